Context: an optimization exercise on an open-source flow, tuned for small area and a short achievable clock period. The choices shown serve that exercise and are no tape-out recipe. At most, simulation tests tie the RTL to the original design; equivalence was not proved. The runs stand in the order in which they began. Some may have run side by side, so a run need not build on the results above it, and the first need not be the original design. Not every run is shown, and edits may drop behaviour that the tests do not exercise. No functional check of the RTL was part of runs 2, 4 to 6, 9 to 13, 15, 18 to 20, 23, 28 and 29. Power is estimated from default activity; no workload was simulated.

<file path="flow/design.v">
package spritePkg;
    typedef logic [9:0] coordT;
    typedef logic [11:0] colorT;
    typedef logic [3:0] digitT;
    typedef logic [15:0] frameCountT;
    localparam colorT BarrelColor = 12'hD60;
    localparam colorT DigitColor  = 12'hFFF;
    localparam colorT GirderColor = 12'hB04;
    localparam colorT BackColor   = 12'h000;
    localparam int GirderCount = 7;
    localparam logic [GirderCount*10-1:0] GirderLeft = {
        10'd125, 10'd30, 10'd80, 10'd30, 10'd80, 10'd30, 10'd30
    };
    localparam logic [GirderCount*10-1:0] GirderRight = {
        10'd200, 10'd560, 10'd610, 10'd560, 10'd610, 10'd560, 10'd610
    };
    localparam logic [GirderCount*10-1:0] GirderTop = {
        10'd90, 10'd130, 10'd190, 10'd250, 10'd310, 10'd370, 10'd430
    };
    localparam logic [GirderCount*10-1:0] GirderBottom = {
        10'd100, 10'd140, 10'd200, 10'd260, 10'd320, 10'd380, 10'd440
    };
endpackage
`timescale 1ns/1ps
module apbRegs (
    input  logic             frame_clk,
    input  logic             reset,
    input  logic             PSEL,
    input  logic             PENABLE,
    input  logic             PWRITE,
    input  logic [7:0]       PADDR,
    input  logic [15:0]      PWDATA,
    output logic [15:0]      PRDATA,
    output logic             PREADY,
    output logic             PSLVERR,
    output spritePkg::coordT barrel0X,
    output spritePkg::coordT barrel0Y,
    output spritePkg::coordT barrel1X,
    output spritePkg::coordT barrel1Y,
    output spritePkg::coordT barrelSize,
    output logic             timerRestart
);
    localparam logic [7:0] AddrBarrel0X   = 8'h00;
    localparam logic [7:0] AddrBarrel0Y   = 8'h04;
    localparam logic [7:0] AddrBarrel1X   = 8'h08;
    localparam logic [7:0] AddrBarrel1Y   = 8'h0C;
    localparam logic [7:0] AddrBarrelSize = 8'h10;
    localparam logic [7:0] AddrControl    = 8'h14;
    localparam logic [9:0] OffScreen   = 10'd700;
    localparam logic [9:0] DefaultSize = 10'd8;
    logic        access;
    logic        writeEn;
    logic        addrMapped;
    logic [15:0] readData;
    assign PREADY  = 1'b1;
    assign access  = PSEL & PENABLE;
    assign writeEn = access & PWRITE & addrMapped;
    assign PSLVERR = access & ~addrMapped;
    assign PRDATA  = (access && !PWRITE) ? readData : 16'd0;
    always_comb begin
        addrMapped = 1'b1;
        readData   = 16'd0;
        case (PADDR)
            AddrBarrel0X:   readData = {6'd0, barrel0X};
            AddrBarrel0Y:   readData = {6'd0, barrel0Y};
            AddrBarrel1X:   readData = {6'd0, barrel1X};
            AddrBarrel1Y:   readData = {6'd0, barrel1Y};
            AddrBarrelSize: readData = {6'd0, barrelSize};
            AddrControl:    readData = 16'd0;
            default:        addrMapped = 1'b0;
        endcase
    end
    always_ff @(posedge frame_clk or posedge reset) begin
        if (reset) begin
            barrel0X   <= OffScreen;
            barrel0Y   <= OffScreen;
            barrel1X   <= OffScreen;
            barrel1Y   <= OffScreen;
            barrelSize <= DefaultSize;
        end else if (writeEn) begin
            case (PADDR)
                AddrBarrel0X:   barrel0X   <= PWDATA[9:0];
                AddrBarrel0Y:   barrel0Y   <= PWDATA[9:0];
                AddrBarrel1X:   barrel1X   <= PWDATA[9:0];
                AddrBarrel1Y:   barrel1Y   <= PWDATA[9:0];
                AddrBarrelSize: barrelSize <= PWDATA[9:0];
                default: ;
            endcase
        end
    end
    always_ff @(posedge frame_clk or posedge reset) begin
        if (reset) begin
            timerRestart <= 1'b0;
        end else begin
            timerRestart <= writeEn && (PADDR == AddrControl) && PWDATA[0];
        end
    end
endmodule
`timescale 1ns/1ps
module countdownTimer #(
    parameter int TimerStart      = 6059,
    parameter int FramesPerSecond = 60
) (
    input  logic                  frame_clk,
    input  logic                  reset,
    input  logic                  frameStart,
    input  logic                  timerRestart,
    output spritePkg::frameCountT timeLeft,
    output spritePkg::digitT      hundreds,
    output spritePkg::digitT      tens,
    output spritePkg::digitT      ones
);
    spritePkg::frameCountT seconds;
    always_ff @(posedge frame_clk or posedge reset) begin
        if (reset) begin
            timeLeft <= spritePkg::frameCountT'(TimerStart);
        end else if (timerRestart) begin
            timeLeft <= spritePkg::frameCountT'(TimerStart);
        end else if (frameStart && (timeLeft != '0)) begin
            timeLeft <= timeLeft - 1'b1;
        end
    end
    assign seconds  = timeLeft / spritePkg::frameCountT'(FramesPerSecond);
    assign hundreds = spritePkg::digitT'(seconds / spritePkg::frameCountT'(100));
    assign tens     = spritePkg::digitT'((seconds % spritePkg::frameCountT'(100)) / spritePkg::frameCountT'(10));
    assign ones     = spritePkg::digitT'(seconds % spritePkg::frameCountT'(10));
endmodule
`timescale 1ns/1ps
module digitGlyph (
    input  spritePkg::digitT digit,
    input  logic [2:0]       cellX,
    input  logic [3:0]       cellY,
    output logic             lit
);
    logic [6:0] segOn;
    logic [6:0] segArea;
    always_comb begin
        case (digit)
            4'd0:    segOn = 7'b1111110;
            4'd1:    segOn = 7'b0110000;
            4'd2:    segOn = 7'b1101101;
            4'd3:    segOn = 7'b1111001;
            4'd4:    segOn = 7'b0110011;
            4'd5:    segOn = 7'b1011011;
            4'd6:    segOn = 7'b1011111;
            4'd7:    segOn = 7'b1110000;
            4'd8:    segOn = 7'b1111111;
            4'd9:    segOn = 7'b1111011;
            default: segOn = 7'b0000000;
        endcase
    end
    assign segArea[6] = (cellY <= 4'd1) && (cellX >= 3'd1) && (cellX <= 3'd6);
    assign segArea[0] = (cellY >= 4'd7) && (cellY <= 4'd8)
                        && (cellX >= 3'd1) && (cellX <= 3'd6);
    assign segArea[3] = (cellY >= 4'd14) && (cellX >= 3'd1) && (cellX <= 3'd6);
    assign segArea[5] = (cellX >= 3'd6) && (cellY >= 4'd1) && (cellY <= 4'd7);
    assign segArea[1] = (cellX <= 3'd1) && (cellY >= 4'd1) && (cellY <= 4'd7);
    assign segArea[4] = (cellX >= 3'd6) && (cellY >= 4'd8) && (cellY <= 4'd14);
    assign segArea[2] = (cellX <= 3'd1) && (cellY >= 4'd8) && (cellY <= 4'd14);
    assign lit = |(segOn & segArea);
endmodule
`timescale 1ns/1ps
module sceneHitTest (
    input  logic             frame_clk,
    input  logic             reset,
    input  spritePkg::coordT drawX,
    input  spritePkg::coordT drawY,
    input  spritePkg::coordT barrel0X,
    input  spritePkg::coordT barrel0Y,
    input  spritePkg::coordT barrel1X,
    input  spritePkg::coordT barrel1Y,
    input  spritePkg::coordT barrelSize,
    input  spritePkg::digitT hundreds,
    input  spritePkg::digitT tens,
    input  spritePkg::digitT ones,
    output logic             barrelHit,
    output logic             digitHit,
    output logic             girderHit
);
    logic  barrelNext;
    logic  girderNext;
    logic  digitNext;
    logic  inDigitArea;
    logic  glyphLit;
    spritePkg::digitT cellDigit;
    function automatic logic circleHit(input spritePkg::coordT px, input spritePkg::coordT py,
                                       input spritePkg::coordT cx, input spritePkg::coordT cy,
                                       input spritePkg::coordT radius);
        logic signed [10:0] dx;
        logic signed [10:0] dy;
        logic [22:0]        dxSq;
        logic [22:0]        dySq;
        logic [22:0]        distSq;
        logic [22:0]        radSq;
        dx        = $signed({1'b0, px}) - $signed({1'b0, cx});
        dy        = $signed({1'b0, py}) - $signed({1'b0, cy});
        dxSq      = dx * dx;
        dySq      = dy * dy;
        distSq    = dxSq + dySq;
        radSq     = {13'd0, radius} * {13'd0, radius};
        circleHit = distSq <= radSq;
    endfunction
    assign barrelNext = circleHit(drawX, drawY, barrel0X, barrel0Y, barrelSize)
                        || circleHit(drawX, drawY, barrel1X, barrel1Y, barrelSize);
    always_comb begin
        girderNext = 1'b0;
        for (int i = 0; i < spritePkg::GirderCount; i++) begin
            if ((drawX > spritePkg::GirderLeft[10*i +: 10]) && (drawX < spritePkg::GirderRight[10*i +: 10])
                    && (drawY >= spritePkg::GirderTop[10*i +: 10]) && (drawY <= spritePkg::GirderBottom[10*i +: 10])) begin
                girderNext = 1'b1;
            end
        end
    end
    assign inDigitArea = (drawX < spritePkg::coordT'(24)) && (drawY < spritePkg::coordT'(16));
    always_comb begin
        case (drawX[4:3])
            2'd0:    cellDigit = hundreds;
            2'd1:    cellDigit = tens;
            default: cellDigit = ones;
        endcase
    end
    digitGlyph glyph (
        .digit (cellDigit),
        .cellX (drawX[2:0]),
        .cellY (drawY[3:0]),
        .lit   (glyphLit)
    );
    assign digitNext = inDigitArea & glyphLit;
    always_ff @(posedge frame_clk or posedge reset) begin
        if (reset) begin
            barrelHit <= 1'b0;
            digitHit  <= 1'b0;
            girderHit <= 1'b0;
        end else begin
            barrelHit <= barrelNext;
            digitHit  <= digitNext;
            girderHit <= girderNext;
        end
    end
endmodule
`timescale 1ns/1ps
module pixelMixer (
    input  logic             frame_clk,
    input  logic             reset,
    input  logic             barrelHit,
    input  logic             digitHit,
    input  logic             girderHit,
    output spritePkg::colorT rgb
);
    spritePkg::colorT colorNext;
    always_comb begin
        if (barrelHit) begin
            colorNext = spritePkg::BarrelColor;
        end else if (digitHit) begin
            colorNext = spritePkg::DigitColor;
        end else if (girderHit) begin
            colorNext = spritePkg::GirderColor;
        end else begin
            colorNext = spritePkg::BackColor;
        end
    end
    always_ff @(posedge frame_clk or posedge reset) begin
        if (reset) begin
            rgb <= spritePkg::BackColor;
        end else begin
            rgb <= colorNext;
        end
    end
endmodule
`timescale 1ns/1ps
module donkeyScreen #(
    parameter int TimerStart      = 6059,
    parameter int FramesPerSecond = 60
) (
    input  logic                  frame_clk,
    input  logic                  reset,
    input  logic                  PSEL,
    input  logic                  PENABLE,
    input  logic                  PWRITE,
    input  logic [7:0]            PADDR,
    input  logic [15:0]           PWDATA,
    output logic [15:0]           PRDATA,
    output logic                  PREADY,
    output logic                  PSLVERR,
    input  logic                  frameStart,
    input  spritePkg::coordT      drawX,
    input  spritePkg::coordT      drawY,
    output spritePkg::colorT      rgb,
    output spritePkg::frameCountT timeLeft
);
    spritePkg::coordT barrel0X;
    spritePkg::coordT barrel0Y;
    spritePkg::coordT barrel1X;
    spritePkg::coordT barrel1Y;
    spritePkg::coordT barrelSize;
    logic  timerRestart;
    spritePkg::digitT hundreds;
    spritePkg::digitT tens;
    spritePkg::digitT ones;
    logic  barrelHit;
    logic  digitHit;
    logic  girderHit;
    apbRegs regs (
        .frame_clk, .reset,
        .PSEL, .PENABLE, .PWRITE, .PADDR, .PWDATA,
        .PRDATA, .PREADY, .PSLVERR,
        .barrel0X, .barrel0Y, .barrel1X, .barrel1Y, .barrelSize,
        .timerRestart
    );
    countdownTimer #(
        .TimerStart      (TimerStart),
        .FramesPerSecond (FramesPerSecond)
    ) timer (
        .frame_clk, .reset, .frameStart, .timerRestart,
        .timeLeft, .hundreds, .tens, .ones
    );
    sceneHitTest hitTest (
        .frame_clk, .reset, .drawX, .drawY,
        .barrel0X, .barrel0Y, .barrel1X, .barrel1Y, .barrelSize,
        .hundreds, .tens, .ones,
        .barrelHit, .digitHit, .girderHit
    );
    pixelMixer mixer (
        .frame_clk, .reset,
        .barrelHit, .digitHit, .girderHit,
        .rgb
    );
endmodule
</file>
<file path="flow/run.sh">
#!/bin/bash
# synth_recipe.tcl (not shown) runs the flow's synth.tcl, then flattens the netlist and writes it again
# the make line also repeats each setting of config.mk as NAME=value (left out here)
make -C /OpenROAD-flow-scripts/flow DESIGN_CONFIG=/design/flow/config.mk WORK_HOME=/design/flow/orfs CLKGATE_MAP_FILE= SYNTH_SCRIPT=/design/flow/synth_recipe.tcl finish
</file>
<file path="flow/config.mk">
export PLATFORM = sky130hd
export DESIGN_NAME = donkeyScreen
export DESIGN_NICKNAME = donkeyScreen
export VERILOG_FILES = /design/flow/design.v
export SDC_FILE = /design/flow/constraint.sdc
export NUM_CORES = 4
export LEC_CHECK = 0
export CAP_MARGIN = 20
export CORE_MARGIN = 2
export CORE_UTILIZATION = 40
export SLEW_MARGIN = 20
</file>
<file path="flow/constraint.sdc">
create_clock -name core_clock -period 14.0 [get_ports {frame_clk}]
set_input_delay 2.8000 -clock core_clock [delete_from_list [all_inputs] [get_ports {frame_clk}]]
set_output_delay 2.8000 -clock core_clock [all_outputs]
set_load 0.01 [all_outputs]
</file>
==> results.json, run 1 <==
{
  "post_cts_resize_count": 0,
  "numPortBuffers": 82,
  "critical_path.startpoint_type": "input pin",
  "die_w_um": 275,
  "critical_path_arrival_ns": 13.17,
  "post_synth_main_area_contributors": "sky130_fd_sc_hd__fa_1 (32%), sky130_fd_sc_hd__ha_1 (15%), sky130_fd_sc_hd__inv_1 (9.2%)",
  "cts.reportedPaths.clkPinSlew_ns": 0.07,
  "whs_ns": 0.507,
  "stdcell_count": 4346,
  "grt_start_max_net_pins": 63,
  "finalWeightedCongestion": 0.891,
  "status": "no timing/DRC/antenna violations",
  "grt_most_used_layer": "met2",
  "drt-initial-drc-count": 1328,
  "synth_sequential_area_ratio": 0.0645,
  "synthesis.area_mm2": 0.0294,
  "core-area_mm2": 0.0728,
  "post_synth_mux_area_share": 0.0301,
  "setup_viol": 0,
  "timing.critical_path.slowest_stage_cell": "sky130_fd_sc_hd__or4_1",
  "finalMaxSlewViolations": 0,
  "global_route.overflow_total": 0,
  "post_cts_buffers": 0,
  "cts_hold_buf": 0,
  "postLayoutCoreUtil": 0.433,
  "critical_path_peak_fanout": 9,
  "synth_top_cell_area_share": 0.319,
  "synth_comb_area_leader": "adder cells",
  "cts_made_buffers": 9,
  "worst_hold_path_type": "reg -> reg",
  "drive_above_1_share": 0.0603,
  "synthArstFlopShare": 1.00,
  "die_area_mm2": 0.0757,
  "max_cap_violations": 0,
  "relSlewSlack": 0.297,
  "synth_top_cells_by_count": "sky130_fd_sc_hd__inv_1 (722), sky130_fd_sc_hd__fa_1 (469), sky130_fd_sc_hd__ha_1 (357)",
  "rsz_0062_raised_after_global_routing": "no",
  "grt_pass1_wl_mm": 115,
  "clk_latency_ns": 0.36,
  "htreeDepth": 3,
  "synth-warning-count": 5,
  "initial_utilization": 0.403,
  "critical_path.endpoint_type": "flip-flop",
  "drt_drc_violations_left": 0,
  "vias": 22149,
  "tritoncts_clock_tree": "done",
  "synth_enable_flop_cells": 0,
  "globalRouteTotalUtil": 0.191,
  "setup-tns-final_ns": 0,
  "viasPerCell": 5.10,
  "hold_viol": 0,
  "antenna_violations_before_repair": 15,
  "synth_fa_ha_area_frac": 0.472,
  "synth_xor_xnor_area_share": 0.0649,
  "fp-row-count": 99,
  "grt_util_met3": 0.0388,
  "synth.most_common_cell": "sky130_fd_sc_hd__inv_1",
  "grt_pass1_vias": 22450,
  "placed_cells": 4322,
  "routed_wire_length_per_instance_um": 16.0,
  "detailedPlacementHpwl_mm": 60.2,
  "syn_avg_cell_area_um2": 8.83,
  "ant_nets": 0,
  "tightestPinTransition_ns": 1.05,
  "period_minus_slack_ns": 12.88,
  "number_of_unique_standard_cell_types_used_by_synthesis": 114,
  "yosys.area.top_type": "sky130_fd_sc_hd__fa_1",
  "globalRouteMet1Util": 0.269,
  "clock-root-buffer": "sky130_fd_sc_hd__clkbuf_16",
  "finalClockSkew_ns": 0.00837,
  "detail_route.first_pass.iterations": 6,
  "postSynthRegisterBits": 74,
  "finish.net_count": 4252,
  "critical_path.most_common_cell": "sky130_fd_sc_hd__a21oi_1",
  "synth_compound_area_frac": 0.144,
  "die-height_um": 275,
  "syn-instance-count": 3330,
  "areaGrowthSynthToFinish_pct": 7.26,
  "timing.critical_path.required_ns": 14.29,
  "final_min_period_over_clock_period": 0.920,
  "category_of_the_critical_setup_timing_path": "in -> reg",
  "max_freq_mhz": 77.6,
  "i_o_pin_total": 96,
  "gr-usage-met2": 0.300,
  "ys.flop_type": "sky130_fd_sc_hd__dfrtp_1",
  "clockBufferDepth": 2,
  "postRouteWirelength_mm": 69.4,
  "max_stage_delay_ns": 0.56,
  "simple_gate_share_of_the_synthesized_area": 0.112,
  "clkSinkCount": 74
}
==> kinds of logic after synthesis <==
| group | count (synthesis) |
|---|---|
| buffers and inverters | 827 |
| and+or+nand+nor | 705 |
| other | 2 |
| DFF | 74 |
| AOI/OAI and AO/OA | 607 |
| adders and majority gates | 828 |
| xor gates and xnor gates | 217 |
| muxes | 70 |
==> worst paths after layout <==
kind / startpoint / to / slack, ns / depth (start not counted)
setup / recovery: drawX[0] / hitTest.barrelHit / 1.12 / 40
hold / removal: hitTest.girderHit / mixer.rgb[8] / 0.51 / 1
setup reg to reg: regs.barrel1X[0] / hitTest.barrelHit / 3.96 / 38
hold reg to reg: hitTest.girderHit / mixer.rgb[8] / 0.51 / 1
max in group asynchronous: reset / regs.barrelSize[5] / 10.26 / 3
min in group asynchronous: reset / mixer.rgb[7] / 2.67 / 2
==> per-stage QoR <==
stage / setup slack [ns] / area, um2
floorplan: 2.96 / 29400
global placement: 0.796 / 31200
detailed placement: 0.692 / 31200
CTS: 1.08 / 31500
global route: 0.375 / 31500
finish: 1.12 / 31500
==> state kept, by name, indices dropped and copies added, names as in the netlist <==
| register | cells |
|---|---|
| regs.barrel1Y | 10 |
| timer.timeLeft | 16 |
| regs.timerRestart | 1 |
| regs.barrel1X | 10 |
| mixer.rgb | 4 |
| regs.barrel0Y | 10 |
| hitTest.digitHit | 1 |
| regs.barrelSize | 10 |
| regs.barrel0X | 10 |
| hitTest.girderHit | 1 |
| hitTest.barrelHit | 1 |
==> layout by cell type (no fill, tap or decap), drive strengths merged, types with 36 or more instances in the layout <==
master         netlist  layout
xnor2              182     182
o21ai               90      90
buf                 45      36
o21bai              95      95
nand2              216     216
dfrtp               40      40
clkdlybuf4s50        0      82
ha                 357     357
inv                723     725
and2                41      41
nor2               248     248
mux2                44      44
fa                 469     469
a21oi              177     177
a21o                53      53
==> layer usage <==
metal | vias up | wire [um]
met5 | - | 80
met4 | 14 | 1520
met3 | 83 | 4940
met2 | 487 | 30600
met1 | 10745 | 32300
li1 | 10820 | -
==> area by class of cell <==
class,instances,area [um2]
Fill cell,7322,41300
Multi-Input combinational cell,2434,24200
Inverter,739,2780
Sequential cell,74,1890
Tap cell,959,1200
Timing Repair Buffer,118,1090
Clock buffer,12,289
Clock inverter,4,26.3
Antenna cell,6,15.0
==> critical path, delay by kind of cell <==
family | cells | cell delay, ns
adder cells (fa/ha/maj) | 10 | 4.10
AO/OA/AOI/OAI | 16 | 2.84
AND/OR/NAND/NOR | 6 | 1.39
buffers and inverters | 5 | 1.35
XOR/XNOR | 3 | 0.68
Power of run 1 is not shown: default switching activity piles up to over one toggle a cycle in this logic, so the estimate is an artifact.
==> run 2, diff against run 1 <==
--- a/flow/design.v
+++ b/flow/design.v
@@ -41,34 +41,21 @@
     output logic             timerRestart
 );
-    localparam logic [7:0] AddrBarrel0X   = 8'h00;
-    localparam logic [7:0] AddrBarrel0Y   = 8'h04;
-    localparam logic [7:0] AddrBarrel1X   = 8'h08;
-    localparam logic [7:0] AddrBarrel1Y   = 8'h0C;
-    localparam logic [7:0] AddrBarrelSize = 8'h10;
-    localparam logic [7:0] AddrControl    = 8'h14;
     localparam logic [9:0] OffScreen   = 10'd700;
     localparam logic [9:0] DefaultSize = 10'd8;
-    logic        access;
-    logic        writeEn;
-    logic        addrMapped;
-    logic [15:0] readData;
-    assign PREADY  = 1'b1;
-    assign access  = PSEL & PENABLE;
-    assign writeEn = access & PWRITE & addrMapped;
-    assign PSLVERR = access & ~addrMapped;
-    assign PRDATA  = (access && !PWRITE) ? readData : 16'd0;
+    logic       highZero;
+    logic       addrMapped;
+    logic [5:0] sel;
+    logic       writeAcc;
+    assign highZero   = (PADDR[7:5] == 3'd0) && (PADDR[1:0] == 2'd0);
+    assign addrMapped = highZero && !(PADDR[4] && PADDR[3]);
     always_comb begin
-        addrMapped = 1'b1;
-        readData   = 16'd0;
-        case (PADDR)
-            AddrBarrel0X:   readData = {6'd0, barrel0X};
-            AddrBarrel0Y:   readData = {6'd0, barrel0Y};
-            AddrBarrel1X:   readData = {6'd0, barrel1X};
-            AddrBarrel1Y:   readData = {6'd0, barrel1Y};
-            AddrBarrelSize: readData = {6'd0, barrelSize};
-            AddrControl:    readData = 16'd0;
-            default:        addrMapped = 1'b0;
-        endcase
+        for (int i = 0; i < 6; i++) sel[i] = highZero && (PADDR[4:2] == 3'(i));
     end
+    assign PREADY  = 1'b1;
+    assign PSLVERR = ~addrMapped;
+    assign PRDATA  = {6'd0, ({10{sel[0]}} & barrel0X) | ({10{sel[1]}} & barrel0Y)
+                          | ({10{sel[2]}} & barrel1X) | ({10{sel[3]}} & barrel1Y)
+                          | ({10{sel[4]}} & barrelSize)};
+    assign writeAcc = PSEL & PENABLE & PWRITE;
     always_ff @(posedge frame_clk or posedge reset) begin
         if (reset) begin
@@ -78,13 +65,10 @@
             barrel1Y   <= OffScreen;
             barrelSize <= DefaultSize;
-        end else if (writeEn) begin
-            case (PADDR)
-                AddrBarrel0X:   barrel0X   <= PWDATA[9:0];
-                AddrBarrel0Y:   barrel0Y   <= PWDATA[9:0];
-                AddrBarrel1X:   barrel1X   <= PWDATA[9:0];
-                AddrBarrel1Y:   barrel1Y   <= PWDATA[9:0];
-                AddrBarrelSize: barrelSize <= PWDATA[9:0];
-                default: ;
-            endcase
+        end else if (writeAcc) begin
+            if (sel[0]) barrel0X   <= PWDATA[9:0];
+            if (sel[1]) barrel0Y   <= PWDATA[9:0];
+            if (sel[2]) barrel1X   <= PWDATA[9:0];
+            if (sel[3]) barrel1Y   <= PWDATA[9:0];
+            if (sel[4]) barrelSize <= PWDATA[9:0];
         end
     end
@@ -93,13 +77,10 @@
             timerRestart <= 1'b0;
         end else begin
-            timerRestart <= writeEn && (PADDR == AddrControl) && PWDATA[0];
+            timerRestart <= writeAcc && sel[5] && PWDATA[0];
         end
     end
 endmodule
 `timescale 1ns/1ps
-module countdownTimer #(
-    parameter int TimerStart      = 6059,
-    parameter int FramesPerSecond = 60
-) (
+module countdownTimer (
     input  logic                  frame_clk,
     input  logic                  reset,
@@ -107,22 +88,41 @@
     input  logic                  timerRestart,
     output spritePkg::frameCountT timeLeft,
-    output spritePkg::digitT      hundreds,
+    output logic                  hundreds,
     output spritePkg::digitT      tens,
     output spritePkg::digitT      ones
 );
-    spritePkg::frameCountT seconds;
+    localparam logic [12:0] TimerStart = 13'd6059;
+    logic [12:0] count;
+    logic [5:0]  frames;
+    logic        tick;
+    logic        secBorrow;
+    logic        onesBorrow;
+    logic        tensBorrow;
+    assign timeLeft = {3'd0, count};
+    assign tick       = frameStart && (count != 13'd0);
+    assign secBorrow  = (frames == 6'd0);
+    assign onesBorrow = secBorrow && (ones == 4'd0);
+    assign tensBorrow = onesBorrow && (tens == 4'd0);
     always_ff @(posedge frame_clk or posedge reset) begin
         if (reset) begin
-            timeLeft <= spritePkg::frameCountT'(TimerStart);
+            count    <= TimerStart;
+            frames   <= 6'd59;
+            ones     <= 4'd0;
+            tens     <= 4'd0;
+            hundreds <= 1'b1;
         end else if (timerRestart) begin
-            timeLeft <= spritePkg::frameCountT'(TimerStart);
-        end else if (frameStart && (timeLeft != '0)) begin
-            timeLeft <= timeLeft - 1'b1;
+            count    <= TimerStart;
+            frames   <= 6'd59;
+            ones     <= 4'd0;
+            tens     <= 4'd0;
+            hundreds <= 1'b1;
+        end else if (tick) begin
+            count  <= count - 13'd1;
+            frames <= secBorrow ? 6'd59 : frames - 6'd1;
+            if (secBorrow) ones <= (ones == 4'd0) ? 4'd9 : ones - 4'd1;
+            if (onesBorrow) tens <= (tens == 4'd0) ? 4'd9 : tens - 4'd1;
+            if (tensBorrow) hundreds <= 1'b0;
         end
     end
-    assign seconds  = timeLeft / spritePkg::frameCountT'(FramesPerSecond);
-    assign hundreds = spritePkg::digitT'(seconds / spritePkg::frameCountT'(100));
-    assign tens     = spritePkg::digitT'((seconds % spritePkg::frameCountT'(100)) / spritePkg::frameCountT'(10));
-    assign ones     = spritePkg::digitT'(seconds % spritePkg::frameCountT'(10));
 endmodule
 `timescale 1ns/1ps
@@ -171,5 +171,5 @@
     input  spritePkg::coordT barrel1Y,
     input  spritePkg::coordT barrelSize,
-    input  spritePkg::digitT hundreds,
+    input  logic             hundreds,
     input  spritePkg::digitT tens,
     input  spritePkg::digitT ones,
@@ -184,23 +184,26 @@
     logic  glyphLit;
     spritePkg::digitT cellDigit;
+    logic [19:0] radSq;
+    function automatic logic [9:0] absDiff(input spritePkg::coordT a, input spritePkg::coordT b);
+        absDiff = (a >= b) ? (a - b) : (b - a);
+    endfunction
     function automatic logic circleHit(input spritePkg::coordT px, input spritePkg::coordT py,
                                        input spritePkg::coordT cx, input spritePkg::coordT cy,
-                                       input spritePkg::coordT radius);
-        logic signed [10:0] dx;
-        logic signed [10:0] dy;
-        logic [22:0]        dxSq;
-        logic [22:0]        dySq;
-        logic [22:0]        distSq;
-        logic [22:0]        radSq;
-        dx        = $signed({1'b0, px}) - $signed({1'b0, cx});
-        dy        = $signed({1'b0, py}) - $signed({1'b0, cy});
+                                       input logic [19:0] rr);
+        logic [9:0]  dx;
+        logic [9:0]  dy;
+        logic [19:0] dxSq;
+        logic [19:0] dySq;
+        logic [20:0] distSq;
+        dx        = absDiff(px, cx);
+        dy        = absDiff(py, cy);
         dxSq      = dx * dx;
         dySq      = dy * dy;
-        distSq    = dxSq + dySq;
-        radSq     = {13'd0, radius} * {13'd0, radius};
-        circleHit = distSq <= radSq;
+        distSq    = {1'b0, dxSq} + {1'b0, dySq};
+        circleHit = distSq <= {1'b0, rr};
     endfunction
-    assign barrelNext = circleHit(drawX, drawY, barrel0X, barrel0Y, barrelSize)
-                        || circleHit(drawX, drawY, barrel1X, barrel1Y, barrelSize);
+    assign radSq = barrelSize * barrelSize;
+    assign barrelNext = circleHit(drawX, drawY, barrel0X, barrel0Y, radSq)
+                        || circleHit(drawX, drawY, barrel1X, barrel1Y, radSq);
     always_comb begin
         girderNext = 1'b0;
@@ -215,5 +218,5 @@
     always_comb begin
         case (drawX[4:3])
-            2'd0:    cellDigit = hundreds;
+            2'd0:    cellDigit = {3'd0, hundreds};
             2'd1:    cellDigit = tens;
             default: cellDigit = ones;
@@ -248,23 +251,21 @@
     output spritePkg::colorT rgb
 );
-    spritePkg::colorT colorNext;
-    always_comb begin
-        if (barrelHit) begin
-            colorNext = spritePkg::BarrelColor;
-        end else if (digitHit) begin
-            colorNext = spritePkg::DigitColor;
-        end else if (girderHit) begin
-            colorNext = spritePkg::GirderColor;
-        end else begin
-            colorNext = spritePkg::BackColor;
-        end
-    end
+    logic [1:0] code;
     always_ff @(posedge frame_clk or posedge reset) begin
         if (reset) begin
-            rgb <= spritePkg::BackColor;
+            code <= 2'b00;
         end else begin
-            rgb <= colorNext;
+            code[1] <= barrelHit | digitHit;
+            code[0] <= barrelHit | (~digitHit & girderHit);
         end
     end
+    logic anyHit, digit, barrelOrDigit, digitOrGirder;
+    assign anyHit        = code[1] | code[0];
+    assign digit         = code[1] & ~code[0];
+    assign barrelOrDigit = code[1];
+    assign digitOrGirder = code[1] ^ code[0];
+    assign rgb = {anyHit, barrelOrDigit, digitOrGirder, anyHit,
+                  digit, barrelOrDigit, barrelOrDigit, digit,
+                  digit, digitOrGirder, digit, digit};
 endmodule
 `timescale 1ns/1ps
@@ -295,5 +296,5 @@
     spritePkg::coordT barrelSize;
     logic  timerRestart;
-    spritePkg::digitT hundreds;
+    logic  hundreds;
     spritePkg::digitT tens;
     spritePkg::digitT ones;
@@ -308,8 +309,5 @@
         .timerRestart
     );
-    countdownTimer #(
-        .TimerStart      (TimerStart),
-        .FramesPerSecond (FramesPerSecond)
-    ) timer (
+    countdownTimer timer (
         .frame_clk, .reset, .frameStart, .timerRestart,
         .timeLeft, .hundreds, .tens, .ones
==> results.json, run 2 <==
{
  "status": "no timing/DRC/antenna violations",
  "category_of_the_critical_setup_timing_path": "in -> reg",
  "max_flop_register": "timer.count",
  "finish.net_count": 3401,
  "synth.most_common_cell": "sky130_fd_sc_hd__inv_1",
  "postRouteWirelength_mm": 60.4,
  "die_area_mm2": 0.0589,
  "whs_ns": 0.452,
  "finalWeightedCongestion": 1.02,
  "routed_wire_length_per_instance_um": 17.5,
  "syn_avg_cell_area_um2": 8.86,
  "leading_cell_type_in_the_layout_fill_and_taps_excluded": "sky130_fd_sc_hd__inv_1",
  "mostFrequentLayoutCells": "sky130_fd_sc_hd__inv_1 (515), sky130_fd_sc_hd__ha_1 (351), sky130_fd_sc_hd__fa_1 (314)",
  "clockBufferDepth": 2,
  "tritoncts_clock_tree": "done",
  "syn-instance-count": 2573,
  "post_synth_main_area_contributors": "sky130_fd_sc_hd__fa_1 (28%), sky130_fd_sc_hd__ha_1 (19%), sky130_fd_sc_hd__inv_1 (8.5%)",
  "cts_made_buffers": 9,
  "synth_enable_flop_cells": 0,
  "max_cap_violations": 0,
  "synth_top_cells_by_count": "sky130_fd_sc_hd__inv_1 (516), sky130_fd_sc_hd__ha_1 (351), sky130_fd_sc_hd__fa_1 (314)",
  "worst_hold_path_type": "reg -> reg",
  "postLayoutCoreUtil": 0.446,
  "antenna_violations_before_repair": 0,
  "final_min_period_over_clock_period": 0.948,
  "critical_path_peak_fanout": 10,
  "setup-tns-final_ns": 0,
  "drive_above_1_share": 0.0933,
  "clk_latency_ns": 0.35,
  "grt_start_max_net_pins": 58,
  "core-area_mm2": 0.0564,
  "ant_nets": 0,
  "numPortBuffers": 79,
  "synth_top_cell_area_share": 0.276,
  "cts_hold_buf": 0,
  "synth_sequential_area_ratio": 0.0944,
  "detailedPlacementHpwl_mm": 52.3,
  "grt_pass1_wl_mm": 98.5,
  "r2r_slack_ns": 3.48,
  "critical_path_arrival_ns": 13.54,
  "number_of_unique_standard_cell_types_used_by_synthesis": 85,
  "die_w_um": 243,
  "clkSinkCount": 84,
  "finalMaxSlewViolations": 0,
  "ys.flop_type": "sky130_fd_sc_hd__dfrtp_1",
  "tightestPinTransition_ns": 1.02,
  "vias": 18107,
  "hold_viol": 0,
  "period_minus_slack_ns": 13.27,
  "largest_reg_flops": 13,
  "grt_pass1_vias": 19073,
  "cts.reportedPaths.clkPinSlew_ns": 0.07,
  "post_cts_resize_count": 0,
  "drt_drc_violations_left": 0,
  "setup_viol": 0,
  "clock-root-buffer": "sky130_fd_sc_hd__clkbuf_16",
  "i_o_pin_total": 96,
  "initial_utilization": 0.404,
  "critical_path.most_common_cell": "sky130_fd_sc_hd__fa_1",
  "postSynthRegisterBits": 84,
  "synthesis.area_mm2": 0.0228,
  "max_freq_mhz": 75.3,
  "yosys.area.top_type": "sky130_fd_sc_hd__fa_1",
  "rsz_0062_raised_after_global_routing": "no",
  "fp-row-count": 87,
  "drt-initial-drc-count": 995,
  "htreeDepth": 3,
  "areaGrowthSynthToFinish_pct": 10.3,
  "globalRouteTotalUtil": 0.208,
  "critical_path.startpoint_type": "input pin",
  "viasPerCell": 5.25,
  "critical_path.endpoint_type": "flip-flop",
  "timing.critical_path.required_ns": 14.27,
  "max_stage_delay_ns": 0.91,
  "global_route.overflow_total": 0,
  "detail_route.first_pass.iterations": 5,
  "relSlewSlack": 0.314,
  "synth-warning-count": 5,
  "post_cts_buffers": 0,
  "timing.critical_path.slowest_stage_cell": "sky130_fd_sc_hd__clkdlybuf4s50_1",
  "synthArstFlopShare": 1.00,
  "die-height_um": 243,
  "finalClockSkew_ns": 0.00867
}
[run 2: cell families (layout without fill, tap and decap cells)]
family,Yosys count,in the layout,share of synthesized area
compound gates,388,388,0.112
xor+xnor,115,115,0.0475
fa+ha+maj,665,665,0.468
buf+inv,604,714,0.105
flops,84,84,0.0944
mux,76,76,0.0365
other cells,2,11,0.000329
simple gates,639,639,0.136
[run 2: final timing paths]
check | startpoint | end | cells past startpoint
max | drawX[1] | hitTest.barrelHit | 38
min in group asynchronous | reset | timer.count[4] | 2
min reg2reg | hitTest.girderHit | mixer.code[0] | 1
max reg2reg | regs.barrel1X[0] | hitTest.barrelHit | 39
max in group asynchronous | reset | regs.barrel0Y[8] | 3
min | hitTest.girderHit | mixer.code[0] | 1
[run 2: stage by stage]
stage	instances	setup slack, ns	instance area (um2)
after floorplan	2581	1.91	22800
after global placement	3431	0.490	24900
after detailed placement	3431	0.359	24900
after CTS	3447	0.709	25200
after global routing	3447	0.221	25200
final	3448	0.726	25200
[run 2: layer usage]
metal,share of wire,GRT usage
met1,0.44,0.272
met2,0.48,0.364
met3,0.052,0.0199
met4,0.032,0.0628
met5,0,0
[run 2: worst max-delay path: cells and delay by family]
family / cells / cell delay [ns]
buffers and inverters: 7 / 1.68
adder cells (fa/ha/maj): 10 / 4.45
AND/OR/NAND/NOR: 6 / 1.06
XOR/XNOR: 2 / 0.69
AO/OA/AOI/OAI: 13 / 2.85
[run 2: cell type report]
class                      instances  area (um2)
fill                            5592       31200
clock inverter                     6        72.6
timing repair buffer             175        1510
sequential                        84        2150
clock buffer                      10         229
antenna                            1        2.50
tap                              756         946
inverter                         523        1960
multi-input combinational       1893       18300
Power of run 2 is left out for the same reason.
==> run 3, diff against run 2 <==
--- a/flow/design.v
+++ b/flow/design.v
@@ -184,26 +184,10 @@
     logic  glyphLit;
     spritePkg::digitT cellDigit;
-    logic [19:0] radSq;
-    function automatic logic [9:0] absDiff(input spritePkg::coordT a, input spritePkg::coordT b);
-        absDiff = (a >= b) ? (a - b) : (b - a);
-    endfunction
-    function automatic logic circleHit(input spritePkg::coordT px, input spritePkg::coordT py,
-                                       input spritePkg::coordT cx, input spritePkg::coordT cy,
-                                       input logic [19:0] rr);
-        logic [9:0]  dx;
-        logic [9:0]  dy;
-        logic [19:0] dxSq;
-        logic [19:0] dySq;
-        logic [20:0] distSq;
-        dx        = absDiff(px, cx);
-        dy        = absDiff(py, cy);
-        dxSq      = dx * dx;
-        dySq      = dy * dy;
-        distSq    = {1'b0, dxSq} + {1'b0, dySq};
-        circleHit = distSq <= {1'b0, rr};
-    endfunction
-    assign radSq = barrelSize * barrelSize;
-    assign barrelNext = circleHit(drawX, drawY, barrel0X, barrel0Y, radSq)
-                        || circleHit(drawX, drawY, barrel1X, barrel1Y, radSq);
+    barrelHits circles (
+        .px (drawX), .py (drawY),
+        .c0x (barrel0X), .c0y (barrel0Y), .c1x (barrel1X), .c1y (barrel1Y),
+        .radius (barrelSize),
+        .hit (barrelNext)
+    );
     always_comb begin
         girderNext = 1'b0;
@@ -242,4 +226,884 @@
     end
 endmodule
+module barrelHits (
+    input  logic [9:0] px,
+    input  logic [9:0] py,
+    input  logic [9:0] c0x,
+    input  logic [9:0] c0y,
+    input  logic [9:0] c1x,
+    input  logic [9:0] c1y,
+    input  logic [9:0] radius,
+    output logic       hit
+);
+    wire rq0 = radius[0] & radius[1];
+    wire rq1 = radius[0] & radius[2];
+    wire rq2 = radius[0] & radius[3];
+    wire rq3 = radius[0] & radius[4];
+    wire rq4 = radius[0] & radius[5];
+    wire rq5 = radius[0] & radius[6];
+    wire rq6 = radius[0] & radius[7];
+    wire rq7 = radius[0] & radius[8];
+    wire rq8 = radius[0] & radius[9];
+    wire rq9 = radius[1] & radius[2];
+    wire rq10 = radius[1] & radius[3];
+    wire rq11 = radius[1] & radius[4];
+    wire rq12 = radius[1] & radius[5];
+    wire rq13 = radius[1] & radius[6];
+    wire rq14 = radius[1] & radius[7];
+    wire rq15 = radius[1] & radius[8];
+    wire rq16 = radius[1] & radius[9];
+    wire rq17 = radius[2] & radius[3];
+    wire rq18 = radius[2] & radius[4];
+    wire rq19 = radius[2] & radius[5];
+    wire rq20 = radius[2] & radius[6];
+    wire rq21 = radius[2] & radius[7];
+    wire rq22 = radius[2] & radius[8];
+    wire rq23 = radius[2] & radius[9];
+    wire rq24 = radius[3] & radius[4];
+    wire rq25 = radius[3] & radius[5];
+    wire rq26 = radius[3] & radius[6];
+    wire rq27 = radius[3] & radius[7];
+    wire rq28 = radius[3] & radius[8];
+    wire rq29 = radius[3] & radius[9];
+    wire rq30 = radius[4] & radius[5];
+    wire rq31 = radius[4] & radius[6];
+    wire rq32 = radius[4] & radius[7];
+    wire rq33 = radius[4] & radius[8];
+    wire rq34 = radius[4] & radius[9];
+    wire rq35 = radius[5] & radius[6];
+    wire rq36 = radius[5] & radius[7];
+    wire rq37 = radius[5] & radius[8];
+    wire rq38 = radius[5] & radius[9];
+    wire rq39 = radius[6] & radius[7];
+    wire rq40 = radius[6] & radius[8];
+    wire rq41 = radius[6] & radius[9];
+    wire rq42 = radius[7] & radius[8];
+    wire rq43 = radius[7] & radius[9];
+    wire rq44 = radius[8] & radius[9];
+    wire rqs0, rqc0;
+    fullAdder rqfa0 (.a(radius[2]), .b(rq2), .c(rq9), .s(rqs0), .co(rqc0));
+    wire rqs1, rqc1;
+    fullAdder rqfa1 (.a(rq3), .b(rq10), .c(rqc0), .s(rqs1), .co(rqc1));
+    wire rqs2, rqc2;
+    fullAdder rqfa2 (.a(radius[3]), .b(rq4), .c(rq11), .s(rqs2), .co(rqc2));
+    wire rqs3, rqc3;
+    fullAdder rqfa3 (.a(rq17), .b(rqs2), .c(rqc1), .s(rqs3), .co(rqc3));
+    wire rqs4, rqc4;
+    fullAdder rqfa4 (.a(rq5), .b(rq12), .c(rq18), .s(rqs4), .co(rqc4));
+    wire rqs5, rqc5;
+    fullAdder rqfa5 (.a(rqc2), .b(rqs4), .c(rqc3), .s(rqs5), .co(rqc5));
+    wire rqs6, rqc6;
+    fullAdder rqfa6 (.a(radius[4]), .b(rq6), .c(rq13), .s(rqs6), .co(rqc6));
+    wire rqs7, rqc7;
+    fullAdder rqfa7 (.a(rq19), .b(rq24), .c(rqc4), .s(rqs7), .co(rqc7));
+    wire rqs8, rqc8;
+    fullAdder rqfa8 (.a(rqs6), .b(rqs7), .c(rqc5), .s(rqs8), .co(rqc8));
+    wire rqs9, rqc9;
+    fullAdder rqfa9 (.a(rq7), .b(rq14), .c(rq20), .s(rqs9), .co(rqc9));
+    wire rqs10, rqc10;
+    fullAdder rqfa10 (.a(rq25), .b(rqc6), .c(rqs9), .s(rqs10), .co(rqc10));
+    wire rqs11, rqc11;
+    fullAdder rqfa11 (.a(rqc7), .b(rqs10), .c(rqc8), .s(rqs11), .co(rqc11));
+    wire rqs12, rqc12;
+    fullAdder rqfa12 (.a(radius[5]), .b(rq8), .c(rq15), .s(rqs12), .co(rqc12));
+    wire rqs13, rqc13;
+    fullAdder rqfa13 (.a(rq21), .b(rq26), .c(rq30), .s(rqs13), .co(rqc13));
+    wire rqs14, rqc14;
+    fullAdder rqfa14 (.a(rqc9), .b(rqs12), .c(rqs13), .s(rqs14), .co(rqc14));
+    wire rqs15, rqc15;
+    fullAdder rqfa15 (.a(rqc10), .b(rqs14), .c(rqc11), .s(rqs15), .co(rqc15));
+    wire rqs16, rqc16;
+    fullAdder rqfa16 (.a(rq16), .b(rq22), .c(rq27), .s(rqs16), .co(rqc16));
+    wire rqs17, rqc17;
+    fullAdder rqfa17 (.a(rq31), .b(rqc12), .c(rqc13), .s(rqs17), .co(rqc17));
+    wire rqs18, rqc18;
+    fullAdder rqfa18 (.a(rqs16), .b(rqc14), .c(rqs17), .s(rqs18), .co(rqc18));
+    wire rqs19, rqc19;
+    fullAdder rqfa19 (.a(radius[6]), .b(rq23), .c(rq28), .s(rqs19), .co(rqc19));
+    wire rqs20, rqc20;
+    fullAdder rqfa20 (.a(rq32), .b(rq35), .c(rqc16), .s(rqs20), .co(rqc20));
+    wire rqs21, rqc21;
+    fullAdder rqfa21 (.a(rqs19), .b(rqc17), .c(rqs20), .s(rqs21), .co(rqc21));
+    wire rqs22, rqc22;
+    fullAdder rqfa22 (.a(rq29), .b(rq33), .c(rq36), .s(rqs22), .co(rqc22));
+    wire rqs23, rqc23;
+    fullAdder rqfa23 (.a(rqc19), .b(rqs22), .c(rqc20), .s(rqs23), .co(rqc23));
+    wire rqs24, rqc24;
+    fullAdder rqfa24 (.a(radius[7]), .b(rq34), .c(rq37), .s(rqs24), .co(rqc24));
+    wire rqs25, rqc25;
+    fullAdder rqfa25 (.a(rq39), .b(rqc22), .c(rqs24), .s(rqs25), .co(rqc25));
+    wire rqs26, rqc26;
+    fullAdder rqfa26 (.a(rq38), .b(rq40), .c(rqc24), .s(rqs26), .co(rqc26));
+    wire rqs27, rqc27;
+    fullAdder rqfa27 (.a(radius[8]), .b(rq41), .c(rq42), .s(rqs27), .co(rqc27));
+    wire [19:0] rqA = {1'b0, radius[9], rq43, rqc26, rqc25, rqc23, rqc21, rqc18, rqc15, rqs15, rqs11, rqs8, rqs5, rqs3, rqs1, rqs0, rq1, radius[1], 1'b0, radius[0]};
+    wire [19:0] rqB = {1'b0, rq44, rqc27, rqs27, rqs26, rqs25, rqs23, rqs21, rqs18, 1'b0, 1'b0, 1'b0, 1'b0, 1'b0, 1'b0, 1'b0, 1'b0, rq0, 1'b0, 1'b0};
+    wire [19:0] radSq = rqA + rqB;
+    wire [10:0] b0dx = {1'b0, px} - {1'b0, c0x};
+    wire [10:0] b0dy = {1'b0, py} - {1'b0, c0y};
+    wire b0_0 = b0dx[0] & b0dx[1];
+    wire b0_1 = b0dx[0] & b0dx[2];
+    wire b0_2 = b0dx[0] & b0dx[3];
+    wire b0_3 = b0dx[0] & b0dx[4];
+    wire b0_4 = b0dx[0] & b0dx[5];
+    wire b0_5 = b0dx[0] & b0dx[6];
+    wire b0_6 = b0dx[0] & b0dx[7];
+    wire b0_7 = b0dx[0] & b0dx[8];
+    wire b0_8 = b0dx[0] & b0dx[9];
+    wire b0_9 = b0dx[1] & b0dx[2];
+    wire b0_10 = b0dx[1] & b0dx[3];
+    wire b0_11 = b0dx[1] & b0dx[4];
+    wire b0_12 = b0dx[1] & b0dx[5];
+    wire b0_13 = b0dx[1] & b0dx[6];
+    wire b0_14 = b0dx[1] & b0dx[7];
+    wire b0_15 = b0dx[1] & b0dx[8];
+    wire b0_16 = b0dx[1] & b0dx[9];
+    wire b0_17 = b0dx[2] & b0dx[3];
+    wire b0_18 = b0dx[2] & b0dx[4];
+    wire b0_19 = b0dx[2] & b0dx[5];
+    wire b0_20 = b0dx[2] & b0dx[6];
+    wire b0_21 = b0dx[2] & b0dx[7];
+    wire b0_22 = b0dx[2] & b0dx[8];
+    wire b0_23 = b0dx[2] & b0dx[9];
+    wire b0_24 = b0dx[3] & b0dx[4];
+    wire b0_25 = b0dx[3] & b0dx[5];
+    wire b0_26 = b0dx[3] & b0dx[6];
+    wire b0_27 = b0dx[3] & b0dx[7];
+    wire b0_28 = b0dx[3] & b0dx[8];
+    wire b0_29 = b0dx[3] & b0dx[9];
+    wire b0_30 = b0dx[4] & b0dx[5];
+    wire b0_31 = b0dx[4] & b0dx[6];
+    wire b0_32 = b0dx[4] & b0dx[7];
+    wire b0_33 = b0dx[4] & b0dx[8];
+    wire b0_34 = b0dx[4] & b0dx[9];
+    wire b0_35 = b0dx[5] & b0dx[6];
+    wire b0_36 = b0dx[5] & b0dx[7];
+    wire b0_37 = b0dx[5] & b0dx[8];
+    wire b0_38 = b0dx[5] & b0dx[9];
+    wire b0_39 = b0dx[6] & b0dx[7];
+    wire b0_40 = b0dx[6] & b0dx[8];
+    wire b0_41 = b0dx[6] & b0dx[9];
+    wire b0_42 = b0dx[7] & b0dx[8];
+    wire b0_43 = b0dx[7] & b0dx[9];
+    wire b0_44 = b0dx[8] & b0dx[9];
+    wire b0_45 = ~(b0dx[10] & b0dx[0]);
+    wire b0_46 = ~(b0dx[10] & b0dx[1]);
+    wire b0_47 = ~(b0dx[10] & b0dx[2]);
+    wire b0_48 = ~(b0dx[10] & b0dx[3]);
+    wire b0_49 = ~(b0dx[10] & b0dx[4]);
+    wire b0_50 = ~(b0dx[10] & b0dx[5]);
+    wire b0_51 = ~(b0dx[10] & b0dx[6]);
+    wire b0_52 = ~(b0dx[10] & b0dx[7]);
+    wire b0_53 = ~(b0dx[10] & b0dx[8]);
+    wire b0_54 = ~(b0dx[10] & b0dx[9]);
+    wire b0_55 = b0dy[0] & b0dy[1];
+    wire b0_56 = b0dy[0] & b0dy[2];
+    wire b0_57 = b0dy[0] & b0dy[3];
+    wire b0_58 = b0dy[0] & b0dy[4];
+    wire b0_59 = b0dy[0] & b0dy[5];
+    wire b0_60 = b0dy[0] & b0dy[6];
+    wire b0_61 = b0dy[0] & b0dy[7];
+    wire b0_62 = b0dy[0] & b0dy[8];
+    wire b0_63 = b0dy[0] & b0dy[9];
+    wire b0_64 = b0dy[1] & b0dy[2];
+    wire b0_65 = b0dy[1] & b0dy[3];
+    wire b0_66 = b0dy[1] & b0dy[4];
+    wire b0_67 = b0dy[1] & b0dy[5];
+    wire b0_68 = b0dy[1] & b0dy[6];
+    wire b0_69 = b0dy[1] & b0dy[7];
+    wire b0_70 = b0dy[1] & b0dy[8];
+    wire b0_71 = b0dy[1] & b0dy[9];
+    wire b0_72 = b0dy[2] & b0dy[3];
+    wire b0_73 = b0dy[2] & b0dy[4];
+    wire b0_74 = b0dy[2] & b0dy[5];
+    wire b0_75 = b0dy[2] & b0dy[6];
+    wire b0_76 = b0dy[2] & b0dy[7];
+    wire b0_77 = b0dy[2] & b0dy[8];
+    wire b0_78 = b0dy[2] & b0dy[9];
+    wire b0_79 = b0dy[3] & b0dy[4];
+    wire b0_80 = b0dy[3] & b0dy[5];
+    wire b0_81 = b0dy[3] & b0dy[6];
+    wire b0_82 = b0dy[3] & b0dy[7];
+    wire b0_83 = b0dy[3] & b0dy[8];
+    wire b0_84 = b0dy[3] & b0dy[9];
+    wire b0_85 = b0dy[4] & b0dy[5];
+    wire b0_86 = b0dy[4] & b0dy[6];
+    wire b0_87 = b0dy[4] & b0dy[7];
+    wire b0_88 = b0dy[4] & b0dy[8];
+    wire b0_89 = b0dy[4] & b0dy[9];
+    wire b0_90 = b0dy[5] & b0dy[6];
+    wire b0_91 = b0dy[5] & b0dy[7];
+    wire b0_92 = b0dy[5] & b0dy[8];
+    wire b0_93 = b0dy[5] & b0dy[9];
+    wire b0_94 = b0dy[6] & b0dy[7];
+    wire b0_95 = b0dy[6] & b0dy[8];
+    wire b0_96 = b0dy[6] & b0dy[9];
+    wire b0_97 = b0dy[7] & b0dy[8];
+    wire b0_98 = b0dy[7] & b0dy[9];
+    wire b0_99 = b0dy[8] & b0dy[9];
+    wire b0_100 = ~(b0dy[10] & b0dy[0]);
+    wire b0_101 = ~(b0dy[10] & b0dy[1]);
+    wire b0_102 = ~(b0dy[10] & b0dy[2]);
+    wire b0_103 = ~(b0dy[10] & b0dy[3]);
+    wire b0_104 = ~(b0dy[10] & b0dy[4]);
+    wire b0_105 = ~(b0dy[10] & b0dy[5]);
+    wire b0_106 = ~(b0dy[10] & b0dy[6]);
+    wire b0_107 = ~(b0dy[10] & b0dy[7]);
+    wire b0_108 = ~(b0dy[10] & b0dy[8]);
+    wire b0_109 = ~(b0dy[10] & b0dy[9]);
+    wire b0_110 = ~radSq[0];
+    wire b0_111 = ~radSq[1];
+    wire b0_112 = ~radSq[2];
+    wire b0_113 = ~radSq[3];
+    wire b0_114 = ~radSq[4];
+    wire b0_115 = ~radSq[5];
+    wire b0_116 = ~radSq[6];
+    wire b0_117 = ~radSq[7];
+    wire b0_118 = ~radSq[8];
+    wire b0_119 = ~radSq[9];
+    wire b0_120 = ~radSq[10];
+    wire b0_121 = ~radSq[11];
+    wire b0_122 = ~radSq[12];
+    wire b0_123 = ~radSq[13];
+    wire b0_124 = ~radSq[14];
+    wire b0_125 = ~radSq[15];
+    wire b0_126 = ~radSq[16];
+    wire b0_127 = ~radSq[17];
+    wire b0_128 = ~radSq[18];
+    wire b0_129 = ~radSq[19];
+    wire b0_s0, b0_c0;
+    fullAdder b0_fa0 (.a(b0_110), .b(b0dx[0]), .c(b0dy[0]), .s(b0_s0), .co(b0_c0));
+    wire b0_s1, b0_c1;
+    fullAdder b0_fa1 (.a(b0_112), .b(b0dx[1]), .c(b0dy[1]), .s(b0_s1), .co(b0_c1));
+    wire b0_s2, b0_c2;
+    fullAdder b0_fa2 (.a(b0_0), .b(b0_55), .c(b0_s1), .s(b0_s2), .co(b0_c2));
+    wire b0_s3, b0_c3;
+    fullAdder b0_fa3 (.a(b0_113), .b(b0_1), .c(b0_56), .s(b0_s3), .co(b0_c3));
+    wire b0_s4, b0_c4;
+    fullAdder b0_fa4 (.a(b0_c1), .b(b0_s3), .c(b0_c2), .s(b0_s4), .co(b0_c4));
+    wire b0_s5, b0_c5;
+    fullAdder b0_fa5 (.a(b0_114), .b(b0dx[2]), .c(b0dy[2]), .s(b0_s5), .co(b0_c5));
+    wire b0_s6, b0_c6;
+    fullAdder b0_fa6 (.a(b0_2), .b(b0_9), .c(b0_57), .s(b0_s6), .co(b0_c6));
+    wire b0_s7, b0_c7;
+    fullAdder b0_fa7 (.a(b0_64), .b(b0_s5), .c(b0_c3), .s(b0_s7), .co(b0_c7));
+    wire b0_s8, b0_c8;
+    fullAdder b0_fa8 (.a(b0_s6), .b(b0_s7), .c(b0_c4), .s(b0_s8), .co(b0_c8));
+    wire b0_s9, b0_c9;
+    fullAdder b0_fa9 (.a(b0_115), .b(b0_3), .c(b0_10), .s(b0_s9), .co(b0_c9));
+    wire b0_s10, b0_c10;
+    fullAdder b0_fa10 (.a(b0_58), .b(b0_65), .c(b0_c5), .s(b0_s10), .co(b0_c10));
+    wire b0_s11, b0_c11;
+    fullAdder b0_fa11 (.a(b0_c6), .b(b0_s9), .c(b0_s10), .s(b0_s11), .co(b0_c11));
+    wire b0_s12, b0_c12;
+    fullAdder b0_fa12 (.a(b0_c7), .b(b0_s11), .c(b0_c8), .s(b0_s12), .co(b0_c12));
+    wire b0_s13, b0_c13;
+    fullAdder b0_fa13 (.a(b0_116), .b(b0dx[3]), .c(b0dy[3]), .s(b0_s13), .co(b0_c13));
+    wire b0_s14, b0_c14;
+    fullAdder b0_fa14 (.a(b0_4), .b(b0_11), .c(b0_17), .s(b0_s14), .co(b0_c14));
+    wire b0_s15, b0_c15;
+    fullAdder b0_fa15 (.a(b0_59), .b(b0_66), .c(b0_72), .s(b0_s15), .co(b0_c15));
+    wire b0_s16, b0_c16;
+    fullAdder b0_fa16 (.a(b0_s13), .b(b0_c9), .c(b0_s14), .s(b0_s16), .co(b0_c16));
+    wire b0_s17, b0_c17;
+    fullAdder b0_fa17 (.a(b0_s15), .b(b0_c10), .c(b0_s16), .s(b0_s17), .co(b0_c17));
+    wire b0_s18, b0_c18;
+    fullAdder b0_fa18 (.a(b0_c11), .b(b0_s17), .c(b0_c12), .s(b0_s18), .co(b0_c18));
+    wire b0_s19, b0_c19;
+    fullAdder b0_fa19 (.a(b0_117), .b(b0_5), .c(b0_12), .s(b0_s19), .co(b0_c19));
+    wire b0_s20, b0_c20;
+    fullAdder b0_fa20 (.a(b0_18), .b(b0_60), .c(b0_67), .s(b0_s20), .co(b0_c20));
+    wire b0_s21, b0_c21;
+    fullAdder b0_fa21 (.a(b0_73), .b(b0_c13), .c(b0_c14), .s(b0_s21), .co(b0_c21));
+    wire b0_s22, b0_c22;
+    fullAdder b0_fa22 (.a(b0_c15), .b(b0_s19), .c(b0_s20), .s(b0_s22), .co(b0_c22));
+    wire b0_s23, b0_c23;
+    fullAdder b0_fa23 (.a(b0_c16), .b(b0_s21), .c(b0_s22), .s(b0_s23), .co(b0_c23));
+    wire b0_s24, b0_c24;
+    fullAdder b0_fa24 (.a(b0_c17), .b(b0_s23), .c(b0_c18), .s(b0_s24), .co(b0_c24));
+    wire b0_s25, b0_c25;
+    fullAdder b0_fa25 (.a(b0_118), .b(b0dx[4]), .c(b0dy[4]), .s(b0_s25), .co(b0_c25));
+    wire b0_s26, b0_c26;
+    fullAdder b0_fa26 (.a(b0_6), .b(b0_13), .c(b0_19), .s(b0_s26), .co(b0_c26));
+    wire b0_s27, b0_c27;
+    fullAdder b0_fa27 (.a(b0_24), .b(b0_61), .c(b0_68), .s(b0_s27), .co(b0_c27));
+    wire b0_s28, b0_c28;
+    fullAdder b0_fa28 (.a(b0_74), .b(b0_79), .c(b0_s25), .s(b0_s28), .co(b0_c28));
+    wire b0_s29, b0_c29;
+    fullAdder b0_fa29 (.a(b0_c19), .b(b0_c20), .c(b0_s26), .s(b0_s29), .co(b0_c29));
+    wire b0_s30, b0_c30;
+    fullAdder b0_fa30 (.a(b0_s27), .b(b0_s28), .c(b0_c21), .s(b0_s30), .co(b0_c30));
+    wire b0_s31, b0_c31;
+    fullAdder b0_fa31 (.a(b0_c22), .b(b0_s29), .c(b0_c23), .s(b0_s31), .co(b0_c31));
+    wire b0_s32, b0_c32;
+    fullAdder b0_fa32 (.a(b0_s30), .b(b0_s31), .c(b0_c24), .s(b0_s32), .co(b0_c32));
+    wire b0_s33, b0_c33;
+    fullAdder b0_fa33 (.a(b0_119), .b(b0_7), .c(b0_14), .s(b0_s33), .co(b0_c33));
+    wire b0_s34, b0_c34;
+    fullAdder b0_fa34 (.a(b0_20), .b(b0_25), .c(b0_62), .s(b0_s34), .co(b0_c34));
+    wire b0_s35, b0_c35;
+    fullAdder b0_fa35 (.a(b0_69), .b(b0_75), .c(b0_80), .s(b0_s35), .co(b0_c35));
+    wire b0_s36, b0_c36;
+    fullAdder b0_fa36 (.a(b0_c25), .b(b0_c26), .c(b0_c27), .s(b0_s36), .co(b0_c36));
+    wire b0_s37, b0_c37;
+    fullAdder b0_fa37 (.a(b0_s33), .b(b0_s34), .c(b0_s35), .s(b0_s37), .co(b0_c37));
+    wire b0_s38, b0_c38;
+    fullAdder b0_fa38 (.a(b0_c28), .b(b0_c29), .c(b0_s36), .s(b0_s38), .co(b0_c38));
+    wire b0_s39, b0_c39;
+    fullAdder b0_fa39 (.a(b0_s37), .b(b0_c30), .c(b0_s38), .s(b0_s39), .co(b0_c39));
+    wire b0_s40, b0_c40;
+    fullAdder b0_fa40 (.a(b0_c31), .b(b0_s39), .c(b0_c32), .s(b0_s40), .co(b0_c40));
+    wire b0_s41, b0_c41;
+    fullAdder b0_fa41 (.a(b0_120), .b(b0dx[5]), .c(b0dy[5]), .s(b0_s41), .co(b0_c41));
+    wire b0_s42, b0_c42;
+    fullAdder b0_fa42 (.a(b0_8), .b(b0_15), .c(b0_21), .s(b0_s42), .co(b0_c42));
+    wire b0_s43, b0_c43;
+    fullAdder b0_fa43 (.a(b0_26), .b(b0_30), .c(b0_63), .s(b0_s43), .co(b0_c43));
+    wire b0_s44, b0_c44;
+    fullAdder b0_fa44 (.a(b0_70), .b(b0_76), .c(b0_81), .s(b0_s44), .co(b0_c44));
+    wire b0_s45, b0_c45;
+    fullAdder b0_fa45 (.a(b0_85), .b(b0_s41), .c(b0_c33), .s(b0_s45), .co(b0_c45));
+    wire b0_s46, b0_c46;
+    fullAdder b0_fa46 (.a(b0_c34), .b(b0_c35), .c(b0_s42), .s(b0_s46), .co(b0_c46));
+    wire b0_s47, b0_c47;
+    fullAdder b0_fa47 (.a(b0_s43), .b(b0_s44), .c(b0_c36), .s(b0_s47), .co(b0_c47));
+    wire b0_s48, b0_c48;
+    fullAdder b0_fa48 (.a(b0_c37), .b(b0_s45), .c(b0_s46), .s(b0_s48), .co(b0_c48));
+    wire b0_s49, b0_c49;
+    fullAdder b0_fa49 (.a(b0_c38), .b(b0_s47), .c(b0_s48), .s(b0_s49), .co(b0_c49));
+    wire b0_s50, b0_c50;
+    fullAdder b0_fa50 (.a(b0_c39), .b(b0_s49), .c(b0_c40), .s(b0_s50), .co(b0_c50));
+    wire b0_s51, b0_c51;
+    fullAdder b0_fa51 (.a(b0_121), .b(b0_16), .c(b0_22), .s(b0_s51), .co(b0_c51));
+    wire b0_s52, b0_c52;
+    fullAdder b0_fa52 (.a(b0_27), .b(b0_31), .c(b0_45), .s(b0_s52), .co(b0_c52));
+    wire b0_s53, b0_c53;
+    fullAdder b0_fa53 (.a(b0_71), .b(b0_77), .c(b0_82), .s(b0_s53), .co(b0_c53));
+    wire b0_s54, b0_c54;
+    fullAdder b0_fa54 (.a(b0_86), .b(b0_100), .c(b0_c41), .s(b0_s54), .co(b0_c54));
+    wire b0_s55, b0_c55;
+    fullAdder b0_fa55 (.a(b0_c42), .b(b0_c43), .c(b0_c44), .s(b0_s55), .co(b0_c55));
+    wire b0_s56, b0_c56;
+    fullAdder b0_fa56 (.a(b0_s51), .b(b0_s52), .c(b0_s53), .s(b0_s56), .co(b0_c56));
+    wire b0_s57, b0_c57;
+    fullAdder b0_fa57 (.a(b0_s54), .b(b0_c45), .c(b0_c46), .s(b0_s57), .co(b0_c57));
+    wire b0_s58, b0_c58;
+    fullAdder b0_fa58 (.a(b0_s55), .b(b0_s56), .c(b0_c47), .s(b0_s58), .co(b0_c58));
+    wire b0_s59, b0_c59;
+    fullAdder b0_fa59 (.a(b0_c48), .b(b0_s57), .c(b0_c49), .s(b0_s59), .co(b0_c59));
+    wire b0_s60, b0_c60;
+    fullAdder b0_fa60 (.a(b0_s58), .b(b0_s59), .c(b0_c50), .s(b0_s60), .co(b0_c60));
+    wire b0_s61, b0_c61;
+    fullAdder b0_fa61 (.a(1'b1), .b(b0_122), .c(b0dx[6]), .s(b0_s61), .co(b0_c61));
+    wire b0_s62, b0_c62;
+    fullAdder b0_fa62 (.a(b0dy[6]), .b(b0_23), .c(b0_28), .s(b0_s62), .co(b0_c62));
+    wire b0_s63, b0_c63;
+    fullAdder b0_fa63 (.a(b0_32), .b(b0_35), .c(b0_46), .s(b0_s63), .co(b0_c63));
+    wire b0_s64, b0_c64;
+    fullAdder b0_fa64 (.a(b0_78), .b(b0_83), .c(b0_87), .s(b0_s64), .co(b0_c64));
+    wire b0_s65, b0_c65;
+    fullAdder b0_fa65 (.a(b0_90), .b(b0_101), .c(b0_s61), .s(b0_s65), .co(b0_c65));
+    wire b0_s66, b0_c66;
+    fullAdder b0_fa66 (.a(b0_c51), .b(b0_c52), .c(b0_c53), .s(b0_s66), .co(b0_c66));
+    wire b0_s67, b0_c67;
+    fullAdder b0_fa67 (.a(b0_s62), .b(b0_s63), .c(b0_s64), .s(b0_s67), .co(b0_c67));
+    wire b0_s68, b0_c68;
+    fullAdder b0_fa68 (.a(b0_c54), .b(b0_s65), .c(b0_c55), .s(b0_s68), .co(b0_c68));
+    wire b0_s69, b0_c69;
+    fullAdder b0_fa69 (.a(b0_c56), .b(b0_s66), .c(b0_s67), .s(b0_s69), .co(b0_c69));
+    wire b0_s70, b0_c70;
+    fullAdder b0_fa70 (.a(b0_c57), .b(b0_s68), .c(b0_s69), .s(b0_s70), .co(b0_c70));
+    wire b0_s71, b0_c71;
+    fullAdder b0_fa71 (.a(b0_c58), .b(b0_s70), .c(b0_c59), .s(b0_s71), .co(b0_c71));
+    wire b0_s72, b0_c72;
+    fullAdder b0_fa72 (.a(b0_123), .b(b0_29), .c(b0_33), .s(b0_s72), .co(b0_c72));
+    wire b0_s73, b0_c73;
+    fullAdder b0_fa73 (.a(b0_36), .b(b0_47), .c(b0_84), .s(b0_s73), .co(b0_c73));
+    wire b0_s74, b0_c74;
+    fullAdder b0_fa74 (.a(b0_88), .b(b0_91), .c(b0_102), .s(b0_s74), .co(b0_c74));
+    wire b0_s75, b0_c75;
+    fullAdder b0_fa75 (.a(b0_c61), .b(b0_c62), .c(b0_c63), .s(b0_s75), .co(b0_c75));
+    wire b0_s76, b0_c76;
+    fullAdder b0_fa76 (.a(b0_c64), .b(b0_s72), .c(b0_s73), .s(b0_s76), .co(b0_c76));
+    wire b0_s77, b0_c77;
+    fullAdder b0_fa77 (.a(b0_s74), .b(b0_c65), .c(b0_c66), .s(b0_s77), .co(b0_c77));
+    wire b0_s78, b0_c78;
+    fullAdder b0_fa78 (.a(b0_c67), .b(b0_s75), .c(b0_s76), .s(b0_s78), .co(b0_c78));
+    wire b0_s79, b0_c79;
+    fullAdder b0_fa79 (.a(b0_c68), .b(b0_c69), .c(b0_s77), .s(b0_s79), .co(b0_c79));
+    wire b0_s80, b0_c80;
+    fullAdder b0_fa80 (.a(b0_s78), .b(b0_c70), .c(b0_s79), .s(b0_s80), .co(b0_c80));
+    wire b0_s81, b0_c81;
+    fullAdder b0_fa81 (.a(b0_124), .b(b0dx[7]), .c(b0dy[7]), .s(b0_s81), .co(b0_c81));
+    wire b0_s82, b0_c82;
+    fullAdder b0_fa82 (.a(b0_34), .b(b0_37), .c(b0_39), .s(b0_s82), .co(b0_c82));
+    wire b0_s83, b0_c83;
+    fullAdder b0_fa83 (.a(b0_48), .b(b0_89), .c(b0_92), .s(b0_s83), .co(b0_c83));
+    wire b0_s84, b0_c84;
+    fullAdder b0_fa84 (.a(b0_94), .b(b0_103), .c(b0_s81), .s(b0_s84), .co(b0_c84));
+    wire b0_s85, b0_c85;
+    fullAdder b0_fa85 (.a(b0_c72), .b(b0_c73), .c(b0_c74), .s(b0_s85), .co(b0_c85));
+    wire b0_s86, b0_c86;
+    fullAdder b0_fa86 (.a(b0_s82), .b(b0_s83), .c(b0_s84), .s(b0_s86), .co(b0_c86));
+    wire b0_s87, b0_c87;
+    fullAdder b0_fa87 (.a(b0_c75), .b(b0_c76), .c(b0_s85), .s(b0_s87), .co(b0_c87));
+    wire b0_s88, b0_c88;
+    fullAdder b0_fa88 (.a(b0_s86), .b(b0_c77), .c(b0_c78), .s(b0_s88), .co(b0_c88));
+    wire b0_s89, b0_c89;
+    fullAdder b0_fa89 (.a(b0_s87), .b(b0_c79), .c(b0_s88), .s(b0_s89), .co(b0_c89));
+    wire b0_s90, b0_c90;
+    fullAdder b0_fa90 (.a(b0_125), .b(b0_38), .c(b0_40), .s(b0_s90), .co(b0_c90));
+    wire b0_s91, b0_c91;
+    fullAdder b0_fa91 (.a(b0_49), .b(b0_93), .c(b0_95), .s(b0_s91), .co(b0_c91));
+    wire b0_s92, b0_c92;
+    fullAdder b0_fa92 (.a(b0_104), .b(b0_c81), .c(b0_c82), .s(b0_s92), .co(b0_c92));
+    wire b0_s93, b0_c93;
+    fullAdder b0_fa93 (.a(b0_c83), .b(b0_s90), .c(b0_s91), .s(b0_s93), .co(b0_c93));
+    wire b0_s94, b0_c94;
+    fullAdder b0_fa94 (.a(b0_c84), .b(b0_c85), .c(b0_s92), .s(b0_s94), .co(b0_c94));
+    wire b0_s95, b0_c95;
+    fullAdder b0_fa95 (.a(b0_s93), .b(b0_c86), .c(b0_c87), .s(b0_s95), .co(b0_c95));
+    wire b0_s96, b0_c96;
+    fullAdder b0_fa96 (.a(b0_s94), .b(b0_c88), .c(b0_s95), .s(b0_s96), .co(b0_c96));
+    wire b0_s97, b0_c97;
+    fullAdder b0_fa97 (.a(b0_126), .b(b0dx[8]), .c(b0dy[8]), .s(b0_s97), .co(b0_c97));
+    wire b0_s98, b0_c98;
+    fullAdder b0_fa98 (.a(b0_41), .b(b0_42), .c(b0_50), .s(b0_s98), .co(b0_c98));
+    wire b0_s99, b0_c99;
+    fullAdder b0_fa99 (.a(b0_96), .b(b0_97), .c(b0_105), .s(b0_s99), .co(b0_c99));
+    wire b0_s100, b0_c100;
+    fullAdder b0_fa100 (.a(b0_s97), .b(b0_c90), .c(b0_c91), .s(b0_s100), .co(b0_c100));
+    wire b0_s101, b0_c101;
+    fullAdder b0_fa101 (.a(b0_s98), .b(b0_s99), .c(b0_c92), .s(b0_s101), .co(b0_c101));
+    wire b0_s102, b0_c102;
+    fullAdder b0_fa102 (.a(b0_c93), .b(b0_s100), .c(b0_c94), .s(b0_s102), .co(b0_c102));
+    wire b0_s103, b0_c103;
+    fullAdder b0_fa103 (.a(b0_s101), .b(b0_c95), .c(b0_s102), .s(b0_s103), .co(b0_c103));
+    wire b0_s104, b0_c104;
+    fullAdder b0_fa104 (.a(b0_127), .b(b0_43), .c(b0_51), .s(b0_s104), .co(b0_c104));
+    wire b0_s105, b0_c105;
+    fullAdder b0_fa105 (.a(b0_98), .b(b0_106), .c(b0_c97), .s(b0_s105), .co(b0_c105));
+    wire b0_s106, b0_c106;
+    fullAdder b0_fa106 (.a(b0_c98), .b(b0_c99), .c(b0_s104), .s(b0_s106), .co(b0_c106));
+    wire b0_s107, b0_c107;
+    fullAdder b0_fa107 (.a(b0_s105), .b(b0_c100), .c(b0_s106), .s(b0_s107), .co(b0_c107));
+    wire b0_s108, b0_c108;
+    fullAdder b0_fa108 (.a(b0_c101), .b(b0_s107), .c(b0_c102), .s(b0_s108), .co(b0_c108));
+    wire b0_s109, b0_c109;
+    fullAdder b0_fa109 (.a(b0_128), .b(b0dx[9]), .c(b0dy[9]), .s(b0_s109), .co(b0_c109));
+    wire b0_s110, b0_c110;
+    fullAdder b0_fa110 (.a(b0_44), .b(b0_52), .c(b0_99), .s(b0_s110), .co(b0_c110));
+    wire b0_s111, b0_c111;
+    fullAdder b0_fa111 (.a(b0_107), .b(b0_s109), .c(b0_c104), .s(b0_s111), .co(b0_c111));
+    wire b0_s112, b0_c112;
+    fullAdder b0_fa112 (.a(b0_s110), .b(b0_c105), .c(b0_c106), .s(b0_s112), .co(b0_c112));
+    wire b0_s113, b0_c113;
+    fullAdder b0_fa113 (.a(b0_s111), .b(b0_c107), .c(b0_s112), .s(b0_s113), .co(b0_c113));
+    wire b0_s114, b0_c114;
+    fullAdder b0_fa114 (.a(b0_129), .b(b0_53), .c(b0_108), .s(b0_s114), .co(b0_c114));
+    wire b0_s115, b0_c115;
+    fullAdder b0_fa115 (.a(b0_c109), .b(b0_c110), .c(b0_s114), .s(b0_s115), .co(b0_c115));
+    wire b0_s116, b0_c116;
+    fullAdder b0_fa116 (.a(b0_c111), .b(b0_s115), .c(b0_c112), .s(b0_s116), .co(b0_c116));
+    wire b0_s117, b0_c117;
+    fullAdder b0_fa117 (.a(1'b1), .b(b0dx[10]), .c(b0dy[10]), .s(b0_s117), .co(b0_c117));
+    wire b0_s118, b0_c118;
+    fullAdder b0_fa118 (.a(b0_54), .b(b0_109), .c(b0_s117), .s(b0_s118), .co(b0_c118));
+    wire b0_s119, b0_c119;
+    fullAdder b0_fa119 (.a(b0_c114), .b(b0_s118), .c(b0_c115), .s(b0_s119), .co(b0_c119));
+    wire b0_s120, b0_c120;
+    fullAdder b0_fa120 (.a(1'b1), .b(b0_c117), .c(b0_c118), .s(b0_s120), .co(b0_c120));
+    wire [21:0] b0A = {b0_c119, b0_c116, b0_c113, b0_c108, b0_c103, b0_c96, b0_c89, b0_c80, b0_c71, b0_c60, b0_s60, b0_s50, b0_s40, b0_s32, b0_s24, b0_s18, b0_s12, b0_s8, b0_s4, b0_s2, b0_111, b0_s0};
+    wire [21:0] b0B = {b0_s120, b0_s119, b0_s116, b0_s113, b0_s108, b0_s103, b0_s96, b0_s89, b0_s80, b0_s71, 1'b0, 1'b0, 1'b0, 1'b0, 1'b0, 1'b0, 1'b0, 1'b0, 1'b0, 1'b0, b0_c0, 1'b0};
+    wire [21:0] b0S = b0A + b0B;
+    wire [10:0] b1dx = {1'b0, px} - {1'b0, c1x};
+    wire [10:0] b1dy = {1'b0, py} - {1'b0, c1y};
+    wire b1_0 = b1dx[0] & b1dx[1];
+    wire b1_1 = b1dx[0] & b1dx[2];
+    wire b1_2 = b1dx[0] & b1dx[3];
+    wire b1_3 = b1dx[0] & b1dx[4];
+    wire b1_4 = b1dx[0] & b1dx[5];
+    wire b1_5 = b1dx[0] & b1dx[6];
+    wire b1_6 = b1dx[0] & b1dx[7];
+    wire b1_7 = b1dx[0] & b1dx[8];
+    wire b1_8 = b1dx[0] & b1dx[9];
+    wire b1_9 = b1dx[1] & b1dx[2];
+    wire b1_10 = b1dx[1] & b1dx[3];
+    wire b1_11 = b1dx[1] & b1dx[4];
+    wire b1_12 = b1dx[1] & b1dx[5];
+    wire b1_13 = b1dx[1] & b1dx[6];
+    wire b1_14 = b1dx[1] & b1dx[7];
+    wire b1_15 = b1dx[1] & b1dx[8];
+    wire b1_16 = b1dx[1] & b1dx[9];
+    wire b1_17 = b1dx[2] & b1dx[3];
+    wire b1_18 = b1dx[2] & b1dx[4];
+    wire b1_19 = b1dx[2] & b1dx[5];
+    wire b1_20 = b1dx[2] & b1dx[6];
+    wire b1_21 = b1dx[2] & b1dx[7];
+    wire b1_22 = b1dx[2] & b1dx[8];
+    wire b1_23 = b1dx[2] & b1dx[9];
+    wire b1_24 = b1dx[3] & b1dx[4];
+    wire b1_25 = b1dx[3] & b1dx[5];
+    wire b1_26 = b1dx[3] & b1dx[6];
+    wire b1_27 = b1dx[3] & b1dx[7];
+    wire b1_28 = b1dx[3] & b1dx[8];
+    wire b1_29 = b1dx[3] & b1dx[9];
+    wire b1_30 = b1dx[4] & b1dx[5];
+    wire b1_31 = b1dx[4] & b1dx[6];
+    wire b1_32 = b1dx[4] & b1dx[7];
+    wire b1_33 = b1dx[4] & b1dx[8];
+    wire b1_34 = b1dx[4] & b1dx[9];
+    wire b1_35 = b1dx[5] & b1dx[6];
+    wire b1_36 = b1dx[5] & b1dx[7];
+    wire b1_37 = b1dx[5] & b1dx[8];
+    wire b1_38 = b1dx[5] & b1dx[9];
+    wire b1_39 = b1dx[6] & b1dx[7];
+    wire b1_40 = b1dx[6] & b1dx[8];
+    wire b1_41 = b1dx[6] & b1dx[9];
+    wire b1_42 = b1dx[7] & b1dx[8];
+    wire b1_43 = b1dx[7] & b1dx[9];
+    wire b1_44 = b1dx[8] & b1dx[9];
+    wire b1_45 = ~(b1dx[10] & b1dx[0]);
+    wire b1_46 = ~(b1dx[10] & b1dx[1]);
+    wire b1_47 = ~(b1dx[10] & b1dx[2]);
+    wire b1_48 = ~(b1dx[10] & b1dx[3]);
+    wire b1_49 = ~(b1dx[10] & b1dx[4]);
+    wire b1_50 = ~(b1dx[10] & b1dx[5]);
+    wire b1_51 = ~(b1dx[10] & b1dx[6]);
+    wire b1_52 = ~(b1dx[10] & b1dx[7]);
+    wire b1_53 = ~(b1dx[10] & b1dx[8]);
+    wire b1_54 = ~(b1dx[10] & b1dx[9]);
+    wire b1_55 = b1dy[0] & b1dy[1];
+    wire b1_56 = b1dy[0] & b1dy[2];
+    wire b1_57 = b1dy[0] & b1dy[3];
+    wire b1_58 = b1dy[0] & b1dy[4];
+    wire b1_59 = b1dy[0] & b1dy[5];
+    wire b1_60 = b1dy[0] & b1dy[6];
+    wire b1_61 = b1dy[0] & b1dy[7];
+    wire b1_62 = b1dy[0] & b1dy[8];
+    wire b1_63 = b1dy[0] & b1dy[9];
+    wire b1_64 = b1dy[1] & b1dy[2];
+    wire b1_65 = b1dy[1] & b1dy[3];
+    wire b1_66 = b1dy[1] & b1dy[4];
+    wire b1_67 = b1dy[1] & b1dy[5];
+    wire b1_68 = b1dy[1] & b1dy[6];
+    wire b1_69 = b1dy[1] & b1dy[7];
+    wire b1_70 = b1dy[1] & b1dy[8];
+    wire b1_71 = b1dy[1] & b1dy[9];
+    wire b1_72 = b1dy[2] & b1dy[3];
+    wire b1_73 = b1dy[2] & b1dy[4];
+    wire b1_74 = b1dy[2] & b1dy[5];
+    wire b1_75 = b1dy[2] & b1dy[6];
+    wire b1_76 = b1dy[2] & b1dy[7];
+    wire b1_77 = b1dy[2] & b1dy[8];
+    wire b1_78 = b1dy[2] & b1dy[9];
+    wire b1_79 = b1dy[3] & b1dy[4];
+    wire b1_80 = b1dy[3] & b1dy[5];
+    wire b1_81 = b1dy[3] & b1dy[6];
+    wire b1_82 = b1dy[3] & b1dy[7];
+    wire b1_83 = b1dy[3] & b1dy[8];
+    wire b1_84 = b1dy[3] & b1dy[9];
+    wire b1_85 = b1dy[4] & b1dy[5];
+    wire b1_86 = b1dy[4] & b1dy[6];
+    wire b1_87 = b1dy[4] & b1dy[7];
+    wire b1_88 = b1dy[4] & b1dy[8];
+    wire b1_89 = b1dy[4] & b1dy[9];
+    wire b1_90 = b1dy[5] & b1dy[6];
+    wire b1_91 = b1dy[5] & b1dy[7];
+    wire b1_92 = b1dy[5] & b1dy[8];
+    wire b1_93 = b1dy[5] & b1dy[9];
+    wire b1_94 = b1dy[6] & b1dy[7];
+    wire b1_95 = b1dy[6] & b1dy[8];
+    wire b1_96 = b1dy[6] & b1dy[9];
+    wire b1_97 = b1dy[7] & b1dy[8];
+    wire b1_98 = b1dy[7] & b1dy[9];
+    wire b1_99 = b1dy[8] & b1dy[9];
+    wire b1_100 = ~(b1dy[10] & b1dy[0]);
+    wire b1_101 = ~(b1dy[10] & b1dy[1]);
+    wire b1_102 = ~(b1dy[10] & b1dy[2]);
+    wire b1_103 = ~(b1dy[10] & b1dy[3]);
+    wire b1_104 = ~(b1dy[10] & b1dy[4]);
+    wire b1_105 = ~(b1dy[10] & b1dy[5]);
+    wire b1_106 = ~(b1dy[10] & b1dy[6]);
+    wire b1_107 = ~(b1dy[10] & b1dy[7]);
+    wire b1_108 = ~(b1dy[10] & b1dy[8]);
+    wire b1_109 = ~(b1dy[10] & b1dy[9]);
+    wire b1_110 = ~radSq[0];
+    wire b1_111 = ~radSq[1];
+    wire b1_112 = ~radSq[2];
+    wire b1_113 = ~radSq[3];
+    wire b1_114 = ~radSq[4];
+    wire b1_115 = ~radSq[5];
+    wire b1_116 = ~radSq[6];
+    wire b1_117 = ~radSq[7];
+    wire b1_118 = ~radSq[8];
+    wire b1_119 = ~radSq[9];
+    wire b1_120 = ~radSq[10];
+    wire b1_121 = ~radSq[11];
+    wire b1_122 = ~radSq[12];
+    wire b1_123 = ~radSq[13];
+    wire b1_124 = ~radSq[14];
+    wire b1_125 = ~radSq[15];
+    wire b1_126 = ~radSq[16];
+    wire b1_127 = ~radSq[17];
+    wire b1_128 = ~radSq[18];
+    wire b1_129 = ~radSq[19];
+    wire b1_s0, b1_c0;
+    fullAdder b1_fa0 (.a(b1_110), .b(b1dx[0]), .c(b1dy[0]), .s(b1_s0), .co(b1_c0));
+    wire b1_s1, b1_c1;
+    fullAdder b1_fa1 (.a(b1_112), .b(b1dx[1]), .c(b1dy[1]), .s(b1_s1), .co(b1_c1));
+    wire b1_s2, b1_c2;
+    fullAdder b1_fa2 (.a(b1_0), .b(b1_55), .c(b1_s1), .s(b1_s2), .co(b1_c2));
+    wire b1_s3, b1_c3;
+    fullAdder b1_fa3 (.a(b1_113), .b(b1_1), .c(b1_56), .s(b1_s3), .co(b1_c3));
+    wire b1_s4, b1_c4;
+    fullAdder b1_fa4 (.a(b1_c1), .b(b1_s3), .c(b1_c2), .s(b1_s4), .co(b1_c4));
+    wire b1_s5, b1_c5;
+    fullAdder b1_fa5 (.a(b1_114), .b(b1dx[2]), .c(b1dy[2]), .s(b1_s5), .co(b1_c5));
+    wire b1_s6, b1_c6;
+    fullAdder b1_fa6 (.a(b1_2), .b(b1_9), .c(b1_57), .s(b1_s6), .co(b1_c6));
+    wire b1_s7, b1_c7;
+    fullAdder b1_fa7 (.a(b1_64), .b(b1_s5), .c(b1_c3), .s(b1_s7), .co(b1_c7));
+    wire b1_s8, b1_c8;
+    fullAdder b1_fa8 (.a(b1_s6), .b(b1_s7), .c(b1_c4), .s(b1_s8), .co(b1_c8));
+    wire b1_s9, b1_c9;
+    fullAdder b1_fa9 (.a(b1_115), .b(b1_3), .c(b1_10), .s(b1_s9), .co(b1_c9));
+    wire b1_s10, b1_c10;
+    fullAdder b1_fa10 (.a(b1_58), .b(b1_65), .c(b1_c5), .s(b1_s10), .co(b1_c10));
+    wire b1_s11, b1_c11;
+    fullAdder b1_fa11 (.a(b1_c6), .b(b1_s9), .c(b1_s10), .s(b1_s11), .co(b1_c11));
+    wire b1_s12, b1_c12;
+    fullAdder b1_fa12 (.a(b1_c7), .b(b1_s11), .c(b1_c8), .s(b1_s12), .co(b1_c12));
+    wire b1_s13, b1_c13;
+    fullAdder b1_fa13 (.a(b1_116), .b(b1dx[3]), .c(b1dy[3]), .s(b1_s13), .co(b1_c13));
+    wire b1_s14, b1_c14;
+    fullAdder b1_fa14 (.a(b1_4), .b(b1_11), .c(b1_17), .s(b1_s14), .co(b1_c14));
+    wire b1_s15, b1_c15;
+    fullAdder b1_fa15 (.a(b1_59), .b(b1_66), .c(b1_72), .s(b1_s15), .co(b1_c15));
+    wire b1_s16, b1_c16;
+    fullAdder b1_fa16 (.a(b1_s13), .b(b1_c9), .c(b1_s14), .s(b1_s16), .co(b1_c16));
+    wire b1_s17, b1_c17;
+    fullAdder b1_fa17 (.a(b1_s15), .b(b1_c10), .c(b1_s16), .s(b1_s17), .co(b1_c17));
+    wire b1_s18, b1_c18;
+    fullAdder b1_fa18 (.a(b1_c11), .b(b1_s17), .c(b1_c12), .s(b1_s18), .co(b1_c18));
+    wire b1_s19, b1_c19;
+    fullAdder b1_fa19 (.a(b1_117), .b(b1_5), .c(b1_12), .s(b1_s19), .co(b1_c19));
+    wire b1_s20, b1_c20;
+    fullAdder b1_fa20 (.a(b1_18), .b(b1_60), .c(b1_67), .s(b1_s20), .co(b1_c20));
+    wire b1_s21, b1_c21;
+    fullAdder b1_fa21 (.a(b1_73), .b(b1_c13), .c(b1_c14), .s(b1_s21), .co(b1_c21));
+    wire b1_s22, b1_c22;
+    fullAdder b1_fa22 (.a(b1_c15), .b(b1_s19), .c(b1_s20), .s(b1_s22), .co(b1_c22));
+    wire b1_s23, b1_c23;
+    fullAdder b1_fa23 (.a(b1_c16), .b(b1_s21), .c(b1_s22), .s(b1_s23), .co(b1_c23));
+    wire b1_s24, b1_c24;
+    fullAdder b1_fa24 (.a(b1_c17), .b(b1_s23), .c(b1_c18), .s(b1_s24), .co(b1_c24));
+    wire b1_s25, b1_c25;
+    fullAdder b1_fa25 (.a(b1_118), .b(b1dx[4]), .c(b1dy[4]), .s(b1_s25), .co(b1_c25));
+    wire b1_s26, b1_c26;
+    fullAdder b1_fa26 (.a(b1_6), .b(b1_13), .c(b1_19), .s(b1_s26), .co(b1_c26));
+    wire b1_s27, b1_c27;
+    fullAdder b1_fa27 (.a(b1_24), .b(b1_61), .c(b1_68), .s(b1_s27), .co(b1_c27));
+    wire b1_s28, b1_c28;
+    fullAdder b1_fa28 (.a(b1_74), .b(b1_79), .c(b1_s25), .s(b1_s28), .co(b1_c28));
+    wire b1_s29, b1_c29;
+    fullAdder b1_fa29 (.a(b1_c19), .b(b1_c20), .c(b1_s26), .s(b1_s29), .co(b1_c29));
+    wire b1_s30, b1_c30;
+    fullAdder b1_fa30 (.a(b1_s27), .b(b1_s28), .c(b1_c21), .s(b1_s30), .co(b1_c30));
+    wire b1_s31, b1_c31;
+    fullAdder b1_fa31 (.a(b1_c22), .b(b1_s29), .c(b1_c23), .s(b1_s31), .co(b1_c31));
+    wire b1_s32, b1_c32;
+    fullAdder b1_fa32 (.a(b1_s30), .b(b1_s31), .c(b1_c24), .s(b1_s32), .co(b1_c32));
+    wire b1_s33, b1_c33;
+    fullAdder b1_fa33 (.a(b1_119), .b(b1_7), .c(b1_14), .s(b1_s33), .co(b1_c33));
+    wire b1_s34, b1_c34;
+    fullAdder b1_fa34 (.a(b1_20), .b(b1_25), .c(b1_62), .s(b1_s34), .co(b1_c34));
+    wire b1_s35, b1_c35;
+    fullAdder b1_fa35 (.a(b1_69), .b(b1_75), .c(b1_80), .s(b1_s35), .co(b1_c35));
+    wire b1_s36, b1_c36;
+    fullAdder b1_fa36 (.a(b1_c25), .b(b1_c26), .c(b1_c27), .s(b1_s36), .co(b1_c36));
+    wire b1_s37, b1_c37;
+    fullAdder b1_fa37 (.a(b1_s33), .b(b1_s34), .c(b1_s35), .s(b1_s37), .co(b1_c37));
+    wire b1_s38, b1_c38;
+    fullAdder b1_fa38 (.a(b1_c28), .b(b1_c29), .c(b1_s36), .s(b1_s38), .co(b1_c38));
+    wire b1_s39, b1_c39;
+    fullAdder b1_fa39 (.a(b1_s37), .b(b1_c30), .c(b1_s38), .s(b1_s39), .co(b1_c39));
+    wire b1_s40, b1_c40;
+    fullAdder b1_fa40 (.a(b1_c31), .b(b1_s39), .c(b1_c32), .s(b1_s40), .co(b1_c40));
+    wire b1_s41, b1_c41;
+    fullAdder b1_fa41 (.a(b1_120), .b(b1dx[5]), .c(b1dy[5]), .s(b1_s41), .co(b1_c41));
+    wire b1_s42, b1_c42;
+    fullAdder b1_fa42 (.a(b1_8), .b(b1_15), .c(b1_21), .s(b1_s42), .co(b1_c42));
+    wire b1_s43, b1_c43;
+    fullAdder b1_fa43 (.a(b1_26), .b(b1_30), .c(b1_63), .s(b1_s43), .co(b1_c43));
+    wire b1_s44, b1_c44;
+    fullAdder b1_fa44 (.a(b1_70), .b(b1_76), .c(b1_81), .s(b1_s44), .co(b1_c44));
+    wire b1_s45, b1_c45;
+    fullAdder b1_fa45 (.a(b1_85), .b(b1_s41), .c(b1_c33), .s(b1_s45), .co(b1_c45));
+    wire b1_s46, b1_c46;
+    fullAdder b1_fa46 (.a(b1_c34), .b(b1_c35), .c(b1_s42), .s(b1_s46), .co(b1_c46));
+    wire b1_s47, b1_c47;
+    fullAdder b1_fa47 (.a(b1_s43), .b(b1_s44), .c(b1_c36), .s(b1_s47), .co(b1_c47));
+    wire b1_s48, b1_c48;
+    fullAdder b1_fa48 (.a(b1_c37), .b(b1_s45), .c(b1_s46), .s(b1_s48), .co(b1_c48));
+    wire b1_s49, b1_c49;
+    fullAdder b1_fa49 (.a(b1_c38), .b(b1_s47), .c(b1_s48), .s(b1_s49), .co(b1_c49));
+    wire b1_s50, b1_c50;
+    fullAdder b1_fa50 (.a(b1_c39), .b(b1_s49), .c(b1_c40), .s(b1_s50), .co(b1_c50));
+    wire b1_s51, b1_c51;
+    fullAdder b1_fa51 (.a(b1_121), .b(b1_16), .c(b1_22), .s(b1_s51), .co(b1_c51));
+    wire b1_s52, b1_c52;
+    fullAdder b1_fa52 (.a(b1_27), .b(b1_31), .c(b1_45), .s(b1_s52), .co(b1_c52));
+    wire b1_s53, b1_c53;
+    fullAdder b1_fa53 (.a(b1_71), .b(b1_77), .c(b1_82), .s(b1_s53), .co(b1_c53));
+    wire b1_s54, b1_c54;
+    fullAdder b1_fa54 (.a(b1_86), .b(b1_100), .c(b1_c41), .s(b1_s54), .co(b1_c54));
+    wire b1_s55, b1_c55;
+    fullAdder b1_fa55 (.a(b1_c42), .b(b1_c43), .c(b1_c44), .s(b1_s55), .co(b1_c55));
+    wire b1_s56, b1_c56;
+    fullAdder b1_fa56 (.a(b1_s51), .b(b1_s52), .c(b1_s53), .s(b1_s56), .co(b1_c56));
+    wire b1_s57, b1_c57;
+    fullAdder b1_fa57 (.a(b1_s54), .b(b1_c45), .c(b1_c46), .s(b1_s57), .co(b1_c57));
+    wire b1_s58, b1_c58;
+    fullAdder b1_fa58 (.a(b1_s55), .b(b1_s56), .c(b1_c47), .s(b1_s58), .co(b1_c58));
+    wire b1_s59, b1_c59;
+    fullAdder b1_fa59 (.a(b1_c48), .b(b1_s57), .c(b1_c49), .s(b1_s59), .co(b1_c59));
+    wire b1_s60, b1_c60;
+    fullAdder b1_fa60 (.a(b1_s58), .b(b1_s59), .c(b1_c50), .s(b1_s60), .co(b1_c60));
+    wire b1_s61, b1_c61;
+    fullAdder b1_fa61 (.a(1'b1), .b(b1_122), .c(b1dx[6]), .s(b1_s61), .co(b1_c61));
+    wire b1_s62, b1_c62;
+    fullAdder b1_fa62 (.a(b1dy[6]), .b(b1_23), .c(b1_28), .s(b1_s62), .co(b1_c62));
+    wire b1_s63, b1_c63;
+    fullAdder b1_fa63 (.a(b1_32), .b(b1_35), .c(b1_46), .s(b1_s63), .co(b1_c63));
+    wire b1_s64, b1_c64;
+    fullAdder b1_fa64 (.a(b1_78), .b(b1_83), .c(b1_87), .s(b1_s64), .co(b1_c64));
+    wire b1_s65, b1_c65;
+    fullAdder b1_fa65 (.a(b1_90), .b(b1_101), .c(b1_s61), .s(b1_s65), .co(b1_c65));
+    wire b1_s66, b1_c66;
+    fullAdder b1_fa66 (.a(b1_c51), .b(b1_c52), .c(b1_c53), .s(b1_s66), .co(b1_c66));
+    wire b1_s67, b1_c67;
+    fullAdder b1_fa67 (.a(b1_s62), .b(b1_s63), .c(b1_s64), .s(b1_s67), .co(b1_c67));
+    wire b1_s68, b1_c68;
+    fullAdder b1_fa68 (.a(b1_c54), .b(b1_s65), .c(b1_c55), .s(b1_s68), .co(b1_c68));
+    wire b1_s69, b1_c69;
+    fullAdder b1_fa69 (.a(b1_c56), .b(b1_s66), .c(b1_s67), .s(b1_s69), .co(b1_c69));
+    wire b1_s70, b1_c70;
+    fullAdder b1_fa70 (.a(b1_c57), .b(b1_s68), .c(b1_s69), .s(b1_s70), .co(b1_c70));
+    wire b1_s71, b1_c71;
+    fullAdder b1_fa71 (.a(b1_c58), .b(b1_s70), .c(b1_c59), .s(b1_s71), .co(b1_c71));
+    wire b1_s72, b1_c72;
+    fullAdder b1_fa72 (.a(b1_123), .b(b1_29), .c(b1_33), .s(b1_s72), .co(b1_c72));
+    wire b1_s73, b1_c73;
+    fullAdder b1_fa73 (.a(b1_36), .b(b1_47), .c(b1_84), .s(b1_s73), .co(b1_c73));
+    wire b1_s74, b1_c74;
+    fullAdder b1_fa74 (.a(b1_88), .b(b1_91), .c(b1_102), .s(b1_s74), .co(b1_c74));
+    wire b1_s75, b1_c75;
+    fullAdder b1_fa75 (.a(b1_c61), .b(b1_c62), .c(b1_c63), .s(b1_s75), .co(b1_c75));
+    wire b1_s76, b1_c76;
+    fullAdder b1_fa76 (.a(b1_c64), .b(b1_s72), .c(b1_s73), .s(b1_s76), .co(b1_c76));
+    wire b1_s77, b1_c77;
+    fullAdder b1_fa77 (.a(b1_s74), .b(b1_c65), .c(b1_c66), .s(b1_s77), .co(b1_c77));
+    wire b1_s78, b1_c78;
+    fullAdder b1_fa78 (.a(b1_c67), .b(b1_s75), .c(b1_s76), .s(b1_s78), .co(b1_c78));
+    wire b1_s79, b1_c79;
+    fullAdder b1_fa79 (.a(b1_c68), .b(b1_c69), .c(b1_s77), .s(b1_s79), .co(b1_c79));
+    wire b1_s80, b1_c80;
+    fullAdder b1_fa80 (.a(b1_s78), .b(b1_c70), .c(b1_s79), .s(b1_s80), .co(b1_c80));
+    wire b1_s81, b1_c81;
+    fullAdder b1_fa81 (.a(b1_124), .b(b1dx[7]), .c(b1dy[7]), .s(b1_s81), .co(b1_c81));
+    wire b1_s82, b1_c82;
+    fullAdder b1_fa82 (.a(b1_34), .b(b1_37), .c(b1_39), .s(b1_s82), .co(b1_c82));
+    wire b1_s83, b1_c83;
+    fullAdder b1_fa83 (.a(b1_48), .b(b1_89), .c(b1_92), .s(b1_s83), .co(b1_c83));
+    wire b1_s84, b1_c84;
+    fullAdder b1_fa84 (.a(b1_94), .b(b1_103), .c(b1_s81), .s(b1_s84), .co(b1_c84));
+    wire b1_s85, b1_c85;
+    fullAdder b1_fa85 (.a(b1_c72), .b(b1_c73), .c(b1_c74), .s(b1_s85), .co(b1_c85));
+    wire b1_s86, b1_c86;
+    fullAdder b1_fa86 (.a(b1_s82), .b(b1_s83), .c(b1_s84), .s(b1_s86), .co(b1_c86));
+    wire b1_s87, b1_c87;
+    fullAdder b1_fa87 (.a(b1_c75), .b(b1_c76), .c(b1_s85), .s(b1_s87), .co(b1_c87));
+    wire b1_s88, b1_c88;
+    fullAdder b1_fa88 (.a(b1_s86), .b(b1_c77), .c(b1_c78), .s(b1_s88), .co(b1_c88));
+    wire b1_s89, b1_c89;
+    fullAdder b1_fa89 (.a(b1_s87), .b(b1_c79), .c(b1_s88), .s(b1_s89), .co(b1_c89));
+    wire b1_s90, b1_c90;
+    fullAdder b1_fa90 (.a(b1_125), .b(b1_38), .c(b1_40), .s(b1_s90), .co(b1_c90));
+    wire b1_s91, b1_c91;
+    fullAdder b1_fa91 (.a(b1_49), .b(b1_93), .c(b1_95), .s(b1_s91), .co(b1_c91));
+    wire b1_s92, b1_c92;
+    fullAdder b1_fa92 (.a(b1_104), .b(b1_c81), .c(b1_c82), .s(b1_s92), .co(b1_c92));
+    wire b1_s93, b1_c93;
+    fullAdder b1_fa93 (.a(b1_c83), .b(b1_s90), .c(b1_s91), .s(b1_s93), .co(b1_c93));
+    wire b1_s94, b1_c94;
+    fullAdder b1_fa94 (.a(b1_c84), .b(b1_c85), .c(b1_s92), .s(b1_s94), .co(b1_c94));
+    wire b1_s95, b1_c95;
+    fullAdder b1_fa95 (.a(b1_s93), .b(b1_c86), .c(b1_c87), .s(b1_s95), .co(b1_c95));
+    wire b1_s96, b1_c96;
+    fullAdder b1_fa96 (.a(b1_s94), .b(b1_c88), .c(b1_s95), .s(b1_s96), .co(b1_c96));
+    wire b1_s97, b1_c97;
+    fullAdder b1_fa97 (.a(b1_126), .b(b1dx[8]), .c(b1dy[8]), .s(b1_s97), .co(b1_c97));
+    wire b1_s98, b1_c98;
+    fullAdder b1_fa98 (.a(b1_41), .b(b1_42), .c(b1_50), .s(b1_s98), .co(b1_c98));
+    wire b1_s99, b1_c99;
+    fullAdder b1_fa99 (.a(b1_96), .b(b1_97), .c(b1_105), .s(b1_s99), .co(b1_c99));
+    wire b1_s100, b1_c100;
+    fullAdder b1_fa100 (.a(b1_s97), .b(b1_c90), .c(b1_c91), .s(b1_s100), .co(b1_c100));
+    wire b1_s101, b1_c101;
+    fullAdder b1_fa101 (.a(b1_s98), .b(b1_s99), .c(b1_c92), .s(b1_s101), .co(b1_c101));
+    wire b1_s102, b1_c102;
+    fullAdder b1_fa102 (.a(b1_c93), .b(b1_s100), .c(b1_c94), .s(b1_s102), .co(b1_c102));
+    wire b1_s103, b1_c103;
+    fullAdder b1_fa103 (.a(b1_s101), .b(b1_c95), .c(b1_s102), .s(b1_s103), .co(b1_c103));
+    wire b1_s104, b1_c104;
+    fullAdder b1_fa104 (.a(b1_127), .b(b1_43), .c(b1_51), .s(b1_s104), .co(b1_c104));
+    wire b1_s105, b1_c105;
+    fullAdder b1_fa105 (.a(b1_98), .b(b1_106), .c(b1_c97), .s(b1_s105), .co(b1_c105));
+    wire b1_s106, b1_c106;
+    fullAdder b1_fa106 (.a(b1_c98), .b(b1_c99), .c(b1_s104), .s(b1_s106), .co(b1_c106));
+    wire b1_s107, b1_c107;
+    fullAdder b1_fa107 (.a(b1_s105), .b(b1_c100), .c(b1_s106), .s(b1_s107), .co(b1_c107));
+    wire b1_s108, b1_c108;
+    fullAdder b1_fa108 (.a(b1_c101), .b(b1_s107), .c(b1_c102), .s(b1_s108), .co(b1_c108));
+    wire b1_s109, b1_c109;
+    fullAdder b1_fa109 (.a(b1_128), .b(b1dx[9]), .c(b1dy[9]), .s(b1_s109), .co(b1_c109));
+    wire b1_s110, b1_c110;
+    fullAdder b1_fa110 (.a(b1_44), .b(b1_52), .c(b1_99), .s(b1_s110), .co(b1_c110));
+    wire b1_s111, b1_c111;
+    fullAdder b1_fa111 (.a(b1_107), .b(b1_s109), .c(b1_c104), .s(b1_s111), .co(b1_c111));
+    wire b1_s112, b1_c112;
+    fullAdder b1_fa112 (.a(b1_s110), .b(b1_c105), .c(b1_c106), .s(b1_s112), .co(b1_c112));
+    wire b1_s113, b1_c113;
+    fullAdder b1_fa113 (.a(b1_s111), .b(b1_c107), .c(b1_s112), .s(b1_s113), .co(b1_c113));
+    wire b1_s114, b1_c114;
+    fullAdder b1_fa114 (.a(b1_129), .b(b1_53), .c(b1_108), .s(b1_s114), .co(b1_c114));
+    wire b1_s115, b1_c115;
+    fullAdder b1_fa115 (.a(b1_c109), .b(b1_c110), .c(b1_s114), .s(b1_s115), .co(b1_c115));
+    wire b1_s116, b1_c116;
+    fullAdder b1_fa116 (.a(b1_c111), .b(b1_s115), .c(b1_c112), .s(b1_s116), .co(b1_c116));
+    wire b1_s117, b1_c117;
+    fullAdder b1_fa117 (.a(1'b1), .b(b1dx[10]), .c(b1dy[10]), .s(b1_s117), .co(b1_c117));
+    wire b1_s118, b1_c118;
+    fullAdder b1_fa118 (.a(b1_54), .b(b1_109), .c(b1_s117), .s(b1_s118), .co(b1_c118));
+    wire b1_s119, b1_c119;
+    fullAdder b1_fa119 (.a(b1_c114), .b(b1_s118), .c(b1_c115), .s(b1_s119), .co(b1_c119));
+    wire b1_s120, b1_c120;
+    fullAdder b1_fa120 (.a(1'b1), .b(b1_c117), .c(b1_c118), .s(b1_s120), .co(b1_c120));
+    wire [21:0] b1A = {b1_c119, b1_c116, b1_c113, b1_c108, b1_c103, b1_c96, b1_c89, b1_c80, b1_c71, b1_c60, b1_s60, b1_s50, b1_s40, b1_s32, b1_s24, b1_s18, b1_s12, b1_s8, b1_s4, b1_s2, b1_111, b1_s0};
+    wire [21:0] b1B = {b1_s120, b1_s119, b1_s116, b1_s113, b1_s108, b1_s103, b1_s96, b1_s89, b1_s80, b1_s71, 1'b0, 1'b0, 1'b0, 1'b0, 1'b0, 1'b0, 1'b0, 1'b0, 1'b0, 1'b0, b1_c0, 1'b0};
+    wire [21:0] b1S = b1A + b1B;
+    assign hit = b0S[21] | b1S[21];
+endmodule
+module fullAdder (
+    input  logic a,
+    input  logic b,
+    input  logic c,
+    output logic s,
+    output logic co
+);
+    assign s  = a ^ b ^ c;
+    assign co = (a & b) | (a & c) | (b & c);
+endmodule
 `timescale 1ns/1ps
 module pixelMixer (
--- a/flow/config.mk
+++ b/flow/config.mk
@@ -10,2 +10,4 @@
 export CORE_UTILIZATION = 40
 export SLEW_MARGIN = 20
+export SYNTH_HIERARCHICAL = 1
+export SYNTH_MINIMUM_KEEP_SIZE = 0
==> results.json, run 3 <==
{
  "synthesis.area_mm2": 0.0150,
  "final_min_period_over_clock_period": 0.805,
  "power.density_mw_per_mm2": 156,
  "intPower_mw": 1.33,
  "die_area_mm2": 0.0392,
  "max_cap_violations": 0,
  "tritoncts_clock_tree": "done",
  "hold_viol": 0,
  "p_sw_frac": 0.486,
  "syn-instance-count": 1508,
  "period_minus_slack_ns": 11.27,
  "grt_pass1_vias": 12250,
  "viasPerCell": 5.57,
  "cts_hold_buf": 0,
  "post_synth_main_area_contributors": "sky130_fd_sc_hd__fa_1 (36%), sky130_fd_sc_hd__dfrtp_1 (7.3%), sky130_fd_sc_hd__dfstp_2 (7.0%)",
  "max_freq_mhz": 88.7,
  "worst_hold_path_type": "reg -> reg",
  "fp-row-count": 71,
  "synth-warning-count": 11,
  "multi_input_area_mm2": 0.0121,
  "critical_path_peak_fanout": 10,
  "antennaDiodeCount": 0,
  "detailedPlacementHpwl_mm": 33.2,
  "setup-tns-final_ns": 0,
  "finalClockSkew_ns": 0.00937,
  "syn_avg_cell_area_um2": 9.98,
  "drt-initial-drc-count": 650,
  "globalRouteTotalUtil": 0.215,
  "leading_cell_type_in_the_layout_fill_and_taps_excluded": "sky130_fd_sc_hd__fa_1",
  "numPortBuffers": 79,
  "area.sequential_mm2": 0.00215,
  "vdd_ir_drop_max_uv": 158,
  "synth.most_common_cell": "sky130_fd_sc_hd__fa_1",
  "clock-root-buffer": "sky130_fd_sc_hd__clkbuf_16",
  "clkSinkCount": 84,
  "synthArstFlopShare": 1.00,
  "seq_power_share": 0.128,
  "grt_pass1_wl_mm": 65.6,
  "finalWeightedCongestion": 0.906,
  "synth_sequential_area_ratio": 0.143,
  "routed_wire_length_per_instance_um": 19.9,
  "synth_enable_flop_cells": 0,
  "core-area_mm2": 0.0373,
  "timing.hold.worst_path_depth": 1,
  "die_w_um": 198,
  "htreeDepth": 3,
  "drt_drc_violations_left": 0,
  "relSlewSlack": 0.282,
  "ys.flop_type": "sky130_fd_sc_hd__dfrtp_1",
  "cell_leakage_power_nw": 6.75,
  "ant_nets": 0,
  "postSynthRegisterBits": 84,
  "critical_path.endpoint_type": "flip-flop",
  "detail_route.first_pass.iterations": 5,
  "rsz_0062_raised_after_global_routing": "no",
  "clockBufferDepth": 2,
  "mostFrequentLayoutCells": "sky130_fd_sc_hd__fa_1 (274), sky130_fd_sc_hd__nor2_1 (229), sky130_fd_sc_hd__inv_1 (113)",
  "clock_power_share": 0.092,
  "i_o_pin_total": 96,
  "grt_start_max_net_pins": 52,
  "synth_top_cells_by_count": "sky130_fd_sc_hd__fa_1 (274), sky130_fd_sc_hd__nor2_1 (229), sky130_fd_sc_hd__inv_1 (114)",
  "drive_above_1_share": 0.126,
  "number_of_unique_standard_cell_types_used_by_synthesis": 95,
  "initial_utilization": 0.403,
  "finalMaxSlewViolations": 0,
  "timing.critical_path.required_ns": 14.19,
  "setup_viol": 0,
  "ff2ff_path_depth": 25,
  "postRouteWirelength_mm": 40.8,
  "switchingPower_mw": 1.26,
  "finish.net_count": 1977,
  "vias": 11422,
  "layout.filler_cells": 3679,
  "category_of_the_critical_setup_timing_path": "in -> reg",
  "max_flop_register": "timer.count",
  "global_route.overflow_total": 0,
  "p_comb_frac": 0.780,
  "critical_path_arrival_ns": 11.46,
  "whs_ns": 0.471,
  "clk_latency_ns": 0.35,
  "largest_reg_flops": 13,
  "cts_made_buffers": 9,
  "areaGrowthSynthToFinish_pct": 9.96,
  "status": "no timing/DRC/antenna violations",
  "cts.reportedPaths.clkPinSlew_ns": 0.07,
  "post_cts_buffers": 0,
  "yosys.area.top_type": "sky130_fd_sc_hd__fa_1",
  "die-height_um": 198,
  "synth_top_cell_area_share": 0.365,
  "tightestPinTransition_ns": 1.05,
  "critical_path.startpoint_type": "input pin",
  "post_cts_resize_count": 0,
  "antenna_violations_before_repair": 0
}
-- run 3: cell count changes in the layout (fill, tap and decap cells not counted), moves of 35 or more --
cell,delta
sky130_fd_sc_hd__a21o_1,-46
sky130_fd_sc_hd__fa_1,-40
sky130_fd_sc_hd__o21ai_0,-56
sky130_fd_sc_hd__ha_1,-269
sky130_fd_sc_hd__inv_1,-402
sky130_fd_sc_hd__nand2_1,-41
sky130_fd_sc_hd__xnor2_1,-47
sky130_fd_sc_hd__a21oi_1,-39
sky130_fd_sc_hd__nor3_1,-35
sky130_fd_sc_hd__buf_4,-74
-- run 3: power groups by stage --
| stage | clock [mW] | combinational, mW | sequential [mW] |
|---|---|---|---|
| 2_1_floorplan | 0 | 1.45 | 0.328 |
| 3_3_place_gp | 0 | 1.97 | 0.333 |
| 3_5_place_dp | 0 | 2.05 | 0.335 |
| 4_1_cts | 0.242 | 2.06 | 0.331 |
| 5_1_grt | 0.252 | 2.32 | 0.339 |
| 6_report | 0.237 | 2.01 | 0.331 |
-- run 3: metal layers --
metal / up-vias / global-route usage / wire length, um
met1: 5890 / 0.283 / 17700
met4: 0 / 0.0688 / 1210
met3: 57 / 0.0179 / 1650
met2: 309 / 0.376 / 20200
met5: - / 0 / 0
li1: 5166 / - / -
-- run 3: worst paths after layout --
check                                   startpoint                 to  slack (ns)
worst max-delay path                      drawX[0]  hitTest.barrelHit        2.73
worst min-delay path             hitTest.girderHit      mixer.code[0]        0.47
worst max register to register  regs.barrelSize[1]  hitTest.barrelHit        4.36
worst min register to register   hitTest.girderHit      mixer.code[0]        0.47
max in group asynchronous                    reset   regs.barrel0X[1]       10.31
min in group asynchronous                    reset      mixer.code[1]        2.84
-- run 3: cell type report --
| type | instances | area share |
|---|---|---|
| sequential | 84 | 0.130 |
| multi-input combinational | 1252 | 0.731 |
| inverter | 123 | 0.0280 |
| clock buffer | 9 | 0.0136 |
| clock inverter | 7 | 0.00401 |
| tap | 474 | 0.0359 |
| timing repair buffer | 101 | 0.0578 |
-- run 3: cell families after synthesis --
family,synth area share
compound gates,0.101
xor+xnor,0.0335
fa+ha+maj,0.433
buf+inv,0.0565
flops,0.143
mux,0.0557
other cells,0.000998
simple gates,0.177
-- run 3: per-module statistics from Yosys (local to each module, per instance), a selection --
module          cell area, um2  times used  cells
countdownTimer            1770           1    185
apbRegs                   2540           1    192
pixelMixer                 198           1     23
barrelHits                4240           1    706
digitGlyph                 342           1     48
fullAdder                 20.0         270      1
sceneHitTest               548           1     84
-- run 3: stage by stage --
step	area, um2	total power, mW	setup WS (ns)	util	instances
2_1_floorplan	15100	1.78	4.26	-	1520
3_3_place_gp	16200	2.30	2.36	0.436	2034
3_5_place_dp	16200	2.38	2.30	0.436	2034
4_1_cts	16500	2.63	2.62	0.443	2050
5_1_grt	16500	2.91	2.37	0.443	2050
6_report	16500	2.58	2.73	0.443	2050
-- run 3: critical path: stages --
cell,delay (ns)
sky130_fd_sc_hd__clkdlybuf4s50_1,0.50
sky130_fd_sc_hd__inv_1,0.19
sky130_fd_sc_hd__ha_1,0.19
sky130_fd_sc_hd__inv_1,0.05
sky130_fd_sc_hd__fa_1,0.39
sky130_fd_sc_hd__xnor2_1,0.76
sky130_fd_sc_hd__inv_1,0.22
sky130_fd_sc_hd__fa_1,0.60
sky130_fd_sc_hd__fa_1,0.45
sky130_fd_sc_hd__fa_1,0.41
sky130_fd_sc_hd__fa_1,0.39
sky130_fd_sc_hd__fa_1,0.44
sky130_fd_sc_hd__fa_1,0.41
sky130_fd_sc_hd__fa_1,0.41
sky130_fd_sc_hd__fa_1,0.40
sky130_fd_sc_hd__fa_1,0.39
sky130_fd_sc_hd__fa_1,0.39
sky130_fd_sc_hd__ha_1,0.30
sky130_fd_sc_hd__nand4_1,0.07
sky130_fd_sc_hd__o31ai_1,0.39
sky130_fd_sc_hd__a41o_1,0.27
sky130_fd_sc_hd__a2111oi_0,0.21
sky130_fd_sc_hd__a211o_1,0.31
sky130_fd_sc_hd__or4_1,0.50
--- run 4: outline of the changes from run 3 ---
flow/design.v: 1190 -> 1216 lines; modules unchanged: 3
  apbRegs: edited, 58 -> 74 lines
  sceneHitTest: edited, 65 -> 77 lines
  barrelHits: edited, 870 -> 876 lines, shown in part
  halfAdder: new, 9 lines
  pixelMixer: edited, 26 -> 13 lines
  donkeyScreen: edited, 55 -> 51 lines
==> module apbRegs as of run 4 <==
module apbRegs (
    input  logic             frame_clk,
    input  logic             reset,
    input  logic             PSEL,
    input  logic             PENABLE,
    input  logic             PWRITE,
    input  logic [7:0]       PADDR,
    input  logic [15:0]      PWDATA,
    output logic [15:0]      PRDATA,
    output logic             PREADY,
    output logic             PSLVERR,
    output spritePkg::coordT barrel0X,
    output spritePkg::coordT barrel0Y,
    output spritePkg::coordT barrel1X,
    output spritePkg::coordT barrel1Y,
    output spritePkg::coordT barrelSize,
    output logic             timerRestart
);
    localparam logic [9:0] OffScreen   = 10'd700;
    localparam logic [9:0] DefaultSize = 10'd8;
    logic       highZero;
    logic       addrMapped;
    logic [5:0] sel;
    logic       writeAcc;
    logic [4:0] pendSel;    
    logic [9:0] pendData;
    logic       pendHit;
    logic [9:0] regData;
    assign highZero   = (PADDR[7:5] == 3'd0) && (PADDR[1:0] == 2'd0);
    assign addrMapped = highZero && !(PADDR[4] && PADDR[3]);
    always_comb begin
        for (int i = 0; i < 6; i++) sel[i] = highZero && (PADDR[4:2] == 3'(i));
    end
    assign PREADY  = 1'b1;
    assign PSLVERR = ~addrMapped;
    assign regData = ({10{sel[0]}} & barrel0X) | ({10{sel[1]}} & barrel0Y)
                   | ({10{sel[2]}} & barrel1X) | ({10{sel[3]}} & barrel1Y)
                   | ({10{sel[4]}} & barrelSize);
    assign pendHit = |(sel[4:0] & pendSel);
    assign PRDATA  = {6'd0, pendHit ? pendData : regData};
    assign writeAcc = PSEL & PENABLE & PWRITE;
    always_ff @(posedge frame_clk) begin
        pendData <= PWDATA[9:0];
    end
    always_ff @(posedge frame_clk or posedge reset) begin
        if (reset) begin
            pendSel <= 5'd0;
        end else begin
            pendSel <= {5{writeAcc}} & sel[4:0];
        end
    end
    always_ff @(posedge frame_clk or posedge reset) begin
        if (reset) begin
            barrel0X   <= OffScreen;
            barrel0Y   <= OffScreen;
            barrel1X   <= OffScreen;
            barrel1Y   <= OffScreen;
            barrelSize <= DefaultSize;
        end else begin
            if (pendSel[0]) barrel0X   <= pendData;
            if (pendSel[1]) barrel0Y   <= pendData;
            if (pendSel[2]) barrel1X   <= pendData;
            if (pendSel[3]) barrel1Y   <= pendData;
            if (pendSel[4]) barrelSize <= pendData;
        end
    end
    always_ff @(posedge frame_clk or posedge reset) begin
        if (reset) begin
            timerRestart <= 1'b0;
        end else begin
            timerRestart <= writeAcc && sel[5] && PWDATA[0];
        end
    end
endmodule
==> module sceneHitTest as of run 4 <==
module sceneHitTest (
    input  logic             frame_clk,
    input  logic             reset,
    input  spritePkg::coordT drawX,
    input  spritePkg::coordT drawY,
    input  spritePkg::coordT barrel0X,
    input  spritePkg::coordT barrel0Y,
    input  spritePkg::coordT barrel1X,
    input  spritePkg::coordT barrel1Y,
    input  spritePkg::coordT barrelSize,
    input  logic             hundreds,
    input  spritePkg::digitT tens,
    input  spritePkg::digitT ones,
    output logic [1:0]       code
);
    spritePkg::coordT pixX;
    spritePkg::coordT pixY;
    logic  pixValid;
    logic  digitHit;
    logic  barrelNext;
    logic  girderNext;
    logic  digitNext;
    logic  inDigitArea;
    logic  glyphLit;
    spritePkg::digitT cellDigit;
    assign inDigitArea = (drawX < 10'd24) && (drawY < 10'd16);
    always_comb begin
        case (drawX[4:3])
            2'd0:    cellDigit = {3'd0, hundreds};
            2'd1:    cellDigit = tens;
            default: cellDigit = ones;
        endcase
    end
    digitGlyph glyph (
        .digit (cellDigit),
        .cellX (drawX[2:0]),
        .cellY (drawY[3:0]),
        .lit   (glyphLit)
    );
    assign digitNext = inDigitArea & glyphLit;
    always_ff @(posedge frame_clk) begin
        pixX <= drawX;
        pixY <= drawY;
    end
    always_ff @(posedge frame_clk or posedge reset) begin
        if (reset) begin
            pixValid <= 1'b0;
            digitHit <= 1'b0;
        end else begin
            pixValid <= 1'b1;
            digitHit <= digitNext;
        end
    end
    barrelHits circles (
        .px (pixX), .py (pixY),
        .c0x (barrel0X), .c0y (barrel0Y), .c1x (barrel1X), .c1y (barrel1Y),
        .radius (barrelSize),
        .hit (barrelNext)
    );
    always_comb begin
        girderNext = 1'b0;
        for (int i = 0; i < spritePkg::GirderCount; i++) begin
            if ((pixX > spritePkg::GirderLeft[10*i +: 10]) && (pixX < spritePkg::GirderRight[10*i +: 10])
                    && (pixY >= spritePkg::GirderTop[10*i +: 10]) && (pixY <= spritePkg::GirderBottom[10*i +: 10])) begin
                girderNext = 1'b1;
            end
        end
    end
    always_ff @(posedge frame_clk or posedge reset) begin
        if (reset) begin
            code <= 2'b00;
        end else begin
            code[1] <= (pixValid & barrelNext) | digitHit;
            code[0] <= pixValid & (barrelNext | (~digitHit & girderNext));
        end
    end
endmodule
==> module barrelHits as of run 4, first 50 of 876 lines <==
module barrelHits (
    input  logic [9:0] px,
    input  logic [9:0] py,
    input  logic [9:0] c0x,
    input  logic [9:0] c0y,
    input  logic [9:0] c1x,
    input  logic [9:0] c1y,
    input  logic [9:0] radius,
    output logic       hit
);
    wire pp0 = radius[0] & radius[1];
    wire pp1 = radius[0] & radius[2];
    wire pp2 = radius[0] & radius[3];
    wire pp3 = radius[0] & radius[4];
    wire pp4 = radius[0] & radius[5];
    wire pp5 = radius[0] & radius[6];
    wire pp6 = radius[0] & radius[7];
    wire pp7 = radius[0] & radius[8];
    wire pp8 = radius[0] & radius[9];
    wire pp9 = radius[1] & radius[2];
    wire pp10 = radius[1] & radius[3];
    wire pp11 = radius[1] & radius[4];
    wire pp12 = radius[1] & radius[5];
    wire pp13 = radius[1] & radius[6];
    wire pp14 = radius[1] & radius[7];
    wire pp15 = radius[1] & radius[8];
    wire pp16 = radius[1] & radius[9];
    wire pp17 = radius[2] & radius[3];
    wire pp18 = radius[2] & radius[4];
    wire pp19 = radius[2] & radius[5];
    wire pp20 = radius[2] & radius[6];
    wire pp21 = radius[2] & radius[7];
    wire pp22 = radius[2] & radius[8];
    wire pp23 = radius[2] & radius[9];
    wire pp24 = radius[3] & radius[4];
    wire pp25 = radius[3] & radius[5];
    wire pp26 = radius[3] & radius[6];
    wire pp27 = radius[3] & radius[7];
    wire pp28 = radius[3] & radius[8];
    wire pp29 = radius[3] & radius[9];
    wire pp30 = radius[4] & radius[5];
    wire pp31 = radius[4] & radius[6];
    wire pp32 = radius[4] & radius[7];
    wire pp33 = radius[4] & radius[8];
    wire pp34 = radius[4] & radius[9];
    wire pp35 = radius[5] & radius[6];
    wire pp36 = radius[5] & radius[7];
    wire pp37 = radius[5] & radius[8];
    wire pp38 = radius[5] & radius[9];
    wire pp39 = radius[6] & radius[7];
==> module halfAdder as of run 4 <==
module halfAdder (
    input  logic a,
    input  logic b,
    output logic s,
    output logic co
);
    assign s  = a ^ b;
    assign co = a & b;
endmodule
==> module pixelMixer as of run 4 <==
module pixelMixer (
    input  logic [1:0]       code,
    output spritePkg::colorT rgb
);
    logic anyHit, digit, barrelOrDigit, digitOrGirder;
    assign anyHit        = code[1] | code[0];
    assign digit         = code[1] & ~code[0];
    assign barrelOrDigit = code[1];
    assign digitOrGirder = code[1] ^ code[0];
    assign rgb = {anyHit, barrelOrDigit, digitOrGirder, anyHit,
                  digit, barrelOrDigit, barrelOrDigit, digit,
                  digit, digitOrGirder, digit, digit};
endmodule
==> module donkeyScreen, changes in run 4 <==
@@ -28,7 +28,5 @@
     spritePkg::digitT tens;
     spritePkg::digitT ones;
-    logic  barrelHit;
-    logic  digitHit;
-    logic  girderHit;
+    logic [1:0] code;
     apbRegs regs (
         .frame_clk, .reset,
@@ -46,10 +44,8 @@
         .barrel0X, .barrel0Y, .barrel1X, .barrel1Y, .barrelSize,
         .hundreds, .tens, .ones,
-        .barrelHit, .digitHit, .girderHit
+        .code
     );
     pixelMixer mixer (
-        .frame_clk, .reset,
-        .barrelHit, .digitHit, .girderHit,
-        .rgb
+        .code, .rgb
     );
 endmodule
==> results.json, run 4 <==
{
  "fp-row-count": 73,
  "setup_viol": 0,
  "max_cap_violations": 0,
  "status": "no timing/DRC/antenna violations",
  "post_synth_main_area_contributors": "sky130_fd_sc_hd__fa_1 (27%), sky130_fd_sc_hd__ha_1 (11%), sky130_fd_sc_hd__dfrtp_1 (7.5%)",
  "clock-root-buffer": "sky130_fd_sc_hd__clkbuf_16",
  "power.density_mw_per_mm2": 155,
  "postRouteWirelength_mm": 41.2,
  "syn-instance-count": 1614,
  "largest_reg_flops": 13,
  "layout_setup_ws_ns": 5.45,
  "worst_hold_path_type": "reg -> reg",
  "category_of_the_critical_setup_timing_path": "reg -> reg",
  "tightestPinTransition_ns": 1.18,
  "die-height_um": 204,
  "final_min_period_over_clock_period": 0.610,
  "initial_utilization": 0.404,
  "cts.reportedPaths.clkPinSlew_ns": 0.05,
  "synth_top_cell_area_share": 0.269,
  "grt_pass1_wl_mm": 67.0,
  "rsz_0062_raised_after_global_routing": "no",
  "ant_nets": 0,
  "synthArstFlopShare": 0.746,
  "max_flop_register": "timer.count",
  "leading_cell_type_in_the_layout_fill_and_taps_excluded": "sky130_fd_sc_hd__nor2_1",
  "critical_path.endpoint_type": "flip-flop",
  "detail_route.first_pass.iterations": 5,
  "max_freq_mhz": 117,
  "detailedPlacementHpwl_mm": 33.1,
  "die_w_um": 204,
  "grt_pass1_vias": 12588,
  "globalRouteTotalUtil": 0.204,
  "relSlewSlack": 0.208,
  "clockBufferDepth": 2,
  "finalClockSkew_ns": 0.00815,
  "i_o_pin_total": 96,
  "cts_hold_buf": 0,
  "postSynthRegisterBits": 118,
  "tritoncts_clock_tree": "done",
  "synth_sequential_area_ratio": 0.178,
  "drive_above_1_share": 0.128,
  "vdd_ir_drop_max_uv": 117,
  "period_minus_slack_ns": 8.55,
  "viasPerCell": 5.50,
  "synth_enable_flop_cells": 0,
  "post_cts_resize_count": 0,
  "finalMaxSlewViolations": 0,
  "core-area_mm2": 0.0396,
  "critical_path.startpoint_type": "flip-flop",
  "clkSinkCount": 118,
  "cell_leakage_power_nw": 7.75,
  "cts_made_buffers": 17,
  "clk_latency_ns": 0.42,
  "grt_start_max_net_pins": 57,
  "critical_path_peak_fanout": 15,
  "synth-warning-count": 10,
  "hold_viol": 0,
  "layout.filler_cells": 3892,
  "routed_wire_length_per_instance_um": 18.7,
  "mostFrequentLayoutCells": "sky130_fd_sc_hd__nor2_1 (234), sky130_fd_sc_hd__fa_1 (215), sky130_fd_sc_hd__ha_1 (142)",
  "global_route.overflow_total": 0,
  "antennaDiodeCount": 0,
  "numPortBuffers": 79,
  "timing.hold.worst_path_depth": 2,
  "yosys.area.top_type": "sky130_fd_sc_hd__fa_1",
  "timing.critical_path.required_ns": 14.32,
  "die_area_mm2": 0.0416,
  "synthesis.area_mm2": 0.0160,
  "htreeDepth": 4,
  "ys.flop_type": "sky130_fd_sc_hd__dfrtp_1",
  "number_of_unique_standard_cell_types_used_by_synthesis": 99,
  "synth.most_common_cell": "sky130_fd_sc_hd__nor2_1",
  "post_cts_buffers": 0,
  "ff2ff_path_depth": 22,
  "preCtsSetupSlack_ns": 5.49,
  "synth_top_cells_by_count": "sky130_fd_sc_hd__nor2_1 (234), sky130_fd_sc_hd__fa_1 (215), sky130_fd_sc_hd__ha_1 (142)",
  "drt_drc_violations_left": 0,
  "setup-tns-final_ns": 0,
  "finalWeightedCongestion": 0.872,
  "drt-initial-drc-count": 798,
  "syn_avg_cell_area_um2": 9.91,
  "areaGrowthSynthToFinish_pct": 11.1,
  "critical_path_arrival_ns": 8.86,
  "antenna_violations_before_repair": 0,
  "finish.net_count": 2072,
  "vias": 12118
}
[run 4: changes by cell type after synthesis, moves of 10 or more]
cell,delta
sky130_fd_sc_hd__ha_1,+60
sky130_fd_sc_hd__fa_1,-59
sky130_fd_sc_hd__dfxtp_1,+30
sky130_fd_sc_hd__nand2_1,-27
sky130_fd_sc_hd__mux2i_1,+18
sky130_fd_sc_hd__xnor2_1,-17
sky130_fd_sc_hd__inv_1,+16
sky130_fd_sc_hd__mux2_2,-15
sky130_fd_sc_hd__xnor2_2,+14
sky130_fd_sc_hd__a21o_1,+13
sky130_fd_sc_hd__nand3_1,-11
sky130_fd_sc_hd__clkbuf_1,+10
[run 4: stage by stage]
stage	power (mW)	cell area (um2)	hold WS, ns	util	cells
floorplan	1.85	16000	0.411	-	1621
global placement	2.23	17100	0.429	0.433	2171
detailed placement	2.29	17100	0.429	0.433	2171
CTS	2.77	17800	0.441	0.448	2203
global route	3.08	17800	0.490	0.448	2203
finish	2.75	17800	0.438	0.448	2203
[run 4: area by class of cell]
cell class                      instances  area (um2)  share of cell area
Clock buffer                           22         474              0.0267
Timing Repair Buffer                   92         888              0.0500
Sequential cell                       118        2850               0.161
Tap cell                              525         657              0.0370
Multi-Input combinational cell       1305       12300               0.690
Clock inverter                         10         145             0.00817
Inverter                              131         492              0.0277
[run 4: worst paths after layout]
check	slack, ns	end	startpoint
max reg2reg	5.45	hitTest.code[0]	hitTest.pixY[3]
min	0.44	hitTest.code[1]	hitTest.digitHit
min reg2reg	0.44	hitTest.code[1]	hitTest.digitHit
max	5.45	hitTest.code[0]	hitTest.pixY[3]
min in group asynchronous	2.77	hitTest.digitHit	reset
max in group asynchronous	10.46	regs.barrel1X[1]	reset
[run 4: Yosys stat by module, one instance, submodules excluded, a selection]
module          copies in the design  cell area (um2)  flip-flops and latches
halfAdder                         31             12.5                       0
fullAdder                        199             20.0                       0
apbRegs                            1             2980                      66
countdownTimer                     1             1770                      28
pixelMixer                         1              126                       0
digitGlyph                         1              342                       0
barrelHits                         1             5380                       0
sceneHitTest                       1             1020                      24
[run 4: critical path, cell delays in order (launching register included)]
cell and delay (ns):
sky130_fd_sc_hd__dfxtp_1 0.68, sky130_fd_sc_hd__ha_1 0.40, sky130_fd_sc_hd__and3b_1 0.25, sky130_fd_sc_hd__o21ai_1 0.22
sky130_fd_sc_hd__a32oi_2 0.18, sky130_fd_sc_hd__a21oi_1 0.85, sky130_fd_sc_hd__mux2i_1 0.25, sky130_fd_sc_hd__xnor2_2 0.61
sky130_fd_sc_hd__inv_1 0.14, sky130_fd_sc_hd__fa_1 0.52, sky130_fd_sc_hd__fa_1 0.46, sky130_fd_sc_hd__fa_1 0.45
sky130_fd_sc_hd__fa_1 0.51, sky130_fd_sc_hd__fa_1 0.42, sky130_fd_sc_hd__ha_1 0.31, sky130_fd_sc_hd__a21o_1 0.19
sky130_fd_sc_hd__a211oi_1 0.28, sky130_fd_sc_hd__a21oi_1 0.16, sky130_fd_sc_hd__a2111oi_0 0.46, sky130_fd_sc_hd__o2bb2ai_1 0.35
sky130_fd_sc_hd__o21ai_0 0.25, sky130_fd_sc_hd__a211o_1 0.31, sky130_fd_sc_hd__o221ai_1 0.18
[run 4: cell families (layout without fill, tap and decap cells)]
family / after synthesis / count (layout) / share of synthesized area
AND/OR/NAND/NOR: 515 / 515 / 0.160
AO/OA/AOI/OAI: 288 / 288 / 0.128
other: 4 / 11 / 0.000938
XOR/XNOR: 43 / 43 / 0.0310
buffers and inverters: 198 / 255 / 0.0572
adder cells (fa/ha/maj): 357 / 357 / 0.380
flip-flops: 118 / 118 / 0.178
multiplexers: 91 / 91 / 0.0647
[run 4: power by group]
part | leakage (nW) | total, mW | switching (mW) | internal [mW]
combinational | 6.13 | 1.85 | 0.981 | 0.867
sequential | 1.32 | 0.445 | 0.0560 | 0.390
clock | 0.297 | 0.452 | 0.158 | 0.295
total | 7.75 | 2.75 | 1.19 | 1.55
[run 4: metal layers]
metal / track usage / wire [um]
met2: 0.355 / 20600
met4: 0.0538 / 804
met1: 0.270 / 18200
met5: 0 / 0
met3: 0.0254 / 1600
==> run 5: too many edits to list; what changed since run 4 <==
flow/design.v: 1216 -> 1089 lines; modules unchanged: 6
  apbRegs: edited, 74 -> 58 lines
  sceneHitTest: edited, 77 -> 87 lines
  barrelHits: edited, 876 -> 706 lines, shown in part
  absDiff10: new, 49 lines
==> module apbRegs as of run 5 <==
module apbRegs (
    input  logic             frame_clk,
    input  logic             reset,
    input  logic             PSEL,
    input  logic             PENABLE,
    input  logic             PWRITE,
    input  logic [7:0]       PADDR,
    input  logic [15:0]      PWDATA,
    output logic [15:0]      PRDATA,
    output logic             PREADY,
    output logic             PSLVERR,
    output spritePkg::coordT barrel0X,
    output spritePkg::coordT barrel0Y,
    output spritePkg::coordT barrel1X,
    output spritePkg::coordT barrel1Y,
    output spritePkg::coordT barrelSize,
    output logic             timerRestart
);
    localparam logic [9:0] OffScreen   = 10'd700;
    localparam logic [9:0] DefaultSize = 10'd8;
    logic       highZero;
    logic       addrMapped;
    logic [5:0] sel;
    logic       writeAcc;
    assign highZero   = (PADDR[7:5] == 3'd0) && (PADDR[1:0] == 2'd0);
    assign addrMapped = highZero && !(PADDR[4] && PADDR[3]);
    always_comb begin
        for (int i = 0; i < 6; i++) sel[i] = highZero && (PADDR[4:2] == 3'(i));
    end
    assign PREADY  = 1'b1;
    assign PSLVERR = ~addrMapped;
    assign PRDATA  = {6'd0, ({10{sel[0]}} & barrel0X) | ({10{sel[1]}} & barrel0Y)
                          | ({10{sel[2]}} & barrel1X) | ({10{sel[3]}} & barrel1Y)
                          | ({10{sel[4]}} & barrelSize)};
    assign writeAcc = PSEL & PENABLE & PWRITE;
    always_ff @(posedge frame_clk or posedge reset) begin
        if (reset) begin
            barrel0X   <= OffScreen;
            barrel0Y   <= OffScreen;
            barrel1X   <= OffScreen;
            barrel1Y   <= OffScreen;
            barrelSize <= DefaultSize;
        end else if (writeAcc) begin
            if (sel[0]) barrel0X   <= PWDATA[9:0];
            if (sel[1]) barrel0Y   <= PWDATA[9:0];
            if (sel[2]) barrel1X   <= PWDATA[9:0];
            if (sel[3]) barrel1Y   <= PWDATA[9:0];
            if (sel[4]) barrelSize <= PWDATA[9:0];
        end
    end
    always_ff @(posedge frame_clk or posedge reset) begin
        if (reset) begin
            timerRestart <= 1'b0;
        end else begin
            timerRestart <= writeAcc && sel[5] && PWDATA[0];
        end
    end
endmodule
==> module sceneHitTest as of run 5 <==
module sceneHitTest (
    input  logic             frame_clk,
    input  logic             reset,
    input  spritePkg::coordT drawX,
    input  spritePkg::coordT drawY,
    input  spritePkg::coordT barrel0X,
    input  spritePkg::coordT barrel0Y,
    input  spritePkg::coordT barrel1X,
    input  spritePkg::coordT barrel1Y,
    input  spritePkg::coordT barrelSize,
    input  logic             hundreds,
    input  spritePkg::digitT tens,
    input  spritePkg::digitT ones,
    output logic [1:0]       code
);
    spritePkg::coordT dist0X, dist0Y, dist1X, dist1Y;
    spritePkg::coordT dist0XNext, dist0YNext, dist1XNext, dist1YNext;
    spritePkg::coordT radius;
    logic  distValid;
    logic  digitHit;
    logic  girderHit;
    logic  barrelNext;
    logic  girderNext;
    logic  digitNext;
    logic  inDigitArea;
    logic  glyphLit;
    spritePkg::digitT cellDigit;
    absDiff10 diff0X (.a (drawX), .b (barrel0X), .d (dist0XNext));
    absDiff10 diff0Y (.a (drawY), .b (barrel0Y), .d (dist0YNext));
    absDiff10 diff1X (.a (drawX), .b (barrel1X), .d (dist1XNext));
    absDiff10 diff1Y (.a (drawY), .b (barrel1Y), .d (dist1YNext));
    always_comb begin
        girderNext = 1'b0;
        for (int i = 0; i < spritePkg::GirderCount; i++) begin
            if ((drawX > spritePkg::GirderLeft[10*i +: 10]) && (drawX < spritePkg::GirderRight[10*i +: 10])
                    && (drawY >= spritePkg::GirderTop[10*i +: 10]) && (drawY <= spritePkg::GirderBottom[10*i +: 10])) begin
                girderNext = 1'b1;
            end
        end
    end
    assign inDigitArea = (drawX < 10'd24) && (drawY < 10'd16);
    always_comb begin
        case (drawX[4:3])
            2'd0:    cellDigit = {3'd0, hundreds};
            2'd1:    cellDigit = tens;
            default: cellDigit = ones;
        endcase
    end
    digitGlyph glyph (
        .digit (cellDigit),
        .cellX (drawX[2:0]),
        .cellY (drawY[3:0]),
        .lit   (glyphLit)
    );
    assign digitNext = inDigitArea & glyphLit;
    always_ff @(posedge frame_clk) begin
        dist0X <= dist0XNext;
        dist0Y <= dist0YNext;
        dist1X <= dist1XNext;
        dist1Y <= dist1YNext;
        radius <= barrelSize;
    end
    always_ff @(posedge frame_clk or posedge reset) begin
        if (reset) begin
            distValid <= 1'b0;
            digitHit  <= 1'b0;
            girderHit <= 1'b0;
        end else begin
            distValid <= 1'b1;
            digitHit  <= digitNext;
            girderHit <= girderNext;
        end
    end
    barrelHits circles (
        .a0x (dist0X), .a0y (dist0Y), .a1x (dist1X), .a1y (dist1Y),
        .radius (radius),
        .hit (barrelNext)
    );
    always_ff @(posedge frame_clk or posedge reset) begin
        if (reset) begin
            code <= 2'b00;
        end else begin
            code[1] <= (distValid & barrelNext) | digitHit;
            code[0] <= (distValid & barrelNext) | (~digitHit & girderHit);
        end
    end
endmodule
==> module barrelHits, changes in run 5, first 44 of 674 lines <==
@@ -1,9 +1,7 @@
 module barrelHits (
-    input  logic [9:0] px,
-    input  logic [9:0] py,
-    input  logic [9:0] c0x,
-    input  logic [9:0] c0y,
-    input  logic [9:0] c1x,
-    input  logic [9:0] c1y,
+    input  logic [9:0] a0x,
+    input  logic [9:0] a0y,
+    input  logic [9:0] a1x,
+    input  logic [9:0] a1y,
     input  logic [9:0] radius,
     output logic       hit
@@ -113,184 +111,100 @@
     wire [19:0] rqB = {1'b0, pp44, pp43, fs72, fs71, fs70, fs69, fs68, fs67, fs66, fs65, fs64, fs63, fs62, hs61, pp9, 1'b0, pp0, 1'b0, 1'b0};
     wire [19:0] radSq = rqA + rqB;
-    wire [9:0] b0xp = ~(px ^ c0x);
-    wire [9:0] b0xg = px & ~c0x;
-    wire b0xG0_1 = b0xg[1] | (b0xp[1] & b0xg[0]);
-    wire b0xP0_1 = b0xp[1] & b0xp[0];
-    wire b0xG0_3 = b0xg[3] | (b0xp[3] & b0xg[2]);
-    wire b0xP0_3 = b0xp[3] & b0xp[2];
-    wire b0xG0_5 = b0xg[5] | (b0xp[5] & b0xg[4]);
-    wire b0xP0_5 = b0xp[5] & b0xp[4];
-    wire b0xG0_7 = b0xg[7] | (b0xp[7] & b0xg[6]);
-    wire b0xP0_7 = b0xp[7] & b0xp[6];
-    wire b0xG0_9 = b0xg[9] | (b0xp[9] & b0xg[8]);
-    wire b0xP0_9 = b0xp[9] & b0xp[8];
-    wire b0xG1_2 = b0xg[2] | (b0xp[2] & b0xG0_1);
-    wire b0xP1_2 = b0xp[2] & b0xP0_1;
-    wire b0xG1_3 = b0xG0_3 | (b0xP0_3 & b0xG0_1);
-    wire b0xP1_3 = b0xP0_3 & b0xP0_1;
-    wire b0xG1_6 = b0xg[6] | (b0xp[6] & b0xG0_5);
-    wire b0xP1_6 = b0xp[6] & b0xP0_5;
-    wire b0xG1_7 = b0xG0_7 | (b0xP0_7 & b0xG0_5);
-    wire b0xP1_7 = b0xP0_7 & b0xP0_5;
-    wire b0xG2_4 = b0xg[4] | (b0xp[4] & b0xG1_3);
-    wire b0xP2_4 = b0xp[4] & b0xP1_3;
-    wire b0xG2_5 = b0xG0_5 | (b0xP0_5 & b0xG1_3);
-    wire b0xP2_5 = b0xP0_5 & b0xP1_3;
-    wire b0xG2_6 = b0xG1_6 | (b0xP1_6 & b0xG1_3);
-    wire b0xP2_6 = b0xP1_6 & b0xP1_3;
-    wire b0xG2_7 = b0xG1_7 | (b0xP1_7 & b0xG1_3);
==> module absDiff10 as of run 5 <==
module absDiff10 (
    input  logic [9:0] a,
    input  logic [9:0] b,
    output logic [9:0] d
);
    wire [9:0] dp = ~(a ^ b);
    wire [9:0] dg = a & ~b;
    wire dG0_1 = dg[1] | (dp[1] & dg[0]);
    wire dP0_1 = dp[1] & dp[0];
    wire dG0_3 = dg[3] | (dp[3] & dg[2]);
    wire dP0_3 = dp[3] & dp[2];
    wire dG0_5 = dg[5] | (dp[5] & dg[4]);
    wire dP0_5 = dp[5] & dp[4];
    wire dG0_7 = dg[7] | (dp[7] & dg[6]);
    wire dP0_7 = dp[7] & dp[6];
    wire dG0_9 = dg[9] | (dp[9] & dg[8]);
    wire dP0_9 = dp[9] & dp[8];
    wire dG1_2 = dg[2] | (dp[2] & dG0_1);
    wire dP1_2 = dp[2] & dP0_1;
    wire dG1_3 = dG0_3 | (dP0_3 & dG0_1);
    wire dP1_3 = dP0_3 & dP0_1;
    wire dG1_6 = dg[6] | (dp[6] & dG0_5);
    wire dP1_6 = dp[6] & dP0_5;
    wire dG1_7 = dG0_7 | (dP0_7 & dG0_5);
    wire dP1_7 = dP0_7 & dP0_5;
    wire dG2_4 = dg[4] | (dp[4] & dG1_3);
    wire dP2_4 = dp[4] & dP1_3;
    wire dG2_5 = dG0_5 | (dP0_5 & dG1_3);
    wire dP2_5 = dP0_5 & dP1_3;
    wire dG2_6 = dG1_6 | (dP1_6 & dG1_3);
    wire dP2_6 = dP1_6 & dP1_3;
    wire dG2_7 = dG1_7 | (dP1_7 & dG1_3);
    wire dP2_7 = dP1_7 & dP1_3;
    wire dG3_8 = dg[8] | (dp[8] & dG2_7);
    wire dP3_8 = dp[8] & dP2_7;
    wire dG3_9 = dG0_9 | (dP0_9 & dG2_7);
    wire dP3_9 = dP0_9 & dP2_7;
    wire do0 = dG3_9 ? (dp[0] ^ 1'b1) : ~(dp[0] ^ 1'b0);
    wire do1 = dG3_9 ? (dp[1] ^ (dg[0] | dp[0])) : ~(dp[1] ^ dg[0]);
    wire do2 = dG3_9 ? (dp[2] ^ (dG0_1 | dP0_1)) : ~(dp[2] ^ dG0_1);
    wire do3 = dG3_9 ? (dp[3] ^ (dG1_2 | dP1_2)) : ~(dp[3] ^ dG1_2);
    wire do4 = dG3_9 ? (dp[4] ^ (dG1_3 | dP1_3)) : ~(dp[4] ^ dG1_3);
    wire do5 = dG3_9 ? (dp[5] ^ (dG2_4 | dP2_4)) : ~(dp[5] ^ dG2_4);
    wire do6 = dG3_9 ? (dp[6] ^ (dG2_5 | dP2_5)) : ~(dp[6] ^ dG2_5);
    wire do7 = dG3_9 ? (dp[7] ^ (dG2_6 | dP2_6)) : ~(dp[7] ^ dG2_6);
    wire do8 = dG3_9 ? (dp[8] ^ (dG2_7 | dP2_7)) : ~(dp[8] ^ dG2_7);
    wire do9 = dG3_9 ? (dp[9] ^ (dG3_8 | dP3_8)) : ~(dp[9] ^ dG3_8);
    assign d = {do9, do8, do7, do6, do5, do4, do3, do2, do1, do0};
endmodule
==> results.json, run 5 <==
{
  "status": "no timing/DRC/antenna violations",
  "timing.critical_path.required_ns": 11.20,
  "die_area_mm2": 0.0432,
  "cell_leakage_power_nw": 7.69,
  "stdcell_count": 2171,
  "placed_cells": 2139,
  "grt_start_max_net_pins": 52,
  "worst_hold_path_type": "reg -> reg",
  "finalMaxSlewViolations": 0,
  "stdcell_area_mm2": 0.0180,
  "areaGrowthSynthToFinish_pct": 8.41,
  "setup_viol": 0,
  "clkSinkCount": 134,
  "drt-initial-drc-count": 604,
  "postSynthRegisterBits": 134,
  "cells_traversed_along_the_worst_timing_path": "clkdlybuf4s50_1, nor3b_1, nand2_1, a21oi_1, clkdlybuf4s50_1",
  "cts_made_buffers": 17,
  "vias": 11800,
  "hold_viol": 0,
  "clk_latency_ns": 0.44,
  "layout_setup_ws_ns": 5.62,
  "clock_power_share": 0.156,
  "intPower_mw": 1.54,
  "initial_utilization": 0.406,
  "cts_hold_buf": 0,
  "r2r_slack_ns": 6.65,
  "p_comb_frac": 0.648,
  "ff2ff_path_depth": 21,
  "finalClockSkew_ns": 0.00897,
  "globalRouteTotalUtil": 0.189,
  "postRouteWirelength_mm": 39.6,
  "switchingPower_mw": 1.23,
  "detailedPlacementHpwl_mm": 32.0,
  "synthArstFlopShare": 0.627,
  "synth_comb_area_leader": "adder cells",
  "design_power_total_mw": 2.77,
  "grt_pass1_wl_mm": 65.4,
  "synthesis.area_mm2": 0.0166,
  "leading_cell_type_in_the_layout_fill_and_taps_excluded": "sky130_fd_sc_hd__and2_1",
  "number_of_unique_standard_cell_types_used_by_synthesis": 91,
  "critical_path.most_common_cell": "sky130_fd_sc_hd__clkdlybuf4s50_1",
  "timing.critical_path.slowest_stage_cell": "sky130_fd_sc_hd__clkdlybuf4s50_1",
  "power.density_mw_per_mm2": 154,
  "placed_area_mm2": 0.0174,
  "synth.most_common_cell": "sky130_fd_sc_hd__and2_1",
  "p_sw_frac": 0.443,
  "synth_enable_flop_cells": 0,
  "relSlewSlack": 0.343,
  "antennaDiodeCount": 0,
  "tightestPinTransition_ns": 0.982,
  "cts.reportedPaths.clkPinSlew_ns": 0.07,
  "synth_xor_xnor_area_share": 0.0243,
  "critical_path.startpoint_type": "input pin",
  "ant_nets": 0,
  "drive_above_1_share": 0.118,
  "tritoncts_clock_tree": "done",
  "final_min_period_over_clock_period": 0.599,
  "worstSetupStartpoint": "PADDR[3]",
  "core-area_mm2": 0.0409,
  "finalWeightedCongestion": 0.877,
  "fp-row-count": 74,
  "syn-instance-count": 1610,
  "critical_path.endpoint_type": "output pin",
  "die_w_um": 208,
  "preCtsSetupSlack_ns": 5.64,
  "post_synth_mux_area_share": 0.0629,
  "drt_drc_violations_left": 0,
  "simple_gate_share_of_the_synthesized_area": 0.182,
  "clockBufferDepth": 2,
  "global_route.overflow_total": 0,
  "grt_pass1_vias": 12211,
  "max_flop_register": "timer.count",
  "synth_compound_area_frac": 0.109,
  "detail_route.first_pass.iterations": 5,
  "htreeDepth": 4,
  "critical_path.reg2reg.endpoint": "hitTest.code[0]",
  "finish.net_count": 2033,
  "largest_reg_flops": 13,
  "routed_wire_length_per_instance_um": 18.2,
  "mostFrequentLayoutCells": "sky130_fd_sc_hd__and2_1 (219), sky130_fd_sc_hd__fa_1 (215), sky130_fd_sc_hd__ha_1 (142)",
  "antenna_violations_before_repair": 1,
  "category_of_the_critical_setup_timing_path": "in -> out",
  "max_freq_mhz": 119,
  "synth_fa_ha_area_frac": 0.366,
  "rsz_0062_raised_after_global_routing": "no",
  "setup_crit_end": "PRDATA[7]",
  "critical_path_arrival_ns": 5.58,
  "max_cap_violations": 0,
  "post_synth_main_area_contributors": "sky130_fd_sc_hd__fa_1 (26%), sky130_fd_sc_hd__ha_1 (11%), sky130_fd_sc_hd__and2_1 (8.2%)",
  "timing.rr.start": "hitTest.radius[1]",
  "synth_top_cells_by_count": "sky130_fd_sc_hd__and2_1 (219), sky130_fd_sc_hd__fa_1 (215), sky130_fd_sc_hd__ha_1 (142)",
  "seq_power_share": 0.197,
  "post_cts_buffers": 0,
  "i_o_pin_total": 96,
  "synth_sequential_area_ratio": 0.190,
  "clock-root-buffer": "sky130_fd_sc_hd__clkbuf_16",
  "vdd_ir_drop_max_uv": 132,
  "period_minus_slack_ns": 8.38,
  "die-height_um": 208,
  "min-delay-start": "regs.barrelSize[7]",
  "synth_top_cell_area_share": 0.259,
  "synth-warning-count": 10,
  "max_stage_delay_ns": 1.12,
  "post_cts_resize_count": 0,
  "critical_path_peak_fanout": 21,
  "numPortBuffers": 79,
  "setup-tns-final_ns": 0,
  "ys.flop_type": "sky130_fd_sc_hd__dfxtp_1",
  "yosys.area.top_type": "sky130_fd_sc_hd__fa_1",
  "viasPerCell": 5.44,
  "syn_avg_cell_area_um2": 10.3
}
## run 5: cell types whose count changed after synthesis, sizes merged, moves of 11 or more
cell / previous run / this run
nor2: 235 / 47
and2: 46 / 225
buf: 36 / 79
inv: 131 / 101
nand2: 59 / 83
dfxtp: 30 / 50
xor2: 21 / 40
xnor2: 22 / 6
mux2: 60 / 75
clkbuf: 31 / 17
o21ai: 56 / 43
mux2i: 31 / 20
## run 5: cell type report
class	count	area [um2]
Clock inverter	15	135
Inverter	101	379
Fill cell	3951	22900
Timing Repair Buffer	86	843
Clock buffer	17	425
Tap cell	532	666
Multi-Input combinational cell	1286	12400
Sequential cell	134	3150
## run 5: routing by layer
layer	global-route usage	routed length (um)	vias up
li1	-	-	5547
met1	0.257	17900	5939
met2	0.315	19200	254
met3	0.0200	1350	60
met4	0.0655	1130	0
met5	0	0	-
## run 5: worst max-delay path: cells and delay by family
family / cells / cell delay (ns)
simple gates: 2 / 0.91
compound gates: 1 / 0.18
buf+inv: 2 / 1.69
## run 5: cell families after synthesis
family                   after synthesis
AO/OA/AOI/OAI                        258
XOR/XNOR                              46
adder cells (fa/ha/maj)              357
buffers and inverters                197
flip-flops                           134
multiplexers                          95
other                                  4
AND/OR/NAND/NOR                      519
## run 5: per-module statistics from Yosys (local to each module, per instance), a selection
module	flops+latches	cell area (um2)	cells
apbRegs	51	2540	192
fullAdder	0	20.0	1
barrelHits	0	3070	443
absDiff10	0	691	90
pixelMixer	0	126	17
digitGlyph	0	342	48
## run 5: worst min path at each step
stage	end	slack, ns	cells past startpoint
finish	hitTest.radius[7]	0.40	0
detailed placement	hitTest.radius[8]	0.38	0
floorplan	hitTest.radius[9]	0.36	0
global placement	hitTest.radius[8]	0.38	0
CTS	hitTest.radius[8]	0.40	0
global route	hitTest.radius[5]	0.41	0
## run 5: power groups by stage
stage / Combinational, mW / Sequential [mW] / Clock (mW)
2_1_floorplan: 1.41 / 0.514 / 0
3_3_place_gp: 1.77 / 0.551 / 0
3_5_place_dp: 1.82 / 0.552 / 0
4_1_cts: 1.83 / 0.545 / 0.439
5_1_grt: 2.12 / 0.559 / 0.457
6_report: 1.79 / 0.545 / 0.431
## run 5: metrics by stage
step                      hold WS [ns]   util
final                            0.402  0.440
after global routing             0.413  0.440
after CTS                        0.400  0.440
after detailed placement         0.384  0.426
after global placement           0.382  0.426
after floorplan                  0.356      -
==> run 6, diff against run 5 <==
==> flow/flow/run.sh (new file) <==
#!/bin/bash
# The standard layout, with plain buffers on the ports instead of the delay cells
# that port buffering picks by default; each tool's output goes to its own log under orfs/logs
set -euo pipefail
bash standard.sh finish BUFFER_PORTS_ARGS="-buffer_cell sky130_fd_sc_hd__buf_2" > make_finish.log 2>&1
==> flow/standard.sh (new file) <==
#!/bin/bash
# synth_recipe.tcl (not shown) runs the flow's synth.tcl, then flattens the netlist and writes it again
# the make line also repeats each setting of config.mk as NAME=value (left out here)
make -C /OpenROAD-flow-scripts/flow DESIGN_CONFIG=/design/flow/config.mk WORK_HOME=/design/flow/orfs CLKGATE_MAP_FILE= SYNTH_SCRIPT=/design/flow/synth_recipe.tcl "${@:-finish}"
removed: flow/run.sh
==> results.json, run 6 <==
{
  "multi_input_area_mm2": 0.0124,
  "setup-tns-final_ns": 0,
  "status": "no timing/DRC/antenna violations",
  "htreeDepth": 4,
  "mostFrequentLayoutCells": "sky130_fd_sc_hd__and2_1 (219), sky130_fd_sc_hd__fa_1 (215), sky130_fd_sc_hd__ha_1 (142)",
  "critical_path.endpoint_type": "flip-flop",
  "placed_cells": 2136,
  "number_of_unique_standard_cell_types_used_by_synthesis": 91,
  "drt_drc_violations_left": 0,
  "layout.filler_cells": 4017,
  "cells_traversed_along_the_worst_timing_path": "and2_1, fa_1, fa_1, fa_1, ha_1, a21oi_1, o221ai_1, a21oi_1, xor2_1, fa_1, fa_1, fa_1, fa_1, ha_1, nand2_1, o21ai_0, a211oi_1, o211ai_1, o22ai_1, nand2_1, o21ai_0",
  "syn-instance-count": 1610,
  "antennaDiodeCount": 0,
  "timing.critical_path.slowest_stage_cell": "sky130_fd_sc_hd__fa_1",
  "globalRouteTotalUtil": 0.190,
  "global_route.overflow_total": 0,
  "fp-row-count": 74,
  "worstHoldEndpoint": "hitTest.radius[8]",
  "critical_path.reg2reg.endpoint": "hitTest.code[0]",
  "area.sequential_mm2": 0.00315,
  "timing.critical_path.required_ns": 14.35,
  "rsz_0062_raised_after_global_routing": "no",
  "post_synth_main_area_contributors": "sky130_fd_sc_hd__fa_1 (26%), sky130_fd_sc_hd__ha_1 (11%), sky130_fd_sc_hd__and2_1 (8.2%)",
  "max_flop_register": "timer.count",
  "vias": 11781,
  "cts.reportedPaths.clkPinSlew_ns": 0.06,
  "synth_top_cell_area_share": 0.259,
  "synth_sequential_area_ratio": 0.190,
  "areaGrowthSynthToFinish_pct": 5.96,
  "detail_route.first_pass.iterations": 5,
  "ant_nets": 0,
  "worst_hold_path_type": "reg -> reg",
  "numPortBuffers": 79,
  "finish.net_count": 2030,
  "setup_viol": 0,
  "final_min_period_over_clock_period": 0.525,
  "stdcell_area_mm2": 0.0176,
  "finalMaxSlewViolations": 0,
  "placed_area_mm2": 0.0170,
  "timing.rr.start": "hitTest.radius[1]",
  "cts_hold_buf": 0,
  "vdd_ir_drop_max_uv": 112,
  "grt_pass1_wl_mm": 65.3,
  "ys.flop_type": "sky130_fd_sc_hd__dfxtp_1",
  "r2r_slack_ns": 6.65,
  "postRouteWirelength_mm": 40.1,
  "power.density_mw_per_mm2": 156,
  "ff2ff_path_depth": 21,
  "synth_top_cells_by_count": "sky130_fd_sc_hd__and2_1 (219), sky130_fd_sc_hd__fa_1 (215), sky130_fd_sc_hd__ha_1 (142)",
  "drt-initial-drc-count": 690,
  "tightestPinTransition_ns": 0.864,
  "stdcell_count": 2168,
  "initial_utilization": 0.406,
  "relSlewSlack": 0.423,
  "largest_reg_flops": 13,
  "syn_avg_cell_area_um2": 10.3,
  "yosys.area.top_type": "sky130_fd_sc_hd__fa_1",
  "routed_wire_length_per_instance_um": 18.5,
  "max_stage_delay_ns": 0.51,
  "clk_latency_ns": 0.44,
  "timing.hold.worst_path_depth": 0,
  "min-delay-start": "regs.barrelSize[8]",
  "hold_viol": 0,
  "cts_made_buffers": 17,
  "post_cts_buffers": 0,
  "worstSetupStartpoint": "hitTest.radius[1]",
  "synth-warning-count": 10,
  "grt_start_max_net_pins": 52,
  "postSynthRegisterBits": 134,
  "critical_path_arrival_ns": 7.70,
  "drive_above_1_share": 0.164,
  "antenna_violations_before_repair": 0,
  "max_freq_mhz": 136,
  "die-height_um": 208,
  "synth.most_common_cell": "sky130_fd_sc_hd__and2_1",
  "critical_path_peak_fanout": 11,
  "clock-root-buffer": "sky130_fd_sc_hd__clkbuf_16",
  "synthArstFlopShare": 0.627,
  "viasPerCell": 5.43,
  "leading_cell_type_in_the_layout_fill_and_taps_excluded": "sky130_fd_sc_hd__and2_1",
  "detailedPlacementHpwl_mm": 32.1,
  "critical_path.startpoint_type": "flip-flop",
  "max_cap_violations": 0,
  "critical_path.most_common_cell": "sky130_fd_sc_hd__fa_1",
  "post_cts_resize_count": 0,
  "die_w_um": 208,
  "tritoncts_clock_tree": "done",
  "finalClockSkew_ns": 0.00663,
  "grt_pass1_vias": 12214,
  "period_minus_slack_ns": 7.35,
  "synthesis.area_mm2": 0.0166,
  "whs_ns": 0.396,
  "core-area_mm2": 0.0409,
  "clkSinkCount": 134,
  "category_of_the_critical_setup_timing_path": "reg -> reg",
  "clockBufferDepth": 2,
  "cell_leakage_power_nw": 7.71,
  "finalWeightedCongestion": 0.866,
  "i_o_pin_total": 96,
  "die_area_mm2": 0.0432,
  "synth_enable_flop_cells": 0
}
## run 6: cell counts after synthesis
Identical to the previous run, type by type.
## run 6: report_power, final
part           leakage [nW]  switching (mW)  internal, mW
combinational          6.01           0.940         0.827
clock                 0.271           0.173         0.257
sequential             1.43          0.0982         0.447
## run 6: worst max-delay path by stage
stage,endpoint,slack (ns),cells past startpoint
6_report,hitTest.code[0],6.65,21
5_1_grt,hitTest.code[0],6.34,21
4_1_cts,hitTest.code[0],6.59,21
3_5_place_dp,hitTest.code[0],6.61,21
3_3_place_gp,hitTest.code[0],6.77,21
2_1_floorplan,PRDATA[0],7.03,5
## run 6: area by class of cell
cell class,instances,area share
Sequential cell,134,0.179
Tap cell,532,0.0378
Clock buffer,21,0.0267
Inverter,101,0.0215
Timing Repair Buffer,83,0.0242
Clock inverter,11,0.00576
Multi-Input combinational cell,1286,0.705
## run 6: through the flow
stage / util / power [mW] / worst slack (ns)
floorplan: - / 1.93 / 7.03
global placement: 0.416 / 2.30 / 6.77
detailed placement: 0.416 / 2.35 / 6.61
CTS: 0.430 / 2.79 / 6.59
global route: 0.430 / 3.11 / 6.34
finish: 0.430 / 2.74 / 6.65
## run 6: per-module statistics from Yosys (local to each module, per instance), excerpt
module	flip-flops and latches	times used	area, um2
apbRegs	51	1	2540
halfAdder	0	31	12.5
pixelMixer	0	1	126
fullAdder	0	199	20.0
digitGlyph	0	1	342
barrelHits	0	1	3070
absDiff10	0	4	691
countdownTimer	28	1	1770
sceneHitTest	55	1	1620
## run 6: logic make-up (layout without fill, tap and decap cells)
| family | after synthesis | in the layout | synth area share |
|---|---|---|---|
| adder cells (fa/ha/maj) | 357 | 357 | 0.366 |
| multiplexers | 95 | 95 | 0.0629 |
| AO/OA/AOI/OAI | 258 | 258 | 0.109 |
| flip-flops | 134 | 134 | 0.190 |
| AND/OR/NAND/NOR | 519 | 519 | 0.182 |
| buffers and inverters | 197 | 216 | 0.0649 |
| XOR/XNOR | 46 | 46 | 0.0243 |
| other | 4 | 11 | 0.000904 |
## run 6: worst max-delay path, delay by kind of cell (launching register included)
family | cells | cell delay (ns)
fa+ha+maj | 9 | 3.90
compound gates | 8 | 1.99
simple gates | 3 | 0.51
flops | 1 | 0.49
xor+xnor | 1 | 0.39
## run 6: per-layer routing
layer / routed length (um) / GRT usage
met1: 18200 / 0.261
met2: 19200 / 0.310
met3: 1380 / 0.0186
met4: 1230 / 0.0709
met5: 0 / 0
--- run 7: outline of the changes from run 6 ---
flow/design.v: 1089 -> 1096 lines; modules unchanged: 8
  sceneHitTest: edited, 87 -> 89 lines
  barrelHits: edited, 706 -> 602 lines, shown in part
  radiusSquare: new, 109 lines
==> module sceneHitTest, changes in run 7 <==
@@ -16,5 +16,6 @@
     spritePkg::coordT dist0X, dist0Y, dist1X, dist1Y;
     spritePkg::coordT dist0XNext, dist0YNext, dist1XNext, dist1YNext;
-    spritePkg::coordT radius;
+    logic [19:0] radSqNext;
+    logic [19:0] radSqN;
     logic  distValid;
     logic  digitHit;
@@ -30,4 +31,5 @@
     absDiff10 diff1X (.a (drawX), .b (barrel1X), .d (dist1XNext));
     absDiff10 diff1Y (.a (drawY), .b (barrel1Y), .d (dist1YNext));
+    radiusSquare radSquare (.r (barrelSize), .sq (radSqNext));
     always_comb begin
         girderNext = 1'b0;
@@ -59,5 +61,5 @@
         dist1X <= dist1XNext;
         dist1Y <= dist1YNext;
-        radius <= barrelSize;
+        radSqN <= ~radSqNext;
     end
     always_ff @(posedge frame_clk or posedge reset) begin
@@ -74,5 +76,5 @@
     barrelHits circles (
         .a0x (dist0X), .a0y (dist0Y), .a1x (dist1X), .a1y (dist1Y),
-        .radius (radius),
+        .radSqN (radSqN),
         .hit (barrelNext)
     );
==> module barrelHits as of run 7, first 56 of 602 lines <==
module barrelHits (
    input  logic [9:0] a0x,
    input  logic [9:0] a0y,
    input  logic [9:0] a1x,
    input  logic [9:0] a1y,
    input  logic [19:0] radSqN,   
    output logic       hit
);
    wire pp0 = a0x[0] & a0x[1];
    wire pp1 = a0x[0] & a0x[2];
    wire pp2 = a0x[0] & a0x[3];
    wire pp3 = a0x[0] & a0x[4];
    wire pp4 = a0x[0] & a0x[5];
    wire pp5 = a0x[0] & a0x[6];
    wire pp6 = a0x[0] & a0x[7];
    wire pp7 = a0x[0] & a0x[8];
    wire pp8 = a0x[0] & a0x[9];
    wire pp9 = a0x[1] & a0x[2];
    wire pp10 = a0x[1] & a0x[3];
    wire pp11 = a0x[1] & a0x[4];
    wire pp12 = a0x[1] & a0x[5];
    wire pp13 = a0x[1] & a0x[6];
    wire pp14 = a0x[1] & a0x[7];
    wire pp15 = a0x[1] & a0x[8];
    wire pp16 = a0x[1] & a0x[9];
    wire pp17 = a0x[2] & a0x[3];
    wire pp18 = a0x[2] & a0x[4];
    wire pp19 = a0x[2] & a0x[5];
    wire pp20 = a0x[2] & a0x[6];
    wire pp21 = a0x[2] & a0x[7];
    wire pp22 = a0x[2] & a0x[8];
    wire pp23 = a0x[2] & a0x[9];
    wire pp24 = a0x[3] & a0x[4];
    wire pp25 = a0x[3] & a0x[5];
    wire pp26 = a0x[3] & a0x[6];
    wire pp27 = a0x[3] & a0x[7];
    wire pp28 = a0x[3] & a0x[8];
    wire pp29 = a0x[3] & a0x[9];
    wire pp30 = a0x[4] & a0x[5];
    wire pp31 = a0x[4] & a0x[6];
    wire pp32 = a0x[4] & a0x[7];
    wire pp33 = a0x[4] & a0x[8];
    wire pp34 = a0x[4] & a0x[9];
    wire pp35 = a0x[5] & a0x[6];
    wire pp36 = a0x[5] & a0x[7];
    wire pp37 = a0x[5] & a0x[8];
    wire pp38 = a0x[5] & a0x[9];
    wire pp39 = a0x[6] & a0x[7];
    wire pp40 = a0x[6] & a0x[8];
    wire pp41 = a0x[6] & a0x[9];
    wire pp42 = a0x[7] & a0x[8];
    wire pp43 = a0x[7] & a0x[9];
    wire pp44 = a0x[8] & a0x[9];
    wire pp45 = a0y[0] & a0y[1];
    wire pp46 = a0y[0] & a0y[2];
    wire pp47 = a0y[0] & a0y[3];
==> module radiusSquare as of run 7 <==
module radiusSquare (
    input  logic [9:0]  r,
    output logic [19:0] sq
);
    wire pp0 = r[0] & r[1];
    wire pp1 = r[0] & r[2];
    wire pp2 = r[0] & r[3];
    wire pp3 = r[0] & r[4];
    wire pp4 = r[0] & r[5];
    wire pp5 = r[0] & r[6];
    wire pp6 = r[0] & r[7];
    wire pp7 = r[0] & r[8];
    wire pp8 = r[0] & r[9];
    wire pp9 = r[1] & r[2];
    wire pp10 = r[1] & r[3];
    wire pp11 = r[1] & r[4];
    wire pp12 = r[1] & r[5];
    wire pp13 = r[1] & r[6];
    wire pp14 = r[1] & r[7];
    wire pp15 = r[1] & r[8];
    wire pp16 = r[1] & r[9];
    wire pp17 = r[2] & r[3];
    wire pp18 = r[2] & r[4];
    wire pp19 = r[2] & r[5];
    wire pp20 = r[2] & r[6];
    wire pp21 = r[2] & r[7];
    wire pp22 = r[2] & r[8];
    wire pp23 = r[2] & r[9];
    wire pp24 = r[3] & r[4];
    wire pp25 = r[3] & r[5];
    wire pp26 = r[3] & r[6];
    wire pp27 = r[3] & r[7];
    wire pp28 = r[3] & r[8];
    wire pp29 = r[3] & r[9];
    wire pp30 = r[4] & r[5];
    wire pp31 = r[4] & r[6];
    wire pp32 = r[4] & r[7];
    wire pp33 = r[4] & r[8];
    wire pp34 = r[4] & r[9];
    wire pp35 = r[5] & r[6];
    wire pp36 = r[5] & r[7];
    wire pp37 = r[5] & r[8];
    wire pp38 = r[5] & r[9];
    wire pp39 = r[6] & r[7];
    wire pp40 = r[6] & r[8];
    wire pp41 = r[6] & r[9];
    wire pp42 = r[7] & r[8];
    wire pp43 = r[7] & r[9];
    wire pp44 = r[8] & r[9];
    wire hs45, hc45;
    halfAdder u45 (.a(r[4]), .b(pp6), .s(hs45), .co(hc45));
    wire hs46, hc46;
    halfAdder u46 (.a(pp7), .b(pp14), .s(hs46), .co(hc46));
    wire fs47, fc47;
    fullAdder u47 (.a(r[5]), .b(pp8), .c(pp15), .s(fs47), .co(fc47));
    wire hs48, hc48;
    halfAdder u48 (.a(pp21), .b(pp26), .s(hs48), .co(hc48));
    wire fs49, fc49;
    fullAdder u49 (.a(pp16), .b(pp22), .c(pp27), .s(fs49), .co(fc49));
    wire fs50, fc50;
    fullAdder u50 (.a(r[6]), .b(pp23), .c(pp28), .s(fs50), .co(fc50));
    wire hs51, hc51;
    halfAdder u51 (.a(r[3]), .b(pp4), .s(hs51), .co(hc51));
    wire hs52, hc52;
    halfAdder u52 (.a(pp5), .b(pp12), .s(hs52), .co(hc52));
    wire fs53, fc53;
    fullAdder u53 (.a(pp13), .b(pp19), .c(pp24), .s(fs53), .co(fc53));
    wire fs54, fc54;
    fullAdder u54 (.a(pp20), .b(pp25), .c(hc45), .s(fs54), .co(fc54));
    wire fs55, fc55;
    fullAdder u55 (.a(pp30), .b(hc46), .c(hs48), .s(fs55), .co(fc55));
    wire fs56, fc56;
    fullAdder u56 (.a(pp31), .b(hc48), .c(fc47), .s(fs56), .co(fc56));
    wire fs57, fc57;
    fullAdder u57 (.a(pp32), .b(pp35), .c(fc49), .s(fs57), .co(fc57));
    wire fs58, fc58;
    fullAdder u58 (.a(pp29), .b(pp33), .c(pp36), .s(fs58), .co(fc58));
    wire fs59, fc59;
    fullAdder u59 (.a(r[7]), .b(pp34), .c(pp37), .s(fs59), .co(fc59));
    wire hs60, hc60;
    halfAdder u60 (.a(r[2]), .b(pp2), .s(hs60), .co(hc60));
    wire hs61, hc61;
    halfAdder u61 (.a(pp3), .b(pp10), .s(hs61), .co(hc61));
    wire fs62, fc62;
    fullAdder u62 (.a(pp11), .b(pp17), .c(hs51), .s(fs62), .co(fc62));
    wire fs63, fc63;
    fullAdder u63 (.a(pp18), .b(hc51), .c(hs52), .s(fs63), .co(fc63));
    wire fs64, fc64;
    fullAdder u64 (.a(hc52), .b(hs45), .c(fs53), .s(fs64), .co(fc64));
    wire fs65, fc65;
    fullAdder u65 (.a(hs46), .b(fc53), .c(fs54), .s(fs65), .co(fc65));
    wire fs66, fc66;
    fullAdder u66 (.a(fs47), .b(fc54), .c(fs55), .s(fs66), .co(fc66));
    wire fs67, fc67;
    fullAdder u67 (.a(fs49), .b(fc55), .c(fs56), .s(fs67), .co(fc67));
    wire fs68, fc68;
    fullAdder u68 (.a(fs50), .b(fc56), .c(fs57), .s(fs68), .co(fc68));
    wire fs69, fc69;
    fullAdder u69 (.a(fc50), .b(fs58), .c(fc57), .s(fs69), .co(fc69));
    wire fs70, fc70;
    fullAdder u70 (.a(pp39), .b(fc58), .c(fs59), .s(fs70), .co(fc70));
    wire fs71, fc71;
    fullAdder u71 (.a(pp38), .b(pp40), .c(fc59), .s(fs71), .co(fc71));
    wire fs72, fc72;
    fullAdder u72 (.a(r[8]), .b(pp41), .c(pp42), .s(fs72), .co(fc72));
    wire [19:0] rqA = {1'b0, r[9], fc72, fc71, fc70, fc69, fc68, fc67, fc66, fc65, fc64, fc63, fc62, hc61, hc60, hs60, pp1, r[1], 1'b0, r[0]};
    wire [19:0] rqB = {1'b0, pp44, pp43, fs72, fs71, fs70, fs69, fs68, fs67, fs66, fs65, fs64, fs63, fs62, hs61, pp9, 1'b0, pp0, 1'b0, 1'b0};
    assign sq = rqA + rqB;
endmodule
==> results.json, run 7 <==
{
  "post_synth_mux_area_share": 0.0608,
  "post_synth_main_area_contributors": "sky130_fd_sc_hd__fa_1 (25%), sky130_fd_sc_hd__ha_1 (11%), sky130_fd_sc_hd__and2_1 (8.3%)",
  "vias": 11709,
  "antennaDiodeCount": 0,
  "detailedPlacementHpwl_mm": 32.4,
  "viasPerCell": 5.34,
  "setup-tns-final_ns": 0,
  "ys.flop_type": "sky130_fd_sc_hd__dfxtp_1",
  "synth_fa_ha_area_frac": 0.361,
  "synth_compound_area_frac": 0.110,
  "htreeDepth": 4,
  "cts.reportedPaths.clkPinSlew_ns": 0.07,
  "timing.critical_path.required_ns": 11.20,
  "syn-instance-count": 1632,
  "clock-root-buffer": "sky130_fd_sc_hd__clkbuf_16",
  "category_of_the_critical_setup_timing_path": "in -> out",
  "path_buf_inv": 2,
  "max_cap_violations": 0,
  "clock_power_share": 0.176,
  "global_route.overflow_total": 0,
  "grt_pass1_wl_mm": 66.1,
  "i_o_pin_total": 96,
  "synth_xor_xnor_area_share": 0.0243,
  "relSlewSlack": 0.422,
  "cts_made_buffers": 17,
  "timing.rr.start": "hitTest.dist1X[8]",
  "synth_comb_area_leader": "adder cells",
  "rsz_0062_raised_after_global_routing": "no",
  "max_freq_mhz": 140,
  "synthesis.area_mm2": 0.0169,
  "areaGrowthSynthToFinish_pct": 5.94,
  "synth_enable_flop_cells": 0,
  "setup_viol": 0,
  "drt_drc_violations_left": 0,
  "max_stage_delay_ns": 0.69,
  "tightestPinTransition_ns": 0.857,
  "postSynthRegisterBits": 144,
  "cell_leakage_power_nw": 7.91,
  "preCtsSetupSlack_ns": 6.94,
  "worstHoldEndpoint": "hitTest.code[0]",
  "grt_pass1_vias": 12277,
  "postLayoutCoreUtil": 0.428,
  "worst_hold_path_type": "reg -> reg",
  "grt_start_max_net_pins": 52,
  "synth.most_common_cell": "sky130_fd_sc_hd__and2_1",
  "syn_avg_cell_area_um2": 10.4,
  "finalMaxSlewViolations": 0,
  "intPower_mw": 1.54,
  "routed_wire_length_per_instance_um": 18.2,
  "layout_setup_ws_ns": 6.88,
  "whs_ns": 0.447,
  "synth_top_cell_area_share": 0.254,
  "min-delay-start": "hitTest.digitHit",
  "globalRouteTotalUtil": 0.191,
  "die_w_um": 210,
  "placed_cells": 2162,
  "synth-warning-count": 10,
  "power.density_mw_per_mm2": 152,
  "critical_path.startpoint_type": "input pin",
  "fp-row-count": 75,
  "drive_above_1_share": 0.161,
  "synth_sequential_area_ratio": 0.198,
  "number_of_unique_standard_cell_types_used_by_synthesis": 93,
  "finalClockSkew_ns": 0.0111,
  "initial_utilization": 0.404,
  "switchingPower_mw": 1.20,
  "finish.net_count": 2051,
  "critical_path.reg2reg.endpoint": "hitTest.code[0]",
  "clockBufferDepth": 2,
  "final_min_period_over_clock_period": 0.509,
  "p_sw_frac": 0.438,
  "crit_family": "simple AND/OR/NAND/NOR gates",
  "timing.critical_path.slowest_stage_cell": "sky130_fd_sc_hd__nor3b_1",
  "antenna_violations_before_repair": 0,
  "clk_latency_ns": 0.44,
  "timing.hold.worst_path_depth": 1,
  "critical_path_peak_fanout": 21,
  "numPortBuffers": 79,
  "synth_top_cells_by_count": "sky130_fd_sc_hd__and2_1 (225), sky130_fd_sc_hd__fa_1 (215), sky130_fd_sc_hd__ha_1 (144)",
  "placed_area_mm2": 0.0173,
  "core-area_mm2": 0.0419,
  "stdcell_area_mm2": 0.0179,
  "largest_reg_flops": 20,
  "clkSinkCount": 144,
  "leading_cell_type_in_the_layout_fill_and_taps_excluded": "sky130_fd_sc_hd__and2_1",
  "post_cts_buffers": 0,
  "design_power_total_mw": 2.73,
  "tritoncts_clock_tree": "done",
  "synthArstFlopShare": 0.583,
  "critical_path.most_common_cell": "sky130_fd_sc_hd__buf_2",
  "drt-initial-drc-count": 628,
  "postRouteWirelength_mm": 40.0,
  "period_minus_slack_ns": 7.12,
  "yosys.area.top_type": "sky130_fd_sc_hd__fa_1",
  "r2r_slack_ns": 9.13,
  "die_area_mm2": 0.0440,
  "critical_path.endpoint_type": "output pin",
  "mostFrequentLayoutCells": "sky130_fd_sc_hd__and2_1 (225), sky130_fd_sc_hd__fa_1 (215), sky130_fd_sc_hd__ha_1 (144)",
  "cts_hold_buf": 0,
  "die-height_um": 210,
  "status": "no timing/DRC/antenna violations",
  "hold_viol": 0,
  "cells_traversed_along_the_worst_timing_path": "buf_2, nor3b_1, nand2_1, a21oi_1, buf_2",
  "detail_route.first_pass.iterations": 5,
  "finalWeightedCongestion": 0.883,
  "post_cts_resize_count": 0,
  "simple_gate_share_of_the_synthesized_area": 0.176,
  "max_flop_register": "hitTest.radSqN",
  "p_comb_frac": 0.614,
  "ff2ff_path_depth": 14,
  "seq_power_share": 0.210,
  "critical_path_arrival_ns": 4.32,
  "biggestRegsByFlops": "hitTest.radSqN x20, timer.count x13",
  "vdd_ir_drop_max_uv": 121,
  "ant_nets": 0,
  "stdcell_count": 2194
}
## run 7: changes by cell type in the layout (fill, tap and decap cells not counted), moves of 5 or more
cell and delta:
sky130_fd_sc_hd__dfxtp_1 +10, sky130_fd_sc_hd__or3_1 -5, sky130_fd_sc_hd__inv_6 +5, sky130_fd_sc_hd__and2_1 +6, sky130_fd_sc_hd__nand2_1 +6, sky130_fd_sc_hd__inv_1 +15, sky130_fd_sc_hd__and2_2 -6
## run 7: cells by family after synthesis
kind of cell | after synthesis
compound gates | 254
xor+xnor | 47
fa+ha+maj | 359
buf+inv | 214
flops | 144
mux | 94
other cells | 5
simple gates | 515
## run 7: power groups by stage
stage	clock [mW]	sequential, mW	combinational, mW
6_report	0.482	0.573	1.68
5_1_grt	0.510	0.587	1.98
3_3_place_gp	0	0.580	1.64
2_1_floorplan	0	0.544	1.35
3_5_place_dp	0	0.582	1.69
4_1_cts	0.491	0.574	1.71
## run 7: routing by layer
| layer | GRT usage | vias up | wire, um |
|---|---|---|---|
| li1 | - | 5579 | - |
| met1 | 0.253 | 5914 | 18500 |
| met2 | 0.334 | 175 | 19900 |
| met3 | 0.0159 | 41 | 773 |
| met4 | 0.0562 | 0 | 926 |
| met5 | 0 | - | 0 |
## run 7: area by class of cell
| type | instances | area [um2] |
|---|---|---|
| fill | 4048 | 23900 |
| multi-input combinational | 1281 | 12400 |
| inverter | 116 | 437 |
| tap | 539 | 674 |
| clock inverter | 13 | 161 |
| timing repair buffer | 82 | 418 |
| sequential | 144 | 3350 |
| clock buffer | 19 | 454 |
## run 7: modules after synthesis, one instance, submodules excluded, a selection
module	times used	cells
apbRegs	1	192
barrelHits	1	278
countdownTimer	1	185
digitGlyph	1	48
fullAdder	199	1
halfAdder	31	1
radiusSquare	1	155
sceneHitTest	1	167
## run 7: worst register-to-register path: cells and delay by family, from the launching register on
family,cells,cell delay [ns]
flops,1,0.59
simple gates,4,0.51
compound gates,4,1.12
fa+ha+maj,6,2.57
## run 7: worst max-delay path by stage
stage / start / to / slack (ns) / cells past startpoint
floorplan: PADDR[3] / PRDATA[0] / 7.03 / 5
global placement: PADDR[3] / PRDATA[5] / 6.97 / 5
detailed placement: PADDR[3] / PRDATA[7] / 6.94 / 5
CTS: PADDR[3] / PRDATA[7] / 6.93 / 5
global route: PADDR[3] / PRDATA[7] / 6.74 / 5
finish: PADDR[3] / PRDATA[7] / 6.88 / 5
==> run 8, diff against run 7 <==
==> flow/flow/run.sh (replaced) <==
#!/bin/bash
# The standard layout, with plain buffers on the ports instead of the delay cells
# that port buffering picks by default, and timing repair aimed at a shorter period than
# the clock (the margin); make's output goes to make_finish.log, each tool's to orfs/logs
set -euo pipefail
bash standard.sh finish BUFFER_PORTS_ARGS="-buffer_cell sky130_fd_sc_hd__buf_2" SETUP_SLACK_MARGIN=8 > make_finish.log 2>&1
==> results.json, run 8 <==
{
  "status": "no timing/DRC/antenna violations",
  "fp-row-count": 75,
  "period_minus_slack_ns": 6.54,
  "cts.reportedPaths.clkPinSlew_ns": 0.07,
  "cts_hold_buf": 0,
  "preCtsSetupSlack_ns": 6.78,
  "drt_drc_violations_left": 0,
  "seq_power_share": 0.211,
  "htreeDepth": 4,
  "whs_ns": 0.452,
  "clockBufferDepth": 2,
  "clk_latency_ns": 0.44,
  "synth_enable_flop_cells": 0,
  "viasPerCell": 5.31,
  "placed_cells": 2161,
  "numPortBuffers": 79,
  "finalWeightedCongestion": 0.865,
  "finish.net_count": 2069,
  "number_of_unique_standard_cell_types_used_by_synthesis": 93,
  "grt_start_max_net_pins": 52,
  "syn_avg_cell_area_um2": 10.4,
  "globalRouteTotalUtil": 0.193,
  "vias": 11753,
  "synth_xor_xnor_area_share": 0.0243,
  "yosys.area.top_type": "sky130_fd_sc_hd__fa_1",
  "finalMaxSlewViolations": 0,
  "stdcell_count": 2212,
  "max_freq_mhz": 153,
  "critical_path.startpoint_type": "input pin",
  "layout_setup_ws_ns": 7.46,
  "initial_utilization": 0.404,
  "setup_viol": 0,
  "routed_wire_length_per_instance_um": 18.4,
  "ys.flop_type": "sky130_fd_sc_hd__dfxtp_1",
  "post_synth_mux_area_share": 0.0608,
  "areaGrowthSynthToFinish_pct": 9.17,
  "grt_pass1_wl_mm": 66.7,
  "clock_power_share": 0.173,
  "detail_route.first_pass.iterations": 5,
  "hold_viol": 0,
  "power.density_mw_per_mm2": 147,
  "grt_pass1_vias": 12314,
  "postSynthRegisterBits": 144,
  "antenna_violations_before_repair": 0,
  "synthArstFlopShare": 0.583,
  "synth_sequential_area_ratio": 0.198,
  "synth_compound_area_frac": 0.110,
  "biggestRegsByFlops": "hitTest.radSqN x20, timer.count x13",
  "category_of_the_critical_setup_timing_path": "in -> out",
  "postRouteWirelength_mm": 40.6,
  "p_sw_frac": 0.439,
  "synth.most_common_cell": "sky130_fd_sc_hd__and2_1",
  "cts_made_buffers": 17,
  "relSlewSlack": 0.410,
  "tritoncts_clock_tree": "done",
  "postLayoutCoreUtil": 0.441,
  "p_comb_frac": 0.616,
  "synth_fa_ha_area_frac": 0.361,
  "synth_top_cell_area_share": 0.254,
  "leading_cell_type_in_the_layout_fill_and_taps_excluded": "sky130_fd_sc_hd__and2_1",
  "stdcell_area_mm2": 0.0185,
  "setup-tns-final_ns": 0,
  "synth_comb_area_leader": "adder cells",
  "tightestPinTransition_ns": 0.885,
  "worst_hold_path_type": "reg -> reg",
  "clkSinkCount": 144,
  "vdd_ir_drop_max_uv": 123,
  "synth_top_cells_by_count": "sky130_fd_sc_hd__and2_1 (225), sky130_fd_sc_hd__fa_1 (215), sky130_fd_sc_hd__ha_1 (144)",
  "die_w_um": 210,
  "die-height_um": 210,
  "critical_path_peak_fanout": 6,
  "syn-instance-count": 1632,
  "switchingPower_mw": 1.20,
  "synth-warning-count": 10,
  "rsz_0062_raised_after_global_routing": "yes",
  "cell_leakage_power_nw": 8.14,
  "global_route.overflow_total": 0,
  "design_power_total_mw": 2.72,
  "intPower_mw": 1.53,
  "placed_area_mm2": 0.0174,
  "antennaDiodeCount": 0,
  "simple_gate_share_of_the_synthesized_area": 0.176,
  "critical_path.endpoint_type": "output pin",
  "drive_above_1_share": 0.188,
  "finalClockSkew_ns": 0.00886,
  "die_area_mm2": 0.0440,
  "detailedPlacementHpwl_mm": 32.1,
  "timing.critical_path.required_ns": 11.20,
  "mostFrequentLayoutCells": "sky130_fd_sc_hd__and2_1 (225), sky130_fd_sc_hd__fa_1 (215), sky130_fd_sc_hd__ha_1 (144)",
  "max_flop_register": "hitTest.radSqN",
  "ant_nets": 0,
  "final_min_period_over_clock_period": 0.467,
  "clock-root-buffer": "sky130_fd_sc_hd__clkbuf_16",
  "core-area_mm2": 0.0419,
  "post_synth_main_area_contributors": "sky130_fd_sc_hd__fa_1 (25%), sky130_fd_sc_hd__ha_1 (11%), sky130_fd_sc_hd__and2_1 (8.3%)",
  "drt-initial-drc-count": 622,
  "i_o_pin_total": 96,
  "max_cap_violations": 0,
  "synthesis.area_mm2": 0.0169,
  "largest_reg_flops": 20,
  "critical_path_arrival_ns": 3.74
}
run 8: worst paths after layout:
path	startpoint	endpoint	slack [ns]	depth (start not counted)
worst max-delay path	PADDR[3]	PRDATA[9]	7.46	5
worst min-delay path	hitTest.digitHit	hitTest.code[0]	0.45	1
worst max register to register	hitTest.dist0X[7]	hitTest.code[0]	9.27	13
worst min register to register	hitTest.digitHit	hitTest.code[0]	0.45	1
max in group asynchronous	reset	regs.barrel0Y[6]	10.89	2
min in group asynchronous	reset	hitTest.digitHit	2.33	2
run 8: final cells by class:
type,instances,area [um2]
Multi-Input combinational cell,1281,12600
Clock inverter,15,173
Clock buffer,17,425
Inverter,116,437
Fill cell,3918,23400
Tap cell,539,674
Sequential cell,144,3350
Timing Repair Buffer,100,766
run 8: routing by layer:
| metal | vias up | share of wire | track usage |
|---|---|---|---|
| li1 | 5614 | - | - |
| met1 | 5895 | 0.46 | 0.257 |
| met5 | - | 0 | 0 |
| met3 | 53 | 0.032 | 0.0274 |
| met2 | 191 | 0.48 | 0.328 |
| met4 | 0 | 0.025 | 0.0580 |
run 8: power groups by stage:
stage	sequential [mW]	combinational (mW)	clock (mW)
global placement	0.580	1.64	0
floorplan	0.544	1.35	0
finish	0.575	1.68	0.471
detailed placement	0.583	1.69	0
CTS	0.575	1.72	0.480
global route	0.588	1.99	0.497
run 8: per-module statistics from Yosys (local to each module, per instance), a selection:
module          flops+latches  cells inside
countdownTimer             28           185
radiusSquare                0           155
digitGlyph                  0            48
pixelMixer                  0            17
fullAdder                   0             1
sceneHitTest               65           167
barrelHits                  0           278
absDiff10                   0            90
apbRegs                    51           192
halfAdder                   0             1
run 8: worst max-delay path, cell delays in order:
cell and delay [ns]:
sky130_fd_sc_hd__buf_16 0.12, sky130_fd_sc_hd__mux2_4 0.31, sky130_fd_sc_hd__a221oi_4 0.28, sky130_fd_sc_hd__nor2_1 0.08, sky130_fd_sc_hd__buf_2 0.15
run 8: cell families after synthesis:
kind of cell	count (synthesis)
multiplexers	94
flip-flops	144
other	5
buffers and inverters	214
adder cells (fa/ha/maj)	359
XOR/XNOR	47
AO/OA/AOI/OAI	254
AND/OR/NAND/NOR	515
run 8: repair_timing:
| action | in CTS | in global routing |
|---|---|---|
| endpoints found under the setup margin | 11 | 11 |
| resized for setup | 55 | 5 |
| pin swaps | 19 | 4 |
| setup buffers | 14 | 0 |
| gates cloned | 4 | 1 |
==> run 9: too many edits to list; what changed since run 8 <==
flow/design.v: 1096 -> 1238 lines; modules unchanged: 9
  sceneHitTest: edited, 89 -> 89 lines
  barrelHits: edited, 602 -> 744 lines, shown in part
==> module sceneHitTest, changes in run 9 <==
@@ -17,5 +17,5 @@
     spritePkg::coordT dist0XNext, dist0YNext, dist1XNext, dist1YNext;
     logic [19:0] radSqNext;
-    logic [19:0] radSqN;
+    logic [19:0] radSq;
     logic  distValid;
     logic  digitHit;
@@ -61,5 +61,5 @@
         dist1X <= dist1XNext;
         dist1Y <= dist1YNext;
-        radSqN <= ~radSqNext;
+        radSq  <= radSqNext;
     end
     always_ff @(posedge frame_clk or posedge reset) begin
@@ -76,5 +76,5 @@
     barrelHits circles (
         .a0x (dist0X), .a0y (dist0Y), .a1x (dist1X), .a1y (dist1Y),
-        .radSqN (radSqN),
+        .radSq (radSq),
         .hit (barrelNext)
     );
==> module barrelHits as of run 9, first 55 of 744 lines <==
module barrelHits (
    input  logic [9:0] a0x,
    input  logic [9:0] a0y,
    input  logic [9:0] a1x,
    input  logic [9:0] a1y,
    input  logic [19:0] radSq,
    output logic       hit
);
    wire pd0 = ~a0x[0];
    wire pd1 = ~a0x[1];
    wire pd2 = ~a0x[2];
    wire pd3 = ~a0x[3];
    wire pd4 = ~a0x[4];
    wire pd5 = ~a0x[5];
    wire pd6 = ~a0x[6];
    wire pd7 = ~a0x[7];
    wire pd8 = ~a0x[8];
    wire pd9 = ~a0x[9];
    wire pp10 = ~(a0x[0] & a0x[1]);
    wire pp11 = ~(a0x[0] & a0x[2]);
    wire pp12 = ~(a0x[0] & a0x[3]);
    wire pp13 = ~(a0x[0] & a0x[4]);
    wire pp14 = ~(a0x[0] & a0x[5]);
    wire pp15 = ~(a0x[0] & a0x[6]);
    wire pp16 = ~(a0x[0] & a0x[7]);
    wire pp17 = ~(a0x[0] & a0x[8]);
    wire pp18 = ~(a0x[0] & a0x[9]);
    wire pp19 = ~(a0x[1] & a0x[2]);
    wire pp20 = ~(a0x[1] & a0x[3]);
    wire pp21 = ~(a0x[1] & a0x[4]);
    wire pp22 = ~(a0x[1] & a0x[5]);
    wire pp23 = ~(a0x[1] & a0x[6]);
    wire pp24 = ~(a0x[1] & a0x[7]);
    wire pp25 = ~(a0x[1] & a0x[8]);
    wire pp26 = ~(a0x[1] & a0x[9]);
    wire pp27 = ~(a0x[2] & a0x[3]);
    wire pp28 = ~(a0x[2] & a0x[4]);
    wire pp29 = ~(a0x[2] & a0x[5]);
    wire pp30 = ~(a0x[2] & a0x[6]);
    wire pp31 = ~(a0x[2] & a0x[7]);
    wire pp32 = ~(a0x[2] & a0x[8]);
    wire pp33 = ~(a0x[2] & a0x[9]);
    wire pp34 = ~(a0x[3] & a0x[4]);
    wire pp35 = ~(a0x[3] & a0x[5]);
    wire pp36 = ~(a0x[3] & a0x[6]);
    wire pp37 = ~(a0x[3] & a0x[7]);
    wire pp38 = ~(a0x[3] & a0x[8]);
    wire pp39 = ~(a0x[3] & a0x[9]);
    wire pp40 = ~(a0x[4] & a0x[5]);
    wire pp41 = ~(a0x[4] & a0x[6]);
    wire pp42 = ~(a0x[4] & a0x[7]);
    wire pp43 = ~(a0x[4] & a0x[8]);
    wire pp44 = ~(a0x[4] & a0x[9]);
    wire pp45 = ~(a0x[5] & a0x[6]);
    wire pp46 = ~(a0x[5] & a0x[7]);
==> results.json, run 9 <==
{
  "cts.reportedPaths.clkPinSlew_ns": 0.06,
  "layout_setup_ws_ns": 7.51,
  "biggestRegsByFlops": "hitTest.radSq x20, timer.count x13",
  "critical_path_peak_fanout": 8,
  "leading_cell_type_in_the_layout_fill_and_taps_excluded": "sky130_fd_sc_hd__nand2_1",
  "finalClockSkew_ns": 0.00817,
  "core-area_mm2": 0.0408,
  "ant_nets": 0,
  "i_o_pin_total": 96,
  "finalWeightedCongestion": 0.873,
  "synth_top_cells_by_count": "sky130_fd_sc_hd__nand2_1 (239), sky130_fd_sc_hd__fa_1 (215), sky130_fd_sc_hd__inv_1 (171)",
  "synthArstFlopShare": 0.583,
  "final_min_period_over_clock_period": 0.464,
  "global_route.overflow_total": 0,
  "max_flop_register": "hitTest.radSq",
  "r2r_slack_ns": 9.28,
  "htreeDepth": 4,
  "grt_pass1_vias": 12374,
  "critical_path.endpoint_type": "output pin",
  "antennaDiodeCount": 0,
  "largest_reg_flops": 20,
  "critical_path.startpoint_type": "input pin",
  "postLayoutCoreUtil": 0.433,
  "yosys.area.top_type": "sky130_fd_sc_hd__fa_1",
  "cells_traversed_along_the_worst_timing_path": "buf_12, nor3b_4, nand2_1, a21oi_2, buf_2",
  "numPortBuffers": 79,
  "routed_wire_length_per_instance_um": 18.4,
  "syn-instance-count": 1704,
  "die_area_mm2": 0.0430,
  "postSynthRegisterBits": 144,
  "ys.flop_type": "sky130_fd_sc_hd__dfxtp_1",
  "antenna_violations_before_repair": 0,
  "hold_viol": 0,
  "timing.critical_path.required_ns": 11.20,
  "post_synth_main_area_contributors": "sky130_fd_sc_hd__fa_1 (26%), sky130_fd_sc_hd__ha_1 (8.0%), sky130_fd_sc_hd__dfxtp_1 (7.3%)",
  "clkSinkCount": 144,
  "finalMaxSlewViolations": 0,
  "postRouteWirelength_mm": 41.0,
  "number_of_unique_standard_cell_types_used_by_synthesis": 96,
  "whs_ns": 0.443,
  "max_cap_violations": 0,
  "synthesis.area_mm2": 0.0165,
  "relSlewSlack": 0.424,
  "syn_avg_cell_area_um2": 9.70,
  "mostFrequentLayoutCells": "sky130_fd_sc_hd__nand2_1 (238), sky130_fd_sc_hd__fa_1 (215), sky130_fd_sc_hd__inv_1 (170)",
  "vias": 12041,
  "die-height_um": 207,
  "synth_sequential_area_ratio": 0.203,
  "power.density_mw_per_mm2": 150,
  "viasPerCell": 5.40,
  "clockBufferDepth": 2,
  "setup_viol": 0,
  "globalRouteTotalUtil": 0.196,
  "synth_top_cell_area_share": 0.260,
  "stdcell_count": 2231,
  "path_buf_inv": 2,
  "tightestPinTransition_ns": 0.865,
  "areaGrowthSynthToFinish_pct": 7.00,
  "drive_above_1_share": 0.174,
  "placed_area_mm2": 0.0169,
  "cell_leakage_power_nw": 7.65,
  "worst_hold_path_type": "reg -> reg",
  "tritoncts_clock_tree": "done",
  "detail_route.first_pass.iterations": 5,
  "detailedPlacementHpwl_mm": 32.8,
  "crit_family": "simple AND/OR/NAND/NOR gates",
  "preCtsSetupSlack_ns": 6.80,
  "placed_cells": 2190,
  "rsz_0062_raised_after_global_routing": "yes",
  "grt_pass1_wl_mm": 67.1,
  "setup-tns-final_ns": 0,
  "finish.net_count": 2057,
  "stdcell_area_mm2": 0.0177,
  "design_power_total_mw": 2.65,
  "die_w_um": 207,
  "synth_enable_flop_cells": 0,
  "status": "no timing/DRC/antenna violations",
  "period_minus_slack_ns": 6.49,
  "vdd_ir_drop_max_uv": 98.9,
  "critical_path_arrival_ns": 3.69,
  "drt_drc_violations_left": 0,
  "cts_made_buffers": 17,
  "synth.most_common_cell": "sky130_fd_sc_hd__nand2_1",
  "initial_utilization": 0.405,
  "max_stage_delay_ns": 0.33,
  "max_freq_mhz": 154,
  "fp-row-count": 74,
  "timing.critical_path.slowest_stage_cell": "sky130_fd_sc_hd__nor3b_4",
  "clock-root-buffer": "sky130_fd_sc_hd__clkbuf_16",
  "category_of_the_critical_setup_timing_path": "in -> out",
  "clk_latency_ns": 0.43,
  "grt_start_max_net_pins": 52,
  "drt-initial-drc-count": 772,
  "synth-warning-count": 10
}
run 9: cell types whose count changed after synthesis, moves of 5 or more:
cell | previous run | this run
sky130_fd_sc_hd__o22ai_1 | 3 | 9
sky130_fd_sc_hd__nor4_1 | 17 | 12
sky130_fd_sc_hd__nand2_1 | 89 | 239
sky130_fd_sc_hd__a222oi_1 | 0 | 7
sky130_fd_sc_hd__o31ai_1 | 8 | 14
sky130_fd_sc_hd__clkbuf_1 | 13 | 53
sky130_fd_sc_hd__o21ai_0 | 37 | 46
sky130_fd_sc_hd__a21oi_1 | 74 | 58
sky130_fd_sc_hd__ha_1 | 144 | 106
sky130_fd_sc_hd__and2_1 | 225 | 63
sky130_fd_sc_hd__nand4_1 | 18 | 13
sky130_fd_sc_hd__nor2_1 | 45 | 51
sky130_fd_sc_hd__and3_1 | 13 | 18
sky130_fd_sc_hd__inv_1 | 116 | 171
run 9: repair_timing:
item / CTS / global route
setup buffers: 4 / 1
gates resized for setup: 34 / 3
setup endpoints to repair: 11 / 11
hold buffers: 0 / 0
gates cloned: 2 / 2
pin swaps: 13 / 8
run 9: cell families after synthesis:
kind of cell / Yosys count / synth area share
buffers and inverters: 306 / 0.0900
XOR/XNOR: 47 / 0.0249
adder cells (fa/ha/maj): 323 / 0.342
flip-flops: 144 / 0.203
multiplexers: 94 / 0.0622
AND/OR/NAND/NOR: 508 / 0.153
other: 5 / 0.00114
AO/OA/AOI/OAI: 277 / 0.124
run 9: layout make-up:
cell class	count	area [um2]
clock buffer	21	460
inverter	171	643
sequential	144	3350
timing repair buffer	90	618
fill	3911	23200
tap	532	666
clock inverter	11	81.3
multi-input combinational	1262	11900
run 9: power by group:
part / switching (mW) / total [mW] / internal (mW)
logic: 0.889 / 1.65 / 0.760
clock network: 0.185 / 0.422 / 0.237
registers: 0.0982 / 0.574 / 0.476
run 9: path summary, 6_finish.rpt:
kind                                    from                  to  cells after the start
min reg2reg                 hitTest.digitHit     hitTest.code[0]                      1
max in group asynchronous              reset  regs.barrelSize[8]                      2
max reg2reg                hitTest.dist1Y[4]     hitTest.code[0]                     14
min in group asynchronous              reset    hitTest.digitHit                      2
max                                 PADDR[2]           PRDATA[4]                      5
min                         hitTest.digitHit     hitTest.code[0]                      1
run 9: modules after synthesis, one instance, submodules excluded, a selection:
module          copies in the design  cells  flip-flops and latches  area [um2]
absDiff10                          4     90                       0         707
apbRegs                            1    192                      51        2540
barrelHits                         1    396                       0        1950
countdownTimer                     1    185                      28        1770
digitGlyph                         1     48                       0         342
fullAdder                        199      1                       0        20.0
halfAdder                          7      1                       0        12.5
pixelMixer                         1     17                       0         126
radiusSquare                       1    155                       0        1080
sceneHitTest                       1    145                      65        1810
run 9: routing by layer:
metal	vias up	track usage	routed length [um]
met1	6045	0.260	18400
met2	269	0.330	19800
met4	0	0.0741	1370
met3	59	0.0207	1380
met5	-	0	0
li1	5668	-	-
==> run 10, diff against run 9 <==
--- a/flow/config.mk
+++ b/flow/config.mk
@@ -9,4 +9,5 @@
 export CORE_MARGIN = 2
 export CORE_UTILIZATION = 40
+export CTS_BUF_LIST = sky130_fd_sc_hd__clkbuf_4 sky130_fd_sc_hd__clkbuf_8
 export SLEW_MARGIN = 20
 export SYNTH_HIERARCHICAL = 1
==> results.json, run 10 <==
{
  "critical_path_arrival_ns": 3.69,
  "synthesis.area_mm2": 0.0165,
  "drt_drc_violations_left": 0,
  "initial_utilization": 0.405,
  "preCtsSetupSlack_ns": 6.80,
  "max_flop_register": "hitTest.radSq",
  "finalMaxSlewViolations": 0,
  "largest_reg_flops": 20,
  "grt_most_used_layer": "met2",
  "ff2ff_path_depth": 14,
  "detail_route.first_pass.iterations": 5,
  "ant_nets": 0,
  "critical_path_peak_fanout": 8,
  "antenna_violations_before_repair": 0,
  "die_area_mm2": 0.0430,
  "min-delay-start": "hitTest.digitHit",
  "category_of_the_critical_setup_timing_path": "in -> out",
  "die_w_um": 207,
  "synth_enable_flop_cells": 0,
  "number_of_unique_standard_cell_types_used_by_synthesis": 96,
  "grt_pass1_vias": 12339,
  "synth_fa_ha_area_frac": 0.342,
  "biggestRegsByFlops": "hitTest.radSq x20, timer.count x13",
  "synth.most_common_cell": "sky130_fd_sc_hd__nand2_1",
  "critical_path.endpoint_type": "output pin",
  "grt_pass1_wl_mm": 67.0,
  "vdd_ir_drop_max_uv": 96.3,
  "rsz_0062_raised_after_global_routing": "yes",
  "hold_viol": 0,
  "globalRouteMet1Util": 0.260,
  "clockBufferDepth": 2,
  "detailedPlacementHpwl_mm": 32.8,
  "timing.rr.start": "hitTest.dist1Y[4]",
  "timing.hold.worst_path_depth": 1,
  "gr-usage-met2": 0.331,
  "mostFrequentLayoutCells": "sky130_fd_sc_hd__nand2_1 (238), sky130_fd_sc_hd__fa_1 (215), sky130_fd_sc_hd__inv_1 (170)",
  "setup-tns-final_ns": 0,
  "tritoncts_clock_tree": "done",
  "design_power_total_mw": 2.53,
  "fp-row-count": 74,
  "post_synth_mux_area_share": 0.0622,
  "synth_compound_area_frac": 0.124,
  "clock-root-buffer": "sky130_fd_sc_hd__clkbuf_8",
  "drive_above_1_share": 0.175,
  "leading_cell_type_in_the_layout_fill_and_taps_excluded": "sky130_fd_sc_hd__nand2_1",
  "core-area_mm2": 0.0408,
  "areaGrowthSynthToFinish_pct": 5.88,
  "power.density_mw_per_mm2": 144,
  "yosys.area.top_type": "sky130_fd_sc_hd__fa_1",
  "worst_hold_path_type": "reg -> reg",
  "cts.reportedPaths.clkPinSlew_ns": 0.08,
  "synthArstFlopShare": 0.583,
  "post_synth_main_area_contributors": "sky130_fd_sc_hd__fa_1 (26%), sky130_fd_sc_hd__ha_1 (8.0%), sky130_fd_sc_hd__dfxtp_1 (7.3%)",
  "cell_leakage_power_nw": 7.57,
  "period_minus_slack_ns": 6.49,
  "syn_avg_cell_area_um2": 9.70,
  "finish.net_count": 2057,
  "global_route.overflow_total": 0,
  "timing.critical_path.required_ns": 11.20,
  "worstSetupStartpoint": "PADDR[2]",
  "max_freq_mhz": 154,
  "postSynthRegisterBits": 144,
  "synth-warning-count": 10,
  "die-height_um": 207,
  "grt_util_met3": 0.0201,
  "viasPerCell": 5.38,
  "synth_sequential_area_ratio": 0.203,
  "numPortBuffers": 79,
  "drt-initial-drc-count": 855,
  "ys.flop_type": "sky130_fd_sc_hd__dfxtp_1",
  "synth_xor_xnor_area_share": 0.0249,
  "final_min_period_over_clock_period": 0.464,
  "antennaDiodeCount": 0,
  "cts_hold_buf": 0,
  "vias": 11996,
  "whs_ns": 0.446,
  "simple_gate_share_of_the_synthesized_area": 0.153,
  "synth_top_cell_area_share": 0.260,
  "setup_viol": 0,
  "globalRouteTotalUtil": 0.195,
  "finalWeightedCongestion": 0.873,
  "clkSinkCount": 144,
  "routed_wire_length_per_instance_um": 18.3,
  "clk_latency_ns": 0.45,
  "syn-instance-count": 1704,
  "finalClockSkew_ns": 0.0111,
  "max_cap_violations": 0,
  "postRouteWirelength_mm": 40.8,
  "cts_made_buffers": 17,
  "layout_setup_ws_ns": 7.51,
  "grt_start_max_net_pins": 52,
  "status": "no timing/DRC/antenna violations",
  "synth_top_cells_by_count": "sky130_fd_sc_hd__nand2_1 (239), sky130_fd_sc_hd__fa_1 (215), sky130_fd_sc_hd__inv_1 (171)",
  "i_o_pin_total": 96,
  "synth_comb_area_leader": "adder cells",
  "tightestPinTransition_ns": 0.856,
  "relSlewSlack": 0.429,
  "htreeDepth": 4,
  "critical_path.startpoint_type": "input pin"
}
## run 10: cell counts after synthesis
No cell type changed its count.
## run 10: final cells by class
type	count	area, um2
Clock buffer	21	277
Inverter	171	643
Clock inverter	11	81.3
Multi-Input combinational cell	1262	11900
Tap cell	532	666
Sequential cell	144	3350
Fill cell	3946	23300
Timing Repair Buffer	90	618
## run 10: worst paths after layout
check | slack (ns) | end
worst max-delay path | 7.51 | PRDATA[2]
worst min-delay path | 0.45 | hitTest.code[0]
worst max register to register | 9.27 | hitTest.code[0]
worst min register to register | 0.45 | hitTest.code[0]
max in group asynchronous | 10.93 | regs.barrelSize[8]
min in group asynchronous | 2.30 | hitTest.digitHit
## run 10: critical path, cell delays in order
cell	delay, ns
sky130_fd_sc_hd__buf_12	0.12
sky130_fd_sc_hd__nor3b_4	0.33
sky130_fd_sc_hd__nand2_1	0.11
sky130_fd_sc_hd__a21oi_2	0.18
sky130_fd_sc_hd__buf_2	0.15
## run 10: stage by stage
step           cells   util  instance area, um2
2_1_floorplan   1711      -               16700
3_5_place_dp    2190  0.413               16900
4_1_cts         2228  0.427               17400
3_3_place_gp    2190  0.413               16900
5_1_grt         2231  0.429               17500
6_report        2231  0.429               17500
## run 10: per-module statistics from Yosys (local to each module, per instance), excerpt
module | flops+latches | times used | cells
radiusSquare | 0 | 1 | 155
barrelHits | 0 | 1 | 396
countdownTimer | 28 | 1 | 185
fullAdder | 0 | 199 | 1
apbRegs | 51 | 1 | 192
halfAdder | 0 | 7 | 1
pixelMixer | 0 | 1 | 17
absDiff10 | 0 | 4 | 90
sceneHitTest | 65 | 1 | 145
digitGlyph | 0 | 1 | 48
## run 10: power breakdown
group	total [mW]	leakage, nW	internal, mW	switching, mW
clock	0.304	0.185	0.137	0.166
sequential	0.574	1.51	0.475	0.0985
combinational	1.65	5.87	0.760	0.889
total	2.53	7.57	1.37	1.15
## run 10: cells by family (layout without fill, tap and decap cells)
group | Yosys count | after routing
fa+ha+maj | 323 | 323
other cells | 5 | 12
buf+inv | 306 | 293
mux | 94 | 94
xor+xnor | 47 | 47
flops | 144 | 144
simple gates | 508 | 509
compound gates | 277 | 277
## run 10: routing by layer
layer | wire length, um | part of all wire
met1 | 18200 | 0.45
met2 | 19700 | 0.48
met3 | 1530 | 0.038
met4 | 1320 | 0.032
met5 | 0 | 0
## run 10: repair_timing
action | CTS | global route
gates resized for setup | 34 | 3
setup buffers | 4 | 1
setup endpoints to repair | 11 | 11
pin swaps | 13 | 8
cloned | 2 | 2
==> run 11, diff against run 10 <==
==> flow/flow/run.sh (replaced) <==
#!/bin/bash
# The standard layout, with plain buffers on the ports instead of the delay cells
# that port buffering picks by default, and timing repair aimed at a shorter period than
# the clock (the margin); make's output goes to make_finish.log, each tool's to orfs/logs
set -euo pipefail
bash standard.sh finish BUFFER_PORTS_ARGS="-buffer_cell sky130_fd_sc_hd__buf_1" SETUP_SLACK_MARGIN=8 > make_finish.log 2>&1
--- a/flow/config.mk
+++ b/flow/config.mk
@@ -9,5 +9,4 @@
 export CORE_MARGIN = 2
 export CORE_UTILIZATION = 40
-export CTS_BUF_LIST = sky130_fd_sc_hd__clkbuf_4 sky130_fd_sc_hd__clkbuf_8
 export SLEW_MARGIN = 20
 export SYNTH_HIERARCHICAL = 1
==> results.json, run 11 <==
{
  "status": "no timing/DRC/antenna violations",
  "path_buf_inv": 2,
  "die_w_um": 207,
  "die-height_um": 207,
  "globalRouteTotalUtil": 0.195,
  "synth-warning-count": 10,
  "dr_wl_met2_mm": 19.9,
  "viasPerCell": 5.40,
  "crit_family": "multiplexers",
  "area.sequential_mm2": 0.00335,
  "synth_compound_area_frac": 0.124,
  "critical_path.startpoint_type": "input pin",
  "tightestPinTransition_ns": 0.859,
  "postLayoutCoreUtil": 0.436,
  "synth_fa_ha_area_frac": 0.342,
  "synth_comb_area_leader": "adder cells",
  "grt_pass1_wl_mm": 67.2,
  "hold_viol": 0,
  "path_depth": 5,
  "max_freq_mhz": 154,
  "worst_hold_path_type": "reg -> reg",
  "global_route.overflow_total": 0,
  "ys.flop_type": "sky130_fd_sc_hd__dfxtp_1",
  "final_min_period_over_clock_period": 0.465,
  "drive_above_1_share": 0.146,
  "tritoncts_clock_tree": "done",
  "finalWeightedCongestion": 0.876,
  "route.met3.wl_mm": 1.32,
  "synth_top_cell_area_share": 0.260,
  "grt_pass1_vias": 12541,
  "post_synth_main_area_contributors": "sky130_fd_sc_hd__fa_1 (26%), sky130_fd_sc_hd__ha_1 (8.0%), sky130_fd_sc_hd__dfxtp_1 (7.3%)",
  "post_synth_mux_area_share": 0.0622,
  "initial_utilization": 0.405,
  "finalMaxSlewViolations": 0,
  "layout.filler_cells": 3919,
  "top_signal_layer_used": "met4",
  "detailedPlacementHpwl_mm": 32.6,
  "finalClockSkew_ns": 0.00922,
  "biggestRegsByFlops": "hitTest.radSq x20, timer.count x13",
  "cts.reportedPaths.clkPinSlew_ns": 0.06,
  "placed_area_mm2": 0.0168,
  "detail_route.first_pass.iterations": 5,
  "relSlewSlack": 0.427,
  "setup-tns-final_ns": 0,
  "clkSinkCount": 144,
  "synthesis.area_mm2": 0.0165,
  "clock-root-buffer": "sky130_fd_sc_hd__clkbuf_16",
  "cell_leakage_power_nw": 7.58,
  "clockBufferDepth": 2,
  "synth_sequential_area_ratio": 0.203,
  "setup_viol": 0,
  "cts_made_buffers": 17,
  "timing.critical_path.required_ns": 11.20,
  "postSynthRegisterBits": 144,
  "timing.rr.start": "hitTest.dist1Y[4]",
  "core-area_mm2": 0.0408,
  "preCtsSetupSlack_ns": 6.54,
  "vias": 12095,
  "max_stage_delay_ns": 0.30,
  "category_of_the_critical_setup_timing_path": "in -> out",
  "power.density_mw_per_mm2": 150,
  "simple_gate_share_of_the_synthesized_area": 0.153,
  "postRouteWirelength_mm": 40.9,
  "mostFrequentLayoutCells": "sky130_fd_sc_hd__nand2_1 (232), sky130_fd_sc_hd__fa_1 (215), sky130_fd_sc_hd__inv_1 (170)",
  "layout_setup_ws_ns": 7.49,
  "areaGrowthSynthToFinish_pct": 7.63,
  "cells_traversed_along_the_worst_timing_path": "buf_16, mux2_4, a221oi_2, nor2_1, buf_2",
  "fp-row-count": 74,
  "synth_top_cells_by_count": "sky130_fd_sc_hd__nand2_1 (239), sky130_fd_sc_hd__fa_1 (215), sky130_fd_sc_hd__inv_1 (171)",
  "routed_wire_length_per_instance_um": 18.3,
  "timing.critical_path.slowest_stage_cell": "sky130_fd_sc_hd__mux2_4",
  "clk_latency_ns": 0.43,
  "rsz_0062_raised_after_global_routing": "yes",
  "drt_drc_violations_left": 0,
  "syn_avg_cell_area_um2": 9.70,
  "critical_path.reg2reg.endpoint": "hitTest.code[0]",
  "finish.net_count": 2066,
  "critical_path.endpoint_type": "output pin",
  "number_of_unique_standard_cell_types_used_by_synthesis": 96,
  "synth_enable_flop_cells": 0,
  "critical_path_peak_fanout": 6,
  "critical_path_arrival_ns": 3.71,
  "die_area_mm2": 0.0430,
  "vdd_ir_drop_max_uv": 104,
  "largest_reg_flops": 20,
  "synth.most_common_cell": "sky130_fd_sc_hd__nand2_1",
  "yosys.area.top_type": "sky130_fd_sc_hd__fa_1",
  "min-delay-start": "hitTest.digitHit",
  "antenna_violations_before_repair": 0,
  "drt-initial-drc-count": 930,
  "max_flop_register": "hitTest.radSq",
  "htreeDepth": 4,
  "max_cap_violations": 0,
  "stdcell_area_mm2": 0.0178,
  "synthArstFlopShare": 0.583,
  "numPortBuffers": 79,
  "timing.hold.worst_path_depth": 1,
  "ff2ff_path_depth": 14,
  "leading_cell_type_in_the_layout_fill_and_taps_excluded": "sky130_fd_sc_hd__nand2_1",
  "syn-instance-count": 1704,
  "m1WireLength_mm": 18.5,
  "ant_nets": 0,
  "r2r_slack_ns": 9.26,
  "synth_xor_xnor_area_share": 0.0249,
  "i_o_pin_total": 96,
  "antennaDiodeCount": 0,
  "period_minus_slack_ns": 6.51,
  "multi_input_area_mm2": 0.0119,
  "grt_start_max_net_pins": 52,
  "worstHoldEndpoint": "hitTest.code[0]",
  "whs_ns": 0.448
}
## run 11: cell counts after synthesis
Identical to the previous run, type by type.
## run 11: what timing repair did
action	4_1_cts	5_1_grt
pin swaps	21	10
resized for setup	71	6
setup endpoints to repair	11	11
setup buffers	5	3
gates cloned	5	0
hold buffers	0	0
## run 11: cell type report
class / count / area share
flip-flops and latches: 144 / 0.189
multi-input cells: 1263 / 0.670
repair buffers: 98 / 0.0345
clock buffers: 19 / 0.0255
inverters: 171 / 0.0362
well taps: 532 / 0.0374
clock inverters: 13 / 0.00767
## run 11: logic make-up (layout without fill, tap and decap cells)
family | Yosys count | in the layout
other | 5 | 12
DFF | 144 | 144
and+or+nand+nor | 508 | 510
xor gates and xnor gates | 47 | 47
muxes | 94 | 94
adders and majority gates | 323 | 323
AOI/OAI and AO/OA | 277 | 277
buffers and inverters | 306 | 301
## run 11: through the flow
step,total power [mW],instances
after CTS,2.70,2237
after detailed placement,2.22,2195
after floorplan,1.84,1711
after global placement,2.17,2195
final,2.67,2240
after global routing,2.96,2240
## run 11: worst reg2reg max path, stage by stage (launching register included)
cell and delay [ns]:
sky130_fd_sc_hd__dfxtp_1 0.60, sky130_fd_sc_hd__inv_1 0.15, sky130_fd_sc_hd__fa_1 0.41, sky130_fd_sc_hd__fa_1 0.49, sky130_fd_sc_hd__fa_1 0.42, sky130_fd_sc_hd__fa_1 0.51, sky130_fd_sc_hd__fa_1 0.45, sky130_fd_sc_hd__o31ai_1 0.26
sky130_fd_sc_hd__a31oi_1 0.18, sky130_fd_sc_hd__nand2_1 0.12, sky130_fd_sc_hd__nand4_1 0.21, sky130_fd_sc_hd__a31oi_1 0.38, sky130_fd_sc_hd__o211ai_1 0.24, sky130_fd_sc_hd__nand2_1 0.12, sky130_fd_sc_hd__o21ai_0 0.08
## run 11: modules after synthesis (local to each module, per instance), a selection
module / times used / cells / cell area [um2]
fullAdder: 199 / 1 / 20.0
sceneHitTest: 1 / 145 / 1810
halfAdder: 7 / 1 / 12.5
digitGlyph: 1 / 48 / 342
barrelHits: 1 / 396 / 1950
pixelMixer: 1 / 17 / 126
absDiff10: 4 / 90 / 707
apbRegs: 1 / 192 / 2540
radiusSquare: 1 / 155 / 1080
countdownTimer: 1 / 185 / 1770
## run 11: worst max-delay path by stage
| stage | startpoint | to | slack (ns) |
|---|---|---|---|
| 5_1_grt | PADDR[3] | PRDATA[9] | 7.43 |
| 3_3_place_gp | PADDR[4] | PRDATA[4] | 6.57 |
| 2_1_floorplan | PADDR[3] | PRDATA[9] | 7.55 |
| 6_report | PADDR[3] | PRDATA[9] | 7.49 |
| 3_5_place_dp | PADDR[4] | PRDATA[7] | 6.54 |
| 4_1_cts | PADDR[3] | PRDATA[9] | 7.54 |
## run 11: routing by layer
layer | up-vias | track usage
met5 | - | 0
met4 | 0 | 0.0650
met3 | 62 | 0.0218
met2 | 289 | 0.333
met1 | 6057 | 0.259
li1 | 5687 | -
## run 11: where the power goes
part           switching, mW  internal (mW)
logic                  0.881          0.752
registers              0.101          0.476
clock network          0.200          0.262
==> run 12, diff against run 11 <==
--- a/flow/design.v
+++ b/flow/design.v
@@ -178,5 +178,5 @@
     spritePkg::coordT dist0X, dist0Y, dist1X, dist1Y;
     spritePkg::coordT dist0XNext, dist0YNext, dist1XNext, dist1YNext;
-    logic [19:0] radSqNext;
+    spritePkg::coordT radius;
     logic [19:0] radSq;
     logic  distValid;
@@ -193,5 +193,4 @@
     absDiff10 diff1X (.a (drawX), .b (barrel1X), .d (dist1XNext));
     absDiff10 diff1Y (.a (drawY), .b (barrel1Y), .d (dist1YNext));
-    radiusSquare radSquare (.r (barrelSize), .sq (radSqNext));
     always_comb begin
         girderNext = 1'b0;
@@ -223,5 +222,5 @@
         dist1X <= dist1XNext;
         dist1Y <= dist1YNext;
-        radSq  <= radSqNext;
+        radius <= barrelSize;
     end
     always_ff @(posedge frame_clk or posedge reset) begin
@@ -236,4 +235,5 @@
         end
     end
+    radiusSquare radSquare (.r (radius), .sq (radSq));
     barrelHits circles (
         .a0x (dist0X), .a0y (dist0Y), .a1x (dist1X), .a1y (dist1Y),
@@ -369,114 +369,114 @@
     wire pp109 = ~(a0y[8] & a0y[9]);
     wire fs110, fc110;
-    fullAdder u110 (.a(radSq[8]), .b(pd4), .c(pd59), .s(fs110), .co(fc110));
+    fullAdder u110 (.a(pd4), .b(pd59), .c(pp16), .s(fs110), .co(fc110));
     wire hs111, hc111;
-    assign hs111 = ~(radSq[9] ^ pp17);
-    assign hc111 = radSq[9] | pp17;
+    assign hs111 = ~(pp17 ^ pp24);
+    assign hc111 = pp17 | pp24;
     wire fs112, fc112;
-    fullAdder u112 (.a(radSq[10]), .b(pd5), .c(pd60), .s(fs112), .co(fc112));
+    fullAdder u112 (.a(pd5), .b(pd60), .c(pp18), .s(fs112), .co(fc112));
     wire fs113, fc113;
-    fullAdder u113 (.a(pp18), .b(pp25), .c(pp31), .s(fs113), .co(fc113));
+    fullAdder u113 (.a(pp25), .b(pp31), .c(pp36), .s(fs113), .co(fc113));
     wire hs114, hc114;
-    assign hs114 = ~(pp36 ^ pp40);
-    assign hc114 = pp36 | pp40;
+    assign hs114 = ~(pp40 ^ pp73);
+    assign hc114 = pp40 | pp73;
     wire fs115, fc115;
-    fullAdder u115 (.a(radSq[11]), .b(pp26), .c(pp32), .s(fs115), .co(fc115));
+    fullAdder u115 (.a(pp26), .b(pp32), .c(pp37), .s(fs115), .co(fc115));
     wire hs116, hc116;
-    assign hs116 = ~(pp37 ^ pp41);
-    assign hc116 = pp37 | pp41;
+    assign hs116 = ~(pp41 ^ pp81);
+    assign hc116 = pp41 | pp81;
     wire fs117, fc117;
-    fullAdder u117 (.a(radSq[12]), .b(pd6), .c(pd61), .s(fs117), .co(fc117));
+    fullAdder u117 (.a(pd6), .b(pd61), .c(pp33), .s(fs117), .co(fc117));
     wire fs118, fc118;
-    fullAdder u118 (.a(pp33), .b(pp38), .c(pp42), .s(fs118), .co(fc118));
+    fullAdder u118 (.a(pp38), .b(pp42), .c(pp45), .s(fs118), .co(fc118));
     wire hs119, hc119;
-    assign hs119 = ~(radSq[4] ^ pd2);
-    assign hc119 = radSq[4] | pd2;
+    assign hs119 = ~(pd2 ^ pd57);
+    assign hc119 = pd2 | pd57;
     wire fs120, fc120;
-    fullAdder u120 (.a(radSq[6]), .b(pd3), .c(pd58), .s(fs120), .co(fc120));
+    fullAdder u120 (.a(pd3), .b(pd58), .c(pp14), .s(fs120), .co(fc120));
     wire hs121, hc121;
-    assign hs121 = ~(pp14 ^ pp21);
-    assign hc121 = pp14 | pp21;
+    assign hs121 = ~(pp21 ^ pp27);
+    assign hc121 = pp21 | pp27;
     wire fs122, fc122;
-    fullAdder u122 (.a(radSq[7]), .b(pp15), .c(pp22), .s(fs122), .co(fc122));
+    fullAdder u122 (.a(pp15), .b(pp22), .c(pp28), .s(fs122), .co(fc122));
     wire hs123, hc123;
-    assign hs123 = ~(pp28 ^ pp70);
-    assign hc123 = pp28 | pp70;
+    assign hs123 = ~(pp70 ^ pp77);
+    assign hc123 = pp70 | pp77;
     wire fs124, fc124;
-    fullAdder u124 (.a(pp16), .b(pp23), .c(pp29), .s(fs124), .co(fc124));
+    fullAdder u124 (.a(pp23), .b(pp29), .c(pp34), .s(fs124), .co(fc124));
     wire fs125, fc125;
-    fullAdder u125 (.a(pp34), .b(pp71), .c(pp78), .s(fs125), .co(fc125));
+    fullAdder u125 (.a(pp71), .b(pp78), .c(pp84), .s(fs125), .co(fc125));
     wire hs126, hc126;
-    assign hs126 = ~(pp84 ^ pp89);
-    assign hc126 = pp84 | pp89;
+    assign hs126 = ~(pp89 ^ fs110);
+    assign hc126 = pp89 | fs110;
     wire fs127, fc127;
-    fullAdder u127 (.a(pp24), .b(pp30), .c(pp35), .s(fs127), .co(fc127));
+    fullAdder u127 (.a(pp30), .b(pp35), .c(pp72), .s(fs127), .co(fc127));
     wire fs128, fc128;
-    fullAdder u128 (.a(pp72), .b(pp79), .c(pp85), .s(fs128), .co(fc128));
+    fullAdder u128 (.a(pp79), .b(pp85), .c(pp90), .s(fs128), .co(fc128));
     wire fs129, fc129;
-    fullAdder u129 (.a(pp90), .b(fc110), .c(hs111), .s(fs129), .co(fc129));
+    fullAdder u129 (.a(hs111), .b(fc110), .c(radSq[9]), .s(fs129), .co(fc129));
     wire fs130, fc130;
-    fullAdder u130 (.a(pp73), .b(pp80), .c(pp86), .s(fs130), .co(fc130));
+    fullAdder u130 (.a(pp80), .b(pp86), .c(pp91), .s(fs130), .co(fc130));
     wire fs131, fc131;
-    fullAdder u131 (.a(pp91), .b(pp95), .c(hc111), .s(fs131), .co(fc131));
+    fullAdder u131 (.a(pp95), .b(hc111), .c(hs114), .s(fs131), .co(fc131));
     wire fs132, fc132;
-    fullAdder u132 (.a(hs114), .b(fs112), .c(fs113), .s(fs132), .co(fc132));
+    fullAdder u132 (.a(fs112), .b(fs113), .c(radSq[10]), .s(fs132), .co(fc132));
     wire fs133, fc133;
-    fullAdder u133 (.a(pp81), .b(pp87), .c(pp92), .s(fs133), .co(fc133));
+    fullAdder u133 (.a(pp87), .b(pp92), .c(pp96), .s(fs133), .co(fc133));
     wire fs134, fc134;
-    fullAdder u134 (.a(pp96), .b(hc114), .c(fc112), .s(fs134), .co(fc134));
+    fullAdder u134 (.a(hc114), .b(hs116), .c(fc112), .s(fs134), .co(fc134));
     wire fs135, fc135;
-    fullAdder u135 (.a(hs116), .b(fc113), .c(fs115), .s(fs135), .co(fc135));
+    fullAdder u135 (.a(fc113), .b(fs115), .c(radSq[11]), .s(fs135), .co(fc135));
     wire fs136, fc136;
-    fullAdder u136 (.a(pp45), .b(pp88), .c(pp93), .s(fs136), .co(fc136));
+    fullAdder u136 (.a(pp88), .b(pp93), .c(pp97), .s(fs136), .co(fc136));
     wire fs137, fc137;
-    fullAdder u137 (.a(pp97), .b(pp100), .c(hc116), .s(fs137), .co(fc137));
+    fullAdder u137 (.a(pp100), .b(hc116), .c(fc115), .s(fs137), .co(fc137));
     wire fs138, fc138;
-    fullAdder u138 (.a(fc115), .b(fs117), .c(fs118), .s(fs138), .co(fc138));
+    fullAdder u138 (.a(fs117), .b(fs118), .c(radSq[12]), .s(fs138), .co(fc138));
     wire fs139, fc139;
-    fullAdder u139 (.a(radSq[13]), .b(pp39), .c(pp43), .s(fs139), .co(fc139));
+    fullAdder u139 (.a(pp39), .b(pp43), .c(pp46), .s(fs139), .co(fc139));
     wire fs140, fc140;
-    fullAdder u140 (.a(pp46), .b(pp94), .c(pp98), .s(fs140), .co(fc140));
+    fullAdder u140 (.a(pp94), .b(pp98), .c(pp101), .s(fs140), .co(fc140));
     wire fs141, fc141;
-    fullAdder u141 (.a(pp101), .b(fc117), .c(fc118), .s(fs141), .co(fc141));
+    fullAdder u141 (.a(fc117), .b(fc118), .c(radSq[13]), .s(fs141), .co(fc141));
     wire fs142, fc142;
-    fullAdder u142 (.a(radSq[14]), .b(pd7), .c(pd62), .s(fs142), .co(fc142));
+    fullAdder u142 (.a(pd7), .b(pd62), .c(pp44), .s(fs142), .co(fc142));
     wire fs143, fc143;
-    fullAdder u143 (.a(pp44), .b(pp47), .c(pp49), .s(fs143), .co(fc143));
+    fullAdder u143 (.a(pp47), .b(pp49), .c(pp99), .s(fs143), .co(fc143));
     wire fs144, fc144;
-    fullAdder u144 (.a(pp99), .b(pp102), .c(pp104), .s(fs144), .co(fc144));
+    fullAdder u144 (.a(pp102), .b(pp104), .c(radSq[14]), .s(fs144), .co(fc144));
     wire fs145, fc145;
-    fullAdder u145 (.a(radSq[15]), .b(pp48), .c(pp50), .s(fs145), .co(fc145));
+    fullAdder u145 (.a(pp48), .b(pp50), .c(pp103), .s(fs145), .co(fc145));
     wire fs146, fc146;
-    fullAdder u146 (.a(radSq[16]), .b(pd8), .c(pd63), .s(fs146), .co(fc146));
+    fullAdder u146 (.a(pd8), .b(pd63), .c(pp51), .s(fs146), .co(fc146));
     wire hs147, hc147;
-    assign hs147 = ~(radSq[2] ^ pd1);
-    assign hc147 = radSq[2] | pd1;
+    assign hs147 = ~(pd1 ^ pd56);
+    assign hc147 = pd1 | pd56;
     wire fs148, fc148;
-    fullAdder u148 (.a(pd57), .b(pp12), .c(pp19), .s(fs148), .co(fc148));
+    fullAdder u148 (.a(pp12), .b(pp19), .c(pp67), .s(fs148), .co(fc148));
     wire fs149, fc149;
-    fullAdder u149 (.a(radSq[5]), .b(pp13), .c(pp20), .s(fs149), .co(fc149));
+    fullAdder u149 (.a(pp13), .b(pp20), .c(pp68), .s(fs149), .co(fc149));
     wire hs150, hc150;
-    assign hs150 = ~(pp68 ^ pp75);
-    assign hc150 = pp68 | pp75;
+    assign hs150 = ~(pp75 ^ hc119);
+    assign hc150 = pp75 | hc119;
     wire fs151, fc151;
-    fullAdder u151 (.a(pp27), .b(pp69), .c(pp76), .s(fs151), .co(fc151));
+    fullAdder u151 (.a(pp69), .b(pp76), .c(pp82), .s(fs151), .co(fc151));
     wire fs152, fc152;
-    fullAdder u152 (.a(pp82), .b(hs121), .c(fs120), .s(fs152), .co(fc152));
+    fullAdder u152 (.a(hs121), .b(fs120), .c(radSq[6]), .s(fs152), .co(fc152));
     wire fs153, fc153;
-    fullAdder u153 (.a(pp77), .b(pp83), .c(hc121), .s(fs153), .co(fc153));
+    fullAdder u153 (.a(pp83), .b(hc121), .c(hs123), .s(fs153), .co(fc153));
     wire fs154, fc154;
-    fullAdder u154 (.a(fc120), .b(hs123), .c(fs122), .s(fs154), .co(fc154));
+    fullAdder u154 (.a(fc120), .b(fs122), .c(radSq[7]), .s(fs154), .co(fc154));
     wire fs155, fc155;
-    fullAdder u155 (.a(hc123), .b(hs126), .c(fc122), .s(fs155), .co(fc155));
+    fullAdder u155 (.a(hc123), .b(fc122), .c(fs124), .s(fs155), .co(fc155));
     wire fs156, fc156;
-    fullAdder u156 (.a(fs110), .b(fs124), .c(fs125), .s(fs156), .co(fc156));
+    fullAdder u156 (.a(fs125), .b(hs126), .c(radSq[8]), .s(fs156), .co(fc156));
     wire fs157, fc157;
-    fullAdder u157 (.a(hc126), .b(fc124), .c(fc125), .s(fs157), .co(fc157));
+    fullAdder u157 (.a(fc124), .b(fc125), .c(fs127), .s(fs157), .co(fc157));
     wire fs158, fc158;
-    fullAdder u158 (.a(fs127), .b(fs128), .c(fs129), .s(fs158), .co(fc158));
+    fullAdder u158 (.a(fs128), .b(hc126), .c(fs129), .s(fs158), .co(fc158));
     wire fs159, fc159;
     fullAdder u159 (.a(fc127), .b(fc128), .c(fs130), .s(fs159), .co(fc159));
     wire fs160, fc160;
-    fullAdder u160 (.a(fc129), .b(fs131), .c(fs132), .s(fs160), .co(fc160));
+    fullAdder u160 (.a(fs131), .b(fc129), .c(fs132), .s(fs160), .co(fc160));
     wire fs161, fc161;
     fullAdder u161 (.a(fc130), .b(fs133), .c(fc131), .s(fs161), .co(fc161));
@@ -494,34 +494,34 @@
     fullAdder u167 (.a(fc139), .b(fc140), .c(fs142), .s(fs167), .co(fc167));
     wire fs168, fc168;
-    fullAdder u168 (.a(fs143), .b(fs144), .c(fc141), .s(fs168), .co(fc168));
+    fullAdder u168 (.a(fs143), .b(fc141), .c(fs144), .s(fs168), .co(fc168));
     wire fs169, fc169;
-    fullAdder u169 (.a(pp103), .b(pp105), .c(fc142), .s(fs169), .co(fc169));
+    fullAdder u169 (.a(pp105), .b(fc142), .c(fc143), .s(fs169), .co(fc169));
     wire fs170, fc170;
-    fullAdder u170 (.a(fc143), .b(fc144), .c(fs145), .s(fs170), .co(fc170));
+    fullAdder u170 (.a(fs145), .b(radSq[15]), .c(fc144), .s(fs170), .co(fc170));
     wire fs171, fc171;
-    fullAdder u171 (.a(pp51), .b(pp52), .c(pp106), .s(fs171), .co(fc171));
+    fullAdder u171 (.a(pp52), .b(pp106), .c(pp107), .s(fs171), .co(fc171));
     wire fs172, fc172;
-    fullAdder u172 (.a(pp107), .b(fc145), .c(fs146), .s(fs172), .co(fc172));
+    fullAdder u172 (.a(fc145), .b(fs146), .c(radSq[16]), .s(fs172), .co(fc172));
     wire fs173, fc173;
-    fullAdder u173 (.a(radSq[17]), .b(pp53), .c(pp108), .s(fs173), .co(fc173));
+    fullAdder u173 (.a(pp53), .b(pp108), .c(fc146), .s(fs173), .co(fc173));
     wire fs174, fc174;
-    fullAdder u174 (.a(radSq[18]), .b(pd9), .c(pd64), .s(fs174), .co(fc174));
+    fullAdder u174 (.a(pd9), .b(pd64), .c(pp54), .s(fs174), .co(fc174));
     wire hs175, hc175;
-    assign hs175 = ~(pd56 ^ pp10);
-    assign hc175 = pd56 | pp10;
+    assign hs175 = ~(pp10 ^ pp65);
+    assign hc175 = pp10 | pp65;
     wire fs176, fc176;
-    fullAdder u176 (.a(radSq[3]), .b(pp11), .c(pp66), .s(fs176), .co(fc176));
+    fullAdder u176 (.a(pp11), .b(pp66), .c(hc147), .s(fs176), .co(fc176));
     wire fs177, fc177;
-    fullAdder u177 (.a(pp67), .b(pp74), .c(hs119), .s(fs177), .co(fc177));
+    fullAdder u177 (.a(pp74), .b(hs119), .c(fs148), .s(fs177), .co(fc177));
     wire fs178, fc178;
-    fullAdder u178 (.a(hc119), .b(hs150), .c(fc148), .s(fs178), .co(fc178));
+    fullAdder u178 (.a(fc148), .b(fs149), .c(hs150), .s(fs178), .co(fc178));
     wire fs179, fc179;
-    fullAdder u179 (.a(hc150), .b(fc149), .c(fs151), .s(fs179), .co(fc179));
+    fullAdder u179 (.a(fc149), .b(hc150), .c(fs151), .s(fs179), .co(fc179));
     wire fs180, fc180;
     fullAdder u180 (.a(fc151), .b(fs153), .c(fc152), .s(fs180), .co(fc180));
     wire fs181, fc181;
-    fullAdder u181 (.a(fc153), .b(fc154), .c(fs155), .s(fs181), .co(fc181));
+    fullAdder u181 (.a(fc153), .b(fs155), .c(fc154), .s(fs181), .co(fc181));
     wire fs182, fc182;
-    fullAdder u182 (.a(fc155), .b(fc156), .c(fs157), .s(fs182), .co(fc182));
+    fullAdder u182 (.a(fc155), .b(fs157), .c(fc156), .s(fs182), .co(fc182));
     wire fs183, fc183;
     fullAdder u183 (.a(fc157), .b(fs159), .c(fc158), .s(fs183), .co(fc183));
@@ -535,25 +535,25 @@
     fullAdder u187 (.a(fc165), .b(fs167), .c(fc166), .s(fs187), .co(fc187));
     wire fs188, fc188;
-    fullAdder u188 (.a(fc167), .b(fs169), .c(fs170), .s(fs188), .co(fc188));
+    fullAdder u188 (.a(fc167), .b(fs169), .c(fc168), .s(fs188), .co(fc188));
     wire fs189, fc189;
-    fullAdder u189 (.a(fs171), .b(fc169), .c(fc170), .s(fs189), .co(fc189));
+    fullAdder u189 (.a(fs171), .b(fc169), .c(fs172), .s(fs189), .co(fc189));
     wire fs190, fc190;
-    fullAdder u190 (.a(fc146), .b(fc171), .c(fs173), .s(fs190), .co(fc190));
+    fullAdder u190 (.a(fc171), .b(fs173), .c(radSq[17]), .s(fs190), .co(fc190));
     wire fs191, fc191;
-    fullAdder u191 (.a(pp54), .b(pp109), .c(fc173), .s(fs191), .co(fc191));
+    fullAdder u191 (.a(pp109), .b(fs174), .c(fc173), .s(fs191), .co(fc191));
     wire hs192, hc192;
-    assign hs192 = ~(radSq[0] ^ pd0);
-    assign hc192 = radSq[0] | pd0;
+    assign hs192 = ~(pd0 ^ pd55);
+    assign hc192 = pd0 | pd55;
     wire hs193, hc193;
-    assign hs193 = ~(pp65 ^ hs147);
-    assign hc193 = pp65 | hs147;
+    assign hs193 = ~(hs147 ^ hs175);
+    assign hc193 = hs147 | hs175;
     wire fs194, fc194;
-    fullAdder u194 (.a(hc147), .b(hc175), .c(fs176), .s(fs194), .co(fc194));
+    fullAdder u194 (.a(hc175), .b(fs176), .c(radSq[3]), .s(fs194), .co(fc194));
     wire fs195, fc195;
-    fullAdder u195 (.a(fc176), .b(fs148), .c(fs177), .s(fs195), .co(fc195));
+    fullAdder u195 (.a(fc176), .b(fs177), .c(radSq[4]), .s(fs195), .co(fc195));
     wire fs196, fc196;
-    fullAdder u196 (.a(fs149), .b(fc177), .c(fs178), .s(fs196), .co(fc196));
+    fullAdder u196 (.a(fc177), .b(fs178), .c(radSq[5]), .s(fs196), .co(fc196));
     wire fs197, fc197;
-    fullAdder u197 (.a(fc178), .b(fs152), .c(fs179), .s(fs197), .co(fc197));
+    fullAdder u197 (.a(fc178), .b(fs179), .c(fs152), .s(fs197), .co(fc197));
     wire fs198, fc198;
     fullAdder u198 (.a(fc179), .b(fs154), .c(fs180), .s(fs198), .co(fc198));
@@ -561,5 +561,5 @@
     fullAdder u199 (.a(fs156), .b(fc180), .c(fs181), .s(fs199), .co(fc199));
     wire fs200, fc200;
-    fullAdder u200 (.a(fc181), .b(fs158), .c(fs182), .s(fs200), .co(fc200));
+    fullAdder u200 (.a(fc181), .b(fs182), .c(fs158), .s(fs200), .co(fc200));
     wire fs201, fc201;
     fullAdder u201 (.a(fc182), .b(fs160), .c(fs183), .s(fs201), .co(fc201));
@@ -573,15 +573,15 @@
     fullAdder u205 (.a(fs168), .b(fc186), .c(fs187), .s(fs205), .co(fc205));
     wire fs206, fc206;
-    fullAdder u206 (.a(fc168), .b(fs188), .c(fc187), .s(fs206), .co(fc206));
+    fullAdder u206 (.a(fs170), .b(fc187), .c(fs188), .s(fs206), .co(fc206));
     wire fs207, fc207;
-    fullAdder u207 (.a(fs172), .b(fc188), .c(fs189), .s(fs207), .co(fc207));
+    fullAdder u207 (.a(fc170), .b(fs189), .c(fc188), .s(fs207), .co(fc207));
     wire fs208, fc208;
     fullAdder u208 (.a(fc172), .b(fs190), .c(fc189), .s(fs208), .co(fc208));
     wire fs209, fc209;
-    fullAdder u209 (.a(fs174), .b(fc190), .c(fs191), .s(fs209), .co(fc209));
+    fullAdder u209 (.a(fs191), .b(radSq[18]), .c(fc190), .s(fs209), .co(fc209));
     wire fs210, fc210;
-    fullAdder u210 (.a(radSq[19]), .b(fc174), .c(fc191), .s(fs210), .co(fc210));
+    fullAdder u210 (.a(fc174), .b(fc191), .c(radSq[19]), .s(fs210), .co(fc210));
     wire [19:0] b0A = {~fc209, ~fc208, ~fc207, ~fc206, ~fc205, ~fc204, ~fc203, ~fc202, ~fc201, ~fc200, ~fc199, ~fc198, ~fc197, ~fc196, ~fc195, ~fc194, ~hc193, ~hs193, ~hc192, ~hs192};
-    wire [19:0] b0B = {~fs210, ~fs209, ~fs208, ~fs207, ~fs206, ~fs205, ~fs204, ~fs203, ~fs202, ~fs201, ~fs200, ~fs199, ~fs198, ~fs197, ~fs196, ~fs195, ~fs194, ~hs175, ~radSq[1], ~pd55};
+    wire [19:0] b0B = {~fs210, ~fs209, ~fs208, ~fs207, ~fs206, ~fs205, ~fs204, ~fs203, ~fs202, ~fs201, ~fs200, ~fs199, ~fs198, ~fs197, ~fs196, ~fs195, ~fs194, ~radSq[2], ~radSq[1], ~radSq[0]};
     wire [19:0] b0g = b0A & b0B;
     wire [19:0] b0t = b0A | b0B;
@@ -736,114 +736,114 @@
     wire pp320 = ~(a1y[8] & a1y[9]);
     wire fs321, fc321;
-    fullAdder u321 (.a(radSq[8]), .b(pd215), .c(pd270), .s(fs321), .co(fc321));
+    fullAdder u321 (.a(pd215), .b(pd270), .c(pp227), .s(fs321), .co(fc321));
     wire hs322, hc322;
-    assign hs322 = ~(radSq[9] ^ pp228);
-    assign hc322 = radSq[9] | pp228;
+    assign hs322 = ~(pp228 ^ pp235);
+    assign hc322 = pp228 | pp235;
     wire fs323, fc323;
-    fullAdder u323 (.a(radSq[10]), .b(pd216), .c(pd271), .s(fs323), .co(fc323));
+    fullAdder u323 (.a(pd216), .b(pd271), .c(pp229), .s(fs323), .co(fc323));
     wire fs324, fc324;
-    fullAdder u324 (.a(pp229), .b(pp236), .c(pp242), .s(fs324), .co(fc324));
+    fullAdder u324 (.a(pp236), .b(pp242), .c(pp247), .s(fs324), .co(fc324));
     wire hs325, hc325;
-    assign hs325 = ~(pp247 ^ pp251);
-    assign hc325 = pp247 | pp251;
+    assign hs325 = ~(pp251 ^ pp284);
+    assign hc325 = pp251 | pp284;
     wire fs326, fc326;
-    fullAdder u326 (.a(radSq[11]), .b(pp237), .c(pp243), .s(fs326), .co(fc326));
+    fullAdder u326 (.a(pp237), .b(pp243), .c(pp248), .s(fs326), .co(fc326));
     wire hs327, hc327;
-    assign hs327 = ~(pp248 ^ pp252);
-    assign hc327 = pp248 | pp252;
+    assign hs327 = ~(pp252 ^ pp292);
+    assign hc327 = pp252 | pp292;
     wire fs328, fc328;
-    fullAdder u328 (.a(radSq[12]), .b(pd217), .c(pd272), .s(fs328), .co(fc328));
+    fullAdder u328 (.a(pd217), .b(pd272), .c(pp244), .s(fs328), .co(fc328));
     wire fs329, fc329;
-    fullAdder u329 (.a(pp244), .b(pp249), .c(pp253), .s(fs329), .co(fc329));
+    fullAdder u329 (.a(pp249), .b(pp253), .c(pp256), .s(fs329), .co(fc329));
     wire hs330, hc330;
-    assign hs330 = ~(radSq[4] ^ pd213);
-    assign hc330 = radSq[4] | pd213;
+    assign hs330 = ~(pd213 ^ pd268);
+    assign hc330 = pd213 | pd268;
     wire fs331, fc331;
-    fullAdder u331 (.a(radSq[6]), .b(pd214), .c(pd269), .s(fs331), .co(fc331));
+    fullAdder u331 (.a(pd214), .b(pd269), .c(pp225), .s(fs331), .co(fc331));
     wire hs332, hc332;
-    assign hs332 = ~(pp225 ^ pp232);
-    assign hc332 = pp225 | pp232;
+    assign hs332 = ~(pp232 ^ pp238);
+    assign hc332 = pp232 | pp238;
     wire fs333, fc333;
-    fullAdder u333 (.a(radSq[7]), .b(pp226), .c(pp233), .s(fs333), .co(fc333));
+    fullAdder u333 (.a(pp226), .b(pp233), .c(pp239), .s(fs333), .co(fc333));
     wire hs334, hc334;
-    assign hs334 = ~(pp239 ^ pp281);
-    assign hc334 = pp239 | pp281;
+    assign hs334 = ~(pp281 ^ pp288);
+    assign hc334 = pp281 | pp288;
     wire fs335, fc335;
-    fullAdder u335 (.a(pp227), .b(pp234), .c(pp240), .s(fs335), .co(fc335));
+    fullAdder u335 (.a(pp234), .b(pp240), .c(pp245), .s(fs335), .co(fc335));
     wire fs336, fc336;
-    fullAdder u336 (.a(pp245), .b(pp282), .c(pp289), .s(fs336), .co(fc336));
+    fullAdder u336 (.a(pp282), .b(pp289), .c(pp295), .s(fs336), .co(fc336));
     wire hs337, hc337;
-    assign hs337 = ~(pp295 ^ pp300);
-    assign hc337 = pp295 | pp300;
+    assign hs337 = ~(pp300 ^ fs321);
+    assign hc337 = pp300 | fs321;
     wire fs338, fc338;
-    fullAdder u338 (.a(pp235), .b(pp241), .c(pp246), .s(fs338), .co(fc338));
+    fullAdder u338 (.a(pp241), .b(pp246), .c(pp283), .s(fs338), .co(fc338));
     wire fs339, fc339;
-    fullAdder u339 (.a(pp283), .b(pp290), .c(pp296), .s(fs339), .co(fc339));
+    fullAdder u339 (.a(pp290), .b(pp296), .c(pp301), .s(fs339), .co(fc339));
     wire fs340, fc340;
-    fullAdder u340 (.a(pp301), .b(fc321), .c(hs322), .s(fs340), .co(fc340));
+    fullAdder u340 (.a(hs322), .b(fc321), .c(radSq[9]), .s(fs340), .co(fc340));
     wire fs341, fc341;
-    fullAdder u341 (.a(pp284), .b(pp291), .c(pp297), .s(fs341), .co(fc341));
+    fullAdder u341 (.a(pp291), .b(pp297), .c(pp302), .s(fs341), .co(fc341));
     wire fs342, fc342;
-    fullAdder u342 (.a(pp302), .b(pp306), .c(hc322), .s(fs342), .co(fc342));
+    fullAdder u342 (.a(pp306), .b(hc322), .c(hs325), .s(fs342), .co(fc342));
     wire fs343, fc343;
-    fullAdder u343 (.a(hs325), .b(fs323), .c(fs324), .s(fs343), .co(fc343));
+    fullAdder u343 (.a(fs323), .b(fs324), .c(radSq[10]), .s(fs343), .co(fc343));
     wire fs344, fc344;
-    fullAdder u344 (.a(pp292), .b(pp298), .c(pp303), .s(fs344), .co(fc344));
+    fullAdder u344 (.a(pp298), .b(pp303), .c(pp307), .s(fs344), .co(fc344));
     wire fs345, fc345;
-    fullAdder u345 (.a(pp307), .b(hc325), .c(fc323), .s(fs345), .co(fc345));
+    fullAdder u345 (.a(hc325), .b(hs327), .c(fc323), .s(fs345), .co(fc345));
     wire fs346, fc346;
-    fullAdder u346 (.a(hs327), .b(fc324), .c(fs326), .s(fs346), .co(fc346));
+    fullAdder u346 (.a(fc324), .b(fs326), .c(radSq[11]), .s(fs346), .co(fc346));
     wire fs347, fc347;
-    fullAdder u347 (.a(pp256), .b(pp299), .c(pp304), .s(fs347), .co(fc347));
+    fullAdder u347 (.a(pp299), .b(pp304), .c(pp308), .s(fs347), .co(fc347));
     wire fs348, fc348;
-    fullAdder u348 (.a(pp308), .b(pp311), .c(hc327), .s(fs348), .co(fc348));
+    fullAdder u348 (.a(pp311), .b(hc327), .c(fc326), .s(fs348), .co(fc348));
     wire fs349, fc349;
-    fullAdder u349 (.a(fc326), .b(fs328), .c(fs329), .s(fs349), .co(fc349));
+    fullAdder u349 (.a(fs328), .b(fs329), .c(radSq[12]), .s(fs349), .co(fc349));
     wire fs350, fc350;
-    fullAdder u350 (.a(radSq[13]), .b(pp250), .c(pp254), .s(fs350), .co(fc350));
+    fullAdder u350 (.a(pp250), .b(pp254), .c(pp257), .s(fs350), .co(fc350));
     wire fs351, fc351;
-    fullAdder u351 (.a(pp257), .b(pp305), .c(pp309), .s(fs351), .co(fc351));
+    fullAdder u351 (.a(pp305), .b(pp309), .c(pp312), .s(fs351), .co(fc351));
     wire fs352, fc352;
-    fullAdder u352 (.a(pp312), .b(fc328), .c(fc329), .s(fs352), .co(fc352));
+    fullAdder u352 (.a(fc328), .b(fc329), .c(radSq[13]), .s(fs352), .co(fc352));
     wire fs353, fc353;
-    fullAdder u353 (.a(radSq[14]), .b(pd218), .c(pd273), .s(fs353), .co(fc353));
+    fullAdder u353 (.a(pd218), .b(pd273), .c(pp255), .s(fs353), .co(fc353));
     wire fs354, fc354;
-    fullAdder u354 (.a(pp255), .b(pp258), .c(pp260), .s(fs354), .co(fc354));
+    fullAdder u354 (.a(pp258), .b(pp260), .c(pp310), .s(fs354), .co(fc354));
     wire fs355, fc355;
-    fullAdder u355 (.a(pp310), .b(pp313), .c(pp315), .s(fs355), .co(fc355));
+    fullAdder u355 (.a(pp313), .b(pp315), .c(radSq[14]), .s(fs355), .co(fc355));
     wire fs356, fc356;
-    fullAdder u356 (.a(radSq[15]), .b(pp259), .c(pp261), .s(fs356), .co(fc356));
+    fullAdder u356 (.a(pp259), .b(pp261), .c(pp314), .s(fs356), .co(fc356));
     wire fs357, fc357;
-    fullAdder u357 (.a(radSq[16]), .b(pd219), .c(pd274), .s(fs357), .co(fc357));
+    fullAdder u357 (.a(pd219), .b(pd274), .c(pp262), .s(fs357), .co(fc357));
     wire hs358, hc358;
-    assign hs358 = ~(radSq[2] ^ pd212);
-    assign hc358 = radSq[2] | pd212;
+    assign hs358 = ~(pd212 ^ pd267);
+    assign hc358 = pd212 | pd267;
     wire fs359, fc359;
-    fullAdder u359 (.a(pd268), .b(pp223), .c(pp230), .s(fs359), .co(fc359));
+    fullAdder u359 (.a(pp223), .b(pp230), .c(pp278), .s(fs359), .co(fc359));
     wire fs360, fc360;
-    fullAdder u360 (.a(radSq[5]), .b(pp224), .c(pp231), .s(fs360), .co(fc360));
+    fullAdder u360 (.a(pp224), .b(pp231), .c(pp279), .s(fs360), .co(fc360));
     wire hs361, hc361;
-    assign hs361 = ~(pp279 ^ pp286);
-    assign hc361 = pp279 | pp286;
+    assign hs361 = ~(pp286 ^ hc330);
+    assign hc361 = pp286 | hc330;
     wire fs362, fc362;
-    fullAdder u362 (.a(pp238), .b(pp280), .c(pp287), .s(fs362), .co(fc362));
+    fullAdder u362 (.a(pp280), .b(pp287), .c(pp293), .s(fs362), .co(fc362));
     wire fs363, fc363;
-    fullAdder u363 (.a(pp293), .b(hs332), .c(fs331), .s(fs363), .co(fc363));
+    fullAdder u363 (.a(hs332), .b(fs331), .c(radSq[6]), .s(fs363), .co(fc363));
     wire fs364, fc364;
-    fullAdder u364 (.a(pp288), .b(pp294), .c(hc332), .s(fs364), .co(fc364));
+    fullAdder u364 (.a(pp294), .b(hc332), .c(hs334), .s(fs364), .co(fc364));
     wire fs365, fc365;
-    fullAdder u365 (.a(fc331), .b(hs334), .c(fs333), .s(fs365), .co(fc365));
+    fullAdder u365 (.a(fc331), .b(fs333), .c(radSq[7]), .s(fs365), .co(fc365));
     wire fs366, fc366;
-    fullAdder u366 (.a(hc334), .b(hs337), .c(fc333), .s(fs366), .co(fc366));
+    fullAdder u366 (.a(hc334), .b(fc333), .c(fs335), .s(fs366), .co(fc366));
     wire fs367, fc367;
-    fullAdder u367 (.a(fs321), .b(fs335), .c(fs336), .s(fs367), .co(fc367));
+    fullAdder u367 (.a(fs336), .b(hs337), .c(radSq[8]), .s(fs367), .co(fc367));
     wire fs368, fc368;
-    fullAdder u368 (.a(hc337), .b(fc335), .c(fc336), .s(fs368), .co(fc368));
+    fullAdder u368 (.a(fc335), .b(fc336), .c(fs338), .s(fs368), .co(fc368));
     wire fs369, fc369;
-    fullAdder u369 (.a(fs338), .b(fs339), .c(fs340), .s(fs369), .co(fc369));
+    fullAdder u369 (.a(fs339), .b(hc337), .c(fs340), .s(fs369), .co(fc369));
     wire fs370, fc370;
     fullAdder u370 (.a(fc338), .b(fc339), .c(fs341), .s(fs370), .co(fc370));
     wire fs371, fc371;
-    fullAdder u371 (.a(fc340), .b(fs342), .c(fs343), .s(fs371), .co(fc371));
+    fullAdder u371 (.a(fs342), .b(fc340), .c(fs343), .s(fs371), .co(fc371));
     wire fs372, fc372;
     fullAdder u372 (.a(fc341), .b(fs344), .c(fc342), .s(fs372), .co(fc372));
@@ -861,34 +861,34 @@
     fullAdder u378 (.a(fc350), .b(fc351), .c(fs353), .s(fs378), .co(fc378));
     wire fs379, fc379;
-    fullAdder u379 (.a(fs354), .b(fs355), .c(fc352), .s(fs379), .co(fc379));
+    fullAdder u379 (.a(fs354), .b(fc352), .c(fs355), .s(fs379), .co(fc379));
     wire fs380, fc380;
-    fullAdder u380 (.a(pp314), .b(pp316), .c(fc353), .s(fs380), .co(fc380));
+    fullAdder u380 (.a(pp316), .b(fc353), .c(fc354), .s(fs380), .co(fc380));
     wire fs381, fc381;
-    fullAdder u381 (.a(fc354), .b(fc355), .c(fs356), .s(fs381), .co(fc381));
+    fullAdder u381 (.a(fs356), .b(radSq[15]), .c(fc355), .s(fs381), .co(fc381));
     wire fs382, fc382;
-    fullAdder u382 (.a(pp262), .b(pp263), .c(pp317), .s(fs382), .co(fc382));
+    fullAdder u382 (.a(pp263), .b(pp317), .c(pp318), .s(fs382), .co(fc382));
     wire fs383, fc383;
-    fullAdder u383 (.a(pp318), .b(fc356), .c(fs357), .s(fs383), .co(fc383));
+    fullAdder u383 (.a(fc356), .b(fs357), .c(radSq[16]), .s(fs383), .co(fc383));
     wire fs384, fc384;
-    fullAdder u384 (.a(radSq[17]), .b(pp264), .c(pp319), .s(fs384), .co(fc384));
+    fullAdder u384 (.a(pp264), .b(pp319), .c(fc357), .s(fs384), .co(fc384));
     wire fs385, fc385;
-    fullAdder u385 (.a(radSq[18]), .b(pd220), .c(pd275), .s(fs385), .co(fc385));
+    fullAdder u385 (.a(pd220), .b(pd275), .c(pp265), .s(fs385), .co(fc385));
     wire hs386, hc386;
-    assign hs386 = ~(pd267 ^ pp221);
-    assign hc386 = pd267 | pp221;
+    assign hs386 = ~(pp221 ^ pp276);
+    assign hc386 = pp221 | pp276;
     wire fs387, fc387;
-    fullAdder u387 (.a(radSq[3]), .b(pp222), .c(pp277), .s(fs387), .co(fc387));
+    fullAdder u387 (.a(pp222), .b(pp277), .c(hc358), .s(fs387), .co(fc387));
     wire fs388, fc388;
-    fullAdder u388 (.a(pp278), .b(pp285), .c(hs330), .s(fs388), .co(fc388));
+    fullAdder u388 (.a(pp285), .b(hs330), .c(fs359), .s(fs388), .co(fc388));
     wire fs389, fc389;
-    fullAdder u389 (.a(hc330), .b(hs361), .c(fc359), .s(fs389), .co(fc389));
+    fullAdder u389 (.a(fc359), .b(fs360), .c(hs361), .s(fs389), .co(fc389));
     wire fs390, fc390;
-    fullAdder u390 (.a(hc361), .b(fc360), .c(fs362), .s(fs390), .co(fc390));
+    fullAdder u390 (.a(fc360), .b(hc361), .c(fs362), .s(fs390), .co(fc390));
     wire fs391, fc391;
     fullAdder u391 (.a(fc362), .b(fs364), .c(fc363), .s(fs391), .co(fc391));
     wire fs392, fc392;
-    fullAdder u392 (.a(fc364), .b(fc365), .c(fs366), .s(fs392), .co(fc392));
+    fullAdder u392 (.a(fc364), .b(fs366), .c(fc365), .s(fs392), .co(fc392));
     wire fs393, fc393;
-    fullAdder u393 (.a(fc366), .b(fc367), .c(fs368), .s(fs393), .co(fc393));
+    fullAdder u393 (.a(fc366), .b(fs368), .c(fc367), .s(fs393), .co(fc393));
     wire fs394, fc394;
     fullAdder u394 (.a(fc368), .b(fs370), .c(fc369), .s(fs394), .co(fc394));
@@ -902,25 +902,25 @@
     fullAdder u398 (.a(fc376), .b(fs378), .c(fc377), .s(fs398), .co(fc398));
     wire fs399, fc399;
-    fullAdder u399 (.a(fc378), .b(fs380), .c(fs381), .s(fs399), .co(fc399));
+    fullAdder u399 (.a(fc378), .b(fs380), .c(fc379), .s(fs399), .co(fc399));
     wire fs400, fc400;
-    fullAdder u400 (.a(fs382), .b(fc380), .c(fc381), .s(fs400), .co(fc400));
+    fullAdder u400 (.a(fs382), .b(fc380), .c(fs383), .s(fs400), .co(fc400));
     wire fs401, fc401;
-    fullAdder u401 (.a(fc357), .b(fc382), .c(fs384), .s(fs401), .co(fc401));
+    fullAdder u401 (.a(fc382), .b(fs384), .c(radSq[17]), .s(fs401), .co(fc401));
     wire fs402, fc402;
-    fullAdder u402 (.a(pp265), .b(pp320), .c(fc384), .s(fs402), .co(fc402));
+    fullAdder u402 (.a(pp320), .b(fs385), .c(fc384), .s(fs402), .co(fc402));
     wire hs403, hc403;
-    assign hs403 = ~(radSq[0] ^ pd211);
-    assign hc403 = radSq[0] | pd211;
+    assign hs403 = ~(pd211 ^ pd266);
+    assign hc403 = pd211 | pd266;
     wire hs404, hc404;
-    assign hs404 = ~(pp276 ^ hs358);
-    assign hc404 = pp276 | hs358;
+    assign hs404 = ~(hs358 ^ hs386);
+    assign hc404 = hs358 | hs386;
     wire fs405, fc405;
-    fullAdder u405 (.a(hc358), .b(hc386), .c(fs387), .s(fs405), .co(fc405));
+    fullAdder u405 (.a(hc386), .b(fs387), .c(radSq[3]), .s(fs405), .co(fc405));
     wire fs406, fc406;
-    fullAdder u406 (.a(fc387), .b(fs359), .c(fs388), .s(fs406), .co(fc406));
+    fullAdder u406 (.a(fc387), .b(fs388), .c(radSq[4]), .s(fs406), .co(fc406));
     wire fs407, fc407;
-    fullAdder u407 (.a(fs360), .b(fc388), .c(fs389), .s(fs407), .co(fc407));
+    fullAdder u407 (.a(fc388), .b(fs389), .c(radSq[5]), .s(fs407), .co(fc407));
     wire fs408, fc408;
-    fullAdder u408 (.a(fc389), .b(fs363), .c(fs390), .s(fs408), .co(fc408));
+    fullAdder u408 (.a(fc389), .b(fs390), .c(fs363), .s(fs408), .co(fc408));
     wire fs409, fc409;
     fullAdder u409 (.a(fc390), .b(fs365), .c(fs391), .s(fs409), .co(fc409));
@@ -928,5 +928,5 @@
     fullAdder u410 (.a(fs367), .b(fc391), .c(fs392), .s(fs410), .co(fc410));
     wire fs411, fc411;
-    fullAdder u411 (.a(fc392), .b(fs369), .c(fs393), .s(fs411), .co(fc411));
+    fullAdder u411 (.a(fc392), .b(fs393), .c(fs369), .s(fs411), .co(fc411));
     wire fs412, fc412;
     fullAdder u412 (.a(fc393), .b(fs371), .c(fs394), .s(fs412), .co(fc412));
@@ -940,15 +940,15 @@
     fullAdder u416 (.a(fs379), .b(fc397), .c(fs398), .s(fs416), .co(fc416));
     wire fs417, fc417;
-    fullAdder u417 (.a(fc379), .b(fs399), .c(fc398), .s(fs417), .co(fc417));
+    fullAdder u417 (.a(fs381), .b(fc398), .c(fs399), .s(fs417), .co(fc417));
     wire fs418, fc418;
-    fullAdder u418 (.a(fs383), .b(fc399), .c(fs400), .s(fs418), .co(fc418));
+    fullAdder u418 (.a(fc381), .b(fs400), .c(fc399), .s(fs418), .co(fc418));
     wire fs419, fc419;
     fullAdder u419 (.a(fc383), .b(fs401), .c(fc400), .s(fs419), .co(fc419));
     wire fs420, fc420;
-    fullAdder u420 (.a(fs385), .b(fc401), .c(fs402), .s(fs420), .co(fc420));
+    fullAdder u420 (.a(fs402), .b(radSq[18]), .c(fc401), .s(fs420), .co(fc420));
     wire fs421, fc421;
-    fullAdder u421 (.a(radSq[19]), .b(fc385), .c(fc402), .s(fs421), .co(fc421));
+    fullAdder u421 (.a(fc385), .b(fc402), .c(radSq[19]), .s(fs421), .co(fc421));
     wire [19:0] b1A = {~fc420, ~fc419, ~fc418, ~fc417, ~fc416, ~fc415, ~fc414, ~fc413, ~fc412, ~fc411, ~fc410, ~fc409, ~fc408, ~fc407, ~fc406, ~fc405, ~hc404, ~hs404, ~hc403, ~hs403};
-    wire [19:0] b1B = {~fs421, ~fs420, ~fs419, ~fs418, ~fs417, ~fs416, ~fs415, ~fs414, ~fs413, ~fs412, ~fs411, ~fs410, ~fs409, ~fs408, ~fs407, ~fs406, ~fs405, ~hs386, ~radSq[1], ~pd266};
+    wire [19:0] b1B = {~fs421, ~fs420, ~fs419, ~fs418, ~fs417, ~fs416, ~fs415, ~fs414, ~fs413, ~fs412, ~fs411, ~fs410, ~fs409, ~fs408, ~fs407, ~fs406, ~fs405, ~radSq[2], ~radSq[1], ~radSq[0]};
     wire [19:0] b1g = b1A & b1B;
     wire [19:0] b1t = b1A | b1B;
==> flow/flow/run.sh (replaced) <==
#!/bin/bash
# The standard layout, with plain buffers on the ports instead of the delay cells
# that port buffering picks by default, and timing repair aimed at a shorter period than
# the clock (the margin); make's output goes to make_finish.log, each tool's to orfs/logs
set -euo pipefail
bash standard.sh finish BUFFER_PORTS_ARGS="-buffer_cell sky130_fd_sc_hd__buf_2" SETUP_SLACK_MARGIN=8 > make_finish.log 2>&1
==> results.json, run 12 <==
{
  "status": "no timing/DRC/antenna violations",
  "synth_enable_flop_cells": 0,
  "antenna_violations_before_repair": 2,
  "detail_route.first_pass.iterations": 5,
  "layout_setup_ws_ns": 7.49,
  "synth_compound_area_frac": 0.128,
  "worstHoldEndpoint": "hitTest.radius[6]",
  "syn-instance-count": 1685,
  "synth_comb_area_leader": "adder cells",
  "synthArstFlopShare": 0.627,
  "synth_sequential_area_ratio": 0.193,
  "cts_made_buffers": 17,
  "post_synth_main_area_contributors": "sky130_fd_sc_hd__fa_1 (26%), sky130_fd_sc_hd__ha_1 (8.1%), sky130_fd_sc_hd__dfrtp_1 (6.7%)",
  "finalWeightedCongestion": 0.854,
  "numPortBuffers": 79,
  "detailedPlacementHpwl_mm": 32.4,
  "min-delay-start": "regs.barrelSize[6]",
  "critical_path.reg2reg.endpoint": "hitTest.code[0]",
  "cell_leakage_power_nw": 7.72,
  "setup-tns-final_ns": 0,
  "cells_traversed_along_the_worst_timing_path": "buf_12, nor3b_4, nand2_1, a21oi_2, buf_2",
  "critical_path_arrival_ns": 3.71,
  "hold_viol": 0,
  "relSlewSlack": 0.431,
  "synthesis.area_mm2": 0.0163,
  "synth_xor_xnor_area_share": 0.0252,
  "finalMaxSlewViolations": 0,
  "drt_drc_violations_left": 0,
  "clkSinkCount": 134,
  "drive_above_1_share": 0.214,
  "period_minus_slack_ns": 6.51,
  "clk_latency_ns": 0.43,
  "category_of_the_critical_setup_timing_path": "in -> out",
  "max_freq_mhz": 154,
  "die_w_um": 206,
  "max_flop_register": "timer.count",
  "tritoncts_clock_tree": "done",
  "syn_avg_cell_area_um2": 9.70,
  "viasPerCell": 5.44,
  "yosys.area.top_type": "sky130_fd_sc_hd__fa_1",
  "multi_input_area_mm2": 0.0121,
  "grt_pass1_wl_mm": 68.3,
  "number_of_unique_standard_cell_types_used_by_synthesis": 97,
  "worstSetupStartpoint": "PADDR[2]",
  "critical_path_peak_fanout": 8,
  "finish.net_count": 2066,
  "critical_path.endpoint_type": "output pin",
  "grt_pass1_vias": 12702,
  "ff2ff_path_depth": 22,
  "post_synth_mux_area_share": 0.0629,
  "max_cap_violations": 0,
  "synth_fa_ha_area_frac": 0.347,
  "preCtsSetupSlack_ns": 6.76,
  "clockBufferDepth": 2,
  "vdd_ir_drop_max_uv": 124,
  "tightestPinTransition_ns": 0.854,
  "worst_hold_path_type": "reg -> reg",
  "synth.most_common_cell": "sky130_fd_sc_hd__nand2_1",
  "synth-warning-count": 10,
  "drt-initial-drc-count": 836,
  "cts_hold_buf": 0,
  "synth_top_cells_by_count": "sky130_fd_sc_hd__nand2_1 (228), sky130_fd_sc_hd__fa_1 (215), sky130_fd_sc_hd__inv_1 (168)",
  "mostFrequentLayoutCells": "sky130_fd_sc_hd__nand2_1 (226), sky130_fd_sc_hd__fa_1 (211), sky130_fd_sc_hd__inv_1 (167)",
  "die_area_mm2": 0.0425,
  "timing.critical_path.slowest_stage_cell": "sky130_fd_sc_hd__nor3b_4",
  "postRouteWirelength_mm": 41.8,
  "timing.hold.worst_path_depth": 0,
  "cts.reportedPaths.clkPinSlew_ns": 0.07,
  "die-height_um": 206,
  "max_stage_delay_ns": 0.37,
  "core-area_mm2": 0.0406,
  "layout.filler_cells": 3909,
  "power.density_mw_per_mm2": 158,
  "global_route.overflow_total": 0,
  "setup_viol": 0,
  "clock-root-buffer": "sky130_fd_sc_hd__clkbuf_16",
  "i_o_pin_total": 96,
  "synth_top_cell_area_share": 0.263,
  "critical_path.startpoint_type": "input pin",
  "initial_utilization": 0.403,
  "globalRouteTotalUtil": 0.206,
  "areaGrowthSynthToFinish_pct": 10.5,
  "vias": 12201,
  "simple_gate_share_of_the_synthesized_area": 0.152,
  "grt_start_max_net_pins": 52,
  "design_power_total_mw": 2.86,
  "htreeDepth": 4,
  "timing.critical_path.required_ns": 11.20,
  "rsz_0062_raised_after_global_routing": "yes",
  "area.sequential_mm2": 0.00319,
  "ant_nets": 0,
  "finalClockSkew_ns": 0.0123,
  "routed_wire_length_per_instance_um": 18.7,
  "leading_cell_type_in_the_layout_fill_and_taps_excluded": "sky130_fd_sc_hd__nand2_1",
  "final_min_period_over_clock_period": 0.465,
  "ys.flop_type": "sky130_fd_sc_hd__dfxtp_1",
  "largest_reg_flops": 13,
  "r2r_slack_ns": 7.70,
  "postSynthRegisterBits": 134,
  "fp-row-count": 74,
  "timing.rr.start": "hitTest.radius[0]"
}
run 12: cell types whose count changed in the layout (fill, tap and decap cells not counted), moves of 6 or more:
cell	delta
sky130_fd_sc_hd__buf_1	-64
sky130_fd_sc_hd__buf_2	+64
sky130_fd_sc_hd__buf_4	+20
sky130_fd_sc_hd__dfxtp_1	-20
sky130_fd_sc_hd__o21ai_0	-9
sky130_fd_sc_hd__dfxtp_4	+8
sky130_fd_sc_hd__mux2_2	-8
sky130_fd_sc_hd__mux2_4	+8
sky130_fd_sc_hd__and3_1	-6
sky130_fd_sc_hd__ha_1	-6
sky130_fd_sc_hd__ha_4	+6
sky130_fd_sc_hd__nand2_1	-6
run 12: final cells by class:
| type | count | share of cell area |
|---|---|---|
| Inverter | 168 | 0.0349 |
| Clock buffer | 17 | 0.0236 |
| Multi-Input combinational cell | 1256 | 0.673 |
| Tap cell | 532 | 0.0369 |
| Sequential cell | 134 | 0.176 |
| Clock inverter | 15 | 0.00894 |
| Antenna cell | 1 | 0.000139 |
| Timing Repair Buffer | 118 | 0.0466 |
run 12: cells by family (layout without fill, tap and decap cells):
group	Yosys count	in the layout
other	5	13
adder cells (fa/ha/maj)	325	325
flip-flops	134	134
AO/OA/AOI/OAI	281	281
AND/OR/NAND/NOR	496	497
multiplexers	94	94
buffers and inverters	303	318
XOR/XNOR	47	47
run 12: per-module statistics from Yosys, one instance, submodules excluded, a selection:
module | flip-flops and latches | cells
apbRegs | 51 | 192
barrelHits | 0 | 390
countdownTimer | 28 | 185
sceneHitTest | 55 | 132
radiusSquare | 0 | 155
absDiff10 | 0 | 90
digitGlyph | 0 | 48
pixelMixer | 0 | 17
fullAdder | 0 | 1
halfAdder | 0 | 1
run 12: what timing repair did:
item | 4_1_cts | 5_1_grt
gates cloned | 3 | 1
setup endpoints to repair | 13 | 13
gates resized for setup | 99 | 10
setup buffers | 24 | 9
pin swaps | 36 | 18
run 12: worst max-delay path, delay by kind of cell:
family                 cells  cell delay, ns
AOI/OAI and AO/OA          1            0.14
buffers and inverters      2            0.26
and+or+nand+nor            2            0.51
run 12: layer usage:
| metal | vias to the layer above | global-route usage | part of all wire |
|---|---|---|---|
| met5 | - | 0 | 0.00017 |
| met4 | 2 | 0.0704 | 0.027 |
| met3 | 58 | 0.0289 | 0.046 |
| met1 | 6175 | 0.282 | 0.46 |
| met2 | 305 | 0.336 | 0.47 |
| li1 | 5661 | - | - |
run 12: through the flow:
step,instance area (um2),hold slack (ns),cells,utilization
5_1_grt,18100,0.414,2240,0.445
3_5_place_dp,16700,0.399,2171,0.412
2_1_floorplan,16500,0.356,1692,-
4_1_cts,17900,0.414,2230,0.442
3_3_place_gp,16700,0.399,2171,0.412
6_report,18100,0.412,2241,0.445
run 12: worst max path at each step:
| stage | end | slack (ns) | depth (start not counted) |
|---|---|---|---|
| 2_1_floorplan | PRDATA[9] | 7.55 | 5 |
| 3_3_place_gp | PRDATA[2] | 6.84 | 5 |
| 3_5_place_dp | PRDATA[4] | 6.76 | 5 |
| 4_1_cts | PRDATA[4] | 7.50 | 5 |
| 5_1_grt | PRDATA[2] | 7.44 | 5 |
| 6_report | PRDATA[4] | 7.49 | 5 |
run 12: report_power, final:
group	internal, mW	total (mW)	leakage, nW	switching (mW)
Clock	0.252	0.449	0.278	0.197
Combinational	0.892	1.86	6.00	0.967
Sequential	0.446	0.548	1.44	0.103
==> run 13, diff against run 12 <==
==> flow/design.v: back to that of run 9 <==
--- a/flow/config.mk
+++ b/flow/config.mk
@@ -8,5 +8,6 @@
 export CAP_MARGIN = 20
 export CORE_MARGIN = 2
-export CORE_UTILIZATION = 40
+export CORE_UTILIZATION = 65
+export CTS_BUF_LIST = sky130_fd_sc_hd__clkbuf_4 sky130_fd_sc_hd__clkbuf_8
 export SLEW_MARGIN = 20
 export SYNTH_HIERARCHICAL = 1
==> results.json, run 13 <==
{
  "status": "no timing/DRC/antenna violations",
  "post_synth_main_area_contributors": "sky130_fd_sc_hd__fa_1 (26%), sky130_fd_sc_hd__ha_1 (8.0%), sky130_fd_sc_hd__dfxtp_1 (7.3%)",
  "drt-initial-drc-count": 922,
  "postRouteWirelength_mm": 40.3,
  "viasPerCell": 6.06,
  "layout.filler_cells": 1955,
  "area.sequential_mm2": 0.00335,
  "relSlewSlack": 0.430,
  "critical_path_peak_fanout": 8,
  "category_of_the_critical_setup_timing_path": "in -> out",
  "vdd_ir_drop_max_uv": 282,
  "initial_utilization": 0.660,
  "yosys.area.top_type": "sky130_fd_sc_hd__fa_1",
  "detailedPlacementHpwl_mm": 31.8,
  "core-area_mm2": 0.0250,
  "synth.most_common_cell": "sky130_fd_sc_hd__nand2_1",
  "htreeDepth": 4,
  "global_route.overflow_total": 0,
  "ys.flop_type": "sky130_fd_sc_hd__dfxtp_1",
  "syn_avg_cell_area_um2": 9.70,
  "antenna_violations_before_repair": 0,
  "clock-root-buffer": "sky130_fd_sc_hd__clkbuf_8",
  "max_flop_register": "hitTest.radSq",
  "placed_area_mm2": 0.0166,
  "whs_ns": 0.459,
  "synth-warning-count": 10,
  "period_minus_slack_ns": 6.50,
  "stdcell_count": 2029,
  "areaGrowthSynthToFinish_pct": 5.13,
  "power.density_mw_per_mm2": 152,
  "setup-tns-final_ns": 0,
  "final_min_period_over_clock_period": 0.464,
  "stdcell_area_mm2": 0.0174,
  "grt_pass1_vias": 12301,
  "detail_route.first_pass.iterations": 5,
  "die_w_um": 163,
  "clkSinkCount": 144,
  "drt_drc_violations_left": 0,
  "mostFrequentLayoutCells": "sky130_fd_sc_hd__nand2_1 (238), sky130_fd_sc_hd__fa_1 (215), sky130_fd_sc_hd__inv_1 (170)",
  "i_o_pin_total": 96,
  "setup_viol": 0,
  "die_area_mm2": 0.0267,
  "worst_hold_path_type": "reg -> reg",
  "design_power_total_mw": 2.64,
  "multi_input_area_mm2": 0.0119,
  "finalWeightedCongestion": 0.917,
  "numPortBuffers": 79,
  "postSynthRegisterBits": 144,
  "cts.reportedPaths.clkPinSlew_ns": 0.07,
  "finalMaxSlewViolations": 0,
  "largest_reg_flops": 20,
  "syn-instance-count": 1704,
  "biggestRegsByFlops": "hitTest.radSq x20, timer.count x13",
  "drive_above_1_share": 0.176,
  "fp-row-count": 58,
  "clockBufferDepth": 2,
  "antennaDiodeCount": 0,
  "placed_cells": 1987,
  "leading_cell_type_in_the_layout_fill_and_taps_excluded": "sky130_fd_sc_hd__nand2_1",
  "routed_wire_length_per_instance_um": 19.9,
  "critical_path.startpoint_type": "input pin",
  "synth_enable_flop_cells": 0,
  "critical_path.endpoint_type": "output pin",
  "cts_made_buffers": 17,
  "grt_pass1_wl_mm": 65.6,
  "number_of_unique_standard_cell_types_used_by_synthesis": 96,
  "finalClockSkew_ns": 0.0153,
  "vias": 12301,
  "globalRouteTotalUtil": 0.319,
  "timing.critical_path.required_ns": 11.20,
  "tritoncts_clock_tree": "done",
  "synth_sequential_area_ratio": 0.203,
  "cts_hold_buf": 0,
  "max_freq_mhz": 154,
  "synthArstFlopShare": 0.583,
  "ant_nets": 0,
  "grt_start_max_net_pins": 52,
  "cell_leakage_power_nw": 7.62,
  "synthesis.area_mm2": 0.0165,
  "critical_path_arrival_ns": 3.70,
  "max_cap_violations": 0,
  "rsz_0062_raised_after_global_routing": "yes",
  "finish.net_count": 2057,
  "synth_top_cells_by_count": "sky130_fd_sc_hd__nand2_1 (239), sky130_fd_sc_hd__fa_1 (215), sky130_fd_sc_hd__inv_1 (171)",
  "die-height_um": 163,
  "clk_latency_ns": 0.46,
  "hold_viol": 0,
  "synth_top_cell_area_share": 0.260,
  "tightestPinTransition_ns": 0.854
}
-- run 13: modules after synthesis, one instance, submodules excluded, excerpt --
module	copies in the design	cell area, um2
apbRegs	1	2540
barrelHits	1	1950
sceneHitTest	1	1810
countdownTimer	1	1770
radiusSquare	1	1080
absDiff10	4	707
digitGlyph	1	342
pixelMixer	1	126
fullAdder	199	20.0
halfAdder	7	12.5
-- run 13: cells by family (layout without fill, tap and decap cells) --
kind of cell / count (synthesis) / after routing / synth area share
and+or+nand+nor: 508 / 509 / 0.153
adders and majority gates: 323 / 323 / 0.342
buffers and inverters: 306 / 293 / 0.0900
AOI/OAI and AO/OA: 277 / 277 / 0.124
DFF: 144 / 144 / 0.203
muxes: 94 / 94 / 0.0622
xor gates and xnor gates: 47 / 47 / 0.0249
other: 5 / 12 / 0.00114
-- run 13: path summary, 6_finish.rpt --
check / from / to / slack (ns) / cells after the start
setup / recovery: PADDR[2] / PRDATA[2] / 7.50 / 5
hold / removal: hitTest.digitHit / hitTest.code[0] / 0.46 / 1
setup reg to reg: hitTest.dist1Y[4] / hitTest.code[0] / 9.22 / 14
hold reg to reg: hitTest.digitHit / hitTest.code[0] / 0.46 / 1
max in group asynchronous: reset / regs.barrelSize[2] / 10.94 / 2
min in group asynchronous: reset / hitTest.code[1] / 2.30 / 2
-- run 13: timing repair --
item	4_1_cts	5_1_grt
setup endpoints to repair	11	11
gates cloned	4	0
pin swaps	13	7
setup buffers	4	2
resized for setup	39	3
-- run 13: routing by layer --
metal | track usage | part of all wire | vias to the layer above
met2 | 0.525 | 0.48 | 407
met3 | 0.0411 | 0.050 | 79
li1 | - | - | 5664
met5 | 0 | 0 | -
met1 | 0.437 | 0.44 | 6151
met4 | 0.111 | 0.035 | 0
-- run 13: cell type report --
cell class / instances / share of cell area
Sequential cell: 144 / 0.193
Tap cell: 330 / 0.0238
Multi-Input combinational cell: 1262 / 0.684
Clock buffer: 20 / 0.0151
Clock inverter: 12 / 0.0119
Timing Repair Buffer: 90 / 0.0357
Inverter: 171 / 0.0370
-- run 13: critical path: stages --
cell and delay [ns]:
sky130_fd_sc_hd__buf_12 0.11, sky130_fd_sc_hd__nor3b_4 0.33, sky130_fd_sc_hd__nand2_1 0.11, sky130_fd_sc_hd__a21oi_2 0.19
sky130_fd_sc_hd__buf_2 0.15
-- run 13: report_power, final --
group,internal [mW],switching (mW)
Sequential,0.475,0.0959
Combinational,0.765,0.910
Clock,0.222,0.168
-- run 13: through the flow --
stage / util / setup slack [ns]
finish: 0.694 / 7.50
floorplan: - / 7.55
global route: 0.694 / 7.44
CTS: 0.693 / 7.52
global placement: 0.663 / 6.81
detailed placement: 0.663 / 6.78
==> run 14, diff against run 13 <==
--- a/flow/design.v
+++ b/flow/design.v
@@ -83,10 +83,10 @@
 `timescale 1ns/1ps
 module countdownTimer (
-    input  logic                  frame_clk,
-    input  logic                  reset,
-    input  logic                  frameStart,
-    input  logic                  timerRestart,
+    input  logic        frame_clk,
+    input  logic        reset,
+    input  logic        frameStart,
+    input  logic        timerRestart,
     output spritePkg::frameCountT timeLeft,
-    output logic                  hundreds,
+    output logic        hundreds,
     output spritePkg::digitT      tens,
     output spritePkg::digitT      ones
@@ -95,13 +95,26 @@
     logic [12:0] count;
     logic [5:0]  frames;
-    logic        tick;
-    logic        secBorrow;
-    logic        onesBorrow;
-    logic        tensBorrow;
+    logic framesZero, onesZero, tensZero, tick, secTick, onesTick, tensTick;
+    logic [13:0] cb;    
+    logic [6:0]  fb;
+    logic [4:0]  ob, tb;
     assign timeLeft = {3'd0, count};
-    assign tick       = frameStart && (count != 13'd0);
-    assign secBorrow  = (frames == 6'd0);
-    assign onesBorrow = secBorrow && (ones == 4'd0);
-    assign tensBorrow = onesBorrow && (tens == 4'd0);
+    assign framesZero = (frames == 6'd0);
+    assign onesZero   = (ones == 4'd0);
+    assign tensZero   = (tens == 4'd0);
+    assign tick     = frameStart & ~(framesZero & onesZero & tensZero & ~hundreds);
+    assign secTick  = tick & framesZero;
+    assign onesTick = secTick & onesZero;
+    assign tensTick = onesTick & tensZero;
+    always_comb begin
+        cb[0] = tick;
+        for (int i = 0; i < 13; i++) cb[i+1] = cb[i] & ~count[i];
+        fb[0] = tick & ~framesZero;
+        for (int i = 0; i < 6; i++) fb[i+1] = fb[i] & ~frames[i];
+        ob[0] = secTick & ~onesZero;
+        for (int i = 0; i < 4; i++) ob[i+1] = ob[i] & ~ones[i];
+        tb[0] = onesTick & ~tensZero;
+        for (int i = 0; i < 4; i++) tb[i+1] = tb[i] & ~tens[i];
+    end
     always_ff @(posedge frame_clk or posedge reset) begin
         if (reset) begin
@@ -117,10 +130,10 @@
             tens     <= 4'd0;
             hundreds <= 1'b1;
-        end else if (tick) begin
-            count  <= count - 13'd1;
-            frames <= secBorrow ? 6'd59 : frames - 6'd1;
-            if (secBorrow) ones <= (ones == 4'd0) ? 4'd9 : ones - 4'd1;
-            if (onesBorrow) tens <= (tens == 4'd0) ? 4'd9 : tens - 4'd1;
-            if (tensBorrow) hundreds <= 1'b0;
+        end else begin
+            count  <= count ^ cb[12:0];
+            frames <= frames ^ (fb[5:0] | {secTick, secTick, secTick, 1'b0, secTick, secTick});
+            ones   <= ones ^ (ob[3:0] | {onesTick, 2'b00, onesTick});
+            tens   <= tens ^ (tb[3:0] | {tensTick, 2'b00, tensTick});
+            if (tensTick) hundreds <= 1'b0;
         end
     end
==> flow/flow/run.sh (replaced) <==
#!/bin/bash
# The standard layout, with plain buffers on the ports instead of the delay cells
# that port buffering picks by default, and timing repair aimed at a shorter period than
# the clock (the margin); make's output goes to make_finish.log, each tool's to orfs/logs
set -euo pipefail
bash standard.sh finish BUFFER_PORTS_ARGS="-buffer_cell sky130_fd_sc_hd__buf_2" SETUP_SLACK_MARGIN=8.6 > make_finish.log 2>&1
--- a/flow/config.mk
+++ b/flow/config.mk
@@ -8,5 +8,5 @@
 export CAP_MARGIN = 20
 export CORE_MARGIN = 2
-export CORE_UTILIZATION = 65
+export CORE_UTILIZATION = 40
 export CTS_BUF_LIST = sky130_fd_sc_hd__clkbuf_4 sky130_fd_sc_hd__clkbuf_8
 export SLEW_MARGIN = 20
==> results.json, run 14 <==
{
  "placed_area_mm2": 0.0166,
  "die_area_mm2": 0.0422,
  "clk_latency_ns": 0.46,
  "stdcell_count": 2187,
  "routed_wire_length_per_instance_um": 18.0,
  "finalClockSkew_ns": 0.0115,
  "drive_above_1_share": 0.181,
  "category_of_the_critical_setup_timing_path": "in -> out",
  "intPower_mw": 1.37,
  "drt-initial-drc-count": 792,
  "hold_viol": 0,
  "clock-root-buffer": "sky130_fd_sc_hd__clkbuf_8",
  "setup_viol": 0,
  "final_min_period_over_clock_period": 0.466,
  "placed_cells": 2142,
  "timing.critical_path.required_ns": 11.20,
  "setup-tns-final_ns": 0,
  "initial_utilization": 0.406,
  "ant_nets": 0,
  "worst_hold_path_type": "reg -> reg",
  "p_sw_frac": 0.450,
  "grt_pass1_wl_mm": 65.2,
  "relSlewSlack": 0.421,
  "drt_drc_violations_left": 0,
  "i_o_pin_total": 96,
  "tightestPinTransition_ns": 0.868,
  "die_w_um": 205,
  "synth_sequential_area_ratio": 0.207,
  "clockBufferDepth": 2,
  "detailedPlacementHpwl_mm": 31.5,
  "numPortBuffers": 79,
  "timing.rr.start": "hitTest.dist0X[2]",
  "worstSetupStartpoint": "PADDR[2]",
  "finish.net_count": 2029,
  "cell_leakage_power_nw": 7.71,
  "syn_avg_cell_area_um2": 9.76,
  "r2r_slack_ns": 9.22,
  "fp-row-count": 73,
  "power.density_mw_per_mm2": 144,
  "antennaDiodeCount": 0,
  "detail_route.first_pass.iterations": 5,
  "viasPerCell": 5.29,
  "tritoncts_clock_tree": "done",
  "critical_path_arrival_ns": 3.73,
  "p_comb_frac": 0.643,
  "htreeDepth": 4,
  "switchingPower_mw": 1.12,
  "synthesis.area_mm2": 0.0162,
  "synth_enable_flop_cells": 0,
  "clkSinkCount": 144,
  "whs_ns": 0.472,
  "synth.most_common_cell": "sky130_fd_sc_hd__nand2_1",
  "critical_path.startpoint_type": "input pin",
  "core-area_mm2": 0.0399,
  "min-delay-start": "hitTest.digitHit",
  "yosys.area.top_type": "sky130_fd_sc_hd__fa_1",
  "leading_cell_type_in_the_layout_fill_and_taps_excluded": "sky130_fd_sc_hd__nand2_1",
  "postRouteWirelength_mm": 39.3,
  "cells_traversed_along_the_worst_timing_path": "buf_12, nor2b_4, buf_6, buf_12, a22oi_2, a21oi_2, buf_2",
  "critical_path.most_common_cell": "sky130_fd_sc_hd__buf_12",
  "global_route.overflow_total": 0,
  "rsz_0062_raised_after_global_routing": "yes",
  "period_minus_slack_ns": 6.53,
  "vdd_ir_drop_max_uv": 123,
  "vias": 11570,
  "finalMaxSlewViolations": 0,
  "synth_top_cell_area_share": 0.265,
  "timing.critical_path.slowest_stage_cell": "sky130_fd_sc_hd__a21oi_2",
  "stdcell_area_mm2": 0.0173,
  "max_flop_register": "hitTest.radSq",
  "antenna_violations_before_repair": 0,
  "largest_reg_flops": 20,
  "max_cap_violations": 0,
  "number_of_unique_standard_cell_types_used_by_synthesis": 94,
  "finalWeightedCongestion": 0.850,
  "ys.flop_type": "sky130_fd_sc_hd__dfxtp_1",
  "cts_made_buffers": 17,
  "areaGrowthSynthToFinish_pct": 6.84,
  "biggestRegsByFlops": "hitTest.radSq x20, timer.count x13",
  "seq_power_share": 0.219,
  "max_stage_delay_ns": 0.19,
  "synth-warning-count": 10,
  "postSynthRegisterBits": 144,
  "post_synth_main_area_contributors": "sky130_fd_sc_hd__fa_1 (27%), sky130_fd_sc_hd__ha_1 (8.9%), sky130_fd_sc_hd__dfxtp_1 (7.4%)",
  "max_freq_mhz": 153,
  "clock_power_share": 0.138,
  "syn-instance-count": 1662,
  "die-height_um": 205,
  "grt_start_max_net_pins": 52,
  "globalRouteTotalUtil": 0.199,
  "mostFrequentLayoutCells": "sky130_fd_sc_hd__nand2_1 (231), sky130_fd_sc_hd__fa_1 (215), sky130_fd_sc_hd__inv_1 (168)",
  "design_power_total_mw": 2.49,
  "critical_path_peak_fanout": 5,
  "cts.reportedPaths.clkPinSlew_ns": 0.09,
  "status": "no timing/DRC/antenna violations",
  "grt_pass1_vias": 12236,
  "critical_path.endpoint_type": "output pin",
  "synth_top_cells_by_count": "sky130_fd_sc_hd__nand2_1 (232), sky130_fd_sc_hd__fa_1 (215), sky130_fd_sc_hd__inv_1 (170)",
  "synthArstFlopShare": 0.583
}
-- run 14: per-module statistics from Yosys (local to each module, per instance), excerpt --
module          cells inside  copies in the design
pixelMixer                17                     1
countdownTimer           138                     1
halfAdder                  1                     7
barrelHits               401                     1
apbRegs                  192                     1
radiusSquare             155                     1
absDiff10                 90                     4
sceneHitTest             145                     1
digitGlyph                48                     1
fullAdder                  1                   199
-- run 14: per-layer routing --
metal / track usage / part of all wire
met1: 0.265 / 0.45
met5: 0 / 0
met2: 0.337 / 0.48
met4: 0.0632 / 0.028
met3: 0.0231 / 0.033
-- run 14: worst max-delay path, delay by kind of cell --
family	cells	cell delay [ns]
buffers and inverters	4	0.49
AO/OA/AOI/OAI	2	0.26
AND/OR/NAND/NOR	1	0.18
-- run 14: kinds of logic (layout without fill, tap and decap cells) --
logic type                 Yosys count  in the layout  synth area share
buffers and inverters              308            300            0.0906
adders and majority gates          332            332             0.355
AOI/OAI and AO/OA                  252            252             0.114
muxes                               92             92            0.0621
and+or+nand+nor                    479            480             0.143
other                                5             12           0.00116
DFF                                144            144             0.207
xor gates and xnor gates            50             50            0.0270
-- run 14: layout make-up --
| type | count | area [um2] |
|---|---|---|
| Fill cell | 3819 | 22600 |
| Multi-Input combinational cell | 1218 | 11600 |
| Sequential cell | 144 | 3350 |
| Inverter | 177 | 666 |
| Tap cell | 525 | 657 |
| Timing Repair Buffer | 91 | 651 |
| Clock buffer | 19 | 262 |
| Clock inverter | 13 | 151 |
-- run 14: metrics by stage --
stage	util	worst slack, ns
6_report	0.434	7.47
5_1_grt	0.434	7.44
4_1_cts	0.434	7.50
3_5_place_dp	0.415	6.80
3_3_place_gp	0.415	6.84
2_1_floorplan	-	7.55
-- run 14: final timing paths --
path,end,depth (start not counted)
hold reg to reg,hitTest.code[0],1
max in group asynchronous,regs.barrelSize[8],2
hold / removal,hitTest.code[0],1
setup / recovery,PRDATA[8],7
setup reg to reg,hitTest.code[0],12
min in group asynchronous,hitTest.distValid,2
-- run 14: repair_timing --
item,4_1_cts,5_1_grt
pin swaps,12,2
gates resized for setup,44,2
cloned,4,0
hold buffers,0,0
endpoints found under the setup margin,11,12
setup buffers,9,0
-- run 14: power by group through the flow --
stage | clock [mW] | sequential, mW | combinational [mW]
floorplan | 0 | 0.500 | 1.28
global placement | 0 | 0.553 | 1.55
detailed placement | 0 | 0.554 | 1.59
CTS | 0.354 | 0.545 | 1.61
global route | 0.374 | 0.554 | 1.84
finish | 0.344 | 0.545 | 1.60
==> run 15, diff against run 14 <==
--- a/flow/design.v
+++ b/flow/design.v
@@ -202,8 +202,11 @@
     logic  glyphLit;
     spritePkg::digitT cellDigit;
-    absDiff10 diff0X (.a (drawX), .b (barrel0X), .d (dist0XNext));
-    absDiff10 diff0Y (.a (drawY), .b (barrel0Y), .d (dist0YNext));
-    absDiff10 diff1X (.a (drawX), .b (barrel1X), .d (dist1XNext));
-    absDiff10 diff1Y (.a (drawY), .b (barrel1Y), .d (dist1YNext));
+    spritePkg::coordT drawXN, drawYN;
+    assign drawXN = ~drawX;
+    assign drawYN = ~drawY;
+    absDiff10 diff0X (.a (barrel0X), .nb (drawXN), .d (dist0XNext));
+    absDiff10 diff0Y (.a (barrel0Y), .nb (drawYN), .d (dist0YNext));
+    absDiff10 diff1X (.a (barrel1X), .nb (drawXN), .d (dist1XNext));
+    absDiff10 diff1Y (.a (barrel1Y), .nb (drawYN), .d (dist1YNext));
     radiusSquare radSquare (.r (barrelSize), .sq (radSqNext));
     always_comb begin
@@ -384,6 +387,6 @@
     fullAdder u110 (.a(radSq[8]), .b(pd4), .c(pd59), .s(fs110), .co(fc110));
     wire hs111, hc111;
-    assign hs111 = ~(radSq[9] ^ pp17);
-    assign hc111 = radSq[9] | pp17;
+    xnorGate u111s (.a(radSq[9]), .b(pp17), .y(hs111));
+    orGate u111c (.a(radSq[9]), .b(pp17), .y(hc111));
     wire fs112, fc112;
     fullAdder u112 (.a(radSq[10]), .b(pd5), .c(pd60), .s(fs112), .co(fc112));
@@ -391,11 +394,11 @@
     fullAdder u113 (.a(pp18), .b(pp25), .c(pp31), .s(fs113), .co(fc113));
     wire hs114, hc114;
-    assign hs114 = ~(pp36 ^ pp40);
-    assign hc114 = pp36 | pp40;
+    xnorGate u114s (.a(pp36), .b(pp40), .y(hs114));
+    orGate u114c (.a(pp36), .b(pp40), .y(hc114));
     wire fs115, fc115;
     fullAdder u115 (.a(radSq[11]), .b(pp26), .c(pp32), .s(fs115), .co(fc115));
     wire hs116, hc116;
-    assign hs116 = ~(pp37 ^ pp41);
-    assign hc116 = pp37 | pp41;
+    xnorGate u116s (.a(pp37), .b(pp41), .y(hs116));
+    orGate u116c (.a(pp37), .b(pp41), .y(hc116));
     wire fs117, fc117;
     fullAdder u117 (.a(radSq[12]), .b(pd6), .c(pd61), .s(fs117), .co(fc117));
@@ -403,16 +406,16 @@
     fullAdder u118 (.a(pp33), .b(pp38), .c(pp42), .s(fs118), .co(fc118));
     wire hs119, hc119;
-    assign hs119 = ~(radSq[4] ^ pd2);
-    assign hc119 = radSq[4] | pd2;
+    xnorGate u119s (.a(radSq[4]), .b(pd2), .y(hs119));
+    orGate u119c (.a(radSq[4]), .b(pd2), .y(hc119));
     wire fs120, fc120;
     fullAdder u120 (.a(radSq[6]), .b(pd3), .c(pd58), .s(fs120), .co(fc120));
     wire hs121, hc121;
-    assign hs121 = ~(pp14 ^ pp21);
-    assign hc121 = pp14 | pp21;
+    xnorGate u121s (.a(pp14), .b(pp21), .y(hs121));
+    orGate u121c (.a(pp14), .b(pp21), .y(hc121));
     wire fs122, fc122;
     fullAdder u122 (.a(radSq[7]), .b(pp15), .c(pp22), .s(fs122), .co(fc122));
     wire hs123, hc123;
-    assign hs123 = ~(pp28 ^ pp70);
-    assign hc123 = pp28 | pp70;
+    xnorGate u123s (.a(pp28), .b(pp70), .y(hs123));
+    orGate u123c (.a(pp28), .b(pp70), .y(hc123));
     wire fs124, fc124;
     fullAdder u124 (.a(pp16), .b(pp23), .c(pp29), .s(fs124), .co(fc124));
@@ -420,6 +423,6 @@
     fullAdder u125 (.a(pp34), .b(pp71), .c(pp78), .s(fs125), .co(fc125));
     wire hs126, hc126;
-    assign hs126 = ~(pp84 ^ pp89);
-    assign hc126 = pp84 | pp89;
+    xnorGate u126s (.a(pp84), .b(pp89), .y(hs126));
+    orGate u126c (.a(pp84), .b(pp89), .y(hc126));
     wire fs127, fc127;
     fullAdder u127 (.a(pp24), .b(pp30), .c(pp35), .s(fs127), .co(fc127));
@@ -463,6 +466,6 @@
     fullAdder u146 (.a(radSq[16]), .b(pd8), .c(pd63), .s(fs146), .co(fc146));
     wire hs147, hc147;
-    assign hs147 = ~(radSq[2] ^ pd1);
-    assign hc147 = radSq[2] | pd1;
+    xnorGate u147s (.a(radSq[2]), .b(pd1), .y(hs147));
+    orGate u147c (.a(radSq[2]), .b(pd1), .y(hc147));
     wire fs148, fc148;
     fullAdder u148 (.a(pd57), .b(pp12), .c(pp19), .s(fs148), .co(fc148));
@@ -470,6 +473,6 @@
     fullAdder u149 (.a(radSq[5]), .b(pp13), .c(pp20), .s(fs149), .co(fc149));
     wire hs150, hc150;
-    assign hs150 = ~(pp68 ^ pp75);
-    assign hc150 = pp68 | pp75;
+    xnorGate u150s (.a(pp68), .b(pp75), .y(hs150));
+    orGate u150c (.a(pp68), .b(pp75), .y(hc150));
     wire fs151, fc151;
     fullAdder u151 (.a(pp27), .b(pp69), .c(pp76), .s(fs151), .co(fc151));
@@ -521,6 +524,6 @@
     fullAdder u174 (.a(radSq[18]), .b(pd9), .c(pd64), .s(fs174), .co(fc174));
     wire hs175, hc175;
-    assign hs175 = ~(pd56 ^ pp10);
-    assign hc175 = pd56 | pp10;
+    xnorGate u175s (.a(pd56), .b(pp10), .y(hs175));
+    orGate u175c (.a(pd56), .b(pp10), .y(hc175));
     wire fs176, fc176;
     fullAdder u176 (.a(radSq[3]), .b(pp11), .c(pp66), .s(fs176), .co(fc176));
@@ -556,9 +559,9 @@
     fullAdder u191 (.a(pp54), .b(pp109), .c(fc173), .s(fs191), .co(fc191));
     wire hs192, hc192;
-    assign hs192 = ~(radSq[0] ^ pd0);
-    assign hc192 = radSq[0] | pd0;
+    xnorGate u192s (.a(radSq[0]), .b(pd0), .y(hs192));
+    orGate u192c (.a(radSq[0]), .b(pd0), .y(hc192));
     wire hs193, hc193;
-    assign hs193 = ~(pp65 ^ hs147);
-    assign hc193 = pp65 | hs147;
+    xnorGate u193s (.a(pp65), .b(hs147), .y(hs193));
+    orGate u193c (.a(pp65), .b(hs147), .y(hc193));
     wire fs194, fc194;
     fullAdder u194 (.a(hc147), .b(hc175), .c(fs176), .s(fs194), .co(fc194));
@@ -751,6 +754,6 @@
     fullAdder u321 (.a(radSq[8]), .b(pd215), .c(pd270), .s(fs321), .co(fc321));
     wire hs322, hc322;
-    assign hs322 = ~(radSq[9] ^ pp228);
-    assign hc322 = radSq[9] | pp228;
+    xnorGate u322s (.a(radSq[9]), .b(pp228), .y(hs322));
+    orGate u322c (.a(radSq[9]), .b(pp228), .y(hc322));
     wire fs323, fc323;
     fullAdder u323 (.a(radSq[10]), .b(pd216), .c(pd271), .s(fs323), .co(fc323));
@@ -758,11 +761,11 @@
     fullAdder u324 (.a(pp229), .b(pp236), .c(pp242), .s(fs324), .co(fc324));
     wire hs325, hc325;
-    assign hs325 = ~(pp247 ^ pp251);
-    assign hc325 = pp247 | pp251;
+    xnorGate u325s (.a(pp247), .b(pp251), .y(hs325));
+    orGate u325c (.a(pp247), .b(pp251), .y(hc325));
     wire fs326, fc326;
     fullAdder u326 (.a(radSq[11]), .b(pp237), .c(pp243), .s(fs326), .co(fc326));
     wire hs327, hc327;
-    assign hs327 = ~(pp248 ^ pp252);
-    assign hc327 = pp248 | pp252;
+    xnorGate u327s (.a(pp248), .b(pp252), .y(hs327));
+    orGate u327c (.a(pp248), .b(pp252), .y(hc327));
     wire fs328, fc328;
     fullAdder u328 (.a(radSq[12]), .b(pd217), .c(pd272), .s(fs328), .co(fc328));
@@ -770,16 +773,16 @@
     fullAdder u329 (.a(pp244), .b(pp249), .c(pp253), .s(fs329), .co(fc329));
     wire hs330, hc330;
-    assign hs330 = ~(radSq[4] ^ pd213);
-    assign hc330 = radSq[4] | pd213;
+    xnorGate u330s (.a(radSq[4]), .b(pd213), .y(hs330));
+    orGate u330c (.a(radSq[4]), .b(pd213), .y(hc330));
     wire fs331, fc331;
     fullAdder u331 (.a(radSq[6]), .b(pd214), .c(pd269), .s(fs331), .co(fc331));
     wire hs332, hc332;
-    assign hs332 = ~(pp225 ^ pp232);
-    assign hc332 = pp225 | pp232;
+    xnorGate u332s (.a(pp225), .b(pp232), .y(hs332));
+    orGate u332c (.a(pp225), .b(pp232), .y(hc332));
     wire fs333, fc333;
     fullAdder u333 (.a(radSq[7]), .b(pp226), .c(pp233), .s(fs333), .co(fc333));
     wire hs334, hc334;
-    assign hs334 = ~(pp239 ^ pp281);
-    assign hc334 = pp239 | pp281;
+    xnorGate u334s (.a(pp239), .b(pp281), .y(hs334));
+    orGate u334c (.a(pp239), .b(pp281), .y(hc334));
     wire fs335, fc335;
     fullAdder u335 (.a(pp227), .b(pp234), .c(pp240), .s(fs335), .co(fc335));
@@ -787,6 +790,6 @@
     fullAdder u336 (.a(pp245), .b(pp282), .c(pp289), .s(fs336), .co(fc336));
     wire hs337, hc337;
-    assign hs337 = ~(pp295 ^ pp300);
-    assign hc337 = pp295 | pp300;
+    xnorGate u337s (.a(pp295), .b(pp300), .y(hs337));
+    orGate u337c (.a(pp295), .b(pp300), .y(hc337));
     wire fs338, fc338;
     fullAdder u338 (.a(pp235), .b(pp241), .c(pp246), .s(fs338), .co(fc338));
@@ -830,6 +833,6 @@
     fullAdder u357 (.a(radSq[16]), .b(pd219), .c(pd274), .s(fs357), .co(fc357));
     wire hs358, hc358;
-    assign hs358 = ~(radSq[2] ^ pd212);
-    assign hc358 = radSq[2] | pd212;
+    xnorGate u358s (.a(radSq[2]), .b(pd212), .y(hs358));
+    orGate u358c (.a(radSq[2]), .b(pd212), .y(hc358));
     wire fs359, fc359;
     fullAdder u359 (.a(pd268), .b(pp223), .c(pp230), .s(fs359), .co(fc359));
@@ -837,6 +840,6 @@
     fullAdder u360 (.a(radSq[5]), .b(pp224), .c(pp231), .s(fs360), .co(fc360));
     wire hs361, hc361;
-    assign hs361 = ~(pp279 ^ pp286);
-    assign hc361 = pp279 | pp286;
+    xnorGate u361s (.a(pp279), .b(pp286), .y(hs361));
+    orGate u361c (.a(pp279), .b(pp286), .y(hc361));
     wire fs362, fc362;
     fullAdder u362 (.a(pp238), .b(pp280), .c(pp287), .s(fs362), .co(fc362));
@@ -888,6 +891,6 @@
     fullAdder u385 (.a(radSq[18]), .b(pd220), .c(pd275), .s(fs385), .co(fc385));
     wire hs386, hc386;
-    assign hs386 = ~(pd267 ^ pp221);
-    assign hc386 = pd267 | pp221;
+    xnorGate u386s (.a(pd267), .b(pp221), .y(hs386));
+    orGate u386c (.a(pd267), .b(pp221), .y(hc386));
     wire fs387, fc387;
     fullAdder u387 (.a(radSq[3]), .b(pp222), .c(pp277), .s(fs387), .co(fc387));
@@ -923,9 +926,9 @@
     fullAdder u402 (.a(pp265), .b(pp320), .c(fc384), .s(fs402), .co(fc402));
     wire hs403, hc403;
-    assign hs403 = ~(radSq[0] ^ pd211);
-    assign hc403 = radSq[0] | pd211;
+    xnorGate u403s (.a(radSq[0]), .b(pd211), .y(hs403));
+    orGate u403c (.a(radSq[0]), .b(pd211), .y(hc403));
     wire hs404, hc404;
-    assign hs404 = ~(pp276 ^ hs358);
-    assign hc404 = pp276 | hs358;
+    xnorGate u404s (.a(pp276), .b(hs358), .y(hs404));
+    orGate u404c (.a(pp276), .b(hs358), .y(hc404));
     wire fs405, fc405;
     fullAdder u405 (.a(hc358), .b(hc386), .c(fs387), .s(fs405), .co(fc405));
@@ -1118,9 +1121,9 @@
 module absDiff10 (
     input  logic [9:0] a,
-    input  logic [9:0] b,
+    input  logic [9:0] nb,
     output logic [9:0] d
 );
-    wire [9:0] dp = ~(a ^ b);
-    wire [9:0] dg = a & ~b;
+    wire [9:0] dp = a ^ nb;
+    wire [9:0] dg = a & nb;
     wire dG0_1 = dg[1] | (dp[1] & dg[0]);
     wire dP0_1 = dp[1] & dp[0];
@@ -1175,4 +1178,18 @@
     assign co = (a & b) | (a & c) | (b & c);
 endmodule
+module xnorGate (
+    input  logic a,
+    input  logic b,
+    output logic y
+);
+    assign y = ~(a ^ b);
+endmodule
+module orGate (
+    input  logic a,
+    input  logic b,
+    output logic y
+);
+    assign y = a | b;
+endmodule
 module halfAdder (
     input  logic a,
==> flow/flow/run.sh (replaced) <==
#!/bin/bash
# The standard layout, with plain buffers on the ports instead of the delay cells
# that port buffering picks by default, and timing repair aimed at a shorter period than
# the clock (the margin); make's output goes to make_finish.log, each tool's to orfs/logs
set -euo pipefail
bash standard.sh finish BUFFER_PORTS_ARGS="-buffer_cell sky130_fd_sc_hd__buf_2" SETUP_SLACK_MARGIN=8 > make_finish.log 2>&1
==> results.json, run 15 <==
{
  "status": "no timing/DRC/antenna violations",
  "grt_pass1_vias": 11929,
  "ys.flop_type": "sky130_fd_sc_hd__dfxtp_1",
  "leading_cell_type_in_the_layout_fill_and_taps_excluded": "sky130_fd_sc_hd__nand2_1",
  "max_cap_violations": 0,
  "cell_leakage_power_nw": 7.88,
  "detailedPlacementHpwl_mm": 31.8,
  "postRouteWirelength_mm": 39.8,
  "stdcell_count": 2208,
  "finalClockSkew_ns": 0.0199,
  "core-area_mm2": 0.0406,
  "rsz_0062_raised_after_global_routing": "yes",
  "max_flop_register": "hitTest.radSq",
  "clock-root-buffer": "sky130_fd_sc_hd__clkbuf_8",
  "die_area_mm2": 0.0425,
  "vdd_ir_drop_max_uv": 84.0,
  "tightestPinTransition_ns": 0.858,
  "final_min_period_over_clock_period": 0.463,
  "grt_start_max_net_pins": 52,
  "die-height_um": 206,
  "synth_sequential_area_ratio": 0.205,
  "areaGrowthSynthToFinish_pct": 6.56,
  "setup-tns-final_ns": 0,
  "globalRouteTotalUtil": 0.194,
  "syn_avg_cell_area_um2": 9.73,
  "grt_pass1_wl_mm": 64.1,
  "die_w_um": 206,
  "initial_utilization": 0.403,
  "cts.reportedPaths.clkPinSlew_ns": 0.10,
  "vias": 11783,
  "category_of_the_critical_setup_timing_path": "in -> out",
  "detail_route.first_pass.iterations": 6,
  "global_route.overflow_total": 0,
  "drive_above_1_share": 0.190,
  "synth_top_cells_by_count": "sky130_fd_sc_hd__nand2_1 (261), sky130_fd_sc_hd__fa_1 (215), sky130_fd_sc_hd__inv_1 (150)",
  "clk_latency_ns": 0.49,
  "period_minus_slack_ns": 6.49,
  "i_o_pin_total": 96,
  "biggestRegsByFlops": "hitTest.radSq x20, timer.count x13",
  "numPortBuffers": 79,
  "timing.rr.start": "hitTest.dist1X[2]",
  "largest_reg_flops": 20,
  "synthesis.area_mm2": 0.0164,
  "synth-warning-count": 10,
  "antenna_violations_before_repair": 0,
  "hold_viol": 0,
  "finalWeightedCongestion": 0.882,
  "power.density_mw_per_mm2": 92.9,
  "clockBufferDepth": 2,
  "ant_nets": 0,
  "post_synth_main_area_contributors": "sky130_fd_sc_hd__fa_1 (26%), sky130_fd_sc_hd__dfxtp_1 (7.3%), sky130_fd_sc_hd__ha_1 (7.0%)",
  "ff2ff_path_depth": 14,
  "critical_path.endpoint_type": "output pin",
  "cts_made_buffers": 17,
  "routed_wire_length_per_instance_um": 18.0,
  "syn-instance-count": 1681,
  "setup_viol": 0,
  "mostFrequentLayoutCells": "sky130_fd_sc_hd__nand2_1 (259), sky130_fd_sc_hd__fa_1 (215), sky130_fd_sc_hd__inv_1 (148)",
  "finish.net_count": 2019,
  "whs_ns": 0.457,
  "synth.most_common_cell": "sky130_fd_sc_hd__nand2_1",
  "htreeDepth": 4,
  "antennaDiodeCount": 0,
  "max_freq_mhz": 154,
  "placed_cells": 2163,
  "r2r_slack_ns": 9.41,
  "drt-initial-drc-count": 697,
  "drt_drc_violations_left": 0,
  "critical_path.reg2reg.endpoint": "hitTest.code[0]",
  "critical_path_peak_fanout": 8,
  "synthArstFlopShare": 0.583,
  "synth_enable_flop_cells": 0,
  "relSlewSlack": 0.427,
  "postSynthRegisterBits": 144,
  "worstSetupStartpoint": "PADDR[2]",
  "number_of_unique_standard_cell_types_used_by_synthesis": 94,
  "critical_path.startpoint_type": "input pin",
  "worst_hold_path_type": "reg -> reg",
  "setup_crit_end": "PRDATA[0]",
  "finalMaxSlewViolations": 0,
  "yosys.area.top_type": "sky130_fd_sc_hd__fa_1",
  "synth_top_cell_area_share": 0.263,
  "cts_hold_buf": 0,
  "viasPerCell": 5.34,
  "fp-row-count": 74,
  "critical_path_arrival_ns": 3.69,
  "tritoncts_clock_tree": "done",
  "timing.critical_path.required_ns": 11.20,
  "clkSinkCount": 144
}
## run 15: cell count changes in the layout (fill, tap and decap cells not counted), moves of 9 or more
cell,delta
sky130_fd_sc_hd__xor2_1,-16
sky130_fd_sc_hd__inv_1,-20
sky130_fd_sc_hd__ha_1,-24
sky130_fd_sc_hd__and2_1,-13
sky130_fd_sc_hd__xnor2_1,+44
sky130_fd_sc_hd__nor2_1,-22
sky130_fd_sc_hd__nand2_1,+28
sky130_fd_sc_hd__or2_1,+28
sky130_fd_sc_hd__o21ai_0,+9
## run 15: worst min path at each step
stage,start,end,slack (ns),cells past startpoint
floorplan,hitTest.digitHit,hitTest.code[0],0.43,1
finish,hitTest.digitHit,hitTest.code[0],0.46,1
CTS,hitTest.digitHit,hitTest.code[0],0.46,1
global route,hitTest.digitHit,hitTest.code[0],0.47,1
global placement,hitTest.digitHit,hitTest.code[0],0.44,1
detailed placement,hitTest.digitHit,hitTest.code[0],0.45,1
## run 15: what timing repair did
item,in CTS,in global routing
gates resized for setup,40,9
pin swaps,20,18
cloned,4,0
endpoints found under the setup margin,11,11
setup buffers,5,4
## run 15: kinds of logic after synthesis
group                    Yosys count  synth area share
XOR/XNOR                          78            0.0418
multiplexers                      92            0.0616
AO/OA/AOI/OAI                    256             0.115
AND/OR/NAND/NOR                  511             0.154
buffers and inverters            286            0.0862
adder cells (fa/ha/maj)          309             0.335
other                              5           0.00115
flip-flops                       144             0.205
## run 15: report_power, final
part	total (mW)	internal [mW]	switching, mW
Combinational	0.763	0.352	0.411
Clock	0.346	0.150	0.196
Sequential	0.509	0.458	0.0513
## run 15: per-module statistics from Yosys, one instance, submodules excluded, excerpt
module	cells	copies in the design	flops+latches	area, um2
countdownTimer	138	1	28	1420
digitGlyph	48	1	0	342
fullAdder	1	199	0	20.0
absDiff10	95	4	0	746
sceneHitTest	158	1	65	1890
halfAdder	1	7	0	12.5
orGate	1	24	0	6.26
apbRegs	192	1	51	2540
pixelMixer	17	1	0	126
barrelHits	339	1	0	1530
radiusSquare	155	1	0	1080
xnorGate	1	24	0	8.76
## run 15: metrics by stage
stage,power [mW],instance area (um2),utilization,setup slack (ns)
floorplan,1.10,16500,-,7.55
global placement,1.25,16700,0.411,6.83
detailed placement,1.27,16700,0.411,6.78
CTS,1.63,17300,0.428,7.51
global route,1.75,17400,0.430,7.50
finish,1.62,17400,0.430,7.51
## run 15: layout make-up
type / count / area (um2)
inverters: 150 / 564
clock inverters: 15 / 163
repair buffers: 91 / 647
clock buffers: 17 / 234
multi-input cells: 1259 / 11800
flip-flops and latches: 144 / 3350
well taps: 532 / 666
fillers: 3928 / 23100
## run 15: critical path: stages
cell	delay, ns
sky130_fd_sc_hd__buf_12	0.12
sky130_fd_sc_hd__nor3b_4	0.20
sky130_fd_sc_hd__buf_6	0.16
sky130_fd_sc_hd__nand2_1	0.07
sky130_fd_sc_hd__a21oi_2	0.18
sky130_fd_sc_hd__buf_2	0.15
## run 15: per-layer routing
layer	vias to the layer above	global-route usage	wire [um]
li1	5493	-	-
met1	5961	0.269	18100
met2	272	0.312	18700
met3	57	0.0238	1690
met4	0	0.0722	1270
met5	-	0	0
==> run 16, diff against run 15 <==
==> flow/design.v: back to that of run 14 <==
==> results.json, run 16 <==
{
  "status": "no timing/DRC/antenna violations",
  "antenna_violations_before_repair": 0,
  "post_synth_main_area_contributors": "sky130_fd_sc_hd__fa_1 (27%), sky130_fd_sc_hd__ha_1 (8.9%), sky130_fd_sc_hd__dfxtp_1 (7.4%)",
  "area.sequential_mm2": 0.00335,
  "synthesis.area_mm2": 0.0162,
  "postSynthRegisterBits": 144,
  "clockBufferDepth": 2,
  "critical_path.startpoint_type": "input pin",
  "top_signal_layer_used": "met4",
  "layout.filler_cells": 3819,
  "synth_comb_area_leader": "adder cells",
  "tritoncts_clock_tree": "done",
  "timing.critical_path.required_ns": 11.20,
  "fp-row-count": 73,
  "m1WireLength_mm": 17.9,
  "critical_path.endpoint_type": "output pin",
  "postRouteWirelength_mm": 39.3,
  "antennaDiodeCount": 0,
  "die_area_mm2": 0.0422,
  "synth_xor_xnor_area_share": 0.0270,
  "yosys.area.top_type": "sky130_fd_sc_hd__fa_1",
  "finalMaxSlewViolations": 0,
  "r2r_slack_ns": 9.22,
  "rsz_0062_raised_after_global_routing": "yes",
  "mostFrequentLayoutCells": "sky130_fd_sc_hd__nand2_1 (231), sky130_fd_sc_hd__fa_1 (215), sky130_fd_sc_hd__inv_1 (168)",
  "p_sw_frac": 0.450,
  "grt_pass1_wl_mm": 65.2,
  "relSlewSlack": 0.421,
  "number_of_unique_standard_cell_types_used_by_synthesis": 94,
  "clock_power_share": 0.138,
  "drive_above_1_share": 0.181,
  "htreeDepth": 4,
  "dr_wl_met2_mm": 19.1,
  "post_synth_mux_area_share": 0.0621,
  "cell_leakage_power_nw": 7.71,
  "core-area_mm2": 0.0399,
  "leading_cell_type_in_the_layout_fill_and_taps_excluded": "sky130_fd_sc_hd__nand2_1",
  "final_min_period_over_clock_period": 0.466,
  "max_flop_register": "hitTest.radSq",
  "syn_avg_cell_area_um2": 9.76,
  "max_freq_mhz": 153,
  "seq_power_share": 0.219,
  "grt_pass1_vias": 12236,
  "vias": 11570,
  "routed_wire_length_per_instance_um": 18.0,
  "tightestPinTransition_ns": 0.868,
  "viasPerCell": 5.29,
  "clkSinkCount": 144,
  "synth_top_cells_by_count": "sky130_fd_sc_hd__nand2_1 (232), sky130_fd_sc_hd__fa_1 (215), sky130_fd_sc_hd__inv_1 (170)",
  "globalRouteTotalUtil": 0.199,
  "synth-warning-count": 10,
  "cts.reportedPaths.clkPinSlew_ns": 0.09,
  "simple_gate_share_of_the_synthesized_area": 0.143,
  "max_cap_violations": 0,
  "finalClockSkew_ns": 0.0115,
  "worst_hold_path_type": "reg -> reg",
  "synth_compound_area_frac": 0.114,
  "switchingPower_mw": 1.12,
  "critical_path_peak_fanout": 5,
  "numPortBuffers": 79,
  "synth_sequential_area_ratio": 0.207,
  "power.density_mw_per_mm2": 144,
  "drt_drc_violations_left": 0,
  "critical_path_arrival_ns": 3.73,
  "grt_start_max_net_pins": 52,
  "initial_utilization": 0.406,
  "whs_ns": 0.472,
  "ys.flop_type": "sky130_fd_sc_hd__dfxtp_1",
  "clk_latency_ns": 0.46,
  "setup_viol": 0,
  "i_o_pin_total": 96,
  "finish.net_count": 2029,
  "global_route.overflow_total": 0,
  "die_w_um": 205,
  "finalWeightedCongestion": 0.850,
  "clock-root-buffer": "sky130_fd_sc_hd__clkbuf_8",
  "synthArstFlopShare": 0.583,
  "p_comb_frac": 0.643,
  "synth_enable_flop_cells": 0,
  "areaGrowthSynthToFinish_pct": 6.84,
  "cts_made_buffers": 17,
  "largest_reg_flops": 20,
  "vdd_ir_drop_max_uv": 123,
  "multi_input_area_mm2": 0.0116,
  "synth_top_cell_area_share": 0.265,
  "ant_nets": 0,
  "setup-tns-final_ns": 0,
  "biggestRegsByFlops": "hitTest.radSq x20, timer.count x13",
  "hold_viol": 0,
  "category_of_the_critical_setup_timing_path": "in -> out",
  "syn-instance-count": 1662,
  "detail_route.first_pass.iterations": 5,
  "die-height_um": 205,
  "drt-initial-drc-count": 792,
  "synth.most_common_cell": "sky130_fd_sc_hd__nand2_1",
  "intPower_mw": 1.37,
  "detailedPlacementHpwl_mm": 31.5,
  "route.met3.wl_mm": 1.29,
  "synth_fa_ha_area_frac": 0.355,
  "period_minus_slack_ns": 6.53
}
[run 16: path summary, 6_finish.rpt]
path                                   start                 end  depth (start not counted)
hold reg to reg             hitTest.digitHit     hitTest.code[0]                          1
min in group asynchronous              reset   hitTest.distValid                          2
hold / removal              hitTest.digitHit     hitTest.code[0]                          1
setup / recovery                    PADDR[2]           PRDATA[8]                          7
max in group asynchronous              reset  regs.barrelSize[8]                          2
setup reg to reg           hitTest.dist0X[2]     hitTest.code[0]                         12
[run 16: Yosys stat by module, one instance, submodules excluded, a selection]
module / cells / cell area (um2)
absDiff10: 90 / 707
apbRegs: 192 / 2540
barrelHits: 401 / 1980
countdownTimer: 138 / 1420
digitGlyph: 48 / 342
fullAdder: 1 / 20.0
halfAdder: 1 / 12.5
pixelMixer: 17 / 126
radiusSquare: 155 / 1080
sceneHitTest: 145 / 1820
[run 16: area by class of cell]
cell class,count,area share
repair buffers,91,0.0376
inverters,177,0.0384
clock buffers,19,0.0151
flip-flops and latches,144,0.194
clock inverters,13,0.00874
well taps,525,0.0379
multi-input cells,1218,0.669
[run 16: power by group through the flow]
stage,combinational [mW],sequential (mW),clock (mW)
2_1_floorplan,1.28,0.500,0
3_3_place_gp,1.55,0.553,0
3_5_place_dp,1.59,0.554,0
4_1_cts,1.61,0.545,0.354
5_1_grt,1.84,0.554,0.374
6_report,1.60,0.545,0.344
[run 16: routing by layer]
metal / global-route usage / vias up
li1: - / 5452
met1: 0.265 / 5816
met2: 0.337 / 250
met3: 0.0231 / 52
met4: 0.0632 / 0
met5: 0 / -
[run 16: cells by family after synthesis]
logic type | after synthesis
simple gates | 479
fa+ha+maj | 332
buf+inv | 308
compound gates | 252
flops | 144
mux | 92
xor+xnor | 50
other cells | 5
[run 16: critical path, cell delays in order]
cell,delay [ns]
sky130_fd_sc_hd__buf_12,0.10
sky130_fd_sc_hd__nor2b_4,0.18
sky130_fd_sc_hd__buf_6,0.14
sky130_fd_sc_hd__buf_12,0.09
sky130_fd_sc_hd__a22oi_2,0.07
sky130_fd_sc_hd__a21oi_2,0.19
sky130_fd_sc_hd__buf_2,0.16
[run 16: repair_timing]
| action | in CTS | in global routing |
|---|---|---|
| pin swaps | 12 | 2 |
| endpoints found under the setup margin | 11 | 11 |
| hold buffers | 0 | 0 |
| cloned | 4 | 0 |
| setup buffers | 9 | 0 |
| resized for setup | 44 | 1 |
[run 16: through the flow]
stage | setup WS, ns | cells | cell area, um2 | total power, mW | utilization
6_report | 7.47 | 2187 | 17300 | 2.49 | 0.434
5_1_grt | 7.44 | 2187 | 17300 | 2.76 | 0.434
4_1_cts | 7.50 | 2187 | 17300 | 2.51 | 0.434
3_5_place_dp | 6.80 | 2142 | 16600 | 2.14 | 0.415
3_3_place_gp | 6.84 | 2142 | 16600 | 2.10 | 0.415
2_1_floorplan | 7.55 | 1669 | 16300 | 1.78 | -
==> run 17, diff against run 16 <==
==> flow/flow/run.sh (replaced) <==
#!/bin/bash
# The standard layout, with plain buffers on the ports instead of the delay cells
# that port buffering picks by default, and timing repair aimed at a shorter period than
# the clock (the margin); make's output goes to make_finish.log, each tool's to orfs/logs
set -euo pipefail
bash standard.sh finish BUFFER_PORTS_ARGS="-buffer_cell sky130_fd_sc_hd__buf_2" SETUP_SLACK_MARGIN=7.5 > make_finish.log 2>&1
==> results.json, run 17 <==
{
  "clock-root-buffer": "sky130_fd_sc_hd__clkbuf_8",
  "tritoncts_clock_tree": "done",
  "r2r_slack_ns": 9.21,
  "antenna_violations_before_repair": 0,
  "die_w_um": 205,
  "synthesis.area_mm2": 0.0162,
  "status": "no timing/DRC/antenna violations",
  "vias": 11547,
  "die_area_mm2": 0.0422,
  "synth_top_cells_by_count": "sky130_fd_sc_hd__nand2_1 (232), sky130_fd_sc_hd__fa_1 (215), sky130_fd_sc_hd__inv_1 (170)",
  "mostFrequentLayoutCells": "sky130_fd_sc_hd__nand2_1 (231), sky130_fd_sc_hd__fa_1 (215), sky130_fd_sc_hd__inv_1 (168)",
  "finalWeightedCongestion": 0.858,
  "crit_family": "compound AO/OA/AOI/OAI gates",
  "vdd_ir_drop_max_uv": 96.1,
  "synthArstFlopShare": 0.583,
  "biggestRegsByFlops": "hitTest.radSq x20, timer.count x13",
  "clock_power_share": 0.144,
  "timing.critical_path.slowest_stage_cell": "sky130_fd_sc_hd__a221oi_2",
  "final_min_period_over_clock_period": 0.468,
  "max_cap_violations": 0,
  "grt_pass1_vias": 12133,
  "drt_drc_violations_left": 0,
  "number_of_unique_standard_cell_types_used_by_synthesis": 94,
  "die-height_um": 205,
  "routed_wire_length_per_instance_um": 17.9,
  "globalRouteTotalUtil": 0.196,
  "critical_path.startpoint_type": "input pin",
  "rsz_0062_raised_after_global_routing": "yes",
  "min-delay-start": "hitTest.digitHit",
  "category_of_the_critical_setup_timing_path": "in -> out",
  "drt-initial-drc-count": 706,
  "critical_path_peak_fanout": 6,
  "stdcell_count": 2184,
  "switchingPower_mw": 1.12,
  "cts_made_buffers": 17,
  "critical_path.endpoint_type": "output pin",
  "ant_nets": 0,
  "grt_start_max_net_pins": 52,
  "i_o_pin_total": 96,
  "critical_path_arrival_ns": 3.75,
  "post_synth_main_area_contributors": "sky130_fd_sc_hd__fa_1 (27%), sky130_fd_sc_hd__ha_1 (8.9%), sky130_fd_sc_hd__dfxtp_1 (7.4%)",
  "p_comb_frac": 0.639,
  "path_buf_inv": 2,
  "synth_top_cell_area_share": 0.265,
  "tightestPinTransition_ns": 0.874,
  "cell_leakage_power_nw": 7.68,
  "ys.flop_type": "sky130_fd_sc_hd__dfxtp_1",
  "setup_viol": 0,
  "clk_latency_ns": 0.46,
  "largest_reg_flops": 20,
  "hold_viol": 0,
  "worst_hold_path_type": "reg -> reg",
  "power.density_mw_per_mm2": 145,
  "drive_above_1_share": 0.175,
  "finalClockSkew_ns": 0.0166,
  "timing.rr.start": "hitTest.dist1X[1]",
  "synth-warning-count": 10,
  "synth_sequential_area_ratio": 0.207,
  "postRouteWirelength_mm": 39.1,
  "timing.critical_path.required_ns": 11.20,
  "postSynthRegisterBits": 144,
  "core-area_mm2": 0.0399,
  "numPortBuffers": 79,
  "grt_pass1_wl_mm": 64.6,
  "synth_enable_flop_cells": 0,
  "fp-row-count": 73,
  "detail_route.first_pass.iterations": 5,
  "synth.most_common_cell": "sky130_fd_sc_hd__nand2_1",
  "antennaDiodeCount": 0,
  "setup-tns-final_ns": 0,
  "relSlewSlack": 0.417,
  "seq_power_share": 0.217,
  "intPower_mw": 1.38,
  "syn_avg_cell_area_um2": 9.76,
  "clkSinkCount": 144,
  "cells_traversed_along_the_worst_timing_path": "buf_16, mux2_4, a221oi_2, nor2_1, buf_2",
  "viasPerCell": 5.29,
  "placed_cells": 2142,
  "finalMaxSlewViolations": 0,
  "htreeDepth": 4,
  "leading_cell_type_in_the_layout_fill_and_taps_excluded": "sky130_fd_sc_hd__nand2_1",
  "initial_utilization": 0.406,
  "global_route.overflow_total": 0,
  "clockBufferDepth": 2,
  "areaGrowthSynthToFinish_pct": 6.35,
  "period_minus_slack_ns": 6.55,
  "max_flop_register": "hitTest.radSq",
  "cts_hold_buf": 0,
  "detailedPlacementHpwl_mm": 31.4,
  "worstSetupStartpoint": "PADDR[3]",
  "cts.reportedPaths.clkPinSlew_ns": 0.08,
  "finish.net_count": 2026,
  "max_stage_delay_ns": 0.31,
  "syn-instance-count": 1662,
  "yosys.area.top_type": "sky130_fd_sc_hd__fa_1",
  "max_freq_mhz": 153,
  "p_sw_frac": 0.448
}
run 17: Yosys stat by module, one instance, submodules excluded, excerpt:
module | copies in the design | flops+latches
apbRegs | 1 | 51
barrelHits | 1 | 0
sceneHitTest | 1 | 65
radiusSquare | 1 | 0
digitGlyph | 1 | 0
fullAdder | 199 | 0
run 17: per-layer routing:
| layer | vias up | GRT usage | routed length (um) |
|---|---|---|---|
| met1 | 5774 | 0.262 | 17700 |
| met5 | - | 0 | 0 |
| met2 | 276 | 0.329 | 18900 |
| li1 | 5437 | - | - |
| met3 | 60 | 0.0228 | 1350 |
| met4 | 0 | 0.0683 | 1150 |
run 17: cell families after synthesis:
logic type,Yosys count,synth area share
compound gates,252,0.114
xor+xnor,50,0.0270
fa+ha+maj,332,0.355
buf+inv,308,0.0906
flops,144,0.207
mux,92,0.0621
other cells,5,0.00116
simple gates,479,0.143
run 17: power groups by stage:
stage / Combinational, mW / Clock, mW / Sequential [mW]
floorplan: 1.28 / 0 / 0.500
global placement: 1.54 / 0 / 0.552
detailed placement: 1.60 / 0 / 0.553
CTS: 1.61 / 0.367 / 0.545
global route: 1.85 / 0.385 / 0.555
finish: 1.60 / 0.361 / 0.545
run 17: repair_timing:
action | CTS | global route
cloned | 4 | 2
setup buffers | 4 | 0
setup endpoints to repair | 10 | 10
gates resized for setup | 28 | 13
pin swaps | 9 | 6
run 17: path summary, 6_finish.rpt:
kind	endpoint	depth (start not counted)
setup reg to reg	hitTest.code[0]	12
setup / recovery	PRDATA[9]	5
hold / removal	hitTest.code[1]	1
min in group asynchronous	hitTest.distValid	2
hold reg to reg	hitTest.code[1]	1
max in group asynchronous	regs.barrel0X[8]	2
run 17: metrics by stage:
stage	worst slack [ns]	power, mW	cell area [um2]	hold slack [ns]	util
after detailed placement	6.87	2.15	16500	0.454	0.414
after global placement	6.88	2.09	16500	0.436	0.414
after CTS	7.49	2.53	17100	0.472	0.430
after floorplan	7.50	1.78	16300	0.426	-
final	7.45	2.51	17200	0.467	0.432
after global routing	7.40	2.79	17200	0.511	0.432
run 17: cell type report:
type / count / area (um2)
clock buffer: 19 / 249
clock inverter: 13 / 176
fill: 3811 / 22700
inverter: 177 / 666
multi-input combinational: 1219 / 11600
sequential: 144 / 3350
tap: 525 / 657
timing repair buffer: 87 / 591
==> run 18, diff against run 17 <==
--- a/flow/design.v
+++ b/flow/design.v
@@ -93,10 +93,12 @@
 );
     localparam logic [12:0] TimerStart = 13'd6059;
+    logic [12:3] countHigh;
     logic [12:0] count;
     logic [5:0]  frames;
     logic framesZero, onesZero, tensZero, tick, secTick, onesTick, tensTick;
-    logic [13:0] cb;    
+    logic [13:3] cb;    
     logic [6:0]  fb;
     logic [4:0]  ob, tb;
+    assign count    = {countHigh, frames[2] ^ ones[0], frames[1:0]};
     assign timeLeft = {3'd0, count};
     assign framesZero = (frames == 6'd0);
@@ -108,6 +110,6 @@
     assign tensTick = onesTick & tensZero;
     always_comb begin
-        cb[0] = tick;
-        for (int i = 0; i < 13; i++) cb[i+1] = cb[i] & ~count[i];
+        cb[3] = tick & (count[2:0] == 3'd0);
+        for (int i = 3; i < 13; i++) cb[i+1] = cb[i] & ~count[i];
         fb[0] = tick & ~framesZero;
         for (int i = 0; i < 6; i++) fb[i+1] = fb[i] & ~frames[i];
@@ -119,5 +121,5 @@
     always_ff @(posedge frame_clk or posedge reset) begin
         if (reset) begin
-            count    <= TimerStart;
+            countHigh <= TimerStart[12:3];
             frames   <= 6'd59;
             ones     <= 4'd0;
@@ -125,5 +127,5 @@
             hundreds <= 1'b1;
         end else if (timerRestart) begin
-            count    <= TimerStart;
+            countHigh <= TimerStart[12:3];
             frames   <= 6'd59;
             ones     <= 4'd0;
@@ -131,5 +133,5 @@
             hundreds <= 1'b1;
         end else begin
-            count  <= count ^ cb[12:0];
+            countHigh <= countHigh ^ cb[12:3];
             frames <= frames ^ (fb[5:0] | {secTick, secTick, secTick, 1'b0, secTick, secTick});
             ones   <= ones ^ (ob[3:0] | {onesTick, 2'b00, onesTick});
@@ -202,8 +204,11 @@
     logic  glyphLit;
     spritePkg::digitT cellDigit;
-    absDiff10 diff0X (.a (drawX), .b (barrel0X), .d (dist0XNext));
-    absDiff10 diff0Y (.a (drawY), .b (barrel0Y), .d (dist0YNext));
-    absDiff10 diff1X (.a (drawX), .b (barrel1X), .d (dist1XNext));
-    absDiff10 diff1Y (.a (drawY), .b (barrel1Y), .d (dist1YNext));
+    spritePkg::coordT drawXN, drawYN;
+    assign drawXN = ~drawX;
+    assign drawYN = ~drawY;
+    absDiff10 diff0X (.a (barrel0X), .nb (drawXN), .d (dist0XNext));
+    absDiff10 diff0Y (.a (barrel0Y), .nb (drawYN), .d (dist0YNext));
+    absDiff10 diff1X (.a (barrel1X), .nb (drawXN), .d (dist1XNext));
+    absDiff10 diff1Y (.a (barrel1Y), .nb (drawYN), .d (dist1YNext));
     radiusSquare radSquare (.r (barrelSize), .sq (radSqNext));
     always_comb begin
@@ -384,6 +389,6 @@
     fullAdder u110 (.a(radSq[8]), .b(pd4), .c(pd59), .s(fs110), .co(fc110));
     wire hs111, hc111;
-    assign hs111 = ~(radSq[9] ^ pp17);
-    assign hc111 = radSq[9] | pp17;
+    xnorGate u111s (.a(radSq[9]), .b(pp17), .y(hs111));
+    orGate u111c (.a(radSq[9]), .b(pp17), .y(hc111));
     wire fs112, fc112;
     fullAdder u112 (.a(radSq[10]), .b(pd5), .c(pd60), .s(fs112), .co(fc112));
@@ -391,11 +396,11 @@
     fullAdder u113 (.a(pp18), .b(pp25), .c(pp31), .s(fs113), .co(fc113));
     wire hs114, hc114;
-    assign hs114 = ~(pp36 ^ pp40);
-    assign hc114 = pp36 | pp40;
+    xnorGate u114s (.a(pp36), .b(pp40), .y(hs114));
+    orGate u114c (.a(pp36), .b(pp40), .y(hc114));
     wire fs115, fc115;
     fullAdder u115 (.a(radSq[11]), .b(pp26), .c(pp32), .s(fs115), .co(fc115));
     wire hs116, hc116;
-    assign hs116 = ~(pp37 ^ pp41);
-    assign hc116 = pp37 | pp41;
+    xnorGate u116s (.a(pp37), .b(pp41), .y(hs116));
+    orGate u116c (.a(pp37), .b(pp41), .y(hc116));
     wire fs117, fc117;
     fullAdder u117 (.a(radSq[12]), .b(pd6), .c(pd61), .s(fs117), .co(fc117));
@@ -403,16 +408,16 @@
     fullAdder u118 (.a(pp33), .b(pp38), .c(pp42), .s(fs118), .co(fc118));
     wire hs119, hc119;
-    assign hs119 = ~(radSq[4] ^ pd2);
-    assign hc119 = radSq[4] | pd2;
+    xnorGate u119s (.a(radSq[4]), .b(pd2), .y(hs119));
+    orGate u119c (.a(radSq[4]), .b(pd2), .y(hc119));
     wire fs120, fc120;
     fullAdder u120 (.a(radSq[6]), .b(pd3), .c(pd58), .s(fs120), .co(fc120));
     wire hs121, hc121;
-    assign hs121 = ~(pp14 ^ pp21);
-    assign hc121 = pp14 | pp21;
+    xnorGate u121s (.a(pp14), .b(pp21), .y(hs121));
+    orGate u121c (.a(pp14), .b(pp21), .y(hc121));
     wire fs122, fc122;
     fullAdder u122 (.a(radSq[7]), .b(pp15), .c(pp22), .s(fs122), .co(fc122));
     wire hs123, hc123;
-    assign hs123 = ~(pp28 ^ pp70);
-    assign hc123 = pp28 | pp70;
+    xnorGate u123s (.a(pp28), .b(pp70), .y(hs123));
+    orGate u123c (.a(pp28), .b(pp70), .y(hc123));
     wire fs124, fc124;
     fullAdder u124 (.a(pp16), .b(pp23), .c(pp29), .s(fs124), .co(fc124));
@@ -420,6 +425,6 @@
     fullAdder u125 (.a(pp34), .b(pp71), .c(pp78), .s(fs125), .co(fc125));
     wire hs126, hc126;
-    assign hs126 = ~(pp84 ^ pp89);
-    assign hc126 = pp84 | pp89;
+    xnorGate u126s (.a(pp84), .b(pp89), .y(hs126));
+    orGate u126c (.a(pp84), .b(pp89), .y(hc126));
     wire fs127, fc127;
     fullAdder u127 (.a(pp24), .b(pp30), .c(pp35), .s(fs127), .co(fc127));
@@ -463,6 +468,6 @@
     fullAdder u146 (.a(radSq[16]), .b(pd8), .c(pd63), .s(fs146), .co(fc146));
     wire hs147, hc147;
-    assign hs147 = ~(radSq[2] ^ pd1);
-    assign hc147 = radSq[2] | pd1;
+    xnorGate u147s (.a(radSq[2]), .b(pd1), .y(hs147));
+    orGate u147c (.a(radSq[2]), .b(pd1), .y(hc147));
     wire fs148, fc148;
     fullAdder u148 (.a(pd57), .b(pp12), .c(pp19), .s(fs148), .co(fc148));
@@ -470,6 +475,6 @@
     fullAdder u149 (.a(radSq[5]), .b(pp13), .c(pp20), .s(fs149), .co(fc149));
     wire hs150, hc150;
-    assign hs150 = ~(pp68 ^ pp75);
-    assign hc150 = pp68 | pp75;
+    xnorGate u150s (.a(pp68), .b(pp75), .y(hs150));
+    orGate u150c (.a(pp68), .b(pp75), .y(hc150));
     wire fs151, fc151;
     fullAdder u151 (.a(pp27), .b(pp69), .c(pp76), .s(fs151), .co(fc151));
@@ -521,6 +526,6 @@
     fullAdder u174 (.a(radSq[18]), .b(pd9), .c(pd64), .s(fs174), .co(fc174));
     wire hs175, hc175;
-    assign hs175 = ~(pd56 ^ pp10);
-    assign hc175 = pd56 | pp10;
+    xnorGate u175s (.a(pd56), .b(pp10), .y(hs175));
+    orGate u175c (.a(pd56), .b(pp10), .y(hc175));
     wire fs176, fc176;
     fullAdder u176 (.a(radSq[3]), .b(pp11), .c(pp66), .s(fs176), .co(fc176));
@@ -556,9 +561,9 @@
     fullAdder u191 (.a(pp54), .b(pp109), .c(fc173), .s(fs191), .co(fc191));
     wire hs192, hc192;
-    assign hs192 = ~(radSq[0] ^ pd0);
-    assign hc192 = radSq[0] | pd0;
+    xnorGate u192s (.a(radSq[0]), .b(pd0), .y(hs192));
+    orGate u192c (.a(radSq[0]), .b(pd0), .y(hc192));
     wire hs193, hc193;
-    assign hs193 = ~(pp65 ^ hs147);
-    assign hc193 = pp65 | hs147;
+    xnorGate u193s (.a(pp65), .b(hs147), .y(hs193));
+    orGate u193c (.a(pp65), .b(hs147), .y(hc193));
     wire fs194, fc194;
     fullAdder u194 (.a(hc147), .b(hc175), .c(fs176), .s(fs194), .co(fc194));
@@ -751,6 +756,6 @@
     fullAdder u321 (.a(radSq[8]), .b(pd215), .c(pd270), .s(fs321), .co(fc321));
     wire hs322, hc322;
-    assign hs322 = ~(radSq[9] ^ pp228);
-    assign hc322 = radSq[9] | pp228;
+    xnorGate u322s (.a(radSq[9]), .b(pp228), .y(hs322));
+    orGate u322c (.a(radSq[9]), .b(pp228), .y(hc322));
     wire fs323, fc323;
     fullAdder u323 (.a(radSq[10]), .b(pd216), .c(pd271), .s(fs323), .co(fc323));
@@ -758,11 +763,11 @@
     fullAdder u324 (.a(pp229), .b(pp236), .c(pp242), .s(fs324), .co(fc324));
     wire hs325, hc325;
-    assign hs325 = ~(pp247 ^ pp251);
-    assign hc325 = pp247 | pp251;
+    xnorGate u325s (.a(pp247), .b(pp251), .y(hs325));
+    orGate u325c (.a(pp247), .b(pp251), .y(hc325));
     wire fs326, fc326;
     fullAdder u326 (.a(radSq[11]), .b(pp237), .c(pp243), .s(fs326), .co(fc326));
     wire hs327, hc327;
-    assign hs327 = ~(pp248 ^ pp252);
-    assign hc327 = pp248 | pp252;
+    xnorGate u327s (.a(pp248), .b(pp252), .y(hs327));
+    orGate u327c (.a(pp248), .b(pp252), .y(hc327));
     wire fs328, fc328;
     fullAdder u328 (.a(radSq[12]), .b(pd217), .c(pd272), .s(fs328), .co(fc328));
@@ -770,16 +775,16 @@
     fullAdder u329 (.a(pp244), .b(pp249), .c(pp253), .s(fs329), .co(fc329));
     wire hs330, hc330;
-    assign hs330 = ~(radSq[4] ^ pd213);
-    assign hc330 = radSq[4] | pd213;
+    xnorGate u330s (.a(radSq[4]), .b(pd213), .y(hs330));
+    orGate u330c (.a(radSq[4]), .b(pd213), .y(hc330));
     wire fs331, fc331;
     fullAdder u331 (.a(radSq[6]), .b(pd214), .c(pd269), .s(fs331), .co(fc331));
     wire hs332, hc332;
-    assign hs332 = ~(pp225 ^ pp232);
-    assign hc332 = pp225 | pp232;
+    xnorGate u332s (.a(pp225), .b(pp232), .y(hs332));
+    orGate u332c (.a(pp225), .b(pp232), .y(hc332));
     wire fs333, fc333;
     fullAdder u333 (.a(radSq[7]), .b(pp226), .c(pp233), .s(fs333), .co(fc333));
     wire hs334, hc334;
-    assign hs334 = ~(pp239 ^ pp281);
-    assign hc334 = pp239 | pp281;
+    xnorGate u334s (.a(pp239), .b(pp281), .y(hs334));
+    orGate u334c (.a(pp239), .b(pp281), .y(hc334));
     wire fs335, fc335;
     fullAdder u335 (.a(pp227), .b(pp234), .c(pp240), .s(fs335), .co(fc335));
@@ -787,6 +792,6 @@
     fullAdder u336 (.a(pp245), .b(pp282), .c(pp289), .s(fs336), .co(fc336));
     wire hs337, hc337;
-    assign hs337 = ~(pp295 ^ pp300);
-    assign hc337 = pp295 | pp300;
+    xnorGate u337s (.a(pp295), .b(pp300), .y(hs337));
+    orGate u337c (.a(pp295), .b(pp300), .y(hc337));
     wire fs338, fc338;
     fullAdder u338 (.a(pp235), .b(pp241), .c(pp246), .s(fs338), .co(fc338));
@@ -830,6 +835,6 @@
     fullAdder u357 (.a(radSq[16]), .b(pd219), .c(pd274), .s(fs357), .co(fc357));
     wire hs358, hc358;
-    assign hs358 = ~(radSq[2] ^ pd212);
-    assign hc358 = radSq[2] | pd212;
+    xnorGate u358s (.a(radSq[2]), .b(pd212), .y(hs358));
+    orGate u358c (.a(radSq[2]), .b(pd212), .y(hc358));
     wire fs359, fc359;
     fullAdder u359 (.a(pd268), .b(pp223), .c(pp230), .s(fs359), .co(fc359));
@@ -837,6 +842,6 @@
     fullAdder u360 (.a(radSq[5]), .b(pp224), .c(pp231), .s(fs360), .co(fc360));
     wire hs361, hc361;
-    assign hs361 = ~(pp279 ^ pp286);
-    assign hc361 = pp279 | pp286;
+    xnorGate u361s (.a(pp279), .b(pp286), .y(hs361));
+    orGate u361c (.a(pp279), .b(pp286), .y(hc361));
     wire fs362, fc362;
     fullAdder u362 (.a(pp238), .b(pp280), .c(pp287), .s(fs362), .co(fc362));
@@ -888,6 +893,6 @@
     fullAdder u385 (.a(radSq[18]), .b(pd220), .c(pd275), .s(fs385), .co(fc385));
     wire hs386, hc386;
-    assign hs386 = ~(pd267 ^ pp221);
-    assign hc386 = pd267 | pp221;
+    xnorGate u386s (.a(pd267), .b(pp221), .y(hs386));
+    orGate u386c (.a(pd267), .b(pp221), .y(hc386));
     wire fs387, fc387;
     fullAdder u387 (.a(radSq[3]), .b(pp222), .c(pp277), .s(fs387), .co(fc387));
@@ -923,9 +928,9 @@
     fullAdder u402 (.a(pp265), .b(pp320), .c(fc384), .s(fs402), .co(fc402));
     wire hs403, hc403;
-    assign hs403 = ~(radSq[0] ^ pd211);
-    assign hc403 = radSq[0] | pd211;
+    xnorGate u403s (.a(radSq[0]), .b(pd211), .y(hs403));
+    orGate u403c (.a(radSq[0]), .b(pd211), .y(hc403));
     wire hs404, hc404;
-    assign hs404 = ~(pp276 ^ hs358);
-    assign hc404 = pp276 | hs358;
+    xnorGate u404s (.a(pp276), .b(hs358), .y(hs404));
+    orGate u404c (.a(pp276), .b(hs358), .y(hc404));
     wire fs405, fc405;
     fullAdder u405 (.a(hc358), .b(hc386), .c(fs387), .s(fs405), .co(fc405));
@@ -1118,9 +1123,9 @@
 module absDiff10 (
     input  logic [9:0] a,
-    input  logic [9:0] b,
+    input  logic [9:0] nb,
     output logic [9:0] d
 );
-    wire [9:0] dp = ~(a ^ b);
-    wire [9:0] dg = a & ~b;
+    wire [9:0] dp = a ^ nb;
+    wire [9:0] dg = a & nb;
     wire dG0_1 = dg[1] | (dp[1] & dg[0]);
     wire dP0_1 = dp[1] & dp[0];
@@ -1175,4 +1180,18 @@
     assign co = (a & b) | (a & c) | (b & c);
 endmodule
+module xnorGate (
+    input  logic a,
+    input  logic b,
+    output logic y
+);
+    assign y = ~(a ^ b);
+endmodule
+module orGate (
+    input  logic a,
+    input  logic b,
+    output logic y
+);
+    assign y = a | b;
+endmodule
 module halfAdder (
     input  logic a,
==> flow/flow/run.sh (replaced) <==
#!/bin/bash
# The standard layout, with plain buffers on the ports instead of the delay cells
# that port buffering picks by default, and timing repair aimed at a shorter period than
# the clock (the margin); make's output goes to make_finish.log, each tool's to orfs/logs
set -euo pipefail
bash standard.sh finish BUFFER_PORTS_ARGS="-buffer_cell sky130_fd_sc_hd__buf_2" SETUP_SLACK_MARGIN=8 > make_finish.log 2>&1
==> results.json, run 18 <==
{
  "status": "no timing/DRC/antenna violations",
  "synth_top_cell_area_share": 0.264,
  "cts_made_buffers": 17,
  "cell_leakage_power_nw": 7.82,
  "finalClockSkew_ns": 0.0150,
  "htreeDepth": 4,
  "critical_path_arrival_ns": 3.75,
  "critical_path.most_common_cell": "sky130_fd_sc_hd__buf_12",
  "max_freq_mhz": 153,
  "tightestPinTransition_ns": 0.891,
  "whs_ns": 0.453,
  "die_w_um": 206,
  "cts.reportedPaths.clkPinSlew_ns": 0.09,
  "yosys.area.top_type": "sky130_fd_sc_hd__fa_1",
  "p_sw_frac": 0.410,
  "stdcell_count": 2193,
  "period_minus_slack_ns": 6.55,
  "synth_top_cells_by_count": "sky130_fd_sc_hd__nand2_1 (260), sky130_fd_sc_hd__fa_1 (215), sky130_fd_sc_hd__inv_1 (147)",
  "relSlewSlack": 0.402,
  "vias": 11746,
  "finalWeightedCongestion": 0.885,
  "ys.flop_type": "sky130_fd_sc_hd__dfxtp_1",
  "globalRouteTotalUtil": 0.192,
  "die-height_um": 206,
  "preCtsSetupSlack_ns": 6.85,
  "clkSinkCount": 141,
  "drive_above_1_share": 0.192,
  "synthArstFlopShare": 0.574,
  "worst_hold_path_type": "reg -> reg",
  "leading_cell_type_in_the_layout_fill_and_taps_excluded": "sky130_fd_sc_hd__nand2_1",
  "finish.net_count": 2007,
  "crit_family": "buffers and inverters",
  "timing.critical_path.slowest_stage_cell": "sky130_fd_sc_hd__nor2_4",
  "layout_setup_ws_ns": 7.45,
  "category_of_the_critical_setup_timing_path": "in -> out",
  "hold_viol": 0,
  "largest_reg_flops": 20,
  "power.density_mw_per_mm2": 92.5,
  "layout.filler_cells": 3874,
  "p_comb_frac": 0.475,
  "clk_latency_ns": 0.47,
  "die_area_mm2": 0.0423,
  "grt_start_max_net_pins": 52,
  "setup_viol": 0,
  "max_cap_violations": 0,
  "global_route.overflow_total": 0,
  "synth-warning-count": 10,
  "grt_pass1_wl_mm": 63.1,
  "final_min_period_over_clock_period": 0.468,
  "antenna_violations_before_repair": 1,
  "switchingPower_uw": 657,
  "numPortBuffers": 79,
  "finalMaxSlewViolations": 0,
  "synth_enable_flop_cells": 0,
  "clockBufferDepth": 2,
  "detailedPlacementHpwl_mm": 31.4,
  "postSynthRegisterBits": 141,
  "path_buf_inv": 3,
  "fp-row-count": 73,
  "clock-root-buffer": "sky130_fd_sc_hd__clkbuf_8",
  "placed_cells": 2145,
  "areaGrowthSynthToFinish_pct": 6.49,
  "synthesis.area_mm2": 0.0163,
  "synth.most_common_cell": "sky130_fd_sc_hd__nand2_1",
  "syn-instance-count": 1671,
  "intPower_uw": 945,
  "detail_route.first_pass.iterations": 5,
  "post_synth_main_area_contributors": "sky130_fd_sc_hd__fa_1 (26%), sky130_fd_sc_hd__dfxtp_1 (7.4%), sky130_fd_sc_hd__ha_1 (6.8%)",
  "ant_nets": 0,
  "initial_utilization": 0.408,
  "tritoncts_clock_tree": "done",
  "rsz_0062_raised_after_global_routing": "yes",
  "critical_path.endpoint_type": "output pin",
  "clock_power_share": 0.214,
  "mostFrequentLayoutCells": "sky130_fd_sc_hd__nand2_1 (259), sky130_fd_sc_hd__fa_1 (215), sky130_fd_sc_hd__inv_1 (145)",
  "postLayoutCoreUtil": 0.434,
  "setup-tns-final_ns": 0,
  "routed_wire_length_per_instance_um": 18.2,
  "timing.critical_path.required_ns": 11.20,
  "max_stage_delay_ns": 0.23,
  "max_flop_register": "hitTest.radSq",
  "core-area_mm2": 0.0399,
  "drt_drc_violations_left": 0,
  "drt-initial-drc-count": 681,
  "postRouteWirelength_mm": 39.9,
  "cells_traversed_along_the_worst_timing_path": "buf_12, buf_12, nor2_4, a22oi_2, a21oi_2, buf_2",
  "syn_avg_cell_area_um2": 9.74,
  "viasPerCell": 5.36,
  "seq_power_share": 0.311,
  "grt_pass1_vias": 11619,
  "i_o_pin_total": 96,
  "vdd_ir_drop_max_uv": 72.6,
  "synth_sequential_area_ratio": 0.201,
  "critical_path_peak_fanout": 8,
  "critical_path.startpoint_type": "input pin",
  "number_of_unique_standard_cell_types_used_by_synthesis": 94
}
==> run 18: changes by cell type after synthesis, sizes merged, moves of 12 or more <==
cell / change
xnor2: +45
xor2: -16
nand2: +28
nor2: -21
inv: -28
ha: -27
or2: +29
and2: -12
==> run 18: routing by layer <==
metal	share of wire	GRT usage	up-vias
met5	0	0	-
met4	0.017	0.0432	0
met1	0.47	0.275	5961
met2	0.48	0.314	277
li1	-	-	5468
met3	0.040	0.0207	40
==> run 18: worst reg2reg max path: cells and delay by family, from the launching register on <==
kind / cells / cell delay [ns]
AOI/OAI and AO/OA: 6 / 1.18
adders and majority gates: 5 / 2.42
DFF: 1 / 0.58
and+or+nand+nor: 3 / 0.36
==> run 18: worst paths after layout <==
path                                    from                  to  slack [ns]  depth (start not counted)
max reg2reg                hitTest.dist1X[9]     hitTest.code[0]        9.33                         14
min                         hitTest.digitHit     hitTest.code[0]        0.45                          1
max in group asynchronous              reset  regs.barrelSize[1]       10.94                          2
min reg2reg                 hitTest.digitHit     hitTest.code[0]        0.45                          1
max                                 PADDR[2]           PRDATA[0]        7.45                          6
min in group asynchronous              reset   hitTest.girderHit        2.28                          2
==> run 18: final cells by class <==
type                    count  area (um2)  area share
well taps                 525         657      0.0379
repair buffers             92         651      0.0375
flip-flops and latches    141        3280       0.189
diodes                      1        2.50    0.000144
multi-input cells        1255       11800       0.681
inverters                 147         553      0.0319
clock inverters            15         164     0.00946
clock buffers              17         234      0.0135
==> run 18: cells by family after synthesis <==
kind of cell               after synthesis  share of synthesized area
buffers and inverters                  284                     0.0865
other                                    5                    0.00115
muxes                                   93                     0.0625
DFF                                    141                      0.201
AOI/OAI and AO/OA                      252                      0.115
xor gates and xnor gates                79                     0.0425
adders and majority gates              306                      0.334
and+or+nand+nor                        511                      0.157
==> run 18: modules after synthesis (local to each module, per instance), a selection <==
| module | times used | flops+latches |
|---|---|---|
| absDiff10 | 4 | 0 |
| apbRegs | 1 | 51 |
| barrelHits | 1 | 0 |
| countdownTimer | 1 | 25 |
| digitGlyph | 1 | 0 |
| fullAdder | 199 | 0 |
| halfAdder | 7 | 0 |
| orGate | 24 | 0 |
| pixelMixer | 1 | 0 |
| radiusSquare | 1 | 0 |
| sceneHitTest | 1 | 65 |
| xnorGate | 24 | 0 |
==> run 18: through the flow <==
step,area [um2],power (mW)
finish,17300,1.60
detailed placement,16600,1.26
floorplan,16400,1.09
global placement,16600,1.24
global route,17300,1.73
CTS,17200,1.61
==> run 18: timing repair <==
action,CTS,global route
endpoints found under the setup margin,11,11
gates cloned,4,1
hold buffers,0,0
setup buffers,5,5
pin swaps,13,14
resized for setup,38,8
==> run 18: power by group through the flow <==
stage | sequential (mW) | combinational [mW] | clock, mW
global placement | 0.507 | 0.733 | 0
finish | 0.499 | 0.761 | 0.343
floorplan | 0.476 | 0.617 | 0
CTS | 0.499 | 0.764 | 0.351
global route | 0.506 | 0.857 | 0.368
detailed placement | 0.507 | 0.752 | 0
==> run 19, diff against run 18 <==
--- a/flow/design.v
+++ b/flow/design.v
@@ -204,11 +204,8 @@
     logic  glyphLit;
     spritePkg::digitT cellDigit;
-    spritePkg::coordT drawXN, drawYN;
-    assign drawXN = ~drawX;
-    assign drawYN = ~drawY;
-    absDiff10 diff0X (.a (barrel0X), .nb (drawXN), .d (dist0XNext));
-    absDiff10 diff0Y (.a (barrel0Y), .nb (drawYN), .d (dist0YNext));
-    absDiff10 diff1X (.a (barrel1X), .nb (drawXN), .d (dist1XNext));
-    absDiff10 diff1Y (.a (barrel1Y), .nb (drawYN), .d (dist1YNext));
+    absDiff10 diff0X (.a (drawX), .b (barrel0X), .d (dist0XNext));
+    absDiff10 diff0Y (.a (drawY), .b (barrel0Y), .d (dist0YNext));
+    absDiff10 diff1X (.a (drawX), .b (barrel1X), .d (dist1XNext));
+    absDiff10 diff1Y (.a (drawY), .b (barrel1Y), .d (dist1YNext));
     radiusSquare radSquare (.r (barrelSize), .sq (radSqNext));
     always_comb begin
@@ -389,6 +386,6 @@
     fullAdder u110 (.a(radSq[8]), .b(pd4), .c(pd59), .s(fs110), .co(fc110));
     wire hs111, hc111;
-    xnorGate u111s (.a(radSq[9]), .b(pp17), .y(hs111));
-    orGate u111c (.a(radSq[9]), .b(pp17), .y(hc111));
+    assign hs111 = ~(radSq[9] ^ pp17);
+    assign hc111 = radSq[9] | pp17;
     wire fs112, fc112;
     fullAdder u112 (.a(radSq[10]), .b(pd5), .c(pd60), .s(fs112), .co(fc112));
@@ -396,11 +393,11 @@
     fullAdder u113 (.a(pp18), .b(pp25), .c(pp31), .s(fs113), .co(fc113));
     wire hs114, hc114;
-    xnorGate u114s (.a(pp36), .b(pp40), .y(hs114));
-    orGate u114c (.a(pp36), .b(pp40), .y(hc114));
+    assign hs114 = ~(pp36 ^ pp40);
+    assign hc114 = pp36 | pp40;
     wire fs115, fc115;
     fullAdder u115 (.a(radSq[11]), .b(pp26), .c(pp32), .s(fs115), .co(fc115));
     wire hs116, hc116;
-    xnorGate u116s (.a(pp37), .b(pp41), .y(hs116));
-    orGate u116c (.a(pp37), .b(pp41), .y(hc116));
+    assign hs116 = ~(pp37 ^ pp41);
+    assign hc116 = pp37 | pp41;
     wire fs117, fc117;
     fullAdder u117 (.a(radSq[12]), .b(pd6), .c(pd61), .s(fs117), .co(fc117));
@@ -408,16 +405,16 @@
     fullAdder u118 (.a(pp33), .b(pp38), .c(pp42), .s(fs118), .co(fc118));
     wire hs119, hc119;
-    xnorGate u119s (.a(radSq[4]), .b(pd2), .y(hs119));
-    orGate u119c (.a(radSq[4]), .b(pd2), .y(hc119));
+    assign hs119 = ~(radSq[4] ^ pd2);
+    assign hc119 = radSq[4] | pd2;
     wire fs120, fc120;
     fullAdder u120 (.a(radSq[6]), .b(pd3), .c(pd58), .s(fs120), .co(fc120));
     wire hs121, hc121;
-    xnorGate u121s (.a(pp14), .b(pp21), .y(hs121));
-    orGate u121c (.a(pp14), .b(pp21), .y(hc121));
+    assign hs121 = ~(pp14 ^ pp21);
+    assign hc121 = pp14 | pp21;
     wire fs122, fc122;
     fullAdder u122 (.a(radSq[7]), .b(pp15), .c(pp22), .s(fs122), .co(fc122));
     wire hs123, hc123;
-    xnorGate u123s (.a(pp28), .b(pp70), .y(hs123));
-    orGate u123c (.a(pp28), .b(pp70), .y(hc123));
+    assign hs123 = ~(pp28 ^ pp70);
+    assign hc123 = pp28 | pp70;
     wire fs124, fc124;
     fullAdder u124 (.a(pp16), .b(pp23), .c(pp29), .s(fs124), .co(fc124));
@@ -425,6 +422,6 @@
     fullAdder u125 (.a(pp34), .b(pp71), .c(pp78), .s(fs125), .co(fc125));
     wire hs126, hc126;
-    xnorGate u126s (.a(pp84), .b(pp89), .y(hs126));
-    orGate u126c (.a(pp84), .b(pp89), .y(hc126));
+    assign hs126 = ~(pp84 ^ pp89);
+    assign hc126 = pp84 | pp89;
     wire fs127, fc127;
     fullAdder u127 (.a(pp24), .b(pp30), .c(pp35), .s(fs127), .co(fc127));
@@ -468,6 +465,6 @@
     fullAdder u146 (.a(radSq[16]), .b(pd8), .c(pd63), .s(fs146), .co(fc146));
     wire hs147, hc147;
-    xnorGate u147s (.a(radSq[2]), .b(pd1), .y(hs147));
-    orGate u147c (.a(radSq[2]), .b(pd1), .y(hc147));
+    assign hs147 = ~(radSq[2] ^ pd1);
+    assign hc147 = radSq[2] | pd1;
     wire fs148, fc148;
     fullAdder u148 (.a(pd57), .b(pp12), .c(pp19), .s(fs148), .co(fc148));
@@ -475,6 +472,6 @@
     fullAdder u149 (.a(radSq[5]), .b(pp13), .c(pp20), .s(fs149), .co(fc149));
     wire hs150, hc150;
-    xnorGate u150s (.a(pp68), .b(pp75), .y(hs150));
-    orGate u150c (.a(pp68), .b(pp75), .y(hc150));
+    assign hs150 = ~(pp68 ^ pp75);
+    assign hc150 = pp68 | pp75;
     wire fs151, fc151;
     fullAdder u151 (.a(pp27), .b(pp69), .c(pp76), .s(fs151), .co(fc151));
@@ -526,6 +523,6 @@
     fullAdder u174 (.a(radSq[18]), .b(pd9), .c(pd64), .s(fs174), .co(fc174));
     wire hs175, hc175;
-    xnorGate u175s (.a(pd56), .b(pp10), .y(hs175));
-    orGate u175c (.a(pd56), .b(pp10), .y(hc175));
+    assign hs175 = ~(pd56 ^ pp10);
+    assign hc175 = pd56 | pp10;
     wire fs176, fc176;
     fullAdder u176 (.a(radSq[3]), .b(pp11), .c(pp66), .s(fs176), .co(fc176));
@@ -561,9 +558,9 @@
     fullAdder u191 (.a(pp54), .b(pp109), .c(fc173), .s(fs191), .co(fc191));
     wire hs192, hc192;
-    xnorGate u192s (.a(radSq[0]), .b(pd0), .y(hs192));
-    orGate u192c (.a(radSq[0]), .b(pd0), .y(hc192));
+    assign hs192 = ~(radSq[0] ^ pd0);
+    assign hc192 = radSq[0] | pd0;
     wire hs193, hc193;
-    xnorGate u193s (.a(pp65), .b(hs147), .y(hs193));
-    orGate u193c (.a(pp65), .b(hs147), .y(hc193));
+    assign hs193 = ~(pp65 ^ hs147);
+    assign hc193 = pp65 | hs147;
     wire fs194, fc194;
     fullAdder u194 (.a(hc147), .b(hc175), .c(fs176), .s(fs194), .co(fc194));
@@ -756,6 +753,6 @@
     fullAdder u321 (.a(radSq[8]), .b(pd215), .c(pd270), .s(fs321), .co(fc321));
     wire hs322, hc322;
-    xnorGate u322s (.a(radSq[9]), .b(pp228), .y(hs322));
-    orGate u322c (.a(radSq[9]), .b(pp228), .y(hc322));
+    assign hs322 = ~(radSq[9] ^ pp228);
+    assign hc322 = radSq[9] | pp228;
     wire fs323, fc323;
     fullAdder u323 (.a(radSq[10]), .b(pd216), .c(pd271), .s(fs323), .co(fc323));
@@ -763,11 +760,11 @@
     fullAdder u324 (.a(pp229), .b(pp236), .c(pp242), .s(fs324), .co(fc324));
     wire hs325, hc325;
-    xnorGate u325s (.a(pp247), .b(pp251), .y(hs325));
-    orGate u325c (.a(pp247), .b(pp251), .y(hc325));
+    assign hs325 = ~(pp247 ^ pp251);
+    assign hc325 = pp247 | pp251;
     wire fs326, fc326;
     fullAdder u326 (.a(radSq[11]), .b(pp237), .c(pp243), .s(fs326), .co(fc326));
     wire hs327, hc327;
-    xnorGate u327s (.a(pp248), .b(pp252), .y(hs327));
-    orGate u327c (.a(pp248), .b(pp252), .y(hc327));
+    assign hs327 = ~(pp248 ^ pp252);
+    assign hc327 = pp248 | pp252;
     wire fs328, fc328;
     fullAdder u328 (.a(radSq[12]), .b(pd217), .c(pd272), .s(fs328), .co(fc328));
@@ -775,16 +772,16 @@
     fullAdder u329 (.a(pp244), .b(pp249), .c(pp253), .s(fs329), .co(fc329));
     wire hs330, hc330;
-    xnorGate u330s (.a(radSq[4]), .b(pd213), .y(hs330));
-    orGate u330c (.a(radSq[4]), .b(pd213), .y(hc330));
+    assign hs330 = ~(radSq[4] ^ pd213);
+    assign hc330 = radSq[4] | pd213;
     wire fs331, fc331;
     fullAdder u331 (.a(radSq[6]), .b(pd214), .c(pd269), .s(fs331), .co(fc331));
     wire hs332, hc332;
-    xnorGate u332s (.a(pp225), .b(pp232), .y(hs332));
-    orGate u332c (.a(pp225), .b(pp232), .y(hc332));
+    assign hs332 = ~(pp225 ^ pp232);
+    assign hc332 = pp225 | pp232;
     wire fs333, fc333;
     fullAdder u333 (.a(radSq[7]), .b(pp226), .c(pp233), .s(fs333), .co(fc333));
     wire hs334, hc334;
-    xnorGate u334s (.a(pp239), .b(pp281), .y(hs334));
-    orGate u334c (.a(pp239), .b(pp281), .y(hc334));
+    assign hs334 = ~(pp239 ^ pp281);
+    assign hc334 = pp239 | pp281;
     wire fs335, fc335;
     fullAdder u335 (.a(pp227), .b(pp234), .c(pp240), .s(fs335), .co(fc335));
@@ -792,6 +789,6 @@
     fullAdder u336 (.a(pp245), .b(pp282), .c(pp289), .s(fs336), .co(fc336));
     wire hs337, hc337;
-    xnorGate u337s (.a(pp295), .b(pp300), .y(hs337));
-    orGate u337c (.a(pp295), .b(pp300), .y(hc337));
+    assign hs337 = ~(pp295 ^ pp300);
+    assign hc337 = pp295 | pp300;
     wire fs338, fc338;
     fullAdder u338 (.a(pp235), .b(pp241), .c(pp246), .s(fs338), .co(fc338));
@@ -835,6 +832,6 @@
     fullAdder u357 (.a(radSq[16]), .b(pd219), .c(pd274), .s(fs357), .co(fc357));
     wire hs358, hc358;
-    xnorGate u358s (.a(radSq[2]), .b(pd212), .y(hs358));
-    orGate u358c (.a(radSq[2]), .b(pd212), .y(hc358));
+    assign hs358 = ~(radSq[2] ^ pd212);
+    assign hc358 = radSq[2] | pd212;
     wire fs359, fc359;
     fullAdder u359 (.a(pd268), .b(pp223), .c(pp230), .s(fs359), .co(fc359));
@@ -842,6 +839,6 @@
     fullAdder u360 (.a(radSq[5]), .b(pp224), .c(pp231), .s(fs360), .co(fc360));
     wire hs361, hc361;
-    xnorGate u361s (.a(pp279), .b(pp286), .y(hs361));
-    orGate u361c (.a(pp279), .b(pp286), .y(hc361));
+    assign hs361 = ~(pp279 ^ pp286);
+    assign hc361 = pp279 | pp286;
     wire fs362, fc362;
     fullAdder u362 (.a(pp238), .b(pp280), .c(pp287), .s(fs362), .co(fc362));
@@ -893,6 +890,6 @@
     fullAdder u385 (.a(radSq[18]), .b(pd220), .c(pd275), .s(fs385), .co(fc385));
     wire hs386, hc386;
-    xnorGate u386s (.a(pd267), .b(pp221), .y(hs386));
-    orGate u386c (.a(pd267), .b(pp221), .y(hc386));
+    assign hs386 = ~(pd267 ^ pp221);
+    assign hc386 = pd267 | pp221;
     wire fs387, fc387;
     fullAdder u387 (.a(radSq[3]), .b(pp222), .c(pp277), .s(fs387), .co(fc387));
@@ -928,9 +925,9 @@
     fullAdder u402 (.a(pp265), .b(pp320), .c(fc384), .s(fs402), .co(fc402));
     wire hs403, hc403;
-    xnorGate u403s (.a(radSq[0]), .b(pd211), .y(hs403));
-    orGate u403c (.a(radSq[0]), .b(pd211), .y(hc403));
+    assign hs403 = ~(radSq[0] ^ pd211);
+    assign hc403 = radSq[0] | pd211;
     wire hs404, hc404;
-    xnorGate u404s (.a(pp276), .b(hs358), .y(hs404));
-    orGate u404c (.a(pp276), .b(hs358), .y(hc404));
+    assign hs404 = ~(pp276 ^ hs358);
+    assign hc404 = pp276 | hs358;
     wire fs405, fc405;
     fullAdder u405 (.a(hc358), .b(hc386), .c(fs387), .s(fs405), .co(fc405));
@@ -1123,9 +1120,9 @@
 module absDiff10 (
     input  logic [9:0] a,
-    input  logic [9:0] nb,
+    input  logic [9:0] b,
     output logic [9:0] d
 );
-    wire [9:0] dp = a ^ nb;
-    wire [9:0] dg = a & nb;
+    wire [9:0] dp = ~(a ^ b);
+    wire [9:0] dg = a & ~b;
     wire dG0_1 = dg[1] | (dp[1] & dg[0]);
     wire dP0_1 = dp[1] & dp[0];
@@ -1180,18 +1177,4 @@
     assign co = (a & b) | (a & c) | (b & c);
 endmodule
-module xnorGate (
-    input  logic a,
-    input  logic b,
-    output logic y
-);
-    assign y = ~(a ^ b);
-endmodule
-module orGate (
-    input  logic a,
-    input  logic b,
-    output logic y
-);
-    assign y = a | b;
-endmodule
 module halfAdder (
     input  logic a,
==> results.json, run 19 <==
{
  "whs_ns": 0.450,
  "finalMaxSlewViolations": 0,
  "cts_made_buffers": 17,
  "synth_sequential_area_ratio": 0.203,
  "cts.reportedPaths.clkPinSlew_ns": 0.08,
  "global_route.overflow_total": 0,
  "largest_reg_flops": 20,
  "synthArstFlopShare": 0.574,
  "stdcell_count": 2173,
  "finish.net_count": 2013,
  "ant_nets": 0,
  "die_area_mm2": 0.0420,
  "setup_viol": 0,
  "timing.critical_path.slowest_stage_cell": "sky130_fd_sc_hd__mux2_4",
  "critical_path_peak_fanout": 6,
  "areaGrowthSynthToFinish_pct": 6.91,
  "clockBufferDepth": 2,
  "critical_path.startpoint_type": "input pin",
  "yosys.area.top_type": "sky130_fd_sc_hd__fa_1",
  "critical_path_arrival_ns": 3.69,
  "post_synth_main_area_contributors": "sky130_fd_sc_hd__fa_1 (27%), sky130_fd_sc_hd__ha_1 (8.7%), sky130_fd_sc_hd__dfxtp_1 (7.4%)",
  "rsz_0062_raised_after_global_routing": "yes",
  "postRouteWirelength_mm": 39.5,
  "antenna_violations_before_repair": 0,
  "layout_setup_ws_ns": 7.51,
  "routed_wire_length_per_instance_um": 18.2,
  "synth_enable_flop_cells": 0,
  "initial_utilization": 0.405,
  "path_buf_inv": 2,
  "core-area_mm2": 0.0398,
  "vdd_ir_drop_max_uv": 105,
  "preCtsSetupSlack_ns": 6.85,
  "antennaDiodeCount": 0,
  "max_freq_mhz": 154,
  "i_o_pin_total": 96,
  "layout.filler_cells": 3934,
  "drt_drc_violations_left": 0,
  "hold_viol": 0,
  "finalWeightedCongestion": 0.852,
  "clock-root-buffer": "sky130_fd_sc_hd__clkbuf_8",
  "category_of_the_critical_setup_timing_path": "in -> out",
  "vias": 11576,
  "timing.critical_path.required_ns": 11.20,
  "ff2ff_path_depth": 12,
  "worst_hold_path_type": "reg -> reg",
  "synth-warning-count": 10,
  "relSlewSlack": 0.370,
  "path_depth": 5,
  "synth_top_cells_by_count": "sky130_fd_sc_hd__nand2_1 (231), sky130_fd_sc_hd__fa_1 (215), sky130_fd_sc_hd__inv_1 (167)",
  "fp-row-count": 73,
  "final_min_period_over_clock_period": 0.464,
  "postSynthRegisterBits": 141,
  "setup-tns-final_ns": 0,
  "placed_area_mm2": 0.0165,
  "die_w_um": 205,
  "max_flop_register": "hitTest.radSq",
  "mostFrequentLayoutCells": "sky130_fd_sc_hd__nand2_1 (225), sky130_fd_sc_hd__fa_1 (215), sky130_fd_sc_hd__inv_1 (166)",
  "htreeDepth": 4,
  "detail_route.first_pass.iterations": 5,
  "leading_cell_type_in_the_layout_fill_and_taps_excluded": "sky130_fd_sc_hd__nand2_1",
  "critical_path.endpoint_type": "output pin",
  "stdcell_area_mm2": 0.0173,
  "numPortBuffers": 79,
  "synth.most_common_cell": "sky130_fd_sc_hd__nand2_1",
  "status": "no timing/DRC/antenna violations",
  "syn-instance-count": 1652,
  "placed_cells": 2131,
  "cells_traversed_along_the_worst_timing_path": "buf_16, mux2_4, a221oi_2, nor2_1, buf_2",
  "crit_family": "multiplexers",
  "tightestPinTransition_ns": 0.944,
  "synthesis.area_mm2": 0.0161,
  "grt_pass1_wl_mm": 65.3,
  "clkSinkCount": 141,
  "power.density_mw_per_mm2": 144,
  "number_of_unique_standard_cell_types_used_by_synthesis": 95,
  "grt_start_max_net_pins": 52,
  "max_cap_violations": 0,
  "die-height_um": 205,
  "grt_pass1_vias": 12106,
  "clk_latency_ns": 0.46,
  "finalClockSkew_ns": 0.0148,
  "max_stage_delay_ns": 0.30,
  "timing.hold.worst_path_depth": 1,
  "syn_avg_cell_area_um2": 9.77,
  "period_minus_slack_ns": 6.49,
  "tritoncts_clock_tree": "done",
  "detailedPlacementHpwl_mm": 31.4,
  "cell_leakage_power_nw": 7.68,
  "drive_above_1_share": 0.182,
  "ys.flop_type": "sky130_fd_sc_hd__dfxtp_1",
  "viasPerCell": 5.33,
  "globalRouteTotalUtil": 0.198,
  "synth_top_cell_area_share": 0.267,
  "drt-initial-drc-count": 804
}
==> run 19: cell types whose count changed in the layout (fill, tap and decap cells not counted), sizes merged, moves of 16 or more <==
cell   delta
xor2     +16
nor2     +22
or2      -30
nand2    -29
ha       +24
inv      +17
xnor2    -44
==> run 19: per-module statistics from Yosys, one instance, submodules excluded, excerpt <==
module	area, um2	cells inside	flip-flops and latches	times used
halfAdder	12.5	1	0	7
digitGlyph	342	48	0	1
fullAdder	20.0	1	0	199
absDiff10	707	90	0	4
countdownTimer	1350	128	25	1
radiusSquare	1080	155	0	1
==> run 19: power breakdown <==
group          total, mW  internal (mW)  switching (mW)
Combinational       1.59          0.733           0.860
Sequential         0.536          0.453          0.0830
Clock              0.354          0.184           0.171
==> run 19: final timing paths <==
| kind | to | slack [ns] | startpoint |
|---|---|---|---|
| setup reg to reg | hitTest.code[0] | 9.28 | hitTest.dist1X[3] |
| max in group asynchronous | timer.countHigh[11] | 10.80 | reset |
| hold reg to reg | hitTest.code[0] | 0.45 | hitTest.digitHit |
| min in group asynchronous | hitTest.digitHit | 2.29 | reset |
| setup / recovery | PRDATA[9] | 7.51 | PADDR[3] |
| hold / removal | hitTest.code[0] | 0.45 | hitTest.digitHit |
==> run 19: cells by family (layout without fill, tap and decap cells) <==
logic type,Yosys count,after routing,synth area share
other,5,12,0.00116
muxes,93,93,0.0630
adders and majority gates,329,329,0.355
DFF,141,141,0.203
xor gates and xnor gates,51,51,0.0277
buffers and inverters,306,293,0.0910
and+or+nand+nor,479,481,0.145
AOI/OAI and AO/OA,248,248,0.114
==> run 19: metrics by stage <==
step                      power [mW]   util
after floorplan                 1.77      -
after CTS                       2.51  0.433
final                           2.48  0.433
after global placement          2.08  0.414
after global routing            2.76  0.433
after detailed placement        2.13  0.414
==> run 19: timing repair <==
action                     in CTS  in global routing
resized for setup              56                  1
setup buffers                   4                  2
gates cloned                    5                  0
setup endpoints to repair      11                 11
pin swaps                      22                  4
hold buffers                    0                  0
==> run 19: area by class of cell <==
class                           instances  area, um2  share of cell area
Clock buffer                           19        255              0.0148
Clock inverter                         12        161             0.00935
Inverter                              174        654              0.0379
Multi-Input combinational cell       1214      11600               0.674
Sequential cell                       141       3280               0.190
Tap cell                              525        657              0.0381
Timing Repair Buffer                   88        614              0.0356
==> run 19: metal layers <==
layer  wire (um)  GRT usage  vias up
li1            -          -     5413
met1       17800      0.266     5840
met2       19300      0.340      286
met3        1470     0.0205       37
met4         859     0.0550        0
met5           0          0        -
==> run 20, diff against run 19 <==
--- a/flow/config.mk
+++ b/flow/config.mk
@@ -6,9 +6,9 @@
 export NUM_CORES = 4
 export LEC_CHECK = 0
-export CAP_MARGIN = 20
+export CAP_MARGIN = 0
 export CORE_MARGIN = 2
 export CORE_UTILIZATION = 40
 export CTS_BUF_LIST = sky130_fd_sc_hd__clkbuf_4 sky130_fd_sc_hd__clkbuf_8
-export SLEW_MARGIN = 20
+export SLEW_MARGIN = 0
 export SYNTH_HIERARCHICAL = 1
 export SYNTH_MINIMUM_KEEP_SIZE = 0
==> results.json, run 20 <==
{
  "status": "no timing/DRC/antenna violations",
  "power.density_mw_per_mm2": 144,
  "fp-row-count": 73,
  "syn_avg_cell_area_um2": 9.77,
  "numPortBuffers": 79,
  "critical_path.endpoint_type": "output pin",
  "max_flop_register": "hitTest.radSq",
  "path_depth": 5,
  "worstSetupStartpoint": "PADDR[3]",
  "critical_path_peak_fanout": 6,
  "yosys.area.top_type": "sky130_fd_sc_hd__fa_1",
  "stdcell_count": 2173,
  "synth_sequential_area_ratio": 0.203,
  "max_freq_mhz": 154,
  "syn-instance-count": 1652,
  "post_synth_mux_area_share": 0.0630,
  "ff2ff_path_depth": 14,
  "detail_route.first_pass.iterations": 5,
  "rsz_0062_raised_after_global_routing": "yes",
  "leading_cell_type_in_the_layout_fill_and_taps_excluded": "sky130_fd_sc_hd__nand2_1",
  "tritoncts_clock_tree": "done",
  "relSlewSlack": 0.293,
  "global_route.overflow_total": 0,
  "cts.reportedPaths.clkPinSlew_ns": 0.08,
  "finalWeightedCongestion": 0.852,
  "m1WireLength_mm": 17.8,
  "htreeDepth": 4,
  "die_w_um": 205,
  "clock-root-buffer": "sky130_fd_sc_hd__clkbuf_8",
  "i_o_pin_total": 96,
  "synth_compound_area_frac": 0.114,
  "die-height_um": 205,
  "vdd_ir_drop_max_uv": 107,
  "vias": 11587,
  "r2r_slack_ns": 9.28,
  "ant_nets": 0,
  "critical_path.reg2reg.endpoint": "hitTest.code[0]",
  "setup_crit_end": "PRDATA[9]",
  "detailedPlacementHpwl_mm": 31.4,
  "dr_wl_met2_mm": 19.3,
  "grt_start_max_net_pins": 52,
  "synth_enable_flop_cells": 0,
  "postRouteWirelength_mm": 39.4,
  "viasPerCell": 5.33,
  "synth-warning-count": 10,
  "postSynthRegisterBits": 141,
  "areaGrowthSynthToFinish_pct": 6.91,
  "grt_pass1_vias": 12106,
  "routed_wire_length_per_instance_um": 18.1,
  "finalMaxSlewViolations": 0,
  "initial_utilization": 0.405,
  "path_buf_inv": 2,
  "layout_setup_ws_ns": 7.51,
  "grt_pass1_wl_mm": 65.3,
  "timing.critical_path.slowest_stage_cell": "sky130_fd_sc_hd__mux2_4",
  "ys.flop_type": "sky130_fd_sc_hd__dfxtp_1",
  "synthesis.area_mm2": 0.0161,
  "synthArstFlopShare": 0.574,
  "globalRouteTotalUtil": 0.198,
  "post_synth_main_area_contributors": "sky130_fd_sc_hd__fa_1 (27%), sky130_fd_sc_hd__ha_1 (8.7%), sky130_fd_sc_hd__dfxtp_1 (7.4%)",
  "finalClockSkew_ns": 0.0148,
  "drt_drc_violations_left": 0,
  "critical_path.startpoint_type": "input pin",
  "setup-tns-final_ns": 0,
  "synth_comb_area_leader": "adder cells",
  "layout.filler_cells": 3932,
  "hold_viol": 0,
  "category_of_the_critical_setup_timing_path": "in -> out",
  "synth_fa_ha_area_frac": 0.355,
  "period_minus_slack_ns": 6.49,
  "die_area_mm2": 0.0420,
  "largest_reg_flops": 20,
  "clk_latency_ns": 0.46,
  "synth_top_cell_area_share": 0.267,
  "core-area_mm2": 0.0398,
  "top_signal_layer_used": "met4",
  "antennaDiodeCount": 0,
  "cts_made_buffers": 17,
  "simple_gate_share_of_the_synthesized_area": 0.145,
  "whs_ns": 0.450,
  "clockBufferDepth": 2,
  "antenna_violations_before_repair": 0,
  "cell_leakage_power_nw": 7.68,
  "crit_family": "multiplexers",
  "synth.most_common_cell": "sky130_fd_sc_hd__nand2_1",
  "final_min_period_over_clock_period": 0.464,
  "finish.net_count": 2013,
  "timing.critical_path.required_ns": 11.20,
  "critical_path_arrival_ns": 3.69,
  "drt-initial-drc-count": 835,
  "timing.rr.start": "hitTest.dist1X[3]",
  "synth_top_cells_by_count": "sky130_fd_sc_hd__nand2_1 (231), sky130_fd_sc_hd__fa_1 (215), sky130_fd_sc_hd__inv_1 (167)",
  "number_of_unique_standard_cell_types_used_by_synthesis": 95,
  "clkSinkCount": 141,
  "worst_hold_path_type": "reg -> reg",
  "drive_above_1_share": 0.182,
  "max_stage_delay_ns": 0.30,
  "tightestPinTransition_ns": 1.06,
  "setup_viol": 0,
  "placed_cells": 2131,
  "mostFrequentLayoutCells": "sky130_fd_sc_hd__nand2_1 (225), sky130_fd_sc_hd__fa_1 (215), sky130_fd_sc_hd__inv_1 (166)",
  "cells_traversed_along_the_worst_timing_path": "buf_16, mux2_4, a221oi_2, nor2_1, buf_2",
  "synth_xor_xnor_area_share": 0.0277,
  "route.met3.wl_mm": 1.37,
  "max_cap_violations": 0,
  "preCtsSetupSlack_ns": 6.85,
  "design_power_total_mw": 2.48
}
-- run 20: cell counts after synthesis --
Identical to the previous run, type by type.
-- run 20: metal layers --
layer,vias up,global-route usage
met5,-,0
met2,275,0.340
met1,5864,0.266
met4,0,0.0550
li1,5411,-
met3,37,0.0205
-- run 20: modules after synthesis, one instance, submodules excluded, a selection --
module        cells  times used  flops+latches
absDiff10        90           4              0
fullAdder         1         199              0
digitGlyph       48           1              0
radiusSquare    155           1              0
barrelHits      401           1              0
pixelMixer       17           1              0
apbRegs         192           1             51
sceneHitTest    145           1             65
-- run 20: final cells by class --
cell class	count	area [um2]	share of cell area
Multi-Input combinational cell	1214	11600	0.675
Inverter	174	653	0.0378
Sequential cell	141	3280	0.190
Clock buffer	19	255	0.0148
Tap cell	525	657	0.0381
Clock inverter	12	161	0.00935
Timing Repair Buffer	88	614	0.0356
-- run 20: cell families (layout without fill, tap and decap cells) --
group / Yosys count / count (layout)
other: 5 / 12
flip-flops: 141 / 141
XOR/XNOR: 51 / 51
multiplexers: 93 / 93
adder cells (fa/ha/maj): 329 / 329
buffers and inverters: 306 / 293
AND/OR/NAND/NOR: 479 / 481
AO/OA/AOI/OAI: 248 / 248
-- run 20: how the worst min path moves through the flow --
stage | startpoint | endpoint | slack [ns] | cells after the start
6_report | hitTest.digitHit | hitTest.code[0] | 0.45 | 1
5_1_grt | hitTest.digitHit | hitTest.code[1] | 0.51 | 1
4_1_cts | hitTest.digitHit | hitTest.code[0] | 0.46 | 1
3_5_place_dp | hitTest.digitHit | hitTest.code[1] | 0.45 | 1
3_3_place_gp | hitTest.digitHit | hitTest.code[0] | 0.43 | 1
2_1_floorplan | hitTest.digitHit | hitTest.code[0] | 0.43 | 1
-- run 20: worst reg2reg max path, stage by stage (launching register included) --
cell	delay (ns)
sky130_fd_sc_hd__dfxtp_1	0.64
sky130_fd_sc_hd__nand2_1	0.15
sky130_fd_sc_hd__fa_1	0.54
sky130_fd_sc_hd__fa_1	0.44
sky130_fd_sc_hd__fa_1	0.42
sky130_fd_sc_hd__fa_1	0.42
sky130_fd_sc_hd__fa_1	0.45
sky130_fd_sc_hd__a222oi_1	0.64
sky130_fd_sc_hd__nand4_1	0.24
sky130_fd_sc_hd__nand3_1	0.15
sky130_fd_sc_hd__nand2_1	0.09
sky130_fd_sc_hd__nand3_1	0.13
sky130_fd_sc_hd__o21ai_1	0.10
sky130_fd_sc_hd__nand2_1	0.13
sky130_fd_sc_hd__o21ai_0	0.08
-- run 20: power by group --
part | leakage (nW) | total [mW] | internal, mW | switching, mW
logic | 6.02 | 1.59 | 0.733 | 0.862
registers | 1.46 | 0.536 | 0.453 | 0.0830
clock network | 0.203 | 0.354 | 0.184 | 0.170
-- run 20: repair_timing --
item,CTS,global route
pin swaps,22,4
hold buffers,0,0
endpoints found under the setup margin,11,11
gates cloned,5,0
resized for setup,56,1
setup buffers,4,2
-- run 20: metrics by stage --
stage                     utilization  instance area [um2]
after floorplan                     -                16300
after global placement          0.414                16500
after detailed placement        0.414                16500
after CTS                       0.433                17200
after global routing            0.433                17300
final                           0.433                17300
==> run 21, diff against run 20 <==
--- a/flow/design.v
+++ b/flow/design.v
@@ -150,19 +150,13 @@
     logic [6:0] segOn;
     logic [6:0] segArea;
-    always_comb begin
-        case (digit)
-            4'd0:    segOn = 7'b1111110;
-            4'd1:    segOn = 7'b0110000;
-            4'd2:    segOn = 7'b1101101;
-            4'd3:    segOn = 7'b1111001;
-            4'd4:    segOn = 7'b0110011;
-            4'd5:    segOn = 7'b1011011;
-            4'd6:    segOn = 7'b1011111;
-            4'd7:    segOn = 7'b1110000;
-            4'd8:    segOn = 7'b1111111;
-            4'd9:    segOn = 7'b1111011;
-            default: segOn = 7'b0000000;
-        endcase
-    end
+    logic d3, d2, d1, d0;
+    assign {d3, d2, d1, d0} = digit;
+    assign segOn[6] = d3 | d1 | (d2 & d0) | (~d2 & ~d0);
+    assign segOn[5] = ~d2 | (d1 & d0) | (~d1 & ~d0);
+    assign segOn[4] = d2 | ~d1 | d0;
+    assign segOn[3] = d3 | (~d2 & ~d0) | (d1 & ~d0) | (~d2 & d1) | (d2 & ~d1 & d0);
+    assign segOn[2] = (~d2 & ~d0) | (d1 & ~d0);
+    assign segOn[1] = d3 | (~d1 & ~d0) | (d2 & ~d1) | (d2 & ~d0);
+    assign segOn[0] = d3 | (d2 & ~d1) | (~d2 & d1) | (d1 & ~d0);
     assign segArea[6] = (cellY <= 4'd1) && (cellX >= 3'd1) && (cellX <= 3'd6);
     assign segArea[0] = (cellY >= 4'd7) && (cellY <= 4'd8)
@@ -194,4 +188,6 @@
     spritePkg::coordT dist0XNext, dist0YNext, dist1XNext, dist1YNext;
     logic [19:0] radSqNext;
+    logic [19:2] radSqHigh;
+    logic        radSqLow;
     logic [19:0] radSq;
     logic  distValid;
@@ -238,5 +234,6 @@
         dist1X <= dist1XNext;
         dist1Y <= dist1YNext;
-        radSq  <= radSqNext;
+        radSqHigh <= radSqNext[19:2];
+        radSqLow  <= radSqNext[0];
     end
     always_ff @(posedge frame_clk or posedge reset) begin
@@ -251,4 +248,5 @@
         end
     end
+    assign radSq = {radSqHigh, 1'b0, radSqLow};
     barrelHits circles (
         .a0x (dist0X), .a0y (dist0Y), .a1x (dist1X), .a1y (dist1Y),
==> flow/config.mk (replaced) <==
export PLATFORM = sky130hd
export DESIGN_NAME = donkeyScreen
export DESIGN_NICKNAME = donkeyScreen
export VERILOG_FILES = /design/flow/design.v
export SDC_FILE = /design/flow/constraint.sdc
export NUM_CORES = 4
export LEC_CHECK = 0
export CAP_MARGIN = 20
export CORE_MARGIN = 2
export CORE_UTILIZATION = 40
export CTS_BUF_LIST = sky130_fd_sc_hd__clkbuf_8
export CTS_CLUSTER_DIAMETER = 300
export CTS_CLUSTER_SIZE = 40
export SLEW_MARGIN = 20
export SYNTH_HIERARCHICAL = 1
export SYNTH_MINIMUM_KEEP_SIZE = 0
==> results.json, run 21 <==
{
  "i_o_pin_total": 96,
  "ff2ff_path_depth": 12,
  "cells_traversed_along_the_worst_timing_path": "buf_16, mux2_4, a221oi_2, nor2_1, buf_2",
  "cell_leakage_power_nw": 7.64,
  "critical_path.startpoint_type": "input pin",
  "vias": 11549,
  "tightestPinTransition_ns": 0.984,
  "relSlewSlack": 0.337,
  "path_depth": 5,
  "detail_route.first_pass.iterations": 5,
  "seq_power_share": 0.218,
  "clk_latency_ns": 0.46,
  "finalClockSkew_ns": 0.0126,
  "p_comb_frac": 0.646,
  "cts_hold_buf": 0,
  "grt_start_max_net_pins": 52,
  "syn_avg_cell_area_um2": 9.78,
  "viasPerCell": 5.33,
  "max_cap_violations": 0,
  "clkSinkCount": 140,
  "layout.filler_cells": 3834,
  "grt_pass1_wl_mm": 64.1,
  "drt-initial-drc-count": 854,
  "critical_path_peak_fanout": 10,
  "path_buf_inv": 2,
  "synth-warning-count": 9,
  "cts.reportedPaths.clkPinSlew_ns": 0.10,
  "finalMaxSlewViolations": 0,
  "switchingPower_mw": 1.13,
  "timing.critical_path.slowest_stage_cell": "sky130_fd_sc_hd__mux2_4",
  "antenna_violations_before_repair": 0,
  "grt_pass1_vias": 11932,
  "routed_wire_length_per_instance_um": 18.3,
  "mostFrequentLayoutCells": "sky130_fd_sc_hd__nand2_1 (224), sky130_fd_sc_hd__fa_1 (215), sky130_fd_sc_hd__inv_1 (163)",
  "globalRouteTotalUtil": 0.197,
  "global_route.overflow_total": 0,
  "numPortBuffers": 79,
  "category_of_the_critical_setup_timing_path": "in -> out",
  "synthesis.area_mm2": 0.0160,
  "leading_cell_type_in_the_layout_fill_and_taps_excluded": "sky130_fd_sc_hd__nand2_1",
  "postRouteWirelength_mm": 39.6,
  "die-height_um": 204,
  "max_freq_mhz": 154,
  "hold_viol": 0,
  "ant_nets": 0,
  "power.density_mw_per_mm2": 143,
  "critical_path_arrival_ns": 3.70,
  "setup-tns-final_ns": 0,
  "drive_above_1_share": 0.185,
  "period_minus_slack_ns": 6.50,
  "worst_hold_path_type": "reg -> reg",
  "timing.hold.worst_path_depth": 1,
  "status": "no timing/DRC/antenna violations",
  "r2r_slack_ns": 9.37,
  "worstHoldEndpoint": "hitTest.code[0]",
  "rsz_0062_raised_after_global_routing": "yes",
  "vdd_ir_drop_max_uv": 112,
  "finalWeightedCongestion": 0.891,
  "initial_utilization": 0.405,
  "clockBufferDepth": 2,
  "core-area_mm2": 0.0396,
  "die_area_mm2": 0.0417,
  "finish.net_count": 1998,
  "areaGrowthSynthToFinish_pct": 7.22,
  "max_stage_delay_ns": 0.30,
  "drt_drc_violations_left": 0,
  "largest_reg_flops": 18,
  "critical_path.reg2reg.endpoint": "hitTest.code[0]",
  "p_sw_frac": 0.460,
  "htreeDepth": 4,
  "clock-root-buffer": "sky130_fd_sc_hd__clkbuf_8",
  "antennaDiodeCount": 0,
  "final_min_period_over_clock_period": 0.464,
  "intPower_mw": 1.33,
  "syn-instance-count": 1640,
  "max_flop_register": "hitTest.radSqHigh",
  "crit_family": "multiplexers",
  "clock_power_share": 0.136,
  "tritoncts_clock_tree": "done",
  "detailedPlacementHpwl_mm": 31.6,
  "min-delay-start": "hitTest.digitHit",
  "timing.critical_path.required_ns": 11.20,
  "postLayoutCoreUtil": 0.434,
  "cts_made_buffers": 17,
  "fp-row-count": 73,
  "critical_path.endpoint_type": "output pin",
  "die_w_um": 204,
  "timing.rr.start": "hitTest.dist1X[2]",
  "setup_viol": 0
}
## run 21: power by group through the flow
stage               clock (mW)  sequential (mW)  combinational [mW]
global route             0.359            0.544                1.80
detailed placement           0            0.542                1.57
CTS                      0.343            0.534                1.59
global placement             0            0.542                1.53
finish                   0.335            0.536                1.59
floorplan                    0            0.484                1.28
## run 21: how the worst max path moves through the flow
stage	endpoint	slack, ns	start
5_1_grt	PRDATA[1]	7.48	PADDR[2]
4_1_cts	PRDATA[9]	7.53	PADDR[3]
3_5_place_dp	PRDATA[1]	6.82	PADDR[4]
2_1_floorplan	PRDATA[9]	7.55	PADDR[3]
3_3_place_gp	PRDATA[0]	6.83	PADDR[4]
6_report	PRDATA[9]	7.50	PADDR[3]
## run 21: what timing repair did
item,in CTS,in global routing
setup endpoints to repair,11,11
pin swaps,21,11
setup buffers,7,0
hold endpoints to repair,0,0
resized for setup,54,6
cloned,5,1
## run 21: worst register-to-register path: cells and delay by family (launching register included)
kind	cells	cell delay [ns]
simple gates	4	0.80
fa+ha+maj	5	2.26
compound gates	3	0.84
flops	1	0.62
## run 21: layer usage
| metal | up-vias | share of wire | track usage |
|---|---|---|---|
| li1 | 5388 | - | - |
| met2 | 261 | 0.49 | 0.334 |
| met5 | - | 0 | 0 |
| met4 | 0 | 0.028 | 0.0637 |
| met3 | 54 | 0.033 | 0.0218 |
| met1 | 5846 | 0.45 | 0.262 |
## run 21: layout make-up
cell class	count	area, um2	share of cell area
sequential	140	3260	0.189
clock inverter	15	178	0.0103
tap	525	657	0.0382
inverter	171	643	0.0374
multi-input combinational	1207	11600	0.674
clock buffer	17	234	0.0136
timing repair buffer	90	639	0.0372
## run 21: stage by stage
stage / setup WS (ns) / instance area [um2] / hold slack, ns / total power, mW / instances
2_1_floorplan: 7.55 / 16200 / 0.426 / 1.76 / 1648
6_report: 7.50 / 17200 / 0.457 / 2.46 / 2165
3_5_place_dp: 6.82 / 16400 / 0.441 / 2.11 / 2120
3_3_place_gp: 6.83 / 16400 / 0.437 / 2.07 / 2120
4_1_cts: 7.53 / 17100 / 0.462 / 2.47 / 2164
5_1_grt: 7.48 / 17200 / 0.481 / 2.71 / 2165
==> run 22, diff against run 21 <==
--- a/flow/config.mk
+++ b/flow/config.mk
@@ -9,7 +9,7 @@
 export CORE_MARGIN = 2
 export CORE_UTILIZATION = 40
-export CTS_BUF_LIST = sky130_fd_sc_hd__clkbuf_8
-export CTS_CLUSTER_DIAMETER = 300
-export CTS_CLUSTER_SIZE = 40
+export CTS_BUF_LIST = sky130_fd_sc_hd__clkbuf_2 sky130_fd_sc_hd__clkbuf_4 sky130_fd_sc_hd__clkbuf_8
+export CTS_CLUSTER_DIAMETER = 60
+export CTS_CLUSTER_SIZE = 10
 export SLEW_MARGIN = 20
 export SYNTH_HIERARCHICAL = 1
==> results.json, run 22 <==
{
  "status": "no timing/DRC/antenna violations",
  "stdcell_count": 2165,
  "max_flop_register": "hitTest.radSqHigh",
  "drive_above_1_share": 0.185,
  "critical_path.startpoint_type": "input pin",
  "postRouteWirelength_mm": 39.6,
  "max_freq_mhz": 154,
  "viasPerCell": 5.33,
  "grt_pass1_vias": 11932,
  "worst_hold_path_type": "reg -> reg",
  "finish.net_count": 1998,
  "critical_path_arrival_ns": 3.70,
  "detailedPlacementHpwl_mm": 31.6,
  "layout.filler_cells": 3834,
  "path_buf_inv": 2,
  "setup_viol": 0,
  "i_o_pin_total": 96,
  "synth-warning-count": 9,
  "core-area_mm2": 0.0396,
  "cells_traversed_along_the_worst_timing_path": "buf_16, mux2_4, a221oi_2, nor2_1, buf_2",
  "setup-tns-final_ns": 0,
  "antenna_violations_before_repair": 0,
  "leading_cell_type_in_the_layout_fill_and_taps_excluded": "sky130_fd_sc_hd__nand2_1",
  "synthesis.area_mm2": 0.0160,
  "drt_drc_violations_left": 0,
  "die_w_um": 204,
  "largest_reg_flops": 18,
  "rsz_0062_raised_after_global_routing": "yes",
  "numPortBuffers": 79,
  "vias": 11549,
  "tightestPinTransition_ns": 0.984,
  "max_cap_violations": 0,
  "cts.reportedPaths.clkPinSlew_ns": 0.10,
  "preCtsSetupSlack_ns": 6.82,
  "mostFrequentLayoutCells": "sky130_fd_sc_hd__nand2_1 (224), sky130_fd_sc_hd__fa_1 (215), sky130_fd_sc_hd__inv_1 (163)",
  "grt_pass1_wl_mm": 64.1,
  "relSlewSlack": 0.337,
  "critical_path.endpoint_type": "output pin",
  "global_route.overflow_total": 0,
  "design_power_total_mw": 2.46,
  "routed_wire_length_per_instance_um": 18.3,
  "grt_start_max_net_pins": 52,
  "finalWeightedCongestion": 0.891,
  "clock-root-buffer": "sky130_fd_sc_hd__clkbuf_8",
  "drt-initial-drc-count": 854,
  "timing.critical_path.slowest_stage_cell": "sky130_fd_sc_hd__mux2_4",
  "finalClockSkew_ns": 0.0126,
  "syn-instance-count": 1640,
  "final_min_period_over_clock_period": 0.464,
  "antennaDiodeCount": 0,
  "postLayoutCoreUtil": 0.434,
  "clockBufferDepth": 2,
  "initial_utilization": 0.405,
  "areaGrowthSynthToFinish_pct": 7.22,
  "detail_route.first_pass.iterations": 5,
  "finalMaxSlewViolations": 0,
  "cts_hold_buf": 0,
  "die-height_um": 204,
  "crit_family": "multiplexers",
  "category_of_the_critical_setup_timing_path": "in -> out",
  "die_area_mm2": 0.0417,
  "cell_leakage_power_nw": 7.64,
  "tritoncts_clock_tree": "done",
  "cts_made_buffers": 17,
  "fp-row-count": 73,
  "globalRouteTotalUtil": 0.197,
  "layout_setup_ws_ns": 7.50,
  "timing.critical_path.required_ns": 11.20,
  "hold_viol": 0,
  "clkSinkCount": 140,
  "placed_cells": 2120,
  "max_stage_delay_ns": 0.30,
  "htreeDepth": 4,
  "clk_latency_ns": 0.46,
  "critical_path_peak_fanout": 10,
  "period_minus_slack_ns": 6.50,
  "power.density_mw_per_mm2": 143,
  "syn_avg_cell_area_um2": 9.78,
  "vdd_ir_drop_max_uv": 112,
  "ant_nets": 0
}
## run 22: power by group
group / internal (mW) / total (mW) / switching [mW]
clock network: 0.150 / 0.335 / 0.185
registers: 0.450 / 0.536 / 0.0859
logic: 0.728 / 1.59 / 0.860
total: 1.33 / 2.46 / 1.13
## run 22: final cells by class
cell class | count | area (um2) | share of cell area
multi-input cells | 1207 | 11600 | 0.674
flip-flops and latches | 140 | 3260 | 0.189
well taps | 525 | 657 | 0.0382
inverters | 171 | 643 | 0.0374
repair buffers | 90 | 639 | 0.0372
clock buffers | 17 | 234 | 0.0136
clock inverters | 15 | 178 | 0.0103
## run 22: routing by layer
layer / vias to the layer above / wire length, um / GRT usage / share of wire
li1: 5388 / - / - / -
met1: 5846 / 17900 / 0.262 / 0.45
met2: 261 / 19200 / 0.334 / 0.49
met3: 54 / 1290 / 0.0218 / 0.033
met4: 0 / 1110 / 0.0637 / 0.028
met5: - / 0 / 0 / 0
## run 22: what timing repair did
item                       CTS  global route
pin swaps                   21            11
resized for setup           54             6
setup buffers                7             0
setup endpoints to repair   11            11
gates cloned                 5             1
## run 22: final timing paths
kind                                    from                end  slack (ns)  cells after the start
max in group asynchronous              reset      timer.tens[3]       10.81                      2
setup / recovery                    PADDR[3]          PRDATA[9]        7.50                      5
min in group asynchronous              reset  hitTest.girderHit        2.29                      2
hold / removal              hitTest.digitHit    hitTest.code[0]        0.46                      1
hold reg to reg             hitTest.digitHit    hitTest.code[0]        0.46                      1
setup reg to reg           hitTest.dist1X[2]    hitTest.code[0]        9.37                     12
## run 22: through the flow
stage | cell area, um2 | hold slack (ns)
finish | 17200 | 0.457
global route | 17200 | 0.481
CTS | 17100 | 0.462
detailed placement | 16400 | 0.441
global placement | 16400 | 0.437
floorplan | 16200 | 0.426
==> run 23, diff against run 22 <==
--- a/flow/design.v
+++ b/flow/design.v
@@ -54,7 +54,10 @@
     assign PREADY  = 1'b1;
     assign PSLVERR = ~addrMapped;
-    assign PRDATA  = {6'd0, ({10{sel[0]}} & barrel0X) | ({10{sel[1]}} & barrel0Y)
-                          | ({10{sel[2]}} & barrel1X) | ({10{sel[3]}} & barrel1Y)
-                          | ({10{sel[4]}} & barrelSize)};
+    logic [9:0] lowPair, highPair, readMux;
+    assign lowPair  = PADDR[2] ? barrel0Y : barrel0X;
+    assign highPair = PADDR[2] ? barrel1Y : barrel1X;
+    assign readMux  = PADDR[4] ? ({10{~PADDR[3] & ~PADDR[2]}} & barrelSize)
+                               : (PADDR[3] ? highPair : lowPair);
+    assign PRDATA   = {6'd0, {10{highZero}} & readMux};
     assign writeAcc = PSEL & PENABLE & PWRITE;
     always_ff @(posedge frame_clk or posedge reset) begin
--- a/flow/config.mk
+++ b/flow/config.mk
@@ -9,7 +9,5 @@
 export CORE_MARGIN = 2
 export CORE_UTILIZATION = 40
-export CTS_BUF_LIST = sky130_fd_sc_hd__clkbuf_2 sky130_fd_sc_hd__clkbuf_4 sky130_fd_sc_hd__clkbuf_8
-export CTS_CLUSTER_DIAMETER = 60
-export CTS_CLUSTER_SIZE = 10
+export CTS_BUF_LIST = sky130_fd_sc_hd__clkbuf_4 sky130_fd_sc_hd__clkbuf_8
 export SLEW_MARGIN = 20
 export SYNTH_HIERARCHICAL = 1
==> results.json, run 23 <==
{
  "i_o_pin_total": 96,
  "critical_path.endpoint_type": "output pin",
  "cts.reportedPaths.clkPinSlew_ns": 0.10,
  "viasPerCell": 5.34,
  "die_w_um": 205,
  "max_cap_violations": 0,
  "mostFrequentLayoutCells": "sky130_fd_sc_hd__nand2_1 (224), sky130_fd_sc_hd__fa_1 (215), sky130_fd_sc_hd__inv_1 (162)",
  "postRouteWirelength_mm": 39.3,
  "clk_latency_ns": 0.47,
  "hold_viol": 0,
  "synth-warning-count": 9,
  "finish.net_count": 1997,
  "grt_pass1_wl_mm": 64.7,
  "drt-initial-drc-count": 739,
  "relSlewSlack": 0.328,
  "rsz_0062_raised_after_global_routing": "yes",
  "max_freq_mhz": 152,
  "cell_leakage_power_nw": 7.82,
  "final_min_period_over_clock_period": 0.471,
  "placed_cells": 2116,
  "setup-tns-final_ns": 0,
  "design_power_total_mw": 2.48,
  "layout.filler_cells": 3773,
  "syn-instance-count": 1637,
  "grt_most_used_layer": "met2",
  "initial_utilization": 0.406,
  "placed_area_mm2": 0.0165,
  "category_of_the_critical_setup_timing_path": "in -> out",
  "stdcell_area_mm2": 0.0174,
  "antennaDiodeCount": 0,
  "routed_wire_length_per_instance_um": 18.1,
  "switchingPower_mw": 1.13,
  "cts_hold_buf": 0,
  "critical_path_peak_fanout": 6,
  "p_comb_frac": 0.639,
  "clock_power_share": 0.145,
  "fp-row-count": 73,
  "detailedPlacementHpwl_mm": 31.4,
  "critical_path.startpoint_type": "input pin",
  "clockBufferDepth": 2,
  "globalRouteTotalUtil": 0.197,
  "numPortBuffers": 79,
  "finalWeightedCongestion": 0.900,
  "clkSinkCount": 140,
  "tightestPinTransition_ns": 0.997,
  "period_minus_slack_ns": 6.60,
  "antenna_violations_before_repair": 0,
  "detail_route.first_pass.iterations": 6,
  "whs_ns": 0.451,
  "largest_reg_flops": 18,
  "areaGrowthSynthToFinish_pct": 7.70,
  "die_area_mm2": 0.0419,
  "die-height_um": 205,
  "synthesis.area_mm2": 0.0161,
  "cts_made_buffers": 17,
  "p_sw_frac": 0.453,
  "grt_pass1_vias": 12139,
  "stdcell_count": 2164,
  "worst_hold_path_type": "reg -> reg",
  "seq_power_share": 0.215,
  "finalMaxSlewViolations": 0,
  "core-area_mm2": 0.0397,
  "critical_path_arrival_ns": 3.80,
  "ant_nets": 0,
  "syn_avg_cell_area_um2": 9.84,
  "htreeDepth": 4,
  "intPower_mw": 1.36,
  "globalRouteMet1Util": 0.267,
  "leading_cell_type_in_the_layout_fill_and_taps_excluded": "sky130_fd_sc_hd__nand2_1",
  "clock-root-buffer": "sky130_fd_sc_hd__clkbuf_8",
  "drive_above_1_share": 0.190,
  "power.density_mw_per_mm2": 143,
  "timing.critical_path.required_ns": 11.20,
  "tritoncts_clock_tree": "done",
  "vias": 11560,
  "drt_drc_violations_left": 0,
  "setup_viol": 0,
  "global_route.overflow_total": 0,
  "grt_start_max_net_pins": 52,
  "vdd_ir_drop_max_uv": 126,
  "gr-usage-met2": 0.328,
  "finalClockSkew_ns": 0.0191,
  "max_flop_register": "hitTest.radSqHigh",
  "grt_util_met3": 0.0226,
  "status": "no timing/DRC/antenna violations"
}
## run 23: metal layers
layer	vias up	share of wire
li1	5371	-
met1	5868	0.46
met2	258	0.48
met3	63	0.037
met4	0	0.030
met5	-	0
## run 23: layout make-up
type | count | area, um2 | area share
Clock buffer | 18 | 241 | 0.0139
Clock inverter | 14 | 183 | 0.0105
Inverter | 170 | 639 | 0.0368
Multi-Input combinational cell | 1203 | 11700 | 0.674
Sequential cell | 140 | 3260 | 0.188
Tap cell | 525 | 657 | 0.0378
Timing Repair Buffer | 94 | 679 | 0.0391
## run 23: power groups by stage
stage          sequential [mW]  clock (mW)  combinational, mW
2_1_floorplan            0.484           0               1.28
6_report                 0.535       0.361               1.59
4_1_cts                  0.535       0.371               1.59
5_1_grt                  0.543       0.387               1.81
3_5_place_dp             0.543           0               1.57
3_3_place_gp             0.542           0               1.53
## run 23: path summary, 6_finish.rpt
check | from | end | slack, ns | depth (start not counted)
max | PADDR[2] | PRDATA[0] | 7.40 | 7
min | hitTest.digitHit | hitTest.code[0] | 0.45 | 1
max reg2reg | hitTest.dist0X[5] | hitTest.code[0] | 9.38 | 12
min reg2reg | hitTest.digitHit | hitTest.code[0] | 0.45 | 1
max in group asynchronous | reset | timer.ones[0] | 10.82 | 2
min in group asynchronous | reset | hitTest.digitHit | 2.27 | 2
## run 23: worst max-delay path, cell delays in order
cell                      delay [ns]
sky130_fd_sc_hd__buf_8          0.10
sky130_fd_sc_hd__nor3b_4        0.24
sky130_fd_sc_hd__buf_6          0.14
sky130_fd_sc_hd__buf_12         0.12
sky130_fd_sc_hd__nand2_4        0.06
sky130_fd_sc_hd__a21oi_4        0.20
sky130_fd_sc_hd__buf_6          0.12
## run 23: what timing repair did
| item | in CTS | in global routing |
|---|---|---|
| setup buffers | 8 | 4 |
| setup endpoints to repair | 11 | 11 |
| hold endpoints to repair | 0 | 0 |
| pin swaps | 11 | 12 |
| gates cloned | 4 | 0 |
| gates resized for setup | 23 | 22 |
## run 23: stage by stage
stage | utilization | worst slack, ns
2_1_floorplan | - | 7.61
3_3_place_gp | 0.416 | 6.59
3_5_place_dp | 0.416 | 6.56
4_1_cts | 0.434 | 7.47
5_1_grt | 0.437 | 7.37
6_report | 0.437 | 7.40
==> run 24, diff against run 23 <==
--- a/flow/design.v
+++ b/flow/design.v
@@ -54,10 +54,7 @@
     assign PREADY  = 1'b1;
     assign PSLVERR = ~addrMapped;
-    logic [9:0] lowPair, highPair, readMux;
-    assign lowPair  = PADDR[2] ? barrel0Y : barrel0X;
-    assign highPair = PADDR[2] ? barrel1Y : barrel1X;
-    assign readMux  = PADDR[4] ? ({10{~PADDR[3] & ~PADDR[2]}} & barrelSize)
-                               : (PADDR[3] ? highPair : lowPair);
-    assign PRDATA   = {6'd0, {10{highZero}} & readMux};
+    assign PRDATA  = {6'd0, ({10{sel[0]}} & barrel0X) | ({10{sel[1]}} & barrel0Y)
+                          | ({10{sel[2]}} & barrel1X) | ({10{sel[3]}} & barrel1Y)
+                          | ({10{sel[4]}} & barrelSize)};
     assign writeAcc = PSEL & PENABLE & PWRITE;
     always_ff @(posedge frame_clk or posedge reset) begin
==> results.json, run 24 <==
{
  "cts.reportedPaths.clkPinSlew_ns": 0.10,
  "die_w_um": 204,
  "timing.critical_path.slowest_stage_cell": "sky130_fd_sc_hd__mux2_4",
  "cts_hold_buf": 0,
  "clockBufferDepth": 2,
  "final_min_period_over_clock_period": 0.464,
  "postLayoutCoreUtil": 0.434,
  "setup_viol": 0,
  "period_minus_slack_ns": 6.50,
  "timing.hold.worst_path_depth": 1,
  "grt_start_max_net_pins": 52,
  "detail_route.first_pass.iterations": 5,
  "grt_pass1_wl_mm": 64.1,
  "critical_path_arrival_ns": 3.70,
  "ant_nets": 0,
  "die-height_um": 204,
  "path_depth": 5,
  "clk_latency_ns": 0.46,
  "layout_setup_ws_ns": 7.50,
  "path_buf_inv": 2,
  "leading_cell_type_in_the_layout_fill_and_taps_excluded": "sky130_fd_sc_hd__nand2_1",
  "viasPerCell": 5.33,
  "setup-tns-final_ns": 0,
  "routed_wire_length_per_instance_um": 18.3,
  "mostFrequentLayoutCells": "sky130_fd_sc_hd__nand2_1 (224), sky130_fd_sc_hd__fa_1 (215), sky130_fd_sc_hd__inv_1 (163)",
  "status": "no timing/DRC/antenna violations",
  "multi_input_area_mm2": 0.0116,
  "synth-warning-count": 9,
  "syn_avg_cell_area_um2": 9.78,
  "critical_path.startpoint_type": "input pin",
  "drt-initial-drc-count": 854,
  "max_cap_violations": 0,
  "initial_utilization": 0.405,
  "postRouteWirelength_mm": 39.6,
  "area.sequential_mm2": 0.00326,
  "relSlewSlack": 0.337,
  "fp-row-count": 73,
  "rsz_0062_raised_after_global_routing": "yes",
  "worst_hold_path_type": "reg -> reg",
  "crit_family": "multiplexers",
  "cell_leakage_power_nw": 7.64,
  "drive_above_1_share": 0.185,
  "core-area_mm2": 0.0396,
  "cts_made_buffers": 17,
  "critical_path_peak_fanout": 10,
  "tightestPinTransition_ns": 0.984,
  "grt_pass1_vias": 11932,
  "numPortBuffers": 79,
  "antenna_violations_before_repair": 0,
  "vdd_ir_drop_max_uv": 112,
  "global_route.overflow_total": 0,
  "synthesis.area_mm2": 0.0160,
  "critical_path.endpoint_type": "output pin",
  "i_o_pin_total": 96,
  "vias": 11549,
  "finalWeightedCongestion": 0.891,
  "category_of_the_critical_setup_timing_path": "in -> out",
  "finalClockSkew_ns": 0.0126,
  "finish.net_count": 1998,
  "clock-root-buffer": "sky130_fd_sc_hd__clkbuf_8",
  "hold_viol": 0,
  "placed_area_mm2": 0.0164,
  "clkSinkCount": 140,
  "largest_reg_flops": 18,
  "detailedPlacementHpwl_mm": 31.6,
  "htreeDepth": 4,
  "max_freq_mhz": 154,
  "preCtsSetupSlack_ns": 6.82,
  "power.density_mw_per_mm2": 143,
  "syn-instance-count": 1640,
  "timing.critical_path.required_ns": 11.20,
  "globalRouteTotalUtil": 0.197,
  "max_flop_register": "hitTest.radSqHigh",
  "antennaDiodeCount": 0,
  "cells_traversed_along_the_worst_timing_path": "buf_16, mux2_4, a221oi_2, nor2_1, buf_2",
  "tritoncts_clock_tree": "done",
  "layout.filler_cells": 3834,
  "ff2ff_path_depth": 12,
  "drt_drc_violations_left": 0,
  "stdcell_area_mm2": 0.0172,
  "finalMaxSlewViolations": 0,
  "max_stage_delay_ns": 0.30,
  "areaGrowthSynthToFinish_pct": 7.22,
  "die_area_mm2": 0.0417
}
run 24: layer usage:
| metal | GRT usage | up-vias | part of all wire |
|---|---|---|---|
| li1 | - | 5388 | - |
| met1 | 0.262 | 5846 | 0.45 |
| met2 | 0.334 | 261 | 0.49 |
| met3 | 0.0218 | 54 | 0.033 |
| met4 | 0.0637 | 0 | 0.028 |
| met5 | 0 | - | 0 |
run 24: worst register-to-register path, stage by stage, from the launching register on:
cell,delay [ns]
sky130_fd_sc_hd__dfxtp_1,0.62
sky130_fd_sc_hd__nand2_1,0.16
sky130_fd_sc_hd__fa_1,0.58
sky130_fd_sc_hd__fa_1,0.43
sky130_fd_sc_hd__fa_1,0.40
sky130_fd_sc_hd__fa_1,0.40
sky130_fd_sc_hd__fa_1,0.45
sky130_fd_sc_hd__a222oi_1,0.57
sky130_fd_sc_hd__nand4_1,0.24
sky130_fd_sc_hd__nor3_1,0.27
sky130_fd_sc_hd__o21ai_1,0.19
sky130_fd_sc_hd__nand2_1,0.13
sky130_fd_sc_hd__o21ai_0,0.08
run 24: worst paths after layout:
| check | startpoint | endpoint | slack (ns) |
|---|---|---|---|
| worst min register to register | hitTest.digitHit | hitTest.code[0] | 0.46 |
| worst min-delay path | hitTest.digitHit | hitTest.code[0] | 0.46 |
| worst max register to register | hitTest.dist1X[2] | hitTest.code[0] | 9.37 |
| min in group asynchronous | reset | hitTest.girderHit | 2.29 |
| max in group asynchronous | reset | timer.tens[3] | 10.81 |
| worst max-delay path | PADDR[3] | PRDATA[9] | 7.50 |
run 24: layout make-up:
type / count / area share
tap: 525 / 0.0382
timing repair buffer: 90 / 0.0372
sequential: 140 / 0.189
inverter: 171 / 0.0374
clock buffer: 17 / 0.0136
clock inverter: 15 / 0.0103
multi-input combinational: 1207 / 0.674
run 24: what timing repair did:
action,in CTS,in global routing
setup buffers,7,0
gates cloned,5,1
resized for setup,54,6
pin swaps,21,11
endpoints found under the setup margin,11,11
run 24: report_power, final:
part / internal [mW] / total, mW / switching (mW) / leakage (nW)
registers: 0.450 / 0.536 / 0.0859 / 1.45
clock network: 0.150 / 0.335 / 0.185 / 0.193
logic: 0.728 / 1.59 / 0.860 / 6.00
run 24: metrics by stage:
stage                     hold slack, ns  power, mW  cells
after floorplan                    0.426       1.76   1648
after global placement             0.437       2.07   2120
after detailed placement           0.441       2.11   2120
after CTS                          0.462       2.47   2164
after global routing               0.481       2.71   2165
final                              0.457       2.46   2165
==> run 25, diff against run 24 <==
--- a/flow/config.mk
+++ b/flow/config.mk
@@ -11,4 +11,2 @@
 export CTS_BUF_LIST = sky130_fd_sc_hd__clkbuf_4 sky130_fd_sc_hd__clkbuf_8
 export SLEW_MARGIN = 20
-export SYNTH_HIERARCHICAL = 1
-export SYNTH_MINIMUM_KEEP_SIZE = 0
==> results.json, run 25 <==
{
  "clk_latency_ns": 0.47,
  "clock-root-buffer": "sky130_fd_sc_hd__clkbuf_8",
  "setup_viol": 0,
  "critical_path.endpoint_type": "output pin",
  "whs_ns": 0.516,
  "mostFrequentLayoutCells": "sky130_fd_sc_hd__inv_1 (324), sky130_fd_sc_hd__fa_1 (214), sky130_fd_sc_hd__nand2_1 (151)",
  "worst_hold_path_type": "reg -> reg",
  "antennaDiodeCount": 0,
  "clkSinkCount": 140,
  "critical_path_arrival_ns": 4.39,
  "finalClockSkew_ns": 0.0126,
  "design_power_total_mw": 2.38,
  "tightestPinTransition_ns": 0.899,
  "status": "no timing/DRC/antenna violations",
  "max_freq_mhz": 139,
  "synth_top_cells_by_count": "sky130_fd_sc_hd__inv_1 (325), sky130_fd_sc_hd__fa_1 (214), sky130_fd_sc_hd__nand2_1 (153)",
  "postRouteWirelength_mm": 40.0,
  "cts_made_buffers": 17,
  "power.density_mw_per_mm2": 138,
  "clockBufferDepth": 2,
  "finalMaxSlewViolations": 0,
  "yosys.area.top_type": "sky130_fd_sc_hd__fa_1",
  "die-height_um": 204,
  "cts_hold_buf": 0,
  "htreeDepth": 4,
  "largest_reg_flops": 18,
  "period_minus_slack_ns": 7.19,
  "core-area_mm2": 0.0396,
  "i_o_pin_total": 96,
  "detailedPlacementHpwl_mm": 32.6,
  "layout_setup_ws_ns": 6.81,
  "global_route.overflow_total": 0,
  "detail_route.first_pass.iterations": 5,
  "routed_wire_length_per_instance_um": 17.2,
  "grt_start_max_net_pins": 82,
  "relSlewSlack": 0.393,
  "critical_path_peak_fanout": 6,
  "postLayoutCoreUtil": 0.436,
  "drive_above_1_share": 0.125,
  "grt_pass1_wl_mm": 66.6,
  "synthArstFlopShare": 0.579,
  "initial_utilization": 0.404,
  "leading_cell_type_in_the_layout_fill_and_taps_excluded": "sky130_fd_sc_hd__inv_1",
  "ant_nets": 0,
  "tritoncts_clock_tree": "done",
  "globalRouteTotalUtil": 0.204,
  "cts.reportedPaths.clkPinSlew_ns": 0.09,
  "post_synth_main_area_contributors": "sky130_fd_sc_hd__fa_1 (27%), sky130_fd_sc_hd__ha_1 (8.4%), sky130_fd_sc_hd__inv_1 (7.6%)",
  "vias": 11846,
  "category_of_the_critical_setup_timing_path": "in -> out",
  "setup-tns-final_ns": 0,
  "synthesis.area_mm2": 0.0160,
  "numPortBuffers": 79,
  "vdd_ir_drop_max_uv": 115,
  "drt-initial-drc-count": 784,
  "max_flop_register": "hitTest.radSqHigh",
  "fp-row-count": 73,
  "synth_enable_flop_cells": 0,
  "die_area_mm2": 0.0416,
  "timing.critical_path.required_ns": 11.20,
  "finish.net_count": 2153,
  "synth_sequential_area_ratio": 0.204,
  "synth_top_cell_area_share": 0.268,
  "viasPerCell": 5.11,
  "ys.flop_type": "sky130_fd_sc_hd__dfxtp_1",
  "drt_drc_violations_left": 0,
  "max_cap_violations": 0,
  "die_w_um": 204,
  "synth-warning-count": 3,
  "hold_viol": 0,
  "critical_path.startpoint_type": "input pin",
  "final_min_period_over_clock_period": 0.514,
  "postSynthRegisterBits": 140,
  "r2r_slack_ns": 9.11,
  "syn_avg_cell_area_um2": 9.21,
  "grt_pass1_vias": 12483,
  "preCtsSetupSlack_ns": 6.45,
  "antenna_violations_before_repair": 0,
  "rsz_0062_raised_after_global_routing": "yes",
  "finalWeightedCongestion": 0.871,
  "synth.most_common_cell": "sky130_fd_sc_hd__inv_1",
  "cell_leakage_power_nw": 8.36,
  "areaGrowthSynthToFinish_pct": 8.07,
  "syn-instance-count": 1737,
  "number_of_unique_standard_cell_types_used_by_synthesis": 75
}
run 25: layout make-up:
cell class              instances  area [um2]
multi-input cells            1212       11300
repair buffers                 86         458
clock inverters                14         154
inverters                     325        1220
clock buffers                  18         248
well taps                     525         657
flip-flops and latches        140        3260
fillers                      3980       22400
run 25: metal layers:
metal,GRT usage,vias up,share of wire,wire (um)
li1,-,5670,-,-
met2,0.342,261,0.48,19100
met5,0,-,0,0
met4,0.0797,0,0.038,1500
met3,0.0220,66,0.030,1200
met1,0.271,5849,0.46,18300
run 25: critical path, stage by stage:
cell and delay [ns]:
sky130_fd_sc_hd__buf_6 0.09, sky130_fd_sc_hd__or4_4 0.56, sky130_fd_sc_hd__nor3_4 0.18, sky130_fd_sc_hd__nor3b_4 0.24, sky130_fd_sc_hd__buf_4 0.18, sky130_fd_sc_hd__a222oi_1 0.11
sky130_fd_sc_hd__nand2_1 0.11, sky130_fd_sc_hd__buf_2 0.14
run 25: what timing repair did:
item	4_1_cts	5_1_grt
resized for setup	11	2
pin swaps	13	0
gates cloned	3	0
endpoints found under the hold margin	0	0
setup buffers	3	1
endpoints found under the setup margin	11	11
run 25: where the power goes:
group | internal [mW] | total (mW) | switching, mW
Clock | 0.166 | 0.340 | 0.174
Combinational | 0.661 | 1.51 | 0.849
Sequential | 0.453 | 0.534 | 0.0813
run 25: worst paths after layout:
kind / startpoint / endpoint / cells past startpoint
max: PADDR[1] / PRDATA[8] / 8
min: hitTest.digitHit / hitTest.code[1] / 1
max reg2reg: hitTest.dist1Y[6] / hitTest.code[0] / 14
min reg2reg: hitTest.digitHit / hitTest.code[1] / 1
max in group asynchronous: reset / regs.barrelSize[4] / 3
min in group asynchronous: reset / regs.barrel0X[6] / 3
run 25: cell families after synthesis:
kind of cell	share of synthesized area
buffers and inverters	0.0996
multiplexers	0.0457
AO/OA/AOI/OAI	0.105
other	0.000470
XOR/XNOR	0.0307
flip-flops	0.204
adder cells (fa/ha/maj)	0.353
AND/OR/NAND/NOR	0.162
run 25: stage by stage:
step | instance area [um2] | std cells
after CTS | 17300 | 2319
final | 17300 | 2320
after floorplan | 16100 | 1746
after global routing | 17300 | 2320
after global placement | 16800 | 2281
after detailed placement | 16800 | 2281
==> run 26, diff against run 25 <==
--- a/flow/config.mk
+++ b/flow/config.mk
@@ -10,3 +10,7 @@
 export CORE_UTILIZATION = 40
 export CTS_BUF_LIST = sky130_fd_sc_hd__clkbuf_4 sky130_fd_sc_hd__clkbuf_8
+export GPL_ROUTABILITY_DRIVEN = 0
+export GPL_TIMING_DRIVEN = 0
 export SLEW_MARGIN = 20
+export SYNTH_HIERARCHICAL = 1
+export SYNTH_MINIMUM_KEEP_SIZE = 0
==> results.json, run 26 <==
{
  "i_o_pin_total": 96,
  "area.sequential_mm2": 0.00326,
  "syn_avg_cell_area_um2": 9.78,
  "critical_path.endpoint_type": "output pin",
  "cts_made_buffers": 17,
  "final_min_period_over_clock_period": 0.485,
  "areaGrowthSynthToFinish_pct": 11.6,
  "postRouteWirelength_mm": 40.5,
  "cts.reportedPaths.clkPinSlew_ns": 0.09,
  "leading_cell_type_in_the_layout_fill_and_taps_excluded": "sky130_fd_sc_hd__nand2_1",
  "hold_viol": 0,
  "category_of_the_critical_setup_timing_path": "in -> out",
  "status": "no timing/DRC/antenna violations",
  "routed_wire_length_per_instance_um": 17.7,
  "period_minus_slack_ns": 6.80,
  "rsz_0062_raised_after_global_routing": "yes",
  "vdd_ir_drop_max_uv": 115,
  "tightestPinTransition_ns": 0.886,
  "htreeDepth": 4,
  "finish.net_count": 2126,
  "largest_reg_flops": 18,
  "drt_drc_violations_left": 0,
  "max_flop_register": "hitTest.radSqHigh",
  "globalRouteTotalUtil": 0.205,
  "fp-row-count": 73,
  "clock-root-buffer": "sky130_fd_sc_hd__clkbuf_8",
  "cell_leakage_power_nw": 8.09,
  "max_cap_violations": 0,
  "detail_route.first_pass.iterations": 7,
  "layout.filler_cells": 3873,
  "grt_start_max_net_pins": 34,
  "finalClockSkew_ns": 0.0185,
  "multi_input_area_mm2": 0.0115,
  "die_area_mm2": 0.0417,
  "clk_latency_ns": 0.47,
  "syn-instance-count": 1640,
  "mostFrequentLayoutCells": "sky130_fd_sc_hd__nand2_1 (223), sky130_fd_sc_hd__fa_1 (215), sky130_fd_sc_hd__inv_1 (162)",
  "die-height_um": 204,
  "critical_path_peak_fanout": 6,
  "setup_viol": 0,
  "placed_area_mm2": 0.0172,
  "ant_nets": 0,
  "vias": 11910,
  "detailedPlacementHpwl_mm": 33.1,
  "relSlewSlack": 0.406,
  "grt_pass1_wl_mm": 67.0,
  "timing.critical_path.required_ns": 11.20,
  "critical_path.startpoint_type": "input pin",
  "stdcell_area_mm2": 0.0179,
  "grt_pass1_vias": 12646,
  "die_w_um": 204,
  "worst_hold_path_type": "reg -> reg",
  "initial_utilization": 0.405,
  "max_freq_mhz": 147,
  "numPortBuffers": 77,
  "antenna_violations_before_repair": 0,
  "clockBufferDepth": 2,
  "drive_above_1_share": 0.216,
  "core-area_mm2": 0.0396,
  "synth-warning-count": 9,
  "tritoncts_clock_tree": "done",
  "preCtsSetupSlack_ns": 7.08,
  "critical_path_arrival_ns": 4.00,
  "drt-initial-drc-count": 757,
  "power.density_mw_per_mm2": 141,
  "viasPerCell": 5.19,
  "antennaDiodeCount": 0,
  "layout_setup_ws_ns": 7.20,
  "clkSinkCount": 140,
  "synthesis.area_mm2": 0.0160,
  "global_route.overflow_total": 0,
  "finalMaxSlewViolations": 0,
  "setup-tns-final_ns": 0
}
## run 26: stage by stage
stage | instances | hold WS, ns | power [mW] | util
after floorplan | 1648 | 0.426 | 1.76 | -
after global routing | 2293 | 0.486 | 2.81 | 0.452
after detailed placement | 2251 | 0.445 | 2.20 | 0.435
after global placement | 2250 | 0.437 | 2.15 | 0.434
final | 2293 | 0.452 | 2.53 | 0.452
after CTS | 2290 | 0.457 | 2.55 | 0.450
## run 26: power by group
part	total, mW	switching (mW)	internal (mW)
registers	0.484	0.0340	0.450
logic	1.71	0.937	0.776
clock network	0.332	0.183	0.149
total	2.53	1.15	1.37
## run 26: path summary, 6_finish.rpt
| kind | startpoint | end | slack [ns] | depth (start not counted) |
|---|---|---|---|---|
| worst min-delay path | hitTest.digitHit | hitTest.code[0] | 0.45 | 1 |
| worst min register to register | hitTest.digitHit | hitTest.code[0] | 0.45 | 1 |
| worst max register to register | hitTest.dist0X[9] | hitTest.code[0] | 9.18 | 13 |
| min in group asynchronous | reset | hitTest.code[0] | 2.29 | 2 |
| worst max-delay path | PADDR[3] | PRDATA[9] | 7.20 | 7 |
| max in group asynchronous | reset | regs.barrelSize[3] | 11.04 | 3 |
## run 26: metal layers
| metal | part of all wire | vias up | global-route usage |
|---|---|---|---|
| met5 | 0 | - | 0 |
| met4 | 0.040 | 0 | 0.0828 |
| met1 | 0.46 | 5965 | 0.272 |
| met2 | 0.47 | 231 | 0.341 |
| li1 | - | 5643 | - |
| met3 | 0.028 | 71 | 0.0228 |
## run 26: timing repair
action	in CTS	in global routing
setup buffers	6	3
pin swaps	20	10
gates cloned	1	0
hold buffers	0	0
endpoints found under the setup margin	11	11
resized for setup	30	7
endpoints found under the hold margin	0	0
## run 26: critical path: stages
cell and delay (ns):
sky130_fd_sc_hd__buf_12 0.11, sky130_fd_sc_hd__buf_12 0.12, sky130_fd_sc_hd__clkbuf_16 0.15, sky130_fd_sc_hd__mux2_4 0.31, sky130_fd_sc_hd__a221oi_2 0.26, sky130_fd_sc_hd__nor2_1 0.08
sky130_fd_sc_hd__buf_2 0.17
## run 26: cell type report
class,instances,share of cell area
Multi-Input combinational cell,1205,0.644
Tap cell,525,0.0367
Clock inverter,14,0.00853
Inverter,171,0.0359
Clock buffer,18,0.0135
Timing Repair Buffer,88,0.0310
Buffer,132,0.0484
Sequential cell,140,0.182
==> run 27, diff against run 26 <==
==> flow/flow/run.sh (replaced) <==
#!/bin/bash
# The standard layout, with plain buffers on the ports instead of the delay cells
# that port buffering picks by default, and timing repair aimed at a shorter period than
# the clock (the margin); make's output goes to make_finish.log, each tool's to orfs/logs
set -euo pipefail
bash standard.sh finish BUFFER_PORTS_ARGS="-buffer_cell sky130_fd_sc_hd__buf_2" SETUP_SLACK_MARGIN=7.7 > make_finish.log 2>&1
--- a/flow/config.mk
+++ b/flow/config.mk
@@ -10,6 +10,4 @@
 export CORE_UTILIZATION = 40
 export CTS_BUF_LIST = sky130_fd_sc_hd__clkbuf_4 sky130_fd_sc_hd__clkbuf_8
-export GPL_ROUTABILITY_DRIVEN = 0
-export GPL_TIMING_DRIVEN = 0
 export SLEW_MARGIN = 20
 export SYNTH_HIERARCHICAL = 1
==> results.json, run 27 <==
{
  "drive_above_1_share": 0.180,
  "initial_utilization": 0.405,
  "clock-root-buffer": "sky130_fd_sc_hd__clkbuf_8",
  "period_minus_slack_ns": 6.50,
  "critical_path_peak_fanout": 8,
  "grt_start_max_net_pins": 52,
  "critical_path.endpoint_type": "output pin",
  "max_stage_delay_ns": 0.23,
  "syn_avg_cell_area_um2": 9.78,
  "viasPerCell": 5.32,
  "max_freq_mhz": 154,
  "ant_nets": 0,
  "die_w_um": 204,
  "m1WireLength_mm": 17.8,
  "cts.reportedPaths.clkPinSlew_ns": 0.10,
  "dr_wl_met2_mm": 19.4,
  "htreeDepth": 4,
  "finalWeightedCongestion": 0.902,
  "clockBufferDepth": 2,
  "path_depth": 6,
  "areaGrowthSynthToFinish_pct": 6.95,
  "timing.critical_path.slowest_stage_cell": "sky130_fd_sc_hd__nor2b_4",
  "ff2ff_path_depth": 12,
  "globalRouteTotalUtil": 0.200,
  "top_signal_layer_used": "met4",
  "core-area_mm2": 0.0396,
  "routed_wire_length_per_instance_um": 18.3,
  "die_area_mm2": 0.0417,
  "postLayoutCoreUtil": 0.433,
  "synth-warning-count": 9,
  "grt_pass1_wl_mm": 65.3,
  "fp-row-count": 73,
  "critical_path_arrival_ns": 3.70,
  "detailedPlacementHpwl_mm": 31.7,
  "crit_family": "buffers and inverters",
  "finalMaxSlewViolations": 0,
  "cells_traversed_along_the_worst_timing_path": "buf_16, nor2b_4, buf_6, a32oi_1, a21oi_2, buf_2",
  "cts_hold_buf": 0,
  "category_of_the_critical_setup_timing_path": "in -> out",
  "timing.critical_path.required_ns": 11.20,
  "clkSinkCount": 140,
  "clk_latency_ns": 0.48,
  "max_cap_violations": 0,
  "status": "no timing/DRC/antenna violations",
  "drt-initial-drc-count": 704,
  "largest_reg_flops": 18,
  "tightestPinTransition_ns": 0.971,
  "tritoncts_clock_tree": "done",
  "leading_cell_type_in_the_layout_fill_and_taps_excluded": "sky130_fd_sc_hd__nand2_1",
  "max_flop_register": "hitTest.radSqHigh",
  "numPortBuffers": 79,
  "route.met3.wl_mm": 1.32,
  "worst_hold_path_type": "reg -> reg",
  "rsz_0062_raised_after_global_routing": "yes",
  "antennaDiodeCount": 0,
  "cell_leakage_power_nw": 7.60,
  "grt_pass1_vias": 12185,
  "setup_viol": 0,
  "setup-tns-final_ns": 0,
  "global_route.overflow_total": 0,
  "detail_route.first_pass.iterations": 7,
  "antenna_violations_before_repair": 0,
  "mostFrequentLayoutCells": "sky130_fd_sc_hd__nand2_1 (230), sky130_fd_sc_hd__fa_1 (215), sky130_fd_sc_hd__inv_1 (163)",
  "timing.hold.worst_path_depth": 1,
  "path_buf_inv": 3,
  "finish.net_count": 1998,
  "finalClockSkew_ns": 0.0226,
  "i_o_pin_total": 96,
  "vdd_ir_drop_max_uv": 104,
  "power.density_mw_per_mm2": 144,
  "cts_made_buffers": 17,
  "final_min_period_over_clock_period": 0.464,
  "relSlewSlack": 0.346,
  "drt_drc_violations_left": 0,
  "critical_path.startpoint_type": "input pin",
  "die-height_um": 204,
  "hold_viol": 0,
  "synthesis.area_mm2": 0.0160,
  "vias": 11515,
  "postRouteWirelength_mm": 39.6,
  "syn-instance-count": 1640
}
## run 27: cell types whose count changed in the layout (fill, tap and decap cells not counted), moves of 5 or more
| cell | delta |
|---|---|
| sky130_fd_sc_hd__buf_4 | -62 |
| sky130_fd_sc_hd__clkbuf_1 | -46 |
| sky130_fd_sc_hd__buf_2 | -10 |
| sky130_fd_sc_hd__buf_6 | -8 |
| sky130_fd_sc_hd__nand2_1 | +7 |
| sky130_fd_sc_hd__nand2_4 | -5 |
## run 27: what timing repair did
item,4_1_cts,5_1_grt
setup buffers,7,1
setup endpoints to repair,11,11
pin swaps,12,7
cloned,4,1
resized for setup,38,3
## run 27: final cells by class
cell class,count,area (um2)
fillers,3861,22500
multi-input cells,1206,11500
flip-flops and latches,140,3260
well taps,525,657
repair buffers,91,647
inverters,171,643
clock buffers,18,248
clock inverters,14,176
## run 27: final timing paths
kind	slack [ns]	to	start
worst max-delay path	7.50	PRDATA[6]	PADDR[4]
worst min-delay path	0.44	hitTest.code[0]	hitTest.digitHit
worst max register to register	9.35	hitTest.code[0]	hitTest.dist0X[2]
worst min register to register	0.44	hitTest.code[0]	hitTest.digitHit
max in group asynchronous	10.80	timer.countHigh[4]	reset
min in group asynchronous	2.27	hitTest.code[0]	reset
## run 27: layer usage
layer,vias up,global-route usage
li1,5385,-
met1,5811,0.266
met2,263,0.342
met3,56,0.0195
met4,0,0.0663
met5,-,0
## run 27: power breakdown
part | leakage, nW | switching [mW] | internal, mW
clock network | 0.211 | 0.187 | 0.170
logic | 5.94 | 0.849 | 0.725
registers | 1.45 | 0.0851 | 0.450
## run 27: metrics by stage
stage	hold slack (ns)	power (mW)	std cells	setup slack, ns	area, um2
floorplan	0.426	1.76	1648	7.55	16200
global placement	0.441	2.06	2120	6.83	16400
detailed placement	0.445	2.10	2120	6.82	16400
CTS	0.440	2.48	2163	7.52	17100
global route	0.487	2.74	2165	7.45	17200
finish	0.437	2.47	2165	7.50	17200
==> run 28, diff against run 27 <==
--- a/flow/design.v
+++ b/flow/design.v
@@ -34,8 +34,8 @@
     output logic             PREADY,
     output logic             PSLVERR,
-    output spritePkg::coordT barrel0X,
-    output spritePkg::coordT barrel0Y,
-    output spritePkg::coordT barrel1X,
-    output spritePkg::coordT barrel1Y,
+    output spritePkg::coordT barrel0XN,
+    output spritePkg::coordT barrel0YN,
+    output spritePkg::coordT barrel1XN,
+    output spritePkg::coordT barrel1YN,
     output spritePkg::coordT barrelSize,
     output logic             timerRestart
@@ -54,20 +54,20 @@
     assign PREADY  = 1'b1;
     assign PSLVERR = ~addrMapped;
-    assign PRDATA  = {6'd0, ({10{sel[0]}} & barrel0X) | ({10{sel[1]}} & barrel0Y)
-                          | ({10{sel[2]}} & barrel1X) | ({10{sel[3]}} & barrel1Y)
+    assign PRDATA  = {6'd0, ({10{sel[0]}} & ~barrel0XN) | ({10{sel[1]}} & ~barrel0YN)
+                          | ({10{sel[2]}} & ~barrel1XN) | ({10{sel[3]}} & ~barrel1YN)
                           | ({10{sel[4]}} & barrelSize)};
     assign writeAcc = PSEL & PENABLE & PWRITE;
     always_ff @(posedge frame_clk or posedge reset) begin
         if (reset) begin
-            barrel0X   <= OffScreen;
-            barrel0Y   <= OffScreen;
-            barrel1X   <= OffScreen;
-            barrel1Y   <= OffScreen;
+            barrel0XN  <= ~OffScreen;
+            barrel0YN  <= ~OffScreen;
+            barrel1XN  <= ~OffScreen;
+            barrel1YN  <= ~OffScreen;
             barrelSize <= DefaultSize;
         end else if (writeAcc) begin
-            if (sel[0]) barrel0X   <= PWDATA[9:0];
-            if (sel[1]) barrel0Y   <= PWDATA[9:0];
-            if (sel[2]) barrel1X   <= PWDATA[9:0];
-            if (sel[3]) barrel1Y   <= PWDATA[9:0];
+            if (sel[0]) barrel0XN  <= ~PWDATA[9:0];
+            if (sel[1]) barrel0YN  <= ~PWDATA[9:0];
+            if (sel[2]) barrel1XN  <= ~PWDATA[9:0];
+            if (sel[3]) barrel1YN  <= ~PWDATA[9:0];
             if (sel[4]) barrelSize <= PWDATA[9:0];
         end
@@ -175,8 +175,8 @@
     input  spritePkg::coordT drawX,
     input  spritePkg::coordT drawY,
-    input  spritePkg::coordT barrel0X,
-    input  spritePkg::coordT barrel0Y,
-    input  spritePkg::coordT barrel1X,
-    input  spritePkg::coordT barrel1Y,
+    input  spritePkg::coordT barrel0XN,
+    input  spritePkg::coordT barrel0YN,
+    input  spritePkg::coordT barrel1XN,
+    input  spritePkg::coordT barrel1YN,
     input  spritePkg::coordT barrelSize,
     input  logic             hundreds,
@@ -200,8 +200,8 @@
     logic  glyphLit;
     spritePkg::digitT cellDigit;
-    absDiff10 diff0X (.a (drawX), .b (barrel0X), .d (dist0XNext));
-    absDiff10 diff0Y (.a (drawY), .b (barrel0Y), .d (dist0YNext));
-    absDiff10 diff1X (.a (drawX), .b (barrel1X), .d (dist1XNext));
-    absDiff10 diff1Y (.a (drawY), .b (barrel1Y), .d (dist1YNext));
+    absDiff10 diff0X (.a (drawX), .nb (barrel0XN), .d (dist0XNext));
+    absDiff10 diff0Y (.a (drawY), .nb (barrel0YN), .d (dist0YNext));
+    absDiff10 diff1X (.a (drawX), .nb (barrel1XN), .d (dist1XNext));
+    absDiff10 diff1Y (.a (drawY), .nb (barrel1YN), .d (dist1YNext));
     radiusSquare radSquare (.r (barrelSize), .sq (radSqNext));
     always_comb begin
@@ -1118,9 +1118,9 @@
 module absDiff10 (
     input  logic [9:0] a,
-    input  logic [9:0] b,
+    input  logic [9:0] nb,
     output logic [9:0] d
 );
-    wire [9:0] dp = ~(a ^ b);
-    wire [9:0] dg = a & ~b;
+    wire [9:0] dp = a ^ nb;
+    wire [9:0] dg = a & nb;
     wire dG0_1 = dg[1] | (dp[1] & dg[0]);
     wire dP0_1 = dp[1] & dp[0];
@@ -1219,8 +1219,8 @@
     output spritePkg::frameCountT timeLeft
 );
-    spritePkg::coordT barrel0X;
-    spritePkg::coordT barrel0Y;
-    spritePkg::coordT barrel1X;
-    spritePkg::coordT barrel1Y;
+    spritePkg::coordT barrel0XN;
+    spritePkg::coordT barrel0YN;
+    spritePkg::coordT barrel1XN;
+    spritePkg::coordT barrel1YN;
     spritePkg::coordT barrelSize;
     logic  timerRestart;
@@ -1233,5 +1233,5 @@
         .PSEL, .PENABLE, .PWRITE, .PADDR, .PWDATA,
         .PRDATA, .PREADY, .PSLVERR,
-        .barrel0X, .barrel0Y, .barrel1X, .barrel1Y, .barrelSize,
+        .barrel0XN, .barrel0YN, .barrel1XN, .barrel1YN, .barrelSize,
         .timerRestart
     );
@@ -1242,5 +1242,5 @@
     sceneHitTest hitTest (
         .frame_clk, .reset, .drawX, .drawY,
-        .barrel0X, .barrel0Y, .barrel1X, .barrel1Y, .barrelSize,
+        .barrel0XN, .barrel0YN, .barrel1XN, .barrel1YN, .barrelSize,
         .hundreds, .tens, .ones,
         .code
==> flow/flow/run.sh (replaced) <==
#!/bin/bash
# The standard layout, with plain buffers on the ports instead of the delay cells
# that port buffering picks by default, and timing repair aimed at a shorter period than
# the clock (the margin); make's output goes to make_finish.log, each tool's to orfs/logs
set -euo pipefail
bash standard.sh finish BUFFER_PORTS_ARGS="-buffer_cell sky130_fd_sc_hd__buf_2" SETUP_SLACK_MARGIN=8 > make_finish.log 2>&1
==> results.json, run 28 <==
{
  "status": "no timing/DRC/antenna violations",
  "clk_latency_ns": 0.47,
  "cells_traversed_along_the_worst_timing_path": "buf_6, or4_4, nor2_4, nand2_4, o21ai_2, buf_2",
  "setup_viol": 0,
  "multi_input_area_mm2": 0.0115,
  "period_minus_slack_ns": 6.83,
  "htreeDepth": 4,
  "antenna_violations_before_repair": 1,
  "area.sequential_mm2": 0.00325,
  "finalWeightedCongestion": 0.903,
  "ff2ff_path_depth": 12,
  "layout.filler_cells": 3903,
  "cts_made_buffers": 17,
  "intPower_mw": 1.26,
  "r2r_slack_ns": 9.16,
  "cell_leakage_power_nw": 7.84,
  "grt_start_max_net_pins": 52,
  "p_sw_frac": 0.451,
  "crit_family": "simple AND/OR/NAND/NOR gates",
  "synth-warning-count": 9,
  "detail_route.first_pass.iterations": 5,
  "timing.critical_path.required_ns": 11.20,
  "preCtsSetupSlack_ns": 7.01,
  "detailedPlacementHpwl_mm": 31.8,
  "top_signal_layer_used": "met5",
  "die_area_mm2": 0.0422,
  "critical_path.reg2reg.endpoint": "hitTest.code[0]",
  "tightestPinTransition_ns": 0.972,
  "globalRouteTotalUtil": 0.199,
  "drive_above_1_share": 0.140,
  "setup-tns-final_ns": 0,
  "switchingPower_mw": 1.03,
  "postRouteWirelength_mm": 39.5,
  "clock-root-buffer": "sky130_fd_sc_hd__clkbuf_8",
  "critical_path.startpoint_type": "input pin",
  "areaGrowthSynthToFinish_pct": 5.06,
  "m1WireLength_mm": 17.5,
  "design_power_total_mw": 2.29,
  "leading_cell_type_in_the_layout_fill_and_taps_excluded": "sky130_fd_sc_hd__nand2_1",
  "antennaDiodeCount": 0,
  "dr_wl_met2_mm": 19.4,
  "rsz_0062_raised_after_global_routing": "yes",
  "max_freq_mhz": 146,
  "drt_drc_violations_left": 0,
  "whs_ns": 0.444,
  "worstHoldEndpoint": "hitTest.code[0]",
  "finish.net_count": 2053,
  "synthesis.area_mm2": 0.0162,
  "max_cap_violations": 0,
  "syn_avg_cell_area_um2": 9.50,
  "drt-initial-drc-count": 653,
  "initial_utilization": 0.407,
  "min-delay-start": "hitTest.digitHit",
  "route.met3.wl_mm": 1.48,
  "die_w_um": 205,
  "p_comb_frac": 0.620,
  "largest_reg_flops": 18,
  "numPortBuffers": 79,
  "vdd_ir_drop_max_uv": 174,
  "placed_area_mm2": 0.0165,
  "clock_power_share": 0.150,
  "routed_wire_length_per_instance_um": 17.8,
  "finalMaxSlewViolations": 0,
  "critical_path_peak_fanout": 8,
  "timing.rr.start": "hitTest.dist0X[2]",
  "max_stage_delay_ns": 0.55,
  "clkSinkCount": 140,
  "timing.critical_path.slowest_stage_cell": "sky130_fd_sc_hd__or4_4",
  "viasPerCell": 5.29,
  "mostFrequentLayoutCells": "sky130_fd_sc_hd__nand2_1 (251), sky130_fd_sc_hd__fa_1 (215), sky130_fd_sc_hd__inv_1 (179)",
  "worstSetupStartpoint": "PADDR[0]",
  "worst_hold_path_type": "reg -> reg",
  "ant_nets": 0,
  "timing.hold.worst_path_depth": 1,
  "grt_pass1_wl_mm": 65.4,
  "critical_path_arrival_ns": 4.03,
  "power.density_mw_per_mm2": 134,
  "fp-row-count": 73,
  "final_min_period_over_clock_period": 0.488,
  "hold_viol": 0,
  "global_route.overflow_total": 0,
  "critical_path.endpoint_type": "output pin",
  "finalClockSkew_ns": 0.0179,
  "max_flop_register": "hitTest.radSqHigh",
  "die-height_um": 205,
  "layout_setup_ws_ns": 7.17,
  "vias": 11748,
  "path_buf_inv": 2,
  "core-area_mm2": 0.0399,
  "cts_hold_buf": 0,
  "seq_power_share": 0.231,
  "cts.reportedPaths.clkPinSlew_ns": 0.08,
  "syn-instance-count": 1709,
  "stdcell_area_mm2": 0.0171,
  "tritoncts_clock_tree": "done",
  "clockBufferDepth": 2,
  "i_o_pin_total": 96,
  "relSlewSlack": 0.347,
  "grt_pass1_vias": 12302,
  "category_of_the_critical_setup_timing_path": "in -> out"
}
[run 28: changes by cell type in the layout (fill, tap and decap cells not counted), sizes merged, moves of 16 or more]
cell   previous run  this run
inv             174       194
mux2             69        12
mux2i            23        59
nand2           232       253
o21ai            45        89
xnor2             8        28
xor2             44        28
[run 28: area by class of cell]
| type | instances | area share |
|---|---|---|
| Sequential cell | 140 | 0.190 |
| Tap cell | 525 | 0.0385 |
| Clock inverter | 15 | 0.0102 |
| Inverter | 187 | 0.0412 |
| Multi-Input combinational cell | 1249 | 0.677 |
| Timing Repair Buffer | 87 | 0.0294 |
| Clock buffer | 17 | 0.0137 |
[run 28: power by group through the flow]
stage / Combinational (mW) / Sequential (mW) / Clock (mW)
6_report: 1.42 / 0.527 / 0.342
3_5_place_dp: 1.41 / 0.535 / 0
3_3_place_gp: 1.37 / 0.534 / 0
5_1_grt: 1.61 / 0.535 / 0.367
4_1_cts: 1.42 / 0.527 / 0.352
2_1_floorplan: 1.14 / 0.483 / 0
[run 28: layer usage]
metal | vias to the layer above | global-route usage
li1 | 5528 | -
met1 | 5869 | 0.259
met5 | - | 0
met3 | 56 | 0.0239
met2 | 293 | 0.342
met4 | 2 | 0.0673
[run 28: worst max-delay path by stage]
stage | to | slack, ns | depth (start not counted)
6_report | PRDATA[6] | 7.17 | 6
3_5_place_dp | PRDATA[0] | 7.01 | 6
4_1_cts | PRDATA[6] | 7.19 | 6
2_1_floorplan | PRDATA[0] | 7.33 | 5
5_1_grt | PRDATA[6] | 7.12 | 6
3_3_place_gp | PRDATA[0] | 7.00 | 6
[run 28: metrics by stage]
step | std cells | utilization
6_report | 2220 | 0.427
2_1_floorplan | 1717 | -
3_5_place_dp | 2182 | 0.414
4_1_cts | 2218 | 0.426
3_3_place_gp | 2182 | 0.414
5_1_grt | 2220 | 0.427
[run 28: timing repair]
action,CTS,global route
setup buffers,4,1
resized for setup,9,5
pin swaps,2,1
endpoints found under the setup margin,11,11
[run 28: worst reg2reg max path, stage by stage (launching register included)]
cell and delay, ns:
sky130_fd_sc_hd__dfxtp_1 0.60, sky130_fd_sc_hd__nand2_1 0.15, sky130_fd_sc_hd__fa_1 0.57, sky130_fd_sc_hd__fa_1 0.45, sky130_fd_sc_hd__fa_1 0.42, sky130_fd_sc_hd__fa_1 0.51
sky130_fd_sc_hd__fa_1 0.46, sky130_fd_sc_hd__a222oi_1 0.35, sky130_fd_sc_hd__nand4_1 0.15, sky130_fd_sc_hd__o21ai_0 0.56, sky130_fd_sc_hd__o21ai_1 0.26, sky130_fd_sc_hd__nand2_1 0.14
sky130_fd_sc_hd__o21ai_0 0.09
==> run 29, diff against run 28 <==
--- a/flow/design.v
+++ b/flow/design.v
@@ -34,8 +34,8 @@
     output logic             PREADY,
     output logic             PSLVERR,
-    output spritePkg::coordT barrel0XN,
-    output spritePkg::coordT barrel0YN,
-    output spritePkg::coordT barrel1XN,
-    output spritePkg::coordT barrel1YN,
+    output spritePkg::coordT barrel0X,
+    output spritePkg::coordT barrel0Y,
+    output spritePkg::coordT barrel1X,
+    output spritePkg::coordT barrel1Y,
     output spritePkg::coordT barrelSize,
     output logic             timerRestart
@@ -54,20 +54,20 @@
     assign PREADY  = 1'b1;
     assign PSLVERR = ~addrMapped;
-    assign PRDATA  = {6'd0, ({10{sel[0]}} & ~barrel0XN) | ({10{sel[1]}} & ~barrel0YN)
-                          | ({10{sel[2]}} & ~barrel1XN) | ({10{sel[3]}} & ~barrel1YN)
+    assign PRDATA  = {6'd0, ({10{sel[0]}} & barrel0X) | ({10{sel[1]}} & barrel0Y)
+                          | ({10{sel[2]}} & barrel1X) | ({10{sel[3]}} & barrel1Y)
                           | ({10{sel[4]}} & barrelSize)};
     assign writeAcc = PSEL & PENABLE & PWRITE;
     always_ff @(posedge frame_clk or posedge reset) begin
         if (reset) begin
-            barrel0XN  <= ~OffScreen;
-            barrel0YN  <= ~OffScreen;
-            barrel1XN  <= ~OffScreen;
-            barrel1YN  <= ~OffScreen;
+            barrel0X   <= OffScreen;
+            barrel0Y   <= OffScreen;
+            barrel1X   <= OffScreen;
+            barrel1Y   <= OffScreen;
             barrelSize <= DefaultSize;
         end else if (writeAcc) begin
-            if (sel[0]) barrel0XN  <= ~PWDATA[9:0];
-            if (sel[1]) barrel0YN  <= ~PWDATA[9:0];
-            if (sel[2]) barrel1XN  <= ~PWDATA[9:0];
-            if (sel[3]) barrel1YN  <= ~PWDATA[9:0];
+            if (sel[0]) barrel0X   <= PWDATA[9:0];
+            if (sel[1]) barrel0Y   <= PWDATA[9:0];
+            if (sel[2]) barrel1X   <= PWDATA[9:0];
+            if (sel[3]) barrel1Y   <= PWDATA[9:0];
             if (sel[4]) barrelSize <= PWDATA[9:0];
         end
@@ -175,8 +175,8 @@
     input  spritePkg::coordT drawX,
     input  spritePkg::coordT drawY,
-    input  spritePkg::coordT barrel0XN,
-    input  spritePkg::coordT barrel0YN,
-    input  spritePkg::coordT barrel1XN,
-    input  spritePkg::coordT barrel1YN,
+    input  spritePkg::coordT barrel0X,
+    input  spritePkg::coordT barrel0Y,
+    input  spritePkg::coordT barrel1X,
+    input  spritePkg::coordT barrel1Y,
     input  spritePkg::coordT barrelSize,
     input  logic             hundreds,
@@ -200,8 +200,11 @@
     logic  glyphLit;
     spritePkg::digitT cellDigit;
-    absDiff10 diff0X (.a (drawX), .nb (barrel0XN), .d (dist0XNext));
-    absDiff10 diff0Y (.a (drawY), .nb (barrel0YN), .d (dist0YNext));
-    absDiff10 diff1X (.a (drawX), .nb (barrel1XN), .d (dist1XNext));
-    absDiff10 diff1Y (.a (drawY), .nb (barrel1YN), .d (dist1YNext));
+    spritePkg::coordT drawXN, drawYN;
+    assign drawXN = ~drawX;
+    assign drawYN = ~drawY;
+    absDiff10 diff0X (.a (barrel0X), .nb (drawXN), .d (dist0XNext));
+    absDiff10 diff0Y (.a (barrel0Y), .nb (drawYN), .d (dist0YNext));
+    absDiff10 diff1X (.a (barrel1X), .nb (drawXN), .d (dist1XNext));
+    absDiff10 diff1Y (.a (barrel1Y), .nb (drawYN), .d (dist1YNext));
     radiusSquare radSquare (.r (barrelSize), .sq (radSqNext));
     always_comb begin
@@ -1219,8 +1222,8 @@
     output spritePkg::frameCountT timeLeft
 );
-    spritePkg::coordT barrel0XN;
-    spritePkg::coordT barrel0YN;
-    spritePkg::coordT barrel1XN;
-    spritePkg::coordT barrel1YN;
+    spritePkg::coordT barrel0X;
+    spritePkg::coordT barrel0Y;
+    spritePkg::coordT barrel1X;
+    spritePkg::coordT barrel1Y;
     spritePkg::coordT barrelSize;
     logic  timerRestart;
@@ -1233,5 +1236,5 @@
         .PSEL, .PENABLE, .PWRITE, .PADDR, .PWDATA,
         .PRDATA, .PREADY, .PSLVERR,
-        .barrel0XN, .barrel0YN, .barrel1XN, .barrel1YN, .barrelSize,
+        .barrel0X, .barrel0Y, .barrel1X, .barrel1Y, .barrelSize,
         .timerRestart
     );
@@ -1242,5 +1245,5 @@
     sceneHitTest hitTest (
         .frame_clk, .reset, .drawX, .drawY,
-        .barrel0XN, .barrel0YN, .barrel1XN, .barrel1YN, .barrelSize,
+        .barrel0X, .barrel0Y, .barrel1X, .barrel1Y, .barrelSize,
         .hundreds, .tens, .ones,
         .code
==> results.json, run 29 <==
{
  "drt_drc_violations_left": 0,
  "die-height_um": 205,
  "detailedPlacementHpwl_mm": 32.6,
  "setup_viol": 0,
  "seq_power_share": 0.306,
  "clock-root-buffer": "sky130_fd_sc_hd__clkbuf_8",
  "max_flop_register": "hitTest.radSqHigh",
  "critical_path.endpoint_type": "output pin",
  "cts_made_buffers": 17,
  "global_route.overflow_total": 0,
  "category_of_the_critical_setup_timing_path": "in -> out",
  "initial_utilization": 0.407,
  "timing.rr.start": "hitTest.dist1X[2]",
  "max_cap_violations": 0,
  "leading_cell_type_in_the_layout_fill_and_taps_excluded": "sky130_fd_sc_hd__nand2_1",
  "max_freq_mhz": 154,
  "cell_leakage_power_nw": 7.99,
  "preCtsSetupSlack_ns": 6.71,
  "tritoncts_clock_tree": "done",
  "switchingPower_uw": 627,
  "synthesis.area_mm2": 0.0162,
  "viasPerCell": 5.34,
  "critical_path_arrival_ns": 3.71,
  "critical_path.startpoint_type": "input pin",
  "clock_power_share": 0.232,
  "drive_above_1_share": 0.188,
  "grt_pass1_wl_mm": 65.6,
  "fp-row-count": 73,
  "tightestPinTransition_ns": 0.868,
  "die_area_mm2": 0.0422,
  "cts.reportedPaths.clkPinSlew_ns": 0.08,
  "period_minus_slack_ns": 6.51,
  "syn-instance-count": 1673,
  "final_min_period_over_clock_period": 0.465,
  "stdcell_area_mm2": 0.0174,
  "stdcell_count": 2196,
  "areaGrowthSynthToFinish_pct": 7.14,
  "timing.hold.worst_path_depth": 1,
  "drt-initial-drc-count": 772,
  "finalClockSkew_ns": 0.0181,
  "cts_hold_buf": 0,
  "ant_nets": 0,
  "layout_setup_ws_ns": 7.49,
  "critical_path_peak_fanout": 8,
  "antennaDiodeCount": 0,
  "placed_cells": 2150,
  "p_comb_frac": 0.462,
  "timing.critical_path.required_ns": 11.20,
  "synth-warning-count": 9,
  "grt_pass1_vias": 11942,
  "clockBufferDepth": 2,
  "worst_hold_path_type": "reg -> reg",
  "p_sw_frac": 0.389,
  "power.density_mw_per_mm2": 92.7,
  "antenna_violations_before_repair": 2,
  "placed_area_mm2": 0.0165,
  "finish.net_count": 2029,
  "htreeDepth": 4,
  "vdd_ir_drop_max_uv": 75.7,
  "largest_reg_flops": 18,
  "intPower_uw": 984,
  "setup-tns-final_ns": 0,
  "clk_latency_ns": 0.46,
  "min-delay-start": "hitTest.digitHit",
  "numPortBuffers": 79,
  "i_o_pin_total": 96,
  "r2r_slack_ns": 9.17,
  "mostFrequentLayoutCells": "sky130_fd_sc_hd__nand2_1 (227), sky130_fd_sc_hd__fa_1 (215), sky130_fd_sc_hd__inv_1 (170)",
  "die_w_um": 205,
  "whs_ns": 0.462,
  "finalWeightedCongestion": 0.910,
  "hold_viol": 0,
  "design_power_total_mw": 1.61,
  "critical_path.reg2reg.endpoint": "hitTest.code[0]",
  "status": "no timing/DRC/antenna violations",
  "vias": 11728,
  "detail_route.first_pass.iterations": 6,
  "globalRouteTotalUtil": 0.200,
  "routed_wire_length_per_instance_um": 18.4,
  "grt_start_max_net_pins": 52,
  "worstHoldEndpoint": "hitTest.code[0]",
  "core-area_mm2": 0.0399,
  "relSlewSlack": 0.421,
  "clkSinkCount": 140,
  "ff2ff_path_depth": 12,
  "postRouteWirelength_mm": 40.5,
  "postLayoutCoreUtil": 0.436,
  "syn_avg_cell_area_um2": 9.70,
  "finalMaxSlewViolations": 0,
  "rsz_0062_raised_after_global_routing": "yes"
}
[run 29: worst max-delay path by stage]
stage / slack [ns] / endpoint / start
global placement: 6.76 / PRDATA[4] / PADDR[4]
finish: 7.49 / PRDATA[5] / PADDR[2]
CTS: 7.52 / PRDATA[4] / PADDR[3]
detailed placement: 6.71 / PRDATA[4] / PADDR[4]
floorplan: 7.55 / PRDATA[9] / PADDR[3]
global route: 7.46 / PRDATA[7] / PADDR[2]
[run 29: worst max-delay path: stages]
cell and delay [ns]:
sky130_fd_sc_hd__buf_12 0.10, sky130_fd_sc_hd__nor2b_4 0.25, sky130_fd_sc_hd__buf_6 0.15, sky130_fd_sc_hd__a22oi_2 0.07, sky130_fd_sc_hd__a21oi_2 0.17, sky130_fd_sc_hd__buf_2 0.16
[run 29: power by group through the flow]
stage	combinational, mW	sequential (mW)	clock (mW)
global placement	0.715	0.499	0
CTS	0.751	0.493	0.383
finish	0.745	0.493	0.373
floorplan	0.596	0.473	0
global route	0.851	0.498	0.398
detailed placement	0.738	0.500	0
[run 29: final cells by class]
class	instances	area, um2
tap	525	657
clock buffer	20	269
timing repair buffer	94	703
sequential	140	3260
multi-input combinational	1227	11700
fill	3765	22500
clock inverter	12	183
inverter	178	668
[run 29: per-layer routing]
layer  vias to the layer above  track usage  share of wire
met2                       294        0.321           0.46
met5                         -            0        0.00059
met4                         4       0.0735          0.033
li1                       5473            -              -
met1                      5892        0.274           0.46
met3                        65       0.0303          0.041
[run 29: timing repair]
| item | 4_1_cts | 5_1_grt |
|---|---|---|
| setup buffers | 10 | 0 |
| setup endpoints to repair | 11 | 11 |
| gates resized for setup | 49 | 9 |
| cloned | 3 | 0 |
| pin swaps | 25 | 17 |
| hold endpoints to repair | 0 | 0 |
==> run 30, diff against run 29 <==
--- a/flow/design.v
+++ b/flow/design.v
@@ -200,11 +200,8 @@
     logic  glyphLit;
     spritePkg::digitT cellDigit;
-    spritePkg::coordT drawXN, drawYN;
-    assign drawXN = ~drawX;
-    assign drawYN = ~drawY;
-    absDiff10 diff0X (.a (barrel0X), .nb (drawXN), .d (dist0XNext));
-    absDiff10 diff0Y (.a (barrel0Y), .nb (drawYN), .d (dist0YNext));
-    absDiff10 diff1X (.a (barrel1X), .nb (drawXN), .d (dist1XNext));
-    absDiff10 diff1Y (.a (barrel1Y), .nb (drawYN), .d (dist1YNext));
+    absDiff10 diff0X (.a (drawX), .b (barrel0X), .d (dist0XNext));
+    absDiff10 diff0Y (.a (drawY), .b (barrel0Y), .d (dist0YNext));
+    absDiff10 diff1X (.a (drawX), .b (barrel1X), .d (dist1XNext));
+    absDiff10 diff1Y (.a (drawY), .b (barrel1Y), .d (dist1YNext));
     radiusSquare radSquare (.r (barrelSize), .sq (radSqNext));
     always_comb begin
@@ -1121,9 +1118,9 @@
 module absDiff10 (
     input  logic [9:0] a,
-    input  logic [9:0] nb,
+    input  logic [9:0] b,
     output logic [9:0] d
 );
-    wire [9:0] dp = a ^ nb;
-    wire [9:0] dg = a & nb;
+    wire [9:0] dp = ~(a ^ b);
+    wire [9:0] dg = a & ~b;
     wire dG0_1 = dg[1] | (dp[1] & dg[0]);
     wire dP0_1 = dp[1] & dp[0];
--- a/flow/config.mk
+++ b/flow/config.mk
@@ -8,6 +8,7 @@
 export CAP_MARGIN = 20
 export CORE_MARGIN = 2
-export CORE_UTILIZATION = 40
+export CORE_UTILIZATION = 55
 export CTS_BUF_LIST = sky130_fd_sc_hd__clkbuf_4 sky130_fd_sc_hd__clkbuf_8
+export PLACE_DENSITY = 0.7
 export SLEW_MARGIN = 20
 export SYNTH_HIERARCHICAL = 1
==> results.json, run 30 <==
{
  "antenna_violations_before_repair": 0,
  "tightestPinTransition_ns": 0.994,
  "initial_utilization": 0.559,
  "drt_drc_violations_left": 0,
  "vias": 11590,
  "tritoncts_clock_tree": "done",
  "setup_viol": 0,
  "r2r_slack_ns": 9.32,
  "worst_hold_path_type": "reg -> reg",
  "postRouteWirelength_mm": 38.1,
  "synthesis.area_mm2": 0.0160,
  "max_freq_mhz": 154,
  "numPortBuffers": 79,
  "core-area_mm2": 0.0287,
  "switchingPower_mw": 1.11,
  "detailedPlacementHpwl_mm": 29.8,
  "power.density_mw_per_mm2": 142,
  "p_sw_frac": 0.460,
  "max_flop_register": "hitTest.radSqHigh",
  "mostFrequentLayoutCells": "sky130_fd_sc_hd__nand2_1 (227), sky130_fd_sc_hd__fa_1 (215), sky130_fd_sc_hd__inv_1 (163)",
  "cts_made_buffers": 17,
  "antennaDiodeCount": 0,
  "critical_path.endpoint_type": "output pin",
  "intPower_mw": 1.30,
  "rsz_0062_raised_after_global_routing": "yes",
  "critical_path_peak_fanout": 6,
  "die_w_um": 175,
  "leading_cell_type_in_the_layout_fill_and_taps_excluded": "sky130_fd_sc_hd__nand2_1",
  "die-height_um": 175,
  "clk_latency_ns": 0.47,
  "area.sequential_mm2": 0.00326,
  "i_o_pin_total": 96,
  "die_area_mm2": 0.0305,
  "drive_above_1_share": 0.182,
  "drt-initial-drc-count": 606,
  "category_of_the_critical_setup_timing_path": "in -> out",
  "timing.critical_path.required_ns": 11.20,
  "preCtsSetupSlack_ns": 6.86,
  "critical_path_arrival_ns": 3.71,
  "relSlewSlack": 0.330,
  "grt_start_max_net_pins": 52,
  "vdd_ir_drop_max_uv": 129,
  "placed_cells": 1979,
  "syn-instance-count": 1640,
  "layout.filler_cells": 2477,
  "clock-root-buffer": "sky130_fd_sc_hd__clkbuf_8",
  "ant_nets": 0,
  "design_power_total_mw": 2.41,
  "clock_power_share": 0.127,
  "finalClockSkew_ns": 0.0232,
  "largest_reg_flops": 18,
  "clkSinkCount": 140,
  "synth-warning-count": 9,
  "critical_path.startpoint_type": "input pin",
  "max_cap_violations": 0,
  "grt_pass1_wl_mm": 62.8,
  "globalRouteTotalUtil": 0.260,
  "stdcell_count": 2023,
  "fp-row-count": 62,
  "final_min_period_over_clock_period": 0.465,
  "routed_wire_length_per_instance_um": 18.8,
  "areaGrowthSynthToFinish_pct": 5.67,
  "finish.net_count": 1997,
  "multi_input_area_mm2": 0.0116,
  "p_comb_frac": 0.652,
  "clockBufferDepth": 2,
  "finalMaxSlewViolations": 0,
  "htreeDepth": 4,
  "layout_setup_ws_ns": 7.49,
  "status": "no timing/DRC/antenna violations",
  "whs_ns": 0.434,
  "grt_pass1_vias": 12063,
  "syn_avg_cell_area_um2": 9.78,
  "detail_route.first_pass.iterations": 7,
  "period_minus_slack_ns": 6.51,
  "global_route.overflow_total": 0,
  "cts_hold_buf": 0,
  "seq_power_share": 0.221,
  "setup-tns-final_ns": 0,
  "finalWeightedCongestion": 0.889,
  "viasPerCell": 5.73,
  "hold_viol": 0,
  "cts.reportedPaths.clkPinSlew_ns": 0.11,
  "cell_leakage_power_nw": 7.60
}
run 30: repair_timing:
action	4_1_cts	5_1_grt
pin swaps	14	16
endpoints found under the setup margin	11	11
setup buffers	3	2
gates resized for setup	42	12
cloned	5	1
run 30: critical path, stage by stage:
cell and delay (ns):
sky130_fd_sc_hd__buf_16 0.10, sky130_fd_sc_hd__mux2_2 0.34, sky130_fd_sc_hd__a22oi_2 0.22, sky130_fd_sc_hd__a21oi_2 0.09, sky130_fd_sc_hd__buf_2 0.15
run 30: cell type report:
type | instances | share of cell area
tap | 384 | 0.0283
clock inverter | 15 | 0.00738
inverter | 171 | 0.0379
clock buffer | 17 | 0.0138
multi-input combinational | 1207 | 0.683
timing repair buffer | 89 | 0.0377
sequential | 140 | 0.192
run 30: power groups by stage:
stage	clock network (mW)	logic, mW	registers [mW]
3_3_place_gp	0	1.50	0.539
3_5_place_dp	0	1.55	0.539
2_1_floorplan	0	1.28	0.484
5_1_grt	0.329	1.79	0.540
4_1_cts	0.314	1.57	0.531
6_report	0.307	1.57	0.533
run 30: final timing paths:
| kind | from | endpoint | depth (start not counted) |
|---|---|---|---|
| min reg2reg | hitTest.digitHit | hitTest.code[0] | 1 |
| max in group asynchronous | reset | regs.barrel1X[6] | 2 |
| max reg2reg | hitTest.dist0X[2] | hitTest.code[0] | 12 |
| min in group asynchronous | reset | hitTest.code[0] | 2 |
| min | hitTest.digitHit | hitTest.code[0] | 1 |
| max | PADDR[3] | PRDATA[2] | 5 |
run 30: metal layers:
layer	track usage	vias to the layer above	part of all wire
li1	-	5381	-
met2	0.437	333	0.49
met1	0.351	5824	0.45
met4	0.0837	0	0.026
met3	0.0315	52	0.041
met5	0	-	0
run 30: through the flow:
step                 util  area, um2
global placement    0.565      16200
floorplan               -      16200
CTS                 0.587      16800
detailed placement  0.565      16200
global route        0.590      16900
finish              0.590      16900
==> run 31, diff against run 30 <==
--- a/flow/config.mk
+++ b/flow/config.mk
@@ -8,7 +8,7 @@
 export CAP_MARGIN = 20
 export CORE_MARGIN = 2
-export CORE_UTILIZATION = 55
+export CORE_UTILIZATION = 40
 export CTS_BUF_LIST = sky130_fd_sc_hd__clkbuf_4 sky130_fd_sc_hd__clkbuf_8
-export PLACE_DENSITY = 0.7
+export PLACE_DENSITY = 0.75
 export SLEW_MARGIN = 20
 export SYNTH_HIERARCHICAL = 1
==> results.json, run 31 <==
{
  "status": "no timing/DRC/antenna violations",
  "layout_setup_ws_ns": 7.50,
  "postRouteWirelength_mm": 38.5,
  "final_min_period_over_clock_period": 0.464,
  "finish.net_count": 1997,
  "tritoncts_clock_tree": "done",
  "drive_above_1_share": 0.185,
  "vdd_ir_drop_max_uv": 98.7,
  "leading_cell_type_in_the_layout_fill_and_taps_excluded": "sky130_fd_sc_hd__nand2_1",
  "cts.reportedPaths.clkPinSlew_ns": 0.08,
  "largest_reg_flops": 18,
  "critical_path_peak_fanout": 5,
  "antenna_violations_before_repair": 0,
  "design_power_total_mw": 2.46,
  "preCtsSetupSlack_ns": 6.86,
  "relSlewSlack": 0.359,
  "global_route.overflow_total": 0,
  "clockBufferDepth": 2,
  "areaGrowthSynthToFinish_pct": 7.43,
  "syn_avg_cell_area_um2": 9.78,
  "clk_latency_ns": 0.46,
  "synthesis.area_mm2": 0.0160,
  "critical_path.endpoint_type": "output pin",
  "grt_pass1_wl_mm": 63.2,
  "mostFrequentLayoutCells": "sky130_fd_sc_hd__nand2_1 (223), sky130_fd_sc_hd__fa_1 (215), sky130_fd_sc_hd__inv_1 (163)",
  "drt-initial-drc-count": 827,
  "detailedPlacementHpwl_mm": 30.6,
  "finalMaxSlewViolations": 0,
  "tightestPinTransition_ns": 0.960,
  "timing.critical_path.required_ns": 11.20,
  "period_minus_slack_ns": 6.50,
  "numPortBuffers": 79,
  "viasPerCell": 5.51,
  "rsz_0062_raised_after_global_routing": "yes",
  "max_cap_violations": 0,
  "worst_hold_path_type": "reg -> reg",
  "finalWeightedCongestion": 0.910,
  "cell_leakage_power_nw": 7.68,
  "die-height_um": 204,
  "clock-root-buffer": "sky130_fd_sc_hd__clkbuf_8",
  "critical_path_arrival_ns": 3.70,
  "setup_viol": 0,
  "cts_hold_buf": 0,
  "synth-warning-count": 9,
  "max_flop_register": "hitTest.radSqHigh",
  "die_area_mm2": 0.0417,
  "stdcell_area_mm2": 0.0172,
  "globalRouteTotalUtil": 0.190,
  "grt_pass1_vias": 12441,
  "detail_route.first_pass.iterations": 5,
  "htreeDepth": 4,
  "placed_area_mm2": 0.0164,
  "syn-instance-count": 1640,
  "routed_wire_length_per_instance_um": 17.8,
  "initial_utilization": 0.405,
  "category_of_the_critical_setup_timing_path": "in -> out",
  "max_freq_mhz": 154,
  "finalClockSkew_ns": 0.0157,
  "die_w_um": 204,
  "drt_drc_violations_left": 0,
  "cts_made_buffers": 17,
  "power.density_mw_per_mm2": 143,
  "vias": 11922,
  "ant_nets": 0,
  "core-area_mm2": 0.0396,
  "antennaDiodeCount": 0,
  "setup-tns-final_ns": 0,
  "clkSinkCount": 140,
  "grt_start_max_net_pins": 52,
  "critical_path.startpoint_type": "input pin",
  "postLayoutCoreUtil": 0.435,
  "hold_viol": 0,
  "fp-row-count": 73,
  "i_o_pin_total": 96
}
## run 31: worst paths after layout
check,cells past startpoint,from,end,slack [ns]
worst max-delay path,5,PADDR[3],PRDATA[8],7.50
min in group asynchronous,2,reset,hitTest.girderHit,2.30
max in group asynchronous,2,reset,timer.ones[0],10.79
worst min-delay path,1,hitTest.digitHit,hitTest.code[0],0.45
worst min register to register,1,hitTest.digitHit,hitTest.code[0],0.45
worst max register to register,12,hitTest.dist1X[1],hitTest.code[0],9.31
## run 31: what timing repair did
action                     CTS  global route
pin swaps                   22            14
cloned                       5             2
gates resized for setup     55            14
setup endpoints to repair   11            11
setup buffers                5             0
## run 31: cell type report
cell class	instances	area [um2]
clock inverters	12	138
multi-input cells	1207	11600
repair buffers	89	656
inverters	171	643
well taps	525	657
fillers	3743	22400
flip-flops and latches	140	3260
clock buffers	20	256
## run 31: critical path, cell delays in order
cell and delay (ns):
sky130_fd_sc_hd__buf_16 0.12, sky130_fd_sc_hd__mux2_4 0.29, sky130_fd_sc_hd__a22oi_2 0.23, sky130_fd_sc_hd__a21oi_2 0.11, sky130_fd_sc_hd__buf_2 0.15
## run 31: through the flow
step | hold WS, ns | instances
after detailed placement | 0.451 | 2120
final | 0.453 | 2164
after global routing | 0.495 | 2164
after CTS | 0.462 | 2162
after floorplan | 0.426 | 1648
after global placement | 0.442 | 2120
## run 31: where the power goes
group,internal [mW],switching [mW],total [mW]
Combinational,0.733,0.871,1.60
Sequential,0.450,0.0800,0.530
Clock,0.166,0.163,0.328
Total,1.35,1.11,2.46
## run 31: layer usage
layer	wire (um)	track usage
met5	0	0
met4	1920	0.0994
met3	1930	0.0191
met2	18600	0.320
met1	16100	0.241

## static timing again, ports no longer ideal
Ports are ideal in the flow. The routed layouts listed here were re-timed in OpenROAD. Step 1: set_driving_cell puts a clkbuf_16 on frame_clk and a buf_2 on each other input, an assumption about the parent block. Step 2 moves the port delays by t, midway between the first and last clock arrival at a register: inputs arrive t later, outputs are due t later. That takes back most of the time a late clock gives input paths. Slacks: ideal / step 1 / step 2; pairs: ideal / step 1.
| run | t (ns) | setup WS [ns] | pins driven straight from the clock port |
|---|---|---|---|
| run 1 | 0.406 | 1.118 / 1.123 / 0.717 | 1 |
| run 2 | 0.384 | 0.726 / 0.728 / 0.345 | 1 |
| run 3 | 0.393 | 2.726 / 2.751 / 2.358 | 1 |
| run 4 | 0.464 | 5.453 / 5.453 / 5.453 | 1 |
| run 5 | 0.483 | 5.615 / 5.594 / 5.594 | 1 |
| run 6 | 0.481 | 6.651 / 6.651 / 6.651 | 1 |
| run 7 | 0.479 | 6.878 / 6.854 / 6.854 | 1 |
| run 8 | 0.490 | 7.463 / 7.236 / 7.236 | 1 |
| run 9 | 0.476 | 7.511 / 7.274 / 7.274 | 1 |
| run 10 | 0.494 | 7.506 / 7.277 / 7.277 | 1 |
| run 11 | 0.473 | 7.491 / 7.271 / 7.271 | 1 |
| run 12 | 0.476 | 7.492 / 7.254 / 7.254 | 1 |
| run 13 | 0.506 | 7.499 / 7.270 / 7.270 | 1 |
| run 14 | 0.502 | 7.469 / 7.248 / 7.248 | 1 |
| run 15 | 0.522 | 7.512 / 7.290 / 7.290 | 1 |
| run 16 | 0.502 | 7.469 / 7.248 / 7.248 | 1 |
| run 17 | 0.496 | 7.445 / 7.242 / 7.242 | 1 |
| run 18 | 0.510 | 7.449 / 7.269 / 7.269 | 1 |
| run 19 | 0.494 | 7.511 / 7.283 / 7.283 | 1 |
| run 20 | 0.494 | 7.511 / 7.273 / 7.273 | 1 |
| run 21 | 0.503 | 7.500 / 7.272 / 7.272 | 1 |
| run 22 | 0.503 | 7.500 / 7.272 / 7.272 | 1 |
| run 23 | 0.504 | 7.404 / 7.259 / 7.259 | 1 |
| run 24 | 0.503 | 7.500 / 7.272 / 7.272 | 1 |
| run 25 | 0.510 | 6.806 / 6.775 / 6.775 | 1 |
| run 26 | 0.506 | 7.204 / 7.159 / 7.159 | 1 |
| run 27 | 0.515 | 7.499 / 7.289 / 7.289 | 1 |
| run 28 | 0.506 | 7.169 / 7.138 / 7.138 | 1 |
| run 29 | 0.495 | 7.486 / 7.274 / 7.274 | 1 |
| run 30 | 0.498 | 7.494 / 7.261 / 7.261 | 1 |
| run 31 | 0.487 | 7.500 / 7.279 / 7.279 | 1 |
After both steps setup and hold are still met in every run listed. For run 1, which loses most, drivers alone change the setup slack by +0.005 ns; drivers and shift together by -0.401 ns.
